Source: an optimization exercise on an open RTL-to-GDS flow (aim: small area, a short achievable clock period and few clock cycles per item). Production flows keep margins and buffers that such runs may drop.
RTL that was checked went through simulation tests only; none was proved equivalent to the original.
Runs are listed by start time; runs that overlapped did not see each other's results, and the first one shown may already differ from the original design.
The series may have gaps, and a smaller design here may also do less where the tests do not look.
The RTL of runs 1, 2, 10, 14 and 16 was laid out without a check of its function.
Power figures rest on the tool's default switching activity, not on a simulated workload.

===== run.sh =====
#!/bin/bash
# synth_recipe.tcl (not shown) runs the flow's synth.tcl, then flattens the netlist and writes it again
# the make line also repeats each setting of config.mk as NAME=value (left out here)
make -C /OpenROAD-flow-scripts/flow DESIGN_CONFIG=/design/flow/config.mk WORK_HOME=/design/flow/orfs CLKGATE_MAP_FILE= SYNTH_SCRIPT=/design/flow/synth_recipe.tcl finish

===== config.mk =====
export PLATFORM = sky130hd
export DESIGN_NAME = step_detector_cadence_core
export DESIGN_NICKNAME = step_detector_cadence_core
export VERILOG_FILES = /design/flow/design.v
export SDC_FILE = /design/flow/constraint.sdc
export NUM_CORES = 4
export LEC_CHECK = 0
export CAP_MARGIN = 20
export CORE_MARGIN = 2
export CORE_UTILIZATION = 40
export SLEW_MARGIN = 20

===== constraint.sdc =====
create_clock -name core_clock -period 9.0 [get_ports {clock}]
set_input_delay 1.8000 -clock core_clock [delete_from_list [all_inputs] [get_ports {clock}]]
set_output_delay 1.8000 -clock core_clock [all_outputs]
set_load 0.01 [all_outputs]

===== design.v =====
`timescale 1ns / 1ps
package sdc_pkg;
   localparam int ACCEL_W      = 16;
   localparam int TIME_W       = 32;
   localparam int THR_W        = 15;
   localparam int INTV_W       = 16;
   localparam int STEP_COUNT_W = 24;
   localparam int CAD_W        = 17;
   localparam int CSR_IDX_W    = 3;
   localparam int CSR_DATA_W   = 16;
   localparam int COUNT_WIDTH_DEF = 24;
   localparam logic [CSR_IDX_W-1:0] CSR_PEAK_THRESHOLD  = 3'd0;
   localparam logic [CSR_IDX_W-1:0] CSR_RELEASE_MARGIN  = 3'd1;
   localparam logic [CSR_IDX_W-1:0] CSR_MIN_INTERVAL_MS = 3'd2;
   localparam logic [CSR_IDX_W-1:0] CSR_MAX_INTERVAL_MS = 3'd3;
   localparam logic [CSR_IDX_W-1:0] CSR_IDLE_TIMEOUT_MS = 3'd4;
   localparam logic [THR_W-1:0]  PEAK_THRESHOLD_RST  = 15'd3072;
   localparam logic [THR_W-1:0]  RELEASE_MARGIN_RST  = 15'd256;
   localparam logic [INTV_W-1:0] MIN_INTERVAL_RST    = 16'd200;
   localparam logic [INTV_W-1:0] MAX_INTERVAL_RST    = 16'd3000;
   localparam logic [INTV_W-1:0] IDLE_TIMEOUT_RST    = 16'd2500;
   localparam int MUL_W  = 17;
   localparam int PROD_W = 32;
   localparam int                 DIV_W     = 24;
   localparam logic [DIV_W-1:0]   DIV_NUMER = 24'd15360000;  
   localparam logic [CAD_W-1:0]   CAD_MAX   = 17'd131071;
   localparam logic [MUL_W-1:0]   W_OLD     = 17'd179;
   localparam logic [MUL_W-1:0]   W_NEW     = 17'd77;
   localparam logic [PROD_W-1:0]  AVG_ROUND = 32'd128;
   typedef struct packed {
      logic busy;
      logic done;
   } sdc_div_stat_type;
endpackage
`timescale 1ns / 1ps
module sdc_div #(
   parameter int K = 3
) (
   input  logic        clock,
   input  logic        init,       
   input  logic        step,       
   input  logic [15:0] d,          
   input  logic        sat,        
   input  logic [16:0] cad,        
   output logic        done,
   output logic [16:0] cad_new
);
   localparam int NIT = (17 + K - 1) / K;
   localparam int NB  = NIT * K;
   localparam logic [23:0] NUM_HI = 24'd15360000 & ~24'h1FFFF;    
   localparam int CW = $clog2(NIT + 1);
   logic [CW-1:0] cnt_ff;
   logic [15:0]   rem_ff;
   logic [25:0]   acc_ff;
   logic [NB+7:0] num;
   assign num = (NB+8)'(NUM_HI) + (NB+8)'(17'h06000 + {1'b0, d[15:1]});
   logic [15:0]   r;
   logic [16:0]   r2, diff;
   logic [K-1:0]  q;
   logic [K-1:0]  dch;
   logic [25:0]   add;
   integer        i, bi;
   always_comb begin
      r   = rem_ff;
      q   = '0;
      dch = '0;
      for (i = 0; i < K; i = i + 1) begin
         bi   = NB - 1 - K * int'(cnt_ff) - i;
         r2   = {r, num[bi]};
         diff = r2 - {1'b0, d};
         q[K-1-i] = sat ? (bi <= 16) : (r2 >= {1'b0, d});
         r    = (r2 >= {1'b0, d}) ? diff[15:0] : r2[15:0];
         dch[K-1-i] = (bi <= 16) ? cad[bi] : 1'b0;
      end
   end
   logic [25:0] rnd;
   always_comb begin
      rnd = '0;
      for (int c = 0; c < NIT; c++)
         if (int'(cnt_ff) == c && (NB - K * c - K) <= 7 && 7 <= (NB - 1 - K * c))
            rnd = 26'(1) << (7 - (NB - K * c - K));
   end
   assign add = 26'(77) * 26'(q) + 26'(179) * 26'(dch) + rnd;
   always_ff @(posedge clock) begin
      if (init) begin
         cnt_ff <= '0;
         rem_ff <= 16'(num >> NB);
         acc_ff <= '0;
      end else if (step && !done) begin
         cnt_ff <= cnt_ff + 1'b1;
         rem_ff <= r;
         acc_ff <= (acc_ff << K) + add;
      end
   end
   assign done    = (int'(cnt_ff) == NIT);
   assign cad_new = acc_ff[24:8];
endmodule
`timescale 1ns / 1ps
module sdc_sq3 (
   input  logic [15:0] x,
   input  logic [15:0] y,
   input  logic [15:0] z,
   output logic [31:0] sa,
   output logic [31:0] sb
);
   wire p1 = x[0];
   wire p2 = y[0];
   wire p3 = z[0];
   wire p4 = (x[0] & x[1]);
   wire p5 = x[1];
   wire p6 = (y[0] & y[1]);
   wire p7 = y[1];
   wire p8 = (z[0] & z[1]);
   wire p9 = z[1];
   wire p10 = (x[0] & x[2]);
   wire p11 = (y[0] & y[2]);
   wire p12 = (z[0] & z[2]);
   wire p13 = (x[0] & x[3]);
   wire p14 = (x[1] & x[2]);
   wire p15 = x[2];
   wire p16 = (y[0] & y[3]);
   wire p17 = (y[1] & y[2]);
   wire p18 = y[2];
   wire p19 = (z[0] & z[3]);
   wire p20 = (z[1] & z[2]);
   wire p21 = z[2];
   wire p22 = (x[0] & x[4]);
   wire p23 = (x[1] & x[3]);
   wire p24 = (y[0] & y[4]);
   wire p25 = (y[1] & y[3]);
   wire p26 = (z[0] & z[4]);
   wire p27 = (z[1] & z[3]);
   wire p28 = (x[0] & x[5]);
   wire p29 = (x[1] & x[4]);
   wire p30 = (x[2] & x[3]);
   wire p31 = x[3];
   wire p32 = (y[0] & y[5]);
   wire p33 = (y[1] & y[4]);
   wire p34 = (y[2] & y[3]);
   wire p35 = y[3];
   wire p36 = (z[0] & z[5]);
   wire p37 = (z[1] & z[4]);
   wire p38 = (z[2] & z[3]);
   wire p39 = z[3];
   wire p40 = (x[0] & x[6]);
   wire p41 = (x[1] & x[5]);
   wire p42 = (x[2] & x[4]);
   wire p43 = (y[0] & y[6]);
   wire p44 = (y[1] & y[5]);
   wire p45 = (y[2] & y[4]);
   wire p46 = (z[0] & z[6]);
   wire p47 = (z[1] & z[5]);
   wire p48 = (z[2] & z[4]);
   wire p49 = (x[0] & x[7]);
   wire p50 = (x[1] & x[6]);
   wire p51 = (x[2] & x[5]);
   wire p52 = (x[3] & x[4]);
   wire p53 = x[4];
   wire p54 = (y[0] & y[7]);
   wire p55 = (y[1] & y[6]);
   wire p56 = (y[2] & y[5]);
   wire p57 = (y[3] & y[4]);
   wire p58 = y[4];
   wire p59 = (z[0] & z[7]);
   wire p60 = (z[1] & z[6]);
   wire p61 = (z[2] & z[5]);
   wire p62 = (z[3] & z[4]);
   wire p63 = z[4];
   wire p64 = (x[0] & x[8]);
   wire p65 = (x[1] & x[7]);
   wire p66 = (x[2] & x[6]);
   wire p67 = (x[3] & x[5]);
   wire p68 = (y[0] & y[8]);
   wire p69 = (y[1] & y[7]);
   wire p70 = (y[2] & y[6]);
   wire p71 = (y[3] & y[5]);
   wire p72 = (z[0] & z[8]);
   wire p73 = (z[1] & z[7]);
   wire p74 = (z[2] & z[6]);
   wire p75 = (z[3] & z[5]);
   wire p76 = (x[0] & x[9]);
   wire p77 = (x[1] & x[8]);
   wire p78 = (x[2] & x[7]);
   wire p79 = (x[3] & x[6]);
   wire p80 = (x[4] & x[5]);
   wire p81 = x[5];
   wire p82 = (y[0] & y[9]);
   wire p83 = (y[1] & y[8]);
   wire p84 = (y[2] & y[7]);
   wire p85 = (y[3] & y[6]);
   wire p86 = (y[4] & y[5]);
   wire p87 = y[5];
   wire p88 = (z[0] & z[9]);
   wire p89 = (z[1] & z[8]);
   wire p90 = (z[2] & z[7]);
   wire p91 = (z[3] & z[6]);
   wire p92 = (z[4] & z[5]);
   wire p93 = z[5];
   wire p94 = (x[0] & x[10]);
   wire p95 = (x[1] & x[9]);
   wire p96 = (x[2] & x[8]);
   wire p97 = (x[3] & x[7]);
   wire p98 = (x[4] & x[6]);
   wire p99 = (y[0] & y[10]);
   wire p100 = (y[1] & y[9]);
   wire p101 = (y[2] & y[8]);
   wire p102 = (y[3] & y[7]);
   wire p103 = (y[4] & y[6]);
   wire p104 = (z[0] & z[10]);
   wire p105 = (z[1] & z[9]);
   wire p106 = (z[2] & z[8]);
   wire p107 = (z[3] & z[7]);
   wire p108 = (z[4] & z[6]);
   wire p109 = (x[0] & x[11]);
   wire p110 = (x[1] & x[10]);
   wire p111 = (x[2] & x[9]);
   wire p112 = (x[3] & x[8]);
   wire p113 = (x[4] & x[7]);
   wire p114 = (x[5] & x[6]);
   wire p115 = x[6];
   wire p116 = (y[0] & y[11]);
   wire p117 = (y[1] & y[10]);
   wire p118 = (y[2] & y[9]);
   wire p119 = (y[3] & y[8]);
   wire p120 = (y[4] & y[7]);
   wire p121 = (y[5] & y[6]);
   wire p122 = y[6];
   wire p123 = (z[0] & z[11]);
   wire p124 = (z[1] & z[10]);
   wire p125 = (z[2] & z[9]);
   wire p126 = (z[3] & z[8]);
   wire p127 = (z[4] & z[7]);
   wire p128 = (z[5] & z[6]);
   wire p129 = z[6];
   wire p130 = (x[0] & x[12]);
   wire p131 = (x[1] & x[11]);
   wire p132 = (x[2] & x[10]);
   wire p133 = (x[3] & x[9]);
   wire p134 = (x[4] & x[8]);
   wire p135 = (x[5] & x[7]);
   wire p136 = (y[0] & y[12]);
   wire p137 = (y[1] & y[11]);
   wire p138 = (y[2] & y[10]);
   wire p139 = (y[3] & y[9]);
   wire p140 = (y[4] & y[8]);
   wire p141 = (y[5] & y[7]);
   wire p142 = (z[0] & z[12]);
   wire p143 = (z[1] & z[11]);
   wire p144 = (z[2] & z[10]);
   wire p145 = (z[3] & z[9]);
   wire p146 = (z[4] & z[8]);
   wire p147 = (z[5] & z[7]);
   wire p148 = (x[0] & x[13]);
   wire p149 = (x[1] & x[12]);
   wire p150 = (x[2] & x[11]);
   wire p151 = (x[3] & x[10]);
   wire p152 = (x[4] & x[9]);
   wire p153 = (x[5] & x[8]);
   wire p154 = (x[6] & x[7]);
   wire p155 = x[7];
   wire p156 = (y[0] & y[13]);
   wire p157 = (y[1] & y[12]);
   wire p158 = (y[2] & y[11]);
   wire p159 = (y[3] & y[10]);
   wire p160 = (y[4] & y[9]);
   wire p161 = (y[5] & y[8]);
   wire p162 = (y[6] & y[7]);
   wire p163 = y[7];
   wire p164 = (z[0] & z[13]);
   wire p165 = (z[1] & z[12]);
   wire p166 = (z[2] & z[11]);
   wire p167 = (z[3] & z[10]);
   wire p168 = (z[4] & z[9]);
   wire p169 = (z[5] & z[8]);
   wire p170 = (z[6] & z[7]);
   wire p171 = z[7];
   wire p172 = (x[0] & x[14]);
   wire p173 = (x[1] & x[13]);
   wire p174 = (x[2] & x[12]);
   wire p175 = (x[3] & x[11]);
   wire p176 = (x[4] & x[10]);
   wire p177 = (x[5] & x[9]);
   wire p178 = (x[6] & x[8]);
   wire p179 = (y[0] & y[14]);
   wire p180 = (y[1] & y[13]);
   wire p181 = (y[2] & y[12]);
   wire p182 = (y[3] & y[11]);
   wire p183 = (y[4] & y[10]);
   wire p184 = (y[5] & y[9]);
   wire p185 = (y[6] & y[8]);
   wire p186 = (z[0] & z[14]);
   wire p187 = (z[1] & z[13]);
   wire p188 = (z[2] & z[12]);
   wire p189 = (z[3] & z[11]);
   wire p190 = (z[4] & z[10]);
   wire p191 = (z[5] & z[9]);
   wire p192 = (z[6] & z[8]);
   wire p193 = (x[1] & x[14]);
   wire p194 = (x[2] & x[13]);
   wire p195 = (x[3] & x[12]);
   wire p196 = (x[4] & x[11]);
   wire p197 = (x[5] & x[10]);
   wire p198 = (x[6] & x[9]);
   wire p199 = (x[7] & x[8]);
   wire p200 = x[8];
   wire p201 = ~(x[15] & x[0]);
   wire p202 = (y[1] & y[14]);
   wire p203 = (y[2] & y[13]);
   wire p204 = (y[3] & y[12]);
   wire p205 = (y[4] & y[11]);
   wire p206 = (y[5] & y[10]);
   wire p207 = (y[6] & y[9]);
   wire p208 = (y[7] & y[8]);
   wire p209 = y[8];
   wire p210 = ~(y[15] & y[0]);
   wire p211 = (z[1] & z[14]);
   wire p212 = (z[2] & z[13]);
   wire p213 = (z[3] & z[12]);
   wire p214 = (z[4] & z[11]);
   wire p215 = (z[5] & z[10]);
   wire p216 = (z[6] & z[9]);
   wire p217 = (z[7] & z[8]);
   wire p218 = z[8];
   wire p219 = ~(z[15] & z[0]);
   wire p220 = (x[2] & x[14]);
   wire p221 = (x[3] & x[13]);
   wire p222 = (x[4] & x[12]);
   wire p223 = (x[5] & x[11]);
   wire p224 = (x[6] & x[10]);
   wire p225 = (x[7] & x[9]);
   wire p226 = ~(x[15] & x[1]);
   wire p227 = (y[2] & y[14]);
   wire p228 = (y[3] & y[13]);
   wire p229 = (y[4] & y[12]);
   wire p230 = (y[5] & y[11]);
   wire p231 = (y[6] & y[10]);
   wire p232 = (y[7] & y[9]);
   wire p233 = ~(y[15] & y[1]);
   wire p234 = (z[2] & z[14]);
   wire p235 = (z[3] & z[13]);
   wire p236 = (z[4] & z[12]);
   wire p237 = (z[5] & z[11]);
   wire p238 = (z[6] & z[10]);
   wire p239 = (z[7] & z[9]);
   wire p240 = ~(z[15] & z[1]);
   wire p241 = (x[3] & x[14]);
   wire p242 = (x[4] & x[13]);
   wire p243 = (x[5] & x[12]);
   wire p244 = (x[6] & x[11]);
   wire p245 = (x[7] & x[10]);
   wire p246 = (x[8] & x[9]);
   wire p247 = x[9];
   wire p248 = ~(x[15] & x[2]);
   wire p249 = (y[3] & y[14]);
   wire p250 = (y[4] & y[13]);
   wire p251 = (y[5] & y[12]);
   wire p252 = (y[6] & y[11]);
   wire p253 = (y[7] & y[10]);
   wire p254 = (y[8] & y[9]);
   wire p255 = y[9];
   wire p256 = ~(y[15] & y[2]);
   wire p257 = (z[3] & z[14]);
   wire p258 = (z[4] & z[13]);
   wire p259 = (z[5] & z[12]);
   wire p260 = (z[6] & z[11]);
   wire p261 = (z[7] & z[10]);
   wire p262 = (z[8] & z[9]);
   wire p263 = z[9];
   wire p264 = ~(z[15] & z[2]);
   wire p265 = (x[4] & x[14]);
   wire p266 = (x[5] & x[13]);
   wire p267 = (x[6] & x[12]);
   wire p268 = (x[7] & x[11]);
   wire p269 = (x[8] & x[10]);
   wire p270 = ~(x[15] & x[3]);
   wire p271 = (y[4] & y[14]);
   wire p272 = (y[5] & y[13]);
   wire p273 = (y[6] & y[12]);
   wire p274 = (y[7] & y[11]);
   wire p275 = (y[8] & y[10]);
   wire p276 = ~(y[15] & y[3]);
   wire p277 = (z[4] & z[14]);
   wire p278 = (z[5] & z[13]);
   wire p279 = (z[6] & z[12]);
   wire p280 = (z[7] & z[11]);
   wire p281 = (z[8] & z[10]);
   wire p282 = ~(z[15] & z[3]);
   wire p283 = (x[5] & x[14]);
   wire p284 = (x[6] & x[13]);
   wire p285 = (x[7] & x[12]);
   wire p286 = (x[8] & x[11]);
   wire p287 = (x[9] & x[10]);
   wire p288 = x[10];
   wire p289 = ~(x[15] & x[4]);
   wire p290 = (y[5] & y[14]);
   wire p291 = (y[6] & y[13]);
   wire p292 = (y[7] & y[12]);
   wire p293 = (y[8] & y[11]);
   wire p294 = (y[9] & y[10]);
   wire p295 = y[10];
   wire p296 = ~(y[15] & y[4]);
   wire p297 = (z[5] & z[14]);
   wire p298 = (z[6] & z[13]);
   wire p299 = (z[7] & z[12]);
   wire p300 = (z[8] & z[11]);
   wire p301 = (z[9] & z[10]);
   wire p302 = z[10];
   wire p303 = ~(z[15] & z[4]);
   wire p304 = (x[6] & x[14]);
   wire p305 = (x[7] & x[13]);
   wire p306 = (x[8] & x[12]);
   wire p307 = (x[9] & x[11]);
   wire p308 = ~(x[15] & x[5]);
   wire p309 = (y[6] & y[14]);
   wire p310 = (y[7] & y[13]);
   wire p311 = (y[8] & y[12]);
   wire p312 = (y[9] & y[11]);
   wire p313 = ~(y[15] & y[5]);
   wire p314 = (z[6] & z[14]);
   wire p315 = (z[7] & z[13]);
   wire p316 = (z[8] & z[12]);
   wire p317 = (z[9] & z[11]);
   wire p318 = ~(z[15] & z[5]);
   wire p319 = (x[7] & x[14]);
   wire p320 = (x[8] & x[13]);
   wire p321 = (x[9] & x[12]);
   wire p322 = (x[10] & x[11]);
   wire p323 = x[11];
   wire p324 = ~(x[15] & x[6]);
   wire p325 = (y[7] & y[14]);
   wire p326 = (y[8] & y[13]);
   wire p327 = (y[9] & y[12]);
   wire p328 = (y[10] & y[11]);
   wire p329 = y[11];
   wire p330 = ~(y[15] & y[6]);
   wire p331 = (z[7] & z[14]);
   wire p332 = (z[8] & z[13]);
   wire p333 = (z[9] & z[12]);
   wire p334 = (z[10] & z[11]);
   wire p335 = z[11];
   wire p336 = ~(z[15] & z[6]);
   wire p337 = (x[8] & x[14]);
   wire p338 = (x[9] & x[13]);
   wire p339 = (x[10] & x[12]);
   wire p340 = ~(x[15] & x[7]);
   wire p341 = (y[8] & y[14]);
   wire p342 = (y[9] & y[13]);
   wire p343 = (y[10] & y[12]);
   wire p344 = ~(y[15] & y[7]);
   wire p345 = (z[8] & z[14]);
   wire p346 = (z[9] & z[13]);
   wire p347 = (z[10] & z[12]);
   wire p348 = ~(z[15] & z[7]);
   wire p349 = (x[9] & x[14]);
   wire p350 = (x[10] & x[13]);
   wire p351 = (x[11] & x[12]);
   wire p352 = x[12];
   wire p353 = ~(x[15] & x[8]);
   wire p354 = (y[9] & y[14]);
   wire p355 = (y[10] & y[13]);
   wire p356 = (y[11] & y[12]);
   wire p357 = y[12];
   wire p358 = ~(y[15] & y[8]);
   wire p359 = (z[9] & z[14]);
   wire p360 = (z[10] & z[13]);
   wire p361 = (z[11] & z[12]);
   wire p362 = z[12];
   wire p363 = ~(z[15] & z[8]);
   wire p364 = (x[10] & x[14]);
   wire p365 = (x[11] & x[13]);
   wire p366 = ~(x[15] & x[9]);
   wire p367 = (y[10] & y[14]);
   wire p368 = (y[11] & y[13]);
   wire p369 = ~(y[15] & y[9]);
   wire p370 = (z[10] & z[14]);
   wire p371 = (z[11] & z[13]);
   wire p372 = ~(z[15] & z[9]);
   wire p373 = (x[11] & x[14]);
   wire p374 = (x[12] & x[13]);
   wire p375 = x[13];
   wire p376 = ~(x[15] & x[10]);
   wire p377 = (y[11] & y[14]);
   wire p378 = (y[12] & y[13]);
   wire p379 = y[13];
   wire p380 = ~(y[15] & y[10]);
   wire p381 = (z[11] & z[14]);
   wire p382 = (z[12] & z[13]);
   wire p383 = z[13];
   wire p384 = ~(z[15] & z[10]);
   wire p385 = (x[12] & x[14]);
   wire p386 = ~(x[15] & x[11]);
   wire p387 = (y[12] & y[14]);
   wire p388 = ~(y[15] & y[11]);
   wire p389 = (z[12] & z[14]);
   wire p390 = ~(z[15] & z[11]);
   wire p391 = (x[13] & x[14]);
   wire p392 = x[14];
   wire p393 = ~(x[15] & x[12]);
   wire p394 = (y[13] & y[14]);
   wire p395 = y[14];
   wire p396 = ~(y[15] & y[12]);
   wire p397 = (z[13] & z[14]);
   wire p398 = z[14];
   wire p399 = ~(z[15] & z[12]);
   wire p400 = ~(x[15] & x[13]);
   wire p401 = ~(y[15] & y[13]);
   wire p402 = ~(z[15] & z[13]);
   wire p403 = x[15];
   wire p404 = ~(x[15] & x[14]);
   wire p405 = y[15];
   wire p406 = ~(y[15] & y[14]);
   wire p407 = z[15];
   wire p408 = ~(z[15] & z[14]);
   wire s409 = p109 ^ p110 ^ p111;
   wire c410 = (p109 & p110) | (p109 & p111) | (p110 & p111);
   wire s411 = p148 ^ p149 ^ p150;
   wire c412 = (p148 & p149) | (p148 & p150) | (p149 & p150);
   wire s413 = p151 ^ p152 ^ p153;
   wire c414 = (p151 & p152) | (p151 & p153) | (p152 & p153);
   wire s415 = p154 ^ p155;
   wire c416 = p154 & p155;
   wire s417 = p172 ^ p173 ^ p174;
   wire c418 = (p172 & p173) | (p172 & p174) | (p173 & p174);
   wire s419 = p175 ^ p176 ^ p177;
   wire c420 = (p175 & p176) | (p175 & p177) | (p176 & p177);
   wire s421 = p178 ^ p179;
   wire c422 = p178 & p179;
   wire s423 = p193 ^ p194 ^ p195;
   wire c424 = (p193 & p194) | (p193 & p195) | (p194 & p195);
   wire s425 = p196 ^ p197 ^ p198;
   wire c426 = (p196 & p197) | (p196 & p198) | (p197 & p198);
   wire s427 = p199 ^ p200 ^ p201;
   wire c428 = (p199 & p200) | (p199 & p201) | (p200 & p201);
   wire s429 = p202 ^ p203 ^ p204;
   wire c430 = (p202 & p203) | (p202 & p204) | (p203 & p204);
   wire s431 = p205 ^ p206 ^ p207;
   wire c432 = (p205 & p206) | (p205 & p207) | (p206 & p207);
   wire s433 = p208 ^ p209 ^ p210;
   wire c434 = (p208 & p209) | (p208 & p210) | (p209 & p210);
   wire s435 = p220 ^ p221 ^ p222;
   wire c436 = (p220 & p221) | (p220 & p222) | (p221 & p222);
   wire s437 = p223 ^ p224 ^ p225;
   wire c438 = (p223 & p224) | (p223 & p225) | (p224 & p225);
   wire s439 = p226 ^ p227 ^ p228;
   wire c440 = (p226 & p227) | (p226 & p228) | (p227 & p228);
   wire s441 = p229 ^ p230 ^ p231;
   wire c442 = (p229 & p230) | (p229 & p231) | (p230 & p231);
   wire s443 = p232 ^ p233;
   wire c444 = p232 & p233;
   wire s445 = p241 ^ p242 ^ p243;
   wire c446 = (p241 & p242) | (p241 & p243) | (p242 & p243);
   wire s447 = p244 ^ p245 ^ p246;
   wire c448 = (p244 & p245) | (p244 & p246) | (p245 & p246);
   wire s449 = p247 ^ p248 ^ p249;
   wire c450 = (p247 & p248) | (p247 & p249) | (p248 & p249);
   wire s451 = p250 ^ p251 ^ p252;
   wire c452 = (p250 & p251) | (p250 & p252) | (p251 & p252);
   wire s453 = p253 ^ p254 ^ p255;
   wire c454 = (p253 & p254) | (p253 & p255) | (p254 & p255);
   wire s455 = p265 ^ p266 ^ p267;
   wire c456 = (p265 & p266) | (p265 & p267) | (p266 & p267);
   wire s457 = p268 ^ p269 ^ p270;
   wire c458 = (p268 & p269) | (p268 & p270) | (p269 & p270);
   wire s459 = p283 ^ p284 ^ p285;
   wire c460 = (p283 & p284) | (p283 & p285) | (p284 & p285);
   wire s461 = p286 ^ p287 ^ p288;
   wire c462 = (p286 & p287) | (p286 & p288) | (p287 & p288);
   wire s463 = p49 ^ p50 ^ p51;
   wire c464 = (p49 & p50) | (p49 & p51) | (p50 & p51);
   wire s465 = p76 ^ p77 ^ p78;
   wire c466 = (p76 & p77) | (p76 & p78) | (p77 & p78);
   wire s467 = p79 ^ p80 ^ p81;
   wire c468 = (p79 & p80) | (p79 & p81) | (p80 & p81);
   wire s469 = p82 ^ p83;
   wire c470 = p82 & p83;
   wire s471 = p94 ^ p95 ^ p96;
   wire c472 = (p94 & p95) | (p94 & p96) | (p95 & p96);
   wire s473 = p97 ^ p98 ^ p99;
   wire c474 = (p97 & p98) | (p97 & p99) | (p98 & p99);
   wire s475 = p100 ^ p101;
   wire c476 = p100 & p101;
   wire s477 = s409 ^ p112 ^ p113;
   wire c478 = (s409 & p112) | (s409 & p113) | (p112 & p113);
   wire s479 = p114 ^ p115 ^ p116;
   wire c480 = (p114 & p115) | (p114 & p116) | (p115 & p116);
   wire s481 = p117 ^ p118 ^ p119;
   wire c482 = (p117 & p118) | (p117 & p119) | (p118 & p119);
   wire s483 = p120 ^ p121 ^ p122;
   wire c484 = (p120 & p121) | (p120 & p122) | (p121 & p122);
   wire s485 = p123 ^ p124;
   wire c486 = p123 & p124;
   wire s487 = c410 ^ p130 ^ p131;
   wire c488 = (c410 & p130) | (c410 & p131) | (p130 & p131);
   wire s489 = p132 ^ p133 ^ p134;
   wire c490 = (p132 & p133) | (p132 & p134) | (p133 & p134);
   wire s491 = p135 ^ p136 ^ p137;
   wire c492 = (p135 & p136) | (p135 & p137) | (p136 & p137);
   wire s493 = p138 ^ p139 ^ p140;
   wire c494 = (p138 & p139) | (p138 & p140) | (p139 & p140);
   wire s495 = p141 ^ p142 ^ p143;
   wire c496 = (p141 & p142) | (p141 & p143) | (p142 & p143);
   wire s497 = p144 ^ p145;
   wire c498 = p144 & p145;
   wire s499 = s411 ^ s413 ^ s415;
   wire c500 = (s411 & s413) | (s411 & s415) | (s413 & s415);
   wire s501 = p156 ^ p157 ^ p158;
   wire c502 = (p156 & p157) | (p156 & p158) | (p157 & p158);
   wire s503 = p159 ^ p160 ^ p161;
   wire c504 = (p159 & p160) | (p159 & p161) | (p160 & p161);
   wire s505 = p162 ^ p163 ^ p164;
   wire c506 = (p162 & p163) | (p162 & p164) | (p163 & p164);
   wire s507 = p165 ^ p166 ^ p167;
   wire c508 = (p165 & p166) | (p165 & p167) | (p166 & p167);
   wire s509 = p168 ^ p169 ^ p170;
   wire c510 = (p168 & p169) | (p168 & p170) | (p169 & p170);
   wire s511 = c412 ^ c414 ^ c416;
   wire c512 = (c412 & c414) | (c412 & c416) | (c414 & c416);
   wire s513 = s417 ^ s419 ^ s421;
   wire c514 = (s417 & s419) | (s417 & s421) | (s419 & s421);
   wire s515 = p180 ^ p181 ^ p182;
   wire c516 = (p180 & p181) | (p180 & p182) | (p181 & p182);
   wire s517 = p183 ^ p184 ^ p185;
   wire c518 = (p183 & p184) | (p183 & p185) | (p184 & p185);
   wire s519 = p186 ^ p187 ^ p188;
   wire c520 = (p186 & p187) | (p186 & p188) | (p187 & p188);
   wire s521 = p189 ^ p190 ^ p191;
   wire c522 = (p189 & p190) | (p189 & p191) | (p190 & p191);
   wire s523 = c418 ^ c420 ^ c422;
   wire c524 = (c418 & c420) | (c418 & c422) | (c420 & c422);
   wire s525 = s423 ^ s425 ^ s427;
   wire c526 = (s423 & s425) | (s423 & s427) | (s425 & s427);
   wire s527 = s429 ^ s431 ^ s433;
   wire c528 = (s429 & s431) | (s429 & s433) | (s431 & s433);
   wire s529 = p211 ^ p212 ^ p213;
   wire c530 = (p211 & p212) | (p211 & p213) | (p212 & p213);
   wire s531 = p214 ^ p215 ^ p216;
   wire c532 = (p214 & p215) | (p214 & p216) | (p215 & p216);
   wire s533 = p217 ^ p218 ^ p219;
   wire c534 = (p217 & p218) | (p217 & p219) | (p218 & p219);
   wire s535 = c424 ^ c426 ^ c428;
   wire c536 = (c424 & c426) | (c424 & c428) | (c426 & c428);
   wire s537 = c430 ^ c432 ^ c434;
   wire c538 = (c430 & c432) | (c430 & c434) | (c432 & c434);
   wire s539 = s435 ^ s437 ^ s439;
   wire c540 = (s435 & s437) | (s435 & s439) | (s437 & s439);
   wire s541 = s441 ^ s443 ^ p234;
   wire c542 = (s441 & s443) | (s441 & p234) | (s443 & p234);
   wire s543 = p235 ^ p236 ^ p237;
   wire c544 = (p235 & p236) | (p235 & p237) | (p236 & p237);
   wire s545 = p238 ^ p239 ^ p240;
   wire c546 = (p238 & p239) | (p238 & p240) | (p239 & p240);
   wire s547 = c436 ^ c438 ^ c440;
   wire c548 = (c436 & c438) | (c436 & c440) | (c438 & c440);
   wire s549 = c442 ^ c444 ^ s445;
   wire c550 = (c442 & c444) | (c442 & s445) | (c444 & s445);
   wire s551 = s447 ^ s449 ^ s451;
   wire c552 = (s447 & s449) | (s447 & s451) | (s449 & s451);
   wire s553 = s453 ^ p256 ^ p257;
   wire c554 = (s453 & p256) | (s453 & p257) | (p256 & p257);
   wire s555 = p258 ^ p259 ^ p260;
   wire c556 = (p258 & p259) | (p258 & p260) | (p259 & p260);
   wire s557 = p261 ^ p262 ^ p263;
   wire c558 = (p261 & p262) | (p261 & p263) | (p262 & p263);
   wire s559 = c446 ^ c448 ^ c450;
   wire c560 = (c446 & c448) | (c446 & c450) | (c448 & c450);
   wire s561 = c452 ^ c454 ^ s455;
   wire c562 = (c452 & c454) | (c452 & s455) | (c454 & s455);
   wire s563 = s457 ^ p271 ^ p272;
   wire c564 = (s457 & p271) | (s457 & p272) | (p271 & p272);
   wire s565 = p273 ^ p274 ^ p275;
   wire c566 = (p273 & p274) | (p273 & p275) | (p274 & p275);
   wire s567 = p276 ^ p277 ^ p278;
   wire c568 = (p276 & p277) | (p276 & p278) | (p277 & p278);
   wire s569 = p279 ^ p280 ^ p281;
   wire c570 = (p279 & p280) | (p279 & p281) | (p280 & p281);
   wire s571 = c456 ^ c458 ^ s459;
   wire c572 = (c456 & c458) | (c456 & s459) | (c458 & s459);
   wire s573 = s461 ^ p289 ^ p290;
   wire c574 = (s461 & p289) | (s461 & p290) | (p289 & p290);
   wire s575 = p291 ^ p292 ^ p293;
   wire c576 = (p291 & p292) | (p291 & p293) | (p292 & p293);
   wire s577 = p294 ^ p295 ^ p296;
   wire c578 = (p294 & p295) | (p294 & p296) | (p295 & p296);
   wire s579 = p297 ^ p298 ^ p299;
   wire c580 = (p297 & p298) | (p297 & p299) | (p298 & p299);
   wire s581 = p300 ^ p301 ^ p302;
   wire c582 = (p300 & p301) | (p300 & p302) | (p301 & p302);
   wire s583 = c460 ^ c462 ^ p304;
   wire c584 = (c460 & c462) | (c460 & p304) | (c462 & p304);
   wire s585 = p305 ^ p306 ^ p307;
   wire c586 = (p305 & p306) | (p305 & p307) | (p306 & p307);
   wire s587 = p308 ^ p309 ^ p310;
   wire c588 = (p308 & p309) | (p308 & p310) | (p309 & p310);
   wire s589 = p311 ^ p312 ^ p313;
   wire c590 = (p311 & p312) | (p311 & p313) | (p312 & p313);
   wire s591 = p314 ^ p315 ^ p316;
   wire c592 = (p314 & p315) | (p314 & p316) | (p315 & p316);
   wire s593 = p319 ^ p320 ^ p321;
   wire c594 = (p319 & p320) | (p319 & p321) | (p320 & p321);
   wire s595 = p322 ^ p323 ^ p324;
   wire c596 = (p322 & p323) | (p322 & p324) | (p323 & p324);
   wire s597 = p325 ^ p326 ^ p327;
   wire c598 = (p325 & p326) | (p325 & p327) | (p326 & p327);
   wire s599 = p328 ^ p329 ^ p330;
   wire c600 = (p328 & p329) | (p328 & p330) | (p329 & p330);
   wire s601 = p331 ^ p332 ^ p333;
   wire c602 = (p331 & p332) | (p331 & p333) | (p332 & p333);
   wire s603 = p337 ^ p338 ^ p339;
   wire c604 = (p337 & p338) | (p337 & p339) | (p338 & p339);
   wire s605 = p340 ^ p341 ^ p342;
   wire c606 = (p340 & p341) | (p340 & p342) | (p341 & p342);
   wire s607 = p349 ^ p350 ^ p351;
   wire c608 = (p349 & p350) | (p349 & p351) | (p350 & p351);
   wire s609 = p352 ^ p353 ^ p354;
   wire c610 = (p352 & p353) | (p352 & p354) | (p353 & p354);
   wire s611 = p28 ^ p29 ^ p30;
   wire c612 = (p28 & p29) | (p28 & p30) | (p29 & p30);
   wire s613 = p31 ^ p32;
   wire c614 = p31 & p32;
   wire s615 = p40 ^ p41 ^ p42;
   wire c616 = (p40 & p41) | (p40 & p42) | (p41 & p42);
   wire s617 = s463 ^ p52 ^ p53;
   wire c618 = (s463 & p52) | (s463 & p53) | (p52 & p53);
   wire s619 = p54 ^ p55 ^ p56;
   wire c620 = (p54 & p55) | (p54 & p56) | (p55 & p56);
   wire s621 = p57 ^ p58;
   wire c622 = p57 & p58;
   wire s623 = c464 ^ p64 ^ p65;
   wire c624 = (c464 & p64) | (c464 & p65) | (p64 & p65);
   wire s625 = p66 ^ p67 ^ p68;
   wire c626 = (p66 & p67) | (p66 & p68) | (p67 & p68);
   wire s627 = p69 ^ p70 ^ p71;
   wire c628 = (p69 & p70) | (p69 & p71) | (p70 & p71);
   wire s629 = p72 ^ p73;
   wire c630 = p72 & p73;
   wire s631 = s465 ^ s467 ^ s469;
   wire c632 = (s465 & s467) | (s465 & s469) | (s467 & s469);
   wire s633 = p84 ^ p85 ^ p86;
   wire c634 = (p84 & p85) | (p84 & p86) | (p85 & p86);
   wire s635 = p87 ^ p88 ^ p89;
   wire c636 = (p87 & p88) | (p87 & p89) | (p88 & p89);
   wire s637 = p90 ^ p91 ^ p92;
   wire c638 = (p90 & p91) | (p90 & p92) | (p91 & p92);
   wire s639 = c466 ^ c468 ^ c470;
   wire c640 = (c466 & c468) | (c466 & c470) | (c468 & c470);
   wire s641 = s471 ^ s473 ^ s475;
   wire c642 = (s471 & s473) | (s471 & s475) | (s473 & s475);
   wire s643 = p102 ^ p103 ^ p104;
   wire c644 = (p102 & p103) | (p102 & p104) | (p103 & p104);
   wire s645 = p105 ^ p106 ^ p107;
   wire c646 = (p105 & p106) | (p105 & p107) | (p106 & p107);
   wire s647 = c472 ^ c474 ^ c476;
   wire c648 = (c472 & c474) | (c472 & c476) | (c474 & c476);
   wire s649 = s477 ^ s479 ^ s481;
   wire c650 = (s477 & s479) | (s477 & s481) | (s479 & s481);
   wire s651 = s483 ^ s485 ^ p125;
   wire c652 = (s483 & s485) | (s483 & p125) | (s485 & p125);
   wire s653 = p126 ^ p127 ^ p128;
   wire c654 = (p126 & p127) | (p126 & p128) | (p127 & p128);
   wire s655 = c478 ^ c480 ^ c482;
   wire c656 = (c478 & c480) | (c478 & c482) | (c480 & c482);
   wire s657 = c484 ^ c486 ^ s487;
   wire c658 = (c484 & c486) | (c484 & s487) | (c486 & s487);
   wire s659 = s489 ^ s491 ^ s493;
   wire c660 = (s489 & s491) | (s489 & s493) | (s491 & s493);
   wire s661 = s495 ^ s497 ^ p146;
   wire c662 = (s495 & s497) | (s495 & p146) | (s497 & p146);
   wire s663 = c488 ^ c490 ^ c492;
   wire c664 = (c488 & c490) | (c488 & c492) | (c490 & c492);
   wire s665 = c494 ^ c496 ^ c498;
   wire c666 = (c494 & c496) | (c494 & c498) | (c496 & c498);
   wire s667 = s499 ^ s501 ^ s503;
   wire c668 = (s499 & s501) | (s499 & s503) | (s501 & s503);
   wire s669 = s505 ^ s507 ^ s509;
   wire c670 = (s505 & s507) | (s505 & s509) | (s507 & s509);
   wire s671 = c500 ^ c502 ^ c504;
   wire c672 = (c500 & c502) | (c500 & c504) | (c502 & c504);
   wire s673 = c506 ^ c508 ^ c510;
   wire c674 = (c506 & c508) | (c506 & c510) | (c508 & c510);
   wire s675 = s511 ^ s513 ^ s515;
   wire c676 = (s511 & s513) | (s511 & s515) | (s513 & s515);
   wire s677 = s517 ^ s519 ^ s521;
   wire c678 = (s517 & s519) | (s517 & s521) | (s519 & s521);
   wire s679 = c512 ^ c514 ^ c516;
   wire c680 = (c512 & c514) | (c512 & c516) | (c514 & c516);
   wire s681 = c518 ^ c520 ^ c522;
   wire c682 = (c518 & c520) | (c518 & c522) | (c520 & c522);
   wire s683 = s523 ^ s525 ^ s527;
   wire c684 = (s523 & s525) | (s523 & s527) | (s525 & s527);
   wire s685 = s529 ^ s531 ^ s533;
   wire c686 = (s529 & s531) | (s529 & s533) | (s531 & s533);
   wire s687 = c524 ^ c526 ^ c528;
   wire c688 = (c524 & c526) | (c524 & c528) | (c526 & c528);
   wire s689 = c530 ^ c532 ^ c534;
   wire c690 = (c530 & c532) | (c530 & c534) | (c532 & c534);
   wire s691 = s535 ^ s537 ^ s539;
   wire c692 = (s535 & s537) | (s535 & s539) | (s537 & s539);
   wire s693 = s541 ^ s543 ^ s545;
   wire c694 = (s541 & s543) | (s541 & s545) | (s543 & s545);
   wire s695 = c536 ^ c538 ^ c540;
   wire c696 = (c536 & c538) | (c536 & c540) | (c538 & c540);
   wire s697 = c542 ^ c544 ^ c546;
   wire c698 = (c542 & c544) | (c542 & c546) | (c544 & c546);
   wire s699 = s547 ^ s549 ^ s551;
   wire c700 = (s547 & s549) | (s547 & s551) | (s549 & s551);
   wire s701 = s553 ^ s555 ^ s557;
   wire c702 = (s553 & s555) | (s553 & s557) | (s555 & s557);
   wire s703 = c548 ^ c550 ^ c552;
   wire c704 = (c548 & c550) | (c548 & c552) | (c550 & c552);
   wire s705 = c554 ^ c556 ^ c558;
   wire c706 = (c554 & c556) | (c554 & c558) | (c556 & c558);
   wire s707 = s559 ^ s561 ^ s563;
   wire c708 = (s559 & s561) | (s559 & s563) | (s561 & s563);
   wire s709 = s565 ^ s567 ^ s569;
   wire c710 = (s565 & s567) | (s565 & s569) | (s567 & s569);
   wire s711 = c560 ^ c562 ^ c564;
   wire c712 = (c560 & c562) | (c560 & c564) | (c562 & c564);
   wire s713 = c566 ^ c568 ^ c570;
   wire c714 = (c566 & c568) | (c566 & c570) | (c568 & c570);
   wire s715 = s571 ^ s573 ^ s575;
   wire c716 = (s571 & s573) | (s571 & s575) | (s573 & s575);
   wire s717 = s577 ^ s579 ^ s581;
   wire c718 = (s577 & s579) | (s577 & s581) | (s579 & s581);
   wire s719 = c572 ^ c574 ^ c576;
   wire c720 = (c572 & c574) | (c572 & c576) | (c574 & c576);
   wire s721 = c578 ^ c580 ^ c582;
   wire c722 = (c578 & c580) | (c578 & c582) | (c580 & c582);
   wire s723 = s583 ^ s585 ^ s587;
   wire c724 = (s583 & s585) | (s583 & s587) | (s585 & s587);
   wire s725 = s589 ^ s591 ^ p317;
   wire c726 = (s589 & s591) | (s589 & p317) | (s591 & p317);
   wire s727 = c584 ^ c586 ^ c588;
   wire c728 = (c584 & c586) | (c584 & c588) | (c586 & c588);
   wire s729 = c590 ^ c592 ^ s593;
   wire c730 = (c590 & c592) | (c590 & s593) | (c592 & s593);
   wire s731 = s595 ^ s597 ^ s599;
   wire c732 = (s595 & s597) | (s595 & s599) | (s597 & s599);
   wire s733 = s601 ^ p334 ^ p335;
   wire c734 = (s601 & p334) | (s601 & p335) | (p334 & p335);
   wire s735 = c594 ^ c596 ^ c598;
   wire c736 = (c594 & c596) | (c594 & c598) | (c596 & c598);
   wire s737 = c600 ^ c602 ^ s603;
   wire c738 = (c600 & c602) | (c600 & s603) | (c602 & s603);
   wire s739 = s605 ^ p343 ^ p344;
   wire c740 = (s605 & p343) | (s605 & p344) | (p343 & p344);
   wire s741 = p345 ^ p346 ^ p347;
   wire c742 = (p345 & p346) | (p345 & p347) | (p346 & p347);
   wire s743 = c604 ^ c606 ^ s607;
   wire c744 = (c604 & c606) | (c604 & s607) | (c606 & s607);
   wire s745 = s609 ^ p355 ^ p356;
   wire c746 = (s609 & p355) | (s609 & p356) | (p355 & p356);
   wire s747 = p357 ^ p358 ^ p359;
   wire c748 = (p357 & p358) | (p357 & p359) | (p358 & p359);
   wire s749 = p360 ^ p361 ^ p362;
   wire c750 = (p360 & p361) | (p360 & p362) | (p361 & p362);
   wire s751 = c608 ^ c610 ^ p364;
   wire c752 = (c608 & c610) | (c608 & p364) | (c610 & p364);
   wire s753 = p365 ^ p366 ^ p367;
   wire c754 = (p365 & p366) | (p365 & p367) | (p366 & p367);
   wire s755 = p368 ^ p369 ^ p370;
   wire c756 = (p368 & p369) | (p368 & p370) | (p369 & p370);
   wire s757 = p373 ^ p374 ^ p375;
   wire c758 = (p373 & p374) | (p373 & p375) | (p374 & p375);
   wire s759 = p376 ^ p377 ^ p378;
   wire c760 = (p376 & p377) | (p376 & p378) | (p377 & p378);
   wire s761 = p379 ^ p380 ^ p381;
   wire c762 = (p379 & p380) | (p379 & p381) | (p380 & p381);
   wire s763 = p13 ^ p14 ^ p15;
   wire c764 = (p13 & p14) | (p13 & p15) | (p14 & p15);
   wire s765 = p16 ^ p17;
   wire c766 = p16 & p17;
   wire s767 = p22 ^ p23 ^ p24;
   wire c768 = (p22 & p23) | (p22 & p24) | (p23 & p24);
   wire s769 = s611 ^ s613 ^ p33;
   wire c770 = (s611 & s613) | (s611 & p33) | (s613 & p33);
   wire s771 = p34 ^ p35 ^ p36;
   wire c772 = (p34 & p35) | (p34 & p36) | (p35 & p36);
   wire s773 = c612 ^ c614 ^ s615;
   wire c774 = (c612 & c614) | (c612 & s615) | (c614 & s615);
   wire s775 = p43 ^ p44 ^ p45;
   wire c776 = (p43 & p44) | (p43 & p45) | (p44 & p45);
   wire s777 = p46 ^ p47;
   wire c778 = p46 & p47;
   wire s779 = c616 ^ s617 ^ s619;
   wire c780 = (c616 & s617) | (c616 & s619) | (s617 & s619);
   wire s781 = s621 ^ p59 ^ p60;
   wire c782 = (s621 & p59) | (s621 & p60) | (p59 & p60);
   wire s783 = p61 ^ p62 ^ p63;
   wire c784 = (p61 & p62) | (p61 & p63) | (p62 & p63);
   wire s785 = c618 ^ c620 ^ c622;
   wire c786 = (c618 & c620) | (c618 & c622) | (c620 & c622);
   wire s787 = s623 ^ s625 ^ s627;
   wire c788 = (s623 & s625) | (s623 & s627) | (s625 & s627);
   wire s789 = s629 ^ p74 ^ p75;
   wire c790 = (s629 & p74) | (s629 & p75) | (p74 & p75);
   wire s791 = c624 ^ c626 ^ c628;
   wire c792 = (c624 & c626) | (c624 & c628) | (c626 & c628);
   wire s793 = c630 ^ s631 ^ s633;
   wire c794 = (c630 & s631) | (c630 & s633) | (s631 & s633);
   wire s795 = s635 ^ s637 ^ p93;
   wire c796 = (s635 & s637) | (s635 & p93) | (s637 & p93);
   wire s797 = c632 ^ c634 ^ c636;
   wire c798 = (c632 & c634) | (c632 & c636) | (c634 & c636);
   wire s799 = c638 ^ s639 ^ s641;
   wire c800 = (c638 & s639) | (c638 & s641) | (s639 & s641);
   wire s801 = s643 ^ s645 ^ p108;
   wire c802 = (s643 & s645) | (s643 & p108) | (s645 & p108);
   wire s803 = c640 ^ c642 ^ c644;
   wire c804 = (c640 & c642) | (c640 & c644) | (c642 & c644);
   wire s805 = c646 ^ s647 ^ s649;
   wire c806 = (c646 & s647) | (c646 & s649) | (s647 & s649);
   wire s807 = s651 ^ s653 ^ p129;
   wire c808 = (s651 & s653) | (s651 & p129) | (s653 & p129);
   wire s809 = c648 ^ c650 ^ c652;
   wire c810 = (c648 & c650) | (c648 & c652) | (c650 & c652);
   wire s811 = c654 ^ s655 ^ s657;
   wire c812 = (c654 & s655) | (c654 & s657) | (s655 & s657);
   wire s813 = s659 ^ s661 ^ p147;
   wire c814 = (s659 & s661) | (s659 & p147) | (s661 & p147);
   wire s815 = c656 ^ c658 ^ c660;
   wire c816 = (c656 & c658) | (c656 & c660) | (c658 & c660);
   wire s817 = c662 ^ s663 ^ s665;
   wire c818 = (c662 & s663) | (c662 & s665) | (s663 & s665);
   wire s819 = s667 ^ s669 ^ p171;
   wire c820 = (s667 & s669) | (s667 & p171) | (s669 & p171);
   wire s821 = c664 ^ c666 ^ c668;
   wire c822 = (c664 & c666) | (c664 & c668) | (c666 & c668);
   wire s823 = c670 ^ s671 ^ s673;
   wire c824 = (c670 & s671) | (c670 & s673) | (s671 & s673);
   wire s825 = s675 ^ s677 ^ p192;
   wire c826 = (s675 & s677) | (s675 & p192) | (s677 & p192);
   wire s827 = c672 ^ c674 ^ c676;
   wire c828 = (c672 & c674) | (c672 & c676) | (c674 & c676);
   wire s829 = c678 ^ s679 ^ s681;
   wire c830 = (c678 & s679) | (c678 & s681) | (s679 & s681);
   wire s831 = s683 ^ s685 ^ 1'b1;
   wire c832 = (s683 & s685) | (s683 & 1'b1) | (s685 & 1'b1);
   wire s833 = c680 ^ c682 ^ c684;
   wire c834 = (c680 & c682) | (c680 & c684) | (c682 & c684);
   wire s835 = c686 ^ s687 ^ s689;
   wire c836 = (c686 & s687) | (c686 & s689) | (s687 & s689);
   wire s837 = s691 ^ s693 ^ 1'b1;
   wire c838 = (s691 & s693) | (s691 & 1'b1) | (s693 & 1'b1);
   wire s839 = c688 ^ c690 ^ c692;
   wire c840 = (c688 & c690) | (c688 & c692) | (c690 & c692);
   wire s841 = c694 ^ s695 ^ s697;
   wire c842 = (c694 & s695) | (c694 & s697) | (s695 & s697);
   wire s843 = s699 ^ s701 ^ p264;
   wire c844 = (s699 & s701) | (s699 & p264) | (s701 & p264);
   wire s845 = c696 ^ c698 ^ c700;
   wire c846 = (c696 & c698) | (c696 & c700) | (c698 & c700);
   wire s847 = c702 ^ s703 ^ s705;
   wire c848 = (c702 & s703) | (c702 & s705) | (s703 & s705);
   wire s849 = s707 ^ s709 ^ p282;
   wire c850 = (s707 & s709) | (s707 & p282) | (s709 & p282);
   wire s851 = c704 ^ c706 ^ c708;
   wire c852 = (c704 & c706) | (c704 & c708) | (c706 & c708);
   wire s853 = c710 ^ s711 ^ s713;
   wire c854 = (c710 & s711) | (c710 & s713) | (s711 & s713);
   wire s855 = s715 ^ s717 ^ p303;
   wire c856 = (s715 & s717) | (s715 & p303) | (s717 & p303);
   wire s857 = c712 ^ c714 ^ c716;
   wire c858 = (c712 & c714) | (c712 & c716) | (c714 & c716);
   wire s859 = c718 ^ s719 ^ s721;
   wire c860 = (c718 & s719) | (c718 & s721) | (s719 & s721);
   wire s861 = s723 ^ s725 ^ p318;
   wire c862 = (s723 & s725) | (s723 & p318) | (s725 & p318);
   wire s863 = c720 ^ c722 ^ c724;
   wire c864 = (c720 & c722) | (c720 & c724) | (c722 & c724);
   wire s865 = c726 ^ s727 ^ s729;
   wire c866 = (c726 & s727) | (c726 & s729) | (s727 & s729);
   wire s867 = s731 ^ s733 ^ p336;
   wire c868 = (s731 & s733) | (s731 & p336) | (s733 & p336);
   wire s869 = c728 ^ c730 ^ c732;
   wire c870 = (c728 & c730) | (c728 & c732) | (c730 & c732);
   wire s871 = c734 ^ s735 ^ s737;
   wire c872 = (c734 & s735) | (c734 & s737) | (s735 & s737);
   wire s873 = s739 ^ s741 ^ p348;
   wire c874 = (s739 & s741) | (s739 & p348) | (s741 & p348);
   wire s875 = c736 ^ c738 ^ c740;
   wire c876 = (c736 & c738) | (c736 & c740) | (c738 & c740);
   wire s877 = c742 ^ s743 ^ s745;
   wire c878 = (c742 & s743) | (c742 & s745) | (s743 & s745);
   wire s879 = s747 ^ s749 ^ p363;
   wire c880 = (s747 & s749) | (s747 & p363) | (s749 & p363);
   wire s881 = c744 ^ c746 ^ c748;
   wire c882 = (c744 & c746) | (c744 & c748) | (c746 & c748);
   wire s883 = c750 ^ s751 ^ s753;
   wire c884 = (c750 & s751) | (c750 & s753) | (s751 & s753);
   wire s885 = s755 ^ p371 ^ p372;
   wire c886 = (s755 & p371) | (s755 & p372) | (p371 & p372);
   wire s887 = c752 ^ c754 ^ c756;
   wire c888 = (c752 & c754) | (c752 & c756) | (c754 & c756);
   wire s889 = s757 ^ s759 ^ s761;
   wire c890 = (s757 & s759) | (s757 & s761) | (s759 & s761);
   wire s891 = p382 ^ p383 ^ p384;
   wire c892 = (p382 & p383) | (p382 & p384) | (p383 & p384);
   wire s893 = c758 ^ c760 ^ c762;
   wire c894 = (c758 & c760) | (c758 & c762) | (c760 & c762);
   wire s895 = p385 ^ p386 ^ p387;
   wire c896 = (p385 & p386) | (p385 & p387) | (p386 & p387);
   wire s897 = p388 ^ p389 ^ p390;
   wire c898 = (p388 & p389) | (p388 & p390) | (p389 & p390);
   wire s899 = p391 ^ p392 ^ p393;
   wire c900 = (p391 & p392) | (p391 & p393) | (p392 & p393);
   wire s901 = p394 ^ p395 ^ p396;
   wire c902 = (p394 & p395) | (p394 & p396) | (p395 & p396);
   wire s903 = p397 ^ p398 ^ p399;
   wire c904 = (p397 & p398) | (p397 & p399) | (p398 & p399);
   wire s905 = p4 ^ p5 ^ p6;
   wire c906 = (p4 & p5) | (p4 & p6) | (p5 & p6);
   wire s907 = s763 ^ s765 ^ p18;
   wire c908 = (s763 & s765) | (s763 & p18) | (s765 & p18);
   wire s909 = c764 ^ c766 ^ s767;
   wire c910 = (c764 & c766) | (c764 & s767) | (c766 & s767);
   wire s911 = p25 ^ p26;
   wire c912 = p25 & p26;
   wire s913 = c768 ^ s769 ^ s771;
   wire c914 = (c768 & s769) | (c768 & s771) | (s769 & s771);
   wire s915 = p37 ^ p38 ^ p39;
   wire c916 = (p37 & p38) | (p37 & p39) | (p38 & p39);
   wire s917 = c770 ^ c772 ^ s773;
   wire c918 = (c770 & c772) | (c770 & s773) | (c772 & s773);
   wire s919 = s775 ^ s777 ^ p48;
   wire c920 = (s775 & s777) | (s775 & p48) | (s777 & p48);
   wire s921 = c774 ^ c776 ^ c778;
   wire c922 = (c774 & c776) | (c774 & c778) | (c776 & c778);
   wire s923 = s779 ^ s781 ^ s783;
   wire c924 = (s779 & s781) | (s779 & s783) | (s781 & s783);
   wire s925 = c780 ^ c782 ^ c784;
   wire c926 = (c780 & c782) | (c780 & c784) | (c782 & c784);
   wire s927 = s785 ^ s787 ^ s789;
   wire c928 = (s785 & s787) | (s785 & s789) | (s787 & s789);
   wire s929 = c786 ^ c788 ^ c790;
   wire c930 = (c786 & c788) | (c786 & c790) | (c788 & c790);
   wire s931 = s791 ^ s793 ^ s795;
   wire c932 = (s791 & s793) | (s791 & s795) | (s793 & s795);
   wire s933 = c792 ^ c794 ^ c796;
   wire c934 = (c792 & c794) | (c792 & c796) | (c794 & c796);
   wire s935 = s797 ^ s799 ^ s801;
   wire c936 = (s797 & s799) | (s797 & s801) | (s799 & s801);
   wire s937 = c798 ^ c800 ^ c802;
   wire c938 = (c798 & c800) | (c798 & c802) | (c800 & c802);
   wire s939 = s803 ^ s805 ^ s807;
   wire c940 = (s803 & s805) | (s803 & s807) | (s805 & s807);
   wire s941 = c804 ^ c806 ^ c808;
   wire c942 = (c804 & c806) | (c804 & c808) | (c806 & c808);
   wire s943 = s809 ^ s811 ^ s813;
   wire c944 = (s809 & s811) | (s809 & s813) | (s811 & s813);
   wire s945 = c810 ^ c812 ^ c814;
   wire c946 = (c810 & c812) | (c810 & c814) | (c812 & c814);
   wire s947 = s815 ^ s817 ^ s819;
   wire c948 = (s815 & s817) | (s815 & s819) | (s817 & s819);
   wire s949 = c816 ^ c818 ^ c820;
   wire c950 = (c816 & c818) | (c816 & c820) | (c818 & c820);
   wire s951 = s821 ^ s823 ^ s825;
   wire c952 = (s821 & s823) | (s821 & s825) | (s823 & s825);
   wire s953 = c822 ^ c824 ^ c826;
   wire c954 = (c822 & c824) | (c822 & c826) | (c824 & c826);
   wire s955 = s827 ^ s829 ^ s831;
   wire c956 = (s827 & s829) | (s827 & s831) | (s829 & s831);
   wire s957 = c828 ^ c830 ^ c832;
   wire c958 = (c828 & c830) | (c828 & c832) | (c830 & c832);
   wire s959 = s833 ^ s835 ^ s837;
   wire c960 = (s833 & s835) | (s833 & s837) | (s835 & s837);
   wire s961 = c834 ^ c836 ^ c838;
   wire c962 = (c834 & c836) | (c834 & c838) | (c836 & c838);
   wire s963 = s839 ^ s841 ^ s843;
   wire c964 = (s839 & s841) | (s839 & s843) | (s841 & s843);
   wire s965 = c840 ^ c842 ^ c844;
   wire c966 = (c840 & c842) | (c840 & c844) | (c842 & c844);
   wire s967 = s845 ^ s847 ^ s849;
   wire c968 = (s845 & s847) | (s845 & s849) | (s847 & s849);
   wire s969 = c846 ^ c848 ^ c850;
   wire c970 = (c846 & c848) | (c846 & c850) | (c848 & c850);
   wire s971 = s851 ^ s853 ^ s855;
   wire c972 = (s851 & s853) | (s851 & s855) | (s853 & s855);
   wire s973 = c852 ^ c854 ^ c856;
   wire c974 = (c852 & c854) | (c852 & c856) | (c854 & c856);
   wire s975 = s857 ^ s859 ^ s861;
   wire c976 = (s857 & s859) | (s857 & s861) | (s859 & s861);
   wire s977 = c858 ^ c860 ^ c862;
   wire c978 = (c858 & c860) | (c858 & c862) | (c860 & c862);
   wire s979 = s863 ^ s865 ^ s867;
   wire c980 = (s863 & s865) | (s863 & s867) | (s865 & s867);
   wire s981 = c864 ^ c866 ^ c868;
   wire c982 = (c864 & c866) | (c864 & c868) | (c866 & c868);
   wire s983 = s869 ^ s871 ^ s873;
   wire c984 = (s869 & s871) | (s869 & s873) | (s871 & s873);
   wire s985 = c870 ^ c872 ^ c874;
   wire c986 = (c870 & c872) | (c870 & c874) | (c872 & c874);
   wire s987 = s875 ^ s877 ^ s879;
   wire c988 = (s875 & s877) | (s875 & s879) | (s877 & s879);
   wire s989 = c876 ^ c878 ^ c880;
   wire c990 = (c876 & c878) | (c876 & c880) | (c878 & c880);
   wire s991 = s881 ^ s883 ^ s885;
   wire c992 = (s881 & s883) | (s881 & s885) | (s883 & s885);
   wire s993 = c882 ^ c884 ^ c886;
   wire c994 = (c882 & c884) | (c882 & c886) | (c884 & c886);
   wire s995 = s887 ^ s889 ^ s891;
   wire c996 = (s887 & s889) | (s887 & s891) | (s889 & s891);
   wire s997 = c888 ^ c890 ^ c892;
   wire c998 = (c888 & c890) | (c888 & c892) | (c890 & c892);
   wire s999 = s893 ^ s895 ^ s897;
   wire c1000 = (s893 & s895) | (s893 & s897) | (s895 & s897);
   wire s1001 = c894 ^ c896 ^ c898;
   wire c1002 = (c894 & c896) | (c894 & c898) | (c896 & c898);
   wire s1003 = s899 ^ s901 ^ s903;
   wire c1004 = (s899 & s901) | (s899 & s903) | (s901 & s903);
   wire s1005 = c900 ^ c902 ^ c904;
   wire c1006 = (c900 & c902) | (c900 & c904) | (c902 & c904);
   wire s1007 = p400 ^ p401 ^ p402;
   wire c1008 = (p400 & p401) | (p400 & p402) | (p401 & p402);
   wire s1009 = p403 ^ p404 ^ p405;
   wire c1010 = (p403 & p404) | (p403 & p405) | (p404 & p405);
   wire s1011 = p406 ^ p407 ^ p408;
   wire c1012 = (p406 & p407) | (p406 & p408) | (p407 & p408);
   wire s1013 = s905 ^ p7;
   wire c1014 = s905 & p7;
   wire s1015 = c906 ^ p10 ^ p11;
   wire c1016 = (c906 & p10) | (c906 & p11) | (p10 & p11);
   wire s1017 = s907 ^ p19 ^ p20;
   wire c1018 = (s907 & p19) | (s907 & p20) | (p19 & p20);
   wire s1019 = c908 ^ s909 ^ s911;
   wire c1020 = (c908 & s909) | (c908 & s911) | (s909 & s911);
   wire s1021 = c910 ^ c912 ^ s913;
   wire c1022 = (c910 & c912) | (c910 & s913) | (c912 & s913);
   wire s1023 = c914 ^ c916 ^ s917;
   wire c1024 = (c914 & c916) | (c914 & s917) | (c916 & s917);
   wire s1025 = c918 ^ c920 ^ s921;
   wire c1026 = (c918 & c920) | (c918 & s921) | (c920 & s921);
   wire s1027 = c922 ^ c924 ^ s925;
   wire c1028 = (c922 & c924) | (c922 & s925) | (c924 & s925);
   wire s1029 = c926 ^ c928 ^ s929;
   wire c1030 = (c926 & c928) | (c926 & s929) | (c928 & s929);
   wire s1031 = c930 ^ c932 ^ s933;
   wire c1032 = (c930 & c932) | (c930 & s933) | (c932 & s933);
   wire s1033 = c934 ^ c936 ^ s937;
   wire c1034 = (c934 & c936) | (c934 & s937) | (c936 & s937);
   wire s1035 = c938 ^ c940 ^ s941;
   wire c1036 = (c938 & c940) | (c938 & s941) | (c940 & s941);
   wire s1037 = c942 ^ c944 ^ s945;
   wire c1038 = (c942 & c944) | (c942 & s945) | (c944 & s945);
   wire s1039 = c946 ^ c948 ^ s949;
   wire c1040 = (c946 & c948) | (c946 & s949) | (c948 & s949);
   wire s1041 = c950 ^ c952 ^ s953;
   wire c1042 = (c950 & c952) | (c950 & s953) | (c952 & s953);
   wire s1043 = c954 ^ c956 ^ s957;
   wire c1044 = (c954 & c956) | (c954 & s957) | (c956 & s957);
   wire s1045 = c958 ^ c960 ^ s961;
   wire c1046 = (c958 & c960) | (c958 & s961) | (c960 & s961);
   wire s1047 = c962 ^ c964 ^ s965;
   wire c1048 = (c962 & c964) | (c962 & s965) | (c964 & s965);
   wire s1049 = c966 ^ c968 ^ s969;
   wire c1050 = (c966 & c968) | (c966 & s969) | (c968 & s969);
   wire s1051 = c970 ^ c972 ^ s973;
   wire c1052 = (c970 & c972) | (c970 & s973) | (c972 & s973);
   wire s1053 = c974 ^ c976 ^ s977;
   wire c1054 = (c974 & c976) | (c974 & s977) | (c976 & s977);
   wire s1055 = c978 ^ c980 ^ s981;
   wire c1056 = (c978 & c980) | (c978 & s981) | (c980 & s981);
   wire s1057 = c982 ^ c984 ^ s985;
   wire c1058 = (c982 & c984) | (c982 & s985) | (c984 & s985);
   wire s1059 = c986 ^ c988 ^ s989;
   wire c1060 = (c986 & c988) | (c986 & s989) | (c988 & s989);
   wire s1061 = c990 ^ c992 ^ s993;
   wire c1062 = (c990 & c992) | (c990 & s993) | (c992 & s993);
   wire s1063 = c994 ^ c996 ^ s997;
   wire c1064 = (c994 & c996) | (c994 & s997) | (c996 & s997);
   wire s1065 = c998 ^ c1000 ^ s1001;
   wire c1066 = (c998 & c1000) | (c998 & s1001) | (c1000 & s1001);
   wire s1067 = c1002 ^ c1004 ^ s1005;
   wire c1068 = (c1002 & c1004) | (c1002 & s1005) | (c1004 & s1005);
   wire s1069 = c1006 ^ c1008 ^ s1009;
   wire c1070 = (c1006 & c1008) | (c1006 & s1009) | (c1008 & s1009);
   wire s1071 = c1010 ^ c1012;
   wire c1072 = c1010 & c1012;
   wire s1073 = p1 ^ p2;
   wire c1074 = p1 & p2;
   wire s1075 = s1013 ^ p8;
   wire c1076 = s1013 & p8;
   wire s1077 = c1014 ^ s1015 ^ p12;
   wire c1078 = (c1014 & s1015) | (c1014 & p12) | (s1015 & p12);
   wire s1079 = c1016 ^ s1017 ^ p21;
   wire c1080 = (c1016 & s1017) | (c1016 & p21) | (s1017 & p21);
   wire s1081 = c1018 ^ s1019 ^ p27;
   wire c1082 = (c1018 & s1019) | (c1018 & p27) | (s1019 & p27);
   wire s1083 = c1020 ^ s1021 ^ s915;
   wire c1084 = (c1020 & s1021) | (c1020 & s915) | (s1021 & s915);
   wire s1085 = c1022 ^ s1023 ^ s919;
   wire c1086 = (c1022 & s1023) | (c1022 & s919) | (s1023 & s919);
   wire s1087 = c1024 ^ s1025 ^ s923;
   wire c1088 = (c1024 & s1025) | (c1024 & s923) | (s1025 & s923);
   wire s1089 = c1026 ^ s1027 ^ s927;
   wire c1090 = (c1026 & s1027) | (c1026 & s927) | (s1027 & s927);
   wire s1091 = c1028 ^ s1029 ^ s931;
   wire c1092 = (c1028 & s1029) | (c1028 & s931) | (s1029 & s931);
   wire s1093 = c1030 ^ s1031 ^ s935;
   wire c1094 = (c1030 & s1031) | (c1030 & s935) | (s1031 & s935);
   wire s1095 = c1032 ^ s1033 ^ s939;
   wire c1096 = (c1032 & s1033) | (c1032 & s939) | (s1033 & s939);
   wire s1097 = c1034 ^ s1035 ^ s943;
   wire c1098 = (c1034 & s1035) | (c1034 & s943) | (s1035 & s943);
   wire s1099 = c1036 ^ s1037 ^ s947;
   wire c1100 = (c1036 & s1037) | (c1036 & s947) | (s1037 & s947);
   wire s1101 = c1038 ^ s1039 ^ s951;
   wire c1102 = (c1038 & s1039) | (c1038 & s951) | (s1039 & s951);
   wire s1103 = c1040 ^ s1041 ^ s955;
   wire c1104 = (c1040 & s1041) | (c1040 & s955) | (s1041 & s955);
   wire s1105 = c1042 ^ s1043 ^ s959;
   wire c1106 = (c1042 & s1043) | (c1042 & s959) | (s1043 & s959);
   wire s1107 = c1044 ^ s1045 ^ s963;
   wire c1108 = (c1044 & s1045) | (c1044 & s963) | (s1045 & s963);
   wire s1109 = c1046 ^ s1047 ^ s967;
   wire c1110 = (c1046 & s1047) | (c1046 & s967) | (s1047 & s967);
   wire s1111 = c1048 ^ s1049 ^ s971;
   wire c1112 = (c1048 & s1049) | (c1048 & s971) | (s1049 & s971);
   wire s1113 = c1050 ^ s1051 ^ s975;
   wire c1114 = (c1050 & s1051) | (c1050 & s975) | (s1051 & s975);
   wire s1115 = c1052 ^ s1053 ^ s979;
   wire c1116 = (c1052 & s1053) | (c1052 & s979) | (s1053 & s979);
   wire s1117 = c1054 ^ s1055 ^ s983;
   wire c1118 = (c1054 & s1055) | (c1054 & s983) | (s1055 & s983);
   wire s1119 = c1056 ^ s1057 ^ s987;
   wire c1120 = (c1056 & s1057) | (c1056 & s987) | (s1057 & s987);
   wire s1121 = c1058 ^ s1059 ^ s991;
   wire c1122 = (c1058 & s1059) | (c1058 & s991) | (s1059 & s991);
   wire s1123 = c1060 ^ s1061 ^ s995;
   wire c1124 = (c1060 & s1061) | (c1060 & s995) | (s1061 & s995);
   wire s1125 = c1062 ^ s1063 ^ s999;
   wire c1126 = (c1062 & s1063) | (c1062 & s999) | (s1063 & s999);
   wire s1127 = c1064 ^ s1065 ^ s1003;
   wire c1128 = (c1064 & s1065) | (c1064 & s1003) | (s1065 & s1003);
   wire s1129 = c1066 ^ s1067 ^ s1007;
   wire c1130 = (c1066 & s1067) | (c1066 & s1007) | (s1067 & s1007);
   wire s1131 = c1068 ^ s1069 ^ s1011;
   wire c1132 = (c1068 & s1069) | (c1068 & s1011) | (s1069 & s1011);
   wire s1133 = c1070 ^ s1071 ^ 1'b1;
   wire c1134 = (c1070 & s1071) | (c1070 & 1'b1) | (s1071 & 1'b1);
   assign sa = {c1132, c1130, c1128, c1126, c1124, c1122, c1120, c1118, c1116, c1114, c1112, c1110, c1108, c1106, c1104, c1102, c1100, c1098, c1096, c1094, c1092, c1090, c1088, c1086, c1084, c1082, c1080, c1078, c1076, s1075, c1074, s1073};
   assign sb = {s1133, s1131, s1129, s1127, s1125, s1123, s1121, s1119, s1117, s1115, s1113, s1111, s1109, s1107, s1105, s1103, s1101, s1099, s1097, s1095, s1093, s1091, s1089, s1087, s1085, s1083, s1081, s1079, s1077, p9, 1'b0, p3};
endmodule
`timescale 1ns / 1ps
module step_detector_cadence_core #(
   parameter int COUNT_WIDTH = sdc_pkg::COUNT_WIDTH_DEF
) (
   input  logic                                  clock,
   input  logic                                  reset,
   input  logic                                  csr_we,
   input  logic [sdc_pkg::CSR_IDX_W-1:0]         csr_index,
   input  logic [sdc_pkg::CSR_DATA_W-1:0]        csr_wdata,
   input  logic                                  req_valid,
   output logic                                  req_stall,
   input  logic signed [sdc_pkg::ACCEL_W-1:0]    req_accel_x,
   input  logic signed [sdc_pkg::ACCEL_W-1:0]    req_accel_y,
   input  logic signed [sdc_pkg::ACCEL_W-1:0]    req_accel_z,
   input  logic [sdc_pkg::TIME_W-1:0]            req_time_ms,
   input  logic                                  req_clear_count,
   output logic                                  rsp_valid,
   input  logic                                  rsp_stall,
   output logic                                  rsp_stepped,
   output logic [sdc_pkg::STEP_COUNT_W-1:0]      rsp_step_count,
   output logic [sdc_pkg::CAD_W-1:0]             rsp_cadence
);
   localparam logic [COUNT_WIDTH-1:0] COUNT_MAX = '1;
   logic [14:0] thr_ff, mrg_ff;
   logic [15:0] minv_ff, maxv_ff, idle_ff;
   logic [29:0] thr2_ff, lvl2_ff;      
   logic [1:0]  sq_ff;                 
   logic        v1_ff;
   logic [15:0] x_ff, y_ff, z_ff;
   logic [31:0] t1_ff;
   logic        clr1_ff;
   logic        v2_ff, gt_ff, lt_ff, clr2_ff, inr_ff, idl_ff, sat_ff;
   logic [31:0] t2_ff;
   logic [15:0] d2_ff;
   logic                   rsp_valid_ff, stepped_ff, latched_ff, have_ff;
   logic [COUNT_WIDTH-1:0] cnt_ff;
   logic [31:0]            last_ff;
   logic [16:0]            cad_ff;
   logic [31:0] m, sa, sb;
   sdc_sq3 u_sq (.x(x_ff), .y(y_ff), .z(z_ff), .sa(sa), .sb(sb));
   assign m = sa + sb;
   logic        hit2;
   logic [31:0] last_c, d1;
   assign hit2   = gt_ff && !latched_ff;
   assign last_c = (v2_ff && hit2) ? t2_ff : last_ff;
   assign d1     = t1_ff - last_c;
   logic upd, commit, adv2, adv1, accept, div_done;
   logic [16:0] cad_div;
   assign upd    = hit2 && have_ff && inr_ff;
   assign commit = v2_ff && !(rsp_valid_ff && rsp_stall) && !(upd && !div_done);
   assign adv2   = !v2_ff || commit;
   assign adv1   = !v1_ff || adv2;
   assign req_stall = !adv1 || (sq_ff != 2'd0);
   assign accept = req_valid && !req_stall;
   sdc_div #(.K(3)) u_div (
      .clock   (clock),
      .init    (adv2),
      .step    (v2_ff),
      .d       (d2_ff),
      .sat     (sat_ff),
      .cad     (cad_ff),
      .done    (div_done),
      .cad_new (cad_div)
   );
   logic [15:0] lvl_d;
   assign lvl_d = {1'b0, thr_ff} - {1'b0, mrg_ff};
   always_ff @(posedge clock) begin
      if (reset) begin
         thr_ff  <= 15'd3072;
         mrg_ff  <= 15'd256;
         minv_ff <= 16'd200;
         maxv_ff <= 16'd3000;
         idle_ff <= 16'd2500;
         thr2_ff <= 30'd9437184;
         lvl2_ff <= 30'd7929856;
         sq_ff   <= 2'd0;
      end else begin
         if (sq_ff == 2'd2) thr2_ff <= m[29:0];
         if (sq_ff == 2'd1) lvl2_ff <= m[29:0];
         if (sq_ff != 2'd0) sq_ff <= sq_ff - 2'd1;
         if (csr_we) begin
            case (csr_index)
               3'd0: begin thr_ff <= csr_wdata[14:0]; sq_ff <= 2'd3; end
               3'd1: begin mrg_ff <= csr_wdata[14:0]; sq_ff <= 2'd3; end
               3'd2: minv_ff <= csr_wdata;
               3'd3: maxv_ff <= csr_wdata;
               3'd4: idle_ff <= csr_wdata;
               default: ;
            endcase
         end
      end
      if (reset) v1_ff <= 1'b0;
      else if (adv1) v1_ff <= accept;
      if (sq_ff == 2'd3) begin
         x_ff <= {1'b0, thr_ff};
         y_ff <= '0;
         z_ff <= '0;
      end else if (sq_ff == 2'd2) begin
         x_ff <= lvl_d[15] ? 16'd0 : lvl_d;
         y_ff <= '0;
         z_ff <= '0;
      end else if (adv1) begin
         x_ff    <= req_accel_x;
         y_ff    <= req_accel_y;
         z_ff    <= req_accel_z;
      end
      if (adv1) begin
         t1_ff   <= req_time_ms;
         clr1_ff <= req_clear_count;
      end
      if (reset) v2_ff <= 1'b0;
      else if (adv2) v2_ff <= v1_ff;
      if (adv2) begin
         gt_ff   <= m > {2'b0, thr2_ff};
         lt_ff   <= m < {2'b0, lvl2_ff};
         clr2_ff <= clr1_ff;
         t2_ff   <= t1_ff;
         d2_ff   <= d1[15:0];
         inr_ff  <= (d1 > {16'd0, minv_ff}) && (d1 < {16'd0, maxv_ff});
         idl_ff  <= d1 > {16'd0, idle_ff};
         sat_ff  <= d1[15:0] < 16'd118;
      end
      if (reset) begin
         rsp_valid_ff <= 1'b0;
         latched_ff   <= 1'b0;
         have_ff      <= 1'b0;
         cnt_ff       <= '0;
         last_ff      <= '0;
         cad_ff       <= '0;
      end else if (commit) begin
         rsp_valid_ff <= 1'b1;
         stepped_ff   <= hit2;
         latched_ff   <= (latched_ff || hit2) && !lt_ff;
         if (hit2) begin
            last_ff <= t2_ff;
            have_ff <= 1'b1;
         end
         if (clr2_ff)
            cnt_ff <= COUNT_WIDTH'(hit2);
         else if (hit2 && cnt_ff != COUNT_MAX)
            cnt_ff <= cnt_ff + 1'b1;
         if (upd)
            cad_ff <= cad_div;
         else if (!hit2 && idl_ff)
            cad_ff <= '0;
      end else if (!rsp_stall) begin
         rsp_valid_ff <= 1'b0;
      end
   end
   assign rsp_valid      = rsp_valid_ff;
   assign rsp_stepped    = stepped_ff;
   assign rsp_step_count = sdc_pkg::STEP_COUNT_W'(cnt_ff);
   assign rsp_cadence    = cad_ff;
endmodule

==> summary.md, run 1 <==
| Metric | Value |
|---|---|
| Share of layout cells above drive strength 1 | 0.127 |
| Placer congestion estimate | ~0.91 |
| Startpoint types | flop |
| Fin crit share | 1.28 |
| Die height | 305 um |
| Average size of a mapped cell | about 8.7 um2 |
| Commonest non-fill, non-tap cell in the layout | nand2_1 |
| Most frequent cells in the layout | nand2_1 (638), inv_1 (520), a21oi_1 (350), buf_4 (333), fa_1 (323) |
| Max-slew headroom | 0.262 |
| Worst Path Required | between 9 and 10 ns |
| Slew Limit Fails | 0 |
| Sequential fraction of the synthesis area | 0.250 |
| Post-DP HPWL | roughly 78,000 um |
| CTS Hold Bufs | 0 |
| CTS clock-pin slew for the worst setup and hold paths | 0.06 ns |
| DRT Pass-1 Iters | 6 |
| Endpoints failing setup | 23 |
| Max-cap violations | 0 |
| EDFF count, synth | 111 |
| Max clock buf depth | 3 |
| Vias | between 20,000 and 30,000 |
| Buf/Inv on CP | 5 |
| Flop and latch count out of synthesis | 398 |
| Period minus WS final | 11.54 ns |
| Vias in the first global route | 29,731 |
| WP depth | 57 |
| Port Buf Inserts | 148 |
| GRT Total Usage | 0.215 |
| Total clock sinks | 398 |
| Remaining antenna violation count | 0 |
| Die area | slightly above 90,000 um2 |
| Mapped cell area | 36,300 um2 |
| Clock skew | 0.0231 ns |
| Hold WC Path Type | flop to flop |
| Largest net degree at the start of global routing | between 100 and 150 |
| Post-DR wirelength/cell | 17.4 um |
| Status | finished with violations |
| Mapped Nets | 4,924 |
| RSZ-0062 raised after global routing | yes |
| Crit path kind | flop to flop |
| Crit path arrival time | ~12 ns |
| Final setup margin | -2.54 ns |
| Cells after synthesis | ~4,200 |
| Fin nets | 5,293 |
| Root Buffer | clkbuf_16 |
| Drt drc | 0 |
| I/O pin total | 149 |
| Worst slew pin tran | around 1.1 ns |
| Worst path max stage delay | approximately 0.57 ns |
| Main flop type after synthesis | dfxtp_1 |
| Layout Utilization | 0.486 |
| Hold depth | 0 |
| Core area | 90,000 um2 |
| # diodes | 0 |
| CP Max Fanout | 6 |
| Initial antenna violation count | 3 |
| CP max stage cell | fa_2 |
| Synth-to-layout area growth | 20.5% |
| CTS tree | done |
| Iteration-0 DRC count of the detailed router | 1,814 |
| YS warnings | 2 |
| Post-DR vias/cell | between 5 and 6 |
| H-Tree Level Count | 2 |
| Post-route cell area | 43,800 um2 |
| Hold Violations, Final | 0 |
| Worst path top cell family by delay | compound AO/OA/AOI/OAI gates |
| Initial Utilization | 0.404 |
| Row Count | 110 |
| Netlist cell types | 82 |
| Cts bufs inserted | 49 |
| Total congestion overflow | 0 |
| R2r worst-path depth | 57 |
| Global-route wire length before repair | 162,000 um |
| Fail Reasons | negative setup slack |
| Nature of the critical path endpoint | flop |
| Max Clock Freq | slightly below 90 MHz |
| Worst skew pair latency | about 0.63 ns |
| DP Area | roughly 41,000 um2 |
| Final Routed Wirelength | about 100,000 um |
| Die X | 305 um |
| Async S/R FF share, synth | 0 |
## synthesized netlist by cell type (41+ instances only)
| cell | number | area share |
|---|---|---|
| nand2_1 | 639 | 0.066 |
| inv_1 | 526 | 0.054 |
| a21oi_1 | 367 | 0.051 |
| fa_1 | 329 | 0.18 |
| ha_1 | 312 | 0.11 |
| dfxtp_1 | 287 | 0.16 |
| and2_1 | 227 | 0.039 |
| nor2_1 | 185 | 0.019 |
| clkbuf_1 | 159 | 0.016 |
| o21ai_0 | 135 | 0.019 |
| xnor2_1 | 114 | 0.027 |
| edfxtp_1 | 111 | 0.092 |
| nor2b_1 | 59 | 0.010 |
| mux2i_1 | 57 | 0.016 |
| a21o_1 | 56 | 0.012 |
| nand2b_1 | 56 | 0.0096 |
| xor2_1 | 54 | 0.013 |
| nor3_1 | 45 | 0.0062 |
| nand4_1 | 41 | 0.0071 |
## final cells by class
type,instances,area [um2]
well taps,1176,1470
repair buffers,493,4130
clock buffers,59,1330
clock inverters,33,526
fillers,8708,46200
flip-flops and latches,398,9090
inverters,529,1990
multi-input cells,3076,25300
## path summary, 6_finish.rpt
path,startpoint,end,slack [ns]
min reg2reg,clr1_ff,clr2_ff,0.42
max,u_div.cnt_ff[1],u_div.acc_ff[17],-2.54
min,clr1_ff,clr2_ff,0.42
max reg2reg,u_div.cnt_ff[1],u_div.acc_ff[17],-2.54
## what timing repair did
item,in CTS,in global routing
gates resized for setup,49,24
endpoints found under the setup margin,24,27
pin swaps,60,55
gates cloned,0,0
setup buffers,20,15
## routing by layer
layer | share of wire | track usage | vias to the layer above
li1 | - | - | 14572
met1 | 0.48 | 0.314 | 14394
met2 | 0.44 | 0.335 | 718
met3 | 0.060 | 0.0306 | 125
met4 | 0.021 | 0.0513 | 4
met5 | 0.00021 | 0 | -
## stage by stage
step                      std cells  hold slack [ns]  TNS (ns)  setup WS, ns
after floorplan                4178            0.400    -47.27         -2.52
after global placement         5641            0.410    -51.40         -2.70
after detailed placement       5641            0.411    -56.02         -2.88
after CTS                      5753            0.427    -46.18         -2.45
after global routing           5764            0.433    -62.52         -3.24
final                          5764            0.423    -48.51         -2.54
## cells by family (layout without fill, tap and decap cells)
group,Yosys count,count (layout),share of synthesized area
flops,398,398,0.250
compound gates,806,806,0.137
buf+inv,704,1114,0.0730
fa+ha+maj,641,641,0.289
xor+xnor,168,168,0.0405
mux,88,88,0.0318
simple gates,1373,1373,0.179
## registers in the layout (all words and copies together), names as in the netlist, 16 cells and up
signal,count
cad_ff,17
cnt_ff,24
d2_ff,16
idle_ff,16
last_ff,32
lvl2_ff,30
maxv_ff,16
minv_ff,16
t1_ff,32
t2_ff,32
thr2_ff,30
u_div.acc_ff,25
u_div.rem_ff,16
x_ff,16
y_ff,16
z_ff,16
## worst register-to-register path, delay by kind of cell, from the launching register on
kind	cells	cell delay, ns
buf+inv	5	0.28
simple gates	11	1.47
xor+xnor	3	0.36
flops	1	0.36
fa+ha+maj	12	3.82
compound gates	23	4.24
mux	3	0.88
Power of run 1 is not shown: default switching activity piles up to over one toggle a cycle in this logic, so the estimate is an artifact.
==> run 2: changes to the inputs <==
--- a/design.v
+++ b/design.v
@@ -33,11 +33,10 @@
    } sdc_div_stat_type;
 endpackage
 `timescale 1ns / 1ps
-module sdc_div #(
-   parameter int K = 3
-) (
+module sdc_div (
    input  logic        clock,
-   input  logic        init,       
+   input  logic        load,       
+   input  logic [15:0] d_ld,
    input  logic        step,       
    input  logic [15:0] d,          
    input  logic        sat,        
@@ -45,55 +44,70 @@
    output logic        done,
    output logic [16:0] cad_new
 );
-   localparam int NIT = (17 + K - 1) / K;
-   localparam int NB  = NIT * K;
-   localparam logic [23:0] NUM_HI = 24'd15360000 & ~24'h1FFFF;    
-   localparam int CW = $clog2(NIT + 1);
-   logic [CW-1:0] cnt_ff;
-   logic [15:0]   rem_ff;
-   logic [25:0]   acc_ff;
-   logic [NB+7:0] num;
-   assign num = (NB+8)'(NUM_HI) + (NB+8)'(17'h06000 + {1'b0, d[15:1]});
-   logic [15:0]   r;
-   logic [16:0]   r2, diff;
-   logic [K-1:0]  q;
-   logic [K-1:0]  dch;
-   logic [25:0]   add;
-   integer        i, bi;
+   logic [2:0]  cnt_ff;
+   logic [15:0] rem_ff;
+   logic [24:0] acc_ff;            
+   logic [2:0]  q_ff;              
+   logic [16:0] lo_ld;
+   logic        qa, qb;
+   logic [8:0]  ra, r2b;
+   logic [9:0]  db;
+   assign lo_ld = 17'h06000 + {2'b0, d_ld[15:1]};
+   assign qa    = d_ld <= 16'd234;
+   assign ra    = qa ? 9'(9'd234 - 9'(d_ld)) : 9'd234;
+   assign r2b   = {ra[7:0], lo_ld[15]};
+   assign db    = {1'b0, r2b} - 10'(d_ld);
+   assign qb    = (d_ld[15:9] == 7'd0) && !db[9];
+   logic [16:0] lo;
+   assign lo = 17'h06000 + {2'b0, d[15:1]};
+   logic [2:0]  nb, dlo;
+   logic [4:0]  dch;
+   logic [24:0] rnd;
    always_comb begin
-      r   = rem_ff;
-      q   = '0;
-      dch = '0;
-      for (i = 0; i < K; i = i + 1) begin
-         bi   = NB - 1 - K * int'(cnt_ff) - i;
-         r2   = {r, num[bi]};
-         diff = r2 - {1'b0, d};
-         q[K-1-i] = sat ? (bi <= 16) : (r2 >= {1'b0, d});
-         r    = (r2 >= {1'b0, d}) ? diff[15:0] : r2[15:0];
-         dch[K-1-i] = (bi <= 16) ? cad[bi] : 1'b0;
-      end
+      case (cnt_ff)
+         3'd0:    begin nb = lo[14:12]; dch = cad[16:12];        rnd = 25'd0; end
+         3'd1:    begin nb = lo[11:9];  dch = {2'b0, cad[11:9]}; rnd = 25'd0; end
+         3'd2:    begin nb = lo[8:6];   dch = {2'b0, cad[8:6]};   rnd = 25'd2; end
+         3'd3:    begin nb = lo[5:3];   dch = {2'b0, cad[5:3]};   rnd = 25'd0; end
+         default: begin nb = lo[2:0];   dch = {2'b0, cad[2:0]};   rnd = 25'd0; end
+      endcase
    end
-   logic [25:0] rnd;
-   always_comb begin
-      rnd = '0;
-      for (int c = 0; c < NIT; c++)
-         if (int'(cnt_ff) == c && (NB - K * c - K) <= 7 && 7 <= (NB - 1 - K * c))
-            rnd = 26'(1) << (7 - (NB - K * c - K));
-   end
-   assign add = 26'(77) * 26'(q) + 26'(179) * 26'(dch) + rnd;
+   logic [15:0] r0, r1, r2, r3;
+   logic [2:0]  q;
+   function automatic logic [16:0] dstep(input logic [15:0] r, input logic b,
+                                         input logic [15:0] dv);
+      logic [16:0] s;
+      logic [17:0] df;
+      s  = {r, b};
+      df = {1'b0, s} - {2'b0, dv};
+      dstep = df[17] ? {1'b0, s[15:0]} : {1'b1, df[15:0]};
+   endfunction
+   logic [16:0] o1, o2, o3;
+   assign r0 = rem_ff;
+   assign o1 = dstep(r0, nb[2], d);
+   assign r1 = o1[15:0];
+   assign o2 = dstep(r1, nb[1], d);
+   assign r2 = o2[15:0];
+   assign o3 = dstep(r2, nb[0], d);
+   assign r3 = o3[15:0];
+   assign q  = sat ? 3'b111 : {o1[16], o2[16], o3[16]};
+   logic [24:0] acc_q;
+   assign acc_q = acc_ff + 25'(7'd77 * q_ff);
    always_ff @(posedge clock) begin
-      if (init) begin
+      if (load) begin
          cnt_ff <= '0;
-         rem_ff <= 16'(num >> NB);
-         acc_ff <= '0;
+         rem_ff <= {7'd0, qb ? db[8:0] : r2b};
+         acc_ff <= 25'(7'd77 * {qa, (qb || d_ld < 16'd118)});
+         q_ff   <= '0;
       end else if (step && !done) begin
          cnt_ff <= cnt_ff + 1'b1;
-         rem_ff <= r;
-         acc_ff <= (acc_ff << K) + add;
+         rem_ff <= r3;
+         acc_ff <= (acc_q << 3) + 25'(8'd179 * dch) + rnd;
+         q_ff   <= q;
       end
    end
-   assign done    = (int'(cnt_ff) == NIT);
-   assign cad_new = acc_ff[24:8];
+   assign done    = cnt_ff == 3'd5;
+   assign cad_new = acc_q[24:8];
 endmodule
 `timescale 1ns / 1ps
 module sdc_sq3 (
@@ -1265,7 +1279,8 @@
    localparam logic [COUNT_WIDTH-1:0] COUNT_MAX = '1;
    logic [14:0] thr_ff, mrg_ff;
    logic [15:0] minv_ff, maxv_ff, idle_ff;
-   logic [29:0] thr2_ff, lvl2_ff;      
+   logic [29:0] nthr2_ff, nlvl2_ff;    
+   logic        rearm_ff;              
    logic [1:0]  sq_ff;                 
    logic        v1_ff;
    logic [15:0] x_ff, y_ff, z_ff;
@@ -1278,9 +1293,17 @@
    logic [COUNT_WIDTH-1:0] cnt_ff;
    logic [31:0]            last_ff;
    logic [16:0]            cad_ff;
-   logic [31:0] m, sa, sb;
+   logic [31:0] m, sa, sb, gs, gc, ls, lc, gr, lr, nt, nl;
    sdc_sq3 u_sq (.x(x_ff), .y(y_ff), .z(z_ff), .sa(sa), .sb(sb));
-   assign m = sa + sb;
+   assign m  = sa + sb;
+   assign nt = {2'b11, nthr2_ff};
+   assign nl = {2'b11, nlvl2_ff};
+   assign gs = sa ^ sb ^ nt;
+   assign gc = (sa & sb) | (sa & nt) | (sb & nt);
+   assign ls = sa ^ sb ^ nl;
+   assign lc = (sa & sb) | (sa & nl) | (sb & nl);
+   assign gr = gs + {gc[30:0], 1'b0};
+   assign lr = ls + {lc[30:0], 1'b1};
    logic        hit2;
    logic [31:0] last_c, d1;
    assign hit2   = gt_ff && !latched_ff;
@@ -1294,9 +1317,10 @@
    assign adv1   = !v1_ff || adv2;
    assign req_stall = !adv1 || (sq_ff != 2'd0);
    assign accept = req_valid && !req_stall;
-   sdc_div #(.K(3)) u_div (
+   sdc_div u_div (
       .clock   (clock),
-      .init    (adv2),
+      .load    (adv2),
+      .d_ld    (d1[15:0]),
       .step    (v2_ff),
       .d       (d2_ff),
       .sat     (sat_ff),
@@ -1313,12 +1337,16 @@
          minv_ff <= 16'd200;
          maxv_ff <= 16'd3000;
          idle_ff <= 16'd2500;
-         thr2_ff <= 30'd9437184;
-         lvl2_ff <= 30'd7929856;
+         nthr2_ff <= ~30'd9437184;
+         nlvl2_ff <= ~30'd7929856;
+         rearm_ff <= 1'b1;
          sq_ff   <= 2'd0;
       end else begin
-         if (sq_ff == 2'd2) thr2_ff <= m[29:0];
-         if (sq_ff == 2'd1) lvl2_ff <= m[29:0];
+         if (sq_ff == 2'd2) nthr2_ff <= ~m[29:0];
+         if (sq_ff == 2'd1) begin
+            nlvl2_ff <= ~m[29:0];
+            rearm_ff <= mrg_ff < thr_ff;
+         end
          if (sq_ff != 2'd0) sq_ff <= sq_ff - 2'd1;
          if (csr_we) begin
             case (csr_index)
@@ -1353,8 +1381,8 @@
       if (reset) v2_ff <= 1'b0;
       else if (adv2) v2_ff <= v1_ff;
       if (adv2) begin
-         gt_ff   <= m > {2'b0, thr2_ff};
-         lt_ff   <= m < {2'b0, lvl2_ff};
+         gt_ff   <= !(gr[31] && gr[30]);
+         lt_ff   <= lr[31] && lr[30] && rearm_ff;
          clr2_ff <= clr1_ff;
          t2_ff   <= t1_ff;
          d2_ff   <= d1[15:0];
==> run 2 against run 1 <==
The run now finishes clean; wire length is 2.9% higher; via count grew 0.72%; die area rose by 5.9%; critical path depth shrank 23; clock-buffer cell count up 1; synthesized area rose by 6.0%; first-iteration DRC count up 25%; global-route usage down 0.41 points; largest cell class unchanged; core utilization is 3.5 points lower; final area shrank 1.9%; critical path type unchanged; highest routed layer is now met4; clock skew shrank 0.0020 ns; synthesized cell count grew 3.2%.
==> summary.md, run 2 <==
| Metric | Value |
|---|---|
| Die area | 98,800 um2 (+5.9%) |
| Post-CTS Setup Inserts | 0 (-100%) |
| Endpoints failing setup | 0 (-100%) |
| Iteration-0 DRC count of the detailed router | 2,263 (+25%) |
| Die X | 314 um (+2.9%) |
| Metal3 WL | 4850 um (-19%) |
| Placer congestion estimate | 0.897 (-1.5%) |
| Initial antenna violation count | 1 (-2) |
| I/O pin total | 149 (unchanged) |
| Cells after synthesis | 4,310 (+3.2%) |
| Biggest area consumer among synthesized cells | fa_1 |
| Clock skew | 0.0211 ns (-0.00204 ns) |
| Largest net degree at the start of global routing | 92 (-28%) |
| Fin crit share | 0.916 (-0.366) |
| Main flop type after synthesis | dfxtp_1 |
| Hold WC Path Type | flop to flop |
| Port Buf Inserts | 148 (unchanged) |
| Worst path max stage delay | 0.42 ns (-0.15 ns) |
| Vias | 30,029 (+0.72%) |
| Average size of a mapped cell | 8.93 um2 (+2.8%) |
| R2r worst-path depth | 34 (-40%) |
| Crit path kind | flop to flop |
| Netlist cell types | 87 (+6.1%) |
| Drt drc | 0 (unchanged) |
| Worst slew pin tran | 1.12 ns (+0.0161 ns) |
| Root Buffer | clkbuf_16 |
| Global-route wire length before repair | 166,000 um (+2.9%) |
| Hold depth | 0 (unchanged) |
| Most frequent cells in the layout | nand2_1 (526), inv_1 (452), fa_1 (383), ha_1 (335), a21oi_1 (321) |
| Total clock sinks | 402 (+1.0%) |
| EDFF count, synth | 137 (+23%) |
| Final Routed Wirelength | 103,000 um (+2.9%) |
| DRT Pass-1 Iters | 5 (-1) |
| Async S/R FF share, synth | 0 (unchanged) |
| Flop and latch count out of synthesis | 402 (+1.0%) |
| Total congestion overflow | 0 (unchanged) |
| Die height | 314 um (+2.9%) |
| Initial Utilization | 0.405 (+0.00113) |
| Share of layout cells above drive strength 1 | 0.0461 (-0.0809) |
| WL met2 | 48,200 um (+9.4%) |
| CTS tree | done |
| Startpoint types | flop |
| Cts bufs inserted | 50 (+2.0%) |
| Period minus WS final | 8.24 ns (-3.30 ns) |
| GRT Total Usage | 0.211 (-0.00409) |
| Core area | 95,200 um2 (+5.7%) |
| Commonest non-fill, non-tap cell in the layout | nand2_1 |
| YS warnings | 2 (unchanged) |
| Hold Violations, Final | 0 (unchanged) |
| Post-DP HPWL | 80,200 um (+3.0%) |
| Worst Path Required | 9.46 ns (-0.06 ns) |
| H-Tree Level Count | 2 (unchanged) |
| Largest regs | last_ff: 32 flops, t1_ff: 32 flops, t2_ff: 32 flops |
| Vias in the first global route | 30,309 (+1.9%) |
| Sequential fraction of the synthesis area | 0.245 (-0.00532) |
| Mapped Nets | 5,133 (+4.2%) |
| Worst skew pair latency | 0.62 ns (about the same) |
| Max-slew headroom | 0.251 (-0.0107) |
| Max clock buf depth | 3 (unchanged) |
| Most frequent cell after synthesis | nand2_1 |
| Status | complete, no violations |
| Max Clock Freq | 121 MHz (+40%) |
| Ranking of synthesized cells by area | fa_1 (20%), dfxtp_1 (14%), ha_1 (11%) |
| Post-DR wirelength/cell | 18.2 um (+4.3%) |
| Fin nets | 5,205 (-1.7%) |
| Max layer used | met4 |
| CP max stage cell | mux2_2 |
| CP Max Fanout | 15 (+9) |
| Layout Utilization | 0.452 (-0.0350) |
| Filler cell count | 9,293 (+6.7%) |
| CTS clock-pin slew for the worst setup and hold paths | 0.06 ns (about the same) |
| Slew Limit Fails | 0 (unchanged) |
| CTS Hold Bufs | 0 (unchanged) |
| Met1 wire length | 47,700 um (-0.88%) |
| Cts repair resizes | 0 (-100%) |
| Remaining antenna violation count | 0 (unchanged) |
| Synth top area share | 0.199 (+0.0178) |
| Post-DR vias/cell | 5.28 (+2.1%) |
| Nature of the critical path endpoint | flop |
| Row Count | 113 (+2.7%) |
| Crit path arrival time | 8.71 ns (-3.35 ns) |
| Final hold slack | 0.423 ns (-0.000185 ns) |
| Top cells by count, synth | nand2_1 (527), inv_1 (453), fa_1 (383) |
| # diodes | 0 (unchanged) |
| Synth-to-layout area growth | 11.6% |
| Mapped cell area | 38,500 um2 (+6.0%) |
| Max-cap violations | 0 (unchanged) |
==> run 2: cell count changes in the layout (fill, tap and decap cells not counted), sizes merged, moves of 23 or more <==
cell    change
buf       -292
nand2     -112
nor2      +102
inv        -69
fa         +54
a21oi      -47
a211o      +35
a21o       +32
edfxtp     +26
ha         +23
==> run 2: layout make-up <==
type | instances | area, um2 | share of cell area
clock buffers | 60 | 1330 | 0.0310
clock inverters | 33 | 319 | 0.00743
inverters | 456 | 1710 | 0.0399
multi-input cells | 3271 | 26700 | 0.622
flip-flops and latches | 402 | 9420 | 0.219
well taps | 1265 | 1580 | 0.0368
repair buffers | 201 | 1880 | 0.0438
==> run 2: cell families after synthesis <==
logic type | synth area share
mux | 0.0188
flops | 0.245
buf+inv | 0.0623
compound gates | 0.145
xor+xnor | 0.0446
fa+ha+maj | 0.308
simple gates | 0.177
==> run 2: layer usage <==
metal,vias to the layer above,global-route usage
li1,14628,-
met1,14634,0.293
met2,644,0.351
met3,123,0.0238
met4,0,0.0526
met5,-,0
==> run 2: stage by stage <==
stage               std cells  setup slack (ns)  TNS [ns]  cell area, um2
floorplan                4310              1.33         0           38500
global route             5688           -0.0451    -0.124           43000
finish                   5688             0.756         0           43000
global placement         5595             0.622         0           41300
detailed placement       5595             0.369         0           41300
CTS                      5688             0.332         0           42900
==> run 2: final timing paths <==
kind | from | end | slack (ns)
worst max-delay path | u_div.cnt_ff[2] | u_div.rem_ff[15] | 0.76
worst max register to register | u_div.cnt_ff[2] | u_div.rem_ff[15] | 0.76
worst min-delay path | clr1_ff | clr2_ff | 0.42
worst min register to register | clr1_ff | clr2_ff | 0.42
==> run 2: critical path, delay by kind of cell, from the launching register on <==
kind / cells / cell delay, ns
flip-flops: 1 / 0.36
AO/OA/AOI/OAI: 16 / 3.67
buffers and inverters: 4 / 0.76
multiplexers: 3 / 0.95
adder cells (fa/ha/maj): 4 / 1.10
AND/OR/NAND/NOR: 7 / 1.25
Power of run 2 is left out for the same reason.
==> run 3: changes to the inputs <==
--- a/design.v
+++ b/design.v
@@ -44,7 +44,7 @@
    output logic        done,
    output logic [16:0] cad_new
 );
-   logic [2:0]  cnt_ff;
+   logic [5:0]  ph_ff;             
    logic [15:0] rem_ff;
    logic [24:0] acc_ff;            
    logic [2:0]  q_ff;              
@@ -60,20 +60,11 @@
    assign qb    = (d_ld[15:9] == 7'd0) && !db[9];
    logic [16:0] lo;
    assign lo = 17'h06000 + {2'b0, d[15:1]};
-   logic [2:0]  nb, dlo;
-   logic [4:0]  dch;
-   logic [24:0] rnd;
+   logic [2:0]  nb;
    always_comb begin
-      case (cnt_ff)
-         3'd0:    begin nb = lo[14:12]; dch = cad[16:12];        rnd = 25'd0; end
-         3'd1:    begin nb = lo[11:9];  dch = {2'b0, cad[11:9]}; rnd = 25'd0; end
-         3'd2:    begin nb = lo[8:6];   dch = {2'b0, cad[8:6]};   rnd = 25'd2; end
-         3'd3:    begin nb = lo[5:3];   dch = {2'b0, cad[5:3]};   rnd = 25'd0; end
-         default: begin nb = lo[2:0];   dch = {2'b0, cad[2:0]};   rnd = 25'd0; end
-      endcase
+      nb = ({3{ph_ff[0]}} & lo[14:12]) | ({3{ph_ff[1]}} & lo[11:9]) | ({3{ph_ff[2]}} & lo[8:6])
+         | ({3{ph_ff[3]}} & lo[5:3]) | ({3{ph_ff[4]}} & lo[2:0]);
    end
-   logic [15:0] r0, r1, r2, r3;
-   logic [2:0]  q;
    function automatic logic [16:0] dstep(input logic [15:0] r, input logic b,
                                          input logic [15:0] dv);
       logic [16:0] s;
@@ -83,30 +74,45 @@
       dstep = df[17] ? {1'b0, s[15:0]} : {1'b1, df[15:0]};
    endfunction
    logic [16:0] o1, o2, o3;
-   assign r0 = rem_ff;
-   assign o1 = dstep(r0, nb[2], d);
-   assign r1 = o1[15:0];
-   assign o2 = dstep(r1, nb[1], d);
-   assign r2 = o2[15:0];
-   assign o3 = dstep(r2, nb[0], d);
-   assign r3 = o3[15:0];
+   logic [2:0]  q;
+   assign o1 = dstep(rem_ff, nb[2], d);
+   assign o2 = dstep(o1[15:0], nb[1], d);
+   assign o3 = dstep(o2[15:0], nb[0], d);
    assign q  = sat ? 3'b111 : {o1[16], o2[16], o3[16]};
+   function automatic logic [9:0] m77(input logic [2:0] v);
+      case (v)
+         3'd0: m77 = 10'd0;   3'd1: m77 = 10'd77;  3'd2: m77 = 10'd154; 3'd3: m77 = 10'd231;
+         3'd4: m77 = 10'd308; 3'd5: m77 = 10'd385; 3'd6: m77 = 10'd462; default: m77 = 10'd539;
+      endcase
+   endfunction
+   function automatic logic [10:0] m179(input logic [2:0] v);
+      case (v)
+         3'd0: m179 = 11'd0;   3'd1: m179 = 11'd179; 3'd2: m179 = 11'd358;  3'd3: m179 = 11'd537;
+         3'd4: m179 = 11'd716; 3'd5: m179 = 11'd895; 3'd6: m179 = 11'd1074; default: m179 = 11'd1253;
+      endcase
+   endfunction
+   logic [2:0]  dch;
+   logic [24:0] dterm;
+   assign dch = ({3{ph_ff[0]}} & cad[14:12]) | ({3{ph_ff[1]}} & cad[11:9])
+              | ({3{ph_ff[2]}} & cad[8:6]) | ({3{ph_ff[3]}} & cad[5:3]) | ({3{ph_ff[4]}} & cad[2:0]);
+   assign dterm = 25'(m179(dch)) + (ph_ff[0] ? 25'(m179({1'b0, cad[16:15]})) << 3 : 25'd0)
+                + (ph_ff[2] ? 25'd2 : 25'd0);
    logic [24:0] acc_q;
-   assign acc_q = acc_ff + 25'(7'd77 * q_ff);
+   assign acc_q = acc_ff + 25'(m77(q_ff));
    always_ff @(posedge clock) begin
       if (load) begin
-         cnt_ff <= '0;
+         ph_ff  <= 6'b000001;
          rem_ff <= {7'd0, qb ? db[8:0] : r2b};
-         acc_ff <= 25'(7'd77 * {qa, (qb || d_ld < 16'd118)});
+         acc_ff <= 25'(m77({1'b0, qa, (qb || d_ld < 16'd118)}));
          q_ff   <= '0;
       end else if (step && !done) begin
-         cnt_ff <= cnt_ff + 1'b1;
-         rem_ff <= r3;
-         acc_ff <= (acc_q << 3) + 25'(8'd179 * dch) + rnd;
+         ph_ff  <= ph_ff << 1;
+         rem_ff <= o3[15:0];
+         acc_ff <= (acc_q << 3) + dterm;
          q_ff   <= q;
       end
    end
-   assign done    = cnt_ff == 3'd5;
+   assign done    = ph_ff[5];
    assign cad_new = acc_q[24:8];
 endmodule
 `timescale 1ns / 1ps
@@ -1293,11 +1299,10 @@
    logic [COUNT_WIDTH-1:0] cnt_ff;
    logic [31:0]            last_ff;
    logic [16:0]            cad_ff;
-   logic [31:0] m, sa, sb, gs, gc, ls, lc, gr, lr, nt, nl;
+   logic [31:0] sa, sb, gs, gc, ls, lc, gr, lr, nt, nl;
    sdc_sq3 u_sq (.x(x_ff), .y(y_ff), .z(z_ff), .sa(sa), .sb(sb));
-   assign m  = sa + sb;
    assign nt = {2'b11, nthr2_ff};
-   assign nl = {2'b11, nlvl2_ff};
+   assign nl = {2'b11, nlvl2_ff} | {32{sq_ff[1] ^ sq_ff[0]}};
    assign gs = sa ^ sb ^ nt;
    assign gc = (sa & sb) | (sa & nt) | (sb & nt);
    assign ls = sa ^ sb ^ nl;
@@ -1342,9 +1347,9 @@
          rearm_ff <= 1'b1;
          sq_ff   <= 2'd0;
       end else begin
-         if (sq_ff == 2'd2) nthr2_ff <= ~m[29:0];
+         if (sq_ff == 2'd2) nthr2_ff <= ~lr[29:0];
          if (sq_ff == 2'd1) begin
-            nlvl2_ff <= ~m[29:0];
+            nlvl2_ff <= ~lr[29:0];
             rearm_ff <= mrg_ff < thr_ff;
          end
          if (sq_ff != 2'd0) sq_ff <= sq_ff - 2'd1;
==> run 3 against run 2 <==
Non-clock buffer count is 16 higher; worst setup slack better by 0.14 ns; synthesized cell count is 1.3% higher; highest routed layer is now met5; global-route usage is 1.1 points higher; clock-buffer cell count is 11 higher; still clean; critical path depth is 1 lower.
==> summary.md, run 3 <==
| Metric | Value |
|---|---|
| Status | complete, no violations |
| Hold WC Path Type | flop to flop |
| Layout Utilization | 0.453 (+0.00130) |
| Post-CTS Setup Inserts | 0 (unchanged) |
| Fin crit share | 0.900 (-0.0156) |
| Worst skew pair latency | 0.65 ns (+0.03 ns) |
| Worst path max stage delay | 0.50 ns (+0.08 ns) |
| CP max stage cell | or4_4 |
| Vias in the first global route | 30,408 (+0.33%) |
| Endpoints failing setup | 0 (unchanged) |
| Cells after synthesis | 4,368 (+1.3%) |
| R2r worst-path depth | 33 (-2.9%) |
| YS warnings | 2 (unchanged) |
| Total congestion overflow | 0 (unchanged) |
| Pre-CTS setup slack | 1.00 ns (+0.631 ns) |
| Slew Limit Fails | 0 (unchanged) |
| Core area | 95,000 um2 (-0.15%) |
| Final setup margin | 0.897 ns (+0.140 ns) |
| TNS Setup | 0 ns (unchanged) |
| Post-DP HPWL | 84,400 um (+5.2%) |
| Post-DR wirelength/cell | 18.8 um (+3.4%) |
| I/O pin total | 149 (unchanged) |
| H-Tree Level Count | 2 (unchanged) |
| CTS tree | done |
| Multi-input logic area | 26,200 um2 (-2.1%) |
| Iteration-0 DRC count of the detailed router | 1,919 (-15%) |
| Most frequent cell after synthesis | nand2_1 |
| Placer congestion estimate | 0.916 (+2.1%) |
| Max Clock Freq | 123 MHz (+1.7%) |
| Flop and latch count out of synthesis | 405 (+0.75%) |
| Average size of a mapped cell | 8.77 um2 (-1.8%) |
| Crit path kind | flop to flop |
| Ranking of synthesized cells by area | fa_1 (20%), dfxtp_1 (15%), edfxtp_1 (9.6%) |
| Initial antenna violation count | 12 (+11) |
| Die X | 314 um (-0.25%) |
| GRT Total Usage | 0.222 (+0.0114) |
| Hold Violations, Final | 0 (unchanged) |
| Crit path launch | u_div.ph_ff[1] |
| Worst R2R Setup Slack | 0.90 ns (+0.14 ns) |
| DRT Pass-1 Iters | 7 (+2) |
| Worst Path Required | 9.36 ns (-0.10 ns) |
| Final Routed Wirelength | 108,000 um (+4.8%) |
| Remaining antenna violation count | 0 (unchanged) |
| Largest net degree at the start of global routing | 76 (-17%) |
| Mapped cell area | 38,300 um2 (-0.50%) |
| Max-slew headroom | 0.311 (+0.0594) |
| Commonest non-fill, non-tap cell in the layout | nand2_1 |
| Biggest area consumer among synthesized cells | fa_1 |
| Vias | 30,254 (+0.75%) |
| CP endpoint | u_div.rem_ff[1] |
| WP depth | 33 (-2.9%) |
| Root Buffer | clkbuf_16 |
| Filler cell count | 9,354 (+0.66%) |
| Netlist cell types | 89 (+2.3%) |
| Share of layout cells above drive strength 1 | 0.0574 (+0.0113) |
| Die area | 98,300 um2 (-0.49%) |
| Reg area | 9330 um2 (-0.97%) |
| Initial Utilization | 0.403 (-0.00141) |
| Worst slew pin tran | 1.03 ns (-0.0864 ns) |
| Sequential fraction of the synthesis area | 0.243 (-0.00113) |
| Drt drc | 0 (unchanged) |
| Port Buf Inserts | 148 (unchanged) |
| Crit path arrival time | 8.46 ns (-0.25 ns) |
| Period minus WS final | 8.10 ns (-0.140 ns) |
| Nature of the critical path endpoint | flop |
| Clock skew | 0.0344 ns (+0.0133 ns) |
| Final hold slack | 0.419 ns (-0.00407 ns) |
| Synth-to-layout area growth | 12.3% |
| CTS Hold Bufs | 0 (unchanged) |
| Reg-to-reg startpoint | u_div.ph_ff[1] |
| Cts bufs inserted | 51 (+2.0%) |
| Mapped Nets | 5,147 (+0.27%) |
| Max-cap violations | 0 (unchanged) |
| CTS clock-pin slew for the worst setup and hold paths | 0.06 ns (about the same) |
| RR Endpoint | u_div.rem_ff[1] |
| Main flop type after synthesis | dfxtp_1 |
| Top cells by count, synth | nand2_1 (571), inv_1 (557), fa_1 (387) |
| Max clock buf depth | 3 (unchanged) |
| Row Count | 113 (unchanged) |
| Post-DR vias/cell | 5.25 (-0.56%) |
| Worst path top cell family by delay | simple AND/OR/NAND/NOR gates |
| Die height | 314 um (-0.25%) |
| CP Max Fanout | 15 (unchanged) |
| Largest regs | last_ff: 32 flops, t1_ff: 32 flops, t2_ff: 32 flops |
| Buf/Inv on CP | 3 (-1) |
| EDFF count, synth | 122 (-11%) |
| Fin nets | 5,229 (+0.46%) |
| Global-route wire length before repair | 172,000 um (+3.7%) |
| RSZ-0062 raised after global routing | no |
| Most frequent cells in the layout | nand2_1 (570), inv_1 (556), fa_1 (387), a21oi_1 (313), ha_1 (286) |
| Cts repair resizes | 0 (unchanged) |
| Startpoint types | flop |
| Total clock sinks | 405 (+0.75%) |
| Async S/R FF share, synth | 0 (unchanged) |
| Synth top area share | 0.202 (+0.00308) |
[run 3: changes by cell type in the layout (fill, tap and decap cells not counted), sizes merged, moves of 26 or more]
cell and delta:
inv +102, ha -48, nor2 -48, nand2 +44
a211o -42, o211ai +36, a21o -26
[run 3: cells by family (layout without fill, tap and decap cells)]
logic type               Yosys count  count (layout)  share of synthesized area
buffers and inverters            747             872                     0.0740
multiplexers                      95              95                     0.0259
AO/OA/AOI/OAI                    841             841                      0.140
flip-flops                       405             405                      0.243
adder cells (fa/ha/maj)          674             674                      0.296
XOR/XNOR                         186             186                     0.0425
AND/OR/NAND/NOR                 1420            1420                      0.179
other                              0               5                          0
[run 3: cell type report]
class / count / area share
sequential: 405 / 0.217
antenna: 5 / 0.000291
clock inverter: 25 / 0.00681
tap: 1265 / 0.0368
clock buffer: 71 / 0.0356
timing repair buffer: 217 / 0.0466
inverter: 559 / 0.0488
multi-input combinational: 3216 / 0.608
[run 3: how the worst min path moves through the flow]
stage / start / to / slack, ns / depth (start not counted)
floorplan: clr1_ff / clr2_ff / 0.40 / 0
global placement: clr1_ff / clr2_ff / 0.41 / 0
detailed placement: clr1_ff / clr2_ff / 0.41 / 0
CTS: clr1_ff / clr2_ff / 0.42 / 0
global route: clr1_ff / clr2_ff / 0.42 / 0
finish: clr1_ff / clr2_ff / 0.42 / 0
[run 3: metal layers]
layer	track usage	part of all wire
met5	0	0.0012
met4	0.0549	0.021
met3	0.0386	0.055
met2	0.357	0.46
met1	0.312	0.47
[run 3: per-stage QoR]
step           instance area, um2  instances
2_1_floorplan               38300       4368
3_3_place_gp                41200       5661
6_report                    43000       5763
3_5_place_dp                41200       5662
5_1_grt                     43000       5762
4_1_cts                     43000       5758
Testbench counts for the RTL of run 3, summed over its fixed seeds: cycles 13,809, items 12,000.
Power of run 3 is left out for the same reason.
==> run 4: changes to the inputs <==
--- a/config.mk
+++ b/config.mk
@@ -5,7 +5,9 @@
 export SDC_FILE = /design/flow/constraint.sdc
 export NUM_CORES = 4
 export LEC_CHECK = 0
+export ABC_CLOCK_PERIOD_IN_PS = 6000
 export CAP_MARGIN = 20
 export CORE_MARGIN = 2
 export CORE_UTILIZATION = 40
+export SETUP_SLACK_MARGIN = 2.5
 export SLEW_MARGIN = 20
==> run 4 against run 3 <==
Still clean on timing, DRC and antenna; non-clock buffer count grew 108; core utilization increased by 2.5 points; synthesized cell count unchanged; clock-buffer cell count is 4 higher; final area up 5.5%; worst setup slack improved by 0.87 ns; worst hold slack improved by 0.0011 ns; global-route usage up 0.37 points; wire length grew 3.1%; first-iteration DRC count grew 7.7%; critical path depth fell by 2; die area unchanged; critical endpoint is now u_div.rem_ff[0].
==> summary.md, run 4 <==
| Metric | Value |
|---|---|
| Global-route wire length before repair | 176,000 um (+1.8%) |
| CTS Hold Bufs | 0 (unchanged) |
| Post-DR vias/cell | 5.29 (+0.69%) |
| GRT Total Usage | 0.226 (+0.00375) |
| Total clock sinks | 405 (unchanged) |
| Vias | 31,081 (+2.7%) |
| I/O pin total | 149 (unchanged) |
| Nature of the critical path endpoint | flop |
| Fin nets | 5,343 (+2.2%) |
| Initial antenna violation count | 13 (+1) |
| Placer congestion estimate | 0.895 (-2.3%) |
| EDFF count, synth | 122 (unchanged) |
| Status | complete, no violations |
| Mapped cell area | 38,300 um2 (unchanged) |
| Fin crit share | 0.803 (-0.0971) |
| Worst slew pin tran | 1.01 ns (-0.0217 ns) |
| Endpoints failing setup | 0 (unchanged) |
| Post-DP HPWL | 82,700 um (-2.0%) |
| Remaining antenna violation count | 0 (unchanged) |
| Vias in the first global route | 31,372 (+3.2%) |
| Sequential fraction of the synthesis area | 0.243 (unchanged) |
| CP Max Fanout | 7 (-8) |
| DRT Pass-1 Iters | 5 (-2) |
| Iteration-0 DRC count of the detailed router | 2,066 (+7.7%) |
| Max-cap violations | 0 (unchanged) |
| Final hold slack | 0.420 ns (+0.00112 ns) |
| Synth top area share | 0.202 (unchanged) |
| Share of layout cells above drive strength 1 | 0.130 (+0.0728) |
| Post-route cell area | 45,400 um2 (+5.5%) |
| Most frequent cell after synthesis | nand2_1 |
| Netlist cell types | 89 (unchanged) |
| Slew Limit Fails | 0 (unchanged) |
| Worst path max stage delay | 0.50 ns (about the same) |
| YS warnings | 2 (unchanged) |
| Port Buf Inserts | 148 (unchanged) |
| Cts bufs inserted | 52 (+2.0%) |
| RSZ-0062 raised after global routing | yes |
| Startpoint types | flop |
| Most frequent cells in the layout | nand2_1 (565), inv_1 (533), fa_1 (345), a21oi_1 (287), dfxtp_1 (266) |
| Final Routed Wirelength | 111,000 um (+3.1%) |
| Worst Path Required | 9.51 ns (+0.15 ns) |
| Largest net degree at the start of global routing | 74 (-2.6%) |
| Max-slew headroom | 0.321 (+0.0106) |
| Synth-to-layout area growth | 18.5% |
| Drt drc | 0 (unchanged) |
| Clock skew | 0.0368 ns (+0.00242 ns) |
| Max clock buf depth | 3 (unchanged) |
| Mapped Nets | 5,147 (unchanged) |
| CP max stage cell | or4_4 |
| Die height | 314 um (unchanged) |
| Ranking of synthesized cells by area | fa_1 (20%), dfxtp_1 (15%), edfxtp_1 (9.6%) |
| Commonest non-fill, non-tap cell in the layout | nand2_1 |
| Worst skew pair latency | 0.65 ns (about the same) |
| Main flop type after synthesis | dfxtp_1 |
| CTS tree | done |
| Crit path arrival time | 7.74 ns (-0.72 ns) |
| Biggest area consumer among synthesized cells | fa_1 |
| Cells after synthesis | 4,368 (unchanged) |
| Row Count | 113 (unchanged) |
| Die area | 98,300 um2 (unchanged) |
| Root Buffer | clkbuf_16 |
| Post-DR wirelength/cell | 19.0 um (+1.0%) |
| TNS Setup | 0 ns (unchanged) |
| Hold Violations, Final | 0 (unchanged) |
| Top cells by count, synth | nand2_1 (571), inv_1 (557), fa_1 (387) |
| Largest regs | last_ff: 32 flops, t1_ff: 32 flops, t2_ff: 32 flops |
| Fin cells | 5,880 (+2.0%) |
| Max Clock Freq | 138 MHz (+12%) |
| Average size of a mapped cell | 8.77 um2 (unchanged) |
| H-Tree Level Count | 2 (unchanged) |
| CTS clock-pin slew for the worst setup and hold paths | 0.06 ns (about the same) |
| Placed Cells | 5,640 (-0.39%) |
| Flop and latch count out of synthesis | 405 (unchanged) |
| Async S/R FF share, synth | 0 (unchanged) |
| Worst path top cell family by delay | simple AND/OR/NAND/NOR gates |
| DP Area | 41,300 um2 (+0.26%) |
| Period minus WS final | 7.23 ns (-0.874 ns) |
| Total congestion overflow | 0 (unchanged) |
| Buf/Inv on CP | 4 (+1) |
| Initial Utilization | 0.403 (unchanged) |
| Core area | 95,000 um2 (unchanged) |
| Die X | 314 um (unchanged) |
| Hold WC Path Type | flop to flop |
| Crit path kind | flop to flop |
==> run 4: cell counts after synthesis <==
Identical to the previous run, type by type.
==> run 4: cell type report <==
type / instances / area [um2]
sequential: 405 / 9370
tap: 1265 / 1580
timing repair buffer: 325 / 3010
clock buffer: 75 / 1500
antenna: 7 / 17.5
inverter: 559 / 2110
clock inverter: 23 / 265
multi-input combinational: 3221 / 27500
fill: 9099 / 49600
==> run 4: worst paths after layout <==
check | slack [ns] | startpoint | depth (start not counted) | to
max | 1.77 | d2_ff[3] | 31 | u_div.rem_ff[0]
min | 0.42 | clr1_ff | 0 | clr2_ff
max reg2reg | 1.77 | d2_ff[3] | 31 | u_div.rem_ff[0]
min reg2reg | 0.42 | clr1_ff | 0 | clr2_ff
==> run 4: kinds of logic (layout without fill, tap and decap cells) <==
family,after synthesis,after routing,synth area share
fa+ha+maj,674,674,0.296
flops,405,405,0.243
xor+xnor,186,186,0.0425
buf+inv,747,982,0.0740
mux,95,95,0.0259
simple gates,1420,1423,0.179
compound gates,841,843,0.140
other cells,0,7,0
==> run 4: per-layer routing <==
| metal | GRT usage | routed length (um) | vias to the layer above |
|---|---|---|---|
| li1 | - | - | 14901 |
| met1 | 0.310 | 50900 | 15222 |
| met2 | 0.361 | 50400 | 769 |
| met3 | 0.0436 | 6930 | 173 |
| met4 | 0.0702 | 3170 | 16 |
| met5 | 0 | 108 | - |
==> run 4: timing repair <==
item,in CTS,in global routing
setup endpoints to repair,63,59
pin swaps,72,77
setup buffers,86,42
resized for setup,135,147
cloned,4,2
==> run 4: metrics by stage <==
step | utilization | worst slack [ns]
2_1_floorplan | - | 1.92
3_3_place_gp | 0.434 | 0.791
3_5_place_dp | 0.435 | 0.647
4_1_cts | 0.467 | 1.76
5_1_grt | 0.478 | 1.50
6_report | 0.478 | 1.77
Power of run 4 is left out for the same reason.
==> run 5: changes to the inputs <==
--- a/design.v
+++ b/design.v
@@ -44,26 +44,23 @@
    output logic        done,
    output logic [16:0] cad_new
 );
-   logic [5:0]  ph_ff;             
+   logic [8:0]  ph_ff;             
    logic [15:0] rem_ff;
    logic [24:0] acc_ff;            
-   logic [2:0]  q_ff;              
-   logic [16:0] lo_ld;
-   logic        qa, qb;
-   logic [8:0]  ra, r2b;
-   logic [9:0]  db;
-   assign lo_ld = 17'h06000 + {2'b0, d_ld[15:1]};
-   assign qa    = d_ld <= 16'd234;
-   assign ra    = qa ? 9'(9'd234 - 9'(d_ld)) : 9'd234;
-   assign r2b   = {ra[7:0], lo_ld[15]};
-   assign db    = {1'b0, r2b} - 10'(d_ld);
-   assign qb    = (d_ld[15:9] == 7'd0) && !db[9];
+   logic [1:0]  q_ff;              
+   logic        qa;
+   assign qa = d_ld <= 16'd234;
    logic [16:0] lo;
    assign lo = 17'h06000 + {2'b0, d[15:1]};
-   logic [2:0]  nb;
+   logic [1:0] nb, dch;
    always_comb begin
-      nb = ({3{ph_ff[0]}} & lo[14:12]) | ({3{ph_ff[1]}} & lo[11:9]) | ({3{ph_ff[2]}} & lo[8:6])
-         | ({3{ph_ff[3]}} & lo[5:3]) | ({3{ph_ff[4]}} & lo[2:0]);
+      nb  = '0;
+      dch = '0;
+      for (int c = 0; c < 8; c++) begin
+         nb  = nb  | ({2{ph_ff[c]}} & lo[15-2*c -: 2]);
+         if (c > 0)
+            dch = dch | ({2{ph_ff[c]}} & cad[15-2*c -: 2]);
+      end
    end
    function automatic logic [16:0] dstep(input logic [15:0] r, input logic b,
                                          input logic [15:0] dv);
@@ -73,55 +70,49 @@
       df = {1'b0, s} - {2'b0, dv};
       dstep = df[17] ? {1'b0, s[15:0]} : {1'b1, df[15:0]};
    endfunction
-   logic [16:0] o1, o2, o3;
-   logic [2:0]  q;
-   assign o1 = dstep(rem_ff, nb[2], d);
-   assign o2 = dstep(o1[15:0], nb[1], d);
-   assign o3 = dstep(o2[15:0], nb[0], d);
-   assign q  = sat ? 3'b111 : {o1[16], o2[16], o3[16]};
+   logic [16:0] o1, o2;
+   logic [1:0]  q;
+   assign o1 = dstep(rem_ff, nb[1], d);
+   assign o2 = dstep(o1[15:0], nb[0], d);
+   assign q  = sat ? 2'b11 : {o1[16], o2[16]};
    function automatic logic [9:0] m77(input logic [2:0] v);
       case (v)
          3'd0: m77 = 10'd0;   3'd1: m77 = 10'd77;  3'd2: m77 = 10'd154; 3'd3: m77 = 10'd231;
          3'd4: m77 = 10'd308; 3'd5: m77 = 10'd385; 3'd6: m77 = 10'd462; default: m77 = 10'd539;
       endcase
    endfunction
-   function automatic logic [10:0] m179(input logic [2:0] v);
+   function automatic logic [9:0] m179(input logic [1:0] v);
       case (v)
-         3'd0: m179 = 11'd0;   3'd1: m179 = 11'd179; 3'd2: m179 = 11'd358;  3'd3: m179 = 11'd537;
-         3'd4: m179 = 11'd716; 3'd5: m179 = 11'd895; 3'd6: m179 = 11'd1074; default: m179 = 11'd1253;
+         2'd0: m179 = 10'd0;   2'd1: m179 = 10'd179; 2'd2: m179 = 10'd358; default: m179 = 10'd537;
       endcase
    endfunction
-   logic [2:0]  dch;
    logic [24:0] dterm;
-   assign dch = ({3{ph_ff[0]}} & cad[14:12]) | ({3{ph_ff[1]}} & cad[11:9])
-              | ({3{ph_ff[2]}} & cad[8:6]) | ({3{ph_ff[3]}} & cad[5:3]) | ({3{ph_ff[4]}} & cad[2:0]);
-   assign dterm = 25'(m179(dch)) + (ph_ff[0] ? 25'(m179({1'b0, cad[16:15]})) << 3 : 25'd0)
-                + (ph_ff[2] ? 25'd2 : 25'd0);
+   assign dterm = 25'(m179(dch))
+                + (ph_ff[0] ? 25'(cad[16:14]) * 25'd179 : 25'd0)
+                + (ph_ff[4] ? 25'd2 : 25'd0);
    logic [24:0] acc_q;
-   assign acc_q = acc_ff + 25'(m77(q_ff));
+   assign acc_q = acc_ff + 25'(m77({1'b0, q_ff}));
    always_ff @(posedge clock) begin
       if (load) begin
-         ph_ff  <= 6'b000001;
-         rem_ff <= {7'd0, qb ? db[8:0] : r2b};
-         acc_ff <= 25'(m77({1'b0, qa, (qb || d_ld < 16'd118)}));
+         ph_ff  <= 9'b000000001;
+         rem_ff <= qa ? 16'(8'(8'd234 - d_ld[7:0])) : 16'd234;
+         acc_ff <= qa ? 25'd77 : 25'd0;
          q_ff   <= '0;
       end else if (step && !done) begin
          ph_ff  <= ph_ff << 1;
-         rem_ff <= o3[15:0];
-         acc_ff <= (acc_q << 3) + dterm;
+         rem_ff <= o2[15:0];
+         acc_ff <= (acc_q << 2) + dterm;
          q_ff   <= q;
       end
    end
-   assign done    = ph_ff[5];
+   assign done    = ph_ff[8];
    assign cad_new = acc_q[24:8];
 endmodule
-`timescale 1ns / 1ps
-module sdc_sq3 (
+module sdc_sq3_a (
    input  logic [15:0] x,
    input  logic [15:0] y,
    input  logic [15:0] z,
-   output logic [31:0] sa,
-   output logic [31:0] sb
+   output logic [120:0] ca
 );
    wire p1 = x[0];
    wire p2 = y[0];
@@ -1135,130 +1126,137 @@
    wire c1010 = (p403 & p404) | (p403 & p405) | (p404 & p405);
    wire s1011 = p406 ^ p407 ^ p408;
    wire c1012 = (p406 & p407) | (p406 & p408) | (p407 & p408);
-   wire s1013 = s905 ^ p7;
-   wire c1014 = s905 & p7;
-   wire s1015 = c906 ^ p10 ^ p11;
-   wire c1016 = (c906 & p10) | (c906 & p11) | (p10 & p11);
-   wire s1017 = s907 ^ p19 ^ p20;
-   wire c1018 = (s907 & p19) | (s907 & p20) | (p19 & p20);
-   wire s1019 = c908 ^ s909 ^ s911;
-   wire c1020 = (c908 & s909) | (c908 & s911) | (s909 & s911);
-   wire s1021 = c910 ^ c912 ^ s913;
-   wire c1022 = (c910 & c912) | (c910 & s913) | (c912 & s913);
-   wire s1023 = c914 ^ c916 ^ s917;
-   wire c1024 = (c914 & c916) | (c914 & s917) | (c916 & s917);
-   wire s1025 = c918 ^ c920 ^ s921;
-   wire c1026 = (c918 & c920) | (c918 & s921) | (c920 & s921);
-   wire s1027 = c922 ^ c924 ^ s925;
-   wire c1028 = (c922 & c924) | (c922 & s925) | (c924 & s925);
-   wire s1029 = c926 ^ c928 ^ s929;
-   wire c1030 = (c926 & c928) | (c926 & s929) | (c928 & s929);
-   wire s1031 = c930 ^ c932 ^ s933;
-   wire c1032 = (c930 & c932) | (c930 & s933) | (c932 & s933);
-   wire s1033 = c934 ^ c936 ^ s937;
-   wire c1034 = (c934 & c936) | (c934 & s937) | (c936 & s937);
-   wire s1035 = c938 ^ c940 ^ s941;
-   wire c1036 = (c938 & c940) | (c938 & s941) | (c940 & s941);
-   wire s1037 = c942 ^ c944 ^ s945;
-   wire c1038 = (c942 & c944) | (c942 & s945) | (c944 & s945);
-   wire s1039 = c946 ^ c948 ^ s949;
-   wire c1040 = (c946 & c948) | (c946 & s949) | (c948 & s949);
-   wire s1041 = c950 ^ c952 ^ s953;
-   wire c1042 = (c950 & c952) | (c950 & s953) | (c952 & s953);
-   wire s1043 = c954 ^ c956 ^ s957;
-   wire c1044 = (c954 & c956) | (c954 & s957) | (c956 & s957);
-   wire s1045 = c958 ^ c960 ^ s961;
-   wire c1046 = (c958 & c960) | (c958 & s961) | (c960 & s961);
-   wire s1047 = c962 ^ c964 ^ s965;
-   wire c1048 = (c962 & c964) | (c962 & s965) | (c964 & s965);
-   wire s1049 = c966 ^ c968 ^ s969;
-   wire c1050 = (c966 & c968) | (c966 & s969) | (c968 & s969);
-   wire s1051 = c970 ^ c972 ^ s973;
-   wire c1052 = (c970 & c972) | (c970 & s973) | (c972 & s973);
-   wire s1053 = c974 ^ c976 ^ s977;
-   wire c1054 = (c974 & c976) | (c974 & s977) | (c976 & s977);
-   wire s1055 = c978 ^ c980 ^ s981;
-   wire c1056 = (c978 & c980) | (c978 & s981) | (c980 & s981);
-   wire s1057 = c982 ^ c984 ^ s985;
-   wire c1058 = (c982 & c984) | (c982 & s985) | (c984 & s985);
-   wire s1059 = c986 ^ c988 ^ s989;
-   wire c1060 = (c986 & c988) | (c986 & s989) | (c988 & s989);
-   wire s1061 = c990 ^ c992 ^ s993;
-   wire c1062 = (c990 & c992) | (c990 & s993) | (c992 & s993);
-   wire s1063 = c994 ^ c996 ^ s997;
-   wire c1064 = (c994 & c996) | (c994 & s997) | (c996 & s997);
-   wire s1065 = c998 ^ c1000 ^ s1001;
-   wire c1066 = (c998 & c1000) | (c998 & s1001) | (c1000 & s1001);
-   wire s1067 = c1002 ^ c1004 ^ s1005;
-   wire c1068 = (c1002 & c1004) | (c1002 & s1005) | (c1004 & s1005);
-   wire s1069 = c1006 ^ c1008 ^ s1009;
-   wire c1070 = (c1006 & c1008) | (c1006 & s1009) | (c1008 & s1009);
-   wire s1071 = c1010 ^ c1012;
-   wire c1072 = c1010 & c1012;
-   wire s1073 = p1 ^ p2;
-   wire c1074 = p1 & p2;
-   wire s1075 = s1013 ^ p8;
-   wire c1076 = s1013 & p8;
-   wire s1077 = c1014 ^ s1015 ^ p12;
-   wire c1078 = (c1014 & s1015) | (c1014 & p12) | (s1015 & p12);
-   wire s1079 = c1016 ^ s1017 ^ p21;
-   wire c1080 = (c1016 & s1017) | (c1016 & p21) | (s1017 & p21);
-   wire s1081 = c1018 ^ s1019 ^ p27;
-   wire c1082 = (c1018 & s1019) | (c1018 & p27) | (s1019 & p27);
-   wire s1083 = c1020 ^ s1021 ^ s915;
-   wire c1084 = (c1020 & s1021) | (c1020 & s915) | (s1021 & s915);
-   wire s1085 = c1022 ^ s1023 ^ s919;
-   wire c1086 = (c1022 & s1023) | (c1022 & s919) | (s1023 & s919);
-   wire s1087 = c1024 ^ s1025 ^ s923;
-   wire c1088 = (c1024 & s1025) | (c1024 & s923) | (s1025 & s923);
-   wire s1089 = c1026 ^ s1027 ^ s927;
-   wire c1090 = (c1026 & s1027) | (c1026 & s927) | (s1027 & s927);
-   wire s1091 = c1028 ^ s1029 ^ s931;
-   wire c1092 = (c1028 & s1029) | (c1028 & s931) | (s1029 & s931);
-   wire s1093 = c1030 ^ s1031 ^ s935;
-   wire c1094 = (c1030 & s1031) | (c1030 & s935) | (s1031 & s935);
-   wire s1095 = c1032 ^ s1033 ^ s939;
-   wire c1096 = (c1032 & s1033) | (c1032 & s939) | (s1033 & s939);
-   wire s1097 = c1034 ^ s1035 ^ s943;
-   wire c1098 = (c1034 & s1035) | (c1034 & s943) | (s1035 & s943);
-   wire s1099 = c1036 ^ s1037 ^ s947;
-   wire c1100 = (c1036 & s1037) | (c1036 & s947) | (s1037 & s947);
-   wire s1101 = c1038 ^ s1039 ^ s951;
-   wire c1102 = (c1038 & s1039) | (c1038 & s951) | (s1039 & s951);
-   wire s1103 = c1040 ^ s1041 ^ s955;
-   wire c1104 = (c1040 & s1041) | (c1040 & s955) | (s1041 & s955);
-   wire s1105 = c1042 ^ s1043 ^ s959;
-   wire c1106 = (c1042 & s1043) | (c1042 & s959) | (s1043 & s959);
-   wire s1107 = c1044 ^ s1045 ^ s963;
-   wire c1108 = (c1044 & s1045) | (c1044 & s963) | (s1045 & s963);
-   wire s1109 = c1046 ^ s1047 ^ s967;
-   wire c1110 = (c1046 & s1047) | (c1046 & s967) | (s1047 & s967);
-   wire s1111 = c1048 ^ s1049 ^ s971;
-   wire c1112 = (c1048 & s1049) | (c1048 & s971) | (s1049 & s971);
-   wire s1113 = c1050 ^ s1051 ^ s975;
-   wire c1114 = (c1050 & s1051) | (c1050 & s975) | (s1051 & s975);
-   wire s1115 = c1052 ^ s1053 ^ s979;
-   wire c1116 = (c1052 & s1053) | (c1052 & s979) | (s1053 & s979);
-   wire s1117 = c1054 ^ s1055 ^ s983;
-   wire c1118 = (c1054 & s1055) | (c1054 & s983) | (s1055 & s983);
-   wire s1119 = c1056 ^ s1057 ^ s987;
-   wire c1120 = (c1056 & s1057) | (c1056 & s987) | (s1057 & s987);
-   wire s1121 = c1058 ^ s1059 ^ s991;
-   wire c1122 = (c1058 & s1059) | (c1058 & s991) | (s1059 & s991);
-   wire s1123 = c1060 ^ s1061 ^ s995;
-   wire c1124 = (c1060 & s1061) | (c1060 & s995) | (s1061 & s995);
-   wire s1125 = c1062 ^ s1063 ^ s999;
-   wire c1126 = (c1062 & s1063) | (c1062 & s999) | (s1063 & s999);
-   wire s1127 = c1064 ^ s1065 ^ s1003;
-   wire c1128 = (c1064 & s1065) | (c1064 & s1003) | (s1065 & s1003);
-   wire s1129 = c1066 ^ s1067 ^ s1007;
-   wire c1130 = (c1066 & s1067) | (c1066 & s1007) | (s1067 & s1007);
-   wire s1131 = c1068 ^ s1069 ^ s1011;
-   wire c1132 = (c1068 & s1069) | (c1068 & s1011) | (s1069 & s1011);
+   assign ca = {c1012, c1010, s1011, s1009, c1008, c1006, s1007, s1005, c1004, c1002, s1003, s1001, c1000, c998, s999, s997, c996, c994, s995, s993, c992, c990, s991, s989, c988, c986, s987, s985, c984, c982, s983, s981, c980, c978, s979, s977, c976, c974, s975, s973, c972, c970, s971, s969, c968, c966, s967, s965, c964, c962, s963, s961, c960, c958, s959, s957, c956, c954, s955, s953, c952, c950, s951, s949, c948, c946, s947, s945, c944, c942, s943, s941, c940, c938, s939, s937, c936, c934, s935, s933, c932, c930, s931, s929, c928, c926, s927, s925, c924, c922, s923, s921, c920, c918, s919, s917, c916, c914, s915, s913, c912, c910, p27, s911, s909, c908, p21, p20, p19, s907, p12, p11, p10, c906, p9, p8, p7, s905, p3, p2, p1};
+endmodule
+module sdc_sq3_b (
+   input  logic [120:0] cb,
+   output logic [31:0] sa,
+   output logic [31:0] sb
+);
+   wire s1013 = cb[3] ^ cb[4];
+   wire c1014 = cb[3] & cb[4];
+   wire s1015 = cb[7] ^ cb[8] ^ cb[9];
+   wire c1016 = (cb[7] & cb[8]) | (cb[7] & cb[9]) | (cb[8] & cb[9]);
+   wire s1017 = cb[11] ^ cb[12] ^ cb[13];
+   wire c1018 = (cb[11] & cb[12]) | (cb[11] & cb[13]) | (cb[12] & cb[13]);
+   wire s1019 = cb[15] ^ cb[16] ^ cb[17];
+   wire c1020 = (cb[15] & cb[16]) | (cb[15] & cb[17]) | (cb[16] & cb[17]);
+   wire s1021 = cb[19] ^ cb[20] ^ cb[21];
+   wire c1022 = (cb[19] & cb[20]) | (cb[19] & cb[21]) | (cb[20] & cb[21]);
+   wire s1023 = cb[23] ^ cb[24] ^ cb[25];
+   wire c1024 = (cb[23] & cb[24]) | (cb[23] & cb[25]) | (cb[24] & cb[25]);
+   wire s1025 = cb[27] ^ cb[28] ^ cb[29];
+   wire c1026 = (cb[27] & cb[28]) | (cb[27] & cb[29]) | (cb[28] & cb[29]);
+   wire s1027 = cb[31] ^ cb[32] ^ cb[33];
+   wire c1028 = (cb[31] & cb[32]) | (cb[31] & cb[33]) | (cb[32] & cb[33]);
+   wire s1029 = cb[35] ^ cb[36] ^ cb[37];
+   wire c1030 = (cb[35] & cb[36]) | (cb[35] & cb[37]) | (cb[36] & cb[37]);
+   wire s1031 = cb[39] ^ cb[40] ^ cb[41];
+   wire c1032 = (cb[39] & cb[40]) | (cb[39] & cb[41]) | (cb[40] & cb[41]);
+   wire s1033 = cb[43] ^ cb[44] ^ cb[45];
+   wire c1034 = (cb[43] & cb[44]) | (cb[43] & cb[45]) | (cb[44] & cb[45]);
+   wire s1035 = cb[47] ^ cb[48] ^ cb[49];
+   wire c1036 = (cb[47] & cb[48]) | (cb[47] & cb[49]) | (cb[48] & cb[49]);
+   wire s1037 = cb[51] ^ cb[52] ^ cb[53];
+   wire c1038 = (cb[51] & cb[52]) | (cb[51] & cb[53]) | (cb[52] & cb[53]);
+   wire s1039 = cb[55] ^ cb[56] ^ cb[57];
+   wire c1040 = (cb[55] & cb[56]) | (cb[55] & cb[57]) | (cb[56] & cb[57]);
+   wire s1041 = cb[59] ^ cb[60] ^ cb[61];
+   wire c1042 = (cb[59] & cb[60]) | (cb[59] & cb[61]) | (cb[60] & cb[61]);
+   wire s1043 = cb[63] ^ cb[64] ^ cb[65];
+   wire c1044 = (cb[63] & cb[64]) | (cb[63] & cb[65]) | (cb[64] & cb[65]);
+   wire s1045 = cb[67] ^ cb[68] ^ cb[69];
+   wire c1046 = (cb[67] & cb[68]) | (cb[67] & cb[69]) | (cb[68] & cb[69]);
+   wire s1047 = cb[71] ^ cb[72] ^ cb[73];
+   wire c1048 = (cb[71] & cb[72]) | (cb[71] & cb[73]) | (cb[72] & cb[73]);
+   wire s1049 = cb[75] ^ cb[76] ^ cb[77];
+   wire c1050 = (cb[75] & cb[76]) | (cb[75] & cb[77]) | (cb[76] & cb[77]);
+   wire s1051 = cb[79] ^ cb[80] ^ cb[81];
+   wire c1052 = (cb[79] & cb[80]) | (cb[79] & cb[81]) | (cb[80] & cb[81]);
+   wire s1053 = cb[83] ^ cb[84] ^ cb[85];
+   wire c1054 = (cb[83] & cb[84]) | (cb[83] & cb[85]) | (cb[84] & cb[85]);
+   wire s1055 = cb[87] ^ cb[88] ^ cb[89];
+   wire c1056 = (cb[87] & cb[88]) | (cb[87] & cb[89]) | (cb[88] & cb[89]);
+   wire s1057 = cb[91] ^ cb[92] ^ cb[93];
+   wire c1058 = (cb[91] & cb[92]) | (cb[91] & cb[93]) | (cb[92] & cb[93]);
+   wire s1059 = cb[95] ^ cb[96] ^ cb[97];
+   wire c1060 = (cb[95] & cb[96]) | (cb[95] & cb[97]) | (cb[96] & cb[97]);
+   wire s1061 = cb[99] ^ cb[100] ^ cb[101];
+   wire c1062 = (cb[99] & cb[100]) | (cb[99] & cb[101]) | (cb[100] & cb[101]);
+   wire s1063 = cb[103] ^ cb[104] ^ cb[105];
+   wire c1064 = (cb[103] & cb[104]) | (cb[103] & cb[105]) | (cb[104] & cb[105]);
+   wire s1065 = cb[107] ^ cb[108] ^ cb[109];
+   wire c1066 = (cb[107] & cb[108]) | (cb[107] & cb[109]) | (cb[108] & cb[109]);
+   wire s1067 = cb[111] ^ cb[112] ^ cb[113];
+   wire c1068 = (cb[111] & cb[112]) | (cb[111] & cb[113]) | (cb[112] & cb[113]);
+   wire s1069 = cb[115] ^ cb[116] ^ cb[117];
+   wire c1070 = (cb[115] & cb[116]) | (cb[115] & cb[117]) | (cb[116] & cb[117]);
+   wire s1071 = cb[119] ^ cb[120];
+   wire c1072 = cb[119] & cb[120];
+   wire s1073 = cb[0] ^ cb[1];
+   wire c1074 = cb[0] & cb[1];
+   wire s1075 = s1013 ^ cb[5];
+   wire c1076 = s1013 & cb[5];
+   wire s1077 = c1014 ^ s1015 ^ cb[10];
+   wire c1078 = (c1014 & s1015) | (c1014 & cb[10]) | (s1015 & cb[10]);
+   wire s1079 = c1016 ^ s1017 ^ cb[14];
+   wire c1080 = (c1016 & s1017) | (c1016 & cb[14]) | (s1017 & cb[14]);
+   wire s1081 = c1018 ^ s1019 ^ cb[18];
+   wire c1082 = (c1018 & s1019) | (c1018 & cb[18]) | (s1019 & cb[18]);
+   wire s1083 = c1020 ^ s1021 ^ cb[22];
+   wire c1084 = (c1020 & s1021) | (c1020 & cb[22]) | (s1021 & cb[22]);
+   wire s1085 = c1022 ^ s1023 ^ cb[26];
+   wire c1086 = (c1022 & s1023) | (c1022 & cb[26]) | (s1023 & cb[26]);
+   wire s1087 = c1024 ^ s1025 ^ cb[30];
+   wire c1088 = (c1024 & s1025) | (c1024 & cb[30]) | (s1025 & cb[30]);
+   wire s1089 = c1026 ^ s1027 ^ cb[34];
+   wire c1090 = (c1026 & s1027) | (c1026 & cb[34]) | (s1027 & cb[34]);
+   wire s1091 = c1028 ^ s1029 ^ cb[38];
+   wire c1092 = (c1028 & s1029) | (c1028 & cb[38]) | (s1029 & cb[38]);
+   wire s1093 = c1030 ^ s1031 ^ cb[42];
+   wire c1094 = (c1030 & s1031) | (c1030 & cb[42]) | (s1031 & cb[42]);
+   wire s1095 = c1032 ^ s1033 ^ cb[46];
+   wire c1096 = (c1032 & s1033) | (c1032 & cb[46]) | (s1033 & cb[46]);
+   wire s1097 = c1034 ^ s1035 ^ cb[50];
+   wire c1098 = (c1034 & s1035) | (c1034 & cb[50]) | (s1035 & cb[50]);
+   wire s1099 = c1036 ^ s1037 ^ cb[54];
+   wire c1100 = (c1036 & s1037) | (c1036 & cb[54]) | (s1037 & cb[54]);
+   wire s1101 = c1038 ^ s1039 ^ cb[58];
+   wire c1102 = (c1038 & s1039) | (c1038 & cb[58]) | (s1039 & cb[58]);
+   wire s1103 = c1040 ^ s1041 ^ cb[62];
+   wire c1104 = (c1040 & s1041) | (c1040 & cb[62]) | (s1041 & cb[62]);
+   wire s1105 = c1042 ^ s1043 ^ cb[66];
+   wire c1106 = (c1042 & s1043) | (c1042 & cb[66]) | (s1043 & cb[66]);
+   wire s1107 = c1044 ^ s1045 ^ cb[70];
+   wire c1108 = (c1044 & s1045) | (c1044 & cb[70]) | (s1045 & cb[70]);
+   wire s1109 = c1046 ^ s1047 ^ cb[74];
+   wire c1110 = (c1046 & s1047) | (c1046 & cb[74]) | (s1047 & cb[74]);
+   wire s1111 = c1048 ^ s1049 ^ cb[78];
+   wire c1112 = (c1048 & s1049) | (c1048 & cb[78]) | (s1049 & cb[78]);
+   wire s1113 = c1050 ^ s1051 ^ cb[82];
+   wire c1114 = (c1050 & s1051) | (c1050 & cb[82]) | (s1051 & cb[82]);
+   wire s1115 = c1052 ^ s1053 ^ cb[86];
+   wire c1116 = (c1052 & s1053) | (c1052 & cb[86]) | (s1053 & cb[86]);
+   wire s1117 = c1054 ^ s1055 ^ cb[90];
+   wire c1118 = (c1054 & s1055) | (c1054 & cb[90]) | (s1055 & cb[90]);
+   wire s1119 = c1056 ^ s1057 ^ cb[94];
+   wire c1120 = (c1056 & s1057) | (c1056 & cb[94]) | (s1057 & cb[94]);
+   wire s1121 = c1058 ^ s1059 ^ cb[98];
+   wire c1122 = (c1058 & s1059) | (c1058 & cb[98]) | (s1059 & cb[98]);
+   wire s1123 = c1060 ^ s1061 ^ cb[102];
+   wire c1124 = (c1060 & s1061) | (c1060 & cb[102]) | (s1061 & cb[102]);
+   wire s1125 = c1062 ^ s1063 ^ cb[106];
+   wire c1126 = (c1062 & s1063) | (c1062 & cb[106]) | (s1063 & cb[106]);
+   wire s1127 = c1064 ^ s1065 ^ cb[110];
+   wire c1128 = (c1064 & s1065) | (c1064 & cb[110]) | (s1065 & cb[110]);
+   wire s1129 = c1066 ^ s1067 ^ cb[114];
+   wire c1130 = (c1066 & s1067) | (c1066 & cb[114]) | (s1067 & cb[114]);
+   wire s1131 = c1068 ^ s1069 ^ cb[118];
+   wire c1132 = (c1068 & s1069) | (c1068 & cb[118]) | (s1069 & cb[118]);
    wire s1133 = c1070 ^ s1071 ^ 1'b1;
    wire c1134 = (c1070 & s1071) | (c1070 & 1'b1) | (s1071 & 1'b1);
    assign sa = {c1132, c1130, c1128, c1126, c1124, c1122, c1120, c1118, c1116, c1114, c1112, c1110, c1108, c1106, c1104, c1102, c1100, c1098, c1096, c1094, c1092, c1090, c1088, c1086, c1084, c1082, c1080, c1078, c1076, s1075, c1074, s1073};
-   assign sb = {s1133, s1131, s1129, s1127, s1125, s1123, s1121, s1119, s1117, s1115, s1113, s1111, s1109, s1107, s1105, s1103, s1101, s1099, s1097, s1095, s1093, s1091, s1089, s1087, s1085, s1083, s1081, s1079, s1077, p9, 1'b0, p3};
+   assign sb = {s1133, s1131, s1129, s1127, s1125, s1123, s1121, s1119, s1117, s1115, s1113, s1111, s1109, s1107, s1105, s1103, s1101, s1099, s1097, s1095, s1093, s1091, s1089, s1087, s1085, s1083, s1081, s1079, s1077, cb[6], 1'b0, cb[2]};
 endmodule
 `timescale 1ns / 1ps
 module step_detector_cadence_core #(
@@ -1289,7 +1287,8 @@
    logic        rearm_ff;              
    logic [1:0]  sq_ff;                 
    logic        v1_ff;
-   logic [15:0] x_ff, y_ff, z_ff;
+   localparam int CB = 121;            
+   logic [CB-1:0] cb_ff;
    logic [31:0] t1_ff;
    logic        clr1_ff;
    logic        v2_ff, gt_ff, lt_ff, clr2_ff, inr_ff, idl_ff, sat_ff;
@@ -1300,7 +1299,7 @@
    logic [31:0]            last_ff;
    logic [16:0]            cad_ff;
    logic [31:0] sa, sb, gs, gc, ls, lc, gr, lr, nt, nl;
-   sdc_sq3 u_sq (.x(x_ff), .y(y_ff), .z(z_ff), .sa(sa), .sb(sb));
+   sdc_sq3_b u_sqb (.cb(cb_ff), .sa(sa), .sb(sb));
    assign nt = {2'b11, nthr2_ff};
    assign nl = {2'b11, nlvl2_ff} | {32{sq_ff[1] ^ sq_ff[0]}};
    assign gs = sa ^ sb ^ nt;
@@ -1333,6 +1332,12 @@
       .done    (div_done),
       .cad_new (cad_div)
    );
+   logic [15:0] xs, ys, zs;
+   logic [CB-1:0] ca;
+   assign xs = (sq_ff == 2'd3) ? {1'b0, thr_ff} : (sq_ff == 2'd2) ? t1_ff[15:0] : req_accel_x;
+   assign ys = sq_ff[1] ? 16'd0 : req_accel_y;
+   assign zs = sq_ff[1] ? 16'd0 : req_accel_z;
+   sdc_sq3_a u_sqa (.x(xs), .y(ys), .z(zs), .ca(ca));
    logic [15:0] lvl_d;
    assign lvl_d = {1'b0, thr_ff} - {1'b0, mrg_ff};
    always_ff @(posedge clock) begin
@@ -1366,21 +1371,14 @@
       end
       if (reset) v1_ff <= 1'b0;
       else if (adv1) v1_ff <= accept;
-      if (sq_ff == 2'd3) begin
-         x_ff <= {1'b0, thr_ff};
-         y_ff <= '0;
-         z_ff <= '0;
-      end else if (sq_ff == 2'd2) begin
-         x_ff <= lvl_d[15] ? 16'd0 : lvl_d;
-         y_ff <= '0;
-         z_ff <= '0;
-      end else if (adv1) begin
-         x_ff    <= req_accel_x;
-         y_ff    <= req_accel_y;
-         z_ff    <= req_accel_z;
-      end
+      if (adv1 || sq_ff[1])
+         cb_ff <= ca;
+      if (sq_ff == 2'd3)
+         t1_ff[15:0] <= lvl_d[15] ? 16'd0 : lvl_d;    
+      else if (adv1)
+         t1_ff[15:0] <= req_time_ms[15:0];
       if (adv1) begin
-         t1_ff   <= req_time_ms;
+         t1_ff[31:16] <= req_time_ms[31:16];
          clr1_ff <= req_clear_count;
       end
       if (reset) v2_ff <= 1'b0;
--- a/config.mk
+++ b/config.mk
@@ -5,9 +5,9 @@
 export SDC_FILE = /design/flow/constraint.sdc
 export NUM_CORES = 4
 export LEC_CHECK = 0
-export ABC_CLOCK_PERIOD_IN_PS = 6000
+export ABC_CLOCK_PERIOD_IN_PS = 5000
 export CAP_MARGIN = 20
 export CORE_MARGIN = 2
 export CORE_UTILIZATION = 40
-export SETUP_SLACK_MARGIN = 2.5
+export SETUP_SLACK_MARGIN = 3.0
 export SLEW_MARGIN = 20
==> run 5 against run 4 <==
Wire length shrank 3.3%; first-iteration DRC count shrank 0.58%; final area shrank 4.4%; register-to-register slack gained 1.5 ns; core utilization shrank 2.2 points; die area grew 0.42%; non-clock buffer count shrank 133; via count shrank 7.9%; critical path type is now primary input to flop.
==> summary.md, run 5 <==
| Metric | Value |
|---|---|
| Post-DP HPWL | 82,700 um (about the same) |
| Port Buf Inserts | 148 (unchanged) |
| Most flop-heavy register | cb_ff |
| Crit path arrival time | 6.09 ns (-1.65 ns) |
| Period minus WS final | 5.71 ns (-1.52 ns) |
| Final Routed Wirelength | 108,000 um (-3.3%) |
| EDFF count, synth | 250 (+100%) |
| Synth top area share | 0.201 (-0.000861) |
| Mapped cell area | 38,500 um2 (+0.43%) |
| Flop and latch count out of synthesis | 480 (+19%) |
| Layout Utilization | 0.456 (-0.0218) |
| Main flop type after synthesis | edfxtp_1 |
| Sequential fraction of the synthesis area | 0.315 (+0.0713) |
| Commonest non-fill, non-tap cell in the layout | nand2_1 |
| Worst slew pin tran | 1.09 ns (+0.0823 ns) |
| Worst Path Required | 9.39 ns (-0.12 ns) |
| Drt drc | 0 (unchanged) |
| Clock skew | 0.0483 ns (+0.0115 ns) |
| Row Count | 113 (unchanged) |
| Netlist cell types | 82 (-7.9%) |
| Initial Utilization | 0.404 (+0.00112) |
| Die area | 98,700 um2 (+0.42%) |
| Global-route wire length before repair | 167,000 um (-5.2%) |
| Mapped Nets | 4,737 (-8.0%) |
| Hold Violations, Final | 0 (unchanged) |
| Placer congestion estimate | 0.938 (+4.9%) |
| Endpoints failing setup | 0 (unchanged) |
| Vias | 28,636 (-7.9%) |
| Iteration-0 DRC count of the detailed router | 2,054 (-0.58%) |
| Vias in the first global route | 28,270 (-9.9%) |
| CTS tree | done |
| Fin crit share | 0.634 (-0.169) |
| CTS clock-pin slew for the worst setup and hold paths | 0.06 ns (about the same) |
| Startpoint types | primary input |
| I/O pin total | 149 (unchanged) |
| Die height | 314 um (+0.21%) |
| Most frequent cell after synthesis | nand2_1 |
| RSZ-0062 raised after global routing | yes |
| CTS Hold Bufs | 0 (unchanged) |
| Hold WC Path Type | flop to flop |
| Cts bufs inserted | 58 (+12%) |
| Root Buffer | clkbuf_16 |
| Biggest area consumer among synthesized cells | fa_1 |
| Ranking of synthesized cells by area | fa_1 (20%), edfxtp_1 (20%), dfxtp_1 (12%) |
| Max reg flops | around 120 |
| Fin nets | 4,841 (-9.4%) |
| H-Tree Level Count | 2 (unchanged) |
| Cells after synthesis | 3,981 (-8.9%) |
| Remaining antenna violation count | 0 (unchanged) |
| CP Max Fanout | 11 (+4) |
| Core area | 95,200 um2 (+0.15%) |
| Synth-to-layout area growth | 12.8% |
| Worst skew pair latency | 0.66 ns (about the same) |
| Crit path kind | primary input to flop |
| Max-cap violations | 0 (unchanged) |
| Async S/R FF share, synth | 0 (unchanged) |
| Max-slew headroom | 0.269 (-0.0523) |
| Post-DR wirelength/cell | 20.0 um (+5.3%) |
| Status | complete, no violations |
| Average size of a mapped cell | 9.67 um2 (+10%) |
| Die X | 314 um (+0.21%) |
| GRT Total Usage | 0.218 (-0.00860) |
| Nature of the critical path endpoint | flop |
| Total clock sinks | 480 (+19%) |
| Top cells by count, synth | nand2_1 (511), inv_1 (406), fa_1 (387) |
| Total congestion overflow | 0 (unchanged) |
| Largest net degree at the start of global routing | 79 (+6.8%) |
| Max clock buf depth | 3 (unchanged) |
| DRT Pass-1 Iters | 5 (unchanged) |
| Share of layout cells above drive strength 1 | 0.0522 (-0.0780) |
| Slew Limit Fails | 0 (unchanged) |
| TNS Setup | 0 ns (unchanged) |
| Initial antenna violation count | 7 (-6) |
| YS warnings | 2 (unchanged) |
| Most frequent cells in the layout | nand2_1 (509), inv_1 (406), fa_1 (387), nor2_1 (285), ha_1 (262) |
| Max Clock Freq | 175 MHz (+27%) |
| Post-DR vias/cell | 5.30 (+0.30%) |
| Final hold slack | 0.424 ns (+0.00405 ns) |
run 5: cell count changes after synthesis, sizes merged, moves of 47 or more:
cell,change
and2,-60
nand2,-60
edfxtp,+128
a21oi,-96
dfxtp,-53
inv,-151
nor2,+47
run 5: cells by family after synthesis:
kind of cell / count (synthesis) / share of synthesized area
AND/OR/NAND/NOR: 1324 / 0.162
AO/OA/AOI/OAI: 702 / 0.118
adder cells (fa/ha/maj): 651 / 0.287
buffers and inverters: 558 / 0.0545
flip-flops: 480 / 0.315
XOR/XNOR: 179 / 0.0407
multiplexers: 87 / 0.0228
run 5: final cells by class:
type / instances / area (um2)
Timing Repair Buffer: 192 / 1810
Multi-Input combinational cell: 2943 / 24400
Clock buffer: 82 / 1650
Inverter: 410 / 1540
Sequential cell: 480 / 12100
Tap cell: 1265 / 1580
Antenna cell: 1 / 2.50
Fill cell: 9070 / 51800
Clock inverter: 28 / 334
run 5: worst max-delay path: stages:
cell,delay [ns]
clkdlybuf4s50_1,0.46
mux2i_1,0.07
o21ai_1,0.54
inv_1,0.41
nor2_1,0.24
fa_1,0.46
fa_1,0.52
inv_1,0.07
fa_1,0.53
inv_1,0.06
fa_1,0.52
fa_1,0.42
run 5: per-stage QoR:
step	worst slack, ns	cell area [um2]	instances
floorplan	3.46	38500	3981
global placement	2.74	41300	5289
detailed placement	2.65	41300	5289
CTS	3.05	43300	5399
global route	2.95	43400	5400
finish	3.29	43400	5401
run 5: timing repair:
| action | CTS | global route |
|---|---|---|
| pin swaps | 0 | 1 |
| gates resized for setup | 1 | 10 |
| setup buffers | 0 | 0 |
| cloned | 0 | 1 |
| endpoints found under the setup margin | 7 | 20 |
run 5: worst paths after layout:
check                 start        end  slack [ns]  cells after the start
min                 clr1_ff    clr2_ff        0.42                      0
max          req_accel_x[9]  cb_ff[54]        3.29                     12
min reg2reg         clr1_ff    clr2_ff        0.42                      0
max reg2reg        sq_ff[1]  cb_ff[54]        3.31                     13
run 5: layer usage:
layer,track usage,up-vias,wire length [um]
li1,-,13554,-
met3,0.0343,155,6760
met1,0.321,14070,51400
met2,0.331,847,46700
met5,0,-,64
met4,0.0585,10,2880
Testbench counts for the RTL of run 5, summed over its fixed seeds: cycles 14,880, items 12,000.
Power of run 5 is not shown: the default activity estimate is doubtful for this run.
==> run 6: changes to the inputs <==
--- a/config.mk
+++ b/config.mk
@@ -9,5 +9,5 @@
 export CAP_MARGIN = 20
 export CORE_MARGIN = 2
 export CORE_UTILIZATION = 40
-export SETUP_SLACK_MARGIN = 3.0
+export SETUP_SLACK_MARGIN = 4.0
 export SLEW_MARGIN = 20
==> run 6 against run 5 <==
Fmax grew 14%; final area rose by 4.7%; clock-buffer cell count is 6 lower; first-iteration DRC count is 1.7% lower.
==> summary.md, run 6 <==
| Metric | Value |
|---|---|
| Cells after synthesis | 3,981 (unchanged) |
| Die height | 314 um (unchanged) |
| Share of layout cells above drive strength 1 | 0.121 (+0.0689) |
| Vias | 29,339 (+2.5%) |
| Initial antenna violation count | 3 (-4) |
| Iteration-0 DRC count of the detailed router | 2,020 (-1.7%) |
| Top cells by count, synth | nand2_1 (511), inv_1 (406), fa_1 (387) |
| Netlist cell types | 82 (unchanged) |
| Ranking of synthesized cells by area | fa_1 (20%), edfxtp_1 (20%), dfxtp_1 (12%) |
| Flop and latch count out of synthesis | 480 (unchanged) |
| Crit path kind | primary input to flop |
| Layout Utilization | 0.478 (+0.0215) |
| Worst skew pair latency | 0.67 ns (about the same) |
| Max reg flops | 121 (unchanged) |
| Fin nets | 4,951 (+2.3%) |
| Initial Utilization | 0.404 (unchanged) |
| Top cell by count, worst path | fa_1 |
| Synth-to-layout area growth | 18.1% |
| EDFF count, synth | 250 (unchanged) |
| CP max stage cell | fa_1 |
| H-Tree Level Count | 2 (unchanged) |
| Period minus WS final | 5.01 ns (-0.697 ns) |
| Vias in the first global route | 29,025 (+2.7%) |
| Commonest non-fill, non-tap cell in the layout | nand2_1 |
| Mapped cell area | 38,500 um2 (unchanged) |
| Endpoints failing setup | 0 (unchanged) |
| Mapped Nets | 4,737 (unchanged) |
| Main flop type after synthesis | edfxtp_1 |
| Biggest area consumer among synthesized cells | fa_1 |
| Post-DP HPWL | 83,600 um (+1.1%) |
| Crit path cell chain | clkdlybuf4s50_1 > mux2i_2 > o21ai_4 > nand2_1 > fa_1 > inv_1 > fa_1 > inv_1 > fa_1 > fa_1 > inv_1 > fa_1 |
| Max clock buf depth | 3 (unchanged) |
| Final Routed Wirelength | 111,000 um (+3.3%) |
| GRT Total Usage | 0.224 (+0.00595) |
| CP Max Fanout | 7 (-4) |
| Total congestion overflow | 0 (unchanged) |
| CTS Hold Bufs | 0 (unchanged) |
| Die X | 314 um (unchanged) |
| Cts bufs inserted | 57 (-1.7%) |
| Post-DR wirelength/cell | 20.2 um (+1.2%) |
| RSZ-0062 raised after global routing | yes |
| Buf/Inv on CP | 4 (unchanged) |
| Startpoint types | primary input |
| CTS clock-pin slew for the worst setup and hold paths | 0.06 ns (about the same) |
| Hold WC Path Type | flop to flop |
| Max Clock Freq | 200 MHz (+14%) |
| TNS Setup | 0 ns (unchanged) |
| DP Area | 41,400 um2 (+0.27%) |
| Most frequent cell after synthesis | nand2_1 |
| Row Count | 113 (unchanged) |
| Global-route wire length before repair | 172,000 um (+3.1%) |
| Largest net degree at the start of global routing | 80 (+1.3%) |
| Status | complete, no violations |
| Sequential fraction of the synthesis area | 0.315 (unchanged) |
| Nature of the critical path endpoint | flop |
| Root Buffer | clkbuf_16 |
| Slew Limit Fails | 0 (unchanged) |
| Port Buf Inserts | 148 (unchanged) |
| Reg area | 12,100 um2 (+0.14%) |
| Post-route cell area | 45,400 um2 (+4.7%) |
| Filler cell count | 8,853 (-2.4%) |
| Worst Path Required | 9.39 ns (about the same) |
| Total clock sinks | 480 (unchanged) |
| Remaining antenna violation count | 0 (unchanged) |
| Fin crit share | 0.557 (-0.0775) |
| Async S/R FF share, synth | 0 (unchanged) |
| Multi-input logic area | 25,400 um2 (+4.3%) |
| Core area | 95,200 um2 (unchanged) |
| Hold Violations, Final | 0 (unchanged) |
| Crit path arrival time | 5.40 ns (-0.69 ns) |
| I/O pin total | 149 (unchanged) |
| Worst path max stage delay | 0.54 ns (about the same) |
| CTS tree | done |
| Placer congestion estimate | 0.906 (-3.4%) |
| Max-slew headroom | 0.330 (+0.0613) |
| Synth top area share | 0.201 (unchanged) |
| Clock skew | 0.0596 ns (+0.0113 ns) |
| Average size of a mapped cell | 9.67 um2 (unchanged) |
| DRT Pass-1 Iters | 5 (unchanged) |
| YS warnings | 2 (unchanged) |
| Drt drc | 0 (unchanged) |
| Max-cap violations | 0 (unchanged) |
| Post-DR vias/cell | 5.32 (+0.41%) |
| Most flop-heavy register | cb_ff |
| Worst slew pin tran | 1.00 ns (-0.0922 ns) |
| Most frequent cells in the layout | nand2_1 (501), inv_1 (396), fa_1 (370), nor2_1 (273), edfxtp_1 (250) |
| Worst path top cell family by delay | adder cells |
| Die area | 98,700 um2 (unchanged) |
run 6: cell counts after synthesis:
Identical to the previous run, type by type.
run 6: metrics by stage:
stage | hold slack [ns] | setup WS [ns] | std cells
final | 0.450 | 3.99 | 5511
after global routing | 0.472 | 3.79 | 5508
after CTS | 0.454 | 3.94 | 5462
after detailed placement | 0.445 | 2.80 | 5286
after global placement | 0.419 | 2.86 | 5286
after floorplan | 0.400 | 3.85 | 3981
run 6: cells by family after synthesis:
logic type	after synthesis	share of synthesized area
flip-flops	480	0.315
AND/OR/NAND/NOR	1324	0.162
buffers and inverters	558	0.0545
multiplexers	87	0.0228
XOR/XNOR	179	0.0407
AO/OA/AOI/OAI	702	0.118
adder cells (fa/ha/maj)	651	0.287
run 6: layout make-up:
class | instances | share of cell area
flip-flops and latches | 480 | 0.267
clock buffers | 76 | 0.0359
repair buffers | 303 | 0.0617
clock inverters | 31 | 0.00732
inverters | 410 | 0.0342
multi-input cells | 2943 | 0.559
diodes | 3 | 0.000165
well taps | 1265 | 0.0348
run 6: per-layer routing:
metal	vias up	global-route usage	wire, um
met3	165	0.0319	6600
li1	13820	-	-
met2	842	0.338	48400
met5	-	0	26
met4	4	0.0646	3280
met1	14508	0.332	53000
run 6: path summary, 6_finish.rpt:
| check | end | from | slack, ns | depth (start not counted) |
|---|---|---|---|---|
| worst min-delay path | latched_ff | lt_ff | 0.45 | 1 |
| worst max-delay path | cb_ff[74] | req_accel_x[14] | 3.99 | 12 |
| worst max register to register | u_div.rem_ff[6] | d2_ff[14] | 4.00 | 26 |
| worst min register to register | latched_ff | lt_ff | 0.45 | 1 |
run 6: repair_timing:
action                                  in CTS  in global routing
resized for setup                          157                145
endpoints found under the hold margin        0                  0
cloned                                       3                  2
setup buffers                               66                 44
endpoints found under the setup margin     109                 66
pin swaps                                   43                 68
Power of run 6 is not shown: the default activity estimate is doubtful for this run.
==> run 7: changes to the inputs <==
--- a/config.mk
+++ b/config.mk
@@ -5,9 +5,9 @@
 export SDC_FILE = /design/flow/constraint.sdc
 export NUM_CORES = 4
 export LEC_CHECK = 0
-export ABC_CLOCK_PERIOD_IN_PS = 5000
+export ABC_CLOCK_PERIOD_IN_PS = 4500
 export CAP_MARGIN = 20
 export CORE_MARGIN = 2
 export CORE_UTILIZATION = 40
-export SETUP_SLACK_MARGIN = 4.0
+export SETUP_SLACK_MARGIN = 4.7
 export SLEW_MARGIN = 20
==> run 7 against run 6 <==
Die area unchanged; via count rose by 4.3%; final area grew 8.1%; fmax is 2.4% lower; first-iteration DRC count rose by 26%; largest cell class unchanged; worst hold slack worse by 0.028 ns; sequential share of layout area shrank 2.0 points; flip-flop and latch count unchanged.
==> summary.md, run 7 <==
| Metric | Value |
|---|---|
| CTS clock-pin slew for the worst setup and hold paths | 0.06 ns (about the same) |
| Max-slew headroom | 0.290 (-0.0406) |
| Crit path kind | flop to flop |
| Drt drc | 0 (unchanged) |
| Reg area | 12,100 um2 (about the same) |
| Mux contribution to synthesized area | 0.0228 (unchanged) |
| Vias in the first global route | 30,323 (+4.5%) |
| Row Count | 113 (unchanged) |
| Commonest non-fill, non-tap cell in the layout | nand2_1 |
| Global-route wire length before repair | 179,000 um (+4.2%) |
| Pre-CTS setup slack | 2.82 ns (+0.0217 ns) |
| Crit path launch | d2_ff[14] |
| Most frequent cell after synthesis | nand2_1 |
| Fin nets | 5,148 (+4.0%) |
| Async S/R FF share, synth | 0 (unchanged) |
| Largest family of logic cells by synthesized area | adder cells |
| Endpoints failing setup | 0 (unchanged) |
| Hold WC Path Type | flop to flop |
| Hold Violations, Final | 0 (unchanged) |
| Startpoint types | flop |
| Mapped Nets | 4,737 (unchanged) |
| Hold path start | lt_ff |
| Most flop-heavy register | cb_ff |
| Biggest area consumer among synthesized cells | fa_1 |
| GRT Total Usage | 0.234 (+0.0107) |
| Main flop type after synthesis | edfxtp_1 |
| Final setup margin | 3.87 ns (-0.121 ns) |
| Die X | 314 um (unchanged) |
| Iteration-0 DRC count of the detailed router | 2,539 (+26%) |
| Cells after synthesis | 3,981 (unchanged) |
| Worst slew pin tran | 1.06 ns (+0.0607 ns) |
| DP Area | 41,800 um2 (+0.91%) |
| Cts bufs inserted | 56 (-1.8%) |
| Worst skew pair latency | 0.70 ns (+0.03 ns) |
| Root Buffer | clkbuf_16 |
| Flop and latch count out of synthesis | 480 (unchanged) |
| Fin crit share | 0.570 (+0.0135) |
| Post-DR vias/cell | 5.36 (+0.70%) |
| TNS Setup | 0 ns (unchanged) |
| Total congestion overflow | 0 (unchanged) |
| Total clock sinks | 480 (unchanged) |
| Netlist cell types | 82 (unchanged) |
| Sequential fraction of the synthesis area | 0.315 (unchanged) |
| CP Max Fanout | 7 (unchanged) |
| Slew Limit Fails | 0 (unchanged) |
| Period minus WS final | 5.13 ns (+0.121 ns) |
| I/O pin total | 149 (unchanged) |
| Mapped cell area | 38,500 um2 (unchanged) |
| Average size of a mapped cell | 9.67 um2 (unchanged) |
| Port Buf Inserts | 148 (unchanged) |
| Core area | 95,200 um2 (unchanged) |
| Worst Path Required | 9.43 ns (+0.04 ns) |
| RSZ-0062 raised after global routing | yes |
| Max clock buf depth | 3 (unchanged) |
| Post-synthesis simple-gate area fraction | 0.162 (unchanged) |
| Initial antenna violation count | 7 (+4) |
| XOR/XNOR Fraction of Synth Area | 0.0407 (unchanged) |
| Final Routed Wirelength | 118,000 um (+6.2%) |
| Synth-to-layout area growth | 27.6% |
| EDFF count, synth | 250 (unchanged) |
| Status | complete, no violations |
| Multi-input logic area | 27,100 um2 (+6.7%) |
| Most frequent cells in the layout | nand2_1 (481), inv_1 (329), fa_1 (278), edfxtp_1 (250), nor2_1 (248) |
| Remaining antenna violation count | 0 (unchanged) |
| Placer congestion estimate | 0.927 (+2.3%) |
| Filler cell count | 8,346 (-5.7%) |
| DRT Pass-1 Iters | 7 (+2) |
| Ranking of synthesized cells by area | fa_1 (20%), edfxtp_1 (20%), dfxtp_1 (12%) |
| Top cells by count, synth | nand2_1 (511), inv_1 (406), fa_1 (387) |
| Synth top area share | 0.201 (unchanged) |
| Post-route cell area | 49,100 um2 (+8.1%) |
| Share of layout cells above drive strength 1 | 0.241 (+0.120) |
| Crit path arrival time | 5.56 ns (+0.16 ns) |
| CTS tree | done |
| YS warnings | 2 (unchanged) |
| Post-DR wirelength/cell | 20.7 um (+2.5%) |
| Max-cap violations | 0 (unchanged) |
| Initial Utilization | 0.404 (unchanged) |
| Worst path max stage delay | 0.39 ns (-0.15 ns) |
| Max Clock Freq | 195 MHz (-2.4%) |
| Max reg flops | 121 (unchanged) |
| CP max stage cell | edfxtp_1 |
| Nature of the critical path endpoint | flop |
| CTS Hold Bufs | 0 (unchanged) |
| Largest net degree at the start of global routing | 76 (-5.0%) |
| Final hold slack | 0.423 ns (-0.0278 ns) |
| Compound-Gate Fraction of Synth Area | 0.118 (unchanged) |
| Die area | 98,700 um2 (unchanged) |
| H-Tree Level Count | 2 (unchanged) |
| Reg-to-reg startpoint | d2_ff[14] |
| Clock skew | 0.0740 ns (+0.0144 ns) |
| Die height | 314 um (unchanged) |
| Post-DP HPWL | 83,500 um (-0.19%) |
| Vias | 30,602 (+4.3%) |
| Post-synthesis adder-cell area fraction | 0.287 (unchanged) |
[run 7: area by class of cell]
| class | instances | share of cell area |
|---|---|---|
| Multi-Input combinational cell | 2944 | 0.552 |
| Sequential cell | 480 | 0.247 |
| Timing Repair Buffer | 500 | 0.0970 |
| Clock buffer | 85 | 0.0345 |
| Tap cell | 1265 | 0.0322 |
| Inverter | 410 | 0.0320 |
| Clock inverter | 21 | 0.00497 |
| Antenna cell | 3 | 0.000153 |
[run 7: final timing paths]
check | to | depth (start not counted) | slack [ns]
worst min-delay path | latched_ff | 1 | 0.42
worst min register to register | latched_ff | 1 | 0.42
worst max-delay path | u_div.rem_ff[6] | 26 | 3.87
worst max register to register | u_div.rem_ff[6] | 26 | 3.87
[run 7: cells by family (layout without fill, tap and decap cells)]
group / Yosys count / count (layout)
DFF: 480 / 480
buffers and inverters: 558 / 1016
AOI/OAI and AO/OA: 702 / 702
muxes: 87 / 87
other: 0 / 3
and+or+nand+nor: 1324 / 1325
xor gates and xnor gates: 179 / 179
adders and majority gates: 651 / 651
[run 7: per-layer routing]
layer | vias up | share of wire | global-route usage
met3 | 250 | 0.068 | 0.0387
met5 | - | 0.00046 | 0
met4 | 10 | 0.036 | 0.0721
li1 | 14202 | - | -
met1 | 15041 | 0.46 | 0.338
met2 | 1099 | 0.44 | 0.360
[run 7: timing repair]
action | in CTS | in global routing
setup endpoints to repair | 157 | 137
setup buffers | 222 | 84
gates resized for setup | 582 | 266
pin swaps | 207 | 193
gates cloned | 8 | 0
[run 7: worst max-delay path: cells and delay by family (launching register included)]
| family | cells | cell delay [ns] |
|---|---|---|
| AO/OA/AOI/OAI | 12 | 1.80 |
| multiplexers | 1 | 0.25 |
| buffers and inverters | 3 | 0.48 |
| adder cells (fa/ha/maj) | 3 | 0.61 |
| AND/OR/NAND/NOR | 7 | 1.33 |
| flip-flops | 1 | 0.39 |
[run 7: per-stage QoR]
stage          std cells   util
2_1_floorplan       3981      -
3_3_place_gp        5285  0.440
3_5_place_dp        5285  0.440
4_1_cts             5621  0.499
5_1_grt             5706  0.516
6_report            5708  0.516
Power of run 7 is not shown: the default activity estimate is doubtful for this run.
==> run 8: changes to the inputs <==
--- a/config.mk
+++ b/config.mk
@@ -5,9 +5,9 @@
 export SDC_FILE = /design/flow/constraint.sdc
 export NUM_CORES = 4
 export LEC_CHECK = 0
-export ABC_CLOCK_PERIOD_IN_PS = 4500
+export ABC_CLOCK_PERIOD_IN_PS = 5000
 export CAP_MARGIN = 20
 export CORE_MARGIN = 2
-export CORE_UTILIZATION = 40
-export SETUP_SLACK_MARGIN = 4.7
+export CORE_UTILIZATION = 60
+export SETUP_SLACK_MARGIN = 4.0
 export SLEW_MARGIN = 20
==> run 8 against run 7 <==
Sequential share of layout area is 2.1 points higher; first-iteration DRC count is 9.5% lower; synthesized cell count stayed put; clock skew is 0.038 ns lower; largest cell class unchanged.
==> summary.md, run 8 <==
| Metric | Value |
|---|---|
| Post-DR wirelength/cell | 22.3 um (+7.9%) |
| Slew Limit Fails | 0 (unchanged) |
| Cts bufs inserted | 55 (-1.8%) |
| Total clock sinks | 480 (unchanged) |
| Post-DR vias/cell | 5.98 (+12%) |
| Filler cell count | 4,605 (-45%) |
| Main flop type after synthesis | edfxtp_1 |
| Ranking of synthesized cells by area | fa_1 (20%), edfxtp_1 (20%), dfxtp_1 (12%) |
| Die height | 257 um (-18%) |
| DRT Pass-1 Iters | 10 (+3) |
| Die X | 257 um (-18%) |
| Period minus WS final | 5.05 ns (-0.0833 ns) |
| Hold WC Path Type | flop to flop |
| Top cell by count, worst path | ha_4 |
| Netlist cell types | 82 (unchanged) |
| Post-DP HPWL | 83,500 um (+0.10%) |
| Worst R2R Setup Slack | 3.95 ns (+0.08 ns) |
| Largest family of logic cells by synthesized area | adder cells |
| Synth top area share | 0.201 (unchanged) |
| Root Buffer | clkbuf_16 |
| H-Tree Level Count | 2 (unchanged) |
| Crit path arrival time | 5.43 ns (-0.13 ns) |
| GRT Total Usage | 0.340 (+0.106) |
| Flop and latch count out of synthesis | 480 (unchanged) |
| Synth-to-layout area growth | 17.6% |
| Nature of the critical path endpoint | flop |
| Hold depth | 0 (-1) |
| Final Routed Wirelength | 114,000 um (-3.5%) |
| Reg-to-reg startpoint | d2_ff[15] |
| Top cells by count, synth | nand2_1 (511), inv_1 (406), fa_1 (387) |
| RR Endpoint | u_div.rem_ff[6] |
| Mux contribution to synthesized area | 0.0228 (unchanged) |
| EDFF count, synth | 250 (unchanged) |
| RSZ-0062 raised after global routing | yes |
| Remaining antenna violation count | 0 (unchanged) |
| Worst Path Required | 9.39 ns (-0.04 ns) |
| Layout Utilization | 0.716 (+0.200) |
| CTS Hold Bufs | 0 (unchanged) |
| Most frequent cells in the layout | nand2_1 (500), inv_1 (396), fa_1 (371), nor2_1 (269), edfxtp_1 (250) |
| Port Buf Inserts | 148 (unchanged) |
| Vias in the first global route | 31,414 (+3.6%) |
| Average size of a mapped cell | 9.67 um2 (unchanged) |
| Most flop-heavy register | cb_ff |
| Fin crit share | 0.561 (-0.00925) |
| Max-cap violations | 0 (unchanged) |
| Sequential fraction of the synthesis area | 0.315 (unchanged) |
| Initial Utilization | 0.609 (+0.205) |
| Async S/R FF share, synth | 0 (unchanged) |
| Post-synthesis simple-gate area fraction | 0.162 (unchanged) |
| Hold Violations, Final | 0 (unchanged) |
| Vias | 30,540 (-0.20%) |
| Worst slew pin tran | 1.08 ns (+0.0160 ns) |
| Hold path start | clr1_ff |
| Max-slew headroom | 0.279 (-0.0105) |
| Status | complete, no violations |
| Die area | 66,200 um2 (-33%) |
| Startpoint types | flop |
| Largest net degree at the start of global routing | 77 (+1.3%) |
| Initial antenna violation count | 3 (-4) |
| Drt drc | 0 (unchanged) |
| Worst skew pair latency | 0.65 ns (-0.05 ns) |
| CTS tree | done |
| Fin nets | 4,969 (-3.5%) |
| WHS Endpoint | clr2_ff |
| Mapped cell area | 38,500 um2 (unchanged) |
| Share of layout cells above drive strength 1 | 0.125 (-0.116) |
| Crit path kind | flop to flop |
| Total congestion overflow | 0 (unchanged) |
| Max Clock Freq | 198 MHz (+1.6%) |
| Mapped Nets | 4,737 (unchanged) |
| XOR/XNOR Fraction of Synth Area | 0.0407 (unchanged) |
| Max reg flops | 121 (unchanged) |
| Clock skew | 0.0364 ns (-0.0376 ns) |
| Global-route wire length before repair | 175,000 um (-2.0%) |
| TNS Setup | 0 ns (unchanged) |
| Biggest area consumer among synthesized cells | fa_1 |
| Most frequent cell after synthesis | nand2_1 |
| CP Max Fanout | 7 (unchanged) |
| Compound-Gate Fraction of Synth Area | 0.118 (unchanged) |
| Post-synthesis adder-cell area fraction | 0.287 (unchanged) |
| Endpoints failing setup | 0 (unchanged) |
| R2r worst-path depth | 27 (+3.8%) |
| Commonest non-fill, non-tap cell in the layout | nand2_1 |
| Iteration-0 DRC count of the detailed router | 2,298 (-9.5%) |
| I/O pin total | 149 (unchanged) |
| Core area | 63,200 um2 (-34%) |
| Placer congestion estimate | 0.937 (+1.0%) |
| Max clock buf depth | 3 (unchanged) |
| Row Count | 92 (-19%) |
| CP max stage cell | edfxtp_1 |
| CTS clock-pin slew for the worst setup and hold paths | 0.06 ns (about the same) |
| Cells after synthesis | 3,981 (unchanged) |
| Worst path max stage delay | 0.37 ns (-0.02 ns) |
| YS warnings | 2 (unchanged) |
run 8: cell counts after synthesis:
No cell type changed its count.
run 8: what timing repair did:
item,CTS,global route
gates resized for setup,179,154
setup buffers,81,49
pin swaps,56,76
cloned,5,2
endpoints found under the hold margin,0,0
setup endpoints to repair,113,63
run 8: worst max-delay path, delay by kind of cell, from the launching register on:
family,cells,cell delay (ns)
buffers and inverters,4,0.55
AO/OA/AOI/OAI,12,1.75
multiplexers,1,0.27
AND/OR/NAND/NOR,7,1.32
adder cells (fa/ha/maj),3,0.53
flip-flops,1,0.37
run 8: routing by layer:
| metal | vias to the layer above | routed length (um) | global-route usage |
|---|---|---|---|
| met2 | 1163 | 56400 | 0.581 |
| met1 | 15268 | 45600 | 0.435 |
| li1 | 13820 | - | - |
| met4 | 2 | 5250 | 0.144 |
| met5 | - | 4 | 0 |
| met3 | 287 | 6830 | 0.0455 |
run 8: how the worst max path moves through the flow:
stage | end | startpoint | cells after the start
floorplan | cb_ff[54] | req_accel_x[13] | 12
global placement | cb_ff[74] | req_accel_x[14] | 12
detailed placement | cb_ff[74] | req_accel_x[14] | 12
CTS | u_div.rem_ff[8] | d2_ff[15] | 25
global route | u_div.rem_ff[6] | d2_ff[15] | 27
finish | u_div.rem_ff[6] | d2_ff[15] | 27
run 8: layout make-up:
| cell class | count | area, um2 | area share |
|---|---|---|---|
| multi-input cells | 2945 | 25600 | 0.566 |
| flip-flops and latches | 480 | 12100 | 0.268 |
| repair buffers | 321 | 3110 | 0.0686 |
| inverters | 410 | 1550 | 0.0343 |
| clock buffers | 77 | 1540 | 0.0341 |
| well taps | 846 | 1060 | 0.0234 |
| clock inverters | 27 | 256 | 0.00567 |
| diodes | 1 | 2.50 | 0.0000553 |
run 8: logic make-up (layout without fill, tap and decap cells):
group           Yosys count  after routing
flops                   480            480
buf+inv                 558            835
mux                      87             87
other cells               0              1
compound gates          702            704
simple gates           1324           1324
fa+ha+maj               651            651
xor+xnor                179            179
run 8: through the flow:
| stage | worst slack [ns] | instance area, um2 | hold WS, ns | instances |
|---|---|---|---|---|
| 2_1_floorplan | 3.85 | 38700 | 0.400 | 3981 |
| 3_3_place_gp | 2.65 | 40900 | 0.413 | 4865 |
| 3_5_place_dp | 2.69 | 40900 | 0.407 | 4865 |
| 4_1_cts | 3.92 | 44200 | 0.414 | 5055 |
| 5_1_grt | 3.72 | 45200 | 0.409 | 5107 |
| 6_report | 3.95 | 45200 | 0.420 | 5107 |
Power of run 8 is not shown: the default activity estimate is doubtful for this run.
==> run 9: changes to the inputs <==
--- a/config.mk
+++ b/config.mk
@@ -8,6 +8,7 @@
 export ABC_CLOCK_PERIOD_IN_PS = 5000
 export CAP_MARGIN = 20
 export CORE_MARGIN = 2
-export CORE_UTILIZATION = 60
+export CORE_UTILIZATION = 40
+export CTS_BUF_LIST = sky130_fd_sc_hd__clkbuf_8
 export SETUP_SLACK_MARGIN = 4.0
 export SLEW_MARGIN = 20
==> run 9 against run 8 <==
Via count decreased by 3.2%; synthesized cell count stayed put; global-route usage shrank 12 points; synthesized area stayed put; largest cell class unchanged; worst setup slack improved by 0.034 ns; fmax rose by 0.68%; core utilization fell by 24 points; critical endpoint is now cb_ff[54]; first-iteration DRC count shrank 8.8%; clock-buffer cell count grew 29.
==> summary.md, run 9 <==
| Metric | Value |
|---|---|
| Async S/R FF share, synth | 0 (unchanged) |
| Main flop type after synthesis | edfxtp_1 |
| Synth top area share | 0.201 (unchanged) |
| Biggest area consumer among synthesized cells | fa_1 |
| Post-route cell area | 45,500 um2 (+0.65%) |
| Row Count | 113 (+23%) |
| Final Routed Wirelength | 112,000 um (-1.8%) |
| CP max stage cell | fa_1 |
| Commonest non-fill, non-tap cell in the layout | nand2_1 |
| GRT Total Usage | 0.224 (-0.116) |
| DP Area | 41,400 um2 (+1.3%) |
| Post-DR vias/cell | 5.29 (-11%) |
| Most frequent cell after synthesis | nand2_1 |
| Final setup margin | 3.99 ns (+0.0339 ns) |
| Cts bufs inserted | 90 (+64%) |
| Crit path cell chain | clkdlybuf4s50_1 > mux2i_2 > o21a_4 > nor2_4 > fa_1 > fa_1 > inv_1 > fa_1 > inv_2 > fa_1 > fa_1 |
| Largest net degree at the start of global routing | 80 (+3.9%) |
| Worst path max stage delay | 0.59 ns (+0.22 ns) |
| Worst path top cell family by delay | adder cells |
| Max clock buf depth | 3 (unchanged) |
| Fin crit share | 0.557 (-0.00377) |
| Mapped cell area | 38,500 um2 (unchanged) |
| Synth-to-layout area growth | 18.3% |
| Multi-input logic area | 25,300 um2 (-0.97%) |
| Endpoints failing setup | 0 (unchanged) |
| Placer congestion estimate | 0.906 (-3.2%) |
| Most flop-heavy register | cb_ff |
| Buf/Inv on CP | 3 (-1) |
| Top cells by count, synth | nand2_1 (511), inv_1 (406), fa_1 (387) |
| Top cell by count, worst path | fa_1 |
| Max reg flops | 121 (unchanged) |
| CTS tree | done |
| CTS clock-pin slew for the worst setup and hold paths | 0.07 ns (about the same) |
| Crit path kind | primary input to flop |
| Filler cell count | 8,887 (+93%) |
| H-Tree Level Count | 3 (+1) |
| Sequential fraction of the synthesis area | 0.315 (unchanged) |
| Netlist cell types | 82 (unchanged) |
| Mapped Nets | 4,737 (unchanged) |
| Hold WC Path Type | flop to flop |
| Max Clock Freq | 199 MHz (+0.68%) |
| TNS Setup | 0 ns (unchanged) |
| Pre-CTS setup slack | 2.80 ns (+0.110 ns) |
| Core area | 95,200 um2 (+51%) |
| Vias in the first global route | 29,279 (-6.8%) |
| Port Buf Inserts | 148 (unchanged) |
| Die height | 314 um (+22%) |
| YS warnings | 2 (unchanged) |
| Remaining antenna violation count | 0 (unchanged) |
| Die area | 98,700 um2 (+49%) |
| Worst slew pin tran | 1.02 ns (-0.0573 ns) |
| Nature of the critical path endpoint | flop |
| Total clock sinks | 480 (unchanged) |
| I/O pin total | 149 (unchanged) |
| Drt drc | 0 (unchanged) |
| Max-slew headroom | 0.317 (+0.0381) |
| Most frequent cells in the layout | nand2_1 (501), inv_1 (425), fa_1 (369), nor2_1 (273), edfxtp_1 (250) |
| Worst Path Required | 9.44 ns (+0.05 ns) |
| Period minus WS final | 5.01 ns (-0.0339 ns) |
| Fin nets | 4,999 (+0.60%) |
| DRT Pass-1 Iters | 5 (-5) |
| Crit path arrival time | 5.45 ns (+0.02 ns) |
| Hold Violations, Final | 0 (unchanged) |
| Initial Utilization | 0.404 (-0.205) |
| Die X | 314 um (+22%) |
| Post-DR wirelength/cell | 20.1 um (-10%) |
| Ranking of synthesized cells by area | fa_1 (20%), edfxtp_1 (20%), dfxtp_1 (12%) |
| Slew Limit Fails | 0 (unchanged) |
| Initial antenna violation count | 4 (+1) |
| Cells after synthesis | 3,981 (unchanged) |
| Worst skew pair latency | 0.74 ns (+0.09 ns) |
| Post-DP HPWL | 83,600 um (about the same) |
| Startpoint types | primary input |
| Root Buffer | clkbuf_8 |
| Total congestion overflow | 0 (unchanged) |
| CP Max Fanout | 8 (+1) |
| Share of layout cells above drive strength 1 | 0.129 (+0.00381) |
| RSZ-0062 raised after global routing | yes |
| Worst R2R Setup Slack | 4.05 ns (+0.10 ns) |
| Average size of a mapped cell | 9.67 um2 (unchanged) |
| EDFF count, synth | 250 (unchanged) |
| Reg area | 12,100 um2 (about the same) |
| Clock skew | 0.0673 ns (+0.0309 ns) |
| Status | complete, no violations |
| Flop and latch count out of synthesis | 480 (unchanged) |
| Iteration-0 DRC count of the detailed router | 2,096 (-8.8%) |
| Global-route wire length before repair | 171,000 um (-2.3%) |
| Vias | 29,576 (-3.2%) |
| Max-cap violations | 0 (unchanged) |
run 9: path summary, 6_finish.rpt:
check                     end  depth (start not counted)            from
max reg2reg  u_div.rem_ff[12]                         28       d2_ff[15]
max                 cb_ff[54]                         11  req_accel_x[4]
min reg2reg        latched_ff                          1           lt_ff
min                latched_ff                          1           lt_ff
run 9: what timing repair did:
item | in CTS | in global routing
gates cloned | 4 | 2
hold buffers | 0 | 0
resized for setup | 133 | 143
setup buffers | 54 | 70
pin swaps | 37 | 62
hold endpoints to repair | 0 | 0
endpoints found under the setup margin | 109 | 76
run 9: layer usage:
layer	share of wire	GRT usage	vias to the layer above
met4	0.029	0.0727	6
met5	0.00036	0	-
met1	0.47	0.329	14573
met3	0.066	0.0370	176
met2	0.43	0.336	902
li1	-	-	13919
run 9: kinds of logic (layout without fill, tap and decap cells):
group,Yosys count,count (layout),share of synthesized area
other cells,0,2,0
mux,87,87,0.0228
buf+inv,558,896,0.0545
fa+ha+maj,651,651,0.287
flops,480,480,0.315
compound gates,702,703,0.118
xor+xnor,179,179,0.0407
simple gates,1324,1324,0.162
run 9: per-stage QoR:
step           utilization  std cells  hold WS, ns
2_1_floorplan            -       3981        0.400
5_1_grt              0.479       5586        0.465
3_5_place_dp         0.436       5286        0.445
4_1_cts              0.467       5513        0.447
3_3_place_gp         0.436       5286        0.419
6_report             0.479       5587        0.443
run 9: cell type report:
| type | instances | area share |
|---|---|---|
| Multi-Input combinational cell | 2944 | 0.557 |
| Sequential cell | 480 | 0.266 |
| Timing Repair Buffer | 317 | 0.0656 |
| Tap cell | 1265 | 0.0348 |
| Inverter | 410 | 0.0342 |
| Clock buffer | 106 | 0.0320 |
| Clock inverter | 63 | 0.0103 |
| Antenna cell | 2 | 0.000110 |
Power of run 9 is not shown: the default activity estimate is doubtful for this run.
==> run 10: changes to the inputs <==
--- a/design.v
+++ b/design.v
@@ -112,7 +112,7 @@
    input  logic [15:0] x,
    input  logic [15:0] y,
    input  logic [15:0] z,
-   output logic [120:0] ca
+   output logic [91:0] ca
 );
    wire p1 = x[0];
    wire p2 = y[0];
@@ -1126,137 +1126,137 @@
    wire c1010 = (p403 & p404) | (p403 & p405) | (p404 & p405);
    wire s1011 = p406 ^ p407 ^ p408;
    wire c1012 = (p406 & p407) | (p406 & p408) | (p407 & p408);
-   assign ca = {c1012, c1010, s1011, s1009, c1008, c1006, s1007, s1005, c1004, c1002, s1003, s1001, c1000, c998, s999, s997, c996, c994, s995, s993, c992, c990, s991, s989, c988, c986, s987, s985, c984, c982, s983, s981, c980, c978, s979, s977, c976, c974, s975, s973, c972, c970, s971, s969, c968, c966, s967, s965, c964, c962, s963, s961, c960, c958, s959, s957, c956, c954, s955, s953, c952, c950, s951, s949, c948, c946, s947, s945, c944, c942, s943, s941, c940, c938, s939, s937, c936, c934, s935, s933, c932, c930, s931, s929, c928, c926, s927, s925, c924, c922, s923, s921, c920, c918, s919, s917, c916, c914, s915, s913, c912, c910, p27, s911, s909, c908, p21, p20, p19, s907, p12, p11, p10, c906, p9, p8, p7, s905, p3, p2, p1};
+   wire s1013 = s905 ^ p7;
+   wire c1014 = s905 & p7;
+   wire s1015 = c906 ^ p10 ^ p11;
+   wire c1016 = (c906 & p10) | (c906 & p11) | (p10 & p11);
+   wire s1017 = s907 ^ p19 ^ p20;
+   wire c1018 = (s907 & p19) | (s907 & p20) | (p19 & p20);
+   wire s1019 = c908 ^ s909 ^ s911;
+   wire c1020 = (c908 & s909) | (c908 & s911) | (s909 & s911);
+   wire s1021 = c910 ^ c912 ^ s913;
+   wire c1022 = (c910 & c912) | (c910 & s913) | (c912 & s913);
+   wire s1023 = c914 ^ c916 ^ s917;
+   wire c1024 = (c914 & c916) | (c914 & s917) | (c916 & s917);
+   wire s1025 = c918 ^ c920 ^ s921;
+   wire c1026 = (c918 & c920) | (c918 & s921) | (c920 & s921);
+   wire s1027 = c922 ^ c924 ^ s925;
+   wire c1028 = (c922 & c924) | (c922 & s925) | (c924 & s925);
+   wire s1029 = c926 ^ c928 ^ s929;
+   wire c1030 = (c926 & c928) | (c926 & s929) | (c928 & s929);
+   wire s1031 = c930 ^ c932 ^ s933;
+   wire c1032 = (c930 & c932) | (c930 & s933) | (c932 & s933);
+   wire s1033 = c934 ^ c936 ^ s937;
+   wire c1034 = (c934 & c936) | (c934 & s937) | (c936 & s937);
+   wire s1035 = c938 ^ c940 ^ s941;
+   wire c1036 = (c938 & c940) | (c938 & s941) | (c940 & s941);
+   wire s1037 = c942 ^ c944 ^ s945;
+   wire c1038 = (c942 & c944) | (c942 & s945) | (c944 & s945);
+   wire s1039 = c946 ^ c948 ^ s949;
+   wire c1040 = (c946 & c948) | (c946 & s949) | (c948 & s949);
+   wire s1041 = c950 ^ c952 ^ s953;
+   wire c1042 = (c950 & c952) | (c950 & s953) | (c952 & s953);
+   wire s1043 = c954 ^ c956 ^ s957;
+   wire c1044 = (c954 & c956) | (c954 & s957) | (c956 & s957);
+   wire s1045 = c958 ^ c960 ^ s961;
+   wire c1046 = (c958 & c960) | (c958 & s961) | (c960 & s961);
+   wire s1047 = c962 ^ c964 ^ s965;
+   wire c1048 = (c962 & c964) | (c962 & s965) | (c964 & s965);
+   wire s1049 = c966 ^ c968 ^ s969;
+   wire c1050 = (c966 & c968) | (c966 & s969) | (c968 & s969);
+   wire s1051 = c970 ^ c972 ^ s973;
+   wire c1052 = (c970 & c972) | (c970 & s973) | (c972 & s973);
+   wire s1053 = c974 ^ c976 ^ s977;
+   wire c1054 = (c974 & c976) | (c974 & s977) | (c976 & s977);
+   wire s1055 = c978 ^ c980 ^ s981;
+   wire c1056 = (c978 & c980) | (c978 & s981) | (c980 & s981);
+   wire s1057 = c982 ^ c984 ^ s985;
+   wire c1058 = (c982 & c984) | (c982 & s985) | (c984 & s985);
+   wire s1059 = c986 ^ c988 ^ s989;
+   wire c1060 = (c986 & c988) | (c986 & s989) | (c988 & s989);
+   wire s1061 = c990 ^ c992 ^ s993;
+   wire c1062 = (c990 & c992) | (c990 & s993) | (c992 & s993);
+   wire s1063 = c994 ^ c996 ^ s997;
+   wire c1064 = (c994 & c996) | (c994 & s997) | (c996 & s997);
+   wire s1065 = c998 ^ c1000 ^ s1001;
+   wire c1066 = (c998 & c1000) | (c998 & s1001) | (c1000 & s1001);
+   wire s1067 = c1002 ^ c1004 ^ s1005;
+   wire c1068 = (c1002 & c1004) | (c1002 & s1005) | (c1004 & s1005);
+   wire s1069 = c1006 ^ c1008 ^ s1009;
+   wire c1070 = (c1006 & c1008) | (c1006 & s1009) | (c1008 & s1009);
+   wire s1071 = c1010 ^ c1012;
+   wire c1072 = c1010 & c1012;
+   assign ca = {s1071, c1070, s1011, s1069, c1068, s1007, s1067, c1066, s1003, s1065, c1064, s999, s1063, c1062, s995, s1061, c1060, s991, s1059, c1058, s987, s1057, c1056, s983, s1055, c1054, s979, s1053, c1052, s975, s1051, c1050, s971, s1049, c1048, s967, s1047, c1046, s963, s1045, c1044, s959, s1043, c1042, s955, s1041, c1040, s951, s1039, c1038, s947, s1037, c1036, s943, s1035, c1034, s939, s1033, c1032, s935, s1031, c1030, s931, s1029, c1028, s927, s1027, c1026, s923, s1025, c1024, s919, s1023, c1022, s915, s1021, c1020, p27, s1019, c1018, p21, s1017, c1016, p12, s1015, c1014, p9, p8, s1013, p3, p2, p1};
 endmodule
 module sdc_sq3_b (
-   input  logic [120:0] cb,
+   input  logic [91:0] cb,
    output logic [31:0] sa,
    output logic [31:0] sb
 );
-   wire s1013 = cb[3] ^ cb[4];
-   wire c1014 = cb[3] & cb[4];
-   wire s1015 = cb[7] ^ cb[8] ^ cb[9];
-   wire c1016 = (cb[7] & cb[8]) | (cb[7] & cb[9]) | (cb[8] & cb[9]);
-   wire s1017 = cb[11] ^ cb[12] ^ cb[13];
-   wire c1018 = (cb[11] & cb[12]) | (cb[11] & cb[13]) | (cb[12] & cb[13]);
-   wire s1019 = cb[15] ^ cb[16] ^ cb[17];
-   wire c1020 = (cb[15] & cb[16]) | (cb[15] & cb[17]) | (cb[16] & cb[17]);
-   wire s1021 = cb[19] ^ cb[20] ^ cb[21];
-   wire c1022 = (cb[19] & cb[20]) | (cb[19] & cb[21]) | (cb[20] & cb[21]);
-   wire s1023 = cb[23] ^ cb[24] ^ cb[25];
-   wire c1024 = (cb[23] & cb[24]) | (cb[23] & cb[25]) | (cb[24] & cb[25]);
-   wire s1025 = cb[27] ^ cb[28] ^ cb[29];
-   wire c1026 = (cb[27] & cb[28]) | (cb[27] & cb[29]) | (cb[28] & cb[29]);
-   wire s1027 = cb[31] ^ cb[32] ^ cb[33];
-   wire c1028 = (cb[31] & cb[32]) | (cb[31] & cb[33]) | (cb[32] & cb[33]);
-   wire s1029 = cb[35] ^ cb[36] ^ cb[37];
-   wire c1030 = (cb[35] & cb[36]) | (cb[35] & cb[37]) | (cb[36] & cb[37]);
-   wire s1031 = cb[39] ^ cb[40] ^ cb[41];
-   wire c1032 = (cb[39] & cb[40]) | (cb[39] & cb[41]) | (cb[40] & cb[41]);
-   wire s1033 = cb[43] ^ cb[44] ^ cb[45];
-   wire c1034 = (cb[43] & cb[44]) | (cb[43] & cb[45]) | (cb[44] & cb[45]);
-   wire s1035 = cb[47] ^ cb[48] ^ cb[49];
-   wire c1036 = (cb[47] & cb[48]) | (cb[47] & cb[49]) | (cb[48] & cb[49]);
-   wire s1037 = cb[51] ^ cb[52] ^ cb[53];
-   wire c1038 = (cb[51] & cb[52]) | (cb[51] & cb[53]) | (cb[52] & cb[53]);
-   wire s1039 = cb[55] ^ cb[56] ^ cb[57];
-   wire c1040 = (cb[55] & cb[56]) | (cb[55] & cb[57]) | (cb[56] & cb[57]);
-   wire s1041 = cb[59] ^ cb[60] ^ cb[61];
-   wire c1042 = (cb[59] & cb[60]) | (cb[59] & cb[61]) | (cb[60] & cb[61]);
-   wire s1043 = cb[63] ^ cb[64] ^ cb[65];
-   wire c1044 = (cb[63] & cb[64]) | (cb[63] & cb[65]) | (cb[64] & cb[65]);
-   wire s1045 = cb[67] ^ cb[68] ^ cb[69];
-   wire c1046 = (cb[67] & cb[68]) | (cb[67] & cb[69]) | (cb[68] & cb[69]);
-   wire s1047 = cb[71] ^ cb[72] ^ cb[73];
-   wire c1048 = (cb[71] & cb[72]) | (cb[71] & cb[73]) | (cb[72] & cb[73]);
-   wire s1049 = cb[75] ^ cb[76] ^ cb[77];
-   wire c1050 = (cb[75] & cb[76]) | (cb[75] & cb[77]) | (cb[76] & cb[77]);
-   wire s1051 = cb[79] ^ cb[80] ^ cb[81];
-   wire c1052 = (cb[79] & cb[80]) | (cb[79] & cb[81]) | (cb[80] & cb[81]);
-   wire s1053 = cb[83] ^ cb[84] ^ cb[85];
-   wire c1054 = (cb[83] & cb[84]) | (cb[83] & cb[85]) | (cb[84] & cb[85]);
-   wire s1055 = cb[87] ^ cb[88] ^ cb[89];
-   wire c1056 = (cb[87] & cb[88]) | (cb[87] & cb[89]) | (cb[88] & cb[89]);
-   wire s1057 = cb[91] ^ cb[92] ^ cb[93];
-   wire c1058 = (cb[91] & cb[92]) | (cb[91] & cb[93]) | (cb[92] & cb[93]);
-   wire s1059 = cb[95] ^ cb[96] ^ cb[97];
-   wire c1060 = (cb[95] & cb[96]) | (cb[95] & cb[97]) | (cb[96] & cb[97]);
-   wire s1061 = cb[99] ^ cb[100] ^ cb[101];
-   wire c1062 = (cb[99] & cb[100]) | (cb[99] & cb[101]) | (cb[100] & cb[101]);
-   wire s1063 = cb[103] ^ cb[104] ^ cb[105];
-   wire c1064 = (cb[103] & cb[104]) | (cb[103] & cb[105]) | (cb[104] & cb[105]);
-   wire s1065 = cb[107] ^ cb[108] ^ cb[109];
-   wire c1066 = (cb[107] & cb[108]) | (cb[107] & cb[109]) | (cb[108] & cb[109]);
-   wire s1067 = cb[111] ^ cb[112] ^ cb[113];
-   wire c1068 = (cb[111] & cb[112]) | (cb[111] & cb[113]) | (cb[112] & cb[113]);
-   wire s1069 = cb[115] ^ cb[116] ^ cb[117];
-   wire c1070 = (cb[115] & cb[116]) | (cb[115] & cb[117]) | (cb[116] & cb[117]);
-   wire s1071 = cb[119] ^ cb[120];
-   wire c1072 = cb[119] & cb[120];
    wire s1073 = cb[0] ^ cb[1];
    wire c1074 = cb[0] & cb[1];
-   wire s1075 = s1013 ^ cb[5];
-   wire c1076 = s1013 & cb[5];
-   wire s1077 = c1014 ^ s1015 ^ cb[10];
-   wire c1078 = (c1014 & s1015) | (c1014 & cb[10]) | (s1015 & cb[10]);
-   wire s1079 = c1016 ^ s1017 ^ cb[14];
-   wire c1080 = (c1016 & s1017) | (c1016 & cb[14]) | (s1017 & cb[14]);
-   wire s1081 = c1018 ^ s1019 ^ cb[18];
-   wire c1082 = (c1018 & s1019) | (c1018 & cb[18]) | (s1019 & cb[18]);
-   wire s1083 = c1020 ^ s1021 ^ cb[22];
-   wire c1084 = (c1020 & s1021) | (c1020 & cb[22]) | (s1021 & cb[22]);
-   wire s1085 = c1022 ^ s1023 ^ cb[26];
-   wire c1086 = (c1022 & s1023) | (c1022 & cb[26]) | (s1023 & cb[26]);
-   wire s1087 = c1024 ^ s1025 ^ cb[30];
-   wire c1088 = (c1024 & s1025) | (c1024 & cb[30]) | (s1025 & cb[30]);
-   wire s1089 = c1026 ^ s1027 ^ cb[34];
-   wire c1090 = (c1026 & s1027) | (c1026 & cb[34]) | (s1027 & cb[34]);
-   wire s1091 = c1028 ^ s1029 ^ cb[38];
-   wire c1092 = (c1028 & s1029) | (c1028 & cb[38]) | (s1029 & cb[38]);
-   wire s1093 = c1030 ^ s1031 ^ cb[42];
-   wire c1094 = (c1030 & s1031) | (c1030 & cb[42]) | (s1031 & cb[42]);
-   wire s1095 = c1032 ^ s1033 ^ cb[46];
-   wire c1096 = (c1032 & s1033) | (c1032 & cb[46]) | (s1033 & cb[46]);
-   wire s1097 = c1034 ^ s1035 ^ cb[50];
-   wire c1098 = (c1034 & s1035) | (c1034 & cb[50]) | (s1035 & cb[50]);
-   wire s1099 = c1036 ^ s1037 ^ cb[54];
-   wire c1100 = (c1036 & s1037) | (c1036 & cb[54]) | (s1037 & cb[54]);
-   wire s1101 = c1038 ^ s1039 ^ cb[58];
-   wire c1102 = (c1038 & s1039) | (c1038 & cb[58]) | (s1039 & cb[58]);
-   wire s1103 = c1040 ^ s1041 ^ cb[62];
-   wire c1104 = (c1040 & s1041) | (c1040 & cb[62]) | (s1041 & cb[62]);
-   wire s1105 = c1042 ^ s1043 ^ cb[66];
-   wire c1106 = (c1042 & s1043) | (c1042 & cb[66]) | (s1043 & cb[66]);
-   wire s1107 = c1044 ^ s1045 ^ cb[70];
-   wire c1108 = (c1044 & s1045) | (c1044 & cb[70]) | (s1045 & cb[70]);
-   wire s1109 = c1046 ^ s1047 ^ cb[74];
-   wire c1110 = (c1046 & s1047) | (c1046 & cb[74]) | (s1047 & cb[74]);
-   wire s1111 = c1048 ^ s1049 ^ cb[78];
-   wire c1112 = (c1048 & s1049) | (c1048 & cb[78]) | (s1049 & cb[78]);
-   wire s1113 = c1050 ^ s1051 ^ cb[82];
-   wire c1114 = (c1050 & s1051) | (c1050 & cb[82]) | (s1051 & cb[82]);
-   wire s1115 = c1052 ^ s1053 ^ cb[86];
-   wire c1116 = (c1052 & s1053) | (c1052 & cb[86]) | (s1053 & cb[86]);
-   wire s1117 = c1054 ^ s1055 ^ cb[90];
-   wire c1118 = (c1054 & s1055) | (c1054 & cb[90]) | (s1055 & cb[90]);
-   wire s1119 = c1056 ^ s1057 ^ cb[94];
-   wire c1120 = (c1056 & s1057) | (c1056 & cb[94]) | (s1057 & cb[94]);
-   wire s1121 = c1058 ^ s1059 ^ cb[98];
-   wire c1122 = (c1058 & s1059) | (c1058 & cb[98]) | (s1059 & cb[98]);
-   wire s1123 = c1060 ^ s1061 ^ cb[102];
-   wire c1124 = (c1060 & s1061) | (c1060 & cb[102]) | (s1061 & cb[102]);
-   wire s1125 = c1062 ^ s1063 ^ cb[106];
-   wire c1126 = (c1062 & s1063) | (c1062 & cb[106]) | (s1063 & cb[106]);
-   wire s1127 = c1064 ^ s1065 ^ cb[110];
-   wire c1128 = (c1064 & s1065) | (c1064 & cb[110]) | (s1065 & cb[110]);
-   wire s1129 = c1066 ^ s1067 ^ cb[114];
-   wire c1130 = (c1066 & s1067) | (c1066 & cb[114]) | (s1067 & cb[114]);
-   wire s1131 = c1068 ^ s1069 ^ cb[118];
-   wire c1132 = (c1068 & s1069) | (c1068 & cb[118]) | (s1069 & cb[118]);
-   wire s1133 = c1070 ^ s1071 ^ 1'b1;
-   wire c1134 = (c1070 & s1071) | (c1070 & 1'b1) | (s1071 & 1'b1);
+   wire s1075 = cb[3] ^ cb[4];
+   wire c1076 = cb[3] & cb[4];
+   wire s1077 = cb[6] ^ cb[7] ^ cb[8];
+   wire c1078 = (cb[6] & cb[7]) | (cb[6] & cb[8]) | (cb[7] & cb[8]);
+   wire s1079 = cb[9] ^ cb[10] ^ cb[11];
+   wire c1080 = (cb[9] & cb[10]) | (cb[9] & cb[11]) | (cb[10] & cb[11]);
+   wire s1081 = cb[12] ^ cb[13] ^ cb[14];
+   wire c1082 = (cb[12] & cb[13]) | (cb[12] & cb[14]) | (cb[13] & cb[14]);
+   wire s1083 = cb[15] ^ cb[16] ^ cb[17];
+   wire c1084 = (cb[15] & cb[16]) | (cb[15] & cb[17]) | (cb[16] & cb[17]);
+   wire s1085 = cb[18] ^ cb[19] ^ cb[20];
+   wire c1086 = (cb[18] & cb[19]) | (cb[18] & cb[20]) | (cb[19] & cb[20]);
+   wire s1087 = cb[21] ^ cb[22] ^ cb[23];
+   wire c1088 = (cb[21] & cb[22]) | (cb[21] & cb[23]) | (cb[22] & cb[23]);
+   wire s1089 = cb[24] ^ cb[25] ^ cb[26];
+   wire c1090 = (cb[24] & cb[25]) | (cb[24] & cb[26]) | (cb[25] & cb[26]);
+   wire s1091 = cb[27] ^ cb[28] ^ cb[29];
+   wire c1092 = (cb[27] & cb[28]) | (cb[27] & cb[29]) | (cb[28] & cb[29]);
+   wire s1093 = cb[30] ^ cb[31] ^ cb[32];
+   wire c1094 = (cb[30] & cb[31]) | (cb[30] & cb[32]) | (cb[31] & cb[32]);
+   wire s1095 = cb[33] ^ cb[34] ^ cb[35];
+   wire c1096 = (cb[33] & cb[34]) | (cb[33] & cb[35]) | (cb[34] & cb[35]);
+   wire s1097 = cb[36] ^ cb[37] ^ cb[38];
+   wire c1098 = (cb[36] & cb[37]) | (cb[36] & cb[38]) | (cb[37] & cb[38]);
+   wire s1099 = cb[39] ^ cb[40] ^ cb[41];
+   wire c1100 = (cb[39] & cb[40]) | (cb[39] & cb[41]) | (cb[40] & cb[41]);
+   wire s1101 = cb[42] ^ cb[43] ^ cb[44];
+   wire c1102 = (cb[42] & cb[43]) | (cb[42] & cb[44]) | (cb[43] & cb[44]);
+   wire s1103 = cb[45] ^ cb[46] ^ cb[47];
+   wire c1104 = (cb[45] & cb[46]) | (cb[45] & cb[47]) | (cb[46] & cb[47]);
+   wire s1105 = cb[48] ^ cb[49] ^ cb[50];
+   wire c1106 = (cb[48] & cb[49]) | (cb[48] & cb[50]) | (cb[49] & cb[50]);
+   wire s1107 = cb[51] ^ cb[52] ^ cb[53];
+   wire c1108 = (cb[51] & cb[52]) | (cb[51] & cb[53]) | (cb[52] & cb[53]);
+   wire s1109 = cb[54] ^ cb[55] ^ cb[56];
+   wire c1110 = (cb[54] & cb[55]) | (cb[54] & cb[56]) | (cb[55] & cb[56]);
+   wire s1111 = cb[57] ^ cb[58] ^ cb[59];
+   wire c1112 = (cb[57] & cb[58]) | (cb[57] & cb[59]) | (cb[58] & cb[59]);
+   wire s1113 = cb[60] ^ cb[61] ^ cb[62];
+   wire c1114 = (cb[60] & cb[61]) | (cb[60] & cb[62]) | (cb[61] & cb[62]);
+   wire s1115 = cb[63] ^ cb[64] ^ cb[65];
+   wire c1116 = (cb[63] & cb[64]) | (cb[63] & cb[65]) | (cb[64] & cb[65]);
+   wire s1117 = cb[66] ^ cb[67] ^ cb[68];
+   wire c1118 = (cb[66] & cb[67]) | (cb[66] & cb[68]) | (cb[67] & cb[68]);
+   wire s1119 = cb[69] ^ cb[70] ^ cb[71];
+   wire c1120 = (cb[69] & cb[70]) | (cb[69] & cb[71]) | (cb[70] & cb[71]);
+   wire s1121 = cb[72] ^ cb[73] ^ cb[74];
+   wire c1122 = (cb[72] & cb[73]) | (cb[72] & cb[74]) | (cb[73] & cb[74]);
+   wire s1123 = cb[75] ^ cb[76] ^ cb[77];
+   wire c1124 = (cb[75] & cb[76]) | (cb[75] & cb[77]) | (cb[76] & cb[77]);
+   wire s1125 = cb[78] ^ cb[79] ^ cb[80];
+   wire c1126 = (cb[78] & cb[79]) | (cb[78] & cb[80]) | (cb[79] & cb[80]);
+   wire s1127 = cb[81] ^ cb[82] ^ cb[83];
+   wire c1128 = (cb[81] & cb[82]) | (cb[81] & cb[83]) | (cb[82] & cb[83]);
+   wire s1129 = cb[84] ^ cb[85] ^ cb[86];
+   wire c1130 = (cb[84] & cb[85]) | (cb[84] & cb[86]) | (cb[85] & cb[86]);
+   wire s1131 = cb[87] ^ cb[88] ^ cb[89];
+   wire c1132 = (cb[87] & cb[88]) | (cb[87] & cb[89]) | (cb[88] & cb[89]);
+   wire s1133 = cb[90] ^ cb[91] ^ 1'b1;
+   wire c1134 = (cb[90] & cb[91]) | (cb[90] & 1'b1) | (cb[91] & 1'b1);
    assign sa = {c1132, c1130, c1128, c1126, c1124, c1122, c1120, c1118, c1116, c1114, c1112, c1110, c1108, c1106, c1104, c1102, c1100, c1098, c1096, c1094, c1092, c1090, c1088, c1086, c1084, c1082, c1080, c1078, c1076, s1075, c1074, s1073};
-   assign sb = {s1133, s1131, s1129, s1127, s1125, s1123, s1121, s1119, s1117, s1115, s1113, s1111, s1109, s1107, s1105, s1103, s1101, s1099, s1097, s1095, s1093, s1091, s1089, s1087, s1085, s1083, s1081, s1079, s1077, cb[6], 1'b0, cb[2]};
+   assign sb = {s1133, s1131, s1129, s1127, s1125, s1123, s1121, s1119, s1117, s1115, s1113, s1111, s1109, s1107, s1105, s1103, s1101, s1099, s1097, s1095, s1093, s1091, s1089, s1087, s1085, s1083, s1081, s1079, s1077, cb[5], 1'b0, cb[2]};
 endmodule
 `timescale 1ns / 1ps
 module step_detector_cadence_core #(
@@ -1287,7 +1287,7 @@
    logic        rearm_ff;              
    logic [1:0]  sq_ff;                 
    logic        v1_ff;
-   localparam int CB = 121;            
+   localparam int CB = 92;             
    logic [CB-1:0] cb_ff;
    logic [31:0] t1_ff;
    logic        clr1_ff;
@@ -1347,16 +1347,8 @@
          minv_ff <= 16'd200;
          maxv_ff <= 16'd3000;
          idle_ff <= 16'd2500;
-         nthr2_ff <= ~30'd9437184;
-         nlvl2_ff <= ~30'd7929856;
-         rearm_ff <= 1'b1;
-         sq_ff   <= 2'd0;
+         sq_ff   <= 2'd3;
       end else begin
-         if (sq_ff == 2'd2) nthr2_ff <= ~lr[29:0];
-         if (sq_ff == 2'd1) begin
-            nlvl2_ff <= ~lr[29:0];
-            rearm_ff <= mrg_ff < thr_ff;
-         end
          if (sq_ff != 2'd0) sq_ff <= sq_ff - 2'd1;
          if (csr_we) begin
             case (csr_index)
@@ -1369,6 +1361,11 @@
             endcase
          end
       end
+      if (sq_ff == 2'd2) nthr2_ff <= ~lr[29:0];
+      if (sq_ff == 2'd1) begin
+         nlvl2_ff <= ~lr[29:0];
+         rearm_ff <= mrg_ff < thr_ff;
+      end
       if (reset) v1_ff <= 1'b0;
       else if (adv1) v1_ff <= accept;
       if (adv1 || sq_ff[1])
==> flow/run.sh (new file) <==
#!/bin/bash
# Layout: the standard flow, with the port buffers made plain buffers (buf_4) instead of
# the delay-cell buffers buffer_ports picks by default. Each tool's output goes to its own log.
cp standard.sh standard_sh.log
export BUFFER_PORTS_ARGS="-buffer_cell sky130_fd_sc_hd__buf_4"
bash standard.sh > standard.log 2>&1
==> standard.sh (new file) <==
#!/bin/bash
# synth_recipe.tcl (not shown) runs the flow's synth.tcl, then flattens the netlist and writes it again
# the make line also repeats each setting of config.mk as NAME=value (left out here)
make -C /OpenROAD-flow-scripts/flow DESIGN_CONFIG=/design/flow/config.mk WORK_HOME=/design/flow/orfs CLKGATE_MAP_FILE= SYNTH_SCRIPT=/design/flow/synth_recipe.tcl "${@:-finish}"
--- a/config.mk
+++ b/config.mk
@@ -9,6 +9,5 @@
 export CAP_MARGIN = 20
 export CORE_MARGIN = 2
 export CORE_UTILIZATION = 40
-export CTS_BUF_LIST = sky130_fd_sc_hd__clkbuf_8
 export SETUP_SLACK_MARGIN = 4.0
 export SLEW_MARGIN = 20
removed: run.sh
==> run 10 against run 9 <==
Still clean; cell count fell by 1.2%; worst hold slack got worse by 0.019 ns; synthesized cell count barely moved; critical path depth rose by 1; first-iteration DRC count rose by 1.8%; via count fell by 2.1%; register-to-register slack got worse by 0.10 ns; clock skew rose by 0.0096 ns; die area fell by 0.95%; critical endpoint is now cb_ff[55].
==> summary.md, run 10 <==
| Metric | Value |
|---|---|
| Reg-to-reg startpoint | d2_ff[15] |
| Share of layout cells above drive strength 1 | 0.164 (+0.0350) |
| Top cells by count, synth | inv_1 (543), nand2_1 (501), fa_1 (387) |
| H-Tree Level Count | 2 (-1) |
| Max reg flops | 92 (-24%) |
| RSZ-0062 raised after global routing | yes |
| Largest net degree at the start of global routing | 91 (+14%) |
| GRT Total Usage | 0.220 (-0.00462) |
| Biggest area consumer among synthesized cells | edfxtp_1 |
| Mapped cell area | 38,100 um2 (-0.96%) |
| Commonest non-fill, non-tap cell in the layout | inv_1 |
| Total congestion overflow | 0 (unchanged) |
| Die area | 97,800 um2 (-0.95%) |
| Max VDD drop | approximately 0.00043 V |
| Placer congestion estimate | 0.908 (+0.23%) |
| CP endpoint | cb_ff[55] |
| Power Dens Cells | around 320 nW/um2 |
| Core area | 94,700 um2 (-0.45%) |
| Drt drc | 0 (unchanged) |
| Netlist cell types | 95 (+16%) |
| Crit path arrival time | 5.55 ns (+0.10 ns) |
| Post-DP HPWL | 80,300 um (-3.9%) |
| Die X | 313 um (-0.48%) |
| Initial Utilization | 0.402 (-0.00210) |
| Vias | 28,946 (-2.1%) |
| Endpoints failing setup | 0 (unchanged) |
| Worst R2R Setup Slack | 3.95 ns (-0.10 ns) |
| Placed Cells | 5,289 (+0.057%) |
| RR Endpoint | u_div.rem_ff[8] |
| Most frequent cell after synthesis | inv_1 |
| Row Count | 113 (unchanged) |
| Vias in the first global route | 29,069 (-0.72%) |
| Sequential fraction of the synthesis area | 0.311 (-0.00377) |
| Main flop type after synthesis | edfxtp_1 |
| R2r worst-path depth | 26 (-7.1%) |
| Cts bufs inserted | 55 (-39%) |
| Hold WC Path Type | flop to flop |
| DRT Pass-1 Iters | 8 (+3) |
| Period minus WS final | 5.15 ns (+0.141 ns) |
| EDFF count, synth | 282 (+13%) |
| Fin crit share | 0.573 (+0.0157) |
| Startpoint types | primary input |
| Fin cells | 5,518 (-1.2%) |
| Root Buffer | clkbuf_16 |
| CTS clock-pin slew for the worst setup and hold paths | 0.06 ns (about the same) |
| Hold Violations, Final | 0 (unchanged) |
| Port Buf Inserts | 148 (unchanged) |
| Nature of the critical path endpoint | flop |
| Pre-CTS setup slack | 2.62 ns (-0.179 ns) |
| Async S/R FF share, synth | 0 (unchanged) |
| Max clock buf depth | 3 (unchanged) |
| DP Area | 40,800 um2 (-1.4%) |
| Total power | 14,300 uW |
| Remaining antenna violation count | 0 (unchanged) |
| Most frequent cells in the layout | inv_1 (513), nand2_1 (491), fa_1 (311), edfxtp_1 (282), buf_4 (282) |
| Filler cell count | 8,845 (-0.47%) |
| Crit path launch | req_accel_x[9] |
| Max Clock Freq | 194 MHz (-2.7%) |
| Leak | 0.0192 uW |
| Average size of a mapped cell | 9.58 um2 (-0.91%) |
| TNS Setup | 0 ns (unchanged) |
| CTS Hold Bufs | 0 (unchanged) |
| Ranking of synthesized cells by area | edfxtp_1 (22%), fa_1 (20%), dfxtp_1 (8.9%) |
| Global-route wire length before repair | 167,000 um (-2.4%) |
| Cells after synthesis | 3,979 (-0.050%) |
| Final Routed Wirelength | 108,000 um (-3.9%) |
| Crit path kind | primary input to flop |
| Max-cap violations | 0 (unchanged) |
| Worst skew pair latency | 0.67 ns (-0.07 ns) |
| Flop and latch count out of synthesis | 451 (-6.0%) |
| Slew Limit Fails | 0 (unchanged) |
| Max-slew headroom | 0.348 (+0.0306) |
| Worst Path Required | 9.39 ns (-0.05 ns) |
| Clock skew | 0.0770 ns (+0.00964 ns) |
| Synth top area share | 0.222 (+0.0209) |
| YS warnings | 2 (unchanged) |
| Post-DR wirelength/cell | 19.5 um (-2.7%) |
| Post-DR vias/cell | 5.25 (-0.91%) |
| # diodes | 0 (-2) |
| Fin nets | 4,962 (-0.74%) |
| Most flop-heavy register | cb_ff |
| CP Max Fanout | 6 (-2) |
| Synth-to-layout area growth | 17.8% |
| Die height | 313 um (-0.48%) |
| Post-route cell area | 44,900 um2 (-1.4%) |
| Initial antenna violation count | 7 (+3) |
| CTS tree | done |
| Mapped Nets | 4,735 (-0.042%) |
| Iteration-0 DRC count of the detailed router | 2,134 (+1.8%) |
| I/O pin total | 149 (unchanged) |
| Final setup margin | 3.85 ns (-0.141 ns) |
| Total clock sinks | 451 (-6.0%) |
| Worst slew pin tran | 0.978 ns (-0.0421 ns) |
| Status | complete, no violations |
-- run 10: worst max-delay path, cell delays in order --
cell        delay (ns)
buf_8             0.08
mux2i_4           0.06
o21ai_4           0.22
clkinvlp_4        0.26
buf_6             0.21
fa_1              0.52
fa_2              0.58
fa_2              0.45
fa_2              0.54
inv_2             0.04
fa_2              0.38
fa_2              0.40
-- run 10: worst min path at each step --
stage               startpoint          to  slack [ns]  cells past startpoint
floorplan              clr1_ff     clr2_ff        0.40                      0
global placement       clr1_ff     clr2_ff        0.40                      0
detailed placement     clr1_ff     clr2_ff        0.42                      0
CTS                      lt_ff  latched_ff        0.42                      1
global route           clr1_ff     clr2_ff        0.44                      0
finish                   lt_ff  latched_ff        0.42                      1
-- run 10: repair_timing --
action                                  4_1_cts  5_1_grt
pin swaps                                    67       62
resized for setup                           161       94
hold endpoints to repair                      0        0
cloned                                        1        1
endpoints found under the setup margin      115       56
setup buffers                                87       36
-- run 10: kinds of logic (layout without fill, tap and decap cells) --
logic type,after synthesis,count (layout),synth area share
AND/OR/NAND/NOR,1268,1268,0.158
buffers and inverters,690,964,0.0686
AO/OA/AOI/OAI,671,671,0.113
adder cells (fa/ha/maj),651,651,0.290
flip-flops,451,451,0.311
XOR/XNOR,175,175,0.0402
multiplexers,73,73,0.0193
-- run 10: where the power goes --
part / internal (uW) / switching (uW) / total [uW]
clock: 1480 / 985 / 2470
sequential: 3170 / 243 / 3410
combinational: 3530 / 4880 / 8410
-- run 10: metrics by stage --
| step | hold WS [ns] | utilization |
|---|---|---|
| after floorplan | 0.400 | - |
| after global placement | 0.402 | 0.431 |
| after detailed placement | 0.416 | 0.431 |
| after CTS | 0.422 | 0.467 |
| after global routing | 0.443 | 0.474 |
| final | 0.424 | 0.474 |
-- run 10: cell type report --
class	count	area, um2	area share
Multi-Input combinational cell	2838	24700	0.551
Tap cell	1265	1580	0.0353
Clock inverter	31	430	0.00959
Sequential cell	451	11900	0.264
Timing Repair Buffer	316	2630	0.0585
Inverter	544	2070	0.0460
Clock buffer	73	1590	0.0354
-- run 10: routing by layer --
metal / global-route usage / routed length, um
met5: 0 / 34
met4: 0.0693 / 3230
met3: 0.0495 / 8810
met2: 0.336 / 47000
met1: 0.309 / 48700
==> run 11: changes to the inputs <==
==> design.v: back to that of run 5 <==
--- a/config.mk
+++ b/config.mk
@@ -9,5 +9,5 @@
 export CAP_MARGIN = 20
 export CORE_MARGIN = 2
 export CORE_UTILIZATION = 40
-export SETUP_SLACK_MARGIN = 4.0
+export SETUP_SLACK_MARGIN = 4.4
 export SLEW_MARGIN = 20
==> run 11 against run 10 <==
Still clean on timing, DRC and antenna; final area is 2.7% higher; die area is 0.96% higher; register-to-register slack better by 0.05 ns; global-route usage is 1.0 points higher; flip-flop and latch count is 29 higher; sequential share of layout area is 0.090 points lower; critical endpoint is now u_div.rem_ff[12].
==> summary.md, run 11 <==
| Metric | Value |
|---|---|
| Placer congestion estimate | 0.928 (+2.1%) |
| Top cell by count, worst path | buf_4 |
| YS warnings | 2 (unchanged) |
| Most frequent cells in the layout | nand2_1 (498), inv_1 (386), fa_1 (347), buf_4 (331), nor2_1 (272) |
| Total clock sinks | 480 (+6.4%) |
| Post-DP HPWL | 84,000 um (+4.6%) |
| Mapped Nets | 4,737 (+0.042%) |
| CTS clock-pin slew for the worst setup and hold paths | 0.06 ns (about the same) |
| Fin nets | 5,005 (+0.87%) |
| Busiest grt layer | met2 |
| Synth-to-layout area growth | 19.8% |
| Post-DR vias/cell | 5.34 (+1.8%) |
| Remaining antenna violation count | 0 (unchanged) |
| Grt met1 use | 0.343 (+0.0342) |
| Die X | 314 um (+0.48%) |
| Endpoints failing setup | 0 (unchanged) |
| Drt drc | 0 (unchanged) |
| RSZ-0062 raised after global routing | yes |
| Clock skew | 0.0350 ns (-0.0420 ns) |
| CP max stage cell | edfxtp_1 |
| Main flop type after synthesis | edfxtp_1 |
| Iteration-0 DRC count of the detailed router | 2,369 (+11%) |
| Biggest area consumer among synthesized cells | fa_1 |
| Fin crit share | 0.556 (-0.0171) |
| Hold depth | 0 (-1) |
| Max reg flops | 121 (+32%) |
| Reg area | 12,100 um2 (+2.3%) |
| GR Util met2 | 0.351 (+0.0144) |
| Share of layout cells above drive strength 1 | 0.184 (+0.0202) |
| Ranking of synthesized cells by area | fa_1 (20%), edfxtp_1 (20%), dfxtp_1 (12%) |
| Filler cell count | 8,828 (-0.19%) |
| Status | complete, no violations |
| Hold Violations, Final | 0 (unchanged) |
| Met3 global-route usage | 0.0277 (-0.0218) |
| Worst slew pin tran | 0.970 ns (-0.00832 ns) |
| Total congestion overflow | 0 (unchanged) |
| TNS Setup | 0 ns (unchanged) |
| H-Tree Level Count | 2 (unchanged) |
| CTS tree | done |
| Netlist cell types | 82 (-14%) |
| Initial antenna violation count | 7 (unchanged) |
| Period minus WS final | 5.00 ns (-0.154 ns) |
| Core area | 95,200 um2 (+0.45%) |
| Port Buf Inserts | 148 (unchanged) |
| Final hold slack | 0.438 ns (+0.0137 ns) |
| DRT Pass-1 Iters | 5 (-3) |
| Max-cap violations | 0 (unchanged) |
| Worst path max stage delay | 0.48 ns (-0.10 ns) |
| Most frequent cell after synthesis | nand2_1 |
| Worst skew pair latency | 0.67 ns (about the same) |
| Slew Limit Fails | 0 (unchanged) |
| Cts bufs inserted | 56 (+1.8%) |
| Root Buffer | clkbuf_16 |
| Global-route wire length before repair | 175,000 um (+4.8%) |
| Commonest non-fill, non-tap cell in the layout | nand2_1 |
| Sequential fraction of the synthesis area | 0.315 (+0.00377) |
| Die area | 98,700 um2 (+0.96%) |
| EDFF count, synth | 250 (-11%) |
| Worst Path Required | 9.39 ns (about the same) |
| Final Routed Wirelength | 115,000 um (+6.3%) |
| R2r worst-path depth | 22 (-15%) |
| Average size of a mapped cell | 9.67 um2 (+0.92%) |
| Crit path cell chain | inv_1 > ha_1 > a211o_1 > or2_2 > nor3_2 > or3_4 > nor3b_4 > buf_12 > buf_4 > mux2_4 > ha_4 > o21a_1 > o21ai_1 > a21oi_2 > a21oi_2 > o21a_1 > o211ai_1 > buf_4 > buf_4 > buf_8 > mux2i_1 > nor2_1 |
| Crit path kind | flop to flop |
| GRT Total Usage | 0.230 (+0.0104) |
| Max clock buf depth | 3 (unchanged) |
| Hold WC Path Type | flop to flop |
| Top cells by count, synth | nand2_1 (511), inv_1 (406), fa_1 (387) |
| Synth top area share | 0.201 (-0.0209) |
| Vias | 29,720 (+2.7%) |
| Initial Utilization | 0.404 (+0.00210) |
| Multi-input logic area | 25,900 um2 (+4.8%) |
| Largest net degree at the start of global routing | 76 (-16%) |
| CP Max Fanout | 7 (+1) |
| Crit path arrival time | 5.39 ns (-0.16 ns) |
| Most flop-heavy register | cb_ff |
| Flop and latch count out of synthesis | 480 (+6.4%) |
| Post-DR wirelength/cell | 20.6 um (+5.5%) |
| Cells after synthesis | 3,981 (+0.050%) |
| I/O pin total | 149 (unchanged) |
| Vias in the first global route | 29,473 (+1.4%) |
| Mapped cell area | 38,500 um2 (+0.97%) |
| Startpoint types | flop |
| Max Clock Freq | 200 MHz (+3.1%) |
| Max-slew headroom | 0.351 (+0.00316) |
| Die height | 314 um (+0.48%) |
| Nature of the critical path endpoint | flop |
| Async S/R FF share, synth | 0 (unchanged) |
| Row Count | 113 (unchanged) |
-- run 11: cell types whose count changed after synthesis, sizes merged, moves of 12 or more --
cell and change:
a21oi -15, edfxtp -32, nor2 +13, inv -136
mux2i +13, a21o +25, nor3 +24, or2 +31
o211ai +18, nand3b -13, nand2b +12, dfxtp +61
-- run 11: cell families after synthesis --
family          count (synthesis)  share of synthesized area
simple gates                 1324                      0.162
compound gates                702                      0.118
fa+ha+maj                     651                      0.287
buf+inv                       558                     0.0545
flops                         480                      0.315
xor+xnor                      179                     0.0407
mux                            87                     0.0228
-- run 11: cell type report --
type,instances,share of cell area
multi-input combinational,2945,0.562
sequential,480,0.263
timing repair buffer,356,0.0628
clock buffer,79,0.0361
tap,1265,0.0343
inverter,410,0.0339
clock inverter,27,0.00708
antenna,1,0.0000543
-- run 11: repair_timing --
item,in CTS,in global routing
setup endpoints to repair,164,81
hold buffers,0,0
setup buffers,87,76
pin swaps,67,102
resized for setup,196,147
gates cloned,4,1
-- run 11: per-stage QoR --
step | utilization | cell area [um2] | instances | setup slack, ns
6_report | 0.484 | 46100 | 5563 | 4.00
3_5_place_dp | 0.433 | 41200 | 5288 | 3.06
4_1_cts | 0.471 | 44900 | 5485 | 4.11
3_3_place_gp | 0.433 | 41200 | 5288 | 3.16
5_1_grt | 0.484 | 46100 | 5562 | 3.83
2_1_floorplan | - | 38900 | 3981 | 3.85
-- run 11: path summary, 6_finish.rpt --
path	endpoint	slack, ns	start
hold / removal	clr2_ff	0.44	clr1_ff
hold reg to reg	clr2_ff	0.44	clr1_ff
setup / recovery	u_div.rem_ff[12]	4.00	d2_ff[12]
setup reg to reg	u_div.rem_ff[12]	4.00	d2_ff[12]
-- run 11: critical path: cells and delay by family, from the launching register on --
kind / cells / cell delay [ns]
compound gates: 7 / 1.24
fa+ha+maj: 2 / 0.62
simple gates: 5 / 1.05
flops: 1 / 0.48
buf+inv: 6 / 0.81
mux: 2 / 0.53
-- run 11: per-layer routing --
layer,up-vias,share of wire
met5,-,0.00023
met4,4,0.029
met3,194,0.063
met2,936,0.44
met1,14689,0.47
li1,13897,-
Testbench counts for the RTL of run 11, summed over its fixed seeds: cycles 14,880, items 12,000.
Power of run 11 is not shown: the default activity estimate is doubtful for this run.
==> run 12: changes to the inputs <==
--- a/config.mk
+++ b/config.mk
@@ -9,5 +9,5 @@
 export CAP_MARGIN = 20
 export CORE_MARGIN = 2
 export CORE_UTILIZATION = 40
-export SETUP_SLACK_MARGIN = 4.4
+export SETUP_SLACK_MARGIN = 4.0
 export SLEW_MARGIN = 20
==> run 12 against run 11 <==
Still clean; flip-flop and latch count did not move; global-route usage down 1.1 points; core utilization down 2.0 points; worst setup slack improved by 0.047 ns; final area decreased by 4.1%; wire length decreased by 5.0%; synthesized cell count stayed put; critical path depth shrank 10; die area did not move; cell count decreased by 2.1%; register-to-register slack improved by 0.07 ns; clock-buffer cell count shrank 2; highest routed layer unchanged.
==> summary.md, run 12 <==
| Metric | Value |
|---|---|
| RSZ-0062 raised after global routing | yes |
| Status | complete, no violations |
| Core area | 95,200 um2 (unchanged) |
| Crit path arrival time | 5.33 ns (-0.06 ns) |
| Sequential fraction of the synthesis area | 0.315 (unchanged) |
| Endpoints failing setup | 0 (unchanged) |
| H-Tree Level Count | 2 (unchanged) |
| YS warnings | 2 (unchanged) |
| Hold Violations, Final | 0 (unchanged) |
| Total clock sinks | 480 (unchanged) |
| Max clock buf depth | 3 (unchanged) |
| TNS Setup | 0 ns (unchanged) |
| DRT Pass-1 Iters | 6 (+1) |
| Mapped cell area | 38,500 um2 (unchanged) |
| Hold WC Path Type | flop to flop |
| Synth top area share | 0.201 (unchanged) |
| Commonest non-fill, non-tap cell in the layout | nand2_1 |
| Slew Limit Fails | 0 (unchanged) |
| Max Clock Freq | 202 MHz (+0.94%) |
| Clock skew | 0.0459 ns (+0.0109 ns) |
| Post-DP HPWL | 83,300 um (-0.91%) |
| Cts bufs inserted | 57 (+1.8%) |
| CP max stage cell | fa_1 |
| Period minus WS final | 4.95 ns (-0.0465 ns) |
| CTS tree | done |
| Flop and latch count out of synthesis | 480 (unchanged) |
| Max reg flops | 121 (unchanged) |
| Post-DR vias/cell | 5.32 (-0.36%) |
| GRT Total Usage | 0.219 (-0.0105) |
| Row Count | 113 (unchanged) |
| EDFF count, synth | 250 (unchanged) |
| Share of layout cells above drive strength 1 | 0.125 (-0.0591) |
| Initial antenna violation count | 6 (-1) |
| Post-DR wirelength/cell | 20.0 um (-2.9%) |
| CTS Hold Bufs | 0 (unchanged) |
| Most frequent cells in the layout | nand2_1 (506), inv_1 (398), fa_1 (375), nor2_1 (275), edfxtp_1 (250) |
| Biggest area consumer among synthesized cells | fa_1 |
| Most frequent cell after synthesis | nand2_1 |
| Remaining antenna violation count | 0 (unchanged) |
| Final Routed Wirelength | 109,000 um (-5.0%) |
| Crit path launch | req_accel_x[11] |
| Die area | 98,700 um2 (unchanged) |
| Ranking of synthesized cells by area | fa_1 (20%), edfxtp_1 (20%), dfxtp_1 (12%) |
| Hold path start | last_ff[7] |
| Worst R2R Setup Slack | 4.07 ns (+0.07 ns) |
| Vias in the first global route | 28,595 (-3.0%) |
| Main flop type after synthesis | edfxtp_1 |
| Most flop-heavy register | cb_ff |
| Worst path max stage delay | 0.55 ns (+0.07 ns) |
| CTS clock-pin slew for the worst setup and hold paths | 0.06 ns (about the same) |
| Mapped Nets | 4,737 (unchanged) |
| Die height | 314 um (unchanged) |
| Fin nets | 4,884 (-2.4%) |
| Root Buffer | clkbuf_16 |
| Hold depth | 2 (+2) |
| Worst skew pair latency | 0.65 ns (-0.02 ns) |
| R2r worst-path depth | 22 (unchanged) |
| Worst Path Required | 9.38 ns (about the same) |
| Die X | 314 um (unchanged) |
| Reg-to-reg startpoint | d2_ff[7] |
| Global-route wire length before repair | 168,000 um (-4.2%) |
| Nature of the critical path endpoint | flop |
| Cells after synthesis | 3,981 (unchanged) |
| I/O pin total | 149 (unchanged) |
| Largest net degree at the start of global routing | 75 (-1.3%) |
| Average size of a mapped cell | 9.67 um2 (unchanged) |
| Total congestion overflow | 0 (unchanged) |
| Max-slew headroom | 0.325 (-0.0261) |
| Initial Utilization | 0.404 (unchanged) |
| Iteration-0 DRC count of the detailed router | 2,396 (+1.1%) |
| Fin crit share | 0.550 (-0.00517) |
| Buf/Inv on CP | 4 (-2) |
| Placer congestion estimate | 0.910 (-1.9%) |
| Top cell by count, worst path | fa_1 |
| CP Max Fanout | 6 (-1) |
| Worst path top cell family by delay | adder cells |
| Top cells by count, synth | nand2_1 (511), inv_1 (406), fa_1 (387) |
| Worst slew pin tran | 1.01 ns (+0.0391 ns) |
| Async S/R FF share, synth | 0 (unchanged) |
| Netlist cell types | 82 (unchanged) |
| Crit path kind | primary input to flop |
| Max-cap violations | 0 (unchanged) |
| Startpoint types | primary input |
| WP depth | 12 (-45%) |
| Synth-to-layout area growth | 14.8% |
| Vias | 28,985 (-2.5%) |
| Crit path cell chain | buf_4 > mux2i_1 > o21ai_1 > nand2_1 > fa_1 > inv_1 > fa_1 > inv_1 > fa_1 > inv_1 > fa_1 > fa_1 |
| Port Buf Inserts | 148 (unchanged) |
| Drt drc | 0 (unchanged) |
run 12: cell counts after synthesis:
Identical to the previous run, type by type.
run 12: path summary, 6_finish.rpt:
path / end
max: cb_ff[54]
max reg2reg: u_div.rem_ff[6]
min reg2reg: last_ff[7]
min: last_ff[7]
run 12: kinds of logic (layout without fill, tap and decap cells):
logic type,Yosys count,after routing,share of synthesized area
compound gates,702,702,0.118
xor+xnor,179,179,0.0407
other cells,0,3,0
fa+ha+maj,651,651,0.287
simple gates,1324,1324,0.162
buf+inv,558,754,0.0545
mux,87,87,0.0228
flops,480,480,0.315
run 12: worst min-delay path: stages (launching register included):
cell and delay, ns:
dfxtp_1 0.30, nand2_1 0.05, a21oi_1 0.05
run 12: area by class of cell:
class                      instances  area (um2)
antenna                            3        7.51
clock buffer                      77        1600
clock inverter                    31         388
fill                            8918       51000
inverter                         410        1550
multi-input combinational       2943       25000
sequential                       480       12100
tap                             1265        1580
timing repair buffer             236        1930
run 12: metrics by stage:
step           area [um2]  instances  worst slack (ns)   util  hold slack (ns)
6_report            44200       5445              4.05  0.464            0.453
3_5_place_dp        41100       5287              3.12  0.432            0.447
4_1_cts             43500       5417              4.00  0.457            0.454
2_1_floorplan       38700       3981              3.85      -            0.400
5_1_grt             44200       5442              3.77  0.464            0.460
3_3_place_gp        41100       5287              3.19  0.432            0.441
run 12: what timing repair did:
item                                    in CTS  in global routing
cloned                                       2                  2
setup buffers                               20                 23
hold endpoints to repair                     0                  0
endpoints found under the setup margin     126                 71
pin swaps                                   16                 36
resized for setup                           57                105
run 12: metal layers:
metal	vias to the layer above	wire, um	GRT usage
li1	13662	-	-
met1	14263	51300	0.326
met2	887	46800	0.326
met3	169	7550	0.0375
met4	4	3190	0.0648
met5	-	28	0
Power of run 12 is not shown: the default activity estimate is doubtful for this run.
==> run 13: changes to the inputs <==
--- a/config.mk
+++ b/config.mk
@@ -11,3 +11,4 @@
 export CORE_UTILIZATION = 40
 export SETUP_SLACK_MARGIN = 4.0
 export SLEW_MARGIN = 20
+export TNS_END_PERCENT = 20
==> run 13 against run 12 <==
Worst setup slack worse by 0.13 ns; final area rose by 0.11%; flip-flop and latch count stayed put; clock-buffer cell count decreased by 11; fmax shrank 2.5%; clock skew increased by 0.021 ns; critical path type unchanged; first-iteration DRC count shrank 9.7%; die area unchanged; non-clock buffer count is 7 higher; critical path depth decreased by 1; register-to-register slack worse by 0.02 ns; sequential share of layout area is essentially flat.
==> summary.md, run 13 <==
| Metric | Value |
|---|---|
| Vias | 29,125 (+0.48%) |
| Max-cap violations | 0 (unchanged) |
| Nature of the critical path endpoint | flop |
| Iteration-0 DRC count of the detailed router | 2,164 (-9.7%) |
| Largest net degree at the start of global routing | 82 (+9.3%) |
| RSZ-0062 raised after global routing | yes |
| Ranking of synthesized cells by area | fa_1 (20%), edfxtp_1 (20%), dfxtp_1 (12%) |
| Reg-to-reg startpoint | sq_ff[0] |
| Core area | 95,200 um2 (unchanged) |
| Max reg flops | 121 (unchanged) |
| Worst path top cell family by delay | adder cells |
| Most frequent cell after synthesis | nand2_1 |
| I/O pin total | 149 (unchanged) |
| Final setup margin | 3.92 ns (-0.128 ns) |
| Most flop-heavy register | cb_ff |
| Max Clock Freq | 197 MHz (-2.5%) |
| Main flop type after synthesis | edfxtp_1 |
| Die X | 314 um (unchanged) |
| Hold Violations, Final | 0 (unchanged) |
| Worst slew pin tran | 1.03 ns (+0.0196 ns) |
| Synth-to-layout area growth | 14.9% |
| YS warnings | 2 (unchanged) |
| Grt met1 use | 0.320 (-0.00630) |
| Biggest area consumer among synthesized cells | fa_1 |
| Commonest non-fill, non-tap cell in the layout | nand2_1 |
| Port Buf Inserts | 148 (unchanged) |
| Busiest grt layer | met2 |
| Mapped Nets | 4,737 (unchanged) |
| Crit path kind | primary input to flop |
| Netlist cell types | 82 (unchanged) |
| Root Buffer | clkbuf_16 |
| Multi-input logic area | 25,000 um2 (about the same) |
| Reg area | 12,100 um2 (about the same) |
| Vias in the first global route | 29,104 (+1.8%) |
| Drt drc | 0 (unchanged) |
| Pre-CTS setup slack | 2.94 ns (-0.188 ns) |
| CTS Hold Bufs | 0 (unchanged) |
| Worst R2R Setup Slack | 4.05 ns (-0.02 ns) |
| Crit path arrival time | 5.48 ns (+0.15 ns) |
| Period minus WS final | 5.08 ns (+0.128 ns) |
| Fin nets | 4,892 (+0.16%) |
| CP Max Fanout | 9 (+3) |
| Die area | 98,700 um2 (unchanged) |
| Hold path start | last_ff[12] |
| GR Util met2 | 0.338 (+0.0112) |
| Sequential fraction of the synthesis area | 0.315 (unchanged) |
| Total clock sinks | 480 (unchanged) |
| Die height | 314 um (unchanged) |
| Cells after synthesis | 3,981 (unchanged) |
| Row Count | 113 (unchanged) |
| Worst Path Required | 9.40 ns (+0.02 ns) |
| CTS tree | done |
| Clock skew | 0.0665 ns (+0.0207 ns) |
| Met3 global-route usage | 0.0441 (+0.00659) |
| Layout Utilization | 0.465 (+0.000499) |
| Slew Limit Fails | 0 (unchanged) |
| Buf/Inv on CP | 3 (-1) |
| Top cells by count, synth | nand2_1 (511), inv_1 (406), fa_1 (387) |
| Worst skew pair latency | 0.68 ns (+0.03 ns) |
| Post-DP HPWL | 82,700 um (-0.69%) |
| Hold WC Path Type | flop to flop |
| Total congestion overflow | 0 (unchanged) |
| Filler cell count | 8,977 (+0.66%) |
| Initial antenna violation count | 10 (+4) |
| Final Routed Wirelength | 110,000 um (+0.89%) |
| GRT Total Usage | 0.223 (+0.00313) |
| Post-DR vias/cell | 5.34 (+0.32%) |
| Share of layout cells above drive strength 1 | 0.127 (+0.00164) |
| Initial Utilization | 0.404 (unchanged) |
| H-Tree Level Count | 2 (unchanged) |
| Flop and latch count out of synthesis | 480 (unchanged) |
| Final hold slack | 0.452 ns (-0.000626 ns) |
| Crit path cell chain | buf_4 > mux2i_1 > o21a_1 > nor2_1 > fa_1 > inv_1 > fa_1 > fa_1 > inv_1 > fa_1 > fa_1 |
| Global-route wire length before repair | 170,000 um (+1.0%) |
| CP max stage cell | o21a_1 |
| Endpoints failing setup | 0 (unchanged) |
| Post-DR wirelength/cell | 20.1 um (+0.73%) |
| TNS Setup | 0 ns (unchanged) |
| Average size of a mapped cell | 9.67 um2 (unchanged) |
| Fin crit share | 0.565 (+0.0142) |
| Worst path max stage delay | 0.58 ns (+0.03 ns) |
| Remaining antenna violation count | 0 (unchanged) |
| Max-slew headroom | 0.313 (-0.0120) |
| Most frequent cells in the layout | nand2_1 (508), inv_1 (399), fa_1 (383), nor2_1 (277), edfxtp_1 (250) |
| Synth top area share | 0.201 (unchanged) |
| Placer congestion estimate | 0.953 (+4.7%) |
| Crit path launch | req_accel_x[4] |
| Cts bufs inserted | 58 (+1.8%) |
| Async S/R FF share, synth | 0 (unchanged) |
| Max clock buf depth | 3 (unchanged) |
| Top cell by count, worst path | fa_1 |
| EDFF count, synth | 250 (unchanged) |
| Mapped cell area | 38,500 um2 (unchanged) |
| DRT Pass-1 Iters | 6 (unchanged) |
| CTS clock-pin slew for the worst setup and hold paths | 0.06 ns (about the same) |
| Status | complete, no violations |
| Startpoint types | primary input |
run 13: changes by cell type in the layout (fill, tap and decap cells not counted), sizes merged:
cell / previous run / this run
clkbuf: 79 / 67
clkinv: 20 / 27
clkinvlp: 6 / 11
bufinv: 7 / 8
buf: 233 / 241
run 13: area by class of cell:
cell class	count	area share
clock buffer	66	0.0339
inverter	410	0.0350
antenna	3	0.000170
multi-input combinational	2943	0.565
timing repair buffer	243	0.0443
sequential	480	0.274
tap	1265	0.0358
clock inverter	44	0.0117
run 13: what timing repair did:
action,CTS,global route
setup buffers,23,22
endpoints found under the setup margin,141,85
resized for setup,67,89
pin swaps,21,48
cloned,2,1
endpoints found under the hold margin,0,0
run 13: per-stage QoR:
step / instances / cell area, um2
after CTS: 5427 / 43600
after global routing: 5452 / 44200
after global placement: 5292 / 41100
after floorplan: 3981 / 38600
final: 5454 / 44200
after detailed placement: 5292 / 41100
run 13: cells by family (layout without fill, tap and decap cells):
family          after synthesis  in the layout  share of synthesized area
compound gates              702            702                      0.118
xor+xnor                    179            179                     0.0407
fa+ha+maj                   651            651                      0.287
buf+inv                     558            763                     0.0545
flops                       480            480                      0.315
mux                          87             87                     0.0228
other cells                   0              3                          0
simple gates               1324           1324                      0.162
run 13: per-layer routing:
metal	vias to the layer above	share of wire	wire length, um
met5	-	0.00067	74
met4	12	0.030	3260
met3	198	0.074	8150
met2	932	0.43	47400
met1	14311	0.46	50900
li1	13672	-	-
run 13: worst paths after layout:
kind / cells after the start / end
worst max-delay path: 11 / cb_ff[58]
worst min-delay path: 2 / last_ff[12]
worst max register to register: 12 / cb_ff[58]
worst min register to register: 2 / last_ff[12]
run 13: worst reg2reg max path, delay by kind of cell (launching register included):
kind / cells / cell delay (ns)
muxes: 1 / 0.34
adders and majority gates: 6 / 2.90
and+or+nand+nor: 1 / 0.16
AOI/OAI and AO/OA: 1 / 0.58
buffers and inverters: 3 / 0.35
DFF: 1 / 0.36
Power of run 13 is not shown: the default activity estimate is doubtful for this run.
==> run 14: changes to the inputs <==
--- a/design.v
+++ b/design.v
@@ -1347,16 +1347,8 @@
          minv_ff <= 16'd200;
          maxv_ff <= 16'd3000;
          idle_ff <= 16'd2500;
-         nthr2_ff <= ~30'd9437184;
-         nlvl2_ff <= ~30'd7929856;
-         rearm_ff <= 1'b1;
-         sq_ff   <= 2'd0;
+         sq_ff   <= 2'd3;
       end else begin
-         if (sq_ff == 2'd2) nthr2_ff <= ~lr[29:0];
-         if (sq_ff == 2'd1) begin
-            nlvl2_ff <= ~lr[29:0];
-            rearm_ff <= mrg_ff < thr_ff;
-         end
          if (sq_ff != 2'd0) sq_ff <= sq_ff - 2'd1;
          if (csr_we) begin
             case (csr_index)
@@ -1369,6 +1361,11 @@
             endcase
          end
       end
+      if (sq_ff == 2'd2) nthr2_ff <= ~lr[29:0];
+      if (sq_ff == 2'd1) begin
+         nlvl2_ff <= ~lr[29:0];
+         rearm_ff <= mrg_ff < thr_ff;
+      end
       if (reset) v1_ff <= 1'b0;
       else if (adv1) v1_ff <= accept;
       if (adv1 || sq_ff[1])
--- a/config.mk
+++ b/config.mk
@@ -11,4 +11,3 @@
 export CORE_UTILIZATION = 40
 export SETUP_SLACK_MARGIN = 4.0
 export SLEW_MARGIN = 20
-export TNS_END_PERCENT = 20
==> run 14 against run 13 <==
Still clean; final area down 0.82%; critical endpoint is now u_div.rem_ff[6]; cell count down 2.4%; critical path depth up 13; global-route usage down 0.87 points; fmax down 1.4%; largest cell class unchanged; register-to-register slack worse by 0.20 ns; via count down 4.2%; clock skew down 0.022 ns; wire length down 3.5%; worst setup slack worse by 0.071 ns; die area down 0.53%; synthesized cell count down 3.6%.
==> summary.md, run 14 <==
| Metric | Value |
|---|---|
| Total congestion overflow | 0 (unchanged) |
| Biggest area consumer among synthesized cells | edfxtp_1 |
| DP Area | 40,900 um2 (-0.43%) |
| Worst skew pair latency | 0.65 ns (-0.03 ns) |
| Max-cap violations | 0 (unchanged) |
| Fin nets | 4,768 (-2.5%) |
| Largest net degree at the start of global routing | 97 (+18%) |
| Port Buf Inserts | 148 (unchanged) |
| Endpoints failing setup | 0 (unchanged) |
| Mapped cell area | 38,300 um2 (-0.54%) |
| Most flop-heavy register | cb_ff |
| Worst Path Required | 9.38 ns (-0.02 ns) |
| Post-DR wirelength/cell | 19.9 um (-1.2%) |
| Vias | 27,913 (-4.2%) |
| Iteration-0 DRC count of the detailed router | 2,072 (-4.3%) |
| Cells after synthesis | 3,836 (-3.6%) |
| EDFF count, synth | 311 (+24%) |
| Max-slew headroom | 0.276 (-0.0373) |
| Synth top area share | 0.244 (+0.0427) |
| CP Max Fanout | 7 (-2) |
| Average size of a mapped cell | 9.98 um2 (+3.2%) |
| CTS clock-pin slew for the worst setup and hold paths | 0.06 ns (about the same) |
| Startpoint types | flop |
| Main flop type after synthesis | edfxtp_1 |
| Die height | 313 um (-0.27%) |
| Top cells by count, synth | nand2_1 (478), inv_1 (410), fa_1 (387) |
| Crit path arrival time | 5.54 ns (+0.06 ns) |
| Max clock buf depth | 3 (unchanged) |
| Pre-CTS setup slack | 2.98 ns (+0.0419 ns) |
| H-Tree Level Count | 2 (unchanged) |
| Power Dens Cells | 344 nW/um2 |
| Hold depth | 0 (-2) |
| Slew Limit Fails | 0 (unchanged) |
| Placer congestion estimate | 0.898 (-5.7%) |
| CTS tree | done |
| Final hold slack | 0.422 ns (-0.0299 ns) |
| Initial antenna violation count | 7 (-3) |
| Hold Violations, Final | 0 (unchanged) |
| Fin crit share | 0.573 (+0.00794) |
| Flop and latch count out of synthesis | 480 (unchanged) |
| Synth-to-layout area growth | 14.6% |
| GRT Total Usage | 0.214 (-0.00866) |
| Root Buffer | clkbuf_16 |
| Core area | 94,900 um2 (-0.30%) |
| Remaining antenna violation count | 0 (unchanged) |
| TNS Setup | 0 ns (unchanged) |
| Post-DP HPWL | 79,400 um (-4.0%) |
| Ranking of synthesized cells by area | edfxtp_1 (24%), fa_1 (20%), dfxtp_1 (8.8%) |
| Die X | 313 um (-0.27%) |
| Final setup margin | 3.85 ns (-0.0714 ns) |
| Most frequent cell after synthesis | nand2_1 |
| R2r worst-path depth | 24 (+12) |
| Die area | 98,200 um2 (-0.53%) |
| DRT Pass-1 Iters | 7 (+1) |
| Most frequent cells in the layout | nand2_1 (468), inv_1 (399), fa_1 (366), edfxtp_1 (311), nor2_1 (253) |
| Crit path kind | flop to flop |
| Initial Utilization | 0.403 (-0.000984) |
| Cts bufs inserted | 55 (-5.2%) |
| I/O pin total | 149 (unchanged) |
| CTS Hold Bufs | 0 (unchanged) |
| Max VDD drop | roughly 0.00044 V |
| Netlist cell types | 85 (+3.7%) |
| Post-DR vias/cell | 5.24 (-1.8%) |
| Max Clock Freq | 194 MHz (-1.4%) |
| Leak | 0.0188 uW |
| RSZ-0062 raised after global routing | yes |
| Row Count | 113 (unchanged) |
| Filler cell count | 8,886 (-1.0%) |
| Hold WC Path Type | flop to flop |
| Sequential fraction of the synthesis area | 0.332 (+0.0177) |
| Share of layout cells above drive strength 1 | 0.138 (+0.0112) |
| Total clock sinks | 480 (unchanged) |
| Clock skew | 0.0449 ns (-0.0216 ns) |
| Worst slew pin tran | 1.08 ns (+0.0503 ns) |
| Global-route wire length before repair | 164,000 um (-3.6%) |
| Async S/R FF share, synth | 0 (unchanged) |
| Max reg flops | 121 (unchanged) |
| Nature of the critical path endpoint | flop |
| Mapped Nets | 4,592 (-3.1%) |
| Final Routed Wirelength | 106,000 um (-3.5%) |
| Status | complete, no violations |
| Vias in the first global route | 27,679 (-4.9%) |
| Post-route cell area | 43,900 um2 (-0.82%) |
| YS warnings | 2 (unchanged) |
| Commonest non-fill, non-tap cell in the layout | nand2_1 |
| Drt drc | 0 (unchanged) |
| Period minus WS final | 5.15 ns (+0.0714 ns) |
run 14: cell types whose count changed in the layout (fill, tap and decap cells not counted), sizes merged, moves of 17 or more:
cell    before  now
a21o        72   55
dfxtp      230  169
nor2       286  260
a21oi      218  241
edfxtp     250  311
nor3        49   25
nand2      511  479
o211ai      30   11
mux2i       83   66
run 14: cell type report:
cell class	instances	area, um2	share of cell area
well taps	1265	1580	0.0361
clock buffers	70	1490	0.0341
repair buffers	250	1990	0.0453
diodes	2	5.00	0.000114
inverters	410	1550	0.0353
flip-flops and latches	480	12700	0.291
multi-input cells	2815	24200	0.552
clock inverters	32	279	0.00636
run 14: cells by family (layout without fill, tap and decap cells):
family / after synthesis / count (layout) / share of synthesized area
flops: 480 / 480 / 0.332
buf+inv: 542 / 762 / 0.0538
simple gates: 1260 / 1261 / 0.158
fa+ha+maj: 651 / 651 / 0.289
other cells: 0 / 2 / 0
xor+xnor: 188 / 188 / 0.0432
compound gates: 643 / 643 / 0.105
mux: 72 / 72 / 0.0190
run 14: worst paths after layout:
path	from	endpoint	slack (ns)
setup / recovery	d2_ff[15]	u_div.rem_ff[6]	3.85
hold reg to reg	clr1_ff	clr2_ff	0.42
setup reg to reg	d2_ff[15]	u_div.rem_ff[6]	3.85
hold / removal	clr1_ff	clr2_ff	0.42
run 14: where the power goes:
part	switching [uW]	internal, uW	total, uW
clock network	993	1240	2230
logic	5240	3970	9200
registers	218	3430	3650
total	6450	8630	15100
run 14: repair_timing:
item                                    CTS  global route
pin swaps                                28            50
resized for setup                        66            75
gates cloned                              1             1
endpoints found under the setup margin  131            58
setup buffers                            30            38
run 14: routing by layer:
layer,GRT usage,vias up,wire length (um)
met1,0.322,13805,51300
met3,0.0309,134,6220
met5,0,-,27
met4,0.0500,4,2340
li1,-,13229,-
met2,0.325,741,46100
run 14: per-stage QoR:
stage | power (uW) | cells | utilization
floorplan | 10200 | 3836 | -
global placement | 12300 | 5150 | 0.431
detailed placement | 12400 | 5150 | 0.431
CTS | 14900 | 5283 | 0.456
global route | 16400 | 5322 | 0.462
finish | 15100 | 5324 | 0.462
run 14: critical path, stage by stage (launching register included):
cell	delay, ns
edfxtp_1	0.38
inv_2	0.09
ha_4	0.12
o21ai_2	0.05
a221oi_2	0.16
and3_4	0.24
ha_4	0.14
nor2b_2	0.04
o31a_1	0.30
o31ai_4	0.27
o21ai_2	0.13
a21oi_4	0.19
nand2_4	0.12
mux2i_4	0.24
ha_1	0.30
nor2b_4	0.13
o31a_1	0.26
o211ai_1	0.25
a21oi_1	0.10
or4_4	0.52
a41oi_4	0.19
o22ai_4	0.11
or2b_4	0.31
o22ai_2	0.16
a31oi_1	0.06
==> run 15: changes to the inputs <==
--- a/design.v
+++ b/design.v
@@ -1347,8 +1347,16 @@
          minv_ff <= 16'd200;
          maxv_ff <= 16'd3000;
          idle_ff <= 16'd2500;
-         sq_ff   <= 2'd3;
+         nthr2_ff <= ~30'd9437184;
+         nlvl2_ff <= ~30'd7929856;
+         rearm_ff <= 1'b1;
+         sq_ff   <= 2'd0;
       end else begin
+         if (sq_ff == 2'd2) nthr2_ff <= ~lr[29:0];
+         if (sq_ff == 2'd1) begin
+            nlvl2_ff <= ~lr[29:0];
+            rearm_ff <= mrg_ff < thr_ff;
+         end
          if (sq_ff != 2'd0) sq_ff <= sq_ff - 2'd1;
          if (csr_we) begin
             case (csr_index)
@@ -1361,11 +1369,6 @@
             endcase
          end
       end
-      if (sq_ff == 2'd2) nthr2_ff <= ~lr[29:0];
-      if (sq_ff == 2'd1) begin
-         nlvl2_ff <= ~lr[29:0];
-         rearm_ff <= mrg_ff < thr_ff;
-      end
       if (reset) v1_ff <= 1'b0;
       else if (adv1) v1_ff <= accept;
       if (adv1 || sq_ff[1])
--- a/config.mk
+++ b/config.mk
@@ -5,7 +5,7 @@
 export SDC_FILE = /design/flow/constraint.sdc
 export NUM_CORES = 4
 export LEC_CHECK = 0
-export ABC_CLOCK_PERIOD_IN_PS = 5000
+export ABC_CLOCK_PERIOD_IN_PS = 6000
 export CAP_MARGIN = 20
 export CORE_MARGIN = 2
 export CORE_UTILIZATION = 40
==> run 15 against run 14 <==
Fmax is 4.0% higher; register-to-register slack better by 0.22 ns; largest cell class unchanged; worst setup slack better by 0.20 ns; still clean on timing, DRC and antenna; cell count is 2.3% higher; via count is 3.8% higher.
==> summary.md, run 15 <==
| Metric | Value |
|---|---|
| Buf/Inv on CP | 4 (+3) |
| Fin nets | 4,884 (+2.4%) |
| Placed Cells | 5,287 (+2.7%) |
| GRT Total Usage | 0.219 (+0.00553) |
| Flop and latch count out of synthesis | 480 (unchanged) |
| Worst R2R Setup Slack | 4.07 ns (+0.22 ns) |
| TNS Setup | 0 ns (unchanged) |
| Row Count | 113 (unchanged) |
| Netlist cell types | 82 (-3.5%) |
| Vias in the first global route | 28,595 (+3.3%) |
| Mapped Nets | 4,737 (+3.2%) |
| Total clock sinks | 480 (unchanged) |
| Most flop-heavy register | cb_ff |
| Nature of the critical path endpoint | flop |
| Period minus WS final | 4.95 ns (-0.199 ns) |
| CP max stage cell | fa_1 |
| Most frequent cells in the layout | nand2_1 (506), inv_1 (398), fa_1 (375), nor2_1 (275), edfxtp_1 (250) |
| Vias | 28,985 (+3.8%) |
| Max reg flops | 121 (unchanged) |
| Cells after synthesis | 3,981 (+3.8%) |
| Post-route cell area | 44,200 um2 (+0.72%) |
| DP Area | 41,100 um2 (+0.43%) |
| Cts bufs inserted | 57 (+3.6%) |
| Startpoint types | primary input |
| Max Clock Freq | 202 MHz (+4.0%) |
| Hold Violations, Final | 0 (unchanged) |
| Final setup margin | 4.05 ns (+0.199 ns) |
| Synth-to-layout area growth | 14.8% |
| Clock skew | 0.0459 ns (+0.000927 ns) |
| Iteration-0 DRC count of the detailed router | 2,396 (+16%) |
| Average size of a mapped cell | 9.67 um2 (-3.1%) |
| Crit path arrival time | 5.33 ns (-0.21 ns) |
| Remaining antenna violation count | 0 (unchanged) |
| EDFF count, synth | 250 (-20%) |
| CP Max Fanout | 6 (-1) |
| Worst skew pair latency | 0.65 ns (about the same) |
| Filler cell count | 8,918 (+0.36%) |
| Die X | 314 um (+0.27%) |
| Max clock buf depth | 3 (unchanged) |
| Hold WC Path Type | flop to flop |
| Die height | 314 um (+0.27%) |
| Worst path top cell family by delay | adder cells |
| Main flop type after synthesis | edfxtp_1 |
| Port Buf Inserts | 148 (unchanged) |
| Mapped cell area | 38,500 um2 (+0.54%) |
| Total congestion overflow | 0 (unchanged) |
| Ranking of synthesized cells by area | fa_1 (20%), edfxtp_1 (20%), dfxtp_1 (12%) |
| Slew Limit Fails | 0 (unchanged) |
| RSZ-0062 raised after global routing | yes |
| Final Routed Wirelength | 109,000 um (+2.7%) |
| Crit path kind | primary input to flop |
| Biggest area consumer among synthesized cells | fa_1 |
| Commonest non-fill, non-tap cell in the layout | nand2_1 |
| Initial Utilization | 0.404 (+0.000984) |
| Largest net degree at the start of global routing | 75 (-23%) |
| Sequential fraction of the synthesis area | 0.315 (-0.0177) |
| Die area | 98,700 um2 (+0.54%) |
| Post-DP HPWL | 83,300 um (+4.9%) |
| Fin cells | 5,445 (+2.3%) |
| Share of layout cells above drive strength 1 | 0.125 (-0.0128) |
| CTS clock-pin slew for the worst setup and hold paths | 0.06 ns (about the same) |
| Max-slew headroom | 0.325 (+0.0493) |
| CTS Hold Bufs | 0 (unchanged) |
| Most frequent cell after synthesis | nand2_1 |
| Initial antenna violation count | 6 (-1) |
| H-Tree Level Count | 2 (unchanged) |
| Root Buffer | clkbuf_16 |
| Worst Path Required | 9.38 ns (about the same) |
| Worst slew pin tran | 1.01 ns (-0.0700 ns) |
| Placer congestion estimate | 0.910 (+1.3%) |
| Status | complete, no violations |
| Pre-CTS setup slack | 3.12 ns (+0.146 ns) |
| Post-DR wirelength/cell | 20.0 um (+0.44%) |
| Top cell by count, worst path | fa_1 |
| Drt drc | 0 (unchanged) |
| Endpoints failing setup | 0 (unchanged) |
| YS warnings | 2 (unchanged) |
| Synth top area share | 0.201 (-0.0427) |
| Fin crit share | 0.550 (-0.0221) |
| Crit path cell chain | buf_4 > mux2i_1 > o21ai_1 > nand2_1 > fa_1 > inv_1 > fa_1 > inv_1 > fa_1 > inv_1 > fa_1 > fa_1 |
| Max-cap violations | 0 (unchanged) |
| Core area | 95,200 um2 (+0.30%) |
| I/O pin total | 149 (unchanged) |
| Post-DR vias/cell | 5.32 (+1.5%) |
| Worst path max stage delay | 0.55 ns (+0.03 ns) |
| DRT Pass-1 Iters | 6 (-1) |
| Async S/R FF share, synth | 0 (unchanged) |
| CTS tree | done |
| Top cells by count, synth | nand2_1 (511), inv_1 (406), fa_1 (387) |
| Global-route wire length before repair | 168,000 um (+2.7%) |
[run 15: layout make-up]
type,instances,area (um2),share of cell area
multi-input combinational,2943,25000,0.566
antenna,3,7.51,0.000170
clock buffer,77,1600,0.0361
clock inverter,31,388,0.00878
tap,1265,1580,0.0358
timing repair buffer,236,1930,0.0436
sequential,480,12100,0.275
inverter,410,1550,0.0351
[run 15: worst min-delay path, stage by stage, from the launching register on]
cell     delay (ns)
dfxtp_1        0.30
nand2_1        0.05
a21oi_1        0.05
[run 15: through the flow]
stage | utilization | hold WS [ns]
6_report | 0.464 | 0.453
5_1_grt | 0.464 | 0.460
4_1_cts | 0.457 | 0.454
3_5_place_dp | 0.432 | 0.447
3_3_place_gp | 0.432 | 0.441
2_1_floorplan | - | 0.400
[run 15: worst paths after layout]
path,endpoint,from,cells after the start
min reg2reg,last_ff[7],last_ff[7],2
max reg2reg,u_div.rem_ff[6],d2_ff[7],22
max,cb_ff[54],req_accel_x[11],12
min,last_ff[7],last_ff[7],2
[run 15: cell families (layout without fill, tap and decap cells)]
kind of cell    after synthesis  in the layout  share of synthesized area
simple gates               1324           1324                      0.162
compound gates              702            702                      0.118
fa+ha+maj                   651            651                      0.287
buf+inv                     558            754                     0.0545
flops                       480            480                      0.315
xor+xnor                    179            179                     0.0407
mux                          87             87                     0.0228
other cells                   0              3                          0
[run 15: repair_timing]
action / 4_1_cts / 5_1_grt
gates resized for setup: 57 / 105
setup buffers: 20 / 23
cloned: 2 / 2
pin swaps: 16 / 36
hold endpoints to repair: 0 / 0
setup endpoints to repair: 126 / 71
[run 15: metal layers]
layer  up-vias  global-route usage  routed length (um)
li1      13662                   -                   -
met1     14263               0.326               51300
met2       887               0.326               46800
met3       169              0.0375                7550
met4         4              0.0648                3190
met5         -                   0                  28
Testbench counts for the RTL of run 15, summed over its fixed seeds: cycles 14,880, items 12,000.
Power of run 15 is not shown: the default activity estimate is doubtful for this run.
==> run 16: changes to the inputs <==
--- a/design.v
+++ b/design.v
@@ -62,19 +62,28 @@
             dch = dch | ({2{ph_ff[c]}} & cad[15-2*c -: 2]);
       end
    end
-   function automatic logic [16:0] dstep(input logic [15:0] r, input logic b,
-                                         input logic [15:0] dv);
-      logic [16:0] s;
-      logic [17:0] df;
-      s  = {r, b};
-      df = {1'b0, s} - {2'b0, dv};
-      dstep = df[17] ? {1'b0, s[15:0]} : {1'b1, df[15:0]};
+   function automatic logic [17:0] r4step(input logic [15:0] r, input logic [1:0] b,
+                                          input logic [15:0] dv);
+      logic [18:0] r4, d1, d2, t1, t2, t3, cs, cc;
+      logic        g1, g2, g3;
+      r4 = {1'b0, r, b};
+      d1 = {3'b0, dv};
+      d2 = {2'b0, dv, 1'b0};
+      t1 = r4 - d1;
+      t2 = r4 - d2;
+      cs = r4 ^ ~d1 ^ ~d2;
+      cc = (r4 & ~d1) | (r4 & ~d2) | (~d1 & ~d2);
+      t3 = cs + {cc[17:0], 1'b0} + 19'd2;
+      g1 = !t1[18];
+      g2 = !t2[18];
+      g3 = !t3[18];
+      r4step[17:16] = {g2, g3 | (g1 & !g2)};
+      r4step[15:0]  = g3 ? t3[15:0] : g2 ? t2[15:0] : g1 ? t1[15:0] : r4[15:0];
    endfunction
-   logic [16:0] o1, o2;
+   logic [17:0] s1;
    logic [1:0]  q;
-   assign o1 = dstep(rem_ff, nb[1], d);
-   assign o2 = dstep(o1[15:0], nb[0], d);
-   assign q  = sat ? 2'b11 : {o1[16], o2[16]};
+   assign s1 = r4step(rem_ff, nb, d);
+   assign q  = sat ? 2'b11 : s1[17:16];
    function automatic logic [9:0] m77(input logic [2:0] v);
       case (v)
          3'd0: m77 = 10'd0;   3'd1: m77 = 10'd77;  3'd2: m77 = 10'd154; 3'd3: m77 = 10'd231;
@@ -100,7 +109,7 @@
          q_ff   <= '0;
       end else if (step && !done) begin
          ph_ff  <= ph_ff << 1;
-         rem_ff <= o2[15:0];
+         rem_ff <= s1[15:0];
          acc_ff <= (acc_q << 2) + dterm;
          q_ff   <= q;
       end
@@ -112,7 +121,7 @@
    input  logic [15:0] x,
    input  logic [15:0] y,
    input  logic [15:0] z,
-   output logic [120:0] ca
+   output logic [173:0] ca
 );
    wire p1 = x[0];
    wire p2 = y[0];
@@ -1018,245 +1027,245 @@
    wire c902 = (p394 & p395) | (p394 & p396) | (p395 & p396);
    wire s903 = p397 ^ p398 ^ p399;
    wire c904 = (p397 & p398) | (p397 & p399) | (p398 & p399);
-   wire s905 = p4 ^ p5 ^ p6;
-   wire c906 = (p4 & p5) | (p4 & p6) | (p5 & p6);
-   wire s907 = s763 ^ s765 ^ p18;
-   wire c908 = (s763 & s765) | (s763 & p18) | (s765 & p18);
-   wire s909 = c764 ^ c766 ^ s767;
-   wire c910 = (c764 & c766) | (c764 & s767) | (c766 & s767);
-   wire s911 = p25 ^ p26;
-   wire c912 = p25 & p26;
-   wire s913 = c768 ^ s769 ^ s771;
-   wire c914 = (c768 & s769) | (c768 & s771) | (s769 & s771);
-   wire s915 = p37 ^ p38 ^ p39;
-   wire c916 = (p37 & p38) | (p37 & p39) | (p38 & p39);
-   wire s917 = c770 ^ c772 ^ s773;
-   wire c918 = (c770 & c772) | (c770 & s773) | (c772 & s773);
-   wire s919 = s775 ^ s777 ^ p48;
-   wire c920 = (s775 & s777) | (s775 & p48) | (s777 & p48);
-   wire s921 = c774 ^ c776 ^ c778;
-   wire c922 = (c774 & c776) | (c774 & c778) | (c776 & c778);
-   wire s923 = s779 ^ s781 ^ s783;
-   wire c924 = (s779 & s781) | (s779 & s783) | (s781 & s783);
-   wire s925 = c780 ^ c782 ^ c784;
-   wire c926 = (c780 & c782) | (c780 & c784) | (c782 & c784);
-   wire s927 = s785 ^ s787 ^ s789;
-   wire c928 = (s785 & s787) | (s785 & s789) | (s787 & s789);
-   wire s929 = c786 ^ c788 ^ c790;
-   wire c930 = (c786 & c788) | (c786 & c790) | (c788 & c790);
-   wire s931 = s791 ^ s793 ^ s795;
-   wire c932 = (s791 & s793) | (s791 & s795) | (s793 & s795);
-   wire s933 = c792 ^ c794 ^ c796;
-   wire c934 = (c792 & c794) | (c792 & c796) | (c794 & c796);
-   wire s935 = s797 ^ s799 ^ s801;
-   wire c936 = (s797 & s799) | (s797 & s801) | (s799 & s801);
-   wire s937 = c798 ^ c800 ^ c802;
-   wire c938 = (c798 & c800) | (c798 & c802) | (c800 & c802);
-   wire s939 = s803 ^ s805 ^ s807;
-   wire c940 = (s803 & s805) | (s803 & s807) | (s805 & s807);
-   wire s941 = c804 ^ c806 ^ c808;
-   wire c942 = (c804 & c806) | (c804 & c808) | (c806 & c808);
-   wire s943 = s809 ^ s811 ^ s813;
-   wire c944 = (s809 & s811) | (s809 & s813) | (s811 & s813);
-   wire s945 = c810 ^ c812 ^ c814;
-   wire c946 = (c810 & c812) | (c810 & c814) | (c812 & c814);
-   wire s947 = s815 ^ s817 ^ s819;
-   wire c948 = (s815 & s817) | (s815 & s819) | (s817 & s819);
-   wire s949 = c816 ^ c818 ^ c820;
-   wire c950 = (c816 & c818) | (c816 & c820) | (c818 & c820);
-   wire s951 = s821 ^ s823 ^ s825;
-   wire c952 = (s821 & s823) | (s821 & s825) | (s823 & s825);
-   wire s953 = c822 ^ c824 ^ c826;
-   wire c954 = (c822 & c824) | (c822 & c826) | (c824 & c826);
-   wire s955 = s827 ^ s829 ^ s831;
-   wire c956 = (s827 & s829) | (s827 & s831) | (s829 & s831);
-   wire s957 = c828 ^ c830 ^ c832;
-   wire c958 = (c828 & c830) | (c828 & c832) | (c830 & c832);
-   wire s959 = s833 ^ s835 ^ s837;
-   wire c960 = (s833 & s835) | (s833 & s837) | (s835 & s837);
-   wire s961 = c834 ^ c836 ^ c838;
-   wire c962 = (c834 & c836) | (c834 & c838) | (c836 & c838);
-   wire s963 = s839 ^ s841 ^ s843;
-   wire c964 = (s839 & s841) | (s839 & s843) | (s841 & s843);
-   wire s965 = c840 ^ c842 ^ c844;
-   wire c966 = (c840 & c842) | (c840 & c844) | (c842 & c844);
-   wire s967 = s845 ^ s847 ^ s849;
-   wire c968 = (s845 & s847) | (s845 & s849) | (s847 & s849);
-   wire s969 = c846 ^ c848 ^ c850;
-   wire c970 = (c846 & c848) | (c846 & c850) | (c848 & c850);
-   wire s971 = s851 ^ s853 ^ s855;
-   wire c972 = (s851 & s853) | (s851 & s855) | (s853 & s855);
-   wire s973 = c852 ^ c854 ^ c856;
-   wire c974 = (c852 & c854) | (c852 & c856) | (c854 & c856);
-   wire s975 = s857 ^ s859 ^ s861;
-   wire c976 = (s857 & s859) | (s857 & s861) | (s859 & s861);
-   wire s977 = c858 ^ c860 ^ c862;
-   wire c978 = (c858 & c860) | (c858 & c862) | (c860 & c862);
-   wire s979 = s863 ^ s865 ^ s867;
-   wire c980 = (s863 & s865) | (s863 & s867) | (s865 & s867);
-   wire s981 = c864 ^ c866 ^ c868;
-   wire c982 = (c864 & c866) | (c864 & c868) | (c866 & c868);
-   wire s983 = s869 ^ s871 ^ s873;
-   wire c984 = (s869 & s871) | (s869 & s873) | (s871 & s873);
-   wire s985 = c870 ^ c872 ^ c874;
-   wire c986 = (c870 & c872) | (c870 & c874) | (c872 & c874);
-   wire s987 = s875 ^ s877 ^ s879;
-   wire c988 = (s875 & s877) | (s875 & s879) | (s877 & s879);
-   wire s989 = c876 ^ c878 ^ c880;
-   wire c990 = (c876 & c878) | (c876 & c880) | (c878 & c880);
-   wire s991 = s881 ^ s883 ^ s885;
-   wire c992 = (s881 & s883) | (s881 & s885) | (s883 & s885);
-   wire s993 = c882 ^ c884 ^ c886;
-   wire c994 = (c882 & c884) | (c882 & c886) | (c884 & c886);
-   wire s995 = s887 ^ s889 ^ s891;
-   wire c996 = (s887 & s889) | (s887 & s891) | (s889 & s891);
-   wire s997 = c888 ^ c890 ^ c892;
-   wire c998 = (c888 & c890) | (c888 & c892) | (c890 & c892);
-   wire s999 = s893 ^ s895 ^ s897;
-   wire c1000 = (s893 & s895) | (s893 & s897) | (s895 & s897);
-   wire s1001 = c894 ^ c896 ^ c898;
-   wire c1002 = (c894 & c896) | (c894 & c898) | (c896 & c898);
-   wire s1003 = s899 ^ s901 ^ s903;
-   wire c1004 = (s899 & s901) | (s899 & s903) | (s901 & s903);
-   wire s1005 = c900 ^ c902 ^ c904;
-   wire c1006 = (c900 & c902) | (c900 & c904) | (c902 & c904);
-   wire s1007 = p400 ^ p401 ^ p402;
-   wire c1008 = (p400 & p401) | (p400 & p402) | (p401 & p402);
-   wire s1009 = p403 ^ p404 ^ p405;
-   wire c1010 = (p403 & p404) | (p403 & p405) | (p404 & p405);
-   wire s1011 = p406 ^ p407 ^ p408;
-   wire c1012 = (p406 & p407) | (p406 & p408) | (p407 & p408);
-   assign ca = {c1012, c1010, s1011, s1009, c1008, c1006, s1007, s1005, c1004, c1002, s1003, s1001, c1000, c998, s999, s997, c996, c994, s995, s993, c992, c990, s991, s989, c988, c986, s987, s985, c984, c982, s983, s981, c980, c978, s979, s977, c976, c974, s975, s973, c972, c970, s971, s969, c968, c966, s967, s965, c964, c962, s963, s961, c960, c958, s959, s957, c956, c954, s955, s953, c952, c950, s951, s949, c948, c946, s947, s945, c944, c942, s943, s941, c940, c938, s939, s937, c936, c934, s935, s933, c932, c930, s931, s929, c928, c926, s927, s925, c924, c922, s923, s921, c920, c918, s919, s917, c916, c914, s915, s913, c912, c910, p27, s911, s909, c908, p21, p20, p19, s907, p12, p11, p10, c906, p9, p8, p7, s905, p3, p2, p1};
+   assign ca = {p408, p407, p406, p405, p404, p403, p402, p401, p400, c904, c902, c900, s903, s901, s899, c898, c896, c894, s897, s895, s893, c892, c890, c888, s891, s889, s887, c886, c884, c882, s885, s883, s881, c880, c878, c876, s879, s877, s875, c874, c872, c870, s873, s871, s869, c868, c866, c864, s867, s865, s863, c862, c860, c858, s861, s859, s857, c856, c854, c852, s855, s853, s851, c850, c848, c846, s849, s847, s845, c844, c842, c840, s843, s841, s839, c838, c836, c834, s837, s835, s833, c832, c830, c828, s831, s829, s827, c826, c824, c822, s825, s823, s821, c820, c818, c816, s819, s817, s815, c814, c812, c810, s813, s811, s809, c808, c806, c804, s807, s805, s803, c802, c800, c798, s801, s799, s797, c796, c794, c792, s795, s793, s791, c790, c788, c786, s789, s787, s785, c784, c782, c780, s783, s781, s779, c778, c776, c774, p48, s777, s775, s773, c772, c770, p39, p38, p37, s771, s769, c768, p27, p26, p25, s767, c766, c764, p21, p20, p19, p18, s765, s763, p12, p11, p10, p9, p8, p7, p6, p5, p4, p3, p2, p1};
 endmodule
 module sdc_sq3_b (
-   input  logic [120:0] cb,
+   input  logic [173:0] cb,
    output logic [31:0] sa,
    output logic [31:0] sb
 );
-   wire s1013 = cb[3] ^ cb[4];
-   wire c1014 = cb[3] & cb[4];
-   wire s1015 = cb[7] ^ cb[8] ^ cb[9];
-   wire c1016 = (cb[7] & cb[8]) | (cb[7] & cb[9]) | (cb[8] & cb[9]);
-   wire s1017 = cb[11] ^ cb[12] ^ cb[13];
-   wire c1018 = (cb[11] & cb[12]) | (cb[11] & cb[13]) | (cb[12] & cb[13]);
-   wire s1019 = cb[15] ^ cb[16] ^ cb[17];
-   wire c1020 = (cb[15] & cb[16]) | (cb[15] & cb[17]) | (cb[16] & cb[17]);
-   wire s1021 = cb[19] ^ cb[20] ^ cb[21];
-   wire c1022 = (cb[19] & cb[20]) | (cb[19] & cb[21]) | (cb[20] & cb[21]);
-   wire s1023 = cb[23] ^ cb[24] ^ cb[25];
-   wire c1024 = (cb[23] & cb[24]) | (cb[23] & cb[25]) | (cb[24] & cb[25]);
-   wire s1025 = cb[27] ^ cb[28] ^ cb[29];
-   wire c1026 = (cb[27] & cb[28]) | (cb[27] & cb[29]) | (cb[28] & cb[29]);
-   wire s1027 = cb[31] ^ cb[32] ^ cb[33];
-   wire c1028 = (cb[31] & cb[32]) | (cb[31] & cb[33]) | (cb[32] & cb[33]);
-   wire s1029 = cb[35] ^ cb[36] ^ cb[37];
-   wire c1030 = (cb[35] & cb[36]) | (cb[35] & cb[37]) | (cb[36] & cb[37]);
-   wire s1031 = cb[39] ^ cb[40] ^ cb[41];
-   wire c1032 = (cb[39] & cb[40]) | (cb[39] & cb[41]) | (cb[40] & cb[41]);
-   wire s1033 = cb[43] ^ cb[44] ^ cb[45];
-   wire c1034 = (cb[43] & cb[44]) | (cb[43] & cb[45]) | (cb[44] & cb[45]);
-   wire s1035 = cb[47] ^ cb[48] ^ cb[49];
-   wire c1036 = (cb[47] & cb[48]) | (cb[47] & cb[49]) | (cb[48] & cb[49]);
-   wire s1037 = cb[51] ^ cb[52] ^ cb[53];
-   wire c1038 = (cb[51] & cb[52]) | (cb[51] & cb[53]) | (cb[52] & cb[53]);
-   wire s1039 = cb[55] ^ cb[56] ^ cb[57];
-   wire c1040 = (cb[55] & cb[56]) | (cb[55] & cb[57]) | (cb[56] & cb[57]);
-   wire s1041 = cb[59] ^ cb[60] ^ cb[61];
-   wire c1042 = (cb[59] & cb[60]) | (cb[59] & cb[61]) | (cb[60] & cb[61]);
-   wire s1043 = cb[63] ^ cb[64] ^ cb[65];
-   wire c1044 = (cb[63] & cb[64]) | (cb[63] & cb[65]) | (cb[64] & cb[65]);
-   wire s1045 = cb[67] ^ cb[68] ^ cb[69];
-   wire c1046 = (cb[67] & cb[68]) | (cb[67] & cb[69]) | (cb[68] & cb[69]);
-   wire s1047 = cb[71] ^ cb[72] ^ cb[73];
-   wire c1048 = (cb[71] & cb[72]) | (cb[71] & cb[73]) | (cb[72] & cb[73]);
-   wire s1049 = cb[75] ^ cb[76] ^ cb[77];
-   wire c1050 = (cb[75] & cb[76]) | (cb[75] & cb[77]) | (cb[76] & cb[77]);
-   wire s1051 = cb[79] ^ cb[80] ^ cb[81];
-   wire c1052 = (cb[79] & cb[80]) | (cb[79] & cb[81]) | (cb[80] & cb[81]);
-   wire s1053 = cb[83] ^ cb[84] ^ cb[85];
-   wire c1054 = (cb[83] & cb[84]) | (cb[83] & cb[85]) | (cb[84] & cb[85]);
-   wire s1055 = cb[87] ^ cb[88] ^ cb[89];
-   wire c1056 = (cb[87] & cb[88]) | (cb[87] & cb[89]) | (cb[88] & cb[89]);
-   wire s1057 = cb[91] ^ cb[92] ^ cb[93];
-   wire c1058 = (cb[91] & cb[92]) | (cb[91] & cb[93]) | (cb[92] & cb[93]);
-   wire s1059 = cb[95] ^ cb[96] ^ cb[97];
-   wire c1060 = (cb[95] & cb[96]) | (cb[95] & cb[97]) | (cb[96] & cb[97]);
-   wire s1061 = cb[99] ^ cb[100] ^ cb[101];
-   wire c1062 = (cb[99] & cb[100]) | (cb[99] & cb[101]) | (cb[100] & cb[101]);
-   wire s1063 = cb[103] ^ cb[104] ^ cb[105];
-   wire c1064 = (cb[103] & cb[104]) | (cb[103] & cb[105]) | (cb[104] & cb[105]);
-   wire s1065 = cb[107] ^ cb[108] ^ cb[109];
-   wire c1066 = (cb[107] & cb[108]) | (cb[107] & cb[109]) | (cb[108] & cb[109]);
-   wire s1067 = cb[111] ^ cb[112] ^ cb[113];
-   wire c1068 = (cb[111] & cb[112]) | (cb[111] & cb[113]) | (cb[112] & cb[113]);
-   wire s1069 = cb[115] ^ cb[116] ^ cb[117];
-   wire c1070 = (cb[115] & cb[116]) | (cb[115] & cb[117]) | (cb[116] & cb[117]);
-   wire s1071 = cb[119] ^ cb[120];
-   wire c1072 = cb[119] & cb[120];
+   wire s905 = cb[3] ^ cb[4] ^ cb[5];
+   wire c906 = (cb[3] & cb[4]) | (cb[3] & cb[5]) | (cb[4] & cb[5]);
+   wire s907 = cb[12] ^ cb[13] ^ cb[14];
+   wire c908 = (cb[12] & cb[13]) | (cb[12] & cb[14]) | (cb[13] & cb[14]);
+   wire s909 = cb[18] ^ cb[19] ^ cb[20];
+   wire c910 = (cb[18] & cb[19]) | (cb[18] & cb[20]) | (cb[19] & cb[20]);
+   wire s911 = cb[21] ^ cb[22];
+   wire c912 = cb[21] & cb[22];
+   wire s913 = cb[24] ^ cb[25] ^ cb[26];
+   wire c914 = (cb[24] & cb[25]) | (cb[24] & cb[26]) | (cb[25] & cb[26]);
+   wire s915 = cb[27] ^ cb[28] ^ cb[29];
+   wire c916 = (cb[27] & cb[28]) | (cb[27] & cb[29]) | (cb[28] & cb[29]);
+   wire s917 = cb[30] ^ cb[31] ^ cb[32];
+   wire c918 = (cb[30] & cb[31]) | (cb[30] & cb[32]) | (cb[31] & cb[32]);
+   wire s919 = cb[33] ^ cb[34] ^ cb[35];
+   wire c920 = (cb[33] & cb[34]) | (cb[33] & cb[35]) | (cb[34] & cb[35]);
+   wire s921 = cb[36] ^ cb[37] ^ cb[38];
+   wire c922 = (cb[36] & cb[37]) | (cb[36] & cb[38]) | (cb[37] & cb[38]);
+   wire s923 = cb[39] ^ cb[40] ^ cb[41];
+   wire c924 = (cb[39] & cb[40]) | (cb[39] & cb[41]) | (cb[40] & cb[41]);
+   wire s925 = cb[42] ^ cb[43] ^ cb[44];
+   wire c926 = (cb[42] & cb[43]) | (cb[42] & cb[44]) | (cb[43] & cb[44]);
+   wire s927 = cb[45] ^ cb[46] ^ cb[47];
+   wire c928 = (cb[45] & cb[46]) | (cb[45] & cb[47]) | (cb[46] & cb[47]);
+   wire s929 = cb[48] ^ cb[49] ^ cb[50];
+   wire c930 = (cb[48] & cb[49]) | (cb[48] & cb[50]) | (cb[49] & cb[50]);
+   wire s931 = cb[51] ^ cb[52] ^ cb[53];
+   wire c932 = (cb[51] & cb[52]) | (cb[51] & cb[53]) | (cb[52] & cb[53]);
+   wire s933 = cb[54] ^ cb[55] ^ cb[56];
+   wire c934 = (cb[54] & cb[55]) | (cb[54] & cb[56]) | (cb[55] & cb[56]);
+   wire s935 = cb[57] ^ cb[58] ^ cb[59];
+   wire c936 = (cb[57] & cb[58]) | (cb[57] & cb[59]) | (cb[58] & cb[59]);
+   wire s937 = cb[60] ^ cb[61] ^ cb[62];
+   wire c938 = (cb[60] & cb[61]) | (cb[60] & cb[62]) | (cb[61] & cb[62]);
+   wire s939 = cb[63] ^ cb[64] ^ cb[65];
+   wire c940 = (cb[63] & cb[64]) | (cb[63] & cb[65]) | (cb[64] & cb[65]);
+   wire s941 = cb[66] ^ cb[67] ^ cb[68];
+   wire c942 = (cb[66] & cb[67]) | (cb[66] & cb[68]) | (cb[67] & cb[68]);
+   wire s943 = cb[69] ^ cb[70] ^ cb[71];
+   wire c944 = (cb[69] & cb[70]) | (cb[69] & cb[71]) | (cb[70] & cb[71]);
+   wire s945 = cb[72] ^ cb[73] ^ cb[74];
+   wire c946 = (cb[72] & cb[73]) | (cb[72] & cb[74]) | (cb[73] & cb[74]);
+   wire s947 = cb[75] ^ cb[76] ^ cb[77];
+   wire c948 = (cb[75] & cb[76]) | (cb[75] & cb[77]) | (cb[76] & cb[77]);
+   wire s949 = cb[78] ^ cb[79] ^ cb[80];
+   wire c950 = (cb[78] & cb[79]) | (cb[78] & cb[80]) | (cb[79] & cb[80]);
+   wire s951 = cb[81] ^ cb[82] ^ cb[83];
+   wire c952 = (cb[81] & cb[82]) | (cb[81] & cb[83]) | (cb[82] & cb[83]);
+   wire s953 = cb[84] ^ cb[85] ^ cb[86];
+   wire c954 = (cb[84] & cb[85]) | (cb[84] & cb[86]) | (cb[85] & cb[86]);
+   wire s955 = cb[87] ^ cb[88] ^ cb[89];
+   wire c956 = (cb[87] & cb[88]) | (cb[87] & cb[89]) | (cb[88] & cb[89]);
+   wire s957 = cb[90] ^ cb[91] ^ cb[92];
+   wire c958 = (cb[90] & cb[91]) | (cb[90] & cb[92]) | (cb[91] & cb[92]);
+   wire s959 = cb[93] ^ cb[94] ^ cb[95];
+   wire c960 = (cb[93] & cb[94]) | (cb[93] & cb[95]) | (cb[94] & cb[95]);
+   wire s961 = cb[96] ^ cb[97] ^ cb[98];
+   wire c962 = (cb[96] & cb[97]) | (cb[96] & cb[98]) | (cb[97] & cb[98]);
+   wire s963 = cb[99] ^ cb[100] ^ cb[101];
+   wire c964 = (cb[99] & cb[100]) | (cb[99] & cb[101]) | (cb[100] & cb[101]);
+   wire s965 = cb[102] ^ cb[103] ^ cb[104];
+   wire c966 = (cb[102] & cb[103]) | (cb[102] & cb[104]) | (cb[103] & cb[104]);
+   wire s967 = cb[105] ^ cb[106] ^ cb[107];
+   wire c968 = (cb[105] & cb[106]) | (cb[105] & cb[107]) | (cb[106] & cb[107]);
+   wire s969 = cb[108] ^ cb[109] ^ cb[110];
+   wire c970 = (cb[108] & cb[109]) | (cb[108] & cb[110]) | (cb[109] & cb[110]);
+   wire s971 = cb[111] ^ cb[112] ^ cb[113];
+   wire c972 = (cb[111] & cb[112]) | (cb[111] & cb[113]) | (cb[112] & cb[113]);
+   wire s973 = cb[114] ^ cb[115] ^ cb[116];
+   wire c974 = (cb[114] & cb[115]) | (cb[114] & cb[116]) | (cb[115] & cb[116]);
+   wire s975 = cb[117] ^ cb[118] ^ cb[119];
+   wire c976 = (cb[117] & cb[118]) | (cb[117] & cb[119]) | (cb[118] & cb[119]);
+   wire s977 = cb[120] ^ cb[121] ^ cb[122];
+   wire c978 = (cb[120] & cb[121]) | (cb[120] & cb[122]) | (cb[121] & cb[122]);
+   wire s979 = cb[123] ^ cb[124] ^ cb[125];
+   wire c980 = (cb[123] & cb[124]) | (cb[123] & cb[125]) | (cb[124] & cb[125]);
+   wire s981 = cb[126] ^ cb[127] ^ cb[128];
+   wire c982 = (cb[126] & cb[127]) | (cb[126] & cb[128]) | (cb[127] & cb[128]);
+   wire s983 = cb[129] ^ cb[130] ^ cb[131];
+   wire c984 = (cb[129] & cb[130]) | (cb[129] & cb[131]) | (cb[130] & cb[131]);
+   wire s985 = cb[132] ^ cb[133] ^ cb[134];
+   wire c986 = (cb[132] & cb[133]) | (cb[132] & cb[134]) | (cb[133] & cb[134]);
+   wire s987 = cb[135] ^ cb[136] ^ cb[137];
+   wire c988 = (cb[135] & cb[136]) | (cb[135] & cb[137]) | (cb[136] & cb[137]);
+   wire s989 = cb[138] ^ cb[139] ^ cb[140];
+   wire c990 = (cb[138] & cb[139]) | (cb[138] & cb[140]) | (cb[139] & cb[140]);
+   wire s991 = cb[141] ^ cb[142] ^ cb[143];
+   wire c992 = (cb[141] & cb[142]) | (cb[141] & cb[143]) | (cb[142] & cb[143]);
+   wire s993 = cb[144] ^ cb[145] ^ cb[146];
+   wire c994 = (cb[144] & cb[145]) | (cb[144] & cb[146]) | (cb[145] & cb[146]);
+   wire s995 = cb[147] ^ cb[148] ^ cb[149];
+   wire c996 = (cb[147] & cb[148]) | (cb[147] & cb[149]) | (cb[148] & cb[149]);
+   wire s997 = cb[150] ^ cb[151] ^ cb[152];
+   wire c998 = (cb[150] & cb[151]) | (cb[150] & cb[152]) | (cb[151] & cb[152]);
+   wire s999 = cb[153] ^ cb[154] ^ cb[155];
+   wire c1000 = (cb[153] & cb[154]) | (cb[153] & cb[155]) | (cb[154] & cb[155]);
+   wire s1001 = cb[156] ^ cb[157] ^ cb[158];
+   wire c1002 = (cb[156] & cb[157]) | (cb[156] & cb[158]) | (cb[157] & cb[158]);
+   wire s1003 = cb[159] ^ cb[160] ^ cb[161];
+   wire c1004 = (cb[159] & cb[160]) | (cb[159] & cb[161]) | (cb[160] & cb[161]);
+   wire s1005 = cb[162] ^ cb[163] ^ cb[164];
+   wire c1006 = (cb[162] & cb[163]) | (cb[162] & cb[164]) | (cb[163] & cb[164]);
+   wire s1007 = cb[165] ^ cb[166] ^ cb[167];
+   wire c1008 = (cb[165] & cb[166]) | (cb[165] & cb[167]) | (cb[166] & cb[167]);
+   wire s1009 = cb[168] ^ cb[169] ^ cb[170];
+   wire c1010 = (cb[168] & cb[169]) | (cb[168] & cb[170]) | (cb[169] & cb[170]);
+   wire s1011 = cb[171] ^ cb[172] ^ cb[173];
+   wire c1012 = (cb[171] & cb[172]) | (cb[171] & cb[173]) | (cb[172] & cb[173]);
+   wire s1013 = s905 ^ cb[6];
+   wire c1014 = s905 & cb[6];
+   wire s1015 = c906 ^ cb[9] ^ cb[10];
+   wire c1016 = (c906 & cb[9]) | (c906 & cb[10]) | (cb[9] & cb[10]);
+   wire s1017 = s907 ^ cb[15] ^ cb[16];
+   wire c1018 = (s907 & cb[15]) | (s907 & cb[16]) | (cb[15] & cb[16]);
+   wire s1019 = c908 ^ s909 ^ s911;
+   wire c1020 = (c908 & s909) | (c908 & s911) | (s909 & s911);
+   wire s1021 = c910 ^ c912 ^ s913;
+   wire c1022 = (c910 & c912) | (c910 & s913) | (c912 & s913);
+   wire s1023 = c914 ^ c916 ^ s917;
+   wire c1024 = (c914 & c916) | (c914 & s917) | (c916 & s917);
+   wire s1025 = c918 ^ c920 ^ s921;
+   wire c1026 = (c918 & c920) | (c918 & s921) | (c920 & s921);
+   wire s1027 = c922 ^ c924 ^ s925;
+   wire c1028 = (c922 & c924) | (c922 & s925) | (c924 & s925);
+   wire s1029 = c926 ^ c928 ^ s929;
+   wire c1030 = (c926 & c928) | (c926 & s929) | (c928 & s929);
+   wire s1031 = c930 ^ c932 ^ s933;
+   wire c1032 = (c930 & c932) | (c930 & s933) | (c932 & s933);
+   wire s1033 = c934 ^ c936 ^ s937;
+   wire c1034 = (c934 & c936) | (c934 & s937) | (c936 & s937);
+   wire s1035 = c938 ^ c940 ^ s941;
+   wire c1036 = (c938 & c940) | (c938 & s941) | (c940 & s941);
+   wire s1037 = c942 ^ c944 ^ s945;
+   wire c1038 = (c942 & c944) | (c942 & s945) | (c944 & s945);
+   wire s1039 = c946 ^ c948 ^ s949;
+   wire c1040 = (c946 & c948) | (c946 & s949) | (c948 & s949);
+   wire s1041 = c950 ^ c952 ^ s953;
+   wire c1042 = (c950 & c952) | (c950 & s953) | (c952 & s953);
+   wire s1043 = c954 ^ c956 ^ s957;
+   wire c1044 = (c954 & c956) | (c954 & s957) | (c956 & s957);
+   wire s1045 = c958 ^ c960 ^ s961;
+   wire c1046 = (c958 & c960) | (c958 & s961) | (c960 & s961);
+   wire s1047 = c962 ^ c964 ^ s965;
+   wire c1048 = (c962 & c964) | (c962 & s965) | (c964 & s965);
+   wire s1049 = c966 ^ c968 ^ s969;
+   wire c1050 = (c966 & c968) | (c966 & s969) | (c968 & s969);
+   wire s1051 = c970 ^ c972 ^ s973;
+   wire c1052 = (c970 & c972) | (c970 & s973) | (c972 & s973);
+   wire s1053 = c974 ^ c976 ^ s977;
+   wire c1054 = (c974 & c976) | (c974 & s977) | (c976 & s977);
+   wire s1055 = c978 ^ c980 ^ s981;
+   wire c1056 = (c978 & c980) | (c978 & s981) | (c980 & s981);
+   wire s1057 = c982 ^ c984 ^ s985;
+   wire c1058 = (c982 & c984) | (c982 & s985) | (c984 & s985);
+   wire s1059 = c986 ^ c988 ^ s989;
+   wire c1060 = (c986 & c988) | (c986 & s989) | (c988 & s989);
+   wire s1061 = c990 ^ c992 ^ s993;
+   wire c1062 = (c990 & c992) | (c990 & s993) | (c992 & s993);
+   wire s1063 = c994 ^ c996 ^ s997;
+   wire c1064 = (c994 & c996) | (c994 & s997) | (c996 & s997);
+   wire s1065 = c998 ^ c1000 ^ s1001;
+   wire c1066 = (c998 & c1000) | (c998 & s1001) | (c1000 & s1001);
+   wire s1067 = c1002 ^ c1004 ^ s1005;
+   wire c1068 = (c1002 & c1004) | (c1002 & s1005) | (c1004 & s1005);
+   wire s1069 = c1006 ^ c1008 ^ s1009;
+   wire c1070 = (c1006 & c1008) | (c1006 & s1009) | (c1008 & s1009);
+   wire s1071 = c1010 ^ c1012;
+   wire c1072 = c1010 & c1012;
    wire s1073 = cb[0] ^ cb[1];
    wire c1074 = cb[0] & cb[1];
-   wire s1075 = s1013 ^ cb[5];
-   wire c1076 = s1013 & cb[5];
-   wire s1077 = c1014 ^ s1015 ^ cb[10];
-   wire c1078 = (c1014 & s1015) | (c1014 & cb[10]) | (s1015 & cb[10]);
-   wire s1079 = c1016 ^ s1017 ^ cb[14];
-   wire c1080 = (c1016 & s1017) | (c1016 & cb[14]) | (s1017 & cb[14]);
-   wire s1081 = c1018 ^ s1019 ^ cb[18];
-   wire c1082 = (c1018 & s1019) | (c1018 & cb[18]) | (s1019 & cb[18]);
-   wire s1083 = c1020 ^ s1021 ^ cb[22];
-   wire c1084 = (c1020 & s1021) | (c1020 & cb[22]) | (s1021 & cb[22]);
-   wire s1085 = c1022 ^ s1023 ^ cb[26];
-   wire c1086 = (c1022 & s1023) | (c1022 & cb[26]) | (s1023 & cb[26]);
-   wire s1087 = c1024 ^ s1025 ^ cb[30];
-   wire c1088 = (c1024 & s1025) | (c1024 & cb[30]) | (s1025 & cb[30]);
-   wire s1089 = c1026 ^ s1027 ^ cb[34];
-   wire c1090 = (c1026 & s1027) | (c1026 & cb[34]) | (s1027 & cb[34]);
-   wire s1091 = c1028 ^ s1029 ^ cb[38];
-   wire c1092 = (c1028 & s1029) | (c1028 & cb[38]) | (s1029 & cb[38]);
-   wire s1093 = c1030 ^ s1031 ^ cb[42];
-   wire c1094 = (c1030 & s1031) | (c1030 & cb[42]) | (s1031 & cb[42]);
-   wire s1095 = c1032 ^ s1033 ^ cb[46];
-   wire c1096 = (c1032 & s1033) | (c1032 & cb[46]) | (s1033 & cb[46]);
-   wire s1097 = c1034 ^ s1035 ^ cb[50];
-   wire c1098 = (c1034 & s1035) | (c1034 & cb[50]) | (s1035 & cb[50]);
-   wire s1099 = c1036 ^ s1037 ^ cb[54];
-   wire c1100 = (c1036 & s1037) | (c1036 & cb[54]) | (s1037 & cb[54]);
-   wire s1101 = c1038 ^ s1039 ^ cb[58];
-   wire c1102 = (c1038 & s1039) | (c1038 & cb[58]) | (s1039 & cb[58]);
-   wire s1103 = c1040 ^ s1041 ^ cb[62];
-   wire c1104 = (c1040 & s1041) | (c1040 & cb[62]) | (s1041 & cb[62]);
-   wire s1105 = c1042 ^ s1043 ^ cb[66];
-   wire c1106 = (c1042 & s1043) | (c1042 & cb[66]) | (s1043 & cb[66]);
-   wire s1107 = c1044 ^ s1045 ^ cb[70];
-   wire c1108 = (c1044 & s1045) | (c1044 & cb[70]) | (s1045 & cb[70]);
-   wire s1109 = c1046 ^ s1047 ^ cb[74];
-   wire c1110 = (c1046 & s1047) | (c1046 & cb[74]) | (s1047 & cb[74]);
-   wire s1111 = c1048 ^ s1049 ^ cb[78];
-   wire c1112 = (c1048 & s1049) | (c1048 & cb[78]) | (s1049 & cb[78]);
-   wire s1113 = c1050 ^ s1051 ^ cb[82];
-   wire c1114 = (c1050 & s1051) | (c1050 & cb[82]) | (s1051 & cb[82]);
-   wire s1115 = c1052 ^ s1053 ^ cb[86];
-   wire c1116 = (c1052 & s1053) | (c1052 & cb[86]) | (s1053 & cb[86]);
-   wire s1117 = c1054 ^ s1055 ^ cb[90];
-   wire c1118 = (c1054 & s1055) | (c1054 & cb[90]) | (s1055 & cb[90]);
-   wire s1119 = c1056 ^ s1057 ^ cb[94];
-   wire c1120 = (c1056 & s1057) | (c1056 & cb[94]) | (s1057 & cb[94]);
-   wire s1121 = c1058 ^ s1059 ^ cb[98];
-   wire c1122 = (c1058 & s1059) | (c1058 & cb[98]) | (s1059 & cb[98]);
-   wire s1123 = c1060 ^ s1061 ^ cb[102];
-   wire c1124 = (c1060 & s1061) | (c1060 & cb[102]) | (s1061 & cb[102]);
-   wire s1125 = c1062 ^ s1063 ^ cb[106];
-   wire c1126 = (c1062 & s1063) | (c1062 & cb[106]) | (s1063 & cb[106]);
-   wire s1127 = c1064 ^ s1065 ^ cb[110];
-   wire c1128 = (c1064 & s1065) | (c1064 & cb[110]) | (s1065 & cb[110]);
-   wire s1129 = c1066 ^ s1067 ^ cb[114];
-   wire c1130 = (c1066 & s1067) | (c1066 & cb[114]) | (s1067 & cb[114]);
-   wire s1131 = c1068 ^ s1069 ^ cb[118];
-   wire c1132 = (c1068 & s1069) | (c1068 & cb[118]) | (s1069 & cb[118]);
+   wire s1075 = s1013 ^ cb[7];
+   wire c1076 = s1013 & cb[7];
+   wire s1077 = c1014 ^ s1015 ^ cb[11];
+   wire c1078 = (c1014 & s1015) | (c1014 & cb[11]) | (s1015 & cb[11]);
+   wire s1079 = c1016 ^ s1017 ^ cb[17];
+   wire c1080 = (c1016 & s1017) | (c1016 & cb[17]) | (s1017 & cb[17]);
+   wire s1081 = c1018 ^ s1019 ^ cb[23];
+   wire c1082 = (c1018 & s1019) | (c1018 & cb[23]) | (s1019 & cb[23]);
+   wire s1083 = c1020 ^ s1021 ^ s915;
+   wire c1084 = (c1020 & s1021) | (c1020 & s915) | (s1021 & s915);
+   wire s1085 = c1022 ^ s1023 ^ s919;
+   wire c1086 = (c1022 & s1023) | (c1022 & s919) | (s1023 & s919);
+   wire s1087 = c1024 ^ s1025 ^ s923;
+   wire c1088 = (c1024 & s1025) | (c1024 & s923) | (s1025 & s923);
+   wire s1089 = c1026 ^ s1027 ^ s927;
+   wire c1090 = (c1026 & s1027) | (c1026 & s927) | (s1027 & s927);
+   wire s1091 = c1028 ^ s1029 ^ s931;
+   wire c1092 = (c1028 & s1029) | (c1028 & s931) | (s1029 & s931);
+   wire s1093 = c1030 ^ s1031 ^ s935;
+   wire c1094 = (c1030 & s1031) | (c1030 & s935) | (s1031 & s935);
+   wire s1095 = c1032 ^ s1033 ^ s939;
+   wire c1096 = (c1032 & s1033) | (c1032 & s939) | (s1033 & s939);
+   wire s1097 = c1034 ^ s1035 ^ s943;
+   wire c1098 = (c1034 & s1035) | (c1034 & s943) | (s1035 & s943);
+   wire s1099 = c1036 ^ s1037 ^ s947;
+   wire c1100 = (c1036 & s1037) | (c1036 & s947) | (s1037 & s947);
+   wire s1101 = c1038 ^ s1039 ^ s951;
+   wire c1102 = (c1038 & s1039) | (c1038 & s951) | (s1039 & s951);
+   wire s1103 = c1040 ^ s1041 ^ s955;
+   wire c1104 = (c1040 & s1041) | (c1040 & s955) | (s1041 & s955);
+   wire s1105 = c1042 ^ s1043 ^ s959;
+   wire c1106 = (c1042 & s1043) | (c1042 & s959) | (s1043 & s959);
+   wire s1107 = c1044 ^ s1045 ^ s963;
+   wire c1108 = (c1044 & s1045) | (c1044 & s963) | (s1045 & s963);
+   wire s1109 = c1046 ^ s1047 ^ s967;
+   wire c1110 = (c1046 & s1047) | (c1046 & s967) | (s1047 & s967);
+   wire s1111 = c1048 ^ s1049 ^ s971;
+   wire c1112 = (c1048 & s1049) | (c1048 & s971) | (s1049 & s971);
+   wire s1113 = c1050 ^ s1051 ^ s975;
+   wire c1114 = (c1050 & s1051) | (c1050 & s975) | (s1051 & s975);
+   wire s1115 = c1052 ^ s1053 ^ s979;
+   wire c1116 = (c1052 & s1053) | (c1052 & s979) | (s1053 & s979);
+   wire s1117 = c1054 ^ s1055 ^ s983;
+   wire c1118 = (c1054 & s1055) | (c1054 & s983) | (s1055 & s983);
+   wire s1119 = c1056 ^ s1057 ^ s987;
+   wire c1120 = (c1056 & s1057) | (c1056 & s987) | (s1057 & s987);
+   wire s1121 = c1058 ^ s1059 ^ s991;
+   wire c1122 = (c1058 & s1059) | (c1058 & s991) | (s1059 & s991);
+   wire s1123 = c1060 ^ s1061 ^ s995;
+   wire c1124 = (c1060 & s1061) | (c1060 & s995) | (s1061 & s995);
+   wire s1125 = c1062 ^ s1063 ^ s999;
+   wire c1126 = (c1062 & s1063) | (c1062 & s999) | (s1063 & s999);
+   wire s1127 = c1064 ^ s1065 ^ s1003;
+   wire c1128 = (c1064 & s1065) | (c1064 & s1003) | (s1065 & s1003);
+   wire s1129 = c1066 ^ s1067 ^ s1007;
+   wire c1130 = (c1066 & s1067) | (c1066 & s1007) | (s1067 & s1007);
+   wire s1131 = c1068 ^ s1069 ^ s1011;
+   wire c1132 = (c1068 & s1069) | (c1068 & s1011) | (s1069 & s1011);
    wire s1133 = c1070 ^ s1071 ^ 1'b1;
    wire c1134 = (c1070 & s1071) | (c1070 & 1'b1) | (s1071 & 1'b1);
    assign sa = {c1132, c1130, c1128, c1126, c1124, c1122, c1120, c1118, c1116, c1114, c1112, c1110, c1108, c1106, c1104, c1102, c1100, c1098, c1096, c1094, c1092, c1090, c1088, c1086, c1084, c1082, c1080, c1078, c1076, s1075, c1074, s1073};
-   assign sb = {s1133, s1131, s1129, s1127, s1125, s1123, s1121, s1119, s1117, s1115, s1113, s1111, s1109, s1107, s1105, s1103, s1101, s1099, s1097, s1095, s1093, s1091, s1089, s1087, s1085, s1083, s1081, s1079, s1077, cb[6], 1'b0, cb[2]};
+   assign sb = {s1133, s1131, s1129, s1127, s1125, s1123, s1121, s1119, s1117, s1115, s1113, s1111, s1109, s1107, s1105, s1103, s1101, s1099, s1097, s1095, s1093, s1091, s1089, s1087, s1085, s1083, s1081, s1079, s1077, cb[8], 1'b0, cb[2]};
 endmodule
 `timescale 1ns / 1ps
 module step_detector_cadence_core #(
@@ -1287,7 +1296,7 @@
    logic        rearm_ff;              
    logic [1:0]  sq_ff;                 
    logic        v1_ff;
-   localparam int CB = 121;            
+   localparam int CB = 174;            
    logic [CB-1:0] cb_ff;
    logic [31:0] t1_ff;
    logic        clr1_ff;
@@ -1319,7 +1328,10 @@
    assign commit = v2_ff && !(rsp_valid_ff && rsp_stall) && !(upd && !div_done);
    assign adv2   = !v2_ff || commit;
    assign adv1   = !v1_ff || adv2;
-   assign req_stall = !adv1 || (sq_ff != 2'd0);
+   logic stall_a, stall_b;
+   assign stall_a   = (v1_ff && v2_ff && upd && !div_done) || (sq_ff != 2'd0);
+   assign stall_b   = v1_ff && v2_ff && rsp_valid_ff;
+   assign req_stall = stall_a || (stall_b && rsp_stall);
    assign accept = req_valid && !req_stall;
    sdc_div u_div (
       .clock   (clock),
@@ -1347,16 +1359,8 @@
          minv_ff <= 16'd200;
          maxv_ff <= 16'd3000;
          idle_ff <= 16'd2500;
-         nthr2_ff <= ~30'd9437184;
-         nlvl2_ff <= ~30'd7929856;
-         rearm_ff <= 1'b1;
-         sq_ff   <= 2'd0;
+         sq_ff   <= 2'd3;
       end else begin
-         if (sq_ff == 2'd2) nthr2_ff <= ~lr[29:0];
-         if (sq_ff == 2'd1) begin
-            nlvl2_ff <= ~lr[29:0];
-            rearm_ff <= mrg_ff < thr_ff;
-         end
          if (sq_ff != 2'd0) sq_ff <= sq_ff - 2'd1;
          if (csr_we) begin
             case (csr_index)
@@ -1369,6 +1373,11 @@
             endcase
          end
       end
+      if (sq_ff == 2'd2) nthr2_ff <= ~lr[29:0];
+      if (sq_ff == 2'd1) begin
+         nlvl2_ff <= ~lr[29:0];
+         rearm_ff <= mrg_ff < thr_ff;
+      end
       if (reset) v1_ff <= 1'b0;
       else if (adv1) v1_ff <= accept;
       if (adv1 || sq_ff[1])
--- a/config.mk
+++ b/config.mk
@@ -5,7 +5,7 @@
 export SDC_FILE = /design/flow/constraint.sdc
 export NUM_CORES = 4
 export LEC_CHECK = 0
-export ABC_CLOCK_PERIOD_IN_PS = 6000
+export ABC_CLOCK_PERIOD_IN_PS = 5000
 export CAP_MARGIN = 20
 export CORE_MARGIN = 2
 export CORE_UTILIZATION = 40
==> run 16 against run 15 <==
Cell count rose by 7.1%; final area rose by 8.3%; worst setup slack improved by 0.030 ns; critical endpoint is now lt_ff; largest cell class unchanged.
==> summary.md, run 16 <==
| Metric | Value |
|---|---|
| Max Clock Freq | 203 MHz (+0.60%) |
| Port Buf Inserts | 148 (unchanged) |
| WP depth | 18 (+6) |
| Worst Path Required | 9.38 ns (about the same) |
| Placer congestion estimate | 0.902 (-0.91%) |
| Fin crit share | 0.547 (-0.00328) |
| Root Buffer | clkbuf_16 |
| Status | complete, no violations |
| CP Max Fanout | 6 (unchanged) |
| Most frequent cells in the layout | inv_1 (618), nand2_1 (482), fa_1 (389), edfxtp_1 (364), ha_1 (285) |
| CTS tree | done |
| Total congestion overflow | 0 (unchanged) |
| Sequential fraction of the synthesis area | 0.341 (+0.0261) |
| Max clock buf depth | 3 (unchanged) |
| Commonest non-fill, non-tap cell in the layout | inv_1 |
| I/O pin total | 149 (unchanged) |
| Nature of the critical path endpoint | flop |
| Filler cell count | 9,772 (+9.6%) |
| Share of layout cells above drive strength 1 | 0.105 (-0.0198) |
| Period minus WS final | 4.92 ns (-0.0296 ns) |
| Remaining antenna violation count | 0 (unchanged) |
| Async S/R FF share, synth | 0 (unchanged) |
| Post-DP HPWL | 87,400 um (+5.0%) |
| Total clock sinks | 533 (+11%) |
| Fin cells | 5,833 (+7.1%) |
| YS warnings | 2 (unchanged) |
| Initial antenna violation count | 9 (+3) |
| Reg-to-reg startpoint | cb_ff[78] |
| TNS Setup | 0 ns (unchanged) |
| Worst slew pin tran | 1.06 ns (+0.0499 ns) |
| Cts bufs inserted | 66 (+16%) |
| Main flop type after synthesis | edfxtp_1 |
| Fin nets | 5,201 (+6.5%) |
| GRT Total Usage | 0.215 (-0.00486) |
| Final Routed Wirelength | 115,000 um (+5.8%) |
| Crit path kind | flop to flop |
| Pre-CTS setup slack | 3.39 ns (+0.263 ns) |
| Crit path cell chain | inv_1 > fa_2 > fa_1 > inv_1 > fa_1 > inv_1 > fa_1 > inv_1 > ha_1 > a21o_1 > a21o_1 > a21oi_1 > o21ai_1 > o211ai_1 > a21boi_2 > or2_4 > a211oi_2 > a211oi_2 |
| Ranking of synthesized cells by area | edfxtp_1 (26%), fa_1 (19%), ha_1 (8.8%) |
| Synth-to-layout area growth | 13.9% |
| Global-route wire length before repair | 177,000 um (+5.5%) |
| CTS clock-pin slew for the worst setup and hold paths | 0.06 ns (about the same) |
| Max reg flops | 174 (+44%) |
| Core area | 104,000 um2 (+9.1%) |
| Post-DR vias/cell | 5.20 (-2.4%) |
| Hold path start | clr1_ff |
| Top cells by count, synth | inv_1 (632), nand2_1 (486), fa_1 (403) |
| Worst path max stage delay | 0.56 ns (about the same) |
| Endpoints failing setup | 0 (unchanged) |
| Crit path arrival time | 5.30 ns (-0.03 ns) |
| Hold WC Path Type | flop to flop |
| Die height | 328 um (+4.4%) |
| Clock skew | 0.0343 ns (-0.0116 ns) |
| Final setup margin | 4.08 ns (+0.0296 ns) |
| Initial Utilization | 0.405 (about the same) |
| Vias | 30,309 (+4.6%) |
| CP max stage cell | fa_1 |
| Placed Cells | 5,685 (+7.5%) |
| Cells after synthesis | 4,247 (+6.7%) |
| Biggest area consumer among synthesized cells | edfxtp_1 |
| Iteration-0 DRC count of the detailed router | 2,119 (-12%) |
| RSZ-0062 raised after global routing | yes |
| Hold Violations, Final | 0 (unchanged) |
| Startpoint types | flop |
| Die area | 108,000 um2 (+9.0%) |
| H-Tree Level Count | 3 (+1) |
| EDFF count, synth | 364 (+46%) |
| Top cell by count, worst path | inv_1 |
| Most frequent cell after synthesis | inv_1 |
| Slew Limit Fails | 0 (unchanged) |
| Worst path top cell family by delay | adder cells |
| Largest net degree at the start of global routing | 83 (+11%) |
| Flop and latch count out of synthesis | 533 (+11%) |
| Hold depth | 0 (-2) |
| Netlist cell types | 80 (-2.4%) |
| Row Count | 118 (+4.4%) |
| Mapped Nets | 5,051 (+6.6%) |
| Drt drc | 0 (unchanged) |
| R2r worst-path depth | 18 (-18%) |
| Average size of a mapped cell | 9.89 um2 (+2.3%) |
| Crit path launch | cb_ff[78] |
| Buf/Inv on CP | 4 (unchanged) |
| DRT Pass-1 Iters | 6 (unchanged) |
| Synth top area share | 0.260 (+0.0589) |
| Vias in the first global route | 30,402 (+6.3%) |
| CTS Hold Bufs | 0 (unchanged) |
| Die X | 328 um (+4.4%) |
| Worst skew pair latency | 0.66 ns (about the same) |
| Mapped cell area | 42,000 um2 (+9.1%) |
| Max-slew headroom | 0.287 (-0.0383) |
| Max-cap violations | 0 (unchanged) |
| Most flop-heavy register | cb_ff |
| Post-DR wirelength/cell | 19.7 um (-1.2%) |
## run 16: changes by cell type after synthesis, sizes merged, moves of 15 or more
cell    before  now
a21oi      218  253
dfxtp      230  169
edfxtp     250  364
fa         387  403
ha         264  296
inv        407  632
mux2i       83   67
nand2      511  486
nand3b       5   21
nor2       286  263
o21a        40   55
or2         46   30
## run 16: routing by layer
metal / up-vias / wire length (um) / share of wire / GRT usage
met1: 14886 / 53300 / 0.46 / 0.304
li1: 14415 / - / - / -
met5: - / 34 / 0.00030 / 0
met2: 847 / 51000 / 0.44 / 0.330
met3: 155 / 8180 / 0.071 / 0.0477
met4: 6 / 2750 / 0.024 / 0.0580
## run 16: area by class of cell
cell class | instances | area (um2) | area share
sequential | 533 | 14300 | 0.299
clock inverter | 32 | 549 | 0.0115
tap | 1380 | 1730 | 0.0361
inverter | 635 | 2390 | 0.0499
antenna | 3 | 7.51 | 0.000157
multi-input combinational | 2949 | 25300 | 0.529
clock buffer | 89 | 1830 | 0.0383
timing repair buffer | 212 | 1710 | 0.0357
## run 16: logic make-up (layout without fill, tap and decap cells)
kind of cell	Yosys count	in the layout	synth area share
and+or+nand+nor	1257	1257	0.142
buffers and inverters	765	968	0.0685
AOI/OAI and AO/OA	732	732	0.112
adders and majority gates	700	700	0.281
DFF	533	533	0.341
xor gates and xnor gates	187	187	0.0390
muxes	73	73	0.0176
other	0	3	0
## run 16: worst paths after layout
kind / slack [ns] / to
worst max-delay path: 4.08 / lt_ff
worst min-delay path: 0.42 / clr2_ff
worst max register to register: 4.08 / lt_ff
worst min register to register: 0.42 / clr2_ff
## run 16: per-stage QoR
step	cell area, um2	hold slack [ns]	utilization
2_1_floorplan	42000	0.400	-
3_3_place_gp	44700	0.407	0.431
3_5_place_dp	44700	0.412	0.431
4_1_cts	47300	0.425	0.456
5_1_grt	47800	0.439	0.461
6_report	47800	0.423	0.461
## run 16: timing repair
action / 4_1_cts / 5_1_grt
endpoints found under the setup margin: 87 / 79
setup buffers: 7 / 15
pin swaps: 13 / 50
resized for setup: 42 / 94
gates cloned: 1 / 1
Power of run 16 is not shown: the default activity estimate is doubtful for this run.
==> run 17: changes to the inputs <==
--- a/design.v
+++ b/design.v
@@ -121,7 +121,7 @@
    input  logic [15:0] x,
    input  logic [15:0] y,
    input  logic [15:0] z,
-   output logic [173:0] ca
+   output logic [120:0] ca
 );
    wire p1 = x[0];
    wire p2 = y[0];
@@ -1027,245 +1027,245 @@
    wire c902 = (p394 & p395) | (p394 & p396) | (p395 & p396);
    wire s903 = p397 ^ p398 ^ p399;
    wire c904 = (p397 & p398) | (p397 & p399) | (p398 & p399);
-   assign ca = {p408, p407, p406, p405, p404, p403, p402, p401, p400, c904, c902, c900, s903, s901, s899, c898, c896, c894, s897, s895, s893, c892, c890, c888, s891, s889, s887, c886, c884, c882, s885, s883, s881, c880, c878, c876, s879, s877, s875, c874, c872, c870, s873, s871, s869, c868, c866, c864, s867, s865, s863, c862, c860, c858, s861, s859, s857, c856, c854, c852, s855, s853, s851, c850, c848, c846, s849, s847, s845, c844, c842, c840, s843, s841, s839, c838, c836, c834, s837, s835, s833, c832, c830, c828, s831, s829, s827, c826, c824, c822, s825, s823, s821, c820, c818, c816, s819, s817, s815, c814, c812, c810, s813, s811, s809, c808, c806, c804, s807, s805, s803, c802, c800, c798, s801, s799, s797, c796, c794, c792, s795, s793, s791, c790, c788, c786, s789, s787, s785, c784, c782, c780, s783, s781, s779, c778, c776, c774, p48, s777, s775, s773, c772, c770, p39, p38, p37, s771, s769, c768, p27, p26, p25, s767, c766, c764, p21, p20, p19, p18, s765, s763, p12, p11, p10, p9, p8, p7, p6, p5, p4, p3, p2, p1};
+   wire s905 = p4 ^ p5 ^ p6;
+   wire c906 = (p4 & p5) | (p4 & p6) | (p5 & p6);
+   wire s907 = s763 ^ s765 ^ p18;
+   wire c908 = (s763 & s765) | (s763 & p18) | (s765 & p18);
+   wire s909 = c764 ^ c766 ^ s767;
+   wire c910 = (c764 & c766) | (c764 & s767) | (c766 & s767);
+   wire s911 = p25 ^ p26;
+   wire c912 = p25 & p26;
+   wire s913 = c768 ^ s769 ^ s771;
+   wire c914 = (c768 & s769) | (c768 & s771) | (s769 & s771);
+   wire s915 = p37 ^ p38 ^ p39;
+   wire c916 = (p37 & p38) | (p37 & p39) | (p38 & p39);
+   wire s917 = c770 ^ c772 ^ s773;
+   wire c918 = (c770 & c772) | (c770 & s773) | (c772 & s773);
+   wire s919 = s775 ^ s777 ^ p48;
+   wire c920 = (s775 & s777) | (s775 & p48) | (s777 & p48);
+   wire s921 = c774 ^ c776 ^ c778;
+   wire c922 = (c774 & c776) | (c774 & c778) | (c776 & c778);
+   wire s923 = s779 ^ s781 ^ s783;
+   wire c924 = (s779 & s781) | (s779 & s783) | (s781 & s783);
+   wire s925 = c780 ^ c782 ^ c784;
+   wire c926 = (c780 & c782) | (c780 & c784) | (c782 & c784);
+   wire s927 = s785 ^ s787 ^ s789;
+   wire c928 = (s785 & s787) | (s785 & s789) | (s787 & s789);
+   wire s929 = c786 ^ c788 ^ c790;
+   wire c930 = (c786 & c788) | (c786 & c790) | (c788 & c790);
+   wire s931 = s791 ^ s793 ^ s795;
+   wire c932 = (s791 & s793) | (s791 & s795) | (s793 & s795);
+   wire s933 = c792 ^ c794 ^ c796;
+   wire c934 = (c792 & c794) | (c792 & c796) | (c794 & c796);
+   wire s935 = s797 ^ s799 ^ s801;
+   wire c936 = (s797 & s799) | (s797 & s801) | (s799 & s801);
+   wire s937 = c798 ^ c800 ^ c802;
+   wire c938 = (c798 & c800) | (c798 & c802) | (c800 & c802);
+   wire s939 = s803 ^ s805 ^ s807;
+   wire c940 = (s803 & s805) | (s803 & s807) | (s805 & s807);
+   wire s941 = c804 ^ c806 ^ c808;
+   wire c942 = (c804 & c806) | (c804 & c808) | (c806 & c808);
+   wire s943 = s809 ^ s811 ^ s813;
+   wire c944 = (s809 & s811) | (s809 & s813) | (s811 & s813);
+   wire s945 = c810 ^ c812 ^ c814;
+   wire c946 = (c810 & c812) | (c810 & c814) | (c812 & c814);
+   wire s947 = s815 ^ s817 ^ s819;
+   wire c948 = (s815 & s817) | (s815 & s819) | (s817 & s819);
+   wire s949 = c816 ^ c818 ^ c820;
+   wire c950 = (c816 & c818) | (c816 & c820) | (c818 & c820);
+   wire s951 = s821 ^ s823 ^ s825;
+   wire c952 = (s821 & s823) | (s821 & s825) | (s823 & s825);
+   wire s953 = c822 ^ c824 ^ c826;
+   wire c954 = (c822 & c824) | (c822 & c826) | (c824 & c826);
+   wire s955 = s827 ^ s829 ^ s831;
+   wire c956 = (s827 & s829) | (s827 & s831) | (s829 & s831);
+   wire s957 = c828 ^ c830 ^ c832;
+   wire c958 = (c828 & c830) | (c828 & c832) | (c830 & c832);
+   wire s959 = s833 ^ s835 ^ s837;
+   wire c960 = (s833 & s835) | (s833 & s837) | (s835 & s837);
+   wire s961 = c834 ^ c836 ^ c838;
+   wire c962 = (c834 & c836) | (c834 & c838) | (c836 & c838);
+   wire s963 = s839 ^ s841 ^ s843;
+   wire c964 = (s839 & s841) | (s839 & s843) | (s841 & s843);
+   wire s965 = c840 ^ c842 ^ c844;
+   wire c966 = (c840 & c842) | (c840 & c844) | (c842 & c844);
+   wire s967 = s845 ^ s847 ^ s849;
+   wire c968 = (s845 & s847) | (s845 & s849) | (s847 & s849);
+   wire s969 = c846 ^ c848 ^ c850;
+   wire c970 = (c846 & c848) | (c846 & c850) | (c848 & c850);
+   wire s971 = s851 ^ s853 ^ s855;
+   wire c972 = (s851 & s853) | (s851 & s855) | (s853 & s855);
+   wire s973 = c852 ^ c854 ^ c856;
+   wire c974 = (c852 & c854) | (c852 & c856) | (c854 & c856);
+   wire s975 = s857 ^ s859 ^ s861;
+   wire c976 = (s857 & s859) | (s857 & s861) | (s859 & s861);
+   wire s977 = c858 ^ c860 ^ c862;
+   wire c978 = (c858 & c860) | (c858 & c862) | (c860 & c862);
+   wire s979 = s863 ^ s865 ^ s867;
+   wire c980 = (s863 & s865) | (s863 & s867) | (s865 & s867);
+   wire s981 = c864 ^ c866 ^ c868;
+   wire c982 = (c864 & c866) | (c864 & c868) | (c866 & c868);
+   wire s983 = s869 ^ s871 ^ s873;
+   wire c984 = (s869 & s871) | (s869 & s873) | (s871 & s873);
+   wire s985 = c870 ^ c872 ^ c874;
+   wire c986 = (c870 & c872) | (c870 & c874) | (c872 & c874);
+   wire s987 = s875 ^ s877 ^ s879;
+   wire c988 = (s875 & s877) | (s875 & s879) | (s877 & s879);
+   wire s989 = c876 ^ c878 ^ c880;
+   wire c990 = (c876 & c878) | (c876 & c880) | (c878 & c880);
+   wire s991 = s881 ^ s883 ^ s885;
+   wire c992 = (s881 & s883) | (s881 & s885) | (s883 & s885);
+   wire s993 = c882 ^ c884 ^ c886;
+   wire c994 = (c882 & c884) | (c882 & c886) | (c884 & c886);
+   wire s995 = s887 ^ s889 ^ s891;
+   wire c996 = (s887 & s889) | (s887 & s891) | (s889 & s891);
+   wire s997 = c888 ^ c890 ^ c892;
+   wire c998 = (c888 & c890) | (c888 & c892) | (c890 & c892);
+   wire s999 = s893 ^ s895 ^ s897;
+   wire c1000 = (s893 & s895) | (s893 & s897) | (s895 & s897);
+   wire s1001 = c894 ^ c896 ^ c898;
+   wire c1002 = (c894 & c896) | (c894 & c898) | (c896 & c898);
+   wire s1003 = s899 ^ s901 ^ s903;
+   wire c1004 = (s899 & s901) | (s899 & s903) | (s901 & s903);
+   wire s1005 = c900 ^ c902 ^ c904;
+   wire c1006 = (c900 & c902) | (c900 & c904) | (c902 & c904);
+   wire s1007 = p400 ^ p401 ^ p402;
+   wire c1008 = (p400 & p401) | (p400 & p402) | (p401 & p402);
+   wire s1009 = p403 ^ p404 ^ p405;
+   wire c1010 = (p403 & p404) | (p403 & p405) | (p404 & p405);
+   wire s1011 = p406 ^ p407 ^ p408;
+   wire c1012 = (p406 & p407) | (p406 & p408) | (p407 & p408);
+   assign ca = {c1012, c1010, s1011, s1009, c1008, c1006, s1007, s1005, c1004, c1002, s1003, s1001, c1000, c998, s999, s997, c996, c994, s995, s993, c992, c990, s991, s989, c988, c986, s987, s985, c984, c982, s983, s981, c980, c978, s979, s977, c976, c974, s975, s973, c972, c970, s971, s969, c968, c966, s967, s965, c964, c962, s963, s961, c960, c958, s959, s957, c956, c954, s955, s953, c952, c950, s951, s949, c948, c946, s947, s945, c944, c942, s943, s941, c940, c938, s939, s937, c936, c934, s935, s933, c932, c930, s931, s929, c928, c926, s927, s925, c924, c922, s923, s921, c920, c918, s919, s917, c916, c914, s915, s913, c912, c910, p27, s911, s909, c908, p21, p20, p19, s907, p12, p11, p10, c906, p9, p8, p7, s905, p3, p2, p1};
 endmodule
 module sdc_sq3_b (
-   input  logic [173:0] cb,
+   input  logic [120:0] cb,
    output logic [31:0] sa,
    output logic [31:0] sb
 );
-   wire s905 = cb[3] ^ cb[4] ^ cb[5];
-   wire c906 = (cb[3] & cb[4]) | (cb[3] & cb[5]) | (cb[4] & cb[5]);
-   wire s907 = cb[12] ^ cb[13] ^ cb[14];
-   wire c908 = (cb[12] & cb[13]) | (cb[12] & cb[14]) | (cb[13] & cb[14]);
-   wire s909 = cb[18] ^ cb[19] ^ cb[20];
-   wire c910 = (cb[18] & cb[19]) | (cb[18] & cb[20]) | (cb[19] & cb[20]);
-   wire s911 = cb[21] ^ cb[22];
-   wire c912 = cb[21] & cb[22];
-   wire s913 = cb[24] ^ cb[25] ^ cb[26];
-   wire c914 = (cb[24] & cb[25]) | (cb[24] & cb[26]) | (cb[25] & cb[26]);
-   wire s915 = cb[27] ^ cb[28] ^ cb[29];
-   wire c916 = (cb[27] & cb[28]) | (cb[27] & cb[29]) | (cb[28] & cb[29]);
-   wire s917 = cb[30] ^ cb[31] ^ cb[32];
-   wire c918 = (cb[30] & cb[31]) | (cb[30] & cb[32]) | (cb[31] & cb[32]);
-   wire s919 = cb[33] ^ cb[34] ^ cb[35];
-   wire c920 = (cb[33] & cb[34]) | (cb[33] & cb[35]) | (cb[34] & cb[35]);
-   wire s921 = cb[36] ^ cb[37] ^ cb[38];
-   wire c922 = (cb[36] & cb[37]) | (cb[36] & cb[38]) | (cb[37] & cb[38]);
-   wire s923 = cb[39] ^ cb[40] ^ cb[41];
-   wire c924 = (cb[39] & cb[40]) | (cb[39] & cb[41]) | (cb[40] & cb[41]);
-   wire s925 = cb[42] ^ cb[43] ^ cb[44];
-   wire c926 = (cb[42] & cb[43]) | (cb[42] & cb[44]) | (cb[43] & cb[44]);
-   wire s927 = cb[45] ^ cb[46] ^ cb[47];
-   wire c928 = (cb[45] & cb[46]) | (cb[45] & cb[47]) | (cb[46] & cb[47]);
-   wire s929 = cb[48] ^ cb[49] ^ cb[50];
-   wire c930 = (cb[48] & cb[49]) | (cb[48] & cb[50]) | (cb[49] & cb[50]);
-   wire s931 = cb[51] ^ cb[52] ^ cb[53];
-   wire c932 = (cb[51] & cb[52]) | (cb[51] & cb[53]) | (cb[52] & cb[53]);
-   wire s933 = cb[54] ^ cb[55] ^ cb[56];
-   wire c934 = (cb[54] & cb[55]) | (cb[54] & cb[56]) | (cb[55] & cb[56]);
-   wire s935 = cb[57] ^ cb[58] ^ cb[59];
-   wire c936 = (cb[57] & cb[58]) | (cb[57] & cb[59]) | (cb[58] & cb[59]);
-   wire s937 = cb[60] ^ cb[61] ^ cb[62];
-   wire c938 = (cb[60] & cb[61]) | (cb[60] & cb[62]) | (cb[61] & cb[62]);
-   wire s939 = cb[63] ^ cb[64] ^ cb[65];
-   wire c940 = (cb[63] & cb[64]) | (cb[63] & cb[65]) | (cb[64] & cb[65]);
-   wire s941 = cb[66] ^ cb[67] ^ cb[68];
-   wire c942 = (cb[66] & cb[67]) | (cb[66] & cb[68]) | (cb[67] & cb[68]);
-   wire s943 = cb[69] ^ cb[70] ^ cb[71];
-   wire c944 = (cb[69] & cb[70]) | (cb[69] & cb[71]) | (cb[70] & cb[71]);
-   wire s945 = cb[72] ^ cb[73] ^ cb[74];
-   wire c946 = (cb[72] & cb[73]) | (cb[72] & cb[74]) | (cb[73] & cb[74]);
-   wire s947 = cb[75] ^ cb[76] ^ cb[77];
-   wire c948 = (cb[75] & cb[76]) | (cb[75] & cb[77]) | (cb[76] & cb[77]);
-   wire s949 = cb[78] ^ cb[79] ^ cb[80];
-   wire c950 = (cb[78] & cb[79]) | (cb[78] & cb[80]) | (cb[79] & cb[80]);
-   wire s951 = cb[81] ^ cb[82] ^ cb[83];
-   wire c952 = (cb[81] & cb[82]) | (cb[81] & cb[83]) | (cb[82] & cb[83]);
-   wire s953 = cb[84] ^ cb[85] ^ cb[86];
-   wire c954 = (cb[84] & cb[85]) | (cb[84] & cb[86]) | (cb[85] & cb[86]);
-   wire s955 = cb[87] ^ cb[88] ^ cb[89];
-   wire c956 = (cb[87] & cb[88]) | (cb[87] & cb[89]) | (cb[88] & cb[89]);
-   wire s957 = cb[90] ^ cb[91] ^ cb[92];
-   wire c958 = (cb[90] & cb[91]) | (cb[90] & cb[92]) | (cb[91] & cb[92]);
-   wire s959 = cb[93] ^ cb[94] ^ cb[95];
-   wire c960 = (cb[93] & cb[94]) | (cb[93] & cb[95]) | (cb[94] & cb[95]);
-   wire s961 = cb[96] ^ cb[97] ^ cb[98];
-   wire c962 = (cb[96] & cb[97]) | (cb[96] & cb[98]) | (cb[97] & cb[98]);
-   wire s963 = cb[99] ^ cb[100] ^ cb[101];
-   wire c964 = (cb[99] & cb[100]) | (cb[99] & cb[101]) | (cb[100] & cb[101]);
-   wire s965 = cb[102] ^ cb[103] ^ cb[104];
-   wire c966 = (cb[102] & cb[103]) | (cb[102] & cb[104]) | (cb[103] & cb[104]);
-   wire s967 = cb[105] ^ cb[106] ^ cb[107];
-   wire c968 = (cb[105] & cb[106]) | (cb[105] & cb[107]) | (cb[106] & cb[107]);
-   wire s969 = cb[108] ^ cb[109] ^ cb[110];
-   wire c970 = (cb[108] & cb[109]) | (cb[108] & cb[110]) | (cb[109] & cb[110]);
-   wire s971 = cb[111] ^ cb[112] ^ cb[113];
-   wire c972 = (cb[111] & cb[112]) | (cb[111] & cb[113]) | (cb[112] & cb[113]);
-   wire s973 = cb[114] ^ cb[115] ^ cb[116];
-   wire c974 = (cb[114] & cb[115]) | (cb[114] & cb[116]) | (cb[115] & cb[116]);
-   wire s975 = cb[117] ^ cb[118] ^ cb[119];
-   wire c976 = (cb[117] & cb[118]) | (cb[117] & cb[119]) | (cb[118] & cb[119]);
-   wire s977 = cb[120] ^ cb[121] ^ cb[122];
-   wire c978 = (cb[120] & cb[121]) | (cb[120] & cb[122]) | (cb[121] & cb[122]);
-   wire s979 = cb[123] ^ cb[124] ^ cb[125];
-   wire c980 = (cb[123] & cb[124]) | (cb[123] & cb[125]) | (cb[124] & cb[125]);
-   wire s981 = cb[126] ^ cb[127] ^ cb[128];
-   wire c982 = (cb[126] & cb[127]) | (cb[126] & cb[128]) | (cb[127] & cb[128]);
-   wire s983 = cb[129] ^ cb[130] ^ cb[131];
-   wire c984 = (cb[129] & cb[130]) | (cb[129] & cb[131]) | (cb[130] & cb[131]);
-   wire s985 = cb[132] ^ cb[133] ^ cb[134];
-   wire c986 = (cb[132] & cb[133]) | (cb[132] & cb[134]) | (cb[133] & cb[134]);
-   wire s987 = cb[135] ^ cb[136] ^ cb[137];
-   wire c988 = (cb[135] & cb[136]) | (cb[135] & cb[137]) | (cb[136] & cb[137]);
-   wire s989 = cb[138] ^ cb[139] ^ cb[140];
-   wire c990 = (cb[138] & cb[139]) | (cb[138] & cb[140]) | (cb[139] & cb[140]);
-   wire s991 = cb[141] ^ cb[142] ^ cb[143];
-   wire c992 = (cb[141] & cb[142]) | (cb[141] & cb[143]) | (cb[142] & cb[143]);
-   wire s993 = cb[144] ^ cb[145] ^ cb[146];
-   wire c994 = (cb[144] & cb[145]) | (cb[144] & cb[146]) | (cb[145] & cb[146]);
-   wire s995 = cb[147] ^ cb[148] ^ cb[149];
-   wire c996 = (cb[147] & cb[148]) | (cb[147] & cb[149]) | (cb[148] & cb[149]);
-   wire s997 = cb[150] ^ cb[151] ^ cb[152];
-   wire c998 = (cb[150] & cb[151]) | (cb[150] & cb[152]) | (cb[151] & cb[152]);
-   wire s999 = cb[153] ^ cb[154] ^ cb[155];
-   wire c1000 = (cb[153] & cb[154]) | (cb[153] & cb[155]) | (cb[154] & cb[155]);
-   wire s1001 = cb[156] ^ cb[157] ^ cb[158];
-   wire c1002 = (cb[156] & cb[157]) | (cb[156] & cb[158]) | (cb[157] & cb[158]);
-   wire s1003 = cb[159] ^ cb[160] ^ cb[161];
-   wire c1004 = (cb[159] & cb[160]) | (cb[159] & cb[161]) | (cb[160] & cb[161]);
-   wire s1005 = cb[162] ^ cb[163] ^ cb[164];
-   wire c1006 = (cb[162] & cb[163]) | (cb[162] & cb[164]) | (cb[163] & cb[164]);
-   wire s1007 = cb[165] ^ cb[166] ^ cb[167];
-   wire c1008 = (cb[165] & cb[166]) | (cb[165] & cb[167]) | (cb[166] & cb[167]);
-   wire s1009 = cb[168] ^ cb[169] ^ cb[170];
-   wire c1010 = (cb[168] & cb[169]) | (cb[168] & cb[170]) | (cb[169] & cb[170]);
-   wire s1011 = cb[171] ^ cb[172] ^ cb[173];
-   wire c1012 = (cb[171] & cb[172]) | (cb[171] & cb[173]) | (cb[172] & cb[173]);
-   wire s1013 = s905 ^ cb[6];
-   wire c1014 = s905 & cb[6];
-   wire s1015 = c906 ^ cb[9] ^ cb[10];
-   wire c1016 = (c906 & cb[9]) | (c906 & cb[10]) | (cb[9] & cb[10]);
-   wire s1017 = s907 ^ cb[15] ^ cb[16];
-   wire c1018 = (s907 & cb[15]) | (s907 & cb[16]) | (cb[15] & cb[16]);
-   wire s1019 = c908 ^ s909 ^ s911;
-   wire c1020 = (c908 & s909) | (c908 & s911) | (s909 & s911);
-   wire s1021 = c910 ^ c912 ^ s913;
-   wire c1022 = (c910 & c912) | (c910 & s913) | (c912 & s913);
-   wire s1023 = c914 ^ c916 ^ s917;
-   wire c1024 = (c914 & c916) | (c914 & s917) | (c916 & s917);
-   wire s1025 = c918 ^ c920 ^ s921;
-   wire c1026 = (c918 & c920) | (c918 & s921) | (c920 & s921);
-   wire s1027 = c922 ^ c924 ^ s925;
-   wire c1028 = (c922 & c924) | (c922 & s925) | (c924 & s925);
-   wire s1029 = c926 ^ c928 ^ s929;
-   wire c1030 = (c926 & c928) | (c926 & s929) | (c928 & s929);
-   wire s1031 = c930 ^ c932 ^ s933;
-   wire c1032 = (c930 & c932) | (c930 & s933) | (c932 & s933);
-   wire s1033 = c934 ^ c936 ^ s937;
-   wire c1034 = (c934 & c936) | (c934 & s937) | (c936 & s937);
-   wire s1035 = c938 ^ c940 ^ s941;
-   wire c1036 = (c938 & c940) | (c938 & s941) | (c940 & s941);
-   wire s1037 = c942 ^ c944 ^ s945;
-   wire c1038 = (c942 & c944) | (c942 & s945) | (c944 & s945);
-   wire s1039 = c946 ^ c948 ^ s949;
-   wire c1040 = (c946 & c948) | (c946 & s949) | (c948 & s949);
-   wire s1041 = c950 ^ c952 ^ s953;
-   wire c1042 = (c950 & c952) | (c950 & s953) | (c952 & s953);
-   wire s1043 = c954 ^ c956 ^ s957;
-   wire c1044 = (c954 & c956) | (c954 & s957) | (c956 & s957);
-   wire s1045 = c958 ^ c960 ^ s961;
-   wire c1046 = (c958 & c960) | (c958 & s961) | (c960 & s961);
-   wire s1047 = c962 ^ c964 ^ s965;
-   wire c1048 = (c962 & c964) | (c962 & s965) | (c964 & s965);
-   wire s1049 = c966 ^ c968 ^ s969;
-   wire c1050 = (c966 & c968) | (c966 & s969) | (c968 & s969);
-   wire s1051 = c970 ^ c972 ^ s973;
-   wire c1052 = (c970 & c972) | (c970 & s973) | (c972 & s973);
-   wire s1053 = c974 ^ c976 ^ s977;
-   wire c1054 = (c974 & c976) | (c974 & s977) | (c976 & s977);
-   wire s1055 = c978 ^ c980 ^ s981;
-   wire c1056 = (c978 & c980) | (c978 & s981) | (c980 & s981);
-   wire s1057 = c982 ^ c984 ^ s985;
-   wire c1058 = (c982 & c984) | (c982 & s985) | (c984 & s985);
-   wire s1059 = c986 ^ c988 ^ s989;
-   wire c1060 = (c986 & c988) | (c986 & s989) | (c988 & s989);
-   wire s1061 = c990 ^ c992 ^ s993;
-   wire c1062 = (c990 & c992) | (c990 & s993) | (c992 & s993);
-   wire s1063 = c994 ^ c996 ^ s997;
-   wire c1064 = (c994 & c996) | (c994 & s997) | (c996 & s997);
-   wire s1065 = c998 ^ c1000 ^ s1001;
-   wire c1066 = (c998 & c1000) | (c998 & s1001) | (c1000 & s1001);
-   wire s1067 = c1002 ^ c1004 ^ s1005;
-   wire c1068 = (c1002 & c1004) | (c1002 & s1005) | (c1004 & s1005);
-   wire s1069 = c1006 ^ c1008 ^ s1009;
-   wire c1070 = (c1006 & c1008) | (c1006 & s1009) | (c1008 & s1009);
-   wire s1071 = c1010 ^ c1012;
-   wire c1072 = c1010 & c1012;
+   wire s1013 = cb[3] ^ cb[4];
+   wire c1014 = cb[3] & cb[4];
+   wire s1015 = cb[7] ^ cb[8] ^ cb[9];
+   wire c1016 = (cb[7] & cb[8]) | (cb[7] & cb[9]) | (cb[8] & cb[9]);
+   wire s1017 = cb[11] ^ cb[12] ^ cb[13];
+   wire c1018 = (cb[11] & cb[12]) | (cb[11] & cb[13]) | (cb[12] & cb[13]);
+   wire s1019 = cb[15] ^ cb[16] ^ cb[17];
+   wire c1020 = (cb[15] & cb[16]) | (cb[15] & cb[17]) | (cb[16] & cb[17]);
+   wire s1021 = cb[19] ^ cb[20] ^ cb[21];
+   wire c1022 = (cb[19] & cb[20]) | (cb[19] & cb[21]) | (cb[20] & cb[21]);
+   wire s1023 = cb[23] ^ cb[24] ^ cb[25];
+   wire c1024 = (cb[23] & cb[24]) | (cb[23] & cb[25]) | (cb[24] & cb[25]);
+   wire s1025 = cb[27] ^ cb[28] ^ cb[29];
+   wire c1026 = (cb[27] & cb[28]) | (cb[27] & cb[29]) | (cb[28] & cb[29]);
+   wire s1027 = cb[31] ^ cb[32] ^ cb[33];
+   wire c1028 = (cb[31] & cb[32]) | (cb[31] & cb[33]) | (cb[32] & cb[33]);
+   wire s1029 = cb[35] ^ cb[36] ^ cb[37];
+   wire c1030 = (cb[35] & cb[36]) | (cb[35] & cb[37]) | (cb[36] & cb[37]);
+   wire s1031 = cb[39] ^ cb[40] ^ cb[41];
+   wire c1032 = (cb[39] & cb[40]) | (cb[39] & cb[41]) | (cb[40] & cb[41]);
+   wire s1033 = cb[43] ^ cb[44] ^ cb[45];
+   wire c1034 = (cb[43] & cb[44]) | (cb[43] & cb[45]) | (cb[44] & cb[45]);
+   wire s1035 = cb[47] ^ cb[48] ^ cb[49];
+   wire c1036 = (cb[47] & cb[48]) | (cb[47] & cb[49]) | (cb[48] & cb[49]);
+   wire s1037 = cb[51] ^ cb[52] ^ cb[53];
+   wire c1038 = (cb[51] & cb[52]) | (cb[51] & cb[53]) | (cb[52] & cb[53]);
+   wire s1039 = cb[55] ^ cb[56] ^ cb[57];
+   wire c1040 = (cb[55] & cb[56]) | (cb[55] & cb[57]) | (cb[56] & cb[57]);
+   wire s1041 = cb[59] ^ cb[60] ^ cb[61];
+   wire c1042 = (cb[59] & cb[60]) | (cb[59] & cb[61]) | (cb[60] & cb[61]);
+   wire s1043 = cb[63] ^ cb[64] ^ cb[65];
+   wire c1044 = (cb[63] & cb[64]) | (cb[63] & cb[65]) | (cb[64] & cb[65]);
+   wire s1045 = cb[67] ^ cb[68] ^ cb[69];
+   wire c1046 = (cb[67] & cb[68]) | (cb[67] & cb[69]) | (cb[68] & cb[69]);
+   wire s1047 = cb[71] ^ cb[72] ^ cb[73];
+   wire c1048 = (cb[71] & cb[72]) | (cb[71] & cb[73]) | (cb[72] & cb[73]);
+   wire s1049 = cb[75] ^ cb[76] ^ cb[77];
+   wire c1050 = (cb[75] & cb[76]) | (cb[75] & cb[77]) | (cb[76] & cb[77]);
+   wire s1051 = cb[79] ^ cb[80] ^ cb[81];
+   wire c1052 = (cb[79] & cb[80]) | (cb[79] & cb[81]) | (cb[80] & cb[81]);
+   wire s1053 = cb[83] ^ cb[84] ^ cb[85];
+   wire c1054 = (cb[83] & cb[84]) | (cb[83] & cb[85]) | (cb[84] & cb[85]);
+   wire s1055 = cb[87] ^ cb[88] ^ cb[89];
+   wire c1056 = (cb[87] & cb[88]) | (cb[87] & cb[89]) | (cb[88] & cb[89]);
+   wire s1057 = cb[91] ^ cb[92] ^ cb[93];
+   wire c1058 = (cb[91] & cb[92]) | (cb[91] & cb[93]) | (cb[92] & cb[93]);
+   wire s1059 = cb[95] ^ cb[96] ^ cb[97];
+   wire c1060 = (cb[95] & cb[96]) | (cb[95] & cb[97]) | (cb[96] & cb[97]);
+   wire s1061 = cb[99] ^ cb[100] ^ cb[101];
+   wire c1062 = (cb[99] & cb[100]) | (cb[99] & cb[101]) | (cb[100] & cb[101]);
+   wire s1063 = cb[103] ^ cb[104] ^ cb[105];
+   wire c1064 = (cb[103] & cb[104]) | (cb[103] & cb[105]) | (cb[104] & cb[105]);
+   wire s1065 = cb[107] ^ cb[108] ^ cb[109];
+   wire c1066 = (cb[107] & cb[108]) | (cb[107] & cb[109]) | (cb[108] & cb[109]);
+   wire s1067 = cb[111] ^ cb[112] ^ cb[113];
+   wire c1068 = (cb[111] & cb[112]) | (cb[111] & cb[113]) | (cb[112] & cb[113]);
+   wire s1069 = cb[115] ^ cb[116] ^ cb[117];
+   wire c1070 = (cb[115] & cb[116]) | (cb[115] & cb[117]) | (cb[116] & cb[117]);
+   wire s1071 = cb[119] ^ cb[120];
+   wire c1072 = cb[119] & cb[120];
    wire s1073 = cb[0] ^ cb[1];
    wire c1074 = cb[0] & cb[1];
-   wire s1075 = s1013 ^ cb[7];
-   wire c1076 = s1013 & cb[7];
-   wire s1077 = c1014 ^ s1015 ^ cb[11];
-   wire c1078 = (c1014 & s1015) | (c1014 & cb[11]) | (s1015 & cb[11]);
-   wire s1079 = c1016 ^ s1017 ^ cb[17];
-   wire c1080 = (c1016 & s1017) | (c1016 & cb[17]) | (s1017 & cb[17]);
-   wire s1081 = c1018 ^ s1019 ^ cb[23];
-   wire c1082 = (c1018 & s1019) | (c1018 & cb[23]) | (s1019 & cb[23]);
-   wire s1083 = c1020 ^ s1021 ^ s915;
-   wire c1084 = (c1020 & s1021) | (c1020 & s915) | (s1021 & s915);
-   wire s1085 = c1022 ^ s1023 ^ s919;
-   wire c1086 = (c1022 & s1023) | (c1022 & s919) | (s1023 & s919);
-   wire s1087 = c1024 ^ s1025 ^ s923;
-   wire c1088 = (c1024 & s1025) | (c1024 & s923) | (s1025 & s923);
-   wire s1089 = c1026 ^ s1027 ^ s927;
-   wire c1090 = (c1026 & s1027) | (c1026 & s927) | (s1027 & s927);
-   wire s1091 = c1028 ^ s1029 ^ s931;
-   wire c1092 = (c1028 & s1029) | (c1028 & s931) | (s1029 & s931);
-   wire s1093 = c1030 ^ s1031 ^ s935;
-   wire c1094 = (c1030 & s1031) | (c1030 & s935) | (s1031 & s935);
-   wire s1095 = c1032 ^ s1033 ^ s939;
-   wire c1096 = (c1032 & s1033) | (c1032 & s939) | (s1033 & s939);
-   wire s1097 = c1034 ^ s1035 ^ s943;
-   wire c1098 = (c1034 & s1035) | (c1034 & s943) | (s1035 & s943);
-   wire s1099 = c1036 ^ s1037 ^ s947;
-   wire c1100 = (c1036 & s1037) | (c1036 & s947) | (s1037 & s947);
-   wire s1101 = c1038 ^ s1039 ^ s951;
-   wire c1102 = (c1038 & s1039) | (c1038 & s951) | (s1039 & s951);
-   wire s1103 = c1040 ^ s1041 ^ s955;
-   wire c1104 = (c1040 & s1041) | (c1040 & s955) | (s1041 & s955);
-   wire s1105 = c1042 ^ s1043 ^ s959;
-   wire c1106 = (c1042 & s1043) | (c1042 & s959) | (s1043 & s959);
-   wire s1107 = c1044 ^ s1045 ^ s963;
-   wire c1108 = (c1044 & s1045) | (c1044 & s963) | (s1045 & s963);
-   wire s1109 = c1046 ^ s1047 ^ s967;
-   wire c1110 = (c1046 & s1047) | (c1046 & s967) | (s1047 & s967);
-   wire s1111 = c1048 ^ s1049 ^ s971;
-   wire c1112 = (c1048 & s1049) | (c1048 & s971) | (s1049 & s971);
-   wire s1113 = c1050 ^ s1051 ^ s975;
-   wire c1114 = (c1050 & s1051) | (c1050 & s975) | (s1051 & s975);
-   wire s1115 = c1052 ^ s1053 ^ s979;
-   wire c1116 = (c1052 & s1053) | (c1052 & s979) | (s1053 & s979);
-   wire s1117 = c1054 ^ s1055 ^ s983;
-   wire c1118 = (c1054 & s1055) | (c1054 & s983) | (s1055 & s983);
-   wire s1119 = c1056 ^ s1057 ^ s987;
-   wire c1120 = (c1056 & s1057) | (c1056 & s987) | (s1057 & s987);
-   wire s1121 = c1058 ^ s1059 ^ s991;
-   wire c1122 = (c1058 & s1059) | (c1058 & s991) | (s1059 & s991);
-   wire s1123 = c1060 ^ s1061 ^ s995;
-   wire c1124 = (c1060 & s1061) | (c1060 & s995) | (s1061 & s995);
-   wire s1125 = c1062 ^ s1063 ^ s999;
-   wire c1126 = (c1062 & s1063) | (c1062 & s999) | (s1063 & s999);
-   wire s1127 = c1064 ^ s1065 ^ s1003;
-   wire c1128 = (c1064 & s1065) | (c1064 & s1003) | (s1065 & s1003);
-   wire s1129 = c1066 ^ s1067 ^ s1007;
-   wire c1130 = (c1066 & s1067) | (c1066 & s1007) | (s1067 & s1007);
-   wire s1131 = c1068 ^ s1069 ^ s1011;
-   wire c1132 = (c1068 & s1069) | (c1068 & s1011) | (s1069 & s1011);
+   wire s1075 = s1013 ^ cb[5];
+   wire c1076 = s1013 & cb[5];
+   wire s1077 = c1014 ^ s1015 ^ cb[10];
+   wire c1078 = (c1014 & s1015) | (c1014 & cb[10]) | (s1015 & cb[10]);
+   wire s1079 = c1016 ^ s1017 ^ cb[14];
+   wire c1080 = (c1016 & s1017) | (c1016 & cb[14]) | (s1017 & cb[14]);
+   wire s1081 = c1018 ^ s1019 ^ cb[18];
+   wire c1082 = (c1018 & s1019) | (c1018 & cb[18]) | (s1019 & cb[18]);
+   wire s1083 = c1020 ^ s1021 ^ cb[22];
+   wire c1084 = (c1020 & s1021) | (c1020 & cb[22]) | (s1021 & cb[22]);
+   wire s1085 = c1022 ^ s1023 ^ cb[26];
+   wire c1086 = (c1022 & s1023) | (c1022 & cb[26]) | (s1023 & cb[26]);
+   wire s1087 = c1024 ^ s1025 ^ cb[30];
+   wire c1088 = (c1024 & s1025) | (c1024 & cb[30]) | (s1025 & cb[30]);
+   wire s1089 = c1026 ^ s1027 ^ cb[34];
+   wire c1090 = (c1026 & s1027) | (c1026 & cb[34]) | (s1027 & cb[34]);
+   wire s1091 = c1028 ^ s1029 ^ cb[38];
+   wire c1092 = (c1028 & s1029) | (c1028 & cb[38]) | (s1029 & cb[38]);
+   wire s1093 = c1030 ^ s1031 ^ cb[42];
+   wire c1094 = (c1030 & s1031) | (c1030 & cb[42]) | (s1031 & cb[42]);
+   wire s1095 = c1032 ^ s1033 ^ cb[46];
+   wire c1096 = (c1032 & s1033) | (c1032 & cb[46]) | (s1033 & cb[46]);
+   wire s1097 = c1034 ^ s1035 ^ cb[50];
+   wire c1098 = (c1034 & s1035) | (c1034 & cb[50]) | (s1035 & cb[50]);
+   wire s1099 = c1036 ^ s1037 ^ cb[54];
+   wire c1100 = (c1036 & s1037) | (c1036 & cb[54]) | (s1037 & cb[54]);
+   wire s1101 = c1038 ^ s1039 ^ cb[58];
+   wire c1102 = (c1038 & s1039) | (c1038 & cb[58]) | (s1039 & cb[58]);
+   wire s1103 = c1040 ^ s1041 ^ cb[62];
+   wire c1104 = (c1040 & s1041) | (c1040 & cb[62]) | (s1041 & cb[62]);
+   wire s1105 = c1042 ^ s1043 ^ cb[66];
+   wire c1106 = (c1042 & s1043) | (c1042 & cb[66]) | (s1043 & cb[66]);
+   wire s1107 = c1044 ^ s1045 ^ cb[70];
+   wire c1108 = (c1044 & s1045) | (c1044 & cb[70]) | (s1045 & cb[70]);
+   wire s1109 = c1046 ^ s1047 ^ cb[74];
+   wire c1110 = (c1046 & s1047) | (c1046 & cb[74]) | (s1047 & cb[74]);
+   wire s1111 = c1048 ^ s1049 ^ cb[78];
+   wire c1112 = (c1048 & s1049) | (c1048 & cb[78]) | (s1049 & cb[78]);
+   wire s1113 = c1050 ^ s1051 ^ cb[82];
+   wire c1114 = (c1050 & s1051) | (c1050 & cb[82]) | (s1051 & cb[82]);
+   wire s1115 = c1052 ^ s1053 ^ cb[86];
+   wire c1116 = (c1052 & s1053) | (c1052 & cb[86]) | (s1053 & cb[86]);
+   wire s1117 = c1054 ^ s1055 ^ cb[90];
+   wire c1118 = (c1054 & s1055) | (c1054 & cb[90]) | (s1055 & cb[90]);
+   wire s1119 = c1056 ^ s1057 ^ cb[94];
+   wire c1120 = (c1056 & s1057) | (c1056 & cb[94]) | (s1057 & cb[94]);
+   wire s1121 = c1058 ^ s1059 ^ cb[98];
+   wire c1122 = (c1058 & s1059) | (c1058 & cb[98]) | (s1059 & cb[98]);
+   wire s1123 = c1060 ^ s1061 ^ cb[102];
+   wire c1124 = (c1060 & s1061) | (c1060 & cb[102]) | (s1061 & cb[102]);
+   wire s1125 = c1062 ^ s1063 ^ cb[106];
+   wire c1126 = (c1062 & s1063) | (c1062 & cb[106]) | (s1063 & cb[106]);
+   wire s1127 = c1064 ^ s1065 ^ cb[110];
+   wire c1128 = (c1064 & s1065) | (c1064 & cb[110]) | (s1065 & cb[110]);
+   wire s1129 = c1066 ^ s1067 ^ cb[114];
+   wire c1130 = (c1066 & s1067) | (c1066 & cb[114]) | (s1067 & cb[114]);
+   wire s1131 = c1068 ^ s1069 ^ cb[118];
+   wire c1132 = (c1068 & s1069) | (c1068 & cb[118]) | (s1069 & cb[118]);
    wire s1133 = c1070 ^ s1071 ^ 1'b1;
    wire c1134 = (c1070 & s1071) | (c1070 & 1'b1) | (s1071 & 1'b1);
    assign sa = {c1132, c1130, c1128, c1126, c1124, c1122, c1120, c1118, c1116, c1114, c1112, c1110, c1108, c1106, c1104, c1102, c1100, c1098, c1096, c1094, c1092, c1090, c1088, c1086, c1084, c1082, c1080, c1078, c1076, s1075, c1074, s1073};
-   assign sb = {s1133, s1131, s1129, s1127, s1125, s1123, s1121, s1119, s1117, s1115, s1113, s1111, s1109, s1107, s1105, s1103, s1101, s1099, s1097, s1095, s1093, s1091, s1089, s1087, s1085, s1083, s1081, s1079, s1077, cb[8], 1'b0, cb[2]};
+   assign sb = {s1133, s1131, s1129, s1127, s1125, s1123, s1121, s1119, s1117, s1115, s1113, s1111, s1109, s1107, s1105, s1103, s1101, s1099, s1097, s1095, s1093, s1091, s1089, s1087, s1085, s1083, s1081, s1079, s1077, cb[6], 1'b0, cb[2]};
 endmodule
 `timescale 1ns / 1ps
 module step_detector_cadence_core #(
@@ -1296,7 +1296,7 @@
    logic        rearm_ff;              
    logic [1:0]  sq_ff;                 
    logic        v1_ff;
-   localparam int CB = 174;            
+   localparam int CB = 121;            
    logic [CB-1:0] cb_ff;
    logic [31:0] t1_ff;
    logic        clr1_ff;
==> run 17 against run 16 <==
Critical path depth fell by 11; synthesized cell count down 6.1%; clock skew up 0.0081 ns; largest cell class unchanged.
==> summary.md, run 17 <==
| Metric | Value |
|---|---|
| Status | complete, no violations |
| Max VDD drop | 0.000338 V |
| Crit path arrival time | 3.17 ns (-2.13 ns) |
| Cts bufs inserted | 55 (-17%) |
| Max reg flops | 121 (-30%) |
| Async S/R FF share, synth | 0 (unchanged) |
| Drt drc | 0 (unchanged) |
| Worst skew pair latency | 0.65 ns (about the same) |
| Hold depth | 0 (unchanged) |
| Crit path kind | primary input to output pin |
| Iteration-0 DRC count of the detailed router | 2,020 (-4.7%) |
| Max-cap violations | 0 (unchanged) |
| Initial antenna violation count | 8 (-1) |
| Hold Violations, Final | 0 (unchanged) |
| Most flop-heavy register | cb_ff |
| Share of layout cells above drive strength 1 | 0.112 (+0.00705) |
| I/O pin total | 149 (unchanged) |
| Mapped Nets | 4,793 (-5.1%) |
| Clock skew | 0.0424 ns (+0.00811 ns) |
| Biggest area consumer among synthesized cells | edfxtp_1 |
| Row Count | 115 (-2.5%) |
| Commonest non-fill, non-tap cell in the layout | nand2_1 |
| Max clock buf depth | 3 (unchanged) |
| Initial Utilization | 0.403 (-0.00164) |
| EDFF count, synth | 311 (-15%) |
| Netlist cell types | 88 (+10%) |
| Slew Limit Fails | 0 (unchanged) |
| Final setup margin | 4.03 ns (-0.0410 ns) |
| DRT Pass-1 Iters | 6 (unchanged) |
| Fin crit share | 0.552 (+0.00455) |
| Placer congestion estimate | 0.902 (about the same) |
| Average size of a mapped cell | 9.93 um2 (+0.45%) |
| CP Max Fanout | 20 (+14) |
| Core area | 98,300 um2 (-5.3%) |
| Total clock sinks | 480 (-9.9%) |
| Post-DR wirelength/cell | 20.1 um (+1.9%) |
| H-Tree Level Count | 2 (-1) |
| Synth top area share | 0.236 (-0.0245) |
| Nature of the critical path endpoint | output pin |
| Die area | 102,000 um2 (-5.6%) |
| TNS Setup | 0 ns (unchanged) |
| Synth-to-layout area growth | 13.2% |
| Period minus WS final | 4.97 ns (+0.0410 ns) |
| Die height | 319 um (-2.9%) |
| Most frequent cells in the layout | nand2_1 (483), inv_1 (404), fa_1 (388), edfxtp_1 (311), ha_1 (292) |
| Hold WC Path Type | flop to flop |
| RSZ-0062 raised after global routing | yes |
| Vias in the first global route | 29,070 (-4.4%) |
| CTS tree | done |
| Vias | 29,047 (-4.2%) |
| Port Buf Inserts | 148 (unchanged) |
| Global-route wire length before repair | 170,000 um (-3.9%) |
| Remaining antenna violation count | 0 (unchanged) |
| Worst Path Required | 7.20 ns (-2.18 ns) |
| Layout Utilization | 0.456 (-0.00473) |
| Leak | 0.0193 uW |
| GRT Total Usage | 0.215 (+0.000593) |
| Total congestion overflow | 0 (unchanged) |
| Sequential fraction of the synthesis area | 0.321 (-0.0196) |
| Power Dens Cells | between 300 and 400 nW/um2 |
| YS warnings | 2 (unchanged) |
| Top cells by count, synth | nand2_1 (488), inv_1 (412), fa_1 (403) |
| Max Clock Freq | 201 MHz (-0.82%) |
| CTS clock-pin slew for the worst setup and hold paths | 0.06 ns (about the same) |
| Most frequent cell after synthesis | nand2_1 |
| Final Routed Wirelength | 110,000 um (-4.6%) |
| Main flop type after synthesis | edfxtp_1 |
| Startpoint types | primary input |
| Mapped cell area | 39,600 um2 (-5.7%) |
| Ranking of synthesized cells by area | edfxtp_1 (24%), fa_1 (20%), ha_1 (9.4%) |
| R2r worst-path depth | 18 (unchanged) |
| Worst R2R Setup Slack | 4.10 ns (+0.02 ns) |
| Largest net degree at the start of global routing | 90 (+8.4%) |
| Max-slew headroom | 0.314 (+0.0268) |
| Post-DR vias/cell | 5.32 (+2.4%) |
| Flop and latch count out of synthesis | 480 (-9.9%) |
| Post-DP HPWL | 83,700 um (-4.3%) |
| Cells after synthesis | 3,987 (-6.1%) |
| CTS Hold Bufs | 0 (unchanged) |
| Die X | 319 um (-2.9%) |
| Endpoints failing setup | 0 (unchanged) |
| Worst slew pin tran | 1.02 ns (-0.0363 ns) |
| Fin nets | 4,931 (-5.2%) |
| Root Buffer | clkbuf_16 |
| Pre-CTS setup slack | 3.17 ns (-0.212 ns) |
## run 17: cell count changes in the layout (fill, tap and decap cells not counted), moves of 12 or more
cell      delta
inv_1      -214
edfxtp_1    -53
o21a_1      -18
a21o_1      -15
a21oi_1     +15
nand3_1     +15
o22ai_1     -12
or2_2       +12
## run 17: where the power goes
group          internal [uW]  switching, uW  total (uW)
Clock                   1360            997        2360
Combinational           4240           5810       10000
Sequential              3430            235        3670
## run 17: worst max-delay path: stages
cell and delay [ns]:
buf_4 0.13, a22o_1 0.26, and2_2 0.35, nand2_1 0.15, buf_8 0.22, nand2_1 0.09, buf_4 0.15
## run 17: metal layers
layer / GRT usage / routed length, um / vias to the layer above / part of all wire
met5: 0 / 27 / - / 0.00025
met4: 0.0607 / 3020 / 4 / 0.027
met3: 0.0366 / 7220 / 142 / 0.066
met2: 0.325 / 47600 / 819 / 0.43
met1: 0.316 / 52100 / 14370 / 0.47
li1: - / - / 13712 / -
## run 17: cell families after synthesis
kind of cell | Yosys count | synth area share
compound gates | 690 | 0.110
xor+xnor | 190 | 0.0420
fa+ha+maj | 701 | 0.298
buf+inv | 550 | 0.0527
flops | 480 | 0.321
mux | 80 | 0.0205
simple gates | 1296 | 0.156
## run 17: area by class of cell
cell class | instances | area, um2
Timing Repair Buffer | 218 | 1750
Antenna cell | 2 | 5.00
Tap cell | 1287 | 1610
Sequential cell | 480 | 12700
Multi-Input combinational cell | 2957 | 25300
Clock inverter | 31 | 343
Inverter | 413 | 1560
Clock buffer | 72 | 1540
Fill cell | 9261 | 53400
## run 17: final timing paths
kind | start | endpoint
max | rsp_stall | req_stall
min | clr1_ff | clr2_ff
max reg2reg | gt_ff | idl_ff
min reg2reg | clr1_ff | clr2_ff
## run 17: stage by stage
| stage | area, um2 | power, uW | instances | hold slack (ns) |
|---|---|---|---|---|
| after floorplan | 39800 | 10900 | 3987 | 0.400 |
| after global placement | 42200 | 13200 | 5320 | 0.403 |
| after detailed placement | 42200 | 13400 | 5321 | 0.412 |
| after CTS | 44400 | 15900 | 5431 | 0.429 |
| after global routing | 44800 | 17600 | 5458 | 0.453 |
| final | 44800 | 16100 | 5460 | 0.427 |
## run 17: what timing repair did
item,in CTS,in global routing
hold endpoints to repair,0,0
endpoints found under the setup margin,111,71
pin swaps,2,16
resized for setup,42,56
setup buffers,7,25
gates cloned,0,2
Testbench counts for the RTL of run 17, summed over its fixed seeds: cycles 14,880, items 12,000.
==> run 18: changes to the inputs <==
==> design.v: back to that of run 5 <==
--- a/config.mk
+++ b/config.mk
@@ -7,7 +7,10 @@
 export LEC_CHECK = 0
 export ABC_CLOCK_PERIOD_IN_PS = 5000
 export CAP_MARGIN = 20
+export CELL_PAD_IN_SITES_DETAIL_PLACEMENT = 0
+export CELL_PAD_IN_SITES_GLOBAL_PLACEMENT = 0
 export CORE_MARGIN = 2
 export CORE_UTILIZATION = 40
+export PLACE_DENSITY = 0.8
 export SETUP_SLACK_MARGIN = 4.0
 export SLEW_MARGIN = 20
==> run 18 against run 17 <==
Sequential share of layout area down 0.82 points; synthesized cell count fell by 0.15%; clock-buffer cell count grew 1; fmax fell by 1.5%; die area down 2.8%; wire length fell by 2.3%; still clean; critical path depth grew 19; synthesized area fell by 2.8%; first-iteration DRC count up 41%; final area decreased by 1.9%; global-route usage shrank 0.21 points; clock skew down 0.0061 ns.
==> summary.md, run 18 <==
| Metric | Value |
|---|---|
| Reg-to-reg startpoint | d2_ff[14] |
| Crit path launch | d2_ff[14] |
| TNS Setup | 0 ns (unchanged) |
| Ranking of synthesized cells by area | fa_1 (20%), edfxtp_1 (20%), dfxtp_1 (12%) |
| H-Tree Level Count | 2 (unchanged) |
| Post-DR wirelength/cell | 19.7 um (-2.0%) |
| Hold Violations, Final | 0 (unchanged) |
| DP Area | 41,000 um2 (-2.8%) |
| Die area | 98,700 um2 (-2.8%) |
| Die X | 314 um (-1.4%) |
| Worst path top cell family by delay | compound AO/OA/AOI/OAI gates |
| Hold path start | clr1_ff |
| Netlist cell types | 82 (-6.8%) |
| Most frequent cell after synthesis | nand2_1 |
| Initial Utilization | 0.404 (+0.00141) |
| Post-DR vias/cell | 5.51 (+3.6%) |
| Port Buf Inserts | 148 (unchanged) |
| Slew Limit Fails | 0 (unchanged) |
| Worst slew pin tran | 1.13 ns (+0.112 ns) |
| Mapped cell area | 38,500 um2 (-2.8%) |
| Worst skew pair latency | 0.66 ns (about the same) |
| Worst Path Required | 9.40 ns (+2.20 ns) |
| Crit path arrival time | 5.44 ns (+2.27 ns) |
| GRT Total Usage | 0.213 (-0.00214) |
| Commonest non-fill, non-tap cell in the layout | nand2_1 |
| Startpoint types | flop |
| CTS tree | done |
| Top cells by count, synth | nand2_1 (511), inv_1 (406), fa_1 (387) |
| EDFF count, synth | 250 (-20%) |
| Core area | 95,200 um2 (-3.2%) |
| I/O pin total | 149 (unchanged) |
| Remaining antenna violation count | 0 (unchanged) |
| CTS clock-pin slew for the worst setup and hold paths | 0.06 ns (about the same) |
| Flop and latch count out of synthesis | 480 (unchanged) |
| Sequential fraction of the synthesis area | 0.315 (-0.00648) |
| Buf/Inv on CP | 3 (unchanged) |
| Crit path kind | flop to flop |
| Root Buffer | clkbuf_16 |
| Pre-CTS setup slack | 2.96 ns (-0.214 ns) |
| Cts bufs inserted | 55 (unchanged) |
| Total clock sinks | 480 (unchanged) |
| Max Clock Freq | 198 MHz (-1.5%) |
| Drt drc | 0 (unchanged) |
| Endpoints failing setup | 0 (unchanged) |
| Final setup margin | 3.96 ns (-0.0763 ns) |
| Most flop-heavy register | cb_ff |
| Max reg flops | 121 (unchanged) |
| Row Count | 113 (-1.7%) |
| Post-DP HPWL | 80,300 um (-4.0%) |
| Initial antenna violation count | 8 (unchanged) |
| Final Routed Wirelength | 107,000 um (-2.3%) |
| Total congestion overflow | 0 (unchanged) |
| Share of layout cells above drive strength 1 | 0.126 (+0.0135) |
| CP max stage cell | edfxtp_1 |
| Synth top area share | 0.201 (-0.0345) |
| CP Max Fanout | 8 (-60%) |
| Global-route wire length before repair | 165,000 um (-3.0%) |
| Cells after synthesis | 3,981 (-0.15%) |
| Iteration-0 DRC count of the detailed router | 2,856 (+41%) |
| YS warnings | 2 (unchanged) |
| RSZ-0062 raised after global routing | yes |
| Synth-to-layout area growth | 14.3% |
| Clock skew | 0.0363 ns (-0.00610 ns) |
| Worst path max stage delay | 0.39 ns (+0.04 ns) |
| Worst R2R Setup Slack | 3.96 ns (-0.14 ns) |
| Biggest area consumer among synthesized cells | fa_1 |
| CTS Hold Bufs | 0 (unchanged) |
| Fin nets | 4,879 (-1.1%) |
| Mapped Nets | 4,737 (-1.2%) |
| Largest net degree at the start of global routing | 69 (-23%) |
| Average size of a mapped cell | 9.67 um2 (-2.7%) |
| Nature of the critical path endpoint | flop |
| Fin crit share | 0.560 (+0.00848) |
| Layout Utilization | 0.462 (+0.00602) |
| Status | complete, no violations |
| Placer congestion estimate | 0.934 (+3.5%) |
| Main flop type after synthesis | edfxtp_1 |
| Vias in the first global route | 29,842 (+2.7%) |
| Max clock buf depth | 3 (unchanged) |
| Max-slew headroom | 0.242 (-0.0716) |
| Async S/R FF share, synth | 0 (unchanged) |
| DRT Pass-1 Iters | 8 (+2) |
| Hold WC Path Type | flop to flop |
| Vias | 29,986 (+3.2%) |
| Post-route cell area | 44,000 um2 (-1.9%) |
| Most frequent cells in the layout | nand2_1 (509), inv_1 (397), fa_1 (374), nor2_1 (278), ha_1 (252) |
| Period minus WS final | 5.04 ns (+0.0763 ns) |
| Max-cap violations | 0 (unchanged) |
| Die height | 314 um (-1.4%) |
[run 18: changes by cell type in the layout (fill, tap and decap cells not counted), sizes merged, moves of 13 or more]
cell / change
dfxtp: +61
edfxtp: -61
a21oi: -42
ha: -34
nand2: +23
o211ai: +21
o22ai: +17
fa: -16
buf: +15
nand3b: -13
[run 18: layer usage]
metal	track usage	wire length, um	vias up
met4	0.0895	4430	2
met3	0.0382	9310	280
met1	0.286	44700	14741
met2	0.339	49000	1309
li1	-	-	13654
met5	0	7	-
[run 18: kinds of logic (layout without fill, tap and decap cells)]
kind of cell    Yosys count  in the layout  share of synthesized area
buf+inv                 558            745                     0.0545
mux                      87             87                     0.0228
fa+ha+maj               651            651                      0.287
compound gates          702            702                      0.118
flops                   480            480                      0.315
other cells               0              6                          0
simple gates           1324           1325                      0.162
xor+xnor                179            179                     0.0407
[run 18: path summary, 6_finish.rpt]
path | to | cells after the start
min | clr2_ff | 0
max | u_div.rem_ff[6] | 26
max reg2reg | u_div.rem_ff[6] | 26
min reg2reg | clr2_ff | 0
[run 18: cell type report]
cell class              instances  area [um2]
fillers                      8616       51200
multi-input cells            2944       25000
flip-flops and latches        480       12100
repair buffers                232        1810
well taps                    1265        1580
inverters                     410        1550
clock buffers                  73        1550
clock inverters                30         384
diodes                          6        15.0
[run 18: metrics by stage]
stage          cells  hold WS, ns
4_1_cts         5406        0.429
3_3_place_gp    5280        0.412
5_1_grt         5439        0.446
3_5_place_dp    5280        0.415
2_1_floorplan   3981        0.400
6_report        5440        0.425
[run 18: timing repair]
| action | 4_1_cts | 5_1_grt |
|---|---|---|
| pin swaps | 12 | 39 |
| setup endpoints to repair | 110 | 69 |
| gates cloned | 1 | 1 |
| setup buffers | 22 | 27 |
| gates resized for setup | 53 | 101 |
Testbench counts for the RTL of run 18, summed over its fixed seeds: cycles 14,880, items 12,000.
Power of run 18 is not shown: the default activity estimate is doubtful for this run.
==> run 19: changes to the inputs <==
==> design.v: back to that of run 17 <==
==> run 19 against run 18 <==
Critical path depth shrank 17; cell count is essentially flat; flip-flop and latch count is the same; wire length grew 0.83%; core utilization shrank 0.75 points; first-iteration DRC count shrank 3.4%; worst setup slack gained 0.063 ns; critical path type is now primary input to flop.
==> summary.md, run 19 <==
| Metric | Value |
|---|---|
| Post-DR wirelength/cell | 19.9 um (+0.93%) |
| Crit path kind | primary input to flop |
| Leak | 0.0192 uW |
| Max-cap violations | 0 (unchanged) |
| Share of layout cells above drive strength 1 | 0.110 (-0.0160) |
| Post-DP HPWL | 81,300 um (+1.2%) |
| Die X | 319 um (+1.4%) |
| Hold Violations, Final | 0 (unchanged) |
| Period minus WS final | 4.98 ns (-0.0630 ns) |
| Max VDD drop | 0.000457 V |
| CTS clock-pin slew for the worst setup and hold paths | 0.06 ns (about the same) |
| Initial antenna violation count | 6 (-2) |
| Remaining antenna violation count | 0 (unchanged) |
| Slew Limit Fails | 0 (unchanged) |
| Average size of a mapped cell | 9.93 um2 (+2.8%) |
| Top cell by count, worst path | fa_1 |
| YS warnings | 2 (unchanged) |
| GRT Total Usage | 0.207 (-0.00562) |
| Global-route wire length before repair | 168,000 um (+1.5%) |
| Core area | 98,300 um2 (+3.3%) |
| CP max stage cell | fa_1 |
| Post-DR vias/cell | 5.57 (+1.1%) |
| Worst path max stage delay | 0.58 ns (+0.19 ns) |
| Power Dens Cells | 363 nW/um2 |
| Clock skew | 0.0261 ns (-0.0102 ns) |
| Endpoints failing setup | 0 (unchanged) |
| Most flop-heavy register | cb_ff |
| Worst Path Required | 9.36 ns (-0.04 ns) |
| Mapped cell area | 39,600 um2 (+2.9%) |
| EDFF count, synth | 311 (+24%) |
| Most frequent cell after synthesis | nand2_1 |
| Synth top area share | 0.236 (+0.0345) |
| Top cells by count, synth | nand2_1 (488), inv_1 (412), fa_1 (403) |
| Synth-to-layout area growth | 12.9% |
| Max-slew headroom | 0.171 (-0.0704) |
| Cells after synthesis | 3,987 (+0.15%) |
| Buf/Inv on CP | 2 (-1) |
| Async S/R FF share, synth | 0 (unchanged) |
| Root Buffer | clkbuf_16 |
| Ranking of synthesized cells by area | edfxtp_1 (24%), fa_1 (20%), ha_1 (9.4%) |
| Largest net degree at the start of global routing | 92 (+33%) |
| Fin cells | 5,435 (-0.092%) |
| Die height | 319 um (+1.4%) |
| Port Buf Inserts | 148 (unchanged) |
| Worst path top cell family by delay | adder cells |
| Vias in the first global route | 30,538 (+2.3%) |
| Total clock sinks | 480 (unchanged) |
| Commonest non-fill, non-tap cell in the layout | nand2_1 |
| Total congestion overflow | 0 (unchanged) |
| Placer congestion estimate | 0.939 (+0.59%) |
| Startpoint types | primary input |
| Sequential fraction of the synthesis area | 0.321 (+0.00648) |
| TNS Setup | 0 ns (unchanged) |
| Max reg flops | 121 (unchanged) |
| Mapped Nets | 4,793 (+1.2%) |
| Netlist cell types | 88 (+7.3%) |
| Worst skew pair latency | 0.64 ns (-0.02 ns) |
| Final Routed Wirelength | 108,000 um (+0.83%) |
| Filler cell count | 8,835 (+2.5%) |
| Main flop type after synthesis | edfxtp_1 |
| H-Tree Level Count | 2 (unchanged) |
| Crit path arrival time | 5.33 ns (-0.11 ns) |
| Vias | 30,284 (+0.99%) |
| Row Count | 115 (+1.8%) |
| Crit path cell chain | buf_4 > nor2b_1 > nand2_1 > fa_1 > fa_1 > fa_1 > fa_1 > inv_1 > fa_1 |
| Hold WC Path Type | flop to flop |
| Fin nets | 4,910 (+0.64%) |
| Biggest area consumer among synthesized cells | edfxtp_1 |
| Multi-input logic area | 25,300 um2 (+1.4%) |
| CP Max Fanout | 6 (-2) |
| Worst slew pin tran | 1.24 ns (+0.105 ns) |
| Initial Utilization | 0.403 (-0.00141) |
| CTS tree | done |
| Reg area | 12,700 um2 (+5.0%) |
| DRT Pass-1 Iters | 8 (unchanged) |
| Status | complete, no violations |
| Die area | 102,000 um2 (+2.9%) |
| Drt drc | 0 (unchanged) |
| Iteration-0 DRC count of the detailed router | 2,758 (-3.4%) |
| Max clock buf depth | 3 (unchanged) |
| Layout Utilization | 0.455 (-0.00747) |
| I/O pin total | 149 (unchanged) |
| Placed Cells | 5,318 (+0.72%) |
| Fin crit share | 0.553 (-0.00700) |
| RSZ-0062 raised after global routing | yes |
| Final hold slack | 0.419 ns (-0.00540 ns) |
| Flop and latch count out of synthesis | 480 (unchanged) |
| Cts bufs inserted | 51 (-7.3%) |
| Max Clock Freq | 201 MHz (+1.3%) |
| Most frequent cells in the layout | nand2_1 (481), inv_1 (404), fa_1 (388), edfxtp_1 (311), ha_1 (294) |
| Nature of the critical path endpoint | flop |
## run 19: cell types whose count changed after synthesis, moves of 13 or more
cell and delta:
dfxtp_1 -61, clkbuf_1 -15, nand3b_1 +13, o22ai_1 -17
a21oi_1 +41, o21ai_0 -18, edfxtp_1 +61, o211ai_1 -21
ha_1 +34, fa_1 +16, nand2_1 -23
## run 19: cells by family after synthesis
family,count (synthesis),share of synthesized area
multiplexers,80,0.0205
adder cells (fa/ha/maj),701,0.298
AO/OA/AOI/OAI,690,0.110
AND/OR/NAND/NOR,1296,0.156
flip-flops,480,0.321
XOR/XNOR,190,0.0420
buffers and inverters,550,0.0527
## run 19: layout make-up
type / count / area share
diodes: 1 / 0.0000560
clock buffers: 69 / 0.0338
clock inverters: 27 / 0.00823
inverters: 413 / 0.0350
multi-input cells: 2958 / 0.566
flip-flops and latches: 480 / 0.285
well taps: 1287 / 0.0360
repair buffers: 200 / 0.0354
## run 19: power breakdown
part	switching, uW	internal [uW]	leakage (uW)	total [uW]
clock network	972	1390	0.000908	2360
registers	242	3430	0.00474	3670
logic	5890	4300	0.0135	10200
## run 19: per-stage QoR
step	setup WS (ns)	cell area (um2)	power [uW]
after CTS	3.95	44300	15900
after global routing	3.94	44700	17500
after floorplan	3.77	39800	10900
final	4.02	44700	16200
after global placement	3.25	42200	12900
after detailed placement	3.04	42200	13400
## run 19: path summary, 6_finish.rpt
path / end / from / slack (ns) / cells after the start
min reg2reg: clr2_ff / clr1_ff / 0.42 / 0
max: cb_ff[70] / req_accel_y[4] / 4.02 / 9
max reg2reg: cb_ff[70] / sq_ff[0] / 4.15 / 13
min: clr2_ff / clr1_ff / 0.42 / 0
## run 19: repair_timing
action / CTS / global route
pin swaps: 3 / 19
gates cloned: 0 / 2
hold buffers: 0 / 0
setup buffers: 7 / 11
setup endpoints to repair: 106 / 56
gates resized for setup: 42 / 64
## run 19: routing by layer
metal / track usage / share of wire / vias up
met2: 0.339 / 0.47 / 1450
met5: 0 / 0.00035 / -
met1: 0.273 / 0.40 / 14889
met4: 0.0798 / 0.037 / 6
met3: 0.0381 / 0.090 / 280
li1: - / - / 13659
Testbench counts for the RTL of run 19, summed over its fixed seeds: cycles 14,880, items 12,000.
==> run 20: changes to the inputs <==
==> design.v: back to that of run 5 <==
--- a/config.mk
+++ b/config.mk
@@ -7,10 +7,7 @@
 export LEC_CHECK = 0
 export ABC_CLOCK_PERIOD_IN_PS = 5000
 export CAP_MARGIN = 20
-export CELL_PAD_IN_SITES_DETAIL_PLACEMENT = 0
-export CELL_PAD_IN_SITES_GLOBAL_PLACEMENT = 0
 export CORE_MARGIN = 2
 export CORE_UTILIZATION = 40
-export PLACE_DENSITY = 0.8
-export SETUP_SLACK_MARGIN = 4.0
+export SETUP_SLACK_MARGIN = 3.8
 export SLEW_MARGIN = 20
==> run 20 against run 19 <==
Still clean on timing, DRC and antenna; sequential share of layout area is 0.90 points lower; core utilization up 0.70 points; via count fell by 4.0%; clock-buffer cell count is 5 higher; global-route usage is 1.5 points higher; critical endpoint unchanged.
==> summary.md, run 20 <==
| Metric | Value |
|---|---|
| Vias | 29,067 (-4.0%) |
| Vias in the first global route | 28,754 (-5.8%) |
| Die area | 98,700 um2 (-2.8%) |
| Netlist cell types | 82 (-6.8%) |
| Fin nets | 4,886 (-0.49%) |
| Top cells by count, synth | nand2_1 (511), inv_1 (406), fa_1 (387) |
| Crit path arrival time | 5.51 ns (+0.18 ns) |
| Hold Violations, Final | 0 (unchanged) |
| Global-route wire length before repair | 170,000 um (+1.1%) |
| Total clock sinks | 480 (unchanged) |
| Hold WC Path Type | flop to flop |
| Commonest non-fill, non-tap cell in the layout | nand2_1 |
| Placer congestion estimate | 0.938 (about the same) |
| Slew Limit Fails | 0 (unchanged) |
| Row Count | 113 (-1.7%) |
| Nature of the critical path endpoint | flop |
| H-Tree Level Count | 2 (unchanged) |
| Post-DR vias/cell | 5.34 (-4.2%) |
| Initial Utilization | 0.404 (+0.00141) |
| TNS Setup | 0 ns (unchanged) |
| GRT Total Usage | 0.223 (+0.0151) |
| Final Routed Wirelength | 111,000 um (+2.2%) |
| Cells after synthesis | 3,981 (-0.15%) |
| CTS clock-pin slew for the worst setup and hold paths | 0.06 ns (about the same) |
| Sequential fraction of the synthesis area | 0.315 (-0.00648) |
| Mapped cell area | 38,500 um2 (-2.8%) |
| Multi-input logic area | 24,800 um2 (-2.1%) |
| Crit path kind | primary input to flop |
| Post-DP HPWL | 83,400 um (+2.7%) |
| Ranking of synthesized cells by area | fa_1 (20%), edfxtp_1 (20%), dfxtp_1 (12%) |
| Worst slew pin tran | 1.05 ns (-0.189 ns) |
| Endpoints failing setup | 0 (unchanged) |
| Post-DR wirelength/cell | 20.3 um (+2.0%) |
| Max reg flops | 121 (unchanged) |
| Period minus WS final | 5.15 ns (+0.173 ns) |
| Die height | 314 um (-1.4%) |
| Fin cells | 5,444 (+0.17%) |
| CP Max Fanout | 10 (+4) |
| Core area | 95,200 um2 (-3.2%) |
| Initial antenna violation count | 8 (+2) |
| Placed Cells | 5,293 (-0.47%) |
| Share of layout cells above drive strength 1 | 0.116 (+0.00589) |
| Cts bufs inserted | 57 (+12%) |
| EDFF count, synth | 250 (-20%) |
| Root Buffer | clkbuf_16 |
| Synth-to-layout area growth | 14.2% |
| Most frequent cell after synthesis | nand2_1 |
| Largest net degree at the start of global routing | 84 (-8.7%) |
| Most flop-heavy register | cb_ff |
| CTS tree | done |
| I/O pin total | 149 (unchanged) |
| CTS Hold Bufs | 0 (unchanged) |
| Die X | 314 um (-1.4%) |
| Port Buf Inserts | 148 (unchanged) |
| Filler cell count | 9,000 (+1.9%) |
| Clock skew | 0.0405 ns (+0.0144 ns) |
| Most frequent cells in the layout | nand2_1 (506), inv_1 (399), fa_1 (386), nor2_1 (284), ha_1 (252) |
| DRT Pass-1 Iters | 6 (-2) |
| Average size of a mapped cell | 9.67 um2 (-2.7%) |
| Max-slew headroom | 0.297 (+0.125) |
| Flop and latch count out of synthesis | 480 (unchanged) |
| Fin crit share | 0.572 (+0.0192) |
| Synth top area share | 0.201 (-0.0345) |
| Worst skew pair latency | 0.65 ns (about the same) |
| Biggest area consumer among synthesized cells | fa_1 |
| Iteration-0 DRC count of the detailed router | 2,327 (-16%) |
| Max clock buf depth | 3 (unchanged) |
| Main flop type after synthesis | edfxtp_1 |
| Drt drc | 0 (unchanged) |
| Reg area | 12,100 um2 (-4.8%) |
| Max-cap violations | 0 (unchanged) |
| Mapped Nets | 4,737 (-1.2%) |
| Max Clock Freq | 194 MHz (-3.4%) |
| Startpoint types | primary input |
| Worst Path Required | 9.36 ns (about the same) |
| YS warnings | 2 (unchanged) |
| Remaining antenna violation count | 0 (unchanged) |
| RSZ-0062 raised after global routing | yes |
| Status | complete, no violations |
| Async S/R FF share, synth | 0 (unchanged) |
| Total congestion overflow | 0 (unchanged) |
run 20: changes by cell type after synthesis, sizes merged, moves of 13 or more:
cell / before / now
dfxtp: 169 / 230
fa: 403 / 387
a21oi: 260 / 218
o22ai: 5 / 22
o211ai: 9 / 30
nand3b: 18 / 5
nand2: 488 / 511
clkbuf: 118 / 133
ha: 298 / 264
edfxtp: 311 / 250
run 20: final cells by class:
type                            instances  area share
Tap cell                             1265      0.0360
Antenna cell                            1   0.0000569
Clock inverter                         33     0.00928
Timing Repair Buffer                  238      0.0439
Multi-Input combinational cell       2943       0.564
Sequential cell                       480       0.276
Inverter                              410      0.0354
Clock buffer                           74      0.0356
run 20: cells by family (layout without fill, tap and decap cells):
group	after synthesis	count (layout)	share of synthesized area
multiplexers	87	87	0.0228
AND/OR/NAND/NOR	1324	1324	0.162
AO/OA/AOI/OAI	702	702	0.118
adder cells (fa/ha/maj)	651	651	0.287
buffers and inverters	558	755	0.0545
flip-flops	480	480	0.315
other	0	1	0
XOR/XNOR	179	179	0.0407
run 20: timing repair:
action / CTS / global route
setup buffers: 9 / 30
gates resized for setup: 30 / 92
endpoints found under the setup margin: 93 / 70
cloned: 0 / 3
pin swaps: 4 / 34
run 20: worst max-delay path: stages:
cell	delay (ns)
buf_4	0.11
mux2i_1	0.20
o21a_1	0.57
nor2_1	0.14
fa_1	0.55
inv_1	0.06
fa_1	0.58
fa_1	0.47
fa_1	0.55
inv_1	0.05
fa_1	0.43
run 20: through the flow:
stage	cell area (um2)	hold slack [ns]	worst slack, ns	utilization
2_1_floorplan	38600	0.400	3.81	-
4_1_cts	43200	0.435	3.77	0.454
6_report	43900	0.437	3.85	0.462
3_5_place_dp	41100	0.426	3.07	0.432
3_3_place_gp	41100	0.434	3.18	0.432
5_1_grt	43900	0.445	3.75	0.462
run 20: final timing paths:
| kind | slack, ns | to | startpoint | depth (start not counted) |
|---|---|---|---|---|
| worst min register to register | 0.44 | clr2_ff | clr1_ff | 0 |
| worst max-delay path | 3.85 | cb_ff[70] | req_accel_x[11] | 11 |
| worst max register to register | 3.87 | cb_ff[70] | sq_ff[1] | 12 |
| worst min-delay path | 0.44 | clr2_ff | clr1_ff | 0 |
run 20: per-layer routing:
metal	vias up	wire length, um	GRT usage
li1	13676	-	-
met1	14226	51400	0.325
met2	952	47100	0.330
met3	205	8720	0.0492
met4	8	3290	0.0640
met5	-	46	0
Testbench counts for the RTL of run 20, summed over its fixed seeds: cycles 14,880, items 12,000.
Power of run 20 is not shown: the default activity estimate is doubtful for this run.
==> run 21: changes to the inputs <==
==> design.v: back to that of run 17 <==
--- a/config.mk
+++ b/config.mk
@@ -9,5 +9,5 @@
 export CAP_MARGIN = 20
 export CORE_MARGIN = 2
 export CORE_UTILIZATION = 40
-export SETUP_SLACK_MARGIN = 3.8
+export SETUP_SLACK_MARGIN = 4.2
 export SLEW_MARGIN = 20
==> run 21 against run 20 <==
Global-route usage fell by 0.62 points; flip-flop and latch count did not move; worst hold slack got worse by 0.0077 ns; first-iteration DRC count rose by 0.43%; register-to-register slack improved by 0.46 ns; critical path type unchanged.
==> summary.md, run 21 <==
| Metric | Value |
|---|---|
| Status | complete, no violations |
| Multi-input logic area | 25,700 um2 (+3.6%) |
| Die height | 319 um (+1.4%) |
| Pre-CTS setup slack | 3.24 ns (+0.171 ns) |
| H-Tree Level Count | 2 (unchanged) |
| Max-slew headroom | 0.246 (-0.0505) |
| EDFF count, synth | 311 (+24%) |
| Drt drc | 0 (unchanged) |
| Average size of a mapped cell | 9.93 um2 (+2.8%) |
| Total congestion overflow | 0 (unchanged) |
| Synth top area share | 0.236 (+0.0345) |
| Crit path arrival time | 5.16 ns (-0.35 ns) |
| Worst slew pin tran | 1.12 ns (+0.0716 ns) |
| Most flop-heavy register | cb_ff |
| I/O pin total | 149 (unchanged) |
| Max clock buf depth | 3 (unchanged) |
| Total clock sinks | 480 (unchanged) |
| Most frequent cell after synthesis | nand2_1 |
| Post-DR wirelength/cell | 20.3 um (-0.25%) |
| Cts bufs inserted | 55 (-3.5%) |
| Hold Violations, Final | 0 (unchanged) |
| Reg area | 12,700 um2 (+5.0%) |
| Power Dens Cells | 355 nW/um2 |
| Vias | 29,468 (+1.4%) |
| Port Buf Inserts | 148 (unchanged) |
| Core area | 98,300 um2 (+3.3%) |
| Crit path kind | primary input to flop |
| Biggest area consumer among synthesized cells | edfxtp_1 |
| Flop and latch count out of synthesis | 480 (unchanged) |
| Post-DR vias/cell | 5.34 (about the same) |
| Worst Path Required | 9.37 ns (about the same) |
| Mapped cell area | 39,600 um2 (+2.9%) |
| Hold WC Path Type | flop to flop |
| DRT Pass-1 Iters | 7 (+1) |
| YS warnings | 2 (unchanged) |
| GRT Total Usage | 0.216 (-0.00623) |
| Period minus WS final | 4.79 ns (-0.359 ns) |
| Iteration-0 DRC count of the detailed router | 2,337 (+0.43%) |
| Final Routed Wirelength | 112,000 um (+1.1%) |
| Startpoint types | primary input |
| Top cells by count, synth | nand2_1 (488), inv_1 (412), fa_1 (403) |
| Async S/R FF share, synth | 0 (unchanged) |
| Remaining antenna violation count | 0 (unchanged) |
| RSZ-0062 raised after global routing | yes |
| Ranking of synthesized cells by area | edfxtp_1 (24%), fa_1 (20%), ha_1 (9.4%) |
| Worst R2R Setup Slack | 4.33 ns (+0.46 ns) |
| Most frequent cells in the layout | nand2_1 (480), inv_1 (399), fa_1 (384), edfxtp_1 (311), ha_1 (286) |
| Max VDD drop | 0.000425 V |
| Die area | 102,000 um2 (+2.9%) |
| Slew Limit Fails | 0 (unchanged) |
| Clock skew | 0.0530 ns (+0.0125 ns) |
| Endpoints failing setup | 0 (unchanged) |
| Layout Utilization | 0.465 (+0.00294) |
| Mapped Nets | 4,793 (+1.2%) |
| Nature of the critical path endpoint | flop |
| Netlist cell types | 88 (+7.3%) |
| Root Buffer | clkbuf_16 |
| TNS Setup | 0 ns (unchanged) |
| Fin crit share | 0.533 (-0.0398) |
| Fin nets | 4,992 (+2.2%) |
| CP Max Fanout | 4 (-6) |
| Cells after synthesis | 3,987 (+0.15%) |
| Share of layout cells above drive strength 1 | 0.138 (+0.0224) |
| Max reg flops | 121 (unchanged) |
| Initial Utilization | 0.403 (-0.00141) |
| Initial antenna violation count | 6 (-2) |
| Final hold slack | 0.429 ns (-0.00766 ns) |
| CTS tree | done |
| Commonest non-fill, non-tap cell in the layout | nand2_1 |
| Max-cap violations | 0 (unchanged) |
| CTS clock-pin slew for the worst setup and hold paths | 0.06 ns (about the same) |
| Main flop type after synthesis | edfxtp_1 |
| Max Clock Freq | 209 MHz (+7.5%) |
| Row Count | 115 (+1.8%) |
| Leak | 0.0196 uW |
| Placer congestion estimate | 0.909 (-3.1%) |
| Global-route wire length before repair | 171,000 um (+0.59%) |
| Worst skew pair latency | 0.67 ns (+0.02 ns) |
| Sequential fraction of the synthesis area | 0.321 (+0.00648) |
| Final setup margin | 4.21 ns (+0.359 ns) |
| Synth-to-layout area growth | 15.3% |
| Vias in the first global route | 29,263 (+1.8%) |
| Filler cell count | 9,207 (+2.3%) |
| Largest net degree at the start of global routing | 78 (-7.1%) |
| Post-DP HPWL | 83,700 um (+0.25%) |
| Die X | 319 um (+1.4%) |
==> run 21: changes by cell type in the layout (fill, tap and decap cells not counted), moves of 18 or more <==
cell	previous run	this run
nand2_1	506	480
fa_2	1	19
a21oi_1	210	252
ha_1	252	286
o211ai_1	30	9
mux2i_1	82	62
dfxtp_1	225	161
buf_4	225	258
edfxtp_1	250	311
==> run 21: metal layers <==
layer,vias up,share of wire,global-route usage
li1,13841,-,-
met1,14594,0.47,0.315
met2,868,0.44,0.327
met3,161,0.069,0.0404
met4,4,0.028,0.0628
met5,-,0.00021,0
==> run 21: path summary, 6_finish.rpt <==
check / startpoint / end / cells after the start
max: req_accel_x[7] / cb_ff[70] / 11
min: clr1_ff / clr2_ff / 0
max reg2reg: sq_ff[0] / cb_ff[66] / 16
min reg2reg: clr1_ff / clr2_ff / 0
==> run 21: logic make-up (layout without fill, tap and decap cells) <==
family / Yosys count / in the layout / synth area share
buffers and inverters: 550 / 792 / 0.0527
DFF: 480 / 480 / 0.321
adders and majority gates: 701 / 701 / 0.298
AOI/OAI and AO/OA: 690 / 692 / 0.110
other: 0 / 1 / 0
muxes: 80 / 80 / 0.0205
and+or+nand+nor: 1296 / 1296 / 0.156
xor gates and xnor gates: 190 / 190 / 0.0420
==> run 21: where the power goes <==
| group | switching, uW | internal (uW) |
|---|---|---|
| logic | 5910 | 4360 |
| registers | 236 | 3430 |
| clock network | 993 | 1280 |
==> run 21: worst max-delay path: stages <==
cell and delay (ns):
buf_4 0.11, mux2i_1 0.29, o21a_2 0.28, nor2_1 0.08, fa_1 0.51, inv_1 0.05, fa_1 0.48, fa_1 0.52
fa_1 0.56, inv_1 0.05, fa_1 0.42
==> run 21: through the flow <==
step	cell area (um2)	power, uW	cells
finish	45700	16200	5519
global route	45700	17700	5519
CTS	44600	15900	5446
detailed placement	42200	13400	5322
global placement	42200	13300	5322
floorplan	39800	10900	3987
==> run 21: repair_timing <==
action,CTS,global route
hold endpoints to repair,0,0
setup buffers,20,69
endpoints found under the setup margin,136,67
gates cloned,2,3
pin swaps,14,60
gates resized for setup,81,111
hold buffers,0,0
==> run 21: layout make-up <==
type | count | share of cell area
antenna | 1 | 0.0000548
clock buffer | 75 | 0.0342
clock inverter | 27 | 0.00520
inverter | 413 | 0.0344
multi-input combinational | 2959 | 0.562
sequential | 480 | 0.279
tap | 1287 | 0.0353
timing repair buffer | 277 | 0.0499
Testbench counts for the RTL of run 21, summed over its fixed seeds: cycles 14,880, items 12,000.
==> run 22: changes to the inputs <==
==> design.v: back to that of run 5 <==
--- a/config.mk
+++ b/config.mk
@@ -9,5 +9,7 @@
 export CAP_MARGIN = 20
 export CORE_MARGIN = 2
 export CORE_UTILIZATION = 40
-export SETUP_SLACK_MARGIN = 4.2
+export CTS_CLUSTER_DIAMETER = 100
+export CTS_CLUSTER_SIZE = 30
+export SETUP_SLACK_MARGIN = 4.0
 export SLEW_MARGIN = 20
==> run 22 against run 21 <==
Critical path depth increased by 1; clock-buffer cell count decreased by 46; register-to-register slack got worse by 0.26 ns; first-iteration DRC count increased by 5.6%.
==> summary.md, run 22 <==
| Metric | Value |
|---|---|
| Clock skew | 0.0535 ns (+0.000515 ns) |
| Total congestion overflow | 0 (unchanged) |
| Vias in the first global route | 28,242 (-3.5%) |
| EDFF count, synth | 250 (-20%) |
| Hold depth | 2 (+2) |
| Cts bufs inserted | 28 (-49%) |
| Max clock buf depth | 3 (unchanged) |
| Pre-CTS setup slack | 3.12 ns (-0.115 ns) |
| Crit path arrival time | 5.32 ns (+0.16 ns) |
| Remaining antenna violation count | 0 (unchanged) |
| Final Routed Wirelength | 108,000 um (-3.3%) |
| Most flop-heavy register | cb_ff |
| I/O pin total | 149 (unchanged) |
| Commonest non-fill, non-tap cell in the layout | nand2_1 |
| Max reg flops | 121 (unchanged) |
| Synth top area share | 0.201 (-0.0345) |
| CP max stage cell | fa_1 |
| RSZ-0062 raised after global routing | yes |
| Post-DR wirelength/cell | 20.1 um (-1.0%) |
| Worst skew pair latency | 0.66 ns (about the same) |
| Die X | 314 um (-1.4%) |
| Crit path kind | primary input to flop |
| Fin nets | 4,858 (-2.7%) |
| Main flop type after synthesis | edfxtp_1 |
| Die area | 98,700 um2 (-2.8%) |
| H-Tree Level Count | 1 (-1) |
| Max-slew headroom | 0.331 (+0.0850) |
| DRT Pass-1 Iters | 5 (-2) |
| Placer congestion estimate | 0.910 (+0.15%) |
| Top cell by count, worst path | fa_1 |
| Placed Cells | 5,287 (-0.66%) |
| Sequential fraction of the synthesis area | 0.315 (-0.00648) |
| Max-cap violations | 0 (unchanged) |
| Hold WC Path Type | flop to flop |
| Core area | 95,200 um2 (-3.2%) |
| Iteration-0 DRC count of the detailed router | 2,468 (+5.6%) |
| Most frequent cell after synthesis | nand2_1 |
| Total clock sinks | 480 (unchanged) |
| Synth-to-layout area growth | 12.5% |
| Endpoints failing setup | 0 (unchanged) |
| R2r worst-path depth | 21 (+5) |
| Initial Utilization | 0.404 (+0.00141) |
| Initial antenna violation count | 4 (-2) |
| Post-DP HPWL | 83,300 um (-0.47%) |
| Status | complete, no violations |
| Final setup margin | 4.05 ns (-0.153 ns) |
| Biggest area consumer among synthesized cells | fa_1 |
| CTS tree | done |
| Share of layout cells above drive strength 1 | 0.118 (-0.0202) |
| Cells after synthesis | 3,981 (-0.15%) |
| Mapped cell area | 38,500 um2 (-2.8%) |
| Average size of a mapped cell | 9.67 um2 (-2.7%) |
| Flop and latch count out of synthesis | 480 (unchanged) |
| Crit path cell chain | buf_4 > mux2i_1 > o21ai_1 > nand2_1 > fa_1 > inv_1 > fa_1 > inv_1 > fa_1 > inv_1 > fa_1 > fa_1 |
| TNS Setup | 0 ns (unchanged) |
| Ranking of synthesized cells by area | fa_1 (20%), edfxtp_1 (20%), dfxtp_1 (12%) |
| CP Max Fanout | 6 (+2) |
| CTS clock-pin slew for the worst setup and hold paths | 0.11 ns (+0.05 ns) |
| Max Clock Freq | 202 MHz (-3.1%) |
| Most frequent cells in the layout | nand2_1 (506), inv_1 (398), fa_1 (375), nor2_1 (275) |
| Row Count | 113 (-1.7%) |
| Hold Violations, Final | 0 (unchanged) |
| Fin crit share | 0.549 (+0.0170) |
| GRT Total Usage | 0.216 (about the same) |
| Vias | 28,746 (-2.5%) |
| Slew Limit Fails | 0 (unchanged) |
| Fin cells | 5,392 (-2.3%) |
| YS warnings | 2 (unchanged) |
| Period minus WS final | 4.95 ns (+0.153 ns) |
| Drt drc | 0 (unchanged) |
| Netlist cell types | 82 (-6.8%) |
| Post-DR vias/cell | 5.33 (-0.15%) |
| Async S/R FF share, synth | 0 (unchanged) |
| Port Buf Inserts | 148 (unchanged) |
| Worst path max stage delay | 0.55 ns (about the same) |
| Root Buffer | clkbuf_16 |
| Worst Path Required | 9.37 ns (about the same) |
| Die height | 314 um (-1.4%) |
| Worst slew pin tran | 0.996 ns (-0.127 ns) |
| Startpoint types | primary input |
| Mapped Nets | 4,737 (-1.2%) |
| Largest net degree at the start of global routing | 75 (-3.8%) |
| Nature of the critical path endpoint | flop |
| Top cells by count, synth | nand2_1 (511), inv_1 (406), fa_1 (387) |
| Global-route wire length before repair | 167,000 um (-2.4%) |
-- run 22: cell families (layout without fill, tap and decap cells) --
family / Yosys count / in the layout / synth area share
compound gates: 702 / 702 / 0.118
xor+xnor: 179 / 179 / 0.0407
fa+ha+maj: 651 / 651 / 0.287
buf+inv: 558 / 701 / 0.0545
flops: 480 / 480 / 0.315
mux: 87 / 87 / 0.0228
other cells: 0 / 3 / 0
simple gates: 1324 / 1324 / 0.162
-- run 22: per-stage QoR --
| step | hold slack [ns] | util | instance area, um2 |
|---|---|---|---|
| finish | 0.459 | 0.455 | 43300 |
| global placement | 0.441 | 0.432 | 41100 |
| floorplan | 0.400 | - | 38700 |
| global route | 0.475 | 0.455 | 43300 |
| CTS | 0.462 | 0.448 | 42600 |
| detailed placement | 0.447 | 0.432 | 41100 |
-- run 22: what timing repair did --
action	CTS	global route
setup buffers	20	26
cloned	2	2
gates resized for setup	60	102
hold buffers	0	0
setup endpoints to repair	126	72
pin swaps	19	33
-- run 22: cell type report --
type / count / area, um2
Inverter: 410 / 1550
Clock buffer: 29 / 704
Timing Repair Buffer: 239 / 1960
Fill cell: 8972 / 51800
Tap cell: 1265 / 1580
Clock inverter: 23 / 377
Multi-Input combinational cell: 2943 / 25000
Antenna cell: 3 / 7.51
Sequential cell: 480 / 12100
-- run 22: worst max-delay path, delay by kind of cell --
family	cells	cell delay, ns
and+or+nand+nor	1	0.17
buffers and inverters	4	0.29
adders and majority gates	5	2.46
AOI/OAI and AO/OA	1	0.52
muxes	1	0.07
-- run 22: layer usage --
layer  GRT usage  share of wire
met4      0.0465          0.021
met5           0       0.000074
met2       0.329           0.44
met1       0.331           0.48
met3      0.0234          0.059
-- run 22: worst paths after layout --
check	endpoint	slack, ns	start
min	idle_ff[14]	0.46	idle_ff[14]
min reg2reg	idle_ff[14]	0.46	idle_ff[14]
max reg2reg	u_div.rem_ff[6]	4.07	d2_ff[12]
max	cb_ff[54]	4.05	req_accel_x[11]
Testbench counts for the RTL of run 22, summed over its fixed seeds: cycles 14,880, items 12,000.
Power of run 22 is not shown: the default activity estimate is doubtful for this run.
==> run 23: changes to the inputs <==
==> design.v: back to that of run 17 <==
--- a/config.mk
+++ b/config.mk
@@ -11,5 +11,5 @@
 export CORE_UTILIZATION = 40
 export CTS_CLUSTER_DIAMETER = 100
 export CTS_CLUSTER_SIZE = 30
-export SETUP_SLACK_MARGIN = 4.0
+export SETUP_SLACK_MARGIN = 4.2
 export SLEW_MARGIN = 20
==> run 23 against run 22 <==
Worst setup slack improved by 0.17 ns; still clean; clock skew rose by 0.0072 ns; critical endpoint is now req_stall; non-clock buffer count up 21; fmax increased by 3.6%; cell count is 1.0% higher; final area increased by 3.1%; core utilization shrank 0.079 points; global-route usage is 0.30 points lower; largest cell class unchanged; wire length grew 1.6%; sequential share of layout area increased by 0.51 points.
==> summary.md, run 23 <==
| Metric | Value |
|---|---|
| CTS clock-pin slew for the worst setup and hold paths | 0.12 ns (about the same) |
| Post-DR vias/cell | 5.35 (+0.41%) |
| Max reg flops | 121 (unchanged) |
| Post-DR wirelength/cell | 20.2 um (+0.58%) |
| Die height | 319 um (+1.4%) |
| Startpoint types | primary input |
| Power Dens Cells | between 300 and 400 nW/um2 |
| Initial antenna violation count | 6 (+2) |
| R2r worst-path depth | 15 (-29%) |
| Ranking of synthesized cells by area | edfxtp_1 (24%), fa_1 (20%), ha_1 (9.4%) |
| Max-slew headroom | 0.270 (-0.0618) |
| Mux contribution to synthesized area | 0.0205 (-0.00229) |
| EDFF count, synth | 311 (+24%) |
| CP Max Fanout | 11 (+5) |
| Share of layout cells above drive strength 1 | 0.123 (+0.00481) |
| TNS Setup | 0 ns (unchanged) |
| XOR/XNOR Fraction of Synth Area | 0.0420 (+0.00128) |
| Layout Utilization | 0.454 (-0.000788) |
| Placer congestion estimate | 0.909 (-0.15%) |
| Hold path start | clr1_ff |
| Period minus WS final | 4.77 ns (-0.173 ns) |
| Fin crit share | 0.530 (-0.0192) |
| Largest net degree at the start of global routing | 78 (+4.0%) |
| Synth-to-layout area growth | 12.7% |
| Final Routed Wirelength | 110,000 um (+1.6%) |
| Die area | 102,000 um2 (+2.9%) |
| Hold depth | 0 (-2) |
| Post-synthesis simple-gate area fraction | 0.156 (-0.00689) |
| Netlist cell types | 88 (+7.3%) |
| Worst skew pair latency | 0.66 ns (about the same) |
| Worst Path Required | 7.20 ns (-2.17 ns) |
| Remaining antenna violation count | 0 (unchanged) |
| Initial Utilization | 0.403 (-0.00141) |
| Mapped cell area | 39,600 um2 (+2.9%) |
| Reg-to-reg startpoint | sq_ff[0] |
| H-Tree Level Count | 1 (unchanged) |
| Total clock sinks | 480 (unchanged) |
| Core area | 98,300 um2 (+3.3%) |
| Row Count | 115 (+1.8%) |
| Port Buf Inserts | 148 (unchanged) |
| CTS Hold Bufs | 0 (unchanged) |
| Vias | 29,153 (+1.4%) |
| Slew Limit Fails | 0 (unchanged) |
| Vias in the first global route | 28,816 (+2.0%) |
| Largest family of logic cells by synthesized area | adder cells |
| Hold WC Path Type | flop to flop |
| Most frequent cell after synthesis | nand2_1 |
| Crit path kind | primary input to output pin |
| CTS tree | done |
| Iteration-0 DRC count of the detailed router | 2,301 (-6.8%) |
| Endpoints failing setup | 0 (unchanged) |
| Final setup margin | 4.23 ns (+0.173 ns) |
| Max VDD drop | 0.000406 V |
| Nature of the critical path endpoint | output pin |
| Async S/R FF share, synth | 0 (unchanged) |
| Synth top area share | 0.236 (+0.0345) |
| Main flop type after synthesis | edfxtp_1 |
| I/O pin total | 149 (unchanged) |
| Drt drc | 0 (unchanged) |
| Compound-Gate Fraction of Synth Area | 0.110 (-0.00739) |
| Mapped Nets | 4,793 (+1.2%) |
| Flop and latch count out of synthesis | 480 (unchanged) |
| Most frequent cells in the layout | nand2_1 (483), inv_1 (402), fa_1 (385), edfxtp_1 (311), ha_1 (286) |
| Die X | 319 um (+1.4%) |
| Status | complete, no violations |
| Worst R2R Setup Slack | 4.32 ns (+0.25 ns) |
| Root Buffer | clkbuf_16 |
| Top cells by count, synth | nand2_1 (488), inv_1 (412), fa_1 (403) |
| RR Endpoint | cb_ff[54] |
| Hold Violations, Final | 0 (unchanged) |
| Post-synthesis adder-cell area fraction | 0.298 (+0.0107) |
| Fin nets | 4,945 (+1.8%) |
| Max Clock Freq | 210 MHz (+3.6%) |
| Clock skew | 0.0607 ns (+0.00716 ns) |
| GRT Total Usage | 0.213 (-0.00297) |
| Max clock buf depth | 3 (unchanged) |
| DRT Pass-1 Iters | 5 (unchanged) |
| Biggest area consumer among synthesized cells | edfxtp_1 |
| Cells after synthesis | 3,987 (+0.15%) |
| Pre-CTS setup slack | 3.24 ns (+0.115 ns) |
| YS warnings | 2 (unchanged) |
| Filler cell count | 9,288 (+3.5%) |
| Worst slew pin tran | 1.09 ns (+0.0961 ns) |
| Most flop-heavy register | cb_ff |
| Cts bufs inserted | 26 (-7.1%) |
| Post-DP HPWL | 83,700 um (+0.47%) |
| WHS Endpoint | clr2_ff |
| RSZ-0062 raised after global routing | yes |
| Total congestion overflow | 0 (unchanged) |
| Crit path arrival time | 2.97 ns (-2.35 ns) |
| Leak | 0.0191 uW |
| Average size of a mapped cell | 9.93 um2 (+2.8%) |
| Final hold slack | 0.450 ns (-0.00928 ns) |
| Sequential fraction of the synthesis area | 0.321 (+0.00648) |
| Commonest non-fill, non-tap cell in the layout | nand2_1 |
| Global-route wire length before repair | 170,000 um (+1.8%) |
| Max-cap violations | 0 (unchanged) |
## run 23: changes by cell type after synthesis, moves of 11 or more
cell	delta
ha_1	+34
fa_1	+16
nand2_1	-23
a21oi_1	+41
nand3b_1	+13
edfxtp_1	+61
o21ai_0	-18
dfxtp_1	-61
clkbuf_1	-15
nor2_1	-11
o211ai_1	-21
mux2i_1	-11
o22ai_1	-17
## run 23: kinds of logic (layout without fill, tap and decap cells)
logic type      Yosys count  count (layout)
buf+inv                 550             720
compound gates          690             691
mux                      80              80
fa+ha+maj               701             701
flops                   480             480
xor+xnor                190             190
simple gates           1296            1296
other cells               0               1
## run 23: how the worst max path moves through the flow
stage / from / to / slack [ns] / depth (start not counted)
final: rsp_stall / req_stall / 4.23 / 8
after CTS: sq_ff[1] / lt_ff / 4.14 / 17
after global routing: req_accel_x[12] / cb_ff[58] / 4.17 / 11
after floorplan: req_accel_x[13] / cb_ff[54] / 3.83 / 12
after global placement: req_accel_x[14] / cb_ff[58] / 3.29 / 10
after detailed placement: req_accel_x[14] / cb_ff[58] / 3.24 / 10
## run 23: metal layers
metal,GRT usage,vias to the layer above,wire length (um)
li1,-,13700,-
met1,0.323,14539,52800
met2,0.328,806,48500
met3,0.0224,104,6300
met4,0.0477,4,2290
met5,0,-,24
## run 23: timing repair
action                     4_1_cts  5_1_grt
resized for setup               78       97
setup endpoints to repair      138       72
pin swaps                       13       48
hold endpoints to repair         0        0
setup buffers                   23       49
gates cloned                     2        2
## run 23: area by class of cell
class	count	area [um2]	share of cell area
flip-flops and latches	480	12700	0.285
clock buffers	32	694	0.0156
repair buffers	260	2150	0.0481
multi-input cells	2958	25600	0.574
inverters	413	1570	0.0351
well taps	1287	1610	0.0361
diodes	1	2.50	0.0000560
clock inverters	15	236	0.00530
## run 23: critical path, cell delays in order
cell and delay [ns]:
buf_4 0.14, a22o_4 0.26, and2_1 0.17, buf_8 0.17, nand2_8 0.11, buf_12 0.11
nand2_1 0.05, buf_4 0.16
## run 23: metrics by stage
| step | power [uW] | instance area, um2 | instances |
|---|---|---|---|
| floorplan | 10900 | 39800 | 3987 |
| global placement | 13300 | 42200 | 5322 |
| detailed placement | 13400 | 42200 | 5322 |
| CTS | 15100 | 43800 | 5394 |
| global route | 16900 | 44600 | 5446 |
| finish | 15400 | 44600 | 5446 |
## run 23: report_power, final
part / switching, uW / internal, uW / leakage [uW]
registers: 233 / 3430 / 0.00474
logic: 5890 / 4370 / 0.0139
clock network: 872 / 606 / 0.000448
total: 7000 / 8400 / 0.0191
Testbench counts for the RTL of run 23, summed over its fixed seeds: cycles 14,880, items 12,000.
==> run 24: changes to the inputs <==
--- a/config.mk
+++ b/config.mk
@@ -9,7 +9,7 @@
 export CAP_MARGIN = 20
 export CORE_MARGIN = 2
 export CORE_UTILIZATION = 40
-export CTS_CLUSTER_DIAMETER = 100
-export CTS_CLUSTER_SIZE = 30
+export CTS_CLUSTER_DIAMETER = 80
+export CTS_CLUSTER_SIZE = 24
 export SETUP_SLACK_MARGIN = 4.2
 export SLEW_MARGIN = 20
==> run 24 against run 23 <==
Sequential power barely moved; worst setup slack got worse by 0.0028 ns; global-route usage rose by 0.11 points; power rose by 1.8%; core utilization rose by 0.53 points; via count rose by 0.82%; synthesized area did not move; wire length rose by 0.93%; clock power rose by 16%; critical path type is now primary input to flop; largest power group unchanged.
==> summary.md, run 24 <==
| Metric | Value |
|---|---|
| Status | complete, no violations |
| Top cell by count, worst path | fa_1 |
| Async S/R FF share, synth | 0 (unchanged) |
| Crit path cell chain | buf_4 > mux2i_4 > o21ai_4 > clkinvlp_4 > buf_8 > nor2_2 > fa_1 > fa_1 > inv_1 > fa_1 > inv_1 > fa_1 > fa_1 |
| Flop and latch count out of synthesis | 480 (unchanged) |
| RSZ-0062 raised after global routing | yes |
| Fin cells | 5,477 (+0.57%) |
| Row Count | 115 (unchanged) |
| Max-cap violations | 0 (unchanged) |
| Post-DR wirelength/cell | 20.2 um (+0.36%) |
| Clock skew | 0.0421 ns (-0.0186 ns) |
| Sequential fraction of the synthesis area | 0.321 (unchanged) |
| Largest net degree at the start of global routing | 78 (unchanged) |
| Vias | 29,391 (+0.82%) |
| Startpoint types | primary input |
| Iteration-0 DRC count of the detailed router | 2,347 (+2.0%) |
| CTS clock-pin slew for the worst setup and hold paths | 0.10 ns (-0.02 ns) |
| Initial antenna violation count | 6 (unchanged) |
| Mapped Nets | 4,793 (unchanged) |
| Average size of a mapped cell | 9.93 um2 (unchanged) |
| TNS Setup | 0 ns (unchanged) |
| Layout Utilization | 0.460 (+0.00527) |
| I/O pin total | 149 (unchanged) |
| Cts bufs inserted | 34 (+31%) |
| Fin nets | 4,969 (+0.49%) |
| Initial Utilization | 0.403 (unchanged) |
| Period minus WS final | 4.78 ns (+0.00279 ns) |
| Die height | 319 um (unchanged) |
| Die area | 102,000 um2 (unchanged) |
| Most frequent cells in the layout | nand2_1 (482), inv_1 (396), fa_1 (382), edfxtp_1 (311), ha_1 (286) |
| Port Buf Inserts | 148 (unchanged) |
| Max Clock Freq | 209 MHz (about the same) |
| CP max stage cell | fa_1 |
| Top cells by count, synth | nand2_1 (488), inv_1 (412), fa_1 (403) |
| Worst slew pin tran | 1.11 ns (+0.0198 ns) |
| Post-DR vias/cell | 5.37 (+0.25%) |
| Placer congestion estimate | 0.909 (unchanged) |
| Worst path max stage delay | 0.56 ns (+0.30 ns) |
| Filler cell count | 9,222 (-0.71%) |
| Synth top area share | 0.236 (unchanged) |
| Final Routed Wirelength | 111,000 um (+0.93%) |
| Post-DP HPWL | 83,700 um (unchanged) |
| Max VDD drop | 0.000408 V (+0.48%) |
| YS warnings | 2 (unchanged) |
| Biggest area consumer among synthesized cells | edfxtp_1 |
| Crit path kind | primary input to flop |
| Fin crit share | 0.531 (about the same) |
| Crit path arrival time | 5.11 ns (+2.14 ns) |
| DRT Pass-1 Iters | 5 (unchanged) |
| Vias in the first global route | 28,973 (+0.54%) |
| Cells after synthesis | 3,987 (unchanged) |
| Root Buffer | clkbuf_16 |
| Netlist cell types | 88 (unchanged) |
| Most flop-heavy register | cb_ff |
| Ranking of synthesized cells by area | edfxtp_1 (24%), fa_1 (20%), ha_1 (9.4%) |
| Worst skew pair latency | 0.61 ns (-0.05 ns) |
| Die X | 319 um (unchanged) |
| Most frequent cell after synthesis | nand2_1 |
| Share of layout cells above drive strength 1 | 0.135 (+0.0122) |
| Max clock buf depth | 3 (unchanged) |
| Global-route wire length before repair | 170,000 um (+0.21%) |
| Hold WC Path Type | flop to flop |
| Leak | 0.0193 uW (+1.2%) |
| Buf/Inv on CP | 5 (+1) |
| Worst path top cell family by delay | adder cells |
| Endpoints failing setup | 0 (unchanged) |
| Commonest non-fill, non-tap cell in the layout | nand2_1 |
| Core area | 98,300 um2 (unchanged) |
| Drt drc | 0 (unchanged) |
| Total congestion overflow | 0 (unchanged) |
| GRT Total Usage | 0.215 (+0.00109) |
| Total power | 15,700 uW (+1.8%) |
| CTS tree | done |
| H-Tree Level Count | 2 (+1) |
| Remaining antenna violation count | 0 (unchanged) |
| Max reg flops | 121 (unchanged) |
| Nature of the critical path endpoint | flop |
| Worst Path Required | 9.33 ns (+2.13 ns) |
| EDFF count, synth | 311 (unchanged) |
| Max-slew headroom | 0.256 (-0.0133) |
| Final hold slack | 0.443 ns (-0.00670 ns) |
| CP Max Fanout | 5 (-6) |
| Placed Cells | 5,322 (unchanged) |
| Mapped cell area | 39,600 um2 (unchanged) |
| Main flop type after synthesis | edfxtp_1 |
| Slew Limit Fails | 0 (unchanged) |
| Power Dens Cells | 347 nW/um2 (+0.61%) |
| Hold Violations, Final | 0 (unchanged) |
| CTS Hold Bufs | 0 (unchanged) |
| Synth-to-layout area growth | 14.0% |
| Total clock sinks | 480 (unchanged) |
## run 24: cell counts after synthesis
Identical to the previous run, type by type.
## run 24: path summary, 6_finish.rpt
path	slack [ns]	endpoint	from	cells past startpoint
max reg2reg	4.29	cb_ff[54]	sq_ff[0]	15
min reg2reg	0.44	clr2_ff	clr1_ff	0
max	4.22	cb_ff[54]	req_accel_x[9]	13
min	0.44	clr2_ff	clr1_ff	0
## run 24: repair_timing
action	CTS	global route
cloned	2	4
setup endpoints to repair	138	70
setup buffers	32	54
resized for setup	88	123
pin swaps	16	66
## run 24: final cells by class
type | count | area, um2 | share of cell area
diodes | 1 | 2.50 | 0.0000554
clock buffers | 41 | 931 | 0.0206
clock inverters | 21 | 250 | 0.00554
inverters | 413 | 1570 | 0.0348
multi-input cells | 2959 | 25800 | 0.570
flip-flops and latches | 480 | 12700 | 0.282
well taps | 1287 | 1610 | 0.0357
repair buffers | 275 | 2290 | 0.0508
## run 24: layer usage
layer  up-vias  wire [um]  track usage
met5         -         24            0
met4         4       2640       0.0522
met3       137       6670       0.0293
met2       837      49000        0.329
met1     14643      52500        0.320
li1      13770          -            -
## run 24: kinds of logic (layout without fill, tap and decap cells)
kind of cell               Yosys count  after routing  synth area share
other                                0              1                 0
DFF                                480            480             0.321
muxes                               80             80            0.0205
and+or+nand+nor                   1296           1296             0.156
xor gates and xnor gates           190            190            0.0420
buffers and inverters              550            750            0.0527
adders and majority gates          701            701             0.298
AOI/OAI and AO/OA                  690            692             0.110
## run 24: worst reg2reg max path: cells and delay by family (launching register included)
kind | cells | cell delay (ns)
compound gates | 1 | 0.22
mux | 1 | 0.23
buf+inv | 6 | 0.79
fa+ha+maj | 6 | 2.61
simple gates | 1 | 0.09
flops | 1 | 0.49
## run 24: through the flow
step | cell area, um2 | setup slack, ns
after floorplan | 39800 | 3.83
after global placement | 42200 | 3.29
after detailed placement | 42200 | 3.24
after CTS | 44100 | 4.19
after global routing | 45200 | 4.14
final | 45200 | 4.22
## run 24: power by group
part           switching [uW]  internal, uW  total (uW)
clock                     905           815        1720
sequential                236          3430        3660
combinational            5910          4390       10300
==> run 25: changes to the inputs <==
--- a/config.mk
+++ b/config.mk
@@ -9,7 +9,7 @@
 export CAP_MARGIN = 20
 export CORE_MARGIN = 2
 export CORE_UTILIZATION = 40
-export CTS_CLUSTER_DIAMETER = 80
-export CTS_CLUSTER_SIZE = 24
-export SETUP_SLACK_MARGIN = 4.2
+export CTS_CLUSTER_DIAMETER = 100
+export CTS_CLUSTER_SIZE = 30
+export SETUP_SLACK_MARGIN = 4.4
 export SLEW_MARGIN = 20
==> run 25 against run 24 <==
Worst setup slack improved by 0.077 ns; non-clock buffer count increased by 30; highest routed layer unchanged; wire length increased by 0.16%; largest power group unchanged; register-to-register slack improved by 0.09 ns; critical endpoint is now cb_ff[58]; synthesized area unchanged; final area increased by 1.1%; combinational power increased by 4%; clock skew increased by 0.043 ns; first-iteration DRC count decreased by 14%; worst hold slack improved by 0.0028 ns; clock power decreased by 15%; die area unchanged.
==> summary.md, run 25 <==
| Metric | Value |
|---|---|
| Clock skew | 0.0848 ns (+0.0427 ns) |
| EDFF count, synth | 311 (unchanged) |
| Status | complete, no violations |
| Root Buffer | clkbuf_16 |
| Most flop-heavy register | cb_ff |
| H-Tree Level Count | 1 (-1) |
| CTS Hold Bufs | 0 (unchanged) |
| Max VDD drop | 0.000485 V (+19%) |
| Switching power | 7190 uW (+2.1%) |
| CP endpoint | cb_ff[58] |
| Post-DR vias/cell | 5.35 (-0.26%) |
| Worst slew pin tran | 1.04 ns (-0.0669 ns) |
| Async S/R FF share, synth | 0 (unchanged) |
| Die height | 319 um (unchanged) |
| Mapped Nets | 4,793 (unchanged) |
| Row Count | 115 (unchanged) |
| Synth top area share | 0.236 (unchanged) |
| Hold Violations, Final | 0 (unchanged) |
| Drt drc | 0 (unchanged) |
| RSZ-0062 raised after global routing | yes |
| GRT Total Usage | 0.215 (about the same) |
| Die X | 319 um (unchanged) |
| Cts bufs inserted | 25 (-26%) |
| Multi-input logic area | 26,300 um2 (+2.0%) |
| Crit path launch | req_accel_x[9] |
| Pre-CTS setup slack | 3.12 ns (-0.119 ns) |
| Ranking of synthesized cells by area | edfxtp_1 (24%), fa_1 (20%), ha_1 (9.4%) |
| CP Max Fanout | 8 (+3) |
| Sequential fraction of the synthesis area | 0.321 (unchanged) |
| Internal power | 8640 uW (about the same) |
| Max Clock Freq | 213 MHz (+1.6%) |
| Die area | 102,000 um2 (unchanged) |
| Worst Path Required | 9.37 ns (+0.04 ns) |
| Total congestion overflow | 0 (unchanged) |
| Flop pwr share | 0.231 (-0.003) |
| Net Sw Frac | 0.454 (+0.00491) |
| Final setup margin | 4.30 ns (+0.0770 ns) |
| Post-DP HPWL | 83,400 um (-0.33%) |
| Total clock sinks | 480 (unchanged) |
| Synth-to-layout area growth | 15.3% |
| DP Area | 42,200 um2 (about the same) |
| Initial Utilization | 0.403 (unchanged) |
| Nature of the critical path endpoint | flop |
| Max clock buf depth | 3 (unchanged) |
| Combinational share of power | 0.676 (+0.019) |
| Flop and latch count out of synthesis | 480 (unchanged) |
| Max reg flops | 121 (unchanged) |
| Most frequent cell after synthesis | nand2_1 |
| Initial antenna violation count | 2 (-4) |
| Post-route cell area | 45,700 um2 (+1.1%) |
| Fin crit share | 0.522 (-0.00855) |
| Biggest area consumer among synthesized cells | edfxtp_1 |
| Crit path kind | primary input to flop |
| Fin nets | 4,990 (+0.42%) |
| Startpoint types | primary input |
| Share of layout cells above drive strength 1 | 0.159 (+0.0241) |
| DRT Pass-1 Iters | 5 (unchanged) |
| Port Buf Inserts | 148 (unchanged) |
| RR Endpoint | cb_ff[74] |
| Layout Utilization | 0.465 (+0.00504) |
| TNS Setup | 0 ns (unchanged) |
| Top cells by count, synth | nand2_1 (488), inv_1 (412), fa_1 (403) |
| I/O pin total | 149 (unchanged) |
| Remaining antenna violation count | 0 (unchanged) |
| Reg area | 12,700 um2 (about the same) |
| Max-slew headroom | 0.298 (+0.0421) |
| Largest net degree at the start of global routing | 90 (+15%) |
| Cells after synthesis | 3,987 (unchanged) |
| # diodes | 0 (-1) |
| Vias | 29,384 (-0.024%) |
| Commonest non-fill, non-tap cell in the layout | nand2_1 |
| Average size of a mapped cell | 9.93 um2 (unchanged) |
| Global-route wire length before repair | 172,000 um (+0.99%) |
| Clock power share | 0.093 (-0.017) |
| Placer congestion estimate | 0.889 (-2.2%) |
| Endpoints failing setup | 0 (unchanged) |
| Power Dens Cells | 347 nW/um2 (-0.12%) |
| Filler cell count | 9,167 (-0.60%) |
| Netlist cell types | 88 (unchanged) |
| Vias in the first global route | 29,275 (+1.0%) |
| Crit path arrival time | 5.07 ns (-0.04 ns) |
| Core area | 98,300 um2 (unchanged) |
| Post-DR wirelength/cell | 20.2 um (about the same) |
| Slew Limit Fails | 0 (unchanged) |
| Worst skew pair latency | 0.67 ns (+0.06 ns) |
| Final Routed Wirelength | 111,000 um (+0.16%) |
| Reg-to-reg startpoint | sq_ff[0] |
| Most frequent cells in the layout | nand2_1 (479), inv_1 (384), fa_1 (363), edfxtp_1 (311), buf_4 (280) |
| Hold WC Path Type | flop to flop |
| Max-cap violations | 0 (unchanged) |
| YS warnings | 2 (unchanged) |
| CTS clock-pin slew for the worst setup and hold paths | 0.12 ns (+0.02 ns) |
| Main flop type after synthesis | edfxtp_1 |
| Period minus WS final | 4.70 ns (-0.0770 ns) |
| CTS tree | done |
| Mapped cell area | 39,600 um2 (unchanged) |
| Iteration-0 DRC count of the detailed router | 2,022 (-14%) |
| Worst R2R Setup Slack | 4.38 ns (+0.09 ns) |
| Leak | 0.0194 uW (+0.33%) |
| R2r worst-path depth | 13 (-2) |
[run 25: cell count changes in the layout (fill, tap and decap cells not counted), sizes merged]
cell and change:
inv -4, buf +31, diode -1, clkinvlp -2, o21a -1, clkinv -1
o21ai -1, clkbuf -10, nand2 +2
[run 25: stage by stage]
stage          std cells  power [uW]  hold slack (ns)
2_1_floorplan       3987       10900            0.400
3_3_place_gp        5317       13300            0.401
3_5_place_dp        5318       13500            0.418
4_1_cts             5447       15300            0.451
5_1_grt             5490       17400            0.455
6_report            5490       15800            0.446
[run 25: metal layers]
metal  global-route usage  wire [um]  up-vias
met5                    0         24        -
met4               0.0394       2240        4
met3               0.0250       6810      126
met2                0.337      49700      798
met1                0.321      52300    14642
li1                     -          -    13814
[run 25: logic make-up after synthesis]
group           Yosys count  share of synthesized area
flops                   480                      0.321
simple gates           1296                      0.156
fa+ha+maj               701                      0.298
compound gates          690                      0.110
buf+inv                 550                     0.0527
mux                      80                     0.0205
xor+xnor                190                     0.0420
[run 25: what timing repair did]
| item | in CTS | in global routing |
|---|---|---|
| resized for setup | 165 | 162 |
| endpoints found under the setup margin | 165 | 82 |
| gates cloned | 3 | 2 |
| setup buffers | 80 | 41 |
| pin swaps | 56 | 98 |
[run 25: cell type report]
type                            instances  area share
Tap cell                             1287      0.0353
Sequential cell                       480       0.279
Multi-Input combinational cell       2959       0.575
Inverter                              413      0.0344
Clock buffer                           32      0.0150
Clock inverter                         14     0.00534
Timing Repair Buffer                  305      0.0554
[run 25: power groups by stage]
stage | Sequential [uW] | Combinational (uW) | Clock, uW
finish | 3660 | 10700 | 1470
global route | 3710 | 12100 | 1580
CTS | 3660 | 10100 | 1520
detailed placement | 3710 | 9800 | 0
global placement | 3700 | 9620 | 0
floorplan | 3610 | 7330 | 0
[run 25: worst max-delay path, stage by stage]
cell and delay (ns):
buf_8 0.08, mux2i_4 0.06, o21ai_4 0.23, clkinvlp_4 0.15, buf_8 0.16, nor2_2 0.10, fa_1 0.43, inv_2 0.08
fa_2 0.42, fa_2 0.53, inv_1 0.07, fa_1 0.51, fa_2 0.44
[run 25: worst min-delay path by stage]
stage	from	to	depth (start not counted)
final	clr1_ff	clr2_ff	0
after global routing	clr1_ff	clr2_ff	0
after CTS	clr1_ff	clr2_ff	0
after detailed placement	clr1_ff	clr2_ff	0
after global placement	clr1_ff	clr2_ff	0
after floorplan	clr1_ff	clr2_ff	0
==> run 26: changes to the inputs <==
--- a/config.mk
+++ b/config.mk
@@ -9,7 +9,7 @@
 export CAP_MARGIN = 20
 export CORE_MARGIN = 2
 export CORE_UTILIZATION = 40
-export CTS_CLUSTER_DIAMETER = 100
-export CTS_CLUSTER_SIZE = 30
-export SETUP_SLACK_MARGIN = 4.4
+export CTS_CLUSTER_DIAMETER = 60
+export CTS_CLUSTER_SIZE = 36
+export SETUP_SLACK_MARGIN = 4.2
 export SLEW_MARGIN = 20
==> run 26 against run 25 <==
Worst setup slack lost 0.10 ns; die area is the same; critical path depth shrank 1; synthesized area is the same; worst hold slack lost 0.029 ns; critical endpoint is now cb_ff[46].
==> summary.md, run 26 <==
| Metric | Value |
|---|---|
| Worst path max stage delay | 0.53 ns (about the same) |
| TNS Setup | 0 ns (unchanged) |
| Max clock buf depth | 3 (unchanged) |
| Startpoint types | primary input |
| Share of layout cells above drive strength 1 | 0.135 (-0.0247) |
| Initial antenna violation count | 6 (+4) |
| Initial Utilization | 0.403 (unchanged) |
| Crit path arrival time | 5.17 ns (+0.10 ns) |
| Fin crit share | 0.533 (+0.0114) |
| Sequential fraction of the synthesis area | 0.321 (unchanged) |
| Hold depth | 0 (unchanged) |
| Cts bufs inserted | 49 (+96%) |
| GRT Total Usage | 0.216 (+0.00109) |
| Remaining antenna violation count | 0 (unchanged) |
| Mapped Nets | 4,793 (unchanged) |
| Die height | 319 um (unchanged) |
| Iteration-0 DRC count of the detailed router | 2,274 (+12%) |
| Async S/R FF share, synth | 0 (unchanged) |
| Average size of a mapped cell | 9.93 um2 (unchanged) |
| Vias | 29,219 (-0.56%) |
| Max reg flops | 121 (unchanged) |
| Post-DP HPWL | 83,700 um (+0.33%) |
| Status | complete, no violations |
| CTS clock-pin slew for the worst setup and hold paths | 0.07 ns (-0.05 ns) |
| DRT Pass-1 Iters | 5 (unchanged) |
| Drt drc | 0 (unchanged) |
| Total power | 16,200 uW (+2.6%) |
| CP Max Fanout | 8 (unchanged) |
| Die X | 319 um (unchanged) |
| Top cell by count, worst path | fa_1 |
| Die area | 102,000 um2 (unchanged) |
| Total congestion overflow | 0 (unchanged) |
| Worst skew pair latency | 0.65 ns (-0.02 ns) |
| Synth-to-layout area growth | 15.0% |
| Largest net degree at the start of global routing | 78 (-13%) |
| Netlist cell types | 88 (unchanged) |
| Ranking of synthesized cells by area | edfxtp_1 (24%), fa_1 (20%), ha_1 (9.4%) |
| Nature of the critical path endpoint | flop |
| Root Buffer | clkbuf_16 |
| Max VDD drop | 0.000404 V (-17%) |
| CTS Hold Bufs | 0 (unchanged) |
| Final Routed Wirelength | 111,000 um (-0.39%) |
| Port Buf Inserts | 148 (unchanged) |
| Max Clock Freq | 208 MHz (-2.1%) |
| Row Count | 115 (unchanged) |
| Most frequent cell after synthesis | nand2_1 |
| Period minus WS final | 4.80 ns (+0.102 ns) |
| Top cells by count, synth | nand2_1 (488), inv_1 (412), fa_1 (403) |
| Main flop type after synthesis | edfxtp_1 |
| Max-slew headroom | 0.267 (-0.0311) |
| Post-DR wirelength/cell | 20.1 um (-0.51%) |
| Max-cap violations | 0 (unchanged) |
| Hold WC Path Type | flop to flop |
| Pre-CTS setup slack | 3.24 ns (+0.119 ns) |
| R2r worst-path depth | 18 (+5) |
| Power Dens Cells | 357 nW/um2 (+2.8%) |
| Core area | 98,300 um2 (unchanged) |
| Reg-to-reg startpoint | latched_ff |
| I/O pin total | 149 (unchanged) |
| CTS tree | done |
| Flop and latch count out of synthesis | 480 (unchanged) |
| Mapped cell area | 39,600 um2 (unchanged) |
| RR Endpoint | idl_ff |
| Crit path kind | primary input to flop |
| RSZ-0062 raised after global routing | yes |
| Worst Path Required | 9.36 ns (about the same) |
| YS warnings | 2 (unchanged) |
| Placer congestion estimate | 0.909 (+2.2%) |
| Synth top area share | 0.236 (unchanged) |
| Vias in the first global route | 29,144 (-0.45%) |
| Worst path top cell family by delay | adder cells |
| Post-DR vias/cell | 5.32 (-0.69%) |
| Most flop-heavy register | cb_ff |
| Biggest area consumer among synthesized cells | edfxtp_1 |
| H-Tree Level Count | 2 (+1) |
| Worst slew pin tran | 1.10 ns (+0.0505 ns) |
| CP max stage cell | fa_2 |
| EDFF count, synth | 311 (unchanged) |
| Crit path cell chain | buf_4 > mux2i_2 > o21a_2 > buf_4 > nor2_1 > fa_1 > fa_1 > inv_1 > fa_1 > inv_1 > fa_2 > fa_2 |
| WHS Endpoint | clr2_ff |
| Commonest non-fill, non-tap cell in the layout | nand2_1 |
| Leak | 0.0195 uW (+0.84%) |
| Hold path start | clr1_ff |
| Cells after synthesis | 3,987 (unchanged) |
| Clock skew | 0.0362 ns (-0.0487 ns) |
| Buf/Inv on CP | 4 (-1) |
| Endpoints failing setup | 0 (unchanged) |
| Total clock sinks | 480 (unchanged) |
| Worst R2R Setup Slack | 4.37 ns (about the same) |
| Most frequent cells in the layout | nand2_1 (483), inv_1 (402), fa_1 (384), edfxtp_1 (311), ha_1 (286) |
| Fin nets | 4,974 (-0.32%) |
| Final setup margin | 4.20 ns (-0.102 ns) |
| Global-route wire length before repair | 170,000 um (-0.80%) |
| Hold Violations, Final | 0 (unchanged) |
| Slew Limit Fails | 0 (unchanged) |
## run 26: power breakdown
| part | switching, uW | internal, uW | leakage (uW) |
|---|---|---|---|
| registers | 234 | 3430 | 0.00474 |
| logic | 5910 | 4380 | 0.0139 |
| clock network | 1090 | 1200 | 0.000880 |
| total | 7240 | 9000 | 0.0195 |
## run 26: routing by layer
| layer | up-vias | global-route usage | wire length, um |
|---|---|---|---|
| met4 | 2 | 0.0651 | 3370 |
| li1 | 13812 | - | - |
| met2 | 786 | 0.325 | 48100 |
| met5 | - | 0 | 14 |
| met1 | 14454 | 0.315 | 51900 |
| met3 | 165 | 0.0398 | 7270 |
## run 26: timing repair
action	CTS	global route
cloned	2	2
resized for setup	79	97
pin swaps	14	45
setup endpoints to repair	136	68
setup buffers	20	58
## run 26: per-stage QoR
step / hold WS, ns / cell area, um2 / utilization / std cells
2_1_floorplan: 0.400 / 39800 / - / 3987
5_1_grt: 0.425 / 45500 / 0.463 / 5496
3_3_place_gp: 0.402 / 42200 / 0.430 / 5322
6_report: 0.417 / 45500 / 0.463 / 5497
3_5_place_dp: 0.414 / 42200 / 0.430 / 5322
4_1_cts: 0.422 / 44600 / 0.454 / 5435
## run 26: how the worst max path moves through the flow
stage / from / to / cells after the start
after CTS: gt_ff / inr_ff / 20
after floorplan: req_accel_x[13] / cb_ff[54] / 12
final: req_accel_x[11] / cb_ff[46] / 12
after global placement: req_accel_x[14] / cb_ff[58] / 10
after global routing: req_accel_x[4] / cb_ff[74] / 12
after detailed placement: req_accel_x[14] / cb_ff[58] / 10
## run 26: cell type report
type	instances	area, um2
well taps	1287	1610
diodes	2	5.00
fillers	9207	52700
flip-flops and latches	480	12700
inverters	413	1570
repair buffers	266	2170
clock buffers	52	1270
clock inverters	39	538
multi-input cells	2958	25700
## run 26: logic make-up after synthesis
family / synth area share
AOI/OAI and AO/OA: 0.110
xor gates and xnor gates: 0.0420
adders and majority gates: 0.298
buffers and inverters: 0.0527
DFF: 0.321
muxes: 0.0205
and+or+nand+nor: 0.156
## run 26: worst reg2reg max path, cell delays in order (launching register included)
cell      delay (ns)
dfxtp_1         0.31
nand2b_1        0.18
inv_2           0.15
nand2_8         0.12
mux2_2          0.27
ha_1            0.17
inv_1           0.06
fa_2            0.38
a211oi_4        0.32
o21ai_2         0.12
and2_1          0.17
a221o_1         0.36
a21o_4          0.25
xor2_4          0.18
ha_1            0.32
nand4_1         0.09
or2_2           0.28
or4_1           0.48
a21o_1          0.19
==> run 27: changes to the inputs <==
--- a/config.mk
+++ b/config.mk
@@ -9,7 +9,8 @@
 export CAP_MARGIN = 20
 export CORE_MARGIN = 2
 export CORE_UTILIZATION = 40
-export CTS_CLUSTER_DIAMETER = 60
-export CTS_CLUSTER_SIZE = 36
+export CTS_CLUSTER_DIAMETER = 100
+export CTS_CLUSTER_SIZE = 30
+export PLACE_DENSITY = 0.7
 export SETUP_SLACK_MARGIN = 4.2
 export SLEW_MARGIN = 20
==> run 27 against run 26 <==
Sequential power hardly changed; worst setup slack got worse by 0.013 ns; worst hold slack better by 0.039 ns; combinational power about the same; register-to-register slack worse by 0.04 ns; die area unchanged; highest routed layer unchanged; synthesized area unchanged; critical endpoint is now req_stall; flip-flop and latch count unchanged; clock power shrank 38%; wire length is 3.5% lower; synthesized cell count unchanged.
==> summary.md, run 27 <==
| Metric | Value |
|---|---|
| Max Clock Freq | 208 MHz (-0.27%) |
| Hold Violations, Final | 0 (unchanged) |
| Drt drc | 0 (unchanged) |
| TNS Setup | 0 ns (unchanged) |
| Internal power | 8350 uW (-7.2%) |
| Remaining antenna violation count | 0 (unchanged) |
| Status | complete, no violations |
| Period minus WS final | 4.81 ns (+0.0129 ns) |
| Max-cap violations | 0 (unchanged) |
| Post-route cell area | 44,500 um2 (-2.3%) |
| Die X | 319 um (unchanged) |
| Crit path launch | rsp_stall |
| Leak | 0.0190 uW (-2.6%) |
| Startpoint types | primary input |
| GR Util met2 | 0.324 (-0.000871) |
| Sequential fraction of the synthesis area | 0.321 (unchanged) |
| Post-synthesis adder-cell area fraction | 0.298 (unchanged) |
| Crit path kind | primary input to output pin |
| YS warnings | 2 (unchanged) |
| CP Max Fanout | 12 (+4) |
| Main flop type after synthesis | edfxtp_1 |
| Power Dens Cells | 344 nW/um2 (-3.6%) |
| Most flop-heavy register | cb_ff |
| Synth-to-layout area growth | 12.4% |
| Largest family of logic cells by synthesized area | adder cells |
| Most frequent cell after synthesis | nand2_1 |
| Root Buffer | clkbuf_16 |
| Total clock sinks | 480 (unchanged) |
| R2r worst-path depth | 16 (-2) |
| XOR/XNOR Fraction of Synth Area | 0.0420 (unchanged) |
| Busiest grt layer | met2 |
| Vias | 29,704 (+1.7%) |
| Nature of the critical path endpoint | output pin |
| Worst slew pin tran | 1.04 ns (-0.0566 ns) |
| Final Routed Wirelength | 107,000 um (-3.5%) |
| Post-DR vias/cell | 5.45 (+2.5%) |
| Clock skew | 0.0748 ns (+0.0386 ns) |
| Initial antenna violation count | 6 (unchanged) |
| Clock power share | 0.094 (-0.047) |
| GRT Total Usage | 0.206 (-0.00988) |
| Max reg flops | 121 (unchanged) |
| Endpoints failing setup | 0 (unchanged) |
| Switching power | 6950 uW (-4.0%) |
| Mapped Nets | 4,793 (unchanged) |
| Share of layout cells above drive strength 1 | 0.123 (-0.0115) |
| Cells after synthesis | 3,987 (unchanged) |
| Fin cells | 5,451 (-0.84%) |
| CTS tree | done |
| Max clock buf depth | 3 (unchanged) |
| Flop pwr share | 0.240 (+0.014) |
| Most frequent cells in the layout | nand2_1 (483), inv_1 (403), fa_1 (385), edfxtp_1 (311), ha_1 (287) |
| Met3 global-route usage | 0.0274 (-0.0124) |
| Placed Cells | 5,320 (-0.038%) |
| Fin nets | 4,950 (-0.48%) |
| Max VDD drop | 0.000459 V (+14%) |
| Global-route wire length before repair | 166,000 um (-2.6%) |
| Slew Limit Fails | 0 (unchanged) |
| Placer congestion estimate | 0.917 (+0.91%) |
| Final setup margin | 4.19 ns (-0.0129 ns) |
| Die area | 102,000 um2 (unchanged) |
| Total congestion overflow | 0 (unchanged) |
| Top cells by count, synth | nand2_1 (488), inv_1 (412), fa_1 (403) |
| Average size of a mapped cell | 9.93 um2 (unchanged) |
| Synth top area share | 0.236 (unchanged) |
| I/O pin total | 149 (unchanged) |
| Post-synthesis simple-gate area fraction | 0.156 (unchanged) |
| Post-DP HPWL | 81,300 um (-2.8%) |
| Crit path arrival time | 3.01 ns (-2.16 ns) |
| Initial Utilization | 0.403 (unchanged) |
| Combinational share of power | 0.667 (+0.033) |
| Worst Path Required | 7.20 ns (-2.16 ns) |
| CP endpoint | req_stall |
| Row Count | 115 (unchanged) |
| CTS Hold Bufs | 0 (unchanged) |
| DP Area | 42,200 um2 (about the same) |
| Core area | 98,300 um2 (unchanged) |
| CTS clock-pin slew for the worst setup and hold paths | 0.11 ns (+0.04 ns) |
| Largest net degree at the start of global routing | 95 (+22%) |
| Iteration-0 DRC count of the detailed router | 2,434 (+7.0%) |
| Worst skew pair latency | 0.64 ns (about the same) |
| Fin crit share | 0.535 (+0.00144) |
| Netlist cell types | 88 (unchanged) |
| Async S/R FF share, synth | 0 (unchanged) |
| H-Tree Level Count | 1 (-1) |
| Hold WC Path Type | flop to flop |
| RSZ-0062 raised after global routing | yes |
| Cts bufs inserted | 25 (-49%) |
| EDFF count, synth | 311 (unchanged) |
| Vias in the first global route | 29,527 (+1.3%) |
| RR Endpoint | lt_ff |
| Reg-to-reg startpoint | cb_ff[7] |
| Flop and latch count out of synthesis | 480 (unchanged) |
| Commonest non-fill, non-tap cell in the layout | nand2_1 |
| Net Sw Frac | 0.454 (+0.00849) |
| Port Buf Inserts | 148 (unchanged) |
| DRT Pass-1 Iters | 5 (unchanged) |
| Layout Utilization | 0.453 (-0.0105) |
| Biggest area consumer among synthesized cells | edfxtp_1 |
| Grt met1 use | 0.292 (-0.0234) |
| Mux contribution to synthesized area | 0.0205 (unchanged) |
| Worst R2R Setup Slack | 4.33 ns (-0.04 ns) |
| Compound-Gate Fraction of Synth Area | 0.110 (unchanged) |
| Die height | 319 um (unchanged) |
| Max-slew headroom | 0.308 (+0.0402) |
| Post-DR wirelength/cell | 19.6 um (-2.7%) |
| Mapped cell area | 39,600 um2 (unchanged) |
| Pre-CTS setup slack | 3.16 ns (-0.0838 ns) |
| Ranking of synthesized cells by area | edfxtp_1 (24%), fa_1 (20%), ha_1 (9.4%) |
## run 27: cell counts after synthesis
No cell type changed its count.
## run 27: power by group through the flow
stage	registers (uW)	clock network [uW]	logic, uW
2_1_floorplan	3610	0	7290
3_3_place_gp	3700	0	9370
3_5_place_dp	3710	0	9640
4_1_cts	3660	1460	9890
5_1_grt	3710	1520	11400
6_report	3670	1430	10200
## run 27: cell families after synthesis
family                   Yosys count
adder cells (fa/ha/maj)          701
buffers and inverters            550
XOR/XNOR                         190
flip-flops                       480
multiplexers                      80
AND/OR/NAND/NOR                 1296
AO/OA/AOI/OAI                    690
## run 27: worst max-delay path: stages
cell,delay [ns]
buf_4,0.14
a22o_1,0.26
and2_1,0.17
buf_6,0.19
nand2_8,0.10
nand2_1,0.15
buf_4,0.19
## run 27: area by class of cell
type                            count  area (um2)
Antenna cell                        2        5.00
Clock buffer                       32         652
Clock inverter                     13         223
Fill cell                        9070       53800
Inverter                          413        1570
Multi-Input combinational cell   2960       25600
Sequential cell                   480       12700
Tap cell                         1287        1610
Timing Repair Buffer              264        2130
## run 27: what timing repair did
action / 4_1_cts / 5_1_grt
gates resized for setup: 76 / 89
endpoints found under the hold margin: 0 / 0
setup endpoints to repair: 137 / 64
setup buffers: 28 / 52
pin swaps: 13 / 42
cloned: 2 / 2
## run 27: per-layer routing
metal / wire length [um] / share of wire
met1: 47700 / 0.45
met2: 47600 / 0.45
met3: 7580 / 0.071
met4: 3970 / 0.037
met5: 44 / 0.00041
## run 27: how the worst min path moves through the flow
stage               startpoint  depth (start not counted)  slack [ns]         end
floorplan              clr1_ff                          0        0.40     clr2_ff
global placement       clr1_ff                          0        0.41     clr2_ff
detailed placement     clr1_ff                          0        0.44     clr2_ff
CTS                 last_ff[3]                          2        0.46  last_ff[3]
global route           clr1_ff                          0        0.47     clr2_ff
finish                 clr1_ff                          0        0.46     clr2_ff
## run 27: metrics by stage
| stage | total power, uW | hold slack, ns |
|---|---|---|
| floorplan | 10900 | 0.400 |
| global placement | 13100 | 0.412 |
| detailed placement | 13400 | 0.443 |
| CTS | 15000 | 0.463 |
| global route | 16600 | 0.470 |
| finish | 15300 | 0.456 |
==> run 28: changes to the inputs <==
--- a/config.mk
+++ b/config.mk
@@ -11,6 +11,6 @@
 export CORE_UTILIZATION = 40
 export CTS_CLUSTER_DIAMETER = 100
 export CTS_CLUSTER_SIZE = 30
-export PLACE_DENSITY = 0.7
+export GPL_ROUTABILITY_DRIVEN = 0
 export SETUP_SLACK_MARGIN = 4.2
 export SLEW_MARGIN = 20
==> run 28 against run 27 <==
Combinational power about the same; power increased by 0.68%; wire length increased by 2.9%; first-iteration DRC count decreased by 5.5%; cell count about the same; synthesized area unchanged; synthesized cell count unchanged; critical path depth increased by 1; critical path type unchanged; largest cell class unchanged.
==> summary.md, run 28 <==
| Metric | Value |
|---|---|
| Power Dens Cells | 345 nW/um2 (+0.39%) |
| Flop and latch count out of synthesis | 480 (unchanged) |
| Top cells by count, synth | nand2_1 (488), inv_1 (412), fa_1 (403) |
| Synth-to-layout area growth | 12.7% |
| Die X | 319 um (unchanged) |
| Most frequent cell after synthesis | nand2_1 |
| Initial antenna violation count | 6 (unchanged) |
| Largest net degree at the start of global routing | 78 (-18%) |
| Mapped cell area | 39,600 um2 (unchanged) |
| Slew Limit Fails | 0 (unchanged) |
| Vias in the first global route | 28,816 (-2.4%) |
| Final Routed Wirelength | 110,000 um (+2.9%) |
| DRT Pass-1 Iters | 5 (unchanged) |
| Post-DR vias/cell | 5.35 (-1.8%) |
| Max-cap violations | 0 (unchanged) |
| Reg-to-reg startpoint | sq_ff[0] |
| Cts bufs inserted | 26 (+4.0%) |
| Async S/R FF share, synth | 0 (unchanged) |
| Period minus WS final | 4.77 ns (-0.0411 ns) |
| CP max stage cell | a22o_4 |
| Most frequent cells in the layout | nand2_1 (483), inv_1 (402), fa_1 (385), edfxtp_1 (311), ha_1 (286) |
| CP endpoint | req_stall |
| Mux contribution to synthesized area | 0.0205 (unchanged) |
| CTS tree | done |
| Netlist cell types | 88 (unchanged) |
| Total congestion overflow | 0 (unchanged) |
| Worst skew pair latency | 0.66 ns (+0.02 ns) |
| Port Buf Inserts | 148 (unchanged) |
| Crit path launch | rsp_stall |
| R2r worst-path depth | 15 (-1) |
| Fin crit share | 0.530 (-0.00457) |
| Most flop-heavy register | cb_ff |
| Buf/Inv on CP | 4 (+1) |
| Root Buffer | clkbuf_16 |
| Main flop type after synthesis | edfxtp_1 |
| Die height | 319 um (unchanged) |
| Post-synthesis adder-cell area fraction | 0.298 (unchanged) |
| Worst R2R Setup Slack | 4.32 ns (about the same) |
| WP depth | 8 (+1) |
| Hold Violations, Final | 0 (unchanged) |
| Max clock buf depth | 3 (unchanged) |
| Fin nets | 4,945 (-0.10%) |
| Clock skew | 0.0607 ns (-0.0141 ns) |
| Max VDD drop | 0.000406 V (-12%) |
| TNS Setup | 0 ns (unchanged) |
| Average size of a mapped cell | 9.93 um2 (unchanged) |
| Final hold slack | 0.450 ns (-0.00576 ns) |
| Startpoint types | primary input |
| Drt drc | 0 (unchanged) |
| H-Tree Level Count | 1 (unchanged) |
| Post-DR wirelength/cell | 20.2 um (+3.0%) |
| Worst path max stage delay | 0.26 ns (about the same) |
| Post-synthesis simple-gate area fraction | 0.156 (unchanged) |
| Hold WC Path Type | flop to flop |
| Crit path arrival time | 2.97 ns (-0.04 ns) |
| Total power | 15,400 uW (+0.68%) |
| Largest family of logic cells by synthesized area | adder cells |
| Global-route wire length before repair | 170,000 um (+2.3%) |
| CTS clock-pin slew for the worst setup and hold paths | 0.12 ns (about the same) |
| RR Endpoint | cb_ff[54] |
| EDFF count, synth | 311 (unchanged) |
| Mapped Nets | 4,793 (unchanged) |
| GRT Total Usage | 0.213 (+0.00751) |
| Crit path cell chain | buf_4 > a22o_4 > and2_1 > buf_8 > nand2_8 > buf_12 > nand2_1 > buf_4 |
| Layout Utilization | 0.454 (+0.00134) |
| Max reg flops | 121 (unchanged) |
| Commonest non-fill, non-tap cell in the layout | nand2_1 |
| Filler cell count | 9,288 (+2.4%) |
| Post-DP HPWL | 83,700 um (+2.9%) |
| CP Max Fanout | 11 (-1) |
| RSZ-0062 raised after global routing | yes |
| Die area | 102,000 um2 (unchanged) |
| DP Area | 42,200 um2 (about the same) |
| Share of layout cells above drive strength 1 | 0.123 (about the same) |
| Leak | 0.0191 uW (+0.30%) |
| Max Clock Freq | 210 MHz (+0.86%) |
| XOR/XNOR Fraction of Synth Area | 0.0420 (unchanged) |
| Ranking of synthesized cells by area | edfxtp_1 (24%), fa_1 (20%), ha_1 (9.4%) |
| Status | complete, no violations |
| YS warnings | 2 (unchanged) |
| I/O pin total | 149 (unchanged) |
| Worst slew pin tran | 1.09 ns (+0.0532 ns) |
| Max-slew headroom | 0.270 (-0.0379) |
| Worst path top cell family by delay | buffers and inverters |
| Nature of the critical path endpoint | output pin |
| Sequential fraction of the synthesis area | 0.321 (unchanged) |
| Synth top area share | 0.236 (unchanged) |
| Worst Path Required | 7.20 ns (about the same) |
| Vias | 29,153 (-1.9%) |
| Iteration-0 DRC count of the detailed router | 2,301 (-5.5%) |
| Total clock sinks | 480 (unchanged) |
| Top cell by count, worst path | buf_4 |
| Biggest area consumer among synthesized cells | edfxtp_1 |
| Initial Utilization | 0.403 (unchanged) |
| Core area | 98,300 um2 (unchanged) |
| Cells after synthesis | 3,987 (unchanged) |
| Remaining antenna violation count | 0 (unchanged) |
| Post-route cell area | 44,600 um2 (+0.30%) |
| Endpoints failing setup | 0 (unchanged) |
| Compound-Gate Fraction of Synth Area | 0.110 (unchanged) |
| Crit path kind | primary input to output pin |
| Row Count | 115 (unchanged) |
run 28: cell counts after synthesis:
No cell type changed its count.
run 28: layout make-up:
type / instances / area (um2) / share of cell area
clock inverters: 15 / 236 / 0.00530
clock buffers: 32 / 694 / 0.0156
flip-flops and latches: 480 / 12700 / 0.285
well taps: 1287 / 1610 / 0.0361
inverters: 413 / 1570 / 0.0351
repair buffers: 260 / 2150 / 0.0481
diodes: 1 / 2.50 / 0.0000560
multi-input cells: 2958 / 25600 / 0.574
run 28: logic make-up (layout without fill, tap and decap cells):
logic type	count (synthesis)	after routing
mux	80	80
other cells	0	1
xor+xnor	190	190
compound gates	690	691
buf+inv	550	720
fa+ha+maj	701	701
flops	480	480
simple gates	1296	1296
run 28: what timing repair did:
item                                    CTS  global route
pin swaps                                13            48
endpoints found under the setup margin  138            72
gates resized for setup                  78            97
cloned                                    2             2
setup buffers                            23            49
hold buffers                              0             0
run 28: worst min-delay path by stage:
stage | to | slack, ns | depth (start not counted) | start
after floorplan | clr2_ff | 0.40 | 0 | clr1_ff
after global placement | clr2_ff | 0.40 | 0 | clr1_ff
after detailed placement | clr2_ff | 0.41 | 0 | clr1_ff
after CTS | clr2_ff | 0.45 | 0 | clr1_ff
after global routing | clr2_ff | 0.46 | 0 | clr1_ff
final | clr2_ff | 0.45 | 0 | clr1_ff
run 28: layer usage:
| layer | vias to the layer above | global-route usage | routed length (um) |
|---|---|---|---|
| met1 | 14539 | 0.323 | 52800 |
| met3 | 104 | 0.0224 | 6300 |
| met2 | 806 | 0.328 | 48500 |
| met5 | - | 0 | 24 |
| met4 | 4 | 0.0477 | 2290 |
| li1 | 13700 | - | - |
run 28: per-stage QoR:
step           cells  setup slack, ns
2_1_floorplan   3987             3.83
3_3_place_gp    5322             3.29
3_5_place_dp    5322             3.24
4_1_cts         5394             4.14
5_1_grt         5446             4.17
6_report        5446             4.23
run 28: where the power goes:
| part | internal [uW] | switching [uW] |
|---|---|---|
| clock network | 606 | 872 |
| logic | 4370 | 5890 |
| registers | 3430 | 233 |
==> run 29: changes to the inputs <==
==> flow/run.sh (replaced) <==
#!/bin/bash
# Layout: the standard flow, with the port buffers made plain buffers (buf_2) instead of
# the delay-cell buffers buffer_ports picks by default. Each tool's output goes to its own log.
cp standard.sh standard_sh.log
export BUFFER_PORTS_ARGS="-buffer_cell sky130_fd_sc_hd__buf_2"
bash standard.sh > standard.log 2>&1
--- a/config.mk
+++ b/config.mk
@@ -11,6 +11,5 @@
 export CORE_UTILIZATION = 40
 export CTS_CLUSTER_DIAMETER = 100
 export CTS_CLUSTER_SIZE = 30
-export GPL_ROUTABILITY_DRIVEN = 0
 export SETUP_SLACK_MARGIN = 4.2
 export SLEW_MARGIN = 20
==> run 29 against run 28 <==
Still clean; power shrank 0.15%; final area is 0.62% lower; worst hold slack got worse by 0.018 ns; critical path depth increased by 6; clock power about the same; fmax is 0.63% lower; core utilization shrank 0.28 points; sequential power about the same; wire length is essentially flat; first-iteration DRC count shrank 14%; combinational power about the same.
==> summary.md, run 29 <==
| Metric | Value |
|---|---|
| Biggest area consumer among synthesized cells | edfxtp_1 |
| Max Clock Freq | 208 MHz (-0.63%) |
| Top cells by count, synth | nand2_1 (488), inv_1 (412), fa_1 (403) |
| Period minus WS final | 4.80 ns (+0.0305 ns) |
| Most frequent cell after synthesis | nand2_1 |
| Cells after synthesis | 3,987 (unchanged) |
| Initial Utilization | 0.403 (unchanged) |
| Placer congestion estimate | 0.909 |
| Port Buf Inserts | 148 (unchanged) |
| Main flop type after synthesis | edfxtp_1 |
| Net Sw Frac | 0.454 (about the same) |
| Total congestion overflow | 0 (unchanged) |
| GRT Total Usage | 0.212 (-0.00127) |
| Root Buffer | clkbuf_16 |
| EDFF count, synth | 311 (unchanged) |
| Row Count | 115 (unchanged) |
| Fin crit share | 0.534 (+0.00339) |
| Final setup margin | 4.20 ns (-0.0305 ns) |
| Max clock buf depth | 3 (unchanged) |
| Worst slew pin tran | 1.14 ns (+0.0467 ns) |
| Leak | 0.0190 uW (-0.35%) |
| Worst path max stage delay | 0.54 ns (+0.28 ns) |
| CP Max Fanout | 9 (-2) |
| H-Tree Level Count | 1 (unchanged) |
| Max reg flops | 121 (unchanged) |
| Max VDD drop | 0.000399 V (-1.8%) |
| Top cell by count, worst path | fa_1 |
| Reg-to-reg startpoint | sq_ff[1] |
| TNS Setup | 0 ns (unchanged) |
| Cts bufs inserted | 27 (+3.8%) |
| Post-DP HPWL | 83,100 um (-0.63%) |
| Nature of the critical path endpoint | flop |
| Crit path kind | primary input to flop |
| Crit path arrival time | 5.17 ns (+2.20 ns) |
| CP max stage cell | fa_2 |
| I/O pin total | 149 (unchanged) |
| Hold Violations, Final | 0 (unchanged) |
| Post-DR wirelength/cell | 20.1 um (-0.17%) |
| CTS tree | done |
| Worst skew pair latency | 0.68 ns (+0.02 ns) |
| Total clock sinks | 480 (unchanged) |
| DRT Pass-1 Iters | 5 (unchanged) |
| Pre-CTS setup slack | 3.13 ns (-0.115 ns) |
| Sequential fraction of the synthesis area | 0.321 (unchanged) |
| Max-slew headroom | 0.235 (-0.0341) |
| Hold depth | 0 (unchanged) |
| Netlist cell types | 88 (unchanged) |
| Largest net degree at the start of global routing | 74 (-5.1%) |
| Slew Limit Fails | 0 (unchanged) |
| Startpoint types | primary input |
| Final Routed Wirelength | 110,000 um (about the same) |
| R2r worst-path depth | 15 (unchanged) |
| CTS clock-pin slew for the worst setup and hold paths | 0.11 ns (about the same) |
| Drt drc | 0 (unchanged) |
| RSZ-0062 raised after global routing | yes |
| Iteration-0 DRC count of the detailed router | 1,972 (-14%) |
| Synth top area share | 0.236 (unchanged) |
| Hold path start | clr1_ff |
| Average size of a mapped cell | 9.93 um2 (unchanged) |
| Combinational share of power | 0.665 (-0.002) |
| Internal power | 8400 uW (about the same) |
| Mapped Nets | 4,793 (unchanged) |
| Worst Path Required | 9.37 ns (+2.17 ns) |
| Mapped cell area | 39,600 um2 (unchanged) |
| RR Endpoint | cb_ff[54] |
| YS warnings | 2 (unchanged) |
| Commonest non-fill, non-tap cell in the layout | nand2_1 |
| Clock skew | 0.0851 ns (+0.0244 ns) |
| Status | complete, no violations |
| Power Dens Cells | 347 nW/um2 (+0.47%) |
| Max-cap violations | 0 (unchanged) |
| Initial antenna violation count | 11 (+5) |
| Crit path cell chain | buf_2 > mux2i_2 > o21ai_4 > clkinvlp_4 > buf_6 > buf_4 > nor2_2 > fa_1 > inv_2 > fa_2 > fa_1 > inv_1 > fa_2 > fa_1 |
| Post-DR vias/cell | 5.33 (-0.40%) |
| Synth-to-layout area growth | 12.0% |
| Ranking of synthesized cells by area | edfxtp_1 (24%), fa_1 (20%), ha_1 (9.4%) |
| Crit path launch | req_accel_x[9] |
| Hold WC Path Type | flop to flop |
| Flop pwr share | 0.238 (about the same) |
| Most flop-heavy register | cb_ff |
| Vias in the first global route | 28,756 (-0.21%) |
| Global-route wire length before repair | 169,000 um (-0.60%) |
| Vias | 29,064 (-0.31%) |
| Async S/R FF share, synth | 0 (unchanged) |
| Die X | 319 um (unchanged) |
| WHS Endpoint | clr2_ff |
| Die area | 102,000 um2 (unchanged) |
| Placed Cells | 5,321 (-0.019%) |
| Worst R2R Setup Slack | 4.31 ns (about the same) |
| Share of layout cells above drive strength 1 | 0.128 (+0.00544) |
| Clock power share | 0.097 (about the same) |
| Fin nets | 4,946 (+0.020%) |
| Core area | 98,300 um2 (unchanged) |
| Fin cells | 5,451 (+0.092%) |
| Switching power | 6980 uW (-0.22%) |
| Remaining antenna violation count | 0 (unchanged) |
| Most frequent cells in the layout | nand2_1 (483), inv_1 (400), fa_1 (379), edfxtp_1 (311), ha_1 (284) |
| Flop and latch count out of synthesis | 480 (unchanged) |
| Endpoints failing setup | 0 (unchanged) |
| Die height | 319 um (unchanged) |
[run 29: metal layers]
layer	vias to the layer above	wire length, um	part of all wire	GRT usage
li1	13711	-	-	-
met1	14393	52100	0.47	0.315
met2	814	48200	0.44	0.323
met3	136	7000	0.064	0.0331
met4	10	2390	0.022	0.0520
met5	-	56	0.00051	0
[run 29: repair_timing]
item	4_1_cts	5_1_grt
setup endpoints to repair	132	64
resized for setup	93	111
hold buffers	0	0
gates cloned	3	1
setup buffers	23	50
pin swaps	18	62
[run 29: per-stage QoR]
stage	util	hold slack, ns	instance area [um2]	power [uW]
floorplan	-	0.400	39800	10900
finish	0.452	0.432	44400	15400
CTS	0.442	0.434	43500	15100
global route	0.452	0.441	44400	16900
global placement	0.426	0.401	41800	13200
detailed placement	0.426	0.405	41800	13500
[run 29: worst max path at each step]
stage | end | cells after the start | slack [ns]
after floorplan | cb_ff[54] | 12 | 3.83
after global placement | cb_ff[70] | 10 | 3.20
after detailed placement | cb_ff[70] | 10 | 3.13
after CTS | cb_ff[70] | 10 | 4.15
after global routing | cb_ff[58] | 11 | 4.11
final | cb_ff[66] | 14 | 4.20
[run 29: area by class of cell]
cell class	instances	area (um2)
clock inverter	18	253
timing repair buffer	260	1800
multi-input combinational	2958	25700
antenna	3	7.51
sequential	480	12700
inverter	413	1570
tap	1287	1610
clock buffer	32	694
fill	9291	53900
[run 29: kinds of logic after synthesis]
| kind of cell | synth area share |
|---|---|
| compound gates | 0.110 |
| fa+ha+maj | 0.298 |
| mux | 0.0205 |
| flops | 0.321 |
| buf+inv | 0.0527 |
| xor+xnor | 0.0420 |
| simple gates | 0.156 |
[run 29: worst max-delay path: cells and delay by family]
family / cells / cell delay [ns]
adder cells (fa/ha/maj): 5 / 2.37
buffers and inverters: 6 / 0.63
AND/OR/NAND/NOR: 1 / 0.04
AO/OA/AOI/OAI: 1 / 0.11
multiplexers: 1 / 0.20
[run 29: power by group through the flow]
stage	sequential [uW]	clock [uW]	combinational, uW
after floorplan	3610	0	7290
final	3660	1490	10200
after CTS	3660	1530	9940
after global placement	3700	0	9540
after detailed placement	3710	0	9750
after global routing	3700	1600	11600

-- what the ideal ports hide --
Ports are ideal in the flow. The routed layouts listed here were re-timed in OpenROAD.
Step 1, drivers: a clkbuf_16 drives clock and a buf_2 each remaining input, both assumed.
Step 2, shift: input delay + t, output delay - t, t = (earliest + latest rising clock arrival at the registers) / 2. This alone moves slack from input paths to output paths.
Three values: no drivers, after step 1, after step 2; two values: the first two.
| run | shift t [ns] | slack for setup (ns) | latest minus earliest clock arrival (ns) |
|---|---|---|---|
| run 1 | 0.688 | -2.542 / -2.542 / -2.542 | 0.027 / 0.026 |
| run 2 | 0.682 | 0.756 / 0.756 / 0.756 | 0.021 / 0.021 |
| run 3 | 0.707 | 0.897 / 0.897 / 0.897 | 0.038 / 0.038 |
| run 4 | 0.702 | 1.771 / 1.771 / 1.771 | 0.039 / 0.039 |
| run 5 | 0.708 | 3.293 / 3.310 / 2.627 | 0.051 / 0.051 |
| run 6 | 0.701 | 3.991 / 4.004 / 3.332 | 0.061 / 0.061 |
| run 7 | 0.725 | 3.869 / 3.869 / 3.447 | 0.077 / 0.078 |
| run 8 | 0.690 | 3.953 / 3.953 / 3.407 | 0.037 / 0.036 |
| run 9 | 0.764 | 3.987 / 4.024 / 3.260 | 0.069 / 0.068 |
| run 10 | 0.702 | 3.845 / 3.861 / 3.159 | 0.080 / 0.080 |
| run 11 | 0.714 | 4.000 / 4.000 / 3.562 | 0.037 / 0.037 |
| run 12 | 0.689 | 4.046 / 4.069 / 3.394 | 0.050 / 0.050 |
| run 13 | 0.709 | 3.918 / 3.955 / 3.246 | 0.067 / 0.067 |
| run 14 | 0.694 | 3.847 / 3.847 / 3.373 | 0.046 / 0.047 |
| run 15 | 0.689 | 4.046 / 4.069 / 3.394 | 0.050 / 0.050 |
| run 16 | 0.720 | 4.076 / 4.056 / 3.507 | 0.035 / 0.035 |
| run 17 | 0.697 | 4.035 / 3.997 / 3.425 | 0.050 / 0.049 |
| run 18 | 0.699 | 3.958 / 3.958 / 3.374 | 0.037 / 0.037 |
| run 19 | 0.694 | 4.021 / 4.004 / 3.355 | 0.029 / 0.029 |
| run 20 | 0.696 | 3.849 / 3.872 / 3.186 | 0.041 / 0.040 |
| run 21 | 0.713 | 4.207 / 4.189 / 3.539 | 0.054 / 0.054 |
| run 22 | 0.689 | 4.055 / 4.070 / 3.402 | 0.056 / 0.057 |
| run 23 | 0.701 | 4.227 / 4.192 / 3.580 | 0.061 / 0.060 |
| run 24 | 0.658 | 4.224 / 4.194 / 3.599 | 0.042 / 0.042 |
| run 25 | 0.698 | 4.301 / 4.321 / 3.623 | 0.085 / 0.084 |
| run 26 | 0.701 | 4.199 / 4.181 / 3.541 | 0.040 / 0.040 |
| run 27 | 0.671 | 4.186 / 4.146 / 3.597 | 0.076 / 0.076 |
| run 28 | 0.701 | 4.227 / 4.192 / 3.580 | 0.061 / 0.060 |
| run 29 | 0.704 | 4.197 / 4.209 / 3.537 | 0.085 / 0.085 |
For run 9, which loses most, drivers alone change the setup slack by +0.037 ns; drivers and shift together by -0.727 ns.
